This design comes from an exercise in tuning for small area, a short achievable clock period and few clock cycles per item on the open sky130 flow, not from production work. Function was checked by simulation only, so behaviour that the tests miss may differ from the original. Runs are listed by start time; runs that overlapped did not see each other's results, and the first one shown may already differ from the original design. The series may have gaps, and a smaller design here may also do less where the tests do not look.

[run.sh]
#!/bin/bash
# synth_recipe.tcl (not shown) runs the flow's synth.tcl, then flattens the netlist and writes it again
# the make line also repeats each setting of config.mk as NAME=value (left out here)
make -C /OpenROAD-flow-scripts/flow DESIGN_CONFIG=/design/flow/config.mk WORK_HOME=/design/flow/orfs CLKGATE_MAP_FILE= SYNTH_SCRIPT=/design/flow/synth_recipe.tcl finish
[config.mk]
export PLATFORM = sky130hd
export DESIGN_NAME = butterfly2_pipe
export DESIGN_NICKNAME = butterfly2_pipe
export VERILOG_FILES = /design/flow/design.v
export SDC_FILE = /design/flow/constraint.sdc
export NUM_CORES = 4
export LEC_CHECK = 0
export CAP_MARGIN = 20
export CORE_MARGIN = 2
export CORE_UTILIZATION = 40
export SLEW_MARGIN = 20
[constraint.sdc]
create_clock -name core_clock -period 9.0 [get_ports {clk}]
set_input_delay 1.8000 -clock core_clock [delete_from_list [all_inputs] [get_ports {clk}]]
set_output_delay 1.8000 -clock core_clock [all_outputs]
set_load 0.01 [all_outputs]
[design.v]
module cmul_round #(
    parameter int N = 16,
    parameter int Q = 14
) (
    input  logic                clk,
    input  logic                i_en,
    input  logic                i_inv,
    input  logic signed [N-1:0] i_b_r,
    input  logic signed [N-1:0] i_b_i,
    input  logic signed [N-1:0] i_w_r,
    input  logic signed [N-1:0] i_w_i,
    output logic signed [N+1:0] o_t_r,
    output logic signed [N+1:0] o_t_i
);
    localparam int PROD_W = 2 * N;
    localparam int T_W    = N + 2;
    localparam int ACC_W  = PROD_W + 1;
    localparam logic signed [ACC_W-1:0] RND = ACC_W'(1) <<< (Q - 1);
    logic signed [PROD_W-1:0] w_b_r, w_b_i, w_w_r, w_w_i;
    logic signed [PROD_W-1:0] r_brwr_p1, r_biwi_p1, r_brwi_p1, r_biwr_p1;
    logic                     r_inv_p1;
    logic signed [ACC_W-1:0]  w_sum_r, w_sum_i;
    logic signed [T_W-1:0]    w_rnd_r, w_rnd_i;
    logic signed [T_W-1:0]    r_t_r_p2, r_t_i_p2;
    assign w_b_r = PROD_W'(i_b_r);
    assign w_b_i = PROD_W'(i_b_i);
    assign w_w_r = PROD_W'(i_w_r);
    assign w_w_i = PROD_W'(i_w_i);
    always_ff @(posedge clk) begin
        if (i_en) begin
            r_brwr_p1 <= w_b_r * w_w_r;
            r_biwi_p1 <= w_b_i * w_w_i;
            r_brwi_p1 <= w_b_r * w_w_i;
            r_biwr_p1 <= w_b_i * w_w_r;
            r_inv_p1  <= i_inv;
        end
    end
    always_comb begin
        w_sum_r = '0;
        w_sum_i = '0;
        if (r_inv_p1) begin
            w_sum_r = ACC_W'(r_brwr_p1) + ACC_W'(r_biwi_p1);
            w_sum_i = ACC_W'(r_biwr_p1) - ACC_W'(r_brwi_p1);
        end else begin
            w_sum_r = ACC_W'(r_brwr_p1) - ACC_W'(r_biwi_p1);
            w_sum_i = ACC_W'(r_brwi_p1) + ACC_W'(r_biwr_p1);
        end
        w_rnd_r = T_W'((w_sum_r + RND) >>> Q);
        w_rnd_i = T_W'((w_sum_i + RND) >>> Q);
    end
    always_ff @(posedge clk) begin
        if (i_en) begin
            r_t_r_p2 <= w_rnd_r;
            r_t_i_p2 <= w_rnd_i;
        end
    end
    assign o_t_r = r_t_r_p2;
    assign o_t_i = r_t_i_p2;
endmodule
module butterfly2_pipe #(
    parameter int N = 16,
    parameter int Q = 14
) (
    input  logic                clk,
    input  logic                rst,
    input  logic                in_valid,
    output logic                in_ready,
    input  logic                in_inv,
    input  logic                in_scale,
    input  logic signed [N-1:0] in0_r,
    input  logic signed [N-1:0] in0_i,
    input  logic signed [N-1:0] in1_r,
    input  logic signed [N-1:0] in1_i,
    input  logic signed [N-1:0] twiddle_r,
    input  logic signed [N-1:0] twiddle_i,
    output logic                out_valid,
    input  logic                out_ready,
    output logic signed [N-1:0] out0_r,
    output logic signed [N-1:0] out0_i,
    output logic signed [N-1:0] out1_r,
    output logic signed [N-1:0] out1_i,
    output logic                ovf,
    input  logic                ovf_clr
);
    localparam int T_W   = N + 2;
    localparam int SUM_W = N + 3;
    localparam logic signed [SUM_W-1:0] SAT_HI = (SUM_W'(1) <<< (N - 1)) - SUM_W'(1);
    localparam logic signed [SUM_W-1:0] SAT_LO = -(SUM_W'(1) <<< (N - 1));
    function automatic logic signed [SUM_W-1:0] scale_fn(input logic signed [SUM_W-1:0] x,
                                                          input logic s);
        if (s) scale_fn = (x + SUM_W'(1)) >>> 1;
        else   scale_fn = x;
    endfunction
    function automatic logic [N:0] sat_fn(input logic signed [SUM_W-1:0] x);
        if (x > SAT_HI)      sat_fn = {1'b1, SAT_HI[N-1:0]};
        else if (x < SAT_LO) sat_fn = {1'b1, SAT_LO[N-1:0]};
        else                 sat_fn = {1'b0, x[N-1:0]};
    endfunction
    logic                   w_en;
    logic                   r_v_p1, r_v_p2, r_v_p3;
    logic signed [N-1:0]    r_a_r_p1, r_a_i_p1, r_a_r_p2, r_a_i_p2;
    logic                   r_scale_p1, r_scale_p2;
    logic signed [T_W-1:0]  w_t_r, w_t_i;
    logic signed [SUM_W-1:0] w_x0_r, w_x0_i, w_x1_r, w_x1_i;
    logic signed [N-1:0]    w_y0_r, w_y0_i, w_y1_r, w_y1_i;
    logic [3:0]             w_sat;
    logic signed [N-1:0]    r_x0_r_p3, r_x0_i_p3, r_x1_r_p3, r_x1_i_p3;
    logic                   r_ovf;
    assign w_en     = ~r_v_p3 | out_ready;
    assign in_ready = w_en;
    cmul_round #(.N(N), .Q(Q)) u_cmul (
        .clk   (clk),
        .i_en  (w_en),
        .i_inv (in_inv),
        .i_b_r (in1_r),
        .i_b_i (in1_i),
        .i_w_r (twiddle_r),
        .i_w_i (twiddle_i),
        .o_t_r (w_t_r),
        .o_t_i (w_t_i)
    );
    always_ff @(posedge clk) begin
        if (rst) begin
            r_v_p1 <= 1'b0;
            r_v_p2 <= 1'b0;
            r_v_p3 <= 1'b0;
        end else if (w_en) begin
            r_v_p1 <= in_valid;
            r_v_p2 <= r_v_p1;
            r_v_p3 <= r_v_p2;
        end
    end
    always_ff @(posedge clk) begin
        if (w_en) begin
            r_a_r_p1   <= in0_r;
            r_a_i_p1   <= in0_i;
            r_scale_p1 <= in_scale;
            r_a_r_p2   <= r_a_r_p1;
            r_a_i_p2   <= r_a_i_p1;
            r_scale_p2 <= r_scale_p1;
        end
    end
    always_comb begin
        w_x0_r = scale_fn(SUM_W'(r_a_r_p2) + SUM_W'(w_t_r), r_scale_p2);
        w_x0_i = scale_fn(SUM_W'(r_a_i_p2) + SUM_W'(w_t_i), r_scale_p2);
        w_x1_r = scale_fn(SUM_W'(r_a_r_p2) - SUM_W'(w_t_r), r_scale_p2);
        w_x1_i = scale_fn(SUM_W'(r_a_i_p2) - SUM_W'(w_t_i), r_scale_p2);
        {w_sat[0], w_y0_r} = sat_fn(w_x0_r);
        {w_sat[1], w_y0_i} = sat_fn(w_x0_i);
        {w_sat[2], w_y1_r} = sat_fn(w_x1_r);
        {w_sat[3], w_y1_i} = sat_fn(w_x1_i);
    end
    always_ff @(posedge clk) begin
        if (rst) begin
            r_x0_r_p3 <= '0;
            r_x0_i_p3 <= '0;
            r_x1_r_p3 <= '0;
            r_x1_i_p3 <= '0;
        end else if (w_en && r_v_p2) begin
            r_x0_r_p3 <= w_y0_r;
            r_x0_i_p3 <= w_y0_i;
            r_x1_r_p3 <= w_y1_r;
            r_x1_i_p3 <= w_y1_i;
        end
    end
    always_ff @(posedge clk) begin
        if (rst) begin
            r_ovf <= 1'b0;
        end else if (w_en && r_v_p2 && (|w_sat)) begin
            r_ovf <= 1'b1;
        end else if (ovf_clr) begin
            r_ovf <= 1'b0;
        end
    end
    assign out_valid = r_v_p3;
    assign out0_r    = r_x0_r_p3;
    assign out0_i    = r_x0_i_p3;
    assign out1_r    = r_x1_r_p3;
    assign out1_i    = r_x1_i_p3;
    assign ovf       = r_ovf;
endmodule
==> flow_metrics.env, run 1 <==
export IMPL_cp_top_family="adder cells"
export IMPL_antenna_found_initial=5
export IMPL_synth_area_leaders="fa_1 (36%), edfxtp_1 (12%), ha_1 (9.9%), inv_1 (8.4%), nand2_1 (4.7%)"
export IMPL_cp_data_arrival_time_ps=8790
export IMPL_synth_common_cells="inv_1 (1331), fa_1 (1052), nand2_1 (749), ha_1 (468), and2_1 (404)"
export IMPL_reg2reg_slack_ps=3180
export IMPL_hp_class="reg2reg"
export IMPL_cp_end_kind="flop"
export IMPL_synth_area_per_cell_sq_um=9.14
export IMPL_clock_latency_ps=610
export IMPL_grt_util_all_layers_pct=21.8
export IMPL_dp_cells=8485
export IMPL_synth_cells=6475
export IMPL_synth_edff_count=231
export IMPL_worst_r2r_cell_count=19
export IMPL_final_cell_area_sq_um=65300
export IMPL_numCtsBuffers=39
export IMPL_hold_violations=0
export IMPL_synth_nets=8098
export IMPL_area_delta_synth_final_pct=10.4
export IMPL_place_congestion=0.910
export IMPL_dr_pass1_iters=6
export IMPL_drcViolationCount=0
export IMPL_cts_root_buf="clkbuf_16"
export IMPL_grt_pass1_wl_mm=259
export IMPL_die_h_um=389
export IMPL_worstPathMaxFanout=11
export IMPL_timing_rr_start="u_cmul.r_biwi_p1[2]"
export IMPL_grt_max_degree=74
export IMPL_worst_path_buf_inv=5
export IMPL_critPathMaxStageDelay_ps=930
export IMPL_core_area_sq_um=147000
export IMPL_relSlewSlack_pct=32.6
export IMPL_die_width_um=389
export IMPL_grt_overflow_total=0
export IMPL_placed_cell_area_sq_um=64000
export IMPL_clock_skew_ps=30.5
export IMPL_syn_area_sq_um=59200
export IMPL_rows=141
export IMPL_slowest_stage="clkdlybuf4s50_1"
export IMPL_num_io_pins=170
export IMPL_outcome="no timing/DRC/antenna violations"
export IMPL_ctsHoldBuffers=0
export IMPL_drtAntennaViolNets=0
export IMPL_final_layout_size_suffix_gt1_share_pct=5.01
export IMPL_grt_pass1_vias=46700
export IMPL_synthFlopType="edfxtp_1"
export IMPL_viasPerCell=5.13
export IMPL_yosysWarnings=2
export IMPL_worst_slew_pin_slew_ps=1010
export IMPL_placement_io_buffers=169
export IMPL_seq_area_frac_synth_pct=14.0
export IMPL_synth_cell_type_count=126
export IMPL_fmaxAchievable_ghz=0.118
export IMPL_synth_largest_area_cell="fa_1"
export IMPL_rsz0062_at_grt="false"
export IMPL_cap_violations=0
export IMPL_setup_slack_ps=535
export IMPL_wl_per_cell_um=18.7
export IMPL_cp_depth=26
export IMPL_clock_sinks=299
export IMPL_drt_iter0_drc=2744
export IMPL_nets=8221
export IMPL_cp_common_cell="fa_1"
export IMPL_yosysMostFrequentCell="inv_1"
export IMPL_cts_resized=0
export IMPL_dieArea_sq_um=151000
export IMPL_final_cells=8560
export IMPL_clockBufferDepth=3
export IMPL_cp_start_kind="primary input"
export IMPL_dpl_hpwl_mm=131
export IMPL_ys_ff_latch=299
export IMPL_critPathRequiredTime_ps=9330
export IMPL_clkTransAtPathRegs_ps=60
export IMPL_fillers=14200
export IMPL_drv_slew=0
export IMPL_finalCriticalPeriod_ps=8470
export IMPL_initial_core_util_pct=40.2
export IMPL_crit_start="in1_i[6]"
export IMPL_post_place_ws_ps=-28.2
export IMPL_utilization_pct=44.4
export IMPL_critPathCapture="u_cmul.r_biwi_p1[31]"
export IMPL_finalSetupViolations=0
export IMPL_postCtsSetupRepairBufs=0
export IMPL_cts_tree="built"
export IMPL_path_class="in2reg"
export IMPL_final_period_utilization_pct=94.1
export IMPL_h_tree_depth=2
export IMPL_ys_async_sr_fraction_pct=0
export IMPL_totalWireLength_mm=160
export IMPL_holdPathStages=0
export IMPL_routed_via_count=44000
export IMPL_r2r_end="u_cmul.r_t_r_p2[16]"
export IMPL_yosysTopAreaCellShare_pct=35.6
[cell families (layout without fill, tap and decap cells)]
| group | count (synthesis) | after routing | synth area share (%) |
|---|---|---|---|
| simple gates | 1919 | 1919 | 15.9 |
| buf+inv | 1604 | 1755 | 10.4 |
| fa+ha+maj | 1520 | 1520 | 45.5 |
| compound gates | 798 | 798 | 9.19 |
| xor+xnor | 321 | 321 | 4.76 |
| flops | 299 | 299 | 14.0 |
| mux | 14 | 14 | 0.256 |
| other cells | 0 | 4 | 0 |
[flip-flops by register name (all words and copies together), names as in the netlist, 18 cells and up]
| name | cells |
|---|---|
| u_cmul.r_biwr_p1 | 32 |
| u_cmul.r_brwi_p1 | 32 |
| u_cmul.r_t_r_p2 | 18 |
| u_cmul.r_t_i_p2 | 18 |
| u_cmul.r_biwi_p1 | 32 |
| u_cmul.r_brwr_p1 | 32 |
[cell type report]
| cell class | count | area, sq um | area share [%] |
|---|---|---|---|
| clock buffers | 48 | 1070 | 1.64 |
| inverters | 1335 | 5010 | 7.67 |
| repair buffers | 351 | 3580 | 5.48 |
| flip-flops and latches | 299 | 8300 | 12.7 |
| diodes | 4 | 10.0 | 0.0153 |
| multi-input cells | 4572 | 44800 | 68.5 |
| clock inverters | 21 | 186 | 0.285 |
| well taps | 1930 | 2410 | 3.70 |
[worst min-delay path by stage]
stage	from	to	slack, ps
after floorplan	r_a_i_p1[0]	r_a_i_p2[0]	400
after global placement	r_a_i_p1[15]	r_a_i_p2[15]	400
after detailed placement	r_a_r_p1[14]	r_a_r_p2[14]	410
after CTS	r_a_r_p1[3]	r_a_r_p2[3]	400
after global routing	r_a_r_p1[3]	r_a_r_p2[3]	420
final	r_a_r_p1[3]	r_a_r_p2[3]	400
[layer usage]
metal  part of all wire [%]  track usage (%)
met1                     44             29.0
met2                     48             37.4
met3                    5.0             2.46
met4                    3.0             6.57
met5                 0.0075                0
[per-stage QoR]
step	TNS, ps	hold WS, ps
detailed placement	-28.2	405
finish	0	403
CTS	0	404
global route	0	416
floorplan	0	400
global placement	-69.8	401
[layout by cell type (no fill, tap or decap), drive strengths merged, types with 23 or more instances in the layout]
| master | instances |
|---|---|
| a211oi | 38 |
| a21o | 70 |
| a21oi | 236 |
| a31oi | 32 |
| and2 | 406 |
| and3 | 34 |
| buf | 181 |
| clkbuf | 49 |
| clkdlybuf4s50 | 169 |
| dfxtp | 68 |
| edfxtp | 231 |
| fa | 1052 |
| ha | 468 |
| inv | 1333 |
| nand2 | 750 |
| nand2b | 59 |
| nand3 | 70 |
| nand4 | 23 |
| nor2 | 302 |
| nor2b | 45 |
| nor3 | 96 |
| nor4 | 29 |
| o211ai | 28 |
| o21a | 38 |
| o21ai | 133 |
| o21bai | 37 |
| or3 | 27 |
| xnor2 | 225 |
| xor2 | 96 |
Testbench counts, summed over its fixed seeds: cycles 24,024, items 24,000.
Power of run 1 is left out: the tool's default activity adds up to more than one toggle a clock period on the data nets, which glitch-free logic cannot reach.
==> run 2: changes to the inputs <==
==> design.v (replaced) <==
module cmul_round (
    input  logic [15:0] b1,
    input  logic [15:0] b2,
    input  logic [7:0]  neg1,
    input  logic [7:0]  one1,
    input  logic [7:0]  two1,
    input  logic [7:0]  neg2,
    input  logic [7:0]  one2,
    input  logic [7:0]  two2,
    output logic [17:0] s_hi,
    output logic [17:0] c_hi,
    output logic        c14
);
    logic pp1_0_0;
    logic pp1_0_1;
    logic pp1_0_2;
    logic pp1_0_3;
    logic pp1_0_4;
    logic pp1_0_5;
    logic pp1_0_6;
    logic pp1_0_7;
    logic pp1_0_8;
    logic pp1_0_9;
    logic pp1_0_10;
    logic pp1_0_11;
    logic pp1_0_12;
    logic pp1_0_13;
    logic pp1_0_14;
    logic pp1_0_15;
    logic pp1_0_16;
    logic pp1_1_0;
    logic pp1_1_1;
    logic pp1_1_2;
    logic pp1_1_3;
    logic pp1_1_4;
    logic pp1_1_5;
    logic pp1_1_6;
    logic pp1_1_7;
    logic pp1_1_8;
    logic pp1_1_9;
    logic pp1_1_10;
    logic pp1_1_11;
    logic pp1_1_12;
    logic pp1_1_13;
    logic pp1_1_14;
    logic pp1_1_15;
    logic pp1_1_16;
    logic pp1_2_0;
    logic pp1_2_1;
    logic pp1_2_2;
    logic pp1_2_3;
    logic pp1_2_4;
    logic pp1_2_5;
    logic pp1_2_6;
    logic pp1_2_7;
    logic pp1_2_8;
    logic pp1_2_9;
    logic pp1_2_10;
    logic pp1_2_11;
    logic pp1_2_12;
    logic pp1_2_13;
    logic pp1_2_14;
    logic pp1_2_15;
    logic pp1_2_16;
    logic pp1_3_0;
    logic pp1_3_1;
    logic pp1_3_2;
    logic pp1_3_3;
    logic pp1_3_4;
    logic pp1_3_5;
    logic pp1_3_6;
    logic pp1_3_7;
    logic pp1_3_8;
    logic pp1_3_9;
    logic pp1_3_10;
    logic pp1_3_11;
    logic pp1_3_12;
    logic pp1_3_13;
    logic pp1_3_14;
    logic pp1_3_15;
    logic pp1_3_16;
    logic pp1_4_0;
    logic pp1_4_1;
    logic pp1_4_2;
    logic pp1_4_3;
    logic pp1_4_4;
    logic pp1_4_5;
    logic pp1_4_6;
    logic pp1_4_7;
    logic pp1_4_8;
    logic pp1_4_9;
    logic pp1_4_10;
    logic pp1_4_11;
    logic pp1_4_12;
    logic pp1_4_13;
    logic pp1_4_14;
    logic pp1_4_15;
    logic pp1_4_16;
    logic pp1_5_0;
    logic pp1_5_1;
    logic pp1_5_2;
    logic pp1_5_3;
    logic pp1_5_4;
    logic pp1_5_5;
    logic pp1_5_6;
    logic pp1_5_7;
    logic pp1_5_8;
    logic pp1_5_9;
    logic pp1_5_10;
    logic pp1_5_11;
    logic pp1_5_12;
    logic pp1_5_13;
    logic pp1_5_14;
    logic pp1_5_15;
    logic pp1_5_16;
    logic pp1_6_0;
    logic pp1_6_1;
    logic pp1_6_2;
    logic pp1_6_3;
    logic pp1_6_4;
    logic pp1_6_5;
    logic pp1_6_6;
    logic pp1_6_7;
    logic pp1_6_8;
    logic pp1_6_9;
    logic pp1_6_10;
    logic pp1_6_11;
    logic pp1_6_12;
    logic pp1_6_13;
    logic pp1_6_14;
    logic pp1_6_15;
    logic pp1_6_16;
    logic pp1_7_0;
    logic pp1_7_1;
    logic pp1_7_2;
    logic pp1_7_3;
    logic pp1_7_4;
    logic pp1_7_5;
    logic pp1_7_6;
    logic pp1_7_7;
    logic pp1_7_8;
    logic pp1_7_9;
    logic pp1_7_10;
    logic pp1_7_11;
    logic pp1_7_12;
    logic pp1_7_13;
    logic pp1_7_14;
    logic pp1_7_15;
    logic pp1_7_16;
    logic pp2_0_0;
    logic pp2_0_1;
    logic pp2_0_2;
    logic pp2_0_3;
    logic pp2_0_4;
    logic pp2_0_5;
    logic pp2_0_6;
    logic pp2_0_7;
    logic pp2_0_8;
    logic pp2_0_9;
    logic pp2_0_10;
    logic pp2_0_11;
    logic pp2_0_12;
    logic pp2_0_13;
    logic pp2_0_14;
    logic pp2_0_15;
    logic pp2_0_16;
    logic pp2_1_0;
    logic pp2_1_1;
    logic pp2_1_2;
    logic pp2_1_3;
    logic pp2_1_4;
    logic pp2_1_5;
    logic pp2_1_6;
    logic pp2_1_7;
    logic pp2_1_8;
    logic pp2_1_9;
    logic pp2_1_10;
    logic pp2_1_11;
    logic pp2_1_12;
    logic pp2_1_13;
    logic pp2_1_14;
    logic pp2_1_15;
    logic pp2_1_16;
    logic pp2_2_0;
    logic pp2_2_1;
    logic pp2_2_2;
    logic pp2_2_3;
    logic pp2_2_4;
    logic pp2_2_5;
    logic pp2_2_6;
    logic pp2_2_7;
    logic pp2_2_8;
    logic pp2_2_9;
    logic pp2_2_10;
    logic pp2_2_11;
    logic pp2_2_12;
    logic pp2_2_13;
    logic pp2_2_14;
    logic pp2_2_15;
    logic pp2_2_16;
    logic pp2_3_0;
    logic pp2_3_1;
    logic pp2_3_2;
    logic pp2_3_3;
    logic pp2_3_4;
    logic pp2_3_5;
    logic pp2_3_6;
    logic pp2_3_7;
    logic pp2_3_8;
    logic pp2_3_9;
    logic pp2_3_10;
    logic pp2_3_11;
    logic pp2_3_12;
    logic pp2_3_13;
    logic pp2_3_14;
    logic pp2_3_15;
    logic pp2_3_16;
    logic pp2_4_0;
    logic pp2_4_1;
    logic pp2_4_2;
    logic pp2_4_3;
    logic pp2_4_4;
    logic pp2_4_5;
    logic pp2_4_6;
    logic pp2_4_7;
    logic pp2_4_8;
    logic pp2_4_9;
    logic pp2_4_10;
    logic pp2_4_11;
    logic pp2_4_12;
    logic pp2_4_13;
    logic pp2_4_14;
    logic pp2_4_15;
    logic pp2_4_16;
    logic pp2_5_0;
    logic pp2_5_1;
    logic pp2_5_2;
    logic pp2_5_3;
    logic pp2_5_4;
    logic pp2_5_5;
    logic pp2_5_6;
    logic pp2_5_7;
    logic pp2_5_8;
    logic pp2_5_9;
    logic pp2_5_10;
    logic pp2_5_11;
    logic pp2_5_12;
    logic pp2_5_13;
    logic pp2_5_14;
    logic pp2_5_15;
    logic pp2_5_16;
    logic pp2_6_0;
    logic pp2_6_1;
    logic pp2_6_2;
    logic pp2_6_3;
    logic pp2_6_4;
    logic pp2_6_5;
    logic pp2_6_6;
    logic pp2_6_7;
    logic pp2_6_8;
    logic pp2_6_9;
    logic pp2_6_10;
    logic pp2_6_11;
    logic pp2_6_12;
    logic pp2_6_13;
    logic pp2_6_14;
    logic pp2_6_15;
    logic pp2_6_16;
    logic pp2_7_0;
    logic pp2_7_1;
    logic pp2_7_2;
    logic pp2_7_3;
    logic pp2_7_4;
    logic pp2_7_5;
    logic pp2_7_6;
    logic pp2_7_7;
    logic pp2_7_8;
    logic pp2_7_9;
    logic pp2_7_10;
    logic pp2_7_11;
    logic pp2_7_12;
    logic pp2_7_13;
    logic pp2_7_14;
    logic pp2_7_15;
    logic pp2_7_16;
    logic hs0;
    logic hc0;
    logic fs0;
    logic fc0;
    logic hs1;
    logic hc1;
    logic fs1;
    logic fc1;
    logic fs2;
    logic fc2;
    logic fs3;
    logic fc3;
    logic fs4;
    logic fc4;
    logic fs5;
    logic fc5;
    logic hs2;
    logic hc2;
    logic fs6;
    logic fc6;
    logic fs7;
    logic fc7;
    logic fs8;
    logic fc8;
    logic hs3;
    logic hc3;
    logic fs9;
    logic fc9;
    logic fs10;
    logic fc10;
    logic fs11;
    logic fc11;
    logic hs4;
    logic hc4;
    logic fs12;
    logic fc12;
    logic fs13;
    logic fc13;
    logic fs14;
    logic fc14;
    logic fs15;
    logic fc15;
    logic fs16;
    logic fc16;
    logic hs5;
    logic hc5;
    logic fs17;
    logic fc17;
    logic hs6;
    logic hc6;
    logic hs7;
    logic hc7;
    logic fs18;
    logic fc18;
    logic hs8;
    logic hc8;
    logic fs19;
    logic fc19;
    logic hs9;
    logic hc9;
    logic fs20;
    logic fc20;
    logic fs21;
    logic fc21;
    logic fs22;
    logic fc22;
    logic fs23;
    logic fc23;
    logic fs24;
    logic fc24;
    logic fs25;
    logic fc25;
    logic hs10;
    logic hc10;
    logic fs26;
    logic fc26;
    logic fs27;
    logic fc27;
    logic fs28;
    logic fc28;
    logic fs29;
    logic fc29;
    logic fs30;
    logic fc30;
    logic fs31;
    logic fc31;
    logic fs32;
    logic fc32;
    logic fs33;
    logic fc33;
    logic fs34;
    logic fc34;
    logic fs35;
    logic fc35;
    logic fs36;
    logic fc36;
    logic fs37;
    logic fc37;
    logic fs38;
    logic fc38;
    logic fs39;
    logic fc39;
    logic fs40;
    logic fc40;
    logic fs41;
    logic fc41;
    logic fs42;
    logic fc42;
    logic fs43;
    logic fc43;
    logic fs44;
    logic fc44;
    logic fs45;
    logic fc45;
    logic fs46;
    logic fc46;
    logic fs47;
    logic fc47;
    logic fs48;
    logic fc48;
    logic fs49;
    logic fc49;
    logic fs50;
    logic fc50;
    logic fs51;
    logic fc51;
    logic fs52;
    logic fc52;
    logic fs53;
    logic fc53;
    logic fs54;
    logic fc54;
    logic fs55;
    logic fc55;
    logic fs56;
    logic fc56;
    logic fs57;
    logic fc57;
    logic fs58;
    logic fc58;
    logic fs59;
    logic fc59;
    logic fs60;
    logic fc60;
    logic fs61;
    logic fc61;
    logic fs62;
    logic fc62;
    logic fs63;
    logic fc63;
    logic fs64;
    logic fc64;
    logic fs65;
    logic fc65;
    logic fs66;
    logic fc66;
    logic hs11;
    logic hc11;
    logic fs67;
    logic fc67;
    logic hs12;
    logic hc12;
    logic fs68;
    logic fc68;
    logic hs13;
    logic hc13;
    logic fs69;
    logic fc69;
    logic fs70;
    logic fc70;
    logic fs71;
    logic fc71;
    logic fs72;
    logic fc72;
    logic hs14;
    logic hc14;
    logic fs73;
    logic fc73;
    logic fs74;
    logic fc74;
    logic fs75;
    logic fc75;
    logic fs76;
    logic fc76;
    logic fs77;
    logic fc77;
    logic fs78;
    logic fc78;
    logic fs79;
    logic fc79;
    logic fs80;
    logic fc80;
    logic fs81;
    logic fc81;
    logic fs82;
    logic fc82;
    logic fs83;
    logic fc83;
    logic fs84;
    logic fc84;
    logic fs85;
    logic fc85;
    logic fs86;
    logic fc86;
    logic fs87;
    logic fc87;
    logic fs88;
    logic fc88;
    logic fs89;
    logic fc89;
    logic fs90;
    logic fc90;
    logic fs91;
    logic fc91;
    logic fs92;
    logic fc92;
    logic fs93;
    logic fc93;
    logic fs94;
    logic fc94;
    logic fs95;
    logic fc95;
    logic fs96;
    logic fc96;
    logic fs97;
    logic fc97;
    logic fs98;
    logic fc98;
    logic fs99;
    logic fc99;
    logic fs100;
    logic fc100;
    logic fs101;
    logic fc101;
    logic fs102;
    logic fc102;
    logic fs103;
    logic fc103;
    logic fs104;
    logic fc104;
    logic fs105;
    logic fc105;
    logic fs106;
    logic fc106;
    logic fs107;
    logic fc107;
    logic fs108;
    logic fc108;
    logic fs109;
    logic fc109;
    logic fs110;
    logic fc110;
    logic fs111;
    logic fc111;
    logic fs112;
    logic fc112;
    logic fs113;
    logic fc113;
    logic fs114;
    logic fc114;
    logic fs115;
    logic fc115;
    logic fs116;
    logic fc116;
    logic fs117;
    logic fc117;
    logic fs118;
    logic fc118;
    logic fs119;
    logic fc119;
    logic fs120;
    logic fc120;
    logic fs121;
    logic fc121;
    logic fs122;
    logic fc122;
    logic fs123;
    logic fc123;
    logic fs124;
    logic fc124;
    logic fs125;
    logic fc125;
    logic fs126;
    logic fc126;
    logic hs15;
    logic hc15;
    logic fs127;
    logic fc127;
    logic hs16;
    logic hc16;
    logic fs128;
    logic fc128;
    logic hs17;
    logic hc17;
    logic fs129;
    logic fc129;
    logic fs130;
    logic fc130;
    logic fs131;
    logic fc131;
    logic fs132;
    logic fc132;
    logic fs133;
    logic fc133;
    logic fs134;
    logic fc134;
    logic fs135;
    logic fc135;
    logic fs136;
    logic fc136;
    logic fs137;
    logic fc137;
    logic fs138;
    logic fc138;
    logic fs139;
    logic fc139;
    logic fs140;
    logic fc140;
    logic fs141;
    logic fc141;
    logic fs142;
    logic fc142;
    logic fs143;
    logic fc143;
    logic fs144;
    logic fc144;
    logic fs145;
    logic fc145;
    logic fs146;
    logic fc146;
    logic fs147;
    logic fc147;
    logic fs148;
    logic fc148;
    logic fs149;
    logic fc149;
    logic fs150;
    logic fc150;
    logic fs151;
    logic fc151;
    logic fs152;
    logic fc152;
    logic fs153;
    logic fc153;
    logic fs154;
    logic fc154;
    logic fs155;
    logic fc155;
    logic fs156;
    logic fc156;
    logic fs157;
    logic fc157;
    logic fs158;
    logic fc158;
    logic fs159;
    logic fc159;
    logic fs160;
    logic fc160;
    logic fs161;
    logic fc161;
    logic fs162;
    logic fc162;
    logic fs163;
    logic fc163;
    logic fs164;
    logic fc164;
    logic fs165;
    logic fc165;
    logic fs166;
    logic fc166;
    logic fs167;
    logic fc167;
    logic fs168;
    logic fc168;
    logic fs169;
    logic fc169;
    logic fs170;
    logic fc170;
    logic fs171;
    logic fc171;
    logic fs172;
    logic fc172;
    logic fs173;
    logic fc173;
    logic fs174;
    logic fc174;
    logic fs175;
    logic fc175;
    logic hs18;
    logic hc18;
    logic hs19;
    logic hc19;
    logic hs20;
    logic hc20;
    logic fs176;
    logic fc176;
    logic fs177;
    logic fc177;
    logic fs178;
    logic fc178;
    logic fs179;
    logic fc179;
    logic fs180;
    logic fc180;
    logic fs181;
    logic fc181;
    logic fs182;
    logic fc182;
    logic fs183;
    logic fc183;
    logic fs184;
    logic fc184;
    logic fs185;
    logic fc185;
    logic fs186;
    logic fc186;
    logic fs187;
    logic fc187;
    logic fs188;
    logic fc188;
    logic fs189;
    logic fc189;
    logic fs190;
    logic fc190;
    logic fs191;
    logic fc191;
    logic fs192;
    logic fc192;
    logic fs193;
    logic fc193;
    logic fs194;
    logic fc194;
    logic fs195;
    logic fc195;
    logic fs196;
    logic fc196;
    logic fs197;
    logic fc197;
    logic fs198;
    logic fc198;
    logic fs199;
    logic fc199;
    logic fs200;
    logic fc200;
    logic fs201;
    logic fc201;
    logic fs202;
    logic fc202;
    logic hs21;
    logic hc21;
    logic hs22;
    logic hc22;
    logic fs203;
    logic fc203;
    logic fs204;
    logic fc204;
    logic fs205;
    logic fc205;
    logic fs206;
    logic fc206;
    logic fs207;
    logic fc207;
    logic fs208;
    logic fc208;
    logic fs209;
    logic fc209;
    logic fs210;
    logic fc210;
    logic fs211;
    logic fc211;
    logic fs212;
    logic fc212;
    logic fs213;
    logic fc213;
    logic fs214;
    logic fc214;
    logic fs215;
    logic fc215;
    logic fs216;
    logic fc216;
    logic fs217;
    logic fc217;
    logic fs218;
    logic fc218;
    logic fs219;
    logic fc219;
    logic fs220;
    logic fc220;
    logic fs221;
    logic fc221;
    logic fs222;
    logic fc222;
    logic fs223;
    logic fc223;
    logic fs224;
    logic fc224;
    logic fs225;
    logic fc225;
    logic fs226;
    logic fc226;
    logic fs227;
    logic fc227;
    logic fs228;
    logic fc228;
    logic fs229;
    logic fc229;
    logic fs230;
    logic fc230;
    logic fs231;
    logic fc231;
    logic fs232;
    logic fc232;
    logic [31:0] s_row, c_row;
    logic [14:0] w_lo;
    assign pp1_0_0 = (one1[0] & b1[0]) ^ neg1[0];
    assign pp1_0_1 = ((one1[0] & b1[1]) | (two1[0] & b1[0])) ^ neg1[0];
    assign pp1_0_2 = ((one1[0] & b1[2]) | (two1[0] & b1[1])) ^ neg1[0];
    assign pp1_0_3 = ((one1[0] & b1[3]) | (two1[0] & b1[2])) ^ neg1[0];
    assign pp1_0_4 = ((one1[0] & b1[4]) | (two1[0] & b1[3])) ^ neg1[0];
    assign pp1_0_5 = ((one1[0] & b1[5]) | (two1[0] & b1[4])) ^ neg1[0];
    assign pp1_0_6 = ((one1[0] & b1[6]) | (two1[0] & b1[5])) ^ neg1[0];
    assign pp1_0_7 = ((one1[0] & b1[7]) | (two1[0] & b1[6])) ^ neg1[0];
    assign pp1_0_8 = ((one1[0] & b1[8]) | (two1[0] & b1[7])) ^ neg1[0];
    assign pp1_0_9 = ((one1[0] & b1[9]) | (two1[0] & b1[8])) ^ neg1[0];
    assign pp1_0_10 = ((one1[0] & b1[10]) | (two1[0] & b1[9])) ^ neg1[0];
    assign pp1_0_11 = ((one1[0] & b1[11]) | (two1[0] & b1[10])) ^ neg1[0];
    assign pp1_0_12 = ((one1[0] & b1[12]) | (two1[0] & b1[11])) ^ neg1[0];
    assign pp1_0_13 = ((one1[0] & b1[13]) | (two1[0] & b1[12])) ^ neg1[0];
    assign pp1_0_14 = ((one1[0] & b1[14]) | (two1[0] & b1[13])) ^ neg1[0];
    assign pp1_0_15 = ((one1[0] & b1[15]) | (two1[0] & b1[14])) ^ neg1[0];
    assign pp1_0_16 = ~(((one1[0] & b1[15]) | (two1[0] & b1[15])) ^ neg1[0]);
    assign pp1_1_0 = (one1[1] & b1[0]) ^ neg1[1];
    assign pp1_1_1 = ((one1[1] & b1[1]) | (two1[1] & b1[0])) ^ neg1[1];
    assign pp1_1_2 = ((one1[1] & b1[2]) | (two1[1] & b1[1])) ^ neg1[1];
    assign pp1_1_3 = ((one1[1] & b1[3]) | (two1[1] & b1[2])) ^ neg1[1];
    assign pp1_1_4 = ((one1[1] & b1[4]) | (two1[1] & b1[3])) ^ neg1[1];
    assign pp1_1_5 = ((one1[1] & b1[5]) | (two1[1] & b1[4])) ^ neg1[1];
    assign pp1_1_6 = ((one1[1] & b1[6]) | (two1[1] & b1[5])) ^ neg1[1];
    assign pp1_1_7 = ((one1[1] & b1[7]) | (two1[1] & b1[6])) ^ neg1[1];
    assign pp1_1_8 = ((one1[1] & b1[8]) | (two1[1] & b1[7])) ^ neg1[1];
    assign pp1_1_9 = ((one1[1] & b1[9]) | (two1[1] & b1[8])) ^ neg1[1];
    assign pp1_1_10 = ((one1[1] & b1[10]) | (two1[1] & b1[9])) ^ neg1[1];
    assign pp1_1_11 = ((one1[1] & b1[11]) | (two1[1] & b1[10])) ^ neg1[1];
    assign pp1_1_12 = ((one1[1] & b1[12]) | (two1[1] & b1[11])) ^ neg1[1];
    assign pp1_1_13 = ((one1[1] & b1[13]) | (two1[1] & b1[12])) ^ neg1[1];
    assign pp1_1_14 = ((one1[1] & b1[14]) | (two1[1] & b1[13])) ^ neg1[1];
    assign pp1_1_15 = ((one1[1] & b1[15]) | (two1[1] & b1[14])) ^ neg1[1];
    assign pp1_1_16 = ~(((one1[1] & b1[15]) | (two1[1] & b1[15])) ^ neg1[1]);
    assign pp1_2_0 = (one1[2] & b1[0]) ^ neg1[2];
    assign pp1_2_1 = ((one1[2] & b1[1]) | (two1[2] & b1[0])) ^ neg1[2];
    assign pp1_2_2 = ((one1[2] & b1[2]) | (two1[2] & b1[1])) ^ neg1[2];
    assign pp1_2_3 = ((one1[2] & b1[3]) | (two1[2] & b1[2])) ^ neg1[2];
    assign pp1_2_4 = ((one1[2] & b1[4]) | (two1[2] & b1[3])) ^ neg1[2];
    assign pp1_2_5 = ((one1[2] & b1[5]) | (two1[2] & b1[4])) ^ neg1[2];
    assign pp1_2_6 = ((one1[2] & b1[6]) | (two1[2] & b1[5])) ^ neg1[2];
    assign pp1_2_7 = ((one1[2] & b1[7]) | (two1[2] & b1[6])) ^ neg1[2];
    assign pp1_2_8 = ((one1[2] & b1[8]) | (two1[2] & b1[7])) ^ neg1[2];
    assign pp1_2_9 = ((one1[2] & b1[9]) | (two1[2] & b1[8])) ^ neg1[2];
    assign pp1_2_10 = ((one1[2] & b1[10]) | (two1[2] & b1[9])) ^ neg1[2];
    assign pp1_2_11 = ((one1[2] & b1[11]) | (two1[2] & b1[10])) ^ neg1[2];
    assign pp1_2_12 = ((one1[2] & b1[12]) | (two1[2] & b1[11])) ^ neg1[2];
    assign pp1_2_13 = ((one1[2] & b1[13]) | (two1[2] & b1[12])) ^ neg1[2];
    assign pp1_2_14 = ((one1[2] & b1[14]) | (two1[2] & b1[13])) ^ neg1[2];
    assign pp1_2_15 = ((one1[2] & b1[15]) | (two1[2] & b1[14])) ^ neg1[2];
    assign pp1_2_16 = ~(((one1[2] & b1[15]) | (two1[2] & b1[15])) ^ neg1[2]);
    assign pp1_3_0 = (one1[3] & b1[0]) ^ neg1[3];
    assign pp1_3_1 = ((one1[3] & b1[1]) | (two1[3] & b1[0])) ^ neg1[3];
    assign pp1_3_2 = ((one1[3] & b1[2]) | (two1[3] & b1[1])) ^ neg1[3];
    assign pp1_3_3 = ((one1[3] & b1[3]) | (two1[3] & b1[2])) ^ neg1[3];
    assign pp1_3_4 = ((one1[3] & b1[4]) | (two1[3] & b1[3])) ^ neg1[3];
    assign pp1_3_5 = ((one1[3] & b1[5]) | (two1[3] & b1[4])) ^ neg1[3];
    assign pp1_3_6 = ((one1[3] & b1[6]) | (two1[3] & b1[5])) ^ neg1[3];
    assign pp1_3_7 = ((one1[3] & b1[7]) | (two1[3] & b1[6])) ^ neg1[3];
    assign pp1_3_8 = ((one1[3] & b1[8]) | (two1[3] & b1[7])) ^ neg1[3];
    assign pp1_3_9 = ((one1[3] & b1[9]) | (two1[3] & b1[8])) ^ neg1[3];
    assign pp1_3_10 = ((one1[3] & b1[10]) | (two1[3] & b1[9])) ^ neg1[3];
    assign pp1_3_11 = ((one1[3] & b1[11]) | (two1[3] & b1[10])) ^ neg1[3];
    assign pp1_3_12 = ((one1[3] & b1[12]) | (two1[3] & b1[11])) ^ neg1[3];
    assign pp1_3_13 = ((one1[3] & b1[13]) | (two1[3] & b1[12])) ^ neg1[3];
    assign pp1_3_14 = ((one1[3] & b1[14]) | (two1[3] & b1[13])) ^ neg1[3];
    assign pp1_3_15 = ((one1[3] & b1[15]) | (two1[3] & b1[14])) ^ neg1[3];
    assign pp1_3_16 = ~(((one1[3] & b1[15]) | (two1[3] & b1[15])) ^ neg1[3]);
    assign pp1_4_0 = (one1[4] & b1[0]) ^ neg1[4];
    assign pp1_4_1 = ((one1[4] & b1[1]) | (two1[4] & b1[0])) ^ neg1[4];
    assign pp1_4_2 = ((one1[4] & b1[2]) | (two1[4] & b1[1])) ^ neg1[4];
    assign pp1_4_3 = ((one1[4] & b1[3]) | (two1[4] & b1[2])) ^ neg1[4];
    assign pp1_4_4 = ((one1[4] & b1[4]) | (two1[4] & b1[3])) ^ neg1[4];
    assign pp1_4_5 = ((one1[4] & b1[5]) | (two1[4] & b1[4])) ^ neg1[4];
    assign pp1_4_6 = ((one1[4] & b1[6]) | (two1[4] & b1[5])) ^ neg1[4];
    assign pp1_4_7 = ((one1[4] & b1[7]) | (two1[4] & b1[6])) ^ neg1[4];
    assign pp1_4_8 = ((one1[4] & b1[8]) | (two1[4] & b1[7])) ^ neg1[4];
    assign pp1_4_9 = ((one1[4] & b1[9]) | (two1[4] & b1[8])) ^ neg1[4];
    assign pp1_4_10 = ((one1[4] & b1[10]) | (two1[4] & b1[9])) ^ neg1[4];
    assign pp1_4_11 = ((one1[4] & b1[11]) | (two1[4] & b1[10])) ^ neg1[4];
    assign pp1_4_12 = ((one1[4] & b1[12]) | (two1[4] & b1[11])) ^ neg1[4];
    assign pp1_4_13 = ((one1[4] & b1[13]) | (two1[4] & b1[12])) ^ neg1[4];
    assign pp1_4_14 = ((one1[4] & b1[14]) | (two1[4] & b1[13])) ^ neg1[4];
    assign pp1_4_15 = ((one1[4] & b1[15]) | (two1[4] & b1[14])) ^ neg1[4];
    assign pp1_4_16 = ~(((one1[4] & b1[15]) | (two1[4] & b1[15])) ^ neg1[4]);
    assign pp1_5_0 = (one1[5] & b1[0]) ^ neg1[5];
    assign pp1_5_1 = ((one1[5] & b1[1]) | (two1[5] & b1[0])) ^ neg1[5];
    assign pp1_5_2 = ((one1[5] & b1[2]) | (two1[5] & b1[1])) ^ neg1[5];
    assign pp1_5_3 = ((one1[5] & b1[3]) | (two1[5] & b1[2])) ^ neg1[5];
    assign pp1_5_4 = ((one1[5] & b1[4]) | (two1[5] & b1[3])) ^ neg1[5];
    assign pp1_5_5 = ((one1[5] & b1[5]) | (two1[5] & b1[4])) ^ neg1[5];
    assign pp1_5_6 = ((one1[5] & b1[6]) | (two1[5] & b1[5])) ^ neg1[5];
    assign pp1_5_7 = ((one1[5] & b1[7]) | (two1[5] & b1[6])) ^ neg1[5];
    assign pp1_5_8 = ((one1[5] & b1[8]) | (two1[5] & b1[7])) ^ neg1[5];
    assign pp1_5_9 = ((one1[5] & b1[9]) | (two1[5] & b1[8])) ^ neg1[5];
    assign pp1_5_10 = ((one1[5] & b1[10]) | (two1[5] & b1[9])) ^ neg1[5];
    assign pp1_5_11 = ((one1[5] & b1[11]) | (two1[5] & b1[10])) ^ neg1[5];
    assign pp1_5_12 = ((one1[5] & b1[12]) | (two1[5] & b1[11])) ^ neg1[5];
    assign pp1_5_13 = ((one1[5] & b1[13]) | (two1[5] & b1[12])) ^ neg1[5];
    assign pp1_5_14 = ((one1[5] & b1[14]) | (two1[5] & b1[13])) ^ neg1[5];
    assign pp1_5_15 = ((one1[5] & b1[15]) | (two1[5] & b1[14])) ^ neg1[5];
    assign pp1_5_16 = ~(((one1[5] & b1[15]) | (two1[5] & b1[15])) ^ neg1[5]);
    assign pp1_6_0 = (one1[6] & b1[0]) ^ neg1[6];
    assign pp1_6_1 = ((one1[6] & b1[1]) | (two1[6] & b1[0])) ^ neg1[6];
    assign pp1_6_2 = ((one1[6] & b1[2]) | (two1[6] & b1[1])) ^ neg1[6];
    assign pp1_6_3 = ((one1[6] & b1[3]) | (two1[6] & b1[2])) ^ neg1[6];
    assign pp1_6_4 = ((one1[6] & b1[4]) | (two1[6] & b1[3])) ^ neg1[6];
    assign pp1_6_5 = ((one1[6] & b1[5]) | (two1[6] & b1[4])) ^ neg1[6];
    assign pp1_6_6 = ((one1[6] & b1[6]) | (two1[6] & b1[5])) ^ neg1[6];
    assign pp1_6_7 = ((one1[6] & b1[7]) | (two1[6] & b1[6])) ^ neg1[6];
    assign pp1_6_8 = ((one1[6] & b1[8]) | (two1[6] & b1[7])) ^ neg1[6];
    assign pp1_6_9 = ((one1[6] & b1[9]) | (two1[6] & b1[8])) ^ neg1[6];
    assign pp1_6_10 = ((one1[6] & b1[10]) | (two1[6] & b1[9])) ^ neg1[6];
    assign pp1_6_11 = ((one1[6] & b1[11]) | (two1[6] & b1[10])) ^ neg1[6];
    assign pp1_6_12 = ((one1[6] & b1[12]) | (two1[6] & b1[11])) ^ neg1[6];
    assign pp1_6_13 = ((one1[6] & b1[13]) | (two1[6] & b1[12])) ^ neg1[6];
    assign pp1_6_14 = ((one1[6] & b1[14]) | (two1[6] & b1[13])) ^ neg1[6];
    assign pp1_6_15 = ((one1[6] & b1[15]) | (two1[6] & b1[14])) ^ neg1[6];
    assign pp1_6_16 = ~(((one1[6] & b1[15]) | (two1[6] & b1[15])) ^ neg1[6]);
    assign pp1_7_0 = (one1[7] & b1[0]) ^ neg1[7];
    assign pp1_7_1 = ((one1[7] & b1[1]) | (two1[7] & b1[0])) ^ neg1[7];
    assign pp1_7_2 = ((one1[7] & b1[2]) | (two1[7] & b1[1])) ^ neg1[7];
    assign pp1_7_3 = ((one1[7] & b1[3]) | (two1[7] & b1[2])) ^ neg1[7];
    assign pp1_7_4 = ((one1[7] & b1[4]) | (two1[7] & b1[3])) ^ neg1[7];
    assign pp1_7_5 = ((one1[7] & b1[5]) | (two1[7] & b1[4])) ^ neg1[7];
    assign pp1_7_6 = ((one1[7] & b1[6]) | (two1[7] & b1[5])) ^ neg1[7];
    assign pp1_7_7 = ((one1[7] & b1[7]) | (two1[7] & b1[6])) ^ neg1[7];
    assign pp1_7_8 = ((one1[7] & b1[8]) | (two1[7] & b1[7])) ^ neg1[7];
    assign pp1_7_9 = ((one1[7] & b1[9]) | (two1[7] & b1[8])) ^ neg1[7];
    assign pp1_7_10 = ((one1[7] & b1[10]) | (two1[7] & b1[9])) ^ neg1[7];
    assign pp1_7_11 = ((one1[7] & b1[11]) | (two1[7] & b1[10])) ^ neg1[7];
    assign pp1_7_12 = ((one1[7] & b1[12]) | (two1[7] & b1[11])) ^ neg1[7];
    assign pp1_7_13 = ((one1[7] & b1[13]) | (two1[7] & b1[12])) ^ neg1[7];
    assign pp1_7_14 = ((one1[7] & b1[14]) | (two1[7] & b1[13])) ^ neg1[7];
    assign pp1_7_15 = ((one1[7] & b1[15]) | (two1[7] & b1[14])) ^ neg1[7];
    assign pp1_7_16 = ~(((one1[7] & b1[15]) | (two1[7] & b1[15])) ^ neg1[7]);
    assign pp2_0_0 = (one2[0] & b2[0]) ^ neg2[0];
    assign pp2_0_1 = ((one2[0] & b2[1]) | (two2[0] & b2[0])) ^ neg2[0];
    assign pp2_0_2 = ((one2[0] & b2[2]) | (two2[0] & b2[1])) ^ neg2[0];
    assign pp2_0_3 = ((one2[0] & b2[3]) | (two2[0] & b2[2])) ^ neg2[0];
    assign pp2_0_4 = ((one2[0] & b2[4]) | (two2[0] & b2[3])) ^ neg2[0];
    assign pp2_0_5 = ((one2[0] & b2[5]) | (two2[0] & b2[4])) ^ neg2[0];
    assign pp2_0_6 = ((one2[0] & b2[6]) | (two2[0] & b2[5])) ^ neg2[0];
    assign pp2_0_7 = ((one2[0] & b2[7]) | (two2[0] & b2[6])) ^ neg2[0];
    assign pp2_0_8 = ((one2[0] & b2[8]) | (two2[0] & b2[7])) ^ neg2[0];
    assign pp2_0_9 = ((one2[0] & b2[9]) | (two2[0] & b2[8])) ^ neg2[0];
    assign pp2_0_10 = ((one2[0] & b2[10]) | (two2[0] & b2[9])) ^ neg2[0];
    assign pp2_0_11 = ((one2[0] & b2[11]) | (two2[0] & b2[10])) ^ neg2[0];
    assign pp2_0_12 = ((one2[0] & b2[12]) | (two2[0] & b2[11])) ^ neg2[0];
    assign pp2_0_13 = ((one2[0] & b2[13]) | (two2[0] & b2[12])) ^ neg2[0];
    assign pp2_0_14 = ((one2[0] & b2[14]) | (two2[0] & b2[13])) ^ neg2[0];
    assign pp2_0_15 = ((one2[0] & b2[15]) | (two2[0] & b2[14])) ^ neg2[0];
    assign pp2_0_16 = ~(((one2[0] & b2[15]) | (two2[0] & b2[15])) ^ neg2[0]);
    assign pp2_1_0 = (one2[1] & b2[0]) ^ neg2[1];
    assign pp2_1_1 = ((one2[1] & b2[1]) | (two2[1] & b2[0])) ^ neg2[1];
    assign pp2_1_2 = ((one2[1] & b2[2]) | (two2[1] & b2[1])) ^ neg2[1];
    assign pp2_1_3 = ((one2[1] & b2[3]) | (two2[1] & b2[2])) ^ neg2[1];
    assign pp2_1_4 = ((one2[1] & b2[4]) | (two2[1] & b2[3])) ^ neg2[1];
    assign pp2_1_5 = ((one2[1] & b2[5]) | (two2[1] & b2[4])) ^ neg2[1];
    assign pp2_1_6 = ((one2[1] & b2[6]) | (two2[1] & b2[5])) ^ neg2[1];
    assign pp2_1_7 = ((one2[1] & b2[7]) | (two2[1] & b2[6])) ^ neg2[1];
    assign pp2_1_8 = ((one2[1] & b2[8]) | (two2[1] & b2[7])) ^ neg2[1];
    assign pp2_1_9 = ((one2[1] & b2[9]) | (two2[1] & b2[8])) ^ neg2[1];
    assign pp2_1_10 = ((one2[1] & b2[10]) | (two2[1] & b2[9])) ^ neg2[1];
    assign pp2_1_11 = ((one2[1] & b2[11]) | (two2[1] & b2[10])) ^ neg2[1];
    assign pp2_1_12 = ((one2[1] & b2[12]) | (two2[1] & b2[11])) ^ neg2[1];
    assign pp2_1_13 = ((one2[1] & b2[13]) | (two2[1] & b2[12])) ^ neg2[1];
    assign pp2_1_14 = ((one2[1] & b2[14]) | (two2[1] & b2[13])) ^ neg2[1];
    assign pp2_1_15 = ((one2[1] & b2[15]) | (two2[1] & b2[14])) ^ neg2[1];
    assign pp2_1_16 = ~(((one2[1] & b2[15]) | (two2[1] & b2[15])) ^ neg2[1]);
    assign pp2_2_0 = (one2[2] & b2[0]) ^ neg2[2];
    assign pp2_2_1 = ((one2[2] & b2[1]) | (two2[2] & b2[0])) ^ neg2[2];
    assign pp2_2_2 = ((one2[2] & b2[2]) | (two2[2] & b2[1])) ^ neg2[2];
    assign pp2_2_3 = ((one2[2] & b2[3]) | (two2[2] & b2[2])) ^ neg2[2];
    assign pp2_2_4 = ((one2[2] & b2[4]) | (two2[2] & b2[3])) ^ neg2[2];
    assign pp2_2_5 = ((one2[2] & b2[5]) | (two2[2] & b2[4])) ^ neg2[2];
    assign pp2_2_6 = ((one2[2] & b2[6]) | (two2[2] & b2[5])) ^ neg2[2];
    assign pp2_2_7 = ((one2[2] & b2[7]) | (two2[2] & b2[6])) ^ neg2[2];
    assign pp2_2_8 = ((one2[2] & b2[8]) | (two2[2] & b2[7])) ^ neg2[2];
    assign pp2_2_9 = ((one2[2] & b2[9]) | (two2[2] & b2[8])) ^ neg2[2];
    assign pp2_2_10 = ((one2[2] & b2[10]) | (two2[2] & b2[9])) ^ neg2[2];
    assign pp2_2_11 = ((one2[2] & b2[11]) | (two2[2] & b2[10])) ^ neg2[2];
    assign pp2_2_12 = ((one2[2] & b2[12]) | (two2[2] & b2[11])) ^ neg2[2];
    assign pp2_2_13 = ((one2[2] & b2[13]) | (two2[2] & b2[12])) ^ neg2[2];
    assign pp2_2_14 = ((one2[2] & b2[14]) | (two2[2] & b2[13])) ^ neg2[2];
    assign pp2_2_15 = ((one2[2] & b2[15]) | (two2[2] & b2[14])) ^ neg2[2];
    assign pp2_2_16 = ~(((one2[2] & b2[15]) | (two2[2] & b2[15])) ^ neg2[2]);
    assign pp2_3_0 = (one2[3] & b2[0]) ^ neg2[3];
    assign pp2_3_1 = ((one2[3] & b2[1]) | (two2[3] & b2[0])) ^ neg2[3];
    assign pp2_3_2 = ((one2[3] & b2[2]) | (two2[3] & b2[1])) ^ neg2[3];
    assign pp2_3_3 = ((one2[3] & b2[3]) | (two2[3] & b2[2])) ^ neg2[3];
    assign pp2_3_4 = ((one2[3] & b2[4]) | (two2[3] & b2[3])) ^ neg2[3];
    assign pp2_3_5 = ((one2[3] & b2[5]) | (two2[3] & b2[4])) ^ neg2[3];
    assign pp2_3_6 = ((one2[3] & b2[6]) | (two2[3] & b2[5])) ^ neg2[3];
    assign pp2_3_7 = ((one2[3] & b2[7]) | (two2[3] & b2[6])) ^ neg2[3];
    assign pp2_3_8 = ((one2[3] & b2[8]) | (two2[3] & b2[7])) ^ neg2[3];
    assign pp2_3_9 = ((one2[3] & b2[9]) | (two2[3] & b2[8])) ^ neg2[3];
    assign pp2_3_10 = ((one2[3] & b2[10]) | (two2[3] & b2[9])) ^ neg2[3];
    assign pp2_3_11 = ((one2[3] & b2[11]) | (two2[3] & b2[10])) ^ neg2[3];
    assign pp2_3_12 = ((one2[3] & b2[12]) | (two2[3] & b2[11])) ^ neg2[3];
    assign pp2_3_13 = ((one2[3] & b2[13]) | (two2[3] & b2[12])) ^ neg2[3];
    assign pp2_3_14 = ((one2[3] & b2[14]) | (two2[3] & b2[13])) ^ neg2[3];
    assign pp2_3_15 = ((one2[3] & b2[15]) | (two2[3] & b2[14])) ^ neg2[3];
    assign pp2_3_16 = ~(((one2[3] & b2[15]) | (two2[3] & b2[15])) ^ neg2[3]);
    assign pp2_4_0 = (one2[4] & b2[0]) ^ neg2[4];
    assign pp2_4_1 = ((one2[4] & b2[1]) | (two2[4] & b2[0])) ^ neg2[4];
    assign pp2_4_2 = ((one2[4] & b2[2]) | (two2[4] & b2[1])) ^ neg2[4];
    assign pp2_4_3 = ((one2[4] & b2[3]) | (two2[4] & b2[2])) ^ neg2[4];
    assign pp2_4_4 = ((one2[4] & b2[4]) | (two2[4] & b2[3])) ^ neg2[4];
    assign pp2_4_5 = ((one2[4] & b2[5]) | (two2[4] & b2[4])) ^ neg2[4];
    assign pp2_4_6 = ((one2[4] & b2[6]) | (two2[4] & b2[5])) ^ neg2[4];
    assign pp2_4_7 = ((one2[4] & b2[7]) | (two2[4] & b2[6])) ^ neg2[4];
    assign pp2_4_8 = ((one2[4] & b2[8]) | (two2[4] & b2[7])) ^ neg2[4];
    assign pp2_4_9 = ((one2[4] & b2[9]) | (two2[4] & b2[8])) ^ neg2[4];
    assign pp2_4_10 = ((one2[4] & b2[10]) | (two2[4] & b2[9])) ^ neg2[4];
    assign pp2_4_11 = ((one2[4] & b2[11]) | (two2[4] & b2[10])) ^ neg2[4];
    assign pp2_4_12 = ((one2[4] & b2[12]) | (two2[4] & b2[11])) ^ neg2[4];
    assign pp2_4_13 = ((one2[4] & b2[13]) | (two2[4] & b2[12])) ^ neg2[4];
    assign pp2_4_14 = ((one2[4] & b2[14]) | (two2[4] & b2[13])) ^ neg2[4];
    assign pp2_4_15 = ((one2[4] & b2[15]) | (two2[4] & b2[14])) ^ neg2[4];
    assign pp2_4_16 = ~(((one2[4] & b2[15]) | (two2[4] & b2[15])) ^ neg2[4]);
    assign pp2_5_0 = (one2[5] & b2[0]) ^ neg2[5];
    assign pp2_5_1 = ((one2[5] & b2[1]) | (two2[5] & b2[0])) ^ neg2[5];
    assign pp2_5_2 = ((one2[5] & b2[2]) | (two2[5] & b2[1])) ^ neg2[5];
    assign pp2_5_3 = ((one2[5] & b2[3]) | (two2[5] & b2[2])) ^ neg2[5];
    assign pp2_5_4 = ((one2[5] & b2[4]) | (two2[5] & b2[3])) ^ neg2[5];
    assign pp2_5_5 = ((one2[5] & b2[5]) | (two2[5] & b2[4])) ^ neg2[5];
    assign pp2_5_6 = ((one2[5] & b2[6]) | (two2[5] & b2[5])) ^ neg2[5];
    assign pp2_5_7 = ((one2[5] & b2[7]) | (two2[5] & b2[6])) ^ neg2[5];
    assign pp2_5_8 = ((one2[5] & b2[8]) | (two2[5] & b2[7])) ^ neg2[5];
    assign pp2_5_9 = ((one2[5] & b2[9]) | (two2[5] & b2[8])) ^ neg2[5];
    assign pp2_5_10 = ((one2[5] & b2[10]) | (two2[5] & b2[9])) ^ neg2[5];
    assign pp2_5_11 = ((one2[5] & b2[11]) | (two2[5] & b2[10])) ^ neg2[5];
    assign pp2_5_12 = ((one2[5] & b2[12]) | (two2[5] & b2[11])) ^ neg2[5];
    assign pp2_5_13 = ((one2[5] & b2[13]) | (two2[5] & b2[12])) ^ neg2[5];
    assign pp2_5_14 = ((one2[5] & b2[14]) | (two2[5] & b2[13])) ^ neg2[5];
    assign pp2_5_15 = ((one2[5] & b2[15]) | (two2[5] & b2[14])) ^ neg2[5];
    assign pp2_5_16 = ~(((one2[5] & b2[15]) | (two2[5] & b2[15])) ^ neg2[5]);
    assign pp2_6_0 = (one2[6] & b2[0]) ^ neg2[6];
    assign pp2_6_1 = ((one2[6] & b2[1]) | (two2[6] & b2[0])) ^ neg2[6];
    assign pp2_6_2 = ((one2[6] & b2[2]) | (two2[6] & b2[1])) ^ neg2[6];
    assign pp2_6_3 = ((one2[6] & b2[3]) | (two2[6] & b2[2])) ^ neg2[6];
    assign pp2_6_4 = ((one2[6] & b2[4]) | (two2[6] & b2[3])) ^ neg2[6];
    assign pp2_6_5 = ((one2[6] & b2[5]) | (two2[6] & b2[4])) ^ neg2[6];
    assign pp2_6_6 = ((one2[6] & b2[6]) | (two2[6] & b2[5])) ^ neg2[6];
    assign pp2_6_7 = ((one2[6] & b2[7]) | (two2[6] & b2[6])) ^ neg2[6];
    assign pp2_6_8 = ((one2[6] & b2[8]) | (two2[6] & b2[7])) ^ neg2[6];
    assign pp2_6_9 = ((one2[6] & b2[9]) | (two2[6] & b2[8])) ^ neg2[6];
    assign pp2_6_10 = ((one2[6] & b2[10]) | (two2[6] & b2[9])) ^ neg2[6];
    assign pp2_6_11 = ((one2[6] & b2[11]) | (two2[6] & b2[10])) ^ neg2[6];
    assign pp2_6_12 = ((one2[6] & b2[12]) | (two2[6] & b2[11])) ^ neg2[6];
    assign pp2_6_13 = ((one2[6] & b2[13]) | (two2[6] & b2[12])) ^ neg2[6];
    assign pp2_6_14 = ((one2[6] & b2[14]) | (two2[6] & b2[13])) ^ neg2[6];
    assign pp2_6_15 = ((one2[6] & b2[15]) | (two2[6] & b2[14])) ^ neg2[6];
    assign pp2_6_16 = ~(((one2[6] & b2[15]) | (two2[6] & b2[15])) ^ neg2[6]);
    assign pp2_7_0 = (one2[7] & b2[0]) ^ neg2[7];
    assign pp2_7_1 = ((one2[7] & b2[1]) | (two2[7] & b2[0])) ^ neg2[7];
    assign pp2_7_2 = ((one2[7] & b2[2]) | (two2[7] & b2[1])) ^ neg2[7];
    assign pp2_7_3 = ((one2[7] & b2[3]) | (two2[7] & b2[2])) ^ neg2[7];
    assign pp2_7_4 = ((one2[7] & b2[4]) | (two2[7] & b2[3])) ^ neg2[7];
    assign pp2_7_5 = ((one2[7] & b2[5]) | (two2[7] & b2[4])) ^ neg2[7];
    assign pp2_7_6 = ((one2[7] & b2[6]) | (two2[7] & b2[5])) ^ neg2[7];
    assign pp2_7_7 = ((one2[7] & b2[7]) | (two2[7] & b2[6])) ^ neg2[7];
    assign pp2_7_8 = ((one2[7] & b2[8]) | (two2[7] & b2[7])) ^ neg2[7];
    assign pp2_7_9 = ((one2[7] & b2[9]) | (two2[7] & b2[8])) ^ neg2[7];
    assign pp2_7_10 = ((one2[7] & b2[10]) | (two2[7] & b2[9])) ^ neg2[7];
    assign pp2_7_11 = ((one2[7] & b2[11]) | (two2[7] & b2[10])) ^ neg2[7];
    assign pp2_7_12 = ((one2[7] & b2[12]) | (two2[7] & b2[11])) ^ neg2[7];
    assign pp2_7_13 = ((one2[7] & b2[13]) | (two2[7] & b2[12])) ^ neg2[7];
    assign pp2_7_14 = ((one2[7] & b2[14]) | (two2[7] & b2[13])) ^ neg2[7];
    assign pp2_7_15 = ((one2[7] & b2[15]) | (two2[7] & b2[14])) ^ neg2[7];
    assign pp2_7_16 = ~(((one2[7] & b2[15]) | (two2[7] & b2[15])) ^ neg2[7]);
    assign hs0 = neg1[5] ^ neg2[5];
    assign hc0 = neg1[5] & neg2[5];
    assign fs0 = neg1[6] ^ neg2[6] ^ pp1_0_12;
    assign fc0 = (neg1[6] & neg2[6]) | (neg1[6] & pp1_0_12) | (neg2[6] & pp1_0_12);
    assign hs1 = pp1_1_10 ^ pp1_2_8;
    assign hc1 = pp1_1_10 & pp1_2_8;
    assign fs1 = 1'b1 ^ pp1_0_13 ^ pp1_1_11;
    assign fc1 = (1'b1 & pp1_0_13) | (1'b1 & pp1_1_11) | (pp1_0_13 & pp1_1_11);
    assign fs2 = pp1_2_9 ^ pp1_3_7 ^ pp1_4_5;
    assign fc2 = (pp1_2_9 & pp1_3_7) | (pp1_2_9 & pp1_4_5) | (pp1_3_7 & pp1_4_5);
    assign fs3 = neg1[7] ^ neg2[7] ^ pp1_0_14;
    assign fc3 = (neg1[7] & neg2[7]) | (neg1[7] & pp1_0_14) | (neg2[7] & pp1_0_14);
    assign fs4 = pp1_1_12 ^ pp1_2_10 ^ pp1_3_8;
    assign fc4 = (pp1_1_12 & pp1_2_10) | (pp1_1_12 & pp1_3_8) | (pp1_2_10 & pp1_3_8);
    assign fs5 = pp1_4_6 ^ pp1_5_4 ^ pp1_6_2;
    assign fc5 = (pp1_4_6 & pp1_5_4) | (pp1_4_6 & pp1_6_2) | (pp1_5_4 & pp1_6_2);
    assign hs2 = pp1_7_0 ^ pp2_0_14;
    assign hc2 = pp1_7_0 & pp2_0_14;
    assign fs6 = pp1_0_15 ^ pp1_1_13 ^ pp1_2_11;
    assign fc6 = (pp1_0_15 & pp1_1_13) | (pp1_0_15 & pp1_2_11) | (pp1_1_13 & pp1_2_11);
    assign fs7 = pp1_3_9 ^ pp1_4_7 ^ pp1_5_5;
    assign fc7 = (pp1_3_9 & pp1_4_7) | (pp1_3_9 & pp1_5_5) | (pp1_4_7 & pp1_5_5);
    assign fs8 = pp1_6_3 ^ pp1_7_1 ^ pp2_0_15;
    assign fc8 = (pp1_6_3 & pp1_7_1) | (pp1_6_3 & pp2_0_15) | (pp1_7_1 & pp2_0_15);
    assign hs3 = pp2_1_13 ^ pp2_2_11;
    assign hc3 = pp2_1_13 & pp2_2_11;
    assign fs9 = pp1_0_16 ^ pp1_1_14 ^ pp1_2_12;
    assign fc9 = (pp1_0_16 & pp1_1_14) | (pp1_0_16 & pp1_2_12) | (pp1_1_14 & pp1_2_12);
    assign fs10 = pp1_3_10 ^ pp1_4_8 ^ pp1_5_6;
    assign fc10 = (pp1_3_10 & pp1_4_8) | (pp1_3_10 & pp1_5_6) | (pp1_4_8 & pp1_5_6);
    assign fs11 = pp1_6_4 ^ pp1_7_2 ^ pp2_0_16;
    assign fc11 = (pp1_6_4 & pp1_7_2) | (pp1_6_4 & pp2_0_16) | (pp1_7_2 & pp2_0_16);
    assign hs4 = pp2_1_14 ^ pp2_2_12;
    assign hc4 = pp2_1_14 & pp2_2_12;
    assign fs12 = 1'b1 ^ pp1_1_15 ^ pp1_2_13;
    assign fc12 = (1'b1 & pp1_1_15) | (1'b1 & pp1_2_13) | (pp1_1_15 & pp1_2_13);
    assign fs13 = pp1_3_11 ^ pp1_4_9 ^ pp1_5_7;
    assign fc13 = (pp1_3_11 & pp1_4_9) | (pp1_3_11 & pp1_5_7) | (pp1_4_9 & pp1_5_7);
    assign fs14 = pp1_6_5 ^ pp1_7_3 ^ pp2_1_15;
    assign fc14 = (pp1_6_5 & pp1_7_3) | (pp1_6_5 & pp2_1_15) | (pp1_7_3 & pp2_1_15);
    assign fs15 = 1'b1 ^ pp1_1_16 ^ pp1_2_14;
    assign fc15 = (1'b1 & pp1_1_16) | (1'b1 & pp1_2_14) | (pp1_1_16 & pp1_2_14);
    assign fs16 = pp1_3_12 ^ pp1_4_10 ^ pp1_5_8;
    assign fc16 = (pp1_3_12 & pp1_4_10) | (pp1_3_12 & pp1_5_8) | (pp1_4_10 & pp1_5_8);
    assign hs5 = pp1_6_6 ^ pp1_7_4;
    assign hc5 = pp1_6_6 & pp1_7_4;
    assign fs17 = pp1_2_15 ^ pp1_3_13 ^ pp1_4_11;
    assign fc17 = (pp1_2_15 & pp1_3_13) | (pp1_2_15 & pp1_4_11) | (pp1_3_13 & pp1_4_11);
    assign hs6 = 1'b1 ^ pp1_2_16;
    assign hc6 = 1'b1 & pp1_2_16;
    assign hs7 = neg1[3] ^ neg2[3];
    assign hc7 = neg1[3] & neg2[3];
    assign fs18 = neg1[4] ^ neg2[4] ^ pp1_0_8;
    assign fc18 = (neg1[4] & neg2[4]) | (neg1[4] & pp1_0_8) | (neg2[4] & pp1_0_8);
    assign hs8 = pp1_1_6 ^ pp1_2_4;
    assign hc8 = pp1_1_6 & pp1_2_4;
    assign fs19 = pp1_0_9 ^ pp1_1_7 ^ pp1_2_5;
    assign fc19 = (pp1_0_9 & pp1_1_7) | (pp1_0_9 & pp1_2_5) | (pp1_1_7 & pp1_2_5);
    assign hs9 = pp1_3_3 ^ pp1_4_1;
    assign hc9 = pp1_3_3 & pp1_4_1;
    assign fs20 = hs0 ^ pp1_0_10 ^ pp1_1_8;
    assign fc20 = (hs0 & pp1_0_10) | (hs0 & pp1_1_8) | (pp1_0_10 & pp1_1_8);
    assign fs21 = pp1_2_6 ^ pp1_3_4 ^ pp1_4_2;
    assign fc21 = (pp1_2_6 & pp1_3_4) | (pp1_2_6 & pp1_4_2) | (pp1_3_4 & pp1_4_2);
    assign fs22 = pp1_5_0 ^ pp2_0_10 ^ pp2_1_8;
    assign fc22 = (pp1_5_0 & pp2_0_10) | (pp1_5_0 & pp2_1_8) | (pp2_0_10 & pp2_1_8);
    assign fs23 = hc0 ^ pp1_0_11 ^ pp1_1_9;
    assign fc23 = (hc0 & pp1_0_11) | (hc0 & pp1_1_9) | (pp1_0_11 & pp1_1_9);
    assign fs24 = pp1_2_7 ^ pp1_3_5 ^ pp1_4_3;
    assign fc24 = (pp1_2_7 & pp1_3_5) | (pp1_2_7 & pp1_4_3) | (pp1_3_5 & pp1_4_3);
    assign fs25 = pp1_5_1 ^ pp2_0_11 ^ pp2_1_9;
    assign fc25 = (pp1_5_1 & pp2_0_11) | (pp1_5_1 & pp2_1_9) | (pp2_0_11 & pp2_1_9);
    assign hs10 = pp2_2_7 ^ pp2_3_5;
    assign hc10 = pp2_2_7 & pp2_3_5;
    assign fs26 = pp1_3_6 ^ pp1_4_4 ^ pp1_5_2;
    assign fc26 = (pp1_3_6 & pp1_4_4) | (pp1_3_6 & pp1_5_2) | (pp1_4_4 & pp1_5_2);
    assign fs27 = pp1_6_0 ^ pp2_0_12 ^ pp2_1_10;
    assign fc27 = (pp1_6_0 & pp2_0_12) | (pp1_6_0 & pp2_1_10) | (pp2_0_12 & pp2_1_10);
    assign fs28 = pp2_2_8 ^ pp2_3_6 ^ pp2_4_4;
    assign fc28 = (pp2_2_8 & pp2_3_6) | (pp2_2_8 & pp2_4_4) | (pp2_3_6 & pp2_4_4);
    assign fs29 = pp2_5_2 ^ pp2_6_0 ^ hs1;
    assign fc29 = (pp2_5_2 & pp2_6_0) | (pp2_5_2 & hs1) | (pp2_6_0 & hs1);
    assign fs30 = pp1_5_3 ^ pp1_6_1 ^ pp2_0_13;
    assign fc30 = (pp1_5_3 & pp1_6_1) | (pp1_5_3 & pp2_0_13) | (pp1_6_1 & pp2_0_13);
    assign fs31 = pp2_1_11 ^ pp2_2_9 ^ pp2_3_7;
    assign fc31 = (pp2_1_11 & pp2_2_9) | (pp2_1_11 & pp2_3_7) | (pp2_2_9 & pp2_3_7);
    assign fs32 = pp2_4_5 ^ pp2_5_3 ^ pp2_6_1;
    assign fc32 = (pp2_4_5 & pp2_5_3) | (pp2_4_5 & pp2_6_1) | (pp2_5_3 & pp2_6_1);
    assign fs33 = hc1 ^ fc0 ^ fs1;
    assign fc33 = (hc1 & fc0) | (hc1 & fs1) | (fc0 & fs1);
    assign fs34 = pp2_1_12 ^ pp2_2_10 ^ pp2_3_8;
    assign fc34 = (pp2_1_12 & pp2_2_10) | (pp2_1_12 & pp2_3_8) | (pp2_2_10 & pp2_3_8);
    assign fs35 = pp2_4_6 ^ pp2_5_4 ^ pp2_6_2;
    assign fc35 = (pp2_4_6 & pp2_5_4) | (pp2_4_6 & pp2_6_2) | (pp2_5_4 & pp2_6_2);
    assign fs36 = pp2_7_0 ^ hs2 ^ fc1;
    assign fc36 = (pp2_7_0 & hs2) | (pp2_7_0 & fc1) | (hs2 & fc1);
    assign fs37 = fc2 ^ fs3 ^ fs4;
    assign fc37 = (fc2 & fs3) | (fc2 & fs4) | (fs3 & fs4);
    assign fs38 = pp2_3_9 ^ pp2_4_7 ^ pp2_5_5;
    assign fc38 = (pp2_3_9 & pp2_4_7) | (pp2_3_9 & pp2_5_5) | (pp2_4_7 & pp2_5_5);
    assign fs39 = pp2_6_3 ^ pp2_7_1 ^ hc2;
    assign fc39 = (pp2_6_3 & pp2_7_1) | (pp2_6_3 & hc2) | (pp2_7_1 & hc2);
    assign fs40 = hs3 ^ fc3 ^ fc4;
    assign fc40 = (hs3 & fc3) | (hs3 & fc4) | (fc3 & fc4);
    assign fs41 = fc5 ^ fs6 ^ fs7;
    assign fc41 = (fc5 & fs6) | (fc5 & fs7) | (fs6 & fs7);
    assign fs42 = pp2_3_10 ^ pp2_4_8 ^ pp2_5_6;
    assign fc42 = (pp2_3_10 & pp2_4_8) | (pp2_3_10 & pp2_5_6) | (pp2_4_8 & pp2_5_6);
    assign fs43 = pp2_6_4 ^ pp2_7_2 ^ hc3;
    assign fc43 = (pp2_6_4 & pp2_7_2) | (pp2_6_4 & hc3) | (pp2_7_2 & hc3);
    assign fs44 = hs4 ^ fc6 ^ fc7;
    assign fc44 = (hs4 & fc6) | (hs4 & fc7) | (fc6 & fc7);
    assign fs45 = fc8 ^ fs9 ^ fs10;
    assign fc45 = (fc8 & fs9) | (fc8 & fs10) | (fs9 & fs10);
    assign fs46 = pp2_2_13 ^ pp2_3_11 ^ pp2_4_9;
    assign fc46 = (pp2_2_13 & pp2_3_11) | (pp2_2_13 & pp2_4_9) | (pp2_3_11 & pp2_4_9);
    assign fs47 = pp2_5_7 ^ pp2_6_5 ^ pp2_7_3;
    assign fc47 = (pp2_5_7 & pp2_6_5) | (pp2_5_7 & pp2_7_3) | (pp2_6_5 & pp2_7_3);
    assign fs48 = hc4 ^ fc9 ^ fc10;
    assign fc48 = (hc4 & fc9) | (hc4 & fc10) | (fc9 & fc10);
    assign fs49 = fc11 ^ fs12 ^ fs13;
    assign fc49 = (fc11 & fs12) | (fc11 & fs13) | (fs12 & fs13);
    assign fs50 = pp2_1_16 ^ pp2_2_14 ^ pp2_3_12;
    assign fc50 = (pp2_1_16 & pp2_2_14) | (pp2_1_16 & pp2_3_12) | (pp2_2_14 & pp2_3_12);
    assign fs51 = pp2_4_10 ^ pp2_5_8 ^ pp2_6_6;
    assign fc51 = (pp2_4_10 & pp2_5_8) | (pp2_4_10 & pp2_6_6) | (pp2_5_8 & pp2_6_6);
    assign fs52 = pp2_7_4 ^ hs5 ^ fc12;
    assign fc52 = (pp2_7_4 & hs5) | (pp2_7_4 & fc12) | (hs5 & fc12);
    assign fs53 = fc13 ^ fc14 ^ fs15;
    assign fc53 = (fc13 & fc14) | (fc13 & fs15) | (fc14 & fs15);
    assign fs54 = pp1_5_9 ^ pp1_6_7 ^ pp1_7_5;
    assign fc54 = (pp1_5_9 & pp1_6_7) | (pp1_5_9 & pp1_7_5) | (pp1_6_7 & pp1_7_5);
    assign fs55 = pp2_2_15 ^ pp2_3_13 ^ pp2_4_11;
    assign fc55 = (pp2_2_15 & pp2_3_13) | (pp2_2_15 & pp2_4_11) | (pp2_3_13 & pp2_4_11);
    assign fs56 = pp2_5_9 ^ pp2_6_7 ^ pp2_7_5;
    assign fc56 = (pp2_5_9 & pp2_6_7) | (pp2_5_9 & pp2_7_5) | (pp2_6_7 & pp2_7_5);
    assign fs57 = hc5 ^ fc15 ^ fc16;
    assign fc57 = (hc5 & fc15) | (hc5 & fc16) | (fc15 & fc16);
    assign fs58 = pp1_3_14 ^ pp1_4_12 ^ pp1_5_10;
    assign fc58 = (pp1_3_14 & pp1_4_12) | (pp1_3_14 & pp1_5_10) | (pp1_4_12 & pp1_5_10);
    assign fs59 = pp1_6_8 ^ pp1_7_6 ^ pp2_2_16;
    assign fc59 = (pp1_6_8 & pp1_7_6) | (pp1_6_8 & pp2_2_16) | (pp1_7_6 & pp2_2_16);
    assign fs60 = pp2_3_14 ^ pp2_4_12 ^ pp2_5_10;
    assign fc60 = (pp2_3_14 & pp2_4_12) | (pp2_3_14 & pp2_5_10) | (pp2_4_12 & pp2_5_10);
    assign fs61 = pp2_6_8 ^ pp2_7_6 ^ hs6;
    assign fc61 = (pp2_6_8 & pp2_7_6) | (pp2_6_8 & hs6) | (pp2_7_6 & hs6);
    assign fs62 = pp1_3_15 ^ pp1_4_13 ^ pp1_5_11;
    assign fc62 = (pp1_3_15 & pp1_4_13) | (pp1_3_15 & pp1_5_11) | (pp1_4_13 & pp1_5_11);
    assign fs63 = pp1_6_9 ^ pp1_7_7 ^ pp2_3_15;
    assign fc63 = (pp1_6_9 & pp1_7_7) | (pp1_6_9 & pp2_3_15) | (pp1_7_7 & pp2_3_15);
    assign fs64 = pp2_4_13 ^ pp2_5_11 ^ pp2_6_9;
    assign fc64 = (pp2_4_13 & pp2_5_11) | (pp2_4_13 & pp2_6_9) | (pp2_5_11 & pp2_6_9);
    assign fs65 = 1'b1 ^ pp1_3_16 ^ pp1_4_14;
    assign fc65 = (1'b1 & pp1_3_16) | (1'b1 & pp1_4_14) | (pp1_3_16 & pp1_4_14);
    assign fs66 = pp1_5_12 ^ pp1_6_10 ^ pp1_7_8;
    assign fc66 = (pp1_5_12 & pp1_6_10) | (pp1_5_12 & pp1_7_8) | (pp1_6_10 & pp1_7_8);
    assign hs11 = pp2_3_16 ^ pp2_4_14;
    assign hc11 = pp2_3_16 & pp2_4_14;
    assign fs67 = pp1_4_15 ^ pp1_5_13 ^ pp1_6_11;
    assign fc67 = (pp1_4_15 & pp1_5_13) | (pp1_4_15 & pp1_6_11) | (pp1_5_13 & pp1_6_11);
    assign hs12 = 1'b1 ^ pp1_4_16;
    assign hc12 = 1'b1 & pp1_4_16;
    assign fs68 = neg1[2] ^ neg2[2] ^ pp1_0_4;
    assign fc68 = (neg1[2] & neg2[2]) | (neg1[2] & pp1_0_4) | (neg2[2] & pp1_0_4);
    assign hs13 = pp1_0_5 ^ pp1_1_3;
    assign hc13 = pp1_0_5 & pp1_1_3;
    assign fs69 = hs7 ^ pp1_0_6 ^ pp1_1_4;
    assign fc69 = (hs7 & pp1_0_6) | (hs7 & pp1_1_4) | (pp1_0_6 & pp1_1_4);
    assign fs70 = pp1_2_2 ^ pp1_3_0 ^ pp2_0_6;
    assign fc70 = (pp1_2_2 & pp1_3_0) | (pp1_2_2 & pp2_0_6) | (pp1_3_0 & pp2_0_6);
    assign fs71 = hc7 ^ pp1_0_7 ^ pp1_1_5;
    assign fc71 = (hc7 & pp1_0_7) | (hc7 & pp1_1_5) | (pp1_0_7 & pp1_1_5);
    assign fs72 = pp1_2_3 ^ pp1_3_1 ^ pp2_0_7;
    assign fc72 = (pp1_2_3 & pp1_3_1) | (pp1_2_3 & pp2_0_7) | (pp1_3_1 & pp2_0_7);
    assign hs14 = pp2_1_5 ^ pp2_2_3;
    assign hc14 = pp2_1_5 & pp2_2_3;
    assign fs73 = pp1_3_2 ^ pp1_4_0 ^ pp2_0_8;
    assign fc73 = (pp1_3_2 & pp1_4_0) | (pp1_3_2 & pp2_0_8) | (pp1_4_0 & pp2_0_8);
    assign fs74 = pp2_1_6 ^ pp2_2_4 ^ pp2_3_2;
    assign fc74 = (pp2_1_6 & pp2_2_4) | (pp2_1_6 & pp2_3_2) | (pp2_2_4 & pp2_3_2);
    assign fs75 = pp2_4_0 ^ hs8 ^ fs18;
    assign fc75 = (pp2_4_0 & hs8) | (pp2_4_0 & fs18) | (hs8 & fs18);
    assign fs76 = pp2_0_9 ^ pp2_1_7 ^ pp2_2_5;
    assign fc76 = (pp2_0_9 & pp2_1_7) | (pp2_0_9 & pp2_2_5) | (pp2_1_7 & pp2_2_5);
    assign fs77 = pp2_3_3 ^ pp2_4_1 ^ hc8;
    assign fc77 = (pp2_3_3 & pp2_4_1) | (pp2_3_3 & hc8) | (pp2_4_1 & hc8);
    assign fs78 = hs9 ^ fc18 ^ fs19;
    assign fc78 = (hs9 & fc18) | (hs9 & fs19) | (fc18 & fs19);
    assign fs79 = pp2_2_6 ^ pp2_3_4 ^ pp2_4_2;
    assign fc79 = (pp2_2_6 & pp2_3_4) | (pp2_2_6 & pp2_4_2) | (pp2_3_4 & pp2_4_2);
    assign fs80 = pp2_5_0 ^ hc9 ^ fc19;
    assign fc80 = (pp2_5_0 & hc9) | (pp2_5_0 & fc19) | (hc9 & fc19);
    assign fs81 = fs20 ^ fs21 ^ fs22;
    assign fc81 = (fs20 & fs21) | (fs20 & fs22) | (fs21 & fs22);
    assign fs82 = pp2_4_3 ^ pp2_5_1 ^ hs10;
    assign fc82 = (pp2_4_3 & pp2_5_1) | (pp2_4_3 & hs10) | (pp2_5_1 & hs10);
    assign fs83 = fc20 ^ fc21 ^ fc22;
    assign fc83 = (fc20 & fc21) | (fc20 & fc22) | (fc21 & fc22);
    assign fs84 = fs23 ^ fs24 ^ fs25;
    assign fc84 = (fs23 & fs24) | (fs23 & fs25) | (fs24 & fs25);
    assign fs85 = hc10 ^ fc23 ^ fc24;
    assign fc85 = (hc10 & fc23) | (hc10 & fc24) | (fc23 & fc24);
    assign fs86 = fc25 ^ fs26 ^ fs27;
    assign fc86 = (fc25 & fs26) | (fc25 & fs27) | (fs26 & fs27);
    assign fs87 = fs28 ^ fs0 ^ fs29;
    assign fc87 = (fs28 & fs0) | (fs28 & fs29) | (fs0 & fs29);
    assign fs88 = fc26 ^ fc27 ^ fc28;
    assign fc88 = (fc26 & fc27) | (fc26 & fc28) | (fc27 & fc28);
    assign fs89 = fs30 ^ fs31 ^ fs32;
    assign fc89 = (fs30 & fs31) | (fs30 & fs32) | (fs31 & fs32);
    assign fs90 = fs2 ^ fc29 ^ fs33;
    assign fc90 = (fs2 & fc29) | (fs2 & fs33) | (fc29 & fs33);
    assign fs91 = fc30 ^ fc31 ^ fc32;
    assign fc91 = (fc30 & fc31) | (fc30 & fc32) | (fc31 & fc32);
    assign fs92 = fs34 ^ fs35 ^ fs5;
    assign fc92 = (fs34 & fs35) | (fs34 & fs5) | (fs35 & fs5);
    assign fs93 = fc33 ^ fs36 ^ fs37;
    assign fc93 = (fc33 & fs36) | (fc33 & fs37) | (fs36 & fs37);
    assign fs94 = fc34 ^ fc35 ^ fs38;
    assign fc94 = (fc34 & fc35) | (fc34 & fs38) | (fc35 & fs38);
    assign fs95 = fs8 ^ fs39 ^ fc36;
    assign fc95 = (fs8 & fs39) | (fs8 & fc36) | (fs39 & fc36);
    assign fs96 = fc37 ^ fs40 ^ fs41;
    assign fc96 = (fc37 & fs40) | (fc37 & fs41) | (fs40 & fs41);
    assign fs97 = fc38 ^ fs42 ^ fs11;
    assign fc97 = (fc38 & fs42) | (fc38 & fs11) | (fs42 & fs11);
    assign fs98 = fc39 ^ fs43 ^ fc40;
    assign fc98 = (fc39 & fs43) | (fc39 & fc40) | (fs43 & fc40);
    assign fs99 = fc41 ^ fs44 ^ fs45;
    assign fc99 = (fc41 & fs44) | (fc41 & fs45) | (fs44 & fs45);
    assign fs100 = fc42 ^ fs46 ^ fs47;
    assign fc100 = (fc42 & fs46) | (fc42 & fs47) | (fs46 & fs47);
    assign fs101 = fs14 ^ fc43 ^ fc44;
    assign fc101 = (fs14 & fc43) | (fs14 & fc44) | (fc43 & fc44);
    assign fs102 = fc45 ^ fs48 ^ fs49;
    assign fc102 = (fc45 & fs48) | (fc45 & fs49) | (fs48 & fs49);
    assign fs103 = fc46 ^ fc47 ^ fs50;
    assign fc103 = (fc46 & fc47) | (fc46 & fs50) | (fc47 & fs50);
    assign fs104 = fs51 ^ fs16 ^ fc48;
    assign fc104 = (fs51 & fs16) | (fs51 & fc48) | (fs16 & fc48);
    assign fs105 = fc49 ^ fs52 ^ fs53;
    assign fc105 = (fc49 & fs52) | (fc49 & fs53) | (fs52 & fs53);
    assign fs106 = fc50 ^ fc51 ^ fs54;
    assign fc106 = (fc50 & fc51) | (fc50 & fs54) | (fc51 & fs54);
    assign fs107 = fs55 ^ fs56 ^ fs17;
    assign fc107 = (fs55 & fs56) | (fs55 & fs17) | (fs56 & fs17);
    assign fs108 = fc52 ^ fc53 ^ fs57;
    assign fc108 = (fc52 & fc53) | (fc52 & fs57) | (fc53 & fs57);
    assign fs109 = fc54 ^ fc55 ^ fc56;
    assign fc109 = (fc54 & fc55) | (fc54 & fc56) | (fc55 & fc56);
    assign fs110 = fc17 ^ fs58 ^ fs59;
    assign fc110 = (fc17 & fs58) | (fc17 & fs59) | (fs58 & fs59);
    assign fs111 = fs60 ^ fc57 ^ fs61;
    assign fc111 = (fs60 & fc57) | (fs60 & fs61) | (fc57 & fs61);
    assign fs112 = pp2_7_7 ^ hc6 ^ fc58;
    assign fc112 = (pp2_7_7 & hc6) | (pp2_7_7 & fc58) | (hc6 & fc58);
    assign fs113 = fc59 ^ fc60 ^ fs62;
    assign fc113 = (fc59 & fc60) | (fc59 & fs62) | (fc60 & fs62);
    assign fs114 = fs63 ^ fs64 ^ fc61;
    assign fc114 = (fs63 & fs64) | (fs63 & fc61) | (fs64 & fc61);
    assign fs115 = pp2_5_12 ^ pp2_6_10 ^ pp2_7_8;
    assign fc115 = (pp2_5_12 & pp2_6_10) | (pp2_5_12 & pp2_7_8) | (pp2_6_10 & pp2_7_8);
    assign fs116 = hs11 ^ fc62 ^ fc63;
    assign fc116 = (hs11 & fc62) | (hs11 & fc63) | (fc62 & fc63);
    assign fs117 = fc64 ^ fs65 ^ fs66;
    assign fc117 = (fc64 & fs65) | (fc64 & fs66) | (fs65 & fs66);
    assign fs118 = pp1_7_9 ^ pp2_4_15 ^ pp2_5_13;
    assign fc118 = (pp1_7_9 & pp2_4_15) | (pp1_7_9 & pp2_5_13) | (pp2_4_15 & pp2_5_13);
    assign fs119 = pp2_6_11 ^ pp2_7_9 ^ hc11;
    assign fc119 = (pp2_6_11 & pp2_7_9) | (pp2_6_11 & hc11) | (pp2_7_9 & hc11);
    assign fs120 = fc65 ^ fc66 ^ fs67;
    assign fc120 = (fc65 & fc66) | (fc65 & fs67) | (fc66 & fs67);
    assign fs121 = pp1_5_14 ^ pp1_6_12 ^ pp1_7_10;
    assign fc121 = (pp1_5_14 & pp1_6_12) | (pp1_5_14 & pp1_7_10) | (pp1_6_12 & pp1_7_10);
    assign fs122 = pp2_4_16 ^ pp2_5_14 ^ pp2_6_12;
    assign fc122 = (pp2_4_16 & pp2_5_14) | (pp2_4_16 & pp2_6_12) | (pp2_5_14 & pp2_6_12);
    assign fs123 = pp2_7_10 ^ hs12 ^ fc67;
    assign fc123 = (pp2_7_10 & hs12) | (pp2_7_10 & fc67) | (hs12 & fc67);
    assign fs124 = pp1_5_15 ^ pp1_6_13 ^ pp1_7_11;
    assign fc124 = (pp1_5_15 & pp1_6_13) | (pp1_5_15 & pp1_7_11) | (pp1_6_13 & pp1_7_11);
    assign fs125 = pp2_5_15 ^ pp2_6_13 ^ pp2_7_11;
    assign fc125 = (pp2_5_15 & pp2_6_13) | (pp2_5_15 & pp2_7_11) | (pp2_6_13 & pp2_7_11);
    assign fs126 = 1'b1 ^ pp1_5_16 ^ pp1_6_14;
    assign fc126 = (1'b1 & pp1_5_16) | (1'b1 & pp1_6_14) | (pp1_5_16 & pp1_6_14);
    assign hs15 = pp1_7_12 ^ pp2_5_16;
    assign hc15 = pp1_7_12 & pp2_5_16;
    assign fs127 = neg1[1] ^ neg2[1] ^ pp1_0_2;
    assign fc127 = (neg1[1] & neg2[1]) | (neg1[1] & pp1_0_2) | (neg2[1] & pp1_0_2);
    assign hs16 = pp1_0_3 ^ pp1_1_1;
    assign hc16 = pp1_0_3 & pp1_1_1;
    assign fs128 = pp1_1_2 ^ pp1_2_0 ^ pp2_0_4;
    assign fc128 = (pp1_1_2 & pp1_2_0) | (pp1_1_2 & pp2_0_4) | (pp1_2_0 & pp2_0_4);
    assign hs17 = pp2_1_2 ^ pp2_2_0;
    assign hc17 = pp2_1_2 & pp2_2_0;
    assign fs129 = pp1_2_1 ^ pp2_0_5 ^ pp2_1_3;
    assign fc129 = (pp1_2_1 & pp2_0_5) | (pp1_2_1 & pp2_1_3) | (pp2_0_5 & pp2_1_3);
    assign fs130 = pp2_2_1 ^ hs13 ^ fc68;
    assign fc130 = (pp2_2_1 & hs13) | (pp2_2_1 & fc68) | (hs13 & fc68);
    assign fs131 = pp2_1_4 ^ pp2_2_2 ^ pp2_3_0;
    assign fc131 = (pp2_1_4 & pp2_2_2) | (pp2_1_4 & pp2_3_0) | (pp2_2_2 & pp2_3_0);
    assign fs132 = hc13 ^ fs69 ^ fs70;
    assign fc132 = (hc13 & fs69) | (hc13 & fs70) | (fs69 & fs70);
    assign fs133 = pp2_3_1 ^ hs14 ^ fc69;
    assign fc133 = (pp2_3_1 & hs14) | (pp2_3_1 & fc69) | (hs14 & fc69);
    assign fs134 = fc70 ^ fs71 ^ fs72;
    assign fc134 = (fc70 & fs71) | (fc70 & fs72) | (fs71 & fs72);
    assign fs135 = hc14 ^ fc71 ^ fc72;
    assign fc135 = (hc14 & fc71) | (hc14 & fc72) | (fc71 & fc72);
    assign fs136 = fs73 ^ fs74 ^ fs75;
    assign fc136 = (fs73 & fs74) | (fs73 & fs75) | (fs74 & fs75);
    assign fs137 = fc73 ^ fc74 ^ fs76;
    assign fc137 = (fc73 & fc74) | (fc73 & fs76) | (fc74 & fs76);
    assign fs138 = fs77 ^ fc75 ^ fs78;
    assign fc138 = (fs77 & fc75) | (fs77 & fs78) | (fc75 & fs78);
    assign fs139 = fc76 ^ fs79 ^ fc77;
    assign fc139 = (fc76 & fs79) | (fc76 & fc77) | (fs79 & fc77);
    assign fs140 = fc78 ^ fs80 ^ fs81;
    assign fc140 = (fc78 & fs80) | (fc78 & fs81) | (fs80 & fs81);
    assign fs141 = fc79 ^ fc80 ^ fs82;
    assign fc141 = (fc79 & fc80) | (fc79 & fs82) | (fc80 & fs82);
    assign fs142 = fc81 ^ fs83 ^ fs84;
    assign fc142 = (fc81 & fs83) | (fc81 & fs84) | (fs83 & fs84);
    assign fs143 = fc82 ^ fc83 ^ fc84;
    assign fc143 = (fc82 & fc83) | (fc82 & fc84) | (fc83 & fc84);
    assign fs144 = fs85 ^ fs86 ^ fs87;
    assign fc144 = (fs85 & fs86) | (fs85 & fs87) | (fs86 & fs87);
    assign fs145 = fc85 ^ fc86 ^ fs88;
    assign fc145 = (fc85 & fc86) | (fc85 & fs88) | (fc86 & fs88);
    assign fs146 = fs89 ^ fc87 ^ fs90;
    assign fc146 = (fs89 & fc87) | (fs89 & fs90) | (fc87 & fs90);
    assign fs147 = fc88 ^ fc89 ^ fs91;
    assign fc147 = (fc88 & fc89) | (fc88 & fs91) | (fc89 & fs91);
    assign fs148 = fs92 ^ fc90 ^ fs93;
    assign fc148 = (fs92 & fc90) | (fs92 & fs93) | (fc90 & fs93);
    assign fs149 = fc91 ^ fc92 ^ fs94;
    assign fc149 = (fc91 & fc92) | (fc91 & fs94) | (fc92 & fs94);
    assign fs150 = fs95 ^ fc93 ^ fs96;
    assign fc150 = (fs95 & fc93) | (fs95 & fs96) | (fc93 & fs96);
    assign fs151 = fc94 ^ fs97 ^ fc95;
    assign fc151 = (fc94 & fs97) | (fc94 & fc95) | (fs97 & fc95);
    assign fs152 = fs98 ^ fc96 ^ fs99;
    assign fc152 = (fs98 & fc96) | (fs98 & fs99) | (fc96 & fs99);
    assign fs153 = fc97 ^ fs100 ^ fc98;
    assign fc153 = (fc97 & fs100) | (fc97 & fc98) | (fs100 & fc98);
    assign fs154 = fs101 ^ fc99 ^ fs102;
    assign fc154 = (fs101 & fc99) | (fs101 & fs102) | (fc99 & fs102);
    assign fs155 = fc100 ^ fs103 ^ fc101;
    assign fc155 = (fc100 & fs103) | (fc100 & fc101) | (fs103 & fc101);
    assign fs156 = fs104 ^ fc102 ^ fs105;
    assign fc156 = (fs104 & fc102) | (fs104 & fs105) | (fc102 & fs105);
    assign fs157 = fc103 ^ fs106 ^ fs107;
    assign fc157 = (fc103 & fs106) | (fc103 & fs107) | (fs106 & fs107);
    assign fs158 = fc104 ^ fc105 ^ fs108;
    assign fc158 = (fc104 & fc105) | (fc104 & fs108) | (fc105 & fs108);
    assign fs159 = fc106 ^ fc107 ^ fs109;
    assign fc159 = (fc106 & fc107) | (fc106 & fs109) | (fc107 & fs109);
    assign fs160 = fs110 ^ fc108 ^ fs111;
    assign fc160 = (fs110 & fc108) | (fs110 & fs111) | (fc108 & fs111);
    assign fs161 = fc109 ^ fc110 ^ fs112;
    assign fc161 = (fc109 & fc110) | (fc109 & fs112) | (fc110 & fs112);
    assign fs162 = fs113 ^ fs114 ^ fc111;
    assign fc162 = (fs113 & fs114) | (fs113 & fc111) | (fs114 & fc111);
    assign fs163 = fs115 ^ fc112 ^ fc113;
    assign fc163 = (fs115 & fc112) | (fs115 & fc113) | (fc112 & fc113);
    assign fs164 = fs116 ^ fs117 ^ fc114;
    assign fc164 = (fs116 & fs117) | (fs116 & fc114) | (fs117 & fc114);
    assign fs165 = fc115 ^ fs118 ^ fs119;
    assign fc165 = (fc115 & fs118) | (fc115 & fs119) | (fs118 & fs119);
    assign fs166 = fc116 ^ fc117 ^ fs120;
    assign fc166 = (fc116 & fc117) | (fc116 & fs120) | (fc117 & fs120);
    assign fs167 = fc118 ^ fs121 ^ fs122;
    assign fc167 = (fc118 & fs121) | (fc118 & fs122) | (fs121 & fs122);
    assign fs168 = fc119 ^ fc120 ^ fs123;
    assign fc168 = (fc119 & fc120) | (fc119 & fs123) | (fc120 & fs123);
    assign fs169 = hc12 ^ fc121 ^ fc122;
    assign fc169 = (hc12 & fc121) | (hc12 & fc122) | (fc121 & fc122);
    assign fs170 = fs124 ^ fs125 ^ fc123;
    assign fc170 = (fs124 & fs125) | (fs124 & fc123) | (fs125 & fc123);
    assign fs171 = pp2_6_14 ^ pp2_7_12 ^ hs15;
    assign fc171 = (pp2_6_14 & pp2_7_12) | (pp2_6_14 & hs15) | (pp2_7_12 & hs15);
    assign fs172 = fc124 ^ fc125 ^ fs126;
    assign fc172 = (fc124 & fc125) | (fc124 & fs126) | (fc125 & fs126);
    assign fs173 = pp1_6_15 ^ pp1_7_13 ^ pp2_6_15;
    assign fc173 = (pp1_6_15 & pp1_7_13) | (pp1_6_15 & pp2_6_15) | (pp1_7_13 & pp2_6_15);
    assign fs174 = pp2_7_13 ^ hc15 ^ fc126;
    assign fc174 = (pp2_7_13 & hc15) | (pp2_7_13 & fc126) | (hc15 & fc126);
    assign fs175 = 1'b1 ^ pp1_6_16 ^ pp1_7_14;
    assign fc175 = (1'b1 & pp1_6_16) | (1'b1 & pp1_7_14) | (pp1_6_16 & pp1_7_14);
    assign hs18 = pp2_6_16 ^ pp2_7_14;
    assign hc18 = pp2_6_16 & pp2_7_14;
    assign hs19 = neg1[0] ^ neg2[0];
    assign hc19 = neg1[0] & neg2[0];
    assign hs20 = pp1_1_0 ^ pp2_0_2;
    assign hc20 = pp1_1_0 & pp2_0_2;
    assign fs176 = pp2_0_3 ^ pp2_1_1 ^ hs16;
    assign fc176 = (pp2_0_3 & pp2_1_1) | (pp2_0_3 & hs16) | (pp2_1_1 & hs16);
    assign fs177 = hc16 ^ hs17 ^ fs128;
    assign fc177 = (hc16 & hs17) | (hc16 & fs128) | (hs17 & fs128);
    assign fs178 = hc17 ^ fc128 ^ fs129;
    assign fc178 = (hc17 & fc128) | (hc17 & fs129) | (fc128 & fs129);
    assign fs179 = fc129 ^ fs131 ^ fc130;
    assign fc179 = (fc129 & fs131) | (fc129 & fc130) | (fs131 & fc130);
    assign fs180 = fc131 ^ fc132 ^ fs133;
    assign fc180 = (fc131 & fc132) | (fc131 & fs133) | (fc132 & fs133);
    assign fs181 = fc133 ^ fc134 ^ fs135;
    assign fc181 = (fc133 & fc134) | (fc133 & fs135) | (fc134 & fs135);
    assign fs182 = fc135 ^ fs137 ^ fc136;
    assign fc182 = (fc135 & fs137) | (fc135 & fc136) | (fs137 & fc136);
    assign fs183 = fc137 ^ fs139 ^ fc138;
    assign fc183 = (fc137 & fs139) | (fc137 & fc138) | (fs139 & fc138);
    assign fs184 = fc139 ^ fs141 ^ fc140;
    assign fc184 = (fc139 & fs141) | (fc139 & fc140) | (fs141 & fc140);
    assign fs185 = fc141 ^ fs143 ^ fc142;
    assign fc185 = (fc141 & fs143) | (fc141 & fc142) | (fs143 & fc142);
    assign fs186 = fc143 ^ fs145 ^ fc144;
    assign fc186 = (fc143 & fs145) | (fc143 & fc144) | (fs145 & fc144);
    assign fs187 = fc145 ^ fs147 ^ fc146;
    assign fc187 = (fc145 & fs147) | (fc145 & fc146) | (fs147 & fc146);
    assign fs188 = fc147 ^ fs149 ^ fc148;
    assign fc188 = (fc147 & fs149) | (fc147 & fc148) | (fs149 & fc148);
    assign fs189 = fc149 ^ fs151 ^ fc150;
    assign fc189 = (fc149 & fs151) | (fc149 & fc150) | (fs151 & fc150);
    assign fs190 = fc151 ^ fs153 ^ fc152;
    assign fc190 = (fc151 & fs153) | (fc151 & fc152) | (fs153 & fc152);
    assign fs191 = fc153 ^ fs155 ^ fc154;
    assign fc191 = (fc153 & fs155) | (fc153 & fc154) | (fs155 & fc154);
    assign fs192 = fs157 ^ fc155 ^ fc156;
    assign fc192 = (fs157 & fc155) | (fs157 & fc156) | (fc155 & fc156);
    assign fs193 = fc157 ^ fs159 ^ fc158;
    assign fc193 = (fc157 & fs159) | (fc157 & fc158) | (fs159 & fc158);
    assign fs194 = fc159 ^ fs161 ^ fc160;
    assign fc194 = (fc159 & fs161) | (fc159 & fc160) | (fs161 & fc160);
    assign fs195 = fc161 ^ fs163 ^ fc162;
    assign fc195 = (fc161 & fs163) | (fc161 & fc162) | (fs163 & fc162);
    assign fs196 = fs165 ^ fc163 ^ fc164;
    assign fc196 = (fs165 & fc163) | (fs165 & fc164) | (fc163 & fc164);
    assign fs197 = fs167 ^ fc165 ^ fc166;
    assign fc197 = (fs167 & fc165) | (fs167 & fc166) | (fc165 & fc166);
    assign fs198 = fc167 ^ fs169 ^ fc168;
    assign fc198 = (fc167 & fs169) | (fc167 & fc168) | (fs169 & fc168);
    assign fs199 = fc169 ^ fs171 ^ fs172;
    assign fc199 = (fc169 & fs171) | (fc169 & fs172) | (fs171 & fs172);
    assign fs200 = fs173 ^ fc171 ^ fc172;
    assign fc200 = (fs173 & fc171) | (fs173 & fc172) | (fc171 & fc172);
    assign fs201 = hs18 ^ fc173 ^ fs175;
    assign fc201 = (hs18 & fc173) | (hs18 & fs175) | (fc173 & fs175);
    assign fs202 = pp1_7_15 ^ pp2_7_15 ^ hc18;
    assign fc202 = (pp1_7_15 & pp2_7_15) | (pp1_7_15 & hc18) | (pp2_7_15 & hc18);
    assign hs21 = 1'b1 ^ pp1_7_16;
    assign hc21 = 1'b1 & pp1_7_16;
    assign hs22 = hs19 ^ pp1_0_0;
    assign hc22 = hs19 & pp1_0_0;
    assign fs203 = hc19 ^ pp1_0_1 ^ pp2_0_1;
    assign fc203 = (hc19 & pp1_0_1) | (hc19 & pp2_0_1) | (pp1_0_1 & pp2_0_1);
    assign fs204 = pp2_1_0 ^ hs20 ^ fs127;
    assign fc204 = (pp2_1_0 & hs20) | (pp2_1_0 & fs127) | (hs20 & fs127);
    assign fs205 = hc20 ^ fc127 ^ fs176;
    assign fc205 = (hc20 & fc127) | (hc20 & fs176) | (fc127 & fs176);
    assign fs206 = fs68 ^ fc176 ^ fs177;
    assign fc206 = (fs68 & fc176) | (fs68 & fs177) | (fc176 & fs177);
    assign fs207 = fc177 ^ fs130 ^ fs178;
    assign fc207 = (fc177 & fs130) | (fc177 & fs178) | (fs130 & fs178);
    assign fs208 = fc178 ^ fs132 ^ fs179;
    assign fc208 = (fc178 & fs132) | (fc178 & fs179) | (fs132 & fs179);
    assign fs209 = fs134 ^ fc179 ^ fs180;
    assign fc209 = (fs134 & fc179) | (fs134 & fs180) | (fc179 & fs180);
    assign fs210 = fc180 ^ fs181 ^ fs136;
    assign fc210 = (fc180 & fs181) | (fc180 & fs136) | (fs181 & fs136);
    assign fs211 = fc181 ^ fs138 ^ fs182;
    assign fc211 = (fc181 & fs138) | (fc181 & fs182) | (fs138 & fs182);
    assign fs212 = fs140 ^ fc182 ^ fs183;
    assign fc212 = (fs140 & fc182) | (fs140 & fs183) | (fc182 & fs183);
    assign fs213 = fs142 ^ fc183 ^ fs184;
    assign fc213 = (fs142 & fc183) | (fs142 & fs184) | (fc183 & fs184);
    assign fs214 = fc184 ^ fs144 ^ fs185;
    assign fc214 = (fc184 & fs144) | (fc184 & fs185) | (fs144 & fs185);
    assign fs215 = fc185 ^ fs146 ^ fs186;
    assign fc215 = (fc185 & fs146) | (fc185 & fs186) | (fs146 & fs186);
    assign fs216 = fs148 ^ fc186 ^ fs187;
    assign fc216 = (fs148 & fc186) | (fs148 & fs187) | (fc186 & fs187);
    assign fs217 = fs150 ^ fc187 ^ fs188;
    assign fc217 = (fs150 & fc187) | (fs150 & fs188) | (fc187 & fs188);
    assign fs218 = fs152 ^ fc188 ^ fs189;
    assign fc218 = (fs152 & fc188) | (fs152 & fs189) | (fc188 & fs189);
    assign fs219 = fs154 ^ fc189 ^ fs190;
    assign fc219 = (fs154 & fc189) | (fs154 & fs190) | (fc189 & fs190);
    assign fs220 = fs156 ^ fc190 ^ fs191;
    assign fc220 = (fs156 & fc190) | (fs156 & fs191) | (fc190 & fs191);
    assign fs221 = fs158 ^ fc191 ^ fs192;
    assign fc221 = (fs158 & fc191) | (fs158 & fs192) | (fc191 & fs192);
    assign fs222 = fs160 ^ fc192 ^ fs193;
    assign fc222 = (fs160 & fc192) | (fs160 & fs193) | (fc192 & fs193);
    assign fs223 = fs162 ^ fc193 ^ fs194;
    assign fc223 = (fs162 & fc193) | (fs162 & fs194) | (fc193 & fs194);
    assign fs224 = fs164 ^ fc194 ^ fs195;
    assign fc224 = (fs164 & fc194) | (fs164 & fs195) | (fc194 & fs195);
    assign fs225 = fs166 ^ fc195 ^ fs196;
    assign fc225 = (fs166 & fc195) | (fs166 & fs196) | (fc195 & fs196);
    assign fs226 = fs168 ^ fc196 ^ fs197;
    assign fc226 = (fs168 & fc196) | (fs168 & fs197) | (fc196 & fs197);
    assign fs227 = fs170 ^ fc197 ^ fs198;
    assign fc227 = (fs170 & fc197) | (fs170 & fs198) | (fc197 & fs198);
    assign fs228 = fc170 ^ fs199 ^ fc198;
    assign fc228 = (fc170 & fs199) | (fc170 & fc198) | (fs199 & fc198);
    assign fs229 = fs174 ^ fs200 ^ fc199;
    assign fc229 = (fs174 & fs200) | (fs174 & fc199) | (fs200 & fc199);
    assign fs230 = fc174 ^ fs201 ^ fc200;
    assign fc230 = (fc174 & fs201) | (fc174 & fc200) | (fs201 & fc200);
    assign fs231 = fc175 ^ fs202 ^ fc201;
    assign fc231 = (fc175 & fs202) | (fc175 & fc201) | (fs202 & fc201);
    assign fs232 = pp2_7_16 ^ hs21 ^ fc202;
    assign fc232 = (pp2_7_16 & hs21) | (pp2_7_16 & fc202) | (hs21 & fc202);
    assign s_row = {fc232, fc231, fc230, fc229, fc228, fc227, fc226, fc225, fc224, fc223, fc222, fc221, fc220, fc219, fc218, fc217, fc216, fc215, fc214, fc213, fc212, fc211, fc210, fc209, fc208, fc207, fc206, fc205, fc204, fc203, hc22, hs22};
    assign c_row = {hc21, fs232, fs231, fs230, fs229, fs228, fs227, fs226, fs225, fs224, fs223, fs222, fs221, fs220, fs219, fs218, fs217, fs216, fs215, fs214, fs213, fs212, fs211, fs210, fs209, fs208, fs207, fs206, fs205, fs204, fs203, pp2_0_0};
    assign w_lo = {1'b0, s_row[13:0]} + {1'b0, c_row[13:0]};
    assign c14  = w_lo[14];
    assign s_hi = s_row[31:14];
    assign c_hi = c_row[31:14];
endmodule
module butterfly2_pipe #(
    parameter int N = 16,
    parameter int Q = 14
) (
    input  logic                clk,
    input  logic                rst,
    input  logic                in_valid,
    output logic                in_ready,
    input  logic                in_inv,
    input  logic                in_scale,
    input  logic signed [N-1:0] in0_r,
    input  logic signed [N-1:0] in0_i,
    input  logic signed [N-1:0] in1_r,
    input  logic signed [N-1:0] in1_i,
    input  logic signed [N-1:0] twiddle_r,
    input  logic signed [N-1:0] twiddle_i,
    output logic                out_valid,
    input  logic                out_ready,
    output logic signed [N-1:0] out0_r,
    output logic signed [N-1:0] out0_i,
    output logic signed [N-1:0] out1_r,
    output logic signed [N-1:0] out1_i,
    output logic                ovf,
    input  logic                ovf_clr
);
    logic                w_en;
    logic                r_v1, r_v2, r_v3;
    logic signed [15:0]  r_ar1, r_ai1, r_br1, r_bi1, r_wr1, r_wi1;
    logic                r_inv1, r_sc1;
    logic [7:0]          w_one_r, w_two_r, w_neg_r;
    logic [7:0]          w_one_i, w_two_i, w_negi_re, w_negi_im;
    logic [17:0]         w_sr, w_cr, w_si, w_ci;
    logic                w_c14r, w_c14i;
    logic [17:0]         r_sr2, r_cr2, r_si2, r_ci2;
    logic                r_c14r2, r_c14i2;
    logic signed [15:0]  r_ar2, r_ai2;
    logic                r_sc2;
    logic signed [15:0]  r_x0r, r_x0i, r_x1r, r_x1i;
    logic                r_ovf;
    logic [15:0]         w_y0r, w_y0i, w_y1r, w_y1i;
    logic [3:0]          w_sat;
    assign w_en     = ~r_v3 | out_ready;
    assign in_ready = w_en;
    always_ff @(posedge clk) begin
        if (rst) begin
            r_v1 <= 1'b0;
            r_v2 <= 1'b0;
            r_v3 <= 1'b0;
        end else if (w_en) begin
            r_v1 <= in_valid;
            r_v2 <= r_v1;
            r_v3 <= r_v2;
        end
    end
    always_ff @(posedge clk) begin
        if (w_en) begin
            r_ar1  <= in0_r;
            r_ai1  <= in0_i;
            r_br1  <= in1_r;
            r_bi1  <= in1_i;
            r_wr1  <= twiddle_r;
            r_wi1  <= twiddle_i;
            r_inv1 <= in_inv;
            r_sc1  <= in_scale;
        end
    end
    for (genvar k = 0; k < 8; k++) begin : g_booth
        logic hr, mr, lr, hi, mi, li;
        assign hr = r_wr1[2*k+1];
        assign mr = r_wr1[2*k];
        assign hi = r_wi1[2*k+1];
        assign mi = r_wi1[2*k];
        if (k == 0) begin : g_lsb
            assign lr = 1'b0;
            assign li = 1'b0;
        end else begin : g_mid
            assign lr = r_wr1[2*k-1];
            assign li = r_wi1[2*k-1];
        end
        assign w_one_r[k]   = mr ^ lr;
        assign w_two_r[k]   = (hr ^ mr) & ~(mr ^ lr);
        assign w_neg_r[k]   = hr;
        assign w_one_i[k]   = mi ^ li;
        assign w_two_i[k]   = (hi ^ mi) & ~(mi ^ li);
        assign w_negi_re[k] = hi ^ ~r_inv1;
        assign w_negi_im[k] = hi ^ r_inv1;
    end
    cmul_round u_re (
        .b1   (r_br1),
        .b2   (r_bi1),
        .neg1 (w_neg_r),
        .one1 (w_one_r),
        .two1 (w_two_r),
        .neg2 (w_negi_re),
        .one2 (w_one_i),
        .two2 (w_two_i),
        .s_hi (w_sr),
        .c_hi (w_cr),
        .c14  (w_c14r)
    );
    cmul_round u_im (
        .b1   (r_br1),
        .b2   (r_bi1),
        .neg1 (w_negi_im),
        .one1 (w_one_i),
        .two1 (w_two_i),
        .neg2 (w_neg_r),
        .one2 (w_one_r),
        .two2 (w_two_r),
        .s_hi (w_si),
        .c_hi (w_ci),
        .c14  (w_c14i)
    );
    always_ff @(posedge clk) begin
        if (w_en) begin
            r_sr2   <= w_sr;
            r_cr2   <= w_cr;
            r_c14r2 <= w_c14r;
            r_si2   <= w_si;
            r_ci2   <= w_ci;
            r_c14i2 <= w_c14i;
            r_ar2   <= r_ar1;
            r_ai2   <= r_ai1;
            r_sc2   <= r_sc1;
        end
    end
    function automatic logic [16:0] bfly(input logic signed [15:0] a,
                                         input logic [17:0] s, input logic [17:0] c,
                                         input logic cin, input logic sub,
                                         input logic sc);
        logic signed [17:0] t;
        logic signed [19:0] x;
        logic signed [19:0] y;
        t = s + c + {17'd0, cin};
        if (sub) x = 20'(a) - 20'(t) + 20'(sc);
        else     x = 20'(a) + 20'(t) + 20'(sc);
        if (sc)  y = x >>> 1;
        else     y = x;
        if (y > 20'sd32767)       bfly = {1'b1, 16'h7fff};
        else if (y < -20'sd32768) bfly = {1'b1, 16'h8000};
        else                      bfly = {1'b0, y[15:0]};
    endfunction
    always_comb begin
        {w_sat[0], w_y0r} = bfly(r_ar2, r_sr2, r_cr2, r_c14r2, 1'b0, r_sc2);
        {w_sat[1], w_y0i} = bfly(r_ai2, r_si2, r_ci2, r_c14i2, 1'b0, r_sc2);
        {w_sat[2], w_y1r} = bfly(r_ar2, r_sr2, r_cr2, r_c14r2, 1'b1, r_sc2);
        {w_sat[3], w_y1i} = bfly(r_ai2, r_si2, r_ci2, r_c14i2, 1'b1, r_sc2);
    end
    always_ff @(posedge clk) begin
        if (w_en) begin
            r_x0r <= w_y0r;
            r_x0i <= w_y0i;
            r_x1r <= w_y1r;
            r_x1i <= w_y1i;
        end
    end
    always_ff @(posedge clk) begin
        if (rst) begin
            r_ovf <= 1'b0;
        end else if (w_en && r_v2 && (|w_sat)) begin
            r_ovf <= 1'b1;
        end else if (ovf_clr) begin
            r_ovf <= 1'b0;
        end
    end
    assign out_valid = r_v3;
    assign out0_r    = r_x0r;
    assign out0_i    = r_x0i;
    assign out1_r    = r_x1r;
    assign out1_i    = r_x1i;
    assign ovf       = r_ovf;
endmodule
==> flow_metrics.env, run 2 <==
export IMPL_worst_slew_pin_slew_ps=1250
export IMPL_initial_core_util_pct=40.3
export IMPL_hold_violations=0
export IMPL_yosysTopAreaCellShare_pct=22.2
export IMPL_grt_max_degree=102
export IMPL_hp_class="reg2reg"
export IMPL_drv_slew=0
export IMPL_cp_data_arrival_time_ps=6750
export IMPL_num_io_pins=170
export IMPL_die_h_um=327
export IMPL_final_period_utilization_pct=71.4
export IMPL_antenna_found_initial=0
export IMPL_layout_commonest_cell="inv_1"
export IMPL_nets=5427
export IMPL_routed_via_count=35300
export IMPL_rows=118
export IMPL_relSlewSlack_pct=16.9
export IMPL_cp_end_kind="flop"
export IMPL_cts_tree="built"
export IMPL_final_layout_size_suffix_gt1_share_pct=4.97
export IMPL_dpl_hpwl_mm=97.8
export IMPL_synth_nets=5566
export IMPL_tns_ps=0
export IMPL_dieArea_sq_um=107000
export IMPL_ys_async_sr_fraction_pct=0
export IMPL_totalWireLength_mm=139
export IMPL_clock_skew_ps=73.3
export IMPL_drt_iter0_drc=4136
export IMPL_clkTransAtPathRegs_ps=80
export IMPL_wl_per_cell_um=22.9
export IMPL_worstPathMaxFanout=65
export IMPL_ys_ff_latch=273
export IMPL_synth_area_per_cell_sq_um=8.74
export IMPL_grt_pass1_wl_mm=212
export IMPL_die_width_um=327
export IMPL_multi_input_area_sq_um=29800
export IMPL_drcViolationCount=0
export IMPL_grt_util_all_layers_pct=25.7
export IMPL_ctsHoldBuffers=0
export IMPL_clock_latency_ps=660
export IMPL_area_delta_synth_final_pct=9.17
export IMPL_drtAntennaViolNets=0
export IMPL_yosysMostFrequentCell="inv_1"
export IMPL_place_congestion=0.933
export IMPL_finalSetupViolations=0
export IMPL_synth_cell_type_count=89
export IMPL_grt_pass1_vias=34400
export IMPL_clock_sinks=273
export IMPL_path_class="reg2reg"
export IMPL_synth_common_cells="inv_1 (601), fa_1 (464), nand2_1 (383), clkbuf_1 (374), a22oi_1 (343)"
export IMPL_cp_start_kind="flop"
export IMPL_clockBufferDepth=3
export IMPL_placement_io_buffers=169
export IMPL_seq_area_frac_synth_pct=19.5
export IMPL_cts_resized=0
export IMPL_fmaxAchievable_ghz=0.156
export IMPL_outcome="no timing/DRC/antenna violations"
export IMPL_layout_area_seq_sq_um=8160
export IMPL_synth_largest_area_cell="fa_1"
export IMPL_postCtsSetupRepairBufs=0
export IMPL_cts_root_buf="clkbuf_16"
export IMPL_critPathRequiredTime_ps=9330
export IMPL_h_tree_depth=2
export IMPL_cap_violations=0
export IMPL_dr_pass1_iters=7
export IMPL_core_area_sq_um=104000
export IMPL_synth_edff_count=269
export IMPL_yosysWarnings=1
export IMPL_synthFlopType="edfxtp_1"
export IMPL_numCtsBuffers=35
export IMPL_synth_cells=4781
export IMPL_grt_overflow_total=0
export IMPL_syn_area_sq_um=41800
export IMPL_rsz0062_at_grt="false"
export IMPL_mostFrequentLayoutCells="inv_1 (601), fa_1 (464), nand2_1 (383), a22oi_1 (343), xnor2_1 (338)"
export IMPL_finalCriticalPeriod_ps=6420
export IMPL_viasPerCell=5.83
export IMPL_fillers=10100
export IMPL_synth_area_leaders="fa_1 (22%), edfxtp_1 (19%), xnor2_1 (7.1%), ha_1 (6.5%), a22oi_1 (6.2%)"
## run 2: cell count changes after synthesis, sizes merged, moves of 64 or more
cell    before  now
clkbuf     247  376
nand2      750  383
nor3        96   18
xnor2      225  340
a22oi        5  343
dfxtp       68    4
fa        1052  464
maj3         0   75
inv       1332  607
ha         468  218
and2       406   17
o21ai      133  312
## run 2: kinds of logic after synthesis
group | count (synthesis) | synth area share [%]
compound gates | 1315 | 20.5
xor+xnor | 417 | 8.76
fa+ha+maj | 757 | 30.5
buf+inv | 1066 | 9.60
flops | 273 | 19.5
mux | 67 | 1.61
simple gates | 886 | 9.44
## run 2: stage by stage
stage          worst slack [ps]  instance area, sq um  hold WS (ps)  cells  util (%)
2_1_floorplan              1860                 41800           400   4781         -
3_3_place_gp               2720                 44500           403   5985      42.9
3_5_place_dp               2650                 44500           405   5985      42.9
4_1_cts                    2640                 45600           417   6046      44.0
5_1_grt                    2140                 45600           427   6046      44.0
6_report                   2580                 45600           417   6047      44.0
## run 2: worst paths after layout
check	from	to	slack [ps]	depth (start not counted)
max	r_wr1[9]	r_c14i2	2580	15
min	r_ai1[11]	r_ai2[11]	420	0
max reg2reg	r_wr1[9]	r_c14i2	2580	15
min reg2reg	r_ai1[11]	r_ai2[11]	420	0
## run 2: cell type report
cell class / instances / share of cell area (%)
clock inverter: 21 / 0.527
clock buffer: 40 / 1.96
tap: 1380 / 3.78
antenna: 1 / 0.00548
inverter: 611 / 5.03
multi-input combinational: 3442 / 65.3
timing repair buffer: 279 / 5.54
sequential: 273 / 17.9
## run 2: routing by layer
metal | share of wire [%] | GRT usage (%)
met1 | 41 | 35.6
met2 | 42 | 38.2
met3 | 11 | 5.62
met4 | 5.2 | 12.3
met5 | 0 | 0
## run 2: worst max-delay path, stage by stage (launching register included)
cell	delay (ps)
edfxtp_1	330
buf_4	590
nand2_1	810
o21ai_0	390
nor2_1	60
o21ai_0	330
fa_1	510
fa_1	540
fa_1	470
fa_1	510
fa_1	550
inv_1	50
ha_1	300
and3_1	160
a221oi_1	250
o21ai_0	140
Testbench counts for the RTL of run 2, summed over its fixed seeds: cycles 24,024, items 24,000.
Power of run 2 is left out for the same reason.
## Run 3: large edit since run 2, in outline
design.v: 1762 -> 2255 lines; modules unchanged: 0
  cmul_round: edited, 1590 -> 1501 lines, shown in part
  bfly_add_p: new, 173 lines
  bfly_add_m: new, 395 lines
  butterfly2_pipe: edited, 172 -> 186 lines
==> module cmul_round, changes in run 3, first 101 of 1995 lines <==
@@ -8,7 +8,8 @@
     input  logic [7:0]  one2,
     input  logic [7:0]  two2,
-    output logic [17:0] s_hi,
-    output logic [17:0] c_hi,
-    output logic        c14
+    output logic [21:0] r0,
+    output logic [21:0] r1,
+    output logic [21:0] r2,
+    output logic        cl
 );
     logic pp1_0_0;
@@ -284,518 +285,473 @@
     logic pp2_7_15;
     logic pp2_7_16;
-    logic hs0;
-    logic hc0;
-    logic fs0;
-    logic fc0;
-    logic hs1;
-    logic hc1;
-    logic fs1;
-    logic fc1;
-    logic fs2;
-    logic fc2;
-    logic fs3;
-    logic fc3;
-    logic fs4;
-    logic fc4;
-    logic fs5;
-    logic fc5;
-    logic hs2;
-    logic hc2;
-    logic fs6;
-    logic fc6;
-    logic fs7;
-    logic fc7;
-    logic fs8;
-    logic fc8;
-    logic hs3;
-    logic hc3;
-    logic fs9;
-    logic fc9;
-    logic fs10;
-    logic fc10;
-    logic fs11;
-    logic fc11;
-    logic hs4;
-    logic hc4;
-    logic fs12;
-    logic fc12;
-    logic fs13;
-    logic fc13;
-    logic fs14;
-    logic fc14;
-    logic fs15;
-    logic fc15;
-    logic fs16;
-    logic fc16;
-    logic hs5;
-    logic hc5;
-    logic fs17;
-    logic fc17;
-    logic hs6;
-    logic hc6;
-    logic hs7;
-    logic hc7;
-    logic fs18;
-    logic fc18;
-    logic hs8;
-    logic hc8;
-    logic fs19;
-    logic fc19;
-    logic hs9;
-    logic hc9;
-    logic fs20;
-    logic fc20;
-    logic fs21;
-    logic fc21;
-    logic fs22;
-    logic fc22;
-    logic fs23;
-    logic fc23;
-    logic fs24;
-    logic fc24;
-    logic fs25;
-    logic fc25;
-    logic hs10;
-    logic hc10;
-    logic fs26;
-    logic fc26;
-    logic fs27;
-    logic fc27;
-    logic fs28;
-    logic fc28;
-    logic fs29;
-    logic fc29;
-    logic fs30;
-    logic fc30;
-    logic fs31;
-    logic fc31;
==> module bfly_add_p as of run 3 <==
module bfly_add_p (
    input  logic [15:0] a,
    input  logic [21:0] r0,
    input  logic [21:0] r1,
    input  logic [21:0] r2,
    input  logic        cl,
    input  logic        sc,
    output logic [17:0] x
);
    logic xs0;
    logic xc0;
    logic xs1;
    logic xc1;
    logic xs2;
    logic xc2;
    logic xs3;
    logic xc3;
    logic xs4;
    logic xc4;
    logic xs5;
    logic xc5;
    logic xs6;
    logic xc6;
    logic xs7;
    logic xc7;
    logic xs8;
    logic xc8;
    logic xs9;
    logic xc9;
    logic xs10;
    logic xc10;
    logic xs11;
    logic xc11;
    logic xs12;
    logic xc12;
    logic xs13;
    logic xc13;
    logic xs14;
    logic xc14;
    logic xs15;
    logic xc15;
    logic xs16;
    logic xc16;
    logic xs17;
    logic xc17;
    logic xs18;
    logic xc18;
    logic xs19;
    logic xc19;
    logic xs20;
    logic xc20;
    logic xs21;
    logic xc21;
    logic xs22;
    logic xc22;
    logic xs23;
    logic xc23;
    logic xs24;
    logic xc24;
    logic xs25;
    logic xc25;
    logic xs26;
    logic xc26;
    logic xs27;
    logic xc27;
    logic xs28;
    logic xc28;
    logic xs29;
    logic xc29;
    logic xs30;
    logic xc30;
    logic xs31;
    logic xc31;
    logic xs32;
    logic xc32;
    logic xs33;
    logic xc33;
    logic xs34;
    logic xc34;
    logic xs35;
    logic xc35;
    logic xs36;
    logic xc36;
    logic xs37;
    logic xc37;
    logic xs38;
    logic xc38;
    logic xs39;
    logic xc39;
    logic [21:0] w_sum;
    assign xs0 = r0[0] ^ r1[0] ^ r2[0];
    assign xc0 = (r0[0] & r1[0]) | (r0[0] & r2[0]) | (r1[0] & r2[0]);
    assign xs1 = r0[1] ^ r1[1] ^ r2[1];
    assign xc1 = (r0[1] & r1[1]) | (r0[1] & r2[1]) | (r1[1] & r2[1]);
    assign xs2 = r0[2] ^ r1[2] ^ r2[2];
    assign xc2 = (r0[2] & r1[2]) | (r0[2] & r2[2]) | (r1[2] & r2[2]);
    assign xs3 = r0[3] ^ r1[3] ^ r2[3];
    assign xc3 = (r0[3] & r1[3]) | (r0[3] & r2[3]) | (r1[3] & r2[3]);
    assign xs4 = a[0] ^ r0[4] ^ r1[4];
    assign xc4 = (a[0] & r0[4]) | (a[0] & r1[4]) | (r0[4] & r1[4]);
    assign xs5 = r2[4] ^ sc ^ xc3;
    assign xc5 = (r2[4] & sc) | (r2[4] & xc3) | (sc & xc3);
    assign xs6 = a[1] ^ r0[5] ^ r1[5];
    assign xc6 = (a[1] & r0[5]) | (a[1] & r1[5]) | (r0[5] & r1[5]);
    assign xs7 = r2[5] ^ xc4 ^ xs6;
    assign xc7 = (r2[5] & xc4) | (r2[5] & xs6) | (xc4 & xs6);
    assign xs8 = a[2] ^ r0[6] ^ r1[6];
    assign xc8 = (a[2] & r0[6]) | (a[2] & r1[6]) | (r0[6] & r1[6]);
    assign xs9 = r2[6] ^ xc6 ^ xs8;
    assign xc9 = (r2[6] & xc6) | (r2[6] & xs8) | (xc6 & xs8);
    assign xs10 = a[3] ^ r0[7] ^ r1[7];
    assign xc10 = (a[3] & r0[7]) | (a[3] & r1[7]) | (r0[7] & r1[7]);
    assign xs11 = r2[7] ^ xc8 ^ xs10;
    assign xc11 = (r2[7] & xc8) | (r2[7] & xs10) | (xc8 & xs10);
    assign xs12 = a[4] ^ r0[8] ^ r1[8];
    assign xc12 = (a[4] & r0[8]) | (a[4] & r1[8]) | (r0[8] & r1[8]);
    assign xs13 = r2[8] ^ xc10 ^ xs12;
    assign xc13 = (r2[8] & xc10) | (r2[8] & xs12) | (xc10 & xs12);
    assign xs14 = a[5] ^ r0[9] ^ r1[9];
    assign xc14 = (a[5] & r0[9]) | (a[5] & r1[9]) | (r0[9] & r1[9]);
    assign xs15 = r2[9] ^ xc12 ^ xs14;
    assign xc15 = (r2[9] & xc12) | (r2[9] & xs14) | (xc12 & xs14);
    assign xs16 = a[6] ^ r0[10] ^ r1[10];
    assign xc16 = (a[6] & r0[10]) | (a[6] & r1[10]) | (r0[10] & r1[10]);
    assign xs17 = r2[10] ^ xc14 ^ xs16;
    assign xc17 = (r2[10] & xc14) | (r2[10] & xs16) | (xc14 & xs16);
    assign xs18 = a[7] ^ r0[11] ^ r1[11];
    assign xc18 = (a[7] & r0[11]) | (a[7] & r1[11]) | (r0[11] & r1[11]);
    assign xs19 = r2[11] ^ xc16 ^ xs18;
    assign xc19 = (r2[11] & xc16) | (r2[11] & xs18) | (xc16 & xs18);
    assign xs20 = a[8] ^ r0[12] ^ r1[12];
    assign xc20 = (a[8] & r0[12]) | (a[8] & r1[12]) | (r0[12] & r1[12]);
    assign xs21 = r2[12] ^ xc18 ^ xs20;
    assign xc21 = (r2[12] & xc18) | (r2[12] & xs20) | (xc18 & xs20);
    assign xs22 = a[9] ^ r0[13] ^ r1[13];
    assign xc22 = (a[9] & r0[13]) | (a[9] & r1[13]) | (r0[13] & r1[13]);
    assign xs23 = r2[13] ^ xc20 ^ xs22;
    assign xc23 = (r2[13] & xc20) | (r2[13] & xs22) | (xc20 & xs22);
    assign xs24 = a[10] ^ r0[14] ^ r1[14];
    assign xc24 = (a[10] & r0[14]) | (a[10] & r1[14]) | (r0[14] & r1[14]);
    assign xs25 = r2[14] ^ xc22 ^ xs24;
    assign xc25 = (r2[14] & xc22) | (r2[14] & xs24) | (xc22 & xs24);
    assign xs26 = a[11] ^ r0[15] ^ r1[15];
    assign xc26 = (a[11] & r0[15]) | (a[11] & r1[15]) | (r0[15] & r1[15]);
    assign xs27 = r2[15] ^ xc24 ^ xs26;
    assign xc27 = (r2[15] & xc24) | (r2[15] & xs26) | (xc24 & xs26);
    assign xs28 = a[12] ^ r0[16] ^ r1[16];
    assign xc28 = (a[12] & r0[16]) | (a[12] & r1[16]) | (r0[16] & r1[16]);
    assign xs29 = r2[16] ^ xc26 ^ xs28;
    assign xc29 = (r2[16] & xc26) | (r2[16] & xs28) | (xc26 & xs28);
    assign xs30 = a[13] ^ r0[17] ^ r1[17];
    assign xc30 = (a[13] & r0[17]) | (a[13] & r1[17]) | (r0[17] & r1[17]);
    assign xs31 = r2[17] ^ xc28 ^ xs30;
    assign xc31 = (r2[17] & xc28) | (r2[17] & xs30) | (xc28 & xs30);
    assign xs32 = a[14] ^ r0[18] ^ r1[18];
    assign xc32 = (a[14] & r0[18]) | (a[14] & r1[18]) | (r0[18] & r1[18]);
    assign xs33 = r2[18] ^ xc30 ^ xs32;
    assign xc33 = (r2[18] & xc30) | (r2[18] & xs32) | (xc30 & xs32);
    assign xs34 = a[15] ^ r0[19] ^ r1[19];
    assign xc34 = (a[15] & r0[19]) | (a[15] & r1[19]) | (r0[19] & r1[19]);
    assign xs35 = r2[19] ^ xc32 ^ xs34;
    assign xc35 = (r2[19] & xc32) | (r2[19] & xs34) | (xc32 & xs34);
    assign xs36 = a[15] ^ r0[20] ^ r1[20];
    assign xc36 = (a[15] & r0[20]) | (a[15] & r1[20]) | (r0[20] & r1[20]);
    assign xs37 = r2[20] ^ xc34 ^ xs36;
    assign xc37 = (r2[20] & xc34) | (r2[20] & xs36) | (xc34 & xs36);
    assign xs38 = a[15] ^ r0[21] ^ r1[21];
    assign xc38 = (a[15] & r0[21]) | (a[15] & r1[21]) | (r0[21] & r1[21]);
    assign xs39 = r2[21] ^ xc36 ^ xs38;
    assign xc39 = (r2[21] & xc36) | (r2[21] & xs38) | (xc36 & xs38);
    assign w_sum = {xc37, xc35, xc33, xc31, xc29, xc27, xc25, xc23, xc21, xc19, xc17, xc15, xc13, xc11, xc9, xc7, xc5, xs4, xc2, xc1, xc0, cl} + {xs39, xs37, xs35, xs33, xs31, xs29, xs27, xs25, xs23, xs21, xs19, xs17, xs15, xs13, xs11, xs9, xs7, xs5, xs3, xs2, xs1, xs0};
    assign x = w_sum[21:4];
endmodule
==> module bfly_add_m as of run 3 <==
module bfly_add_m (
    input  logic [15:0] a,
    input  logic [21:0] r0,
    input  logic [21:0] r1,
    input  logic [21:0] r2,
    input  logic        cl,
    input  logic        sc,
    output logic [17:0] x
);
    logic rn0_0;
    logic rn0_1;
    logic rn0_2;
    logic rn0_3;
    logic rn0_4;
    logic rn0_5;
    logic rn0_6;
    logic rn0_7;
    logic rn0_8;
    logic rn0_9;
    logic rn0_10;
    logic rn0_11;
    logic rn0_12;
    logic rn0_13;
    logic rn0_14;
    logic rn0_15;
    logic rn0_16;
    logic rn0_17;
    logic rn0_18;
    logic rn0_19;
    logic rn0_20;
    logic rn0_21;
    logic rn1_0;
    logic rn1_1;
    logic rn1_2;
    logic rn1_3;
    logic rn1_4;
    logic rn1_5;
    logic rn1_6;
    logic rn1_7;
    logic rn1_8;
    logic rn1_9;
    logic rn1_10;
    logic rn1_11;
    logic rn1_12;
    logic rn1_13;
    logic rn1_14;
    logic rn1_15;
    logic rn1_16;
    logic rn1_17;
    logic rn1_18;
    logic rn1_19;
    logic rn1_20;
    logic rn1_21;
    logic rn2_0;
    logic rn2_1;
    logic rn2_2;
    logic rn2_3;
    logic rn2_4;
    logic rn2_5;
    logic rn2_6;
    logic rn2_7;
    logic rn2_8;
    logic rn2_9;
    logic rn2_10;
    logic rn2_11;
    logic rn2_12;
    logic rn2_13;
    logic rn2_14;
    logic rn2_15;
    logic rn2_16;
    logic rn2_17;
    logic rn2_18;
    logic rn2_19;
    logic rn2_20;
    logic rn2_21;
    logic cln;
    logic xs0;
    logic xc0;
    logic xh0;
    logic xk0;
    logic xs1;
    logic xc1;
    logic xh1;
    logic xk1;
    logic xs2;
    logic xc2;
    logic xh2;
    logic xk2;
    logic xs3;
    logic xc3;
    logic xh3;
    logic xk3;
    logic xs4;
    logic xc4;
    logic xs5;
    logic xc5;
    logic xs6;
    logic xc6;
    logic xs7;
    logic xc7;
    logic xs8;
    logic xc8;
    logic xh4;
    logic xk4;
    logic xs9;
    logic xc9;
    logic xs10;
    logic xc10;
    logic xh5;
    logic xk5;
    logic xs11;
    logic xc11;
    logic xs12;
    logic xc12;
    logic xh6;
    logic xk6;
    logic xs13;
    logic xc13;
    logic xs14;
    logic xc14;
    logic xh7;
    logic xk7;
    logic xs15;
    logic xc15;
    logic xs16;
    logic xc16;
    logic xh8;
    logic xk8;
    logic xs17;
    logic xc17;
    logic xs18;
    logic xc18;
    logic xh9;
    logic xk9;
    logic xs19;
    logic xc19;
    logic xs20;
    logic xc20;
    logic xh10;
    logic xk10;
    logic xs21;
    logic xc21;
    logic xs22;
    logic xc22;
    logic xh11;
    logic xk11;
    logic xs23;
    logic xc23;
    logic xs24;
    logic xc24;
    logic xh12;
    logic xk12;
    logic xs25;
    logic xc25;
    logic xs26;
    logic xc26;
    logic xh13;
    logic xk13;
    logic xs27;
    logic xc27;
    logic xs28;
    logic xc28;
    logic xh14;
    logic xk14;
    logic xs29;
    logic xc29;
    logic xs30;
    logic xc30;
    logic xh15;
    logic xk15;
    logic xs31;
    logic xc31;
    logic xs32;
    logic xc32;
    logic xh16;
    logic xk16;
    logic xs33;
    logic xc33;
    logic xs34;
    logic xc34;
    logic xh17;
    logic xk17;
    logic xs35;
    logic xc35;
    logic xs36;
    logic xc36;
    logic xh18;
    logic xk18;
    logic xs37;
    logic xc37;
    logic xs38;
    logic xc38;
    logic xh19;
    logic xk19;
    logic xs39;
    logic xc39;
    logic xs40;
    logic xc40;
    logic xh20;
    logic xk20;
    logic [21:0] w_sum;
    assign rn0_0 = ~r0[0];
    assign rn0_1 = ~r0[1];
    assign rn0_2 = ~r0[2];
    assign rn0_3 = ~r0[3];
    assign rn0_4 = ~r0[4];
    assign rn0_5 = ~r0[5];
    assign rn0_6 = ~r0[6];
    assign rn0_7 = ~r0[7];
    assign rn0_8 = ~r0[8];
    assign rn0_9 = ~r0[9];
    assign rn0_10 = ~r0[10];
    assign rn0_11 = ~r0[11];
    assign rn0_12 = ~r0[12];
    assign rn0_13 = ~r0[13];
    assign rn0_14 = ~r0[14];
    assign rn0_15 = ~r0[15];
    assign rn0_16 = ~r0[16];
    assign rn0_17 = ~r0[17];
    assign rn0_18 = ~r0[18];
    assign rn0_19 = ~r0[19];
    assign rn0_20 = ~r0[20];
    assign rn0_21 = ~r0[21];
    assign rn1_0 = ~r1[0];
    assign rn1_1 = ~r1[1];
    assign rn1_2 = ~r1[2];
    assign rn1_3 = ~r1[3];
    assign rn1_4 = ~r1[4];
    assign rn1_5 = ~r1[5];
    assign rn1_6 = ~r1[6];
    assign rn1_7 = ~r1[7];
    assign rn1_8 = ~r1[8];
    assign rn1_9 = ~r1[9];
    assign rn1_10 = ~r1[10];
    assign rn1_11 = ~r1[11];
    assign rn1_12 = ~r1[12];
    assign rn1_13 = ~r1[13];
    assign rn1_14 = ~r1[14];
    assign rn1_15 = ~r1[15];
    assign rn1_16 = ~r1[16];
    assign rn1_17 = ~r1[17];
    assign rn1_18 = ~r1[18];
    assign rn1_19 = ~r1[19];
    assign rn1_20 = ~r1[20];
    assign rn1_21 = ~r1[21];
    assign rn2_0 = ~r2[0];
    assign rn2_1 = ~r2[1];
    assign rn2_2 = ~r2[2];
    assign rn2_3 = ~r2[3];
    assign rn2_4 = ~r2[4];
    assign rn2_5 = ~r2[5];
    assign rn2_6 = ~r2[6];
    assign rn2_7 = ~r2[7];
    assign rn2_8 = ~r2[8];
    assign rn2_9 = ~r2[9];
    assign rn2_10 = ~r2[10];
    assign rn2_11 = ~r2[11];
    assign rn2_12 = ~r2[12];
    assign rn2_13 = ~r2[13];
    assign rn2_14 = ~r2[14];
    assign rn2_15 = ~r2[15];
    assign rn2_16 = ~r2[16];
    assign rn2_17 = ~r2[17];
    assign rn2_18 = ~r2[18];
    assign rn2_19 = ~r2[19];
    assign rn2_20 = ~r2[20];
    assign rn2_21 = ~r2[21];
    assign cln = ~cl;
    assign xs0 = 1'b1 ^ rn0_0 ^ rn1_0;
    assign xc0 = (1'b1 & rn0_0) | (1'b1 & rn1_0) | (rn0_0 & rn1_0);
    assign xh0 = rn2_0 ^ cln;
    assign xk0 = rn2_0 & cln;
    assign xs1 = rn0_1 ^ rn1_1 ^ rn2_1;
    assign xc1 = (rn0_1 & rn1_1) | (rn0_1 & rn2_1) | (rn1_1 & rn2_1);
    assign xh1 = xk0 ^ xc0;
    assign xk1 = xk0 & xc0;
    assign xs2 = rn0_2 ^ rn1_2 ^ rn2_2;
    assign xc2 = (rn0_2 & rn1_2) | (rn0_2 & rn2_2) | (rn1_2 & rn2_2);
    assign xh2 = xc1 ^ xs2;
    assign xk2 = xc1 & xs2;
    assign xs3 = rn0_3 ^ rn1_3 ^ rn2_3;
    assign xc3 = (rn0_3 & rn1_3) | (rn0_3 & rn2_3) | (rn1_3 & rn2_3);
    assign xh3 = xc2 ^ xs3;
    assign xk3 = xc2 & xs3;
    assign xs4 = 1'b1 ^ a[0] ^ sc;
    assign xc4 = (1'b1 & a[0]) | (1'b1 & sc) | (a[0] & sc);
    assign xs5 = rn0_4 ^ rn1_4 ^ rn2_4;
    assign xc5 = (rn0_4 & rn1_4) | (rn0_4 & rn2_4) | (rn1_4 & rn2_4);
    assign xs6 = xc3 ^ xs4 ^ xs5;
    assign xc6 = (xc3 & xs4) | (xc3 & xs5) | (xs4 & xs5);
    assign xs7 = a[1] ^ rn0_5 ^ rn1_5;
    assign xc7 = (a[1] & rn0_5) | (a[1] & rn1_5) | (rn0_5 & rn1_5);
    assign xs8 = rn2_5 ^ xc4 ^ xc5;
    assign xc8 = (rn2_5 & xc4) | (rn2_5 & xc5) | (xc4 & xc5);
    assign xh4 = xs7 ^ xc6;
    assign xk4 = xs7 & xc6;
    assign xs9 = a[2] ^ rn0_6 ^ rn1_6;
    assign xc9 = (a[2] & rn0_6) | (a[2] & rn1_6) | (rn0_6 & rn1_6);
    assign xs10 = rn2_6 ^ xc7 ^ xs9;
    assign xc10 = (rn2_6 & xc7) | (rn2_6 & xs9) | (xc7 & xs9);
    assign xh5 = xc8 ^ xs10;
    assign xk5 = xc8 & xs10;
    assign xs11 = a[3] ^ rn0_7 ^ rn1_7;
    assign xc11 = (a[3] & rn0_7) | (a[3] & rn1_7) | (rn0_7 & rn1_7);
    assign xs12 = rn2_7 ^ xc9 ^ xs11;
    assign xc12 = (rn2_7 & xc9) | (rn2_7 & xs11) | (xc9 & xs11);
    assign xh6 = xc10 ^ xs12;
    assign xk6 = xc10 & xs12;
    assign xs13 = a[4] ^ rn0_8 ^ rn1_8;
    assign xc13 = (a[4] & rn0_8) | (a[4] & rn1_8) | (rn0_8 & rn1_8);
    assign xs14 = rn2_8 ^ xc11 ^ xs13;
    assign xc14 = (rn2_8 & xc11) | (rn2_8 & xs13) | (xc11 & xs13);
    assign xh7 = xc12 ^ xs14;
    assign xk7 = xc12 & xs14;
    assign xs15 = a[5] ^ rn0_9 ^ rn1_9;
    assign xc15 = (a[5] & rn0_9) | (a[5] & rn1_9) | (rn0_9 & rn1_9);
    assign xs16 = rn2_9 ^ xc13 ^ xs15;
    assign xc16 = (rn2_9 & xc13) | (rn2_9 & xs15) | (xc13 & xs15);
    assign xh8 = xc14 ^ xs16;
    assign xk8 = xc14 & xs16;
    assign xs17 = a[6] ^ rn0_10 ^ rn1_10;
    assign xc17 = (a[6] & rn0_10) | (a[6] & rn1_10) | (rn0_10 & rn1_10);
    assign xs18 = rn2_10 ^ xc15 ^ xs17;
    assign xc18 = (rn2_10 & xc15) | (rn2_10 & xs17) | (xc15 & xs17);
    assign xh9 = xc16 ^ xs18;
    assign xk9 = xc16 & xs18;
    assign xs19 = a[7] ^ rn0_11 ^ rn1_11;
    assign xc19 = (a[7] & rn0_11) | (a[7] & rn1_11) | (rn0_11 & rn1_11);
    assign xs20 = rn2_11 ^ xc17 ^ xs19;
    assign xc20 = (rn2_11 & xc17) | (rn2_11 & xs19) | (xc17 & xs19);
    assign xh10 = xc18 ^ xs20;
    assign xk10 = xc18 & xs20;
    assign xs21 = a[8] ^ rn0_12 ^ rn1_12;
    assign xc21 = (a[8] & rn0_12) | (a[8] & rn1_12) | (rn0_12 & rn1_12);
    assign xs22 = rn2_12 ^ xc19 ^ xs21;
    assign xc22 = (rn2_12 & xc19) | (rn2_12 & xs21) | (xc19 & xs21);
    assign xh11 = xc20 ^ xs22;
    assign xk11 = xc20 & xs22;
    assign xs23 = a[9] ^ rn0_13 ^ rn1_13;
    assign xc23 = (a[9] & rn0_13) | (a[9] & rn1_13) | (rn0_13 & rn1_13);
    assign xs24 = rn2_13 ^ xc21 ^ xs23;
    assign xc24 = (rn2_13 & xc21) | (rn2_13 & xs23) | (xc21 & xs23);
    assign xh12 = xc22 ^ xs24;
    assign xk12 = xc22 & xs24;
    assign xs25 = a[10] ^ rn0_14 ^ rn1_14;
    assign xc25 = (a[10] & rn0_14) | (a[10] & rn1_14) | (rn0_14 & rn1_14);
    assign xs26 = rn2_14 ^ xc23 ^ xs25;
    assign xc26 = (rn2_14 & xc23) | (rn2_14 & xs25) | (xc23 & xs25);
    assign xh13 = xc24 ^ xs26;
    assign xk13 = xc24 & xs26;
    assign xs27 = a[11] ^ rn0_15 ^ rn1_15;
    assign xc27 = (a[11] & rn0_15) | (a[11] & rn1_15) | (rn0_15 & rn1_15);
    assign xs28 = rn2_15 ^ xc25 ^ xs27;
    assign xc28 = (rn2_15 & xc25) | (rn2_15 & xs27) | (xc25 & xs27);
    assign xh14 = xc26 ^ xs28;
    assign xk14 = xc26 & xs28;
    assign xs29 = a[12] ^ rn0_16 ^ rn1_16;
    assign xc29 = (a[12] & rn0_16) | (a[12] & rn1_16) | (rn0_16 & rn1_16);
    assign xs30 = rn2_16 ^ xc27 ^ xs29;
    assign xc30 = (rn2_16 & xc27) | (rn2_16 & xs29) | (xc27 & xs29);
    assign xh15 = xc28 ^ xs30;
    assign xk15 = xc28 & xs30;
    assign xs31 = a[13] ^ rn0_17 ^ rn1_17;
    assign xc31 = (a[13] & rn0_17) | (a[13] & rn1_17) | (rn0_17 & rn1_17);
    assign xs32 = rn2_17 ^ xc29 ^ xs31;
    assign xc32 = (rn2_17 & xc29) | (rn2_17 & xs31) | (xc29 & xs31);
    assign xh16 = xc30 ^ xs32;
    assign xk16 = xc30 & xs32;
    assign xs33 = a[14] ^ rn0_18 ^ rn1_18;
    assign xc33 = (a[14] & rn0_18) | (a[14] & rn1_18) | (rn0_18 & rn1_18);
    assign xs34 = rn2_18 ^ xc31 ^ xs33;
    assign xc34 = (rn2_18 & xc31) | (rn2_18 & xs33) | (xc31 & xs33);
    assign xh17 = xc32 ^ xs34;
    assign xk17 = xc32 & xs34;
    assign xs35 = a[15] ^ rn0_19 ^ rn1_19;
    assign xc35 = (a[15] & rn0_19) | (a[15] & rn1_19) | (rn0_19 & rn1_19);
    assign xs36 = rn2_19 ^ xc33 ^ xs35;
    assign xc36 = (rn2_19 & xc33) | (rn2_19 & xs35) | (xc33 & xs35);
    assign xh18 = xc34 ^ xs36;
    assign xk18 = xc34 & xs36;
    assign xs37 = a[15] ^ rn0_20 ^ rn1_20;
    assign xc37 = (a[15] & rn0_20) | (a[15] & rn1_20) | (rn0_20 & rn1_20);
    assign xs38 = rn2_20 ^ xc35 ^ xs37;
    assign xc38 = (rn2_20 & xc35) | (rn2_20 & xs37) | (xc35 & xs37);
    assign xh19 = xc36 ^ xs38;
    assign xk19 = xc36 & xs38;
    assign xs39 = a[15] ^ rn0_21 ^ rn1_21;
    assign xc39 = (a[15] & rn0_21) | (a[15] & rn1_21) | (rn0_21 & rn1_21);
    assign xs40 = rn2_21 ^ xc37 ^ xs39;
    assign xc40 = (rn2_21 & xc37) | (rn2_21 & xs39) | (xc37 & xs39);
    assign xh20 = xc38 ^ xs40;
    assign xk20 = xc38 & xs40;
    assign w_sum = {xk19, xk18, xk17, xk16, xk15, xk14, xk13, xk12, xk11, xk10, xk9, xk8, xk7, xk6, xk5, xk4, xs8, xk3, xk2, xk1, xs1, xh0} + {xh20, xh19, xh18, xh17, xh16, xh15, xh14, xh13, xh12, xh11, xh10, xh9, xh8, xh7, xh6, xh5, xh4, xs6, xh3, xh2, xh1, xs0};
    assign x = w_sum[21:4];
endmodule
==> module butterfly2_pipe as of run 3 <==
module butterfly2_pipe #(
    parameter int N = 16,
    parameter int Q = 14
) (
    input  logic                clk,
    input  logic                rst,
    input  logic                in_valid,
    output logic                in_ready,
    input  logic                in_inv,
    input  logic                in_scale,
    input  logic signed [N-1:0] in0_r,
    input  logic signed [N-1:0] in0_i,
    input  logic signed [N-1:0] in1_r,
    input  logic signed [N-1:0] in1_i,
    input  logic signed [N-1:0] twiddle_r,
    input  logic signed [N-1:0] twiddle_i,
    output logic                out_valid,
    input  logic                out_ready,
    output logic signed [N-1:0] out0_r,
    output logic signed [N-1:0] out0_i,
    output logic signed [N-1:0] out1_r,
    output logic signed [N-1:0] out1_i,
    output logic                ovf,
    input  logic                ovf_clr
);
    localparam int L  = 10;             
    localparam int WR = 32 - L;
    logic                w_en;
    logic                r_v1, r_v2, r_v3;
    logic [7:0]          w_one_r, w_two_r, w_neg_r;
    logic [7:0]          w_one_i, w_two_i, w_negi_re, w_negi_im;
    for (genvar k = 0; k < 8; k++) begin : g_booth
        logic hr, mr, lr, hi, mi, li;
        assign hr = twiddle_r[2*k+1];
        assign mr = twiddle_r[2*k];
        assign hi = twiddle_i[2*k+1];
        assign mi = twiddle_i[2*k];
        if (k == 0) begin : g_lsb
            assign lr = 1'b0;
            assign li = 1'b0;
        end else begin : g_mid
            assign lr = twiddle_r[2*k-1];
            assign li = twiddle_i[2*k-1];
        end
        assign w_one_r[k]   = mr ^ lr;
        assign w_two_r[k]   = (hr ^ mr) & ~(mr ^ lr);
        assign w_neg_r[k]   = hr;
        assign w_one_i[k]   = mi ^ li;
        assign w_two_i[k]   = (hi ^ mi) & ~(mi ^ li);
        assign w_negi_re[k] = hi ^ ~in_inv;
        assign w_negi_im[k] = hi ^ in_inv;
    end
    logic [15:0]         r_ar1, r_ai1, r_br1, r_bi1;
    logic [7:0]          r_one_r1, r_two_r1, r_neg_r1;
    logic [7:0]          r_one_i1, r_two_i1, r_negi_re1, r_negi_im1;
    logic                r_sc1;
    logic [WR-1:0]       w_re0, w_re1, w_re2, w_im0, w_im1, w_im2;
    logic                w_cl_re, w_cl_im;
    logic [WR-1:0]       r_re0, r_re1, r_re2, r_im0, r_im1, r_im2;
    logic                r_cl_re, r_cl_im;
    logic [15:0]         r_ar2, r_ai2;
    logic                r_sc2;
    logic [17:0]         w_x0r, w_x0i, w_x1r, w_x1i;
    logic [15:0]         w_y0r, w_y0i, w_y1r, w_y1i;
    logic [3:0]          w_sat;
    logic [15:0]         r_x0r, r_x0i, r_x1r, r_x1i;
    logic                r_ovf;
    assign w_en     = ~r_v3 | out_ready;
    assign in_ready = w_en;
    always_ff @(posedge clk) begin
        if (rst) begin
            r_v1 <= 1'b0;
            r_v2 <= 1'b0;
            r_v3 <= 1'b0;
        end else if (w_en) begin
            r_v1 <= in_valid;
            r_v2 <= r_v1;
            r_v3 <= r_v2;
        end
    end
    always_ff @(posedge clk) begin
        if (w_en) begin
            r_ar1      <= in0_r;
            r_ai1      <= in0_i;
            r_br1      <= in1_r;
            r_bi1      <= in1_i;
            r_one_r1   <= w_one_r;
            r_two_r1   <= w_two_r;
            r_neg_r1   <= w_neg_r;
            r_one_i1   <= w_one_i;
            r_two_i1   <= w_two_i;
            r_negi_re1 <= w_negi_re;
            r_negi_im1 <= w_negi_im;
            r_sc1      <= in_scale;
        end
    end
    cmul_round u_re (
        .b1   (r_br1),
        .b2   (r_bi1),
        .neg1 (r_neg_r1),
        .one1 (r_one_r1),
        .two1 (r_two_r1),
        .neg2 (r_negi_re1),
        .one2 (r_one_i1),
        .two2 (r_two_i1),
        .r0   (w_re0),
        .r1   (w_re1),
        .r2   (w_re2),
        .cl   (w_cl_re)
    );
    cmul_round u_im (
        .b1   (r_br1),
        .b2   (r_bi1),
        .neg1 (r_negi_im1),
        .one1 (r_one_i1),
        .two1 (r_two_i1),
        .neg2 (r_neg_r1),
        .one2 (r_one_r1),
        .two2 (r_two_r1),
        .r0   (w_im0),
        .r1   (w_im1),
        .r2   (w_im2),
        .cl   (w_cl_im)
    );
    always_ff @(posedge clk) begin
        if (w_en) begin
            r_re0   <= w_re0;
            r_re1   <= w_re1;
            r_re2   <= w_re2;
            r_cl_re <= w_cl_re;
            r_im0   <= w_im0;
            r_im1   <= w_im1;
            r_im2   <= w_im2;
            r_cl_im <= w_cl_im;
            r_ar2   <= r_ar1;
            r_ai2   <= r_ai1;
            r_sc2   <= r_sc1;
        end
    end
    bfly_add_p u_x0r (.a(r_ar2), .r0(r_re0), .r1(r_re1), .r2(r_re2), .cl(r_cl_re), .sc(r_sc2), .x(w_x0r));
    bfly_add_p u_x0i (.a(r_ai2), .r0(r_im0), .r1(r_im1), .r2(r_im2), .cl(r_cl_im), .sc(r_sc2), .x(w_x0i));
    bfly_add_m u_x1r (.a(r_ar2), .r0(r_re0), .r1(r_re1), .r2(r_re2), .cl(r_cl_re), .sc(r_sc2), .x(w_x1r));
    bfly_add_m u_x1i (.a(r_ai2), .r0(r_im0), .r1(r_im1), .r2(r_im2), .cl(r_cl_im), .sc(r_sc2), .x(w_x1i));
    function automatic logic [16:0] sat_fn(input logic [17:0] x, input logic sc);
        logic ov;
        logic [15:0] v;
        if (sc) begin
            ov = x[17] ^ x[16];
            v  = x[16:1];
        end else begin
            ov = (x[17] ^ x[16]) | (x[16] ^ x[15]);
            v  = x[15:0];
        end
        if (ov) sat_fn = {1'b1, x[17], {15{~x[17]}}};
        else    sat_fn = {1'b0, v};
    endfunction
    always_comb begin
        {w_sat[0], w_y0r} = sat_fn(w_x0r, r_sc2);
        {w_sat[1], w_y0i} = sat_fn(w_x0i, r_sc2);
        {w_sat[2], w_y1r} = sat_fn(w_x1r, r_sc2);
        {w_sat[3], w_y1i} = sat_fn(w_x1i, r_sc2);
    end
    always_ff @(posedge clk) begin
        if (w_en) begin
            r_x0r <= w_y0r;
            r_x0i <= w_y0i;
            r_x1r <= w_y1r;
            r_x1i <= w_y1i;
        end
    end
    always_ff @(posedge clk) begin
        if (rst) begin
            r_ovf <= 1'b0;
        end else if (w_en && r_v2 && (|w_sat)) begin
            r_ovf <= 1'b1;
        end else if (ovf_clr) begin
            r_ovf <= 1'b0;
        end
    end
    assign out_valid = r_v3;
    assign out0_r    = r_x0r;
    assign out0_i    = r_x0i;
    assign out1_r    = r_x1r;
    assign out1_i    = r_x1i;
    assign ovf       = r_ovf;
endmodule
--- a/config.mk
+++ b/config.mk
@@ -8,4 +8,5 @@
 export CAP_MARGIN = 20
 export CORE_MARGIN = 2
-export CORE_UTILIZATION = 40
+export CORE_UTILIZATION = 50
+export SETUP_SLACK_MARGIN = 4.5
 export SLEW_MARGIN = 20
==> flow_metrics.env, run 3 <==
export IMPL_outcome="no timing/DRC/antenna violations"
export IMPL_numCtsBuffers=43
export IMPL_worstPathMaxFanout=5
export IMPL_rows=104
export IMPL_drcViolationCount=0
export IMPL_mostFrequentLayoutCells="inv_1 (579), fa_1 (536), xnor2_1 (465), a22oi_1 (465), edfxtp_1 (348)"
export IMPL_die_h_um=289
export IMPL_synth_edff_count=348
export IMPL_initial_core_util_pct=50.5
export IMPL_grt_max_degree=151
export IMPL_grt_overflow_total=0
export IMPL_synth_area_leaders="fa_1 (27%), edfxtp_1 (26%), xnor2_1 (10%), a22oi_1 (8.9%), ha_1 (6.1%)"
export IMPL_cp_start_kind="flop"
export IMPL_layout_area_seq_sq_um=10500
export IMPL_yosysMostFrequentCell="inv_1"
export IMPL_slowest_stage="fa_1"
export IMPL_hold_ws_ps=416
export IMPL_critPathMaxStageDelay_ps=610
export IMPL_dieArea_sq_um=83700
export IMPL_ctsHoldBuffers=0
export IMPL_clock_skew_ps=29.4
export IMPL_synthFlopType="edfxtp_1"
export IMPL_path_class="reg2reg"
export IMPL_cts_tree="built"
export IMPL_cp_data_arrival_time_ps=5340
export IMPL_synth_cells=3801
export IMPL_routed_via_count=30300
export IMPL_num_io_pins=170
export IMPL_relSlewSlack_pct=36.7
export IMPL_placement_io_buffers=169
export IMPL_synth_nets=4654
export IMPL_hp_class="reg2reg"
export IMPL_synth_common_cells="inv_1 (580), fa_1 (552), a22oi_1 (483), xnor2_1 (474), edfxtp_1 (348)"
export IMPL_finalSetupViolations=0
export IMPL_final_period_utilization_pct=54.5
export IMPL_crit_chain="fa_1, fa_1, ha_4, ha_4, a21o_1, a31oi_4, o2111ai_4, a31oi_4, o21bai_4, a221oi_4, xnor2_4, mux4_2, a32oi_4, buf_4, buf_12, mux2i_2"
export IMPL_wl_per_cell_um=25.9
export IMPL_h_tree_depth=2
export IMPL_ys_async_sr_fraction_pct=0
export IMPL_dr_pass1_iters=7
export IMPL_fmaxAchievable_ghz=0.204
export IMPL_final_layout_size_suffix_gt1_share_pct=12.2
export IMPL_die_width_um=289
export IMPL_clock_latency_ps=600
export IMPL_clockBufferDepth=3
export IMPL_finalCriticalPeriod_ps=4900
export IMPL_grt_pass1_wl_mm=191
export IMPL_clock_sinks=352
export IMPL_drt_iter0_drc=3072
export IMPL_synth_area_per_cell_sq_um=10.7
export IMPL_synth_cell_type_count=71
export IMPL_seq_area_frac_synth_pct=25.9
export IMPL_antenna_found_initial=7
export IMPL_viasPerCell=5.97
export IMPL_fillers=6824
export IMPL_tns_ps=0
export IMPL_layout_commonest_cell="inv_1"
export IMPL_drtAntennaViolNets=0
export IMPL_cap_violations=0
export IMPL_place_congestion=0.893
export IMPL_reg_top3="r_im0 x22, r_re0 x22"
export IMPL_yosysWarnings=1
export IMPL_synth_largest_area_cell="fa_1"
export IMPL_yosysTopAreaCellShare_pct=27.1
export IMPL_dpl_hpwl_mm=83.3
export IMPL_clkTransAtPathRegs_ps=60
export IMPL_cp_end_kind="flop"
export IMPL_ys_ff_latch=352
export IMPL_grt_pass1_vias=30500
export IMPL_final_cell_area_sq_um=47900
export IMPL_nets=4842
export IMPL_multi_input_area_sq_um=27700
export IMPL_critPathRequiredTime_ps=9430
export IMPL_totalWireLength_mm=132
export IMPL_placed_cell_area_sq_um=43400
export IMPL_rsz0062_at_grt="true"
export IMPL_core_area_sq_um=80500
export IMPL_syn_area_sq_um=40700
export IMPL_drv_slew=0
export IMPL_grt_util_all_layers_pct=30.5
export IMPL_worst_slew_pin_slew_ps=943
export IMPL_area_delta_synth_final_pct=17.7
export IMPL_hold_violations=0
export IMPL_cts_root_buf="clkbuf_16"
==> run 3: per-layer routing <==
metal  global-route usage, %  wire length [um]  vias up
li1                        -                 -    13000
met4                    11.4              6200        6
met5                       0                43        -
met1                    41.7             52000    15000
met3                    7.53             15600      476
met2                    47.0             57800     1788
==> run 3: timing repair <==
action	in CTS	in global routing
gates cloned	5	14
setup endpoints to repair	77	62
pin swaps	19	54
setup buffers	53	112
resized for setup	101	241
endpoints found under the hold margin	0	0
==> run 3: layout make-up <==
type	count	share of cell area (%)
inverter	594	4.80
clock inverter	22	0.446
timing repair buffer	446	9.88
antenna	1	0.00522
multi-input combinational	2552	57.8
clock buffer	54	2.33
sequential	352	22.0
tap	1060	2.77
==> run 3: kinds of logic (layout without fill, tap and decap cells) <==
family / after synthesis / in the layout / share of synthesized area, %
buffers and inverters: 898 / 1116 / 8.32
DFF: 352 / 352 / 25.9
adders and majority gates: 751 / 751 / 33.3
xor gates and xnor gates: 639 / 640 / 13.7
other: 0 / 1 / 0
muxes: 61 / 61 / 1.55
AOI/OAI and AO/OA: 791 / 791 / 13.7
and+or+nand+nor: 309 / 309 / 3.52
==> run 3: path summary, 6_finish.rpt <==
check        depth (start not counted)  slack (ps)       from   endpoint
min reg2reg                          0         420  r_ai1[12]  r_ai2[12]
min                                  0         420  r_ai1[12]  r_ai2[12]
max                                 16        4100   r_ai2[4]   r_x1i[9]
max reg2reg                         16        4100   r_ai2[4]   r_x1i[9]
==> run 3: worst max-delay path: cells and delay by family, from the launching register on <==
kind / cells / cell delay, ps
adder cells (fa/ha/maj): 4 / 1570
multiplexers: 2 / 760
XOR/XNOR: 1 / 180
buffers and inverters: 2 / 280
AO/OA/AOI/OAI: 7 / 1530
flip-flops: 1 / 420
==> run 3: per-stage QoR <==
step                      utilization, %  instances  setup WS, ps
after global placement              53.8       4820          3290
after floorplan                        -       3801          4140
after CTS                           56.8       4954          4090
final                               59.5       5081          4100
after detailed placement            53.8       4820          3260
after global routing                59.5       5080          3970
Testbench counts for the RTL of run 3, summed over its fixed seeds: cycles 24,024, items 24,000.
Power of run 3 is left out for the same reason.
==> run 4: too many edits to list; what changed since run 3 <==
design.v: 2255 -> 1684 lines; modules unchanged: 0
  cmul_round: edited, 1501 -> 1267 lines, shown in part
  bfly_add: new, 225 lines
  butterfly2_pipe: edited, 186 -> 192 lines
  removed: bfly_add_p, bfly_add_m
==> module cmul_round as of run 4, first 87 of 1267 lines <==
module cmul_round (
    input  logic [15:0] b1,
    input  logic [15:0] b2,
    input  logic [7:0]  neg1,
    input  logic [7:0]  one1,
    input  logic [7:0]  two1,
    input  logic [7:0]  neg2,
    input  logic [7:0]  one2,
    input  logic [7:0]  two2,
    output logic [21:0] r0,
    output logic [21:0] r1,
    output logic [21:0] r2,
    output logic        cl
);
    logic pp1_0_0;
    logic pp1_0_1;
    logic pp1_0_2;
    logic pp1_0_3;
    logic pp1_0_4;
    logic pp1_0_5;
    logic pp1_0_6;
    logic pp1_0_7;
    logic pp1_0_8;
    logic pp1_0_9;
    logic pp1_0_10;
    logic pp1_0_11;
    logic pp1_0_12;
    logic pp1_0_13;
    logic pp1_0_14;
    logic pp1_0_15;
    logic pp1_0_16;
    logic pp1_1_0;
    logic pp1_1_1;
    logic pp1_1_2;
    logic pp1_1_3;
    logic pp1_1_4;
    logic pp1_1_5;
    logic pp1_1_6;
    logic pp1_1_7;
    logic pp1_1_8;
    logic pp1_1_9;
    logic pp1_1_10;
    logic pp1_1_11;
    logic pp1_1_12;
    logic pp1_1_13;
    logic pp1_1_14;
    logic pp1_1_15;
    logic pp1_1_16;
    logic pp1_2_0;
    logic pp1_2_1;
    logic pp1_2_2;
    logic pp1_2_3;
    logic pp1_2_4;
    logic pp1_2_5;
    logic pp1_2_6;
    logic pp1_2_7;
    logic pp1_2_8;
    logic pp1_2_9;
    logic pp1_2_10;
    logic pp1_2_11;
    logic pp1_2_12;
    logic pp1_2_13;
    logic pp1_2_14;
    logic pp1_2_15;
    logic pp1_2_16;
    logic pp1_3_0;
    logic pp1_3_1;
    logic pp1_3_2;
    logic pp1_3_3;
    logic pp1_3_4;
    logic pp1_3_5;
    logic pp1_3_6;
    logic pp1_3_7;
    logic pp1_3_8;
    logic pp1_3_9;
    logic pp1_3_10;
    logic pp1_3_11;
    logic pp1_3_12;
    logic pp1_3_13;
    logic pp1_3_14;
    logic pp1_3_15;
    logic pp1_3_16;
    logic pp1_4_0;
    logic pp1_4_1;
    logic pp1_4_2;
    logic pp1_4_3;
    logic pp1_4_4;
==> module bfly_add as of run 4 <==
module bfly_add (
    input  logic [16:0] ap,
    input  logic [21:0] r0,
    input  logic [21:0] r1,
    input  logic [21:0] r2,
    input  logic        cl,
    output logic [17:0] x0,
    output logic [17:0] x1
);
    logic xs0;
    logic xc0;
    logic xs1;
    logic xc1;
    logic xs2;
    logic xc2;
    logic xs3;
    logic xc3;
    logic xs4;
    logic xc4;
    logic xs5;
    logic xc5;
    logic xs6;
    logic xc6;
    logic xs7;
    logic xc7;
    logic xs8;
    logic xc8;
    logic xs9;
    logic xc9;
    logic xs10;
    logic xc10;
    logic xs11;
    logic xc11;
    logic xs12;
    logic xc12;
    logic xs13;
    logic xc13;
    logic xs14;
    logic xc14;
    logic xs15;
    logic xc15;
    logic xs16;
    logic xc16;
    logic xs17;
    logic xc17;
    logic xs18;
    logic xc18;
    logic xs19;
    logic xc19;
    logic xs20;
    logic xc20;
    logic xs21;
    logic xc21;
    logic zh0;
    logic zk0;
    logic zs22;
    logic zc22;
    logic zs23;
    logic zc23;
    logic zs24;
    logic zc24;
    logic zs25;
    logic zc25;
    logic zs26;
    logic zc26;
    logic zs27;
    logic zc27;
    logic zs28;
    logic zc28;
    logic zs29;
    logic zc29;
    logic zs30;
    logic zc30;
    logic zs31;
    logic zc31;
    logic zs32;
    logic zc32;
    logic zs33;
    logic zc33;
    logic zs34;
    logic zc34;
    logic zs35;
    logic zc35;
    logic zs36;
    logic zc36;
    logic zs37;
    logic zc37;
    logic zs38;
    logic zc38;
    logic apn4;
    logic apn5;
    logic apn6;
    logic apn7;
    logic apn8;
    logic apn9;
    logic apn10;
    logic apn11;
    logic apn12;
    logic apn13;
    logic apn14;
    logic apn15;
    logic apn16;
    logic apn17;
    logic apn18;
    logic apn19;
    logic apn20;
    logic apn21;
    logic yh1;
    logic yk1;
    logic ys39;
    logic yc39;
    logic ys40;
    logic yc40;
    logic ys41;
    logic yc41;
    logic ys42;
    logic yc42;
    logic ys43;
    logic yc43;
    logic ys44;
    logic yc44;
    logic ys45;
    logic yc45;
    logic ys46;
    logic yc46;
    logic ys47;
    logic yc47;
    logic ys48;
    logic yc48;
    logic ys49;
    logic yc49;
    logic ys50;
    logic yc50;
    logic ys51;
    logic yc51;
    logic ys52;
    logic yc52;
    logic ys53;
    logic yc53;
    logic ys54;
    logic yc54;
    logic ys55;
    logic yc55;
    logic [21:0] w_p, w_m;
    assign {xc0, xs0} = r0[0] + r1[0] + r2[0];
    assign {xc1, xs1} = r0[1] + r1[1] + r2[1];
    assign {xc2, xs2} = r0[2] + r1[2] + r2[2];
    assign {xc3, xs3} = r0[3] + r1[3] + r2[3];
    assign {xc4, xs4} = r0[4] + r1[4] + r2[4];
    assign {xc5, xs5} = r0[5] + r1[5] + r2[5];
    assign {xc6, xs6} = r0[6] + r1[6] + r2[6];
    assign {xc7, xs7} = r0[7] + r1[7] + r2[7];
    assign {xc8, xs8} = r0[8] + r1[8] + r2[8];
    assign {xc9, xs9} = r0[9] + r1[9] + r2[9];
    assign {xc10, xs10} = r0[10] + r1[10] + r2[10];
    assign {xc11, xs11} = r0[11] + r1[11] + r2[11];
    assign {xc12, xs12} = r0[12] + r1[12] + r2[12];
    assign {xc13, xs13} = r0[13] + r1[13] + r2[13];
    assign {xc14, xs14} = r0[14] + r1[14] + r2[14];
    assign {xc15, xs15} = r0[15] + r1[15] + r2[15];
    assign {xc16, xs16} = r0[16] + r1[16] + r2[16];
    assign {xc17, xs17} = r0[17] + r1[17] + r2[17];
    assign {xc18, xs18} = r0[18] + r1[18] + r2[18];
    assign {xc19, xs19} = r0[19] + r1[19] + r2[19];
    assign {xc20, xs20} = r0[20] + r1[20] + r2[20];
    assign {xc21, xs21} = r0[21] + r1[21] + r2[21];
    assign {zk0, zh0} = ap[0] + xc3;
    assign {zc22, zs22} = ap[1] + xc4 + xs5;
    assign {zc23, zs23} = ap[2] + xc5 + xs6;
    assign {zc24, zs24} = ap[3] + xc6 + xs7;
    assign {zc25, zs25} = ap[4] + xc7 + xs8;
    assign {zc26, zs26} = ap[5] + xc8 + xs9;
    assign {zc27, zs27} = ap[6] + xc9 + xs10;
    assign {zc28, zs28} = ap[7] + xc10 + xs11;
    assign {zc29, zs29} = ap[8] + xc11 + xs12;
    assign {zc30, zs30} = ap[9] + xc12 + xs13;
    assign {zc31, zs31} = ap[10] + xc13 + xs14;
    assign {zc32, zs32} = ap[11] + xc14 + xs15;
    assign {zc33, zs33} = ap[12] + xc15 + xs16;
    assign {zc34, zs34} = ap[13] + xc16 + xs17;
    assign {zc35, zs35} = ap[14] + xc17 + xs18;
    assign {zc36, zs36} = ap[15] + xc18 + xs19;
    assign {zc37, zs37} = ap[16] + xc19 + xs20;
    assign {zc38, zs38} = ap[16] + xc20 + xs21;
    assign apn4 = ~ap[0];
    assign apn5 = ~ap[1];
    assign apn6 = ~ap[2];
    assign apn7 = ~ap[3];
    assign apn8 = ~ap[4];
    assign apn9 = ~ap[5];
    assign apn10 = ~ap[6];
    assign apn11 = ~ap[7];
    assign apn12 = ~ap[8];
    assign apn13 = ~ap[9];
    assign apn14 = ~ap[10];
    assign apn15 = ~ap[11];
    assign apn16 = ~ap[12];
    assign apn17 = ~ap[13];
    assign apn18 = ~ap[14];
    assign apn19 = ~ap[15];
    assign apn20 = ~ap[16];
    assign apn21 = ~ap[16];
    assign {yk1, yh1} = apn4 + xc3;
    assign {yc39, ys39} = apn5 + xc4 + xs5;
    assign {yc40, ys40} = apn6 + xc5 + xs6;
    assign {yc41, ys41} = apn7 + xc6 + xs7;
    assign {yc42, ys42} = apn8 + xc7 + xs8;
    assign {yc43, ys43} = apn9 + xc8 + xs9;
    assign {yc44, ys44} = apn10 + xc9 + xs10;
    assign {yc45, ys45} = apn11 + xc10 + xs11;
    assign {yc46, ys46} = apn12 + xc11 + xs12;
    assign {yc47, ys47} = apn13 + xc12 + xs13;
    assign {yc48, ys48} = apn14 + xc13 + xs14;
    assign {yc49, ys49} = apn15 + xc14 + xs15;
    assign {yc50, ys50} = apn16 + xc15 + xs16;
    assign {yc51, ys51} = apn17 + xc16 + xs17;
    assign {yc52, ys52} = apn18 + xc17 + xs18;
    assign {yc53, ys53} = apn19 + xc18 + xs19;
    assign {yc54, ys54} = apn20 + xc19 + xs20;
    assign {yc55, ys55} = apn21 + xc20 + xs21;
    assign w_p = {zc37, zc36, zc35, zc34, zc33, zc32, zc31, zc30, zc29, zc28, zc27, zc26, zc25, zc24, zc23, zc22, zk0, xs4, xc2, xc1, xc0, cl} + {zs38, zs37, zs36, zs35, zs34, zs33, zs32, zs31, zs30, zs29, zs28, zs27, zs26, zs25, zs24, zs23, zs22, zh0, xs3, xs2, xs1, xs0};
    assign w_m = {yc54, yc53, yc52, yc51, yc50, yc49, yc48, yc47, yc46, yc45, yc44, yc43, yc42, yc41, yc40, yc39, yk1, xs4, xc2, xc1, xc0, cl} + {ys55, ys54, ys53, ys52, ys51, ys50, ys49, ys48, ys47, ys46, ys45, ys44, ys43, ys42, ys41, ys40, ys39, yh1, xs3, xs2, xs1, xs0};
    assign x0 = w_p[21:4];
    assign x1 = ~w_m[21:4];
endmodule
==> module butterfly2_pipe, changes in run 4 <==
@@ -59,10 +59,10 @@
     logic [WR-1:0]       r_re0, r_re1, r_re2, r_im0, r_im1, r_im2;
     logic                r_cl_re, r_cl_im;
-    logic [15:0]         r_ar2, r_ai2;
+    logic [16:0]         r_apr2, r_api2;    
     logic                r_sc2;
     logic [17:0]         w_x0r, w_x0i, w_x1r, w_x1i;
-    logic [15:0]         w_y0r, w_y0i, w_y1r, w_y1i;
     logic [3:0]          w_sat;
-    logic [15:0]         r_x0r, r_x0i, r_x1r, r_x1i;
+    logic [17:0]         r_x0r, r_x0i, r_x1r, r_x1i;
+    logic                r_sc3;
     logic                r_ovf;
     assign w_en     = ~r_v3 | out_ready;
@@ -133,13 +133,11 @@
             r_im2   <= w_im2;
             r_cl_im <= w_cl_im;
-            r_ar2   <= r_ar1;
-            r_ai2   <= r_ai1;
+            r_apr2  <= {r_ar1[15], r_ar1} + {16'd0, r_sc1};
+            r_api2  <= {r_ai1[15], r_ai1} + {16'd0, r_sc1};
             r_sc2   <= r_sc1;
         end
     end
-    bfly_add_p u_x0r (.a(r_ar2), .r0(r_re0), .r1(r_re1), .r2(r_re2), .cl(r_cl_re), .sc(r_sc2), .x(w_x0r));
-    bfly_add_p u_x0i (.a(r_ai2), .r0(r_im0), .r1(r_im1), .r2(r_im2), .cl(r_cl_im), .sc(r_sc2), .x(w_x0i));
-    bfly_add_m u_x1r (.a(r_ar2), .r0(r_re0), .r1(r_re1), .r2(r_re2), .cl(r_cl_re), .sc(r_sc2), .x(w_x1r));
-    bfly_add_m u_x1i (.a(r_ai2), .r0(r_im0), .r1(r_im1), .r2(r_im2), .cl(r_cl_im), .sc(r_sc2), .x(w_x1i));
+    bfly_add u_xr (.ap(r_apr2), .r0(r_re0), .r1(r_re1), .r2(r_re2), .cl(r_cl_re), .x0(w_x0r), .x1(w_x1r));
+    bfly_add u_xi (.ap(r_api2), .r0(r_im0), .r1(r_im1), .r2(r_im2), .cl(r_cl_im), .x0(w_x0i), .x1(w_x1i));
     function automatic logic [16:0] sat_fn(input logic [17:0] x, input logic sc);
         logic ov;
@@ -155,16 +153,19 @@
         else    sat_fn = {1'b0, v};
     endfunction
-    always_comb begin
-        {w_sat[0], w_y0r} = sat_fn(w_x0r, r_sc2);
-        {w_sat[1], w_y0i} = sat_fn(w_x0i, r_sc2);
-        {w_sat[2], w_y1r} = sat_fn(w_x1r, r_sc2);
-        {w_sat[3], w_y1i} = sat_fn(w_x1i, r_sc2);
-    end
+    function automatic logic ov_fn(input logic [17:0] x, input logic sc);
+        if (sc) ov_fn = x[17] ^ x[16];
+        else    ov_fn = (x[17] ^ x[16]) | (x[16] ^ x[15]);
+    endfunction
+    assign w_sat[0] = ov_fn(w_x0r, r_sc2);
+    assign w_sat[1] = ov_fn(w_x0i, r_sc2);
+    assign w_sat[2] = ov_fn(w_x1r, r_sc2);
+    assign w_sat[3] = ov_fn(w_x1i, r_sc2);
     always_ff @(posedge clk) begin
         if (w_en) begin
-            r_x0r <= w_y0r;
-            r_x0i <= w_y0i;
-            r_x1r <= w_y1r;
-            r_x1i <= w_y1i;
+            r_x0r <= w_x0r;
+            r_x0i <= w_x0i;
+            r_x1r <= w_x1r;
+            r_x1i <= w_x1i;
+            r_sc3 <= r_sc2;
         end
     end
@@ -178,9 +179,14 @@
         end
     end
+    logic [16:0] w_o0r, w_o0i, w_o1r, w_o1i;
+    assign w_o0r = sat_fn(r_x0r, r_sc3);
+    assign w_o0i = sat_fn(r_x0i, r_sc3);
+    assign w_o1r = sat_fn(r_x1r, r_sc3);
+    assign w_o1i = sat_fn(r_x1i, r_sc3);
     assign out_valid = r_v3;
-    assign out0_r    = r_x0r;
-    assign out0_i    = r_x0i;
-    assign out1_r    = r_x1r;
-    assign out1_i    = r_x1i;
+    assign out0_r    = w_o0r[15:0];
+    assign out0_i    = w_o0i[15:0];
+    assign out1_r    = w_o1r[15:0];
+    assign out1_i    = w_o1i[15:0];
     assign ovf       = r_ovf;
 endmodule
--- a/config.mk
+++ b/config.mk
@@ -9,4 +9,4 @@
 export CORE_MARGIN = 2
 export CORE_UTILIZATION = 50
-export SETUP_SLACK_MARGIN = 4.5
+export SETUP_SLACK_MARGIN = 4.6
 export SLEW_MARGIN = 20
==> flow_metrics.env, run 4 <==
export IMPL_cp_start_kind="flop"
export IMPL_cp_data_arrival_time_ps=4730
export IMPL_outcome="no timing/DRC/antenna violations"
export IMPL_area_delta_synth_final_pct=14.0
export IMPL_grt_overflow_total=0
export IMPL_synth_common_cells="xnor2_1 (549), fa_1 (514), a22oi_1 (480), inv_1 (414), edfxtp_1 (359)"
export IMPL_synth_cell_type_count=68
export IMPL_path_class="reg2reg"
export IMPL_reg_top3="r_im0 x22, r_re0 x22"
export IMPL_synth_cells=3546
export IMPL_layout_commonest_cell="xnor2_1"
export IMPL_post_place_ws_ps=3590
export IMPL_synth_compound_area_share_pct=14.0
export IMPL_final_layout_size_suffix_gt1_share_pct=8.52
export IMPL_grt_max_degree=75
export IMPL_placement_io_buffers=169
export IMPL_tns_ps=0
export IMPL_finalCriticalPeriod_ps=4390
export IMPL_rsz0062_at_grt="true"
export IMPL_worst_r2r_cell_count=12
export IMPL_yosysTopAreaCellShare_pct=27.6
export IMPL_syn_area_sq_um=39000
export IMPL_clock_sinks=363
export IMPL_yosysMostFrequentCell="xnor2_1"
export IMPL_mostFrequentLayoutCells="xnor2_1 (539), fa_1 (511), a22oi_1 (473), inv_1 (414), edfxtp_1 (359)"
export IMPL_clockBufferDepth=3
export IMPL_worstPathMaxFanout=8
export IMPL_reg2reg_slack_ps=4610
export IMPL_clock_latency_ps=610
export IMPL_wl_per_cell_um=25.8
export IMPL_clock_skew_ps=29.4
export IMPL_cap_violations=0
export IMPL_antenna_found_initial=0
export IMPL_clkTransAtPathRegs_ps=50
export IMPL_die_h_um=283
export IMPL_holdPathStages=2
export IMPL_fmaxAchievable_ghz=0.228
export IMPL_drcViolationCount=0
export IMPL_synth_fa_ha_area_share_pct=31.4
export IMPL_rows=102
export IMPL_hp_class="reg2reg"
export IMPL_dieArea_sq_um=80200
export IMPL_die_width_um=283
export IMPL_place_congestion=0.922
export IMPL_synth_nets=4319
export IMPL_grt_util_all_layers_pct=29.8
export IMPL_initial_core_util_pct=50.4
export IMPL_num_io_pins=170
export IMPL_seq_area_frac_synth_pct=27.9
export IMPL_nets=4399
export IMPL_totalWireLength_mm=121
export IMPL_grt_pass1_vias=30000
export IMPL_critPathRequiredTime_ps=9340
export IMPL_yosysWarnings=1
export IMPL_synth_largest_area_cell="edfxtp_1"
export IMPL_numCtsBuffers=45
export IMPL_drtAntennaViolNets=0
export IMPL_grt_pass1_wl_mm=182
export IMPL_ys_async_sr_fraction_pct=0
export IMPL_core_area_sq_um=77300
export IMPL_setup_slack_ps=4610
export IMPL_cts_tree="built"
export IMPL_cts_root_buf="clkbuf_16"
export IMPL_dr_pass1_iters=8
export IMPL_synth_area_leaders="edfxtp_1 (28%), fa_1 (26%), xnor2_1 (12%), a22oi_1 (9.2%), ha_1 (5.0%)"
export IMPL_viasPerCell=6.05
export IMPL_synth_area_per_cell_sq_um=11.0
export IMPL_multi_input_area_sq_um=25800
export IMPL_finalSetupViolations=0
export IMPL_ys_ff_latch=363
export IMPL_routed_via_count=28500
export IMPL_final_period_utilization_pct=48.8
export IMPL_dpl_hpwl_mm=81.1
export IMPL_synthXorXnorAreaFrac_pct=15.2
export IMPL_fillers=6577
export IMPL_hold_violations=0
export IMPL_synth_comb_area_leader="adder cells"
export IMPL_synth_edff_count=359
export IMPL_h_tree_depth=2
export IMPL_layout_area_seq_sq_um=10900
export IMPL_ctsHoldBuffers=0
export IMPL_muxShareOfSynthArea_pct=0.494
export IMPL_drt_iter0_drc=3010
export IMPL_synthSimpleGateAreaFrac_pct=4.08
export IMPL_synthFlopType="edfxtp_1"
export IMPL_worst_slew_pin_slew_ps=836
export IMPL_drv_slew=0
export IMPL_cp_end_kind="flop"
export IMPL_relSlewSlack_pct=43.9
run 4: changes by cell type after synthesis, sizes merged, moves of 39 or more:
cell	delta
nor2	+41
a211oi	+48
ha	-42
nand2	-39
xor2	-39
nor2b	+40
xnor2	+75
inv	-153
run 4: critical path, stage by stage, from the launching register on:
cell	delay, ps
edfxtp_1	430
buf_12	170
buf_4	140
buf_4	170
o21ai_0	260
xor2_1	370
fa_1	490
inv_1	90
fa_1	480
fa_1	460
fa_1	480
fa_1	540
inv_1	40
run 4: per-layer routing:
metal | part of all wire [%] | up-vias | wire length [um] | global-route usage, %
li1 | - | 12100 | - | -
met1 | 39 | 14300 | 47700 | 39.0
met2 | 46 | 1599 | 55700 | 47.7
met3 | 10 | 407 | 12400 | 7.54
met4 | 4.5 | 0 | 5440 | 11.9
met5 | 0 | - | 0 | 0
run 4: area by class of cell:
class / count / share of cell area [%]
antenna: 1 / 0.00563
inverter: 436 / 3.75
clock inverter: 25 / 0.687
tap: 1040 / 2.93
clock buffer: 57 / 2.64
multi-input combinational: 2466 / 58.0
sequential: 363 / 24.4
timing repair buffer: 314 / 7.52
run 4: final timing paths:
path / from / endpoint
setup / recovery: r_one_i1[0] / r_im2[7]
hold reg to reg: r_v2 / r_v3
hold / removal: r_v2 / r_v3
setup reg to reg: r_one_i1[0] / r_im2[7]
run 4: per-stage QoR:
stage          instance area, sq um  hold slack, ps  util [%]  cells
3_3_place_gp                  41500             460      53.7   4553
6_report                      44400             480      57.5   4702
3_5_place_dp                  41500             466      53.7   4553
2_1_floorplan                 39000             426         -   3546
5_1_grt                       44400             485      57.5   4701
4_1_cts                       43800             473      56.7   4677
run 4: timing repair:
action,in CTS,in global routing
setup buffers,36,22
cloned,6,2
setup endpoints to repair,228,55
resized for setup,97,96
pin swaps,7,20
run 4: cells by family after synthesis:
| group | after synthesis |
|---|---|
| AND/OR/NAND/NOR | 336 |
| AO/OA/AOI/OAI | 765 |
| buffers and inverters | 717 |
| multiplexers | 19 |
| XOR/XNOR | 676 |
| adder cells (fa/ha/maj) | 670 |
| flip-flops | 363 |
Testbench counts for the RTL of run 4, summed over its fixed seeds: cycles 24,024, items 24,000.
Power of run 4 is left out for the same reason.
==> run 5: changes to the inputs <==
--- a/design.v
+++ b/design.v
@@ -8,8 +8,7 @@
     input  logic [7:0]  one2,
     input  logic [7:0]  two2,
-    output logic [21:0] r0,
-    output logic [21:0] r1,
-    output logic [21:0] r2,
-    output logic        cl
+    output logic [31:0] r0,
+    output logic [31:0] r1,
+    output logic [21:0] r2
 );
     logic pp1_0_0;
@@ -753,5 +752,4 @@
     logic h20;
     logic k20;
-    logic [10:0] w_lo;
     assign pp1_0_0 = (one1[0] & b1[0]) ^ neg1[0];
     assign pp1_0_1 = ((one1[0] & b1[1]) | (two1[0] & b1[0])) ^ neg1[0];
@@ -1260,19 +1258,18 @@
     assign {c212, s212} = pp1_7_15 + pp2_7_15 + c210;
     assign {k20, h20} = 1'b1 + pp1_7_16;
-    assign r0 = {k20, pp2_7_16, c211, c208, c206, s206, c197, s197, c184, s184, c167, s167, c146, s146, c121, k12, k11, s95, c70, k9, s59, c40};
-    assign r1 = {1'b0, h20, s212, h19, s209, h18, s202, h17, k16, h16, k15, h15, k14, h14, k13, s121, s108, h11, s81, h10, h9, s50};
+    assign r0 = {k20, pp2_7_16, c211, c208, c206, s206, c197, s197, c184, s184, c167, s167, c146, s146, c121, k12, k11, s95, c70, k9, s59, c40, k7, k6, s24, s18, s12, s8, s4, s2, h0, pp2_0_0};
+    assign r1 = {1'b0, h20, s212, h19, s209, h18, s202, h17, k16, h16, k15, h15, k14, h14, k13, s121, s108, h11, s81, h10, h9, s50, h8, h7, h6, h5, h4, h3, h2, h1, c0, s0};
     assign r2 = {1'b0, c212, k19, c209, k18, c202, k17, c191, s191, c176, s176, c157, s157, c134, s134, h13, h12, c82, s82, s70, c50, k8};
-    assign w_lo = {1'b0, {k7, k6, s24, s18, s12, s8, s4, s2, c0, pp2_0_0}} + {1'b0, {h8, h7, h6, h5, h4, h3, h2, h1, h0, s0}};
-    assign cl = w_lo[10];
 endmodule
 module bfly_add (
     input  logic [16:0] ap,
-    input  logic [21:0] r0,
-    input  logic [21:0] r1,
+    input  logic [31:0] r0,
+    input  logic [31:0] r1,
     input  logic [21:0] r2,
-    input  logic        cl,
     output logic [17:0] x0,
     output logic [17:0] x1
 );
+    logic xh0;
+    logic xk0;
     logic xs0;
     logic xc0;
@@ -1317,8 +1314,8 @@
     logic xs20;
     logic xc20;
-    logic xs21;
-    logic xc21;
-    logic zh0;
-    logic zk0;
+    logic zh1;
+    logic zk1;
+    logic zs21;
+    logic zc21;
     logic zs22;
     logic zc22;
@@ -1353,16 +1350,4 @@
     logic zs37;
     logic zc37;
-    logic zs38;
-    logic zc38;
-    logic apn4;
-    logic apn5;
-    logic apn6;
-    logic apn7;
-    logic apn8;
-    logic apn9;
-    logic apn10;
-    logic apn11;
-    logic apn12;
-    logic apn13;
     logic apn14;
     logic apn15;
@@ -1373,6 +1358,18 @@
     logic apn20;
     logic apn21;
-    logic yh1;
-    logic yk1;
+    logic apn22;
+    logic apn23;
+    logic apn24;
+    logic apn25;
+    logic apn26;
+    logic apn27;
+    logic apn28;
+    logic apn29;
+    logic apn30;
+    logic apn31;
+    logic yh2;
+    logic yk2;
+    logic ys38;
+    logic yc38;
     logic ys39;
     logic yc39;
@@ -1407,87 +1404,85 @@
     logic ys54;
     logic yc54;
-    logic ys55;
-    logic yc55;
-    logic [21:0] w_p, w_m;
-    assign {xc0, xs0} = r0[0] + r1[0] + r2[0];
-    assign {xc1, xs1} = r0[1] + r1[1] + r2[1];
-    assign {xc2, xs2} = r0[2] + r1[2] + r2[2];
-    assign {xc3, xs3} = r0[3] + r1[3] + r2[3];
-    assign {xc4, xs4} = r0[4] + r1[4] + r2[4];
-    assign {xc5, xs5} = r0[5] + r1[5] + r2[5];
-    assign {xc6, xs6} = r0[6] + r1[6] + r2[6];
-    assign {xc7, xs7} = r0[7] + r1[7] + r2[7];
-    assign {xc8, xs8} = r0[8] + r1[8] + r2[8];
-    assign {xc9, xs9} = r0[9] + r1[9] + r2[9];
-    assign {xc10, xs10} = r0[10] + r1[10] + r2[10];
-    assign {xc11, xs11} = r0[11] + r1[11] + r2[11];
-    assign {xc12, xs12} = r0[12] + r1[12] + r2[12];
-    assign {xc13, xs13} = r0[13] + r1[13] + r2[13];
-    assign {xc14, xs14} = r0[14] + r1[14] + r2[14];
-    assign {xc15, xs15} = r0[15] + r1[15] + r2[15];
-    assign {xc16, xs16} = r0[16] + r1[16] + r2[16];
-    assign {xc17, xs17} = r0[17] + r1[17] + r2[17];
-    assign {xc18, xs18} = r0[18] + r1[18] + r2[18];
-    assign {xc19, xs19} = r0[19] + r1[19] + r2[19];
-    assign {xc20, xs20} = r0[20] + r1[20] + r2[20];
-    assign {xc21, xs21} = r0[21] + r1[21] + r2[21];
-    assign {zk0, zh0} = ap[0] + xc3;
-    assign {zc22, zs22} = ap[1] + xc4 + xs5;
-    assign {zc23, zs23} = ap[2] + xc5 + xs6;
-    assign {zc24, zs24} = ap[3] + xc6 + xs7;
-    assign {zc25, zs25} = ap[4] + xc7 + xs8;
-    assign {zc26, zs26} = ap[5] + xc8 + xs9;
-    assign {zc27, zs27} = ap[6] + xc9 + xs10;
-    assign {zc28, zs28} = ap[7] + xc10 + xs11;
-    assign {zc29, zs29} = ap[8] + xc11 + xs12;
-    assign {zc30, zs30} = ap[9] + xc12 + xs13;
-    assign {zc31, zs31} = ap[10] + xc13 + xs14;
-    assign {zc32, zs32} = ap[11] + xc14 + xs15;
-    assign {zc33, zs33} = ap[12] + xc15 + xs16;
-    assign {zc34, zs34} = ap[13] + xc16 + xs17;
-    assign {zc35, zs35} = ap[14] + xc17 + xs18;
-    assign {zc36, zs36} = ap[15] + xc18 + xs19;
+    logic [31:0] w_p, w_m;
+    assign {xk0, xh0} = r0[10] + r1[10];
+    assign {xc0, xs0} = r0[11] + r1[11] + r2[1];
+    assign {xc1, xs1} = r0[12] + r1[12] + r2[2];
+    assign {xc2, xs2} = r0[13] + r1[13] + r2[3];
+    assign {xc3, xs3} = r0[14] + r1[14] + r2[4];
+    assign {xc4, xs4} = r0[15] + r1[15] + r2[5];
+    assign {xc5, xs5} = r0[16] + r1[16] + r2[6];
+    assign {xc6, xs6} = r0[17] + r1[17] + r2[7];
+    assign {xc7, xs7} = r0[18] + r1[18] + r2[8];
+    assign {xc8, xs8} = r0[19] + r1[19] + r2[9];
+    assign {xc9, xs9} = r0[20] + r1[20] + r2[10];
+    assign {xc10, xs10} = r0[21] + r1[21] + r2[11];
+    assign {xc11, xs11} = r0[22] + r1[22] + r2[12];
+    assign {xc12, xs12} = r0[23] + r1[23] + r2[13];
+    assign {xc13, xs13} = r0[24] + r1[24] + r2[14];
+    assign {xc14, xs14} = r0[25] + r1[25] + r2[15];
+    assign {xc15, xs15} = r0[26] + r1[26] + r2[16];
+    assign {xc16, xs16} = r0[27] + r1[27] + r2[17];
+    assign {xc17, xs17} = r0[28] + r1[28] + r2[18];
+    assign {xc18, xs18} = r0[29] + r1[29] + r2[19];
+    assign {xc19, xs19} = r0[30] + r1[30] + r2[20];
+    assign {xc20, xs20} = r0[31] + r1[31] + r2[21];
+    assign {zk1, zh1} = ap[0] + xc2;
+    assign {zc21, zs21} = ap[1] + xc3 + xs4;
+    assign {zc22, zs22} = ap[2] + xc4 + xs5;
+    assign {zc23, zs23} = ap[3] + xc5 + xs6;
+    assign {zc24, zs24} = ap[4] + xc6 + xs7;
+    assign {zc25, zs25} = ap[5] + xc7 + xs8;
+    assign {zc26, zs26} = ap[6] + xc8 + xs9;
+    assign {zc27, zs27} = ap[7] + xc9 + xs10;
+    assign {zc28, zs28} = ap[8] + xc10 + xs11;
+    assign {zc29, zs29} = ap[9] + xc11 + xs12;
+    assign {zc30, zs30} = ap[10] + xc12 + xs13;
+    assign {zc31, zs31} = ap[11] + xc13 + xs14;
+    assign {zc32, zs32} = ap[12] + xc14 + xs15;
+    assign {zc33, zs33} = ap[13] + xc15 + xs16;
+    assign {zc34, zs34} = ap[14] + xc16 + xs17;
+    assign {zc35, zs35} = ap[15] + xc17 + xs18;
+    assign {zc36, zs36} = ap[16] + xc18 + xs19;
     assign {zc37, zs37} = ap[16] + xc19 + xs20;
-    assign {zc38, zs38} = ap[16] + xc20 + xs21;
-    assign apn4 = ~ap[0];
-    assign apn5 = ~ap[1];
-    assign apn6 = ~ap[2];
-    assign apn7 = ~ap[3];
-    assign apn8 = ~ap[4];
-    assign apn9 = ~ap[5];
-    assign apn10 = ~ap[6];
-    assign apn11 = ~ap[7];
-    assign apn12 = ~ap[8];
-    assign apn13 = ~ap[9];
-    assign apn14 = ~ap[10];
-    assign apn15 = ~ap[11];
-    assign apn16 = ~ap[12];
-    assign apn17 = ~ap[13];
-    assign apn18 = ~ap[14];
-    assign apn19 = ~ap[15];
-    assign apn20 = ~ap[16];
-    assign apn21 = ~ap[16];
-    assign {yk1, yh1} = apn4 + xc3;
-    assign {yc39, ys39} = apn5 + xc4 + xs5;
-    assign {yc40, ys40} = apn6 + xc5 + xs6;
-    assign {yc41, ys41} = apn7 + xc6 + xs7;
-    assign {yc42, ys42} = apn8 + xc7 + xs8;
-    assign {yc43, ys43} = apn9 + xc8 + xs9;
-    assign {yc44, ys44} = apn10 + xc9 + xs10;
-    assign {yc45, ys45} = apn11 + xc10 + xs11;
-    assign {yc46, ys46} = apn12 + xc11 + xs12;
-    assign {yc47, ys47} = apn13 + xc12 + xs13;
-    assign {yc48, ys48} = apn14 + xc13 + xs14;
-    assign {yc49, ys49} = apn15 + xc14 + xs15;
-    assign {yc50, ys50} = apn16 + xc15 + xs16;
-    assign {yc51, ys51} = apn17 + xc16 + xs17;
-    assign {yc52, ys52} = apn18 + xc17 + xs18;
-    assign {yc53, ys53} = apn19 + xc18 + xs19;
-    assign {yc54, ys54} = apn20 + xc19 + xs20;
-    assign {yc55, ys55} = apn21 + xc20 + xs21;
-    assign w_p = {zc37, zc36, zc35, zc34, zc33, zc32, zc31, zc30, zc29, zc28, zc27, zc26, zc25, zc24, zc23, zc22, zk0, xs4, xc2, xc1, xc0, cl} + {zs38, zs37, zs36, zs35, zs34, zs33, zs32, zs31, zs30, zs29, zs28, zs27, zs26, zs25, zs24, zs23, zs22, zh0, xs3, xs2, xs1, xs0};
-    assign w_m = {yc54, yc53, yc52, yc51, yc50, yc49, yc48, yc47, yc46, yc45, yc44, yc43, yc42, yc41, yc40, yc39, yk1, xs4, xc2, xc1, xc0, cl} + {ys55, ys54, ys53, ys52, ys51, ys50, ys49, ys48, ys47, ys46, ys45, ys44, ys43, ys42, ys41, ys40, ys39, yh1, xs3, xs2, xs1, xs0};
-    assign x0 = w_p[21:4];
-    assign x1 = ~w_m[21:4];
+    assign apn14 = ~ap[0];
+    assign apn15 = ~ap[1];
+    assign apn16 = ~ap[2];
+    assign apn17 = ~ap[3];
+    assign apn18 = ~ap[4];
+    assign apn19 = ~ap[5];
+    assign apn20 = ~ap[6];
+    assign apn21 = ~ap[7];
+    assign apn22 = ~ap[8];
+    assign apn23 = ~ap[9];
+    assign apn24 = ~ap[10];
+    assign apn25 = ~ap[11];
+    assign apn26 = ~ap[12];
+    assign apn27 = ~ap[13];
+    assign apn28 = ~ap[14];
+    assign apn29 = ~ap[15];
+    assign apn30 = ~ap[16];
+    assign apn31 = ~ap[16];
+    assign {yk2, yh2} = apn14 + xc2;
+    assign {yc38, ys38} = apn15 + xc3 + xs4;
+    assign {yc39, ys39} = apn16 + xc4 + xs5;
+    assign {yc40, ys40} = apn17 + xc5 + xs6;
+    assign {yc41, ys41} = apn18 + xc6 + xs7;
+    assign {yc42, ys42} = apn19 + xc7 + xs8;
+    assign {yc43, ys43} = apn20 + xc8 + xs9;
+    assign {yc44, ys44} = apn21 + xc9 + xs10;
+    assign {yc45, ys45} = apn22 + xc10 + xs11;
+    assign {yc46, ys46} = apn23 + xc11 + xs12;
+    assign {yc47, ys47} = apn24 + xc12 + xs13;
+    assign {yc48, ys48} = apn25 + xc13 + xs14;
+    assign {yc49, ys49} = apn26 + xc14 + xs15;
+    assign {yc50, ys50} = apn27 + xc15 + xs16;
+    assign {yc51, ys51} = apn28 + xc16 + xs17;
+    assign {yc52, ys52} = apn29 + xc17 + xs18;
+    assign {yc53, ys53} = apn30 + xc18 + xs19;
+    assign {yc54, ys54} = apn31 + xc19 + xs20;
+    assign w_p = {zc36, zc35, zc34, zc33, zc32, zc31, zc30, zc29, zc28, zc27, zc26, zc25, zc24, zc23, zc22, zc21, zk1, xs3, xc1, xc0, xk0, r2[0], r0[9], r0[8], r0[7], r0[6], r0[5], r0[4], r0[3], r0[2], r0[1], r0[0]} + {zs37, zs36, zs35, zs34, zs33, zs32, zs31, zs30, zs29, zs28, zs27, zs26, zs25, zs24, zs23, zs22, zs21, zh1, xs2, xs1, xs0, xh0, r1[9], r1[8], r1[7], r1[6], r1[5], r1[4], r1[3], r1[2], r1[1], r1[0]};
+    assign w_m = {yc53, yc52, yc51, yc50, yc49, yc48, yc47, yc46, yc45, yc44, yc43, yc42, yc41, yc40, yc39, yc38, yk2, xs3, xc1, xc0, xk0, r2[0], r0[9], r0[8], r0[7], r0[6], r0[5], r0[4], r0[3], r0[2], r0[1], r0[0]} + {ys54, ys53, ys52, ys51, ys50, ys49, ys48, ys47, ys46, ys45, ys44, ys43, ys42, ys41, ys40, ys39, ys38, yh2, xs2, xs1, xs0, xh0, r1[9], r1[8], r1[7], r1[6], r1[5], r1[4], r1[3], r1[2], r1[1], r1[0]};
+    assign x0 = w_p[31:14];
+    assign x1 = ~w_m[31:14];
 endmodule
 module butterfly2_pipe #(
@@ -1547,8 +1542,8 @@
     logic [7:0]          r_one_i1, r_two_i1, r_negi_re1, r_negi_im1;
     logic                r_sc1;
-    logic [WR-1:0]       w_re0, w_re1, w_re2, w_im0, w_im1, w_im2;
-    logic                w_cl_re, w_cl_im;
-    logic [WR-1:0]       r_re0, r_re1, r_re2, r_im0, r_im1, r_im2;
-    logic                r_cl_re, r_cl_im;
+    logic [31:0]         w_re0, w_re1, w_im0, w_im1;
+    logic [WR-1:0]       w_re2, w_im2;
+    logic [31:0]         r_re0, r_re1, r_im0, r_im1;
+    logic [WR-1:0]       r_re2, r_im2;
     logic [16:0]         r_apr2, r_api2;    
     logic                r_sc2;
@@ -1598,6 +1593,5 @@
         .r0   (w_re0),
         .r1   (w_re1),
-        .r2   (w_re2),
-        .cl   (w_cl_re)
+        .r2   (w_re2)
     );
     cmul_round u_im (
@@ -1612,6 +1606,5 @@
         .r0   (w_im0),
         .r1   (w_im1),
-        .r2   (w_im2),
-        .cl   (w_cl_im)
+        .r2   (w_im2)
     );
     always_ff @(posedge clk) begin
@@ -1620,9 +1613,7 @@
             r_re1   <= w_re1;
             r_re2   <= w_re2;
-            r_cl_re <= w_cl_re;
             r_im0   <= w_im0;
             r_im1   <= w_im1;
             r_im2   <= w_im2;
-            r_cl_im <= w_cl_im;
             r_apr2  <= {r_ar1[15], r_ar1} + {16'd0, r_sc1};
             r_api2  <= {r_ai1[15], r_ai1} + {16'd0, r_sc1};
@@ -1630,6 +1621,6 @@
         end
     end
-    bfly_add u_xr (.ap(r_apr2), .r0(r_re0), .r1(r_re1), .r2(r_re2), .cl(r_cl_re), .x0(w_x0r), .x1(w_x1r));
-    bfly_add u_xi (.ap(r_api2), .r0(r_im0), .r1(r_im1), .r2(r_im2), .cl(r_cl_im), .x0(w_x0i), .x1(w_x1i));
+    bfly_add u_xr (.ap(r_apr2), .r0(r_re0), .r1(r_re1), .r2(r_re2), .x0(w_x0r), .x1(w_x1r));
+    bfly_add u_xi (.ap(r_api2), .r0(r_im0), .r1(r_im1), .r2(r_im2), .x0(w_x0i), .x1(w_x1i));
     function automatic logic [16:0] sat_fn(input logic [17:0] x, input logic sc);
         logic ov;
--- a/config.mk
+++ b/config.mk
@@ -9,4 +9,4 @@
 export CORE_MARGIN = 2
 export CORE_UTILIZATION = 50
-export SETUP_SLACK_MARGIN = 4.6
+export SETUP_SLACK_MARGIN = 4.8
 export SLEW_MARGIN = 20
==> flow_metrics.env, run 5 <==
export IMPL_cts_root_buf="clkbuf_16"
export IMPL_worst_r2r_cell_count=17
export IMPL_cp_data_arrival_time_ps=2480
export IMPL_drt_iter0_drc=3380
export IMPL_ys_async_sr_fraction_pct=0
export IMPL_hold_path_end="r_v3"
export IMPL_drv_slew=0
export IMPL_clock_sinks=401
export IMPL_synth_edff_count=397
export IMPL_holdPathStages=2
export IMPL_synth_cells=3637
export IMPL_timing_rr_start="r_im0[24]"
export IMPL_relSlewSlack_pct=35.7
export IMPL_finalSetupViolations=0
export IMPL_viasPerCell=6.18
export IMPL_place_congestion=0.915
export IMPL_synth_area_leaders="edfxtp_1 (29%), fa_1 (25%), xnor2_1 (12%), a22oi_1 (8.9%), ha_1 (4.9%)"
export IMPL_syn_area_sq_um=40500
export IMPL_die_h_um=289
export IMPL_synth_nets=4412
export IMPL_synthFlopType="edfxtp_1"
export IMPL_die_width_um=289
export IMPL_totalWireLength_mm=131
export IMPL_finalCriticalPeriod_ps=4280
export IMPL_grt_pass1_wl_mm=193
export IMPL_clkTransAtPathRegs_ps=60
export IMPL_rsz0062_at_grt="true"
export IMPL_reg_top3="r_im0 x32, r_re0 x32"
export IMPL_ys_ff_latch=401
export IMPL_wl_per_cell_um=27.1
export IMPL_core_area_sq_um=80400
export IMPL_fmaxAchievable_ghz=0.233
export IMPL_mostFrequentLayoutCells="xnor2_1 (540), fa_1 (502), a22oi_1 (480), inv_1 (404), edfxtp_1 (397)"
export IMPL_num_io_pins=170
export IMPL_h_tree_depth=2
export IMPL_seq_area_frac_synth_pct=29.6
export IMPL_layout_commonest_cell="xnor2_1"
export IMPL_synth_cell_type_count=79
export IMPL_antenna_found_initial=3
export IMPL_cts_tree="built"
export IMPL_rows=104
export IMPL_area_delta_synth_final_pct=14.3
export IMPL_worst_slew_pin_slew_ps=964
export IMPL_synth_fa_ha_area_share_pct=30.2
export IMPL_cap_violations=0
export IMPL_yosysMostFrequentCell="xnor2_1"
export IMPL_drtAntennaViolNets=0
export IMPL_cp_start_kind="flop"
export IMPL_initial_core_util_pct=50.4
export IMPL_placement_io_buffers=169
export IMPL_grt_util_all_layers_pct=31.3
export IMPL_muxShareOfSynthArea_pct=0.553
export IMPL_synth_comb_area_leader="adder cells"
export IMPL_yosysTopAreaCellShare_pct=29.4
export IMPL_hp_class="reg2reg"
export IMPL_grt_pass1_vias=31100
export IMPL_synth_area_per_cell_sq_um=11.1
export IMPL_worstPathMaxFanout=10
export IMPL_outcome="no timing/DRC/antenna violations"
export IMPL_path_class="reg2out"
export IMPL_r2r_end="r_ovf"
export IMPL_yosysWarnings=1
export IMPL_clock_skew_ps=32.2
export IMPL_nets=4498
export IMPL_grt_overflow_total=0
export IMPL_critPathRequiredTime_ps=7200
export IMPL_tns_ps=0
export IMPL_dr_pass1_iters=8
export IMPL_numCtsBuffers=49
export IMPL_final_layout_size_suffix_gt1_share_pct=11.1
export IMPL_dieArea_sq_um=83300
export IMPL_final_period_utilization_pct=47.6
export IMPL_reg2reg_slack_ps=4800
export IMPL_clockBufferDepth=3
export IMPL_synth_common_cells="xnor2_1 (553), fa_1 (512), a22oi_1 (480), inv_1 (409), edfxtp_1 (397)"
export IMPL_grt_max_degree=136
export IMPL_dpl_hpwl_mm=82.5
export IMPL_drcViolationCount=0
export IMPL_routed_via_count=29800
export IMPL_cp_end_kind="output pin"
export IMPL_synth_compound_area_share_pct=13.9
export IMPL_hold_violations=0
export IMPL_synthSimpleGateAreaFrac_pct=4.54
export IMPL_clock_latency_ps=620
export IMPL_min_from="r_v2"
export IMPL_synthXorXnorAreaFrac_pct=14.6
export IMPL_synth_largest_area_cell="edfxtp_1"
[run 5: through the flow]
step                      setup slack, ps  instance area [sq um]  utilization (%)  hold WS, ps  std cells
after floorplan                      4250                  40500                -          432       3637
after global placement               3540                  43100             53.6          466       4662
after detailed placement             3500                  43100             53.6          470       4662
after CTS                            4570                  45400             56.4          478       4782
after global routing                 4620                  46300             57.6          515       4822
final                                4720                  46300             57.6          475       4823
[run 5: cell families after synthesis]
family                     count (synthesis)
adders and majority gates                672
buffers and inverters                    713
AOI/OAI and AO/OA                        785
and+or+nand+nor                          372
xor gates and xnor gates                 672
muxes                                     22
DFF                                      401
[run 5: worst max-delay path by stage]
| stage | from | endpoint | cells after the start |
|---|---|---|---|
| 6_report | r_sc3 | out1_r[1] | 6 |
| 2_1_floorplan | out_ready | in_ready | 2 |
| 4_1_cts | r_sc3 | out0_r[13] | 6 |
| 3_5_place_dp | out_ready | in_ready | 3 |
| 5_1_grt | r_x1r[17] | out1_r[0] | 5 |
| 3_3_place_gp | out_ready | in_ready | 3 |
[run 5: area by class of cell]
class / count / area [sq um]
clock buffers: 55 / 1250
diodes: 1 / 2.50
repair buffers: 313 / 3070
flip-flops and latches: 401 / 12000
multi-input cells: 2527 / 26700
repair inverters: 1 / 8.76
fillers: 6698 / 34100
well taps: 1060 / 1330
inverters: 430 / 1680
clock inverters: 35 / 290
[run 5: repair_timing]
item,4_1_cts,5_1_grt
gates resized for setup,161,166
cloned,6,4
hold buffers,0,0
setup buffers,24,36
pin swaps,27,46
setup endpoints to repair,214,80
[run 5: routing by layer]
metal	up-vias	wire (um)	GRT usage [%]
li1	12500	-	-
met1	14900	51100	42.1
met4	2	6360	13.8
met2	1968	58100	47.8
met3	455	15400	8.31
met5	-	19	0
[run 5: worst max-delay path, stage by stage, from the launching register on]
cell             delay [ps]
edfxtp_1                500
buf_4                   210
clkbuf_16               180
and2_1                  140
a211oi_1                270
nor2_1                   70
clkdlybuf4s50_1         480
Testbench counts for the RTL of run 5, summed over its fixed seeds: cycles 24,024, items 24,000.
Power of run 5 is left out for the same reason.
==> run 6: changes to the inputs <==
--- a/design.v
+++ b/design.v
@@ -1513,6 +1513,7 @@
     localparam int L  = 10;             
     localparam int WR = 32 - L;
-    logic                w_en;
-    logic                r_v1, r_v2, r_v3;
+    logic                w_en;               
+    logic                w_ld3;              
+    logic                r_v1, r_v2, r_v3, r_vk;
     logic [7:0]          w_one_r, w_two_r, w_neg_r;
     logic [7:0]          w_one_i, w_two_i, w_negi_re, w_negi_im;
@@ -1552,6 +1553,11 @@
     logic [17:0]         r_x0r, r_x0i, r_x1r, r_x1i;
     logic                r_sc3;
+    logic [3:0]          r_sat3;             
     logic                r_ovf;
-    assign w_en     = ~r_v3 | out_ready;
+    logic [17:0]         r_k0r, r_k0i, r_k1r, r_k1i;
+    logic                r_ksc;
+    logic [3:0]          r_ksat;
+    assign w_en     = ~r_vk;
+    assign w_ld3    = ~r_v3 | out_ready;
     assign in_ready = w_en;
     always_ff @(posedge clk) begin
@@ -1559,9 +1565,16 @@
             r_v1 <= 1'b0;
             r_v2 <= 1'b0;
-            r_v3 <= 1'b0;
         end else if (w_en) begin
             r_v1 <= in_valid;
             r_v2 <= r_v1;
-            r_v3 <= r_v2;
+        end
+    end
+    always_ff @(posedge clk) begin
+        if (rst) begin
+            r_v3 <= 1'b0;
+            r_vk <= 1'b0;
+        end else begin
+            if (w_ld3) r_v3 <= r_vk | r_v2;
+            r_vk <= ~out_ready & (r_vk | (r_v2 & r_v3));
         end
     end
@@ -1623,16 +1636,9 @@
     bfly_add u_xr (.ap(r_apr2), .r0(r_re0), .r1(r_re1), .r2(r_re2), .x0(w_x0r), .x1(w_x1r));
     bfly_add u_xi (.ap(r_api2), .r0(r_im0), .r1(r_im1), .r2(r_im2), .x0(w_x0i), .x1(w_x1i));
-    function automatic logic [16:0] sat_fn(input logic [17:0] x, input logic sc);
-        logic ov;
-        logic [15:0] v;
-        if (sc) begin
-            ov = x[17] ^ x[16];
-            v  = x[16:1];
-        end else begin
-            ov = (x[17] ^ x[16]) | (x[16] ^ x[15]);
-            v  = x[15:0];
-        end
-        if (ov) sat_fn = {1'b1, x[17], {15{~x[17]}}};
-        else    sat_fn = {1'b0, v};
+    function automatic logic [15:0] sat_fn(input logic [17:0] x, input logic sc,
+                                           input logic ov);
+        if (ov)      sat_fn = {x[17], {15{~x[17]}}};
+        else if (sc) sat_fn = x[16:1];
+        else         sat_fn = x[15:0];
     endfunction
     function automatic logic ov_fn(input logic [17:0] x, input logic sc);
@@ -1646,9 +1652,29 @@
     always_ff @(posedge clk) begin
         if (w_en) begin
-            r_x0r <= w_x0r;
-            r_x0i <= w_x0i;
-            r_x1r <= w_x1r;
-            r_x1i <= w_x1i;
-            r_sc3 <= r_sc2;
+            r_k0r  <= w_x0r;
+            r_k0i  <= w_x0i;
+            r_k1r  <= w_x1r;
+            r_k1i  <= w_x1i;
+            r_ksc  <= r_sc2;
+            r_ksat <= w_sat;
+        end
+    end
+    always_ff @(posedge clk) begin
+        if (w_ld3) begin
+            if (r_vk) begin
+                r_x0r <= r_k0r;
+                r_x0i <= r_k0i;
+                r_x1r <= r_k1r;
+                r_x1i <= r_k1i;
+                r_sc3  <= r_ksc;
+                r_sat3 <= r_ksat;
+            end else begin
+                r_x0r <= w_x0r;
+                r_x0i <= w_x0i;
+                r_x1r <= w_x1r;
+                r_x1i <= w_x1i;
+                r_sc3  <= r_sc2;
+                r_sat3 <= w_sat;
+            end
         end
     end
@@ -1656,5 +1682,5 @@
         if (rst) begin
             r_ovf <= 1'b0;
-        end else if (w_en && r_v2 && (|w_sat)) begin
+        end else if (w_ld3 && (r_vk ? (|r_ksat) : (r_v2 && (|w_sat)))) begin
             r_ovf <= 1'b1;
         end else if (ovf_clr) begin
@@ -1662,14 +1688,14 @@
         end
     end
-    logic [16:0] w_o0r, w_o0i, w_o1r, w_o1i;
-    assign w_o0r = sat_fn(r_x0r, r_sc3);
-    assign w_o0i = sat_fn(r_x0i, r_sc3);
-    assign w_o1r = sat_fn(r_x1r, r_sc3);
-    assign w_o1i = sat_fn(r_x1i, r_sc3);
+    logic [15:0] w_o0r, w_o0i, w_o1r, w_o1i;
+    assign w_o0r = sat_fn(r_x0r, r_sc3, r_sat3[0]);
+    assign w_o0i = sat_fn(r_x0i, r_sc3, r_sat3[1]);
+    assign w_o1r = sat_fn(r_x1r, r_sc3, r_sat3[2]);
+    assign w_o1i = sat_fn(r_x1i, r_sc3, r_sat3[3]);
     assign out_valid = r_v3;
-    assign out0_r    = w_o0r[15:0];
-    assign out0_i    = w_o0i[15:0];
-    assign out1_r    = w_o1r[15:0];
-    assign out1_i    = w_o1i[15:0];
+    assign out0_r    = w_o0r;
+    assign out0_i    = w_o0i;
+    assign out1_r    = w_o1r;
+    assign out1_i    = w_o1i;
     assign ovf       = r_ovf;
 endmodule
--- a/config.mk
+++ b/config.mk
@@ -8,5 +8,5 @@
 export CAP_MARGIN = 20
 export CORE_MARGIN = 2
-export CORE_UTILIZATION = 50
-export SETUP_SLACK_MARGIN = 4.8
+export CORE_UTILIZATION = 40
+export SETUP_SLACK_MARGIN = 5
 export SLEW_MARGIN = 20
==> flow_metrics.env, run 6 <==
export IMPL_worst_r2r_cell_count=15
export IMPL_synth_common_cells="xnor2_1 (537), fa_1 (512), a22oi_1 (481), edfxtp_1 (401), inv_1 (372)"
export IMPL_mostFrequentLayoutCells="xnor2_1 (529), fa_1 (485), a22oi_1 (461), edfxtp_1 (401), inv_1 (370)"
export IMPL_grt_util_all_layers_pct=24.1
export IMPL_totalWireLength_mm=134
export IMPL_synthFlopType="edfxtp_1"
export IMPL_worstPathMaxFanout=5
export IMPL_worst_slew_pin_slew_ps=1140
export IMPL_yosysWarnings=1
export IMPL_placement_io_buffers=169
export IMPL_area_delta_synth_final_pct=17.2
export IMPL_r2r_end="r_sat3[3]"
export IMPL_utilization_pct=47.1
export IMPL_viasPerCell=5.70
export IMPL_core_area_sq_um=107000
export IMPL_grt_pass1_wl_mm=199
export IMPL_clock_latency_ps=670
export IMPL_h_tree_depth=2
export IMPL_synth_largest_area_cell="edfxtp_1"
export IMPL_rows=120
export IMPL_num_io_pins=170
export IMPL_syn_area_sq_um=42800
export IMPL_synth_cells=3869
export IMPL_synth_nets=4644
export IMPL_timing_rr_start="r_im2[7]"
export IMPL_final_period_utilization_pct=48.6
export IMPL_grt_max_degree=80
export IMPL_cp_start_kind="flop"
export IMPL_reg2reg_slack_ps=4630
export IMPL_holdPathStages=2
export IMPL_yosysMostFrequentCell="xnor2_1"
export IMPL_outcome="no timing/DRC/antenna violations"
export IMPL_relSlewSlack_pct=23.7
export IMPL_tns_ps=0
export IMPL_hold_path_end="r_k1i[3]"
export IMPL_hp_class="reg2reg"
export IMPL_final_cell_area_sq_um=50200
export IMPL_seq_area_frac_synth_pct=32.0
export IMPL_drcViolationCount=0
export IMPL_yosysTopAreaCellShare_pct=28.1
export IMPL_place_congestion=0.877
export IMPL_cp_data_arrival_time_ps=4780
export IMPL_layout_commonest_cell="xnor2_1"
export IMPL_highest_layer="met5"
export IMPL_placed_cell_area_sq_um=45900
export IMPL_wl_per_cell_um=24.6
export IMPL_path_class="reg2reg"
export IMPL_hold_violations=0
export IMPL_route_met2_wl_mm=58.0
export IMPL_nets=4745
export IMPL_cts_tree="built"
export IMPL_ys_ff_latch=483
export IMPL_critPathRequiredTime_ps=9410
export IMPL_drt_iter0_drc=3179
export IMPL_numCtsBuffers=57
export IMPL_rsz0062_at_grt="true"
export IMPL_clockBufferDepth=3
export IMPL_die_width_um=331
export IMPL_reg_top3="r_im0 x32, r_re0 x32"
export IMPL_dr_pass1_iters=7
export IMPL_cp_end_kind="flop"
export IMPL_cap_violations=0
export IMPL_clock_sinks=483
export IMPL_synth_area_per_cell_sq_um=11.1
export IMPL_clkTransAtPathRegs_ps=60
export IMPL_fmaxAchievable_ghz=0.229
export IMPL_ys_async_sr_fraction_pct=0
export IMPL_die_h_um=331
export IMPL_routed_via_count=30900
export IMPL_ctsHoldBuffers=0
export IMPL_synth_cell_type_count=73
export IMPL_min_from="r_k1i[3]"
export IMPL_finalCriticalPeriod_ps=4370
export IMPL_drtAntennaViolNets=0
export IMPL_dieArea_sq_um=110000
export IMPL_final_layout_size_suffix_gt1_share_pct=11.9
export IMPL_grt_pass1_vias=31600
export IMPL_met3_length_mm=14.5
export IMPL_initial_core_util_pct=40.2
export IMPL_finalSetupViolations=0
export IMPL_drv_slew=0
export IMPL_dpl_hpwl_mm=87.2
export IMPL_antenna_cells=0
export IMPL_antenna_found_initial=4
export IMPL_clock_skew_ps=31.4
export IMPL_cts_root_buf="clkbuf_16"
export IMPL_synth_area_leaders="edfxtp_1 (28%), fa_1 (24%), xnor2_1 (11%), a22oi_1 (8.4%), ha_1 (4.7%)"
export IMPL_grt_overflow_total=0
export IMPL_wl_met1_mm=56.2
export IMPL_synth_edff_count=401
run 6: critical path, cell delays in order (launching register included):
cell and delay, ps:
edfxtp_1 460, fa_2 620, fa_1 470, ha_4 260, a21oi_2 140, o21ai_2 80, a221oi_2 300, o21ai_2 110
o211ai_2 250, a211oi_4 130, buf_4 170, o2111a_1 260, a211oi_4 280, o311ai_2 140, a21o_1 200, mux2_4 270
run 6: cells by family (layout without fill, tap and decap cells):
| kind of cell | count (synthesis) | after routing | synth area share (%) |
|---|---|---|---|
| flops | 483 | 483 | 32.0 |
| xor+xnor | 639 | 639 | 13.1 |
| buf+inv | 705 | 853 | 6.18 |
| compound gates | 868 | 868 | 14.4 |
| fa+ha+maj | 673 | 673 | 28.6 |
| mux | 19 | 19 | 0.500 |
| simple gates | 482 | 482 | 5.28 |
run 6: what timing repair did:
action | 4_1_cts | 5_1_grt
pin swaps | 55 | 80
resized for setup | 216 | 276
endpoints found under the setup margin | 171 | 115
gates cloned | 1 | 5
setup buffers | 56 | 37
run 6: layout make-up:
type,count,area (sq um)
clock buffer,78,1580
sequential,483,13700
tap,1403,1760
inverter,396,1560
fill,9846,56400
timing repair buffer,351,3790
multi-input combinational,2681,27500
clock inverter,28,272
run 6: worst max-delay path by stage:
stage / cells past startpoint / start / endpoint
after detailed placement: 14 / r_im2[9] / r_sat3[3]
final: 15 / r_im2[7] / r_sat3[3]
after CTS: 14 / r_im0[15] / r_sat3[1]
after global routing: 15 / r_im0[20] / r_sat3[3]
after global placement: 14 / r_im2[9] / r_sat3[3]
after floorplan: 14 / r_im2[5] / r_sat3[1]
run 6: per-stage QoR:
step           hold slack, ps  cells  setup WS (ps)
2_1_floorplan             412   3869           4910
3_5_place_dp              437   5214           4080
4_1_cts                   452   5377           4630
6_report                  447   5420           4630
5_1_grt                   478   5420           4460
3_3_place_gp              433   5214           4140
run 6: layer usage:
layer  track usage, %  vias to the layer above
met5                0                        -
li1                 -                    13400
met4             8.05                        4
met1             34.3                    15400
met2             35.8                     1778
met3             5.98                      349
Testbench counts for the RTL of run 6, summed over its fixed seeds: cycles 24,024, items 24,000.
Power of run 6 is left out for the same reason.
==> run 7: changes to the inputs <==
--- a/design.v
+++ b/design.v
@@ -8,7 +8,8 @@
     input  logic [7:0]  one2,
     input  logic [7:0]  two2,
-    output logic [31:0] r0,
-    output logic [31:0] r1,
-    output logic [21:0] r2
+    output logic [24:0] r0,
+    output logic [24:0] r1,
+    output logic [9:0] r2,
+    output logic        cl
 );
     logic pp1_0_0;
@@ -404,4 +405,6 @@
     logic s50;
     logic c50;
+    logic h9;
+    logic k9;
     logic s51;
     logic c51;
@@ -422,8 +425,8 @@
     logic s59;
     logic c59;
-    logic h9;
-    logic k9;
     logic s60;
     logic c60;
+    logic h10;
+    logic k10;
     logic s61;
     logic c61;
@@ -446,6 +449,4 @@
     logic s70;
     logic c70;
-    logic h10;
-    logic k10;
     logic s71;
     logic c71;
@@ -498,10 +499,10 @@
     logic s95;
     logic c95;
-    logic h11;
-    logic k11;
     logic s96;
     logic c96;
     logic s97;
     logic c97;
+    logic h11;
+    logic k11;
     logic s98;
     logic c98;
@@ -526,10 +527,10 @@
     logic s108;
     logic c108;
-    logic h12;
-    logic k12;
     logic s109;
     logic c109;
     logic s110;
     logic c110;
+    logic h12;
+    logic k12;
     logic s111;
     logic c111;
@@ -554,10 +555,10 @@
     logic s121;
     logic c121;
-    logic h13;
-    logic k13;
     logic s122;
     logic c122;
     logic s123;
     logic c123;
+    logic h13;
+    logic k13;
     logic s124;
     logic c124;
@@ -606,10 +607,10 @@
     logic s146;
     logic c146;
-    logic h14;
-    logic k14;
     logic s147;
     logic c147;
     logic s148;
     logic c148;
+    logic h14;
+    logic k14;
     logic s149;
     logic c149;
@@ -650,10 +651,10 @@
     logic s167;
     logic c167;
-    logic h15;
-    logic k15;
     logic s168;
     logic c168;
     logic s169;
     logic c169;
+    logic h15;
+    logic k15;
     logic s170;
     logic c170;
@@ -686,6 +687,4 @@
     logic s184;
     logic c184;
-    logic h16;
-    logic k16;
     logic s185;
     logic c185;
@@ -708,4 +707,6 @@
     logic s194;
     logic c194;
+    logic h16;
+    logic k16;
     logic s195;
     logic c195;
@@ -714,6 +715,4 @@
     logic s197;
     logic c197;
-    logic h17;
-    logic k17;
     logic s198;
     logic c198;
@@ -724,4 +723,6 @@
     logic s201;
     logic c201;
+    logic h17;
+    logic k17;
     logic s202;
     logic c202;
@@ -734,6 +735,4 @@
     logic s206;
     logic c206;
-    logic h18;
-    logic k18;
     logic s207;
     logic c207;
@@ -746,10 +745,33 @@
     logic s211;
     logic c211;
-    logic h19;
-    logic k19;
     logic s212;
     logic c212;
+    logic h18;
+    logic k18;
+    logic s213;
+    logic c213;
+    logic s214;
+    logic c214;
+    logic s215;
+    logic c215;
+    logic s216;
+    logic c216;
+    logic s217;
+    logic c217;
+    logic s218;
+    logic c218;
+    logic s219;
+    logic c219;
+    logic h19;
+    logic k19;
+    logic s220;
+    logic c220;
+    logic s221;
+    logic c221;
+    logic s222;
+    logic c222;
     logic h20;
     logic k20;
+    logic [7:0] w_lo;
     assign pp1_0_0 = (one1[0] & b1[0]) ^ neg1[0];
     assign pp1_0_1 = ((one1[0] & b1[1]) | (two1[0] & b1[0])) ^ neg1[0];
@@ -1084,4 +1106,5 @@
     assign {c49, s49} = s46 + s47 + c38;
     assign {c50, s50} = s48 + c39 + s49;
+    assign {k9, h9} = c40 + s50;
     assign {c51, s51} = pp1_0_11 + pp1_1_9 + pp1_2_7;
     assign {c52, s52} = pp1_3_5 + pp1_4_3 + pp1_5_1;
@@ -1093,178 +1116,190 @@
     assign {c58, s58} = c46 + c47 + s55;
     assign {c59, s59} = s56 + s57 + c48;
-    assign {k9, h9} = s58 + c49;
-    assign {c60, s60} = neg1[6] + neg2[6] + pp1_0_12;
-    assign {c61, s61} = pp1_1_10 + pp1_2_8 + pp1_3_6;
-    assign {c62, s62} = pp1_4_4 + pp1_5_2 + pp1_6_0;
-    assign {c63, s63} = pp2_0_12 + pp2_1_10 + pp2_2_8;
-    assign {c64, s64} = pp2_3_6 + pp2_4_4 + pp2_5_2;
-    assign {c65, s65} = pp2_6_0 + s60 + c51;
-    assign {c66, s66} = c52 + c53 + c54;
-    assign {c67, s67} = s61 + s62 + s63;
-    assign {c68, s68} = s64 + c55 + s65;
-    assign {c69, s69} = c56 + s66 + s67;
-    assign {c70, s70} = c57 + s68 + c58;
-    assign {k10, h10} = s69 + c59;
-    assign {c71, s71} = 1'b1 + pp1_0_13 + pp1_1_11;
-    assign {c72, s72} = pp1_2_9 + pp1_3_7 + pp1_4_5;
-    assign {c73, s73} = pp1_5_3 + pp1_6_1 + pp2_0_13;
-    assign {c74, s74} = pp2_1_11 + pp2_2_9 + pp2_3_7;
-    assign {c75, s75} = pp2_4_5 + pp2_5_3 + pp2_6_1;
-    assign {c76, s76} = c60 + c61 + c62;
-    assign {c77, s77} = c63 + c64 + s71;
-    assign {c78, s78} = s72 + s73 + s74;
-    assign {c79, s79} = s75 + c65 + c66;
-    assign {c80, s80} = c67 + s76 + s77;
-    assign {c81, s81} = s78 + c68 + s79;
-    assign {c82, s82} = c69 + s80 + k10;
-    assign {c83, s83} = neg1[7] + neg2[7] + pp1_0_14;
-    assign {c84, s84} = pp1_1_12 + pp1_2_10 + pp1_3_8;
-    assign {c85, s85} = pp1_4_6 + pp1_5_4 + pp1_6_2;
-    assign {c86, s86} = pp1_7_0 + pp2_0_14 + pp2_1_12;
-    assign {c87, s87} = pp2_2_10 + pp2_3_8 + pp2_4_6;
-    assign {c88, s88} = pp2_5_4 + pp2_6_2 + pp2_7_0;
-    assign {c89, s89} = s83 + c71 + c72;
-    assign {c90, s90} = c73 + c74 + c75;
-    assign {c91, s91} = s84 + s85 + s86;
-    assign {c92, s92} = s87 + s88 + c76;
-    assign {c93, s93} = c77 + c78 + s89;
-    assign {c94, s94} = s90 + s91 + c79;
-    assign {c95, s95} = s92 + c80 + s93;
-    assign {k11, h11} = s94 + c81;
-    assign {c96, s96} = pp1_0_15 + pp1_1_13 + pp1_2_11;
-    assign {c97, s97} = pp1_3_9 + pp1_4_7 + pp1_5_5;
-    assign {c98, s98} = pp1_6_3 + pp1_7_1 + pp2_0_15;
-    assign {c99, s99} = pp2_1_13 + pp2_2_11 + pp2_3_9;
-    assign {c100, s100} = pp2_4_7 + pp2_5_5 + pp2_6_3;
-    assign {c101, s101} = pp2_7_1 + c83 + c84;
-    assign {c102, s102} = c85 + c86 + c87;
-    assign {c103, s103} = c88 + s96 + s97;
-    assign {c104, s104} = s98 + s99 + s100;
-    assign {c105, s105} = s101 + c89 + c90;
-    assign {c106, s106} = c91 + s102 + s103;
-    assign {c107, s107} = s104 + c92 + s105;
-    assign {c108, s108} = c93 + s106 + c94;
-    assign {k12, h12} = s107 + c95;
-    assign {c109, s109} = pp1_0_16 + pp1_1_14 + pp1_2_12;
-    assign {c110, s110} = pp1_3_10 + pp1_4_8 + pp1_5_6;
-    assign {c111, s111} = pp1_6_4 + pp1_7_2 + pp2_0_16;
-    assign {c112, s112} = pp2_1_14 + pp2_2_12 + pp2_3_10;
-    assign {c113, s113} = pp2_4_8 + pp2_5_6 + pp2_6_4;
-    assign {c114, s114} = pp2_7_2 + c96 + c97;
-    assign {c115, s115} = c98 + c99 + c100;
-    assign {c116, s116} = s109 + s110 + s111;
-    assign {c117, s117} = s112 + s113 + c101;
-    assign {c118, s118} = c102 + c103 + c104;
-    assign {c119, s119} = s114 + s115 + s116;
-    assign {c120, s120} = s117 + c105 + c106;
-    assign {c121, s121} = s118 + s119 + c107;
-    assign {k13, h13} = s120 + c108;
-    assign {c122, s122} = 1'b1 + pp1_1_15 + pp1_2_13;
-    assign {c123, s123} = pp1_3_11 + pp1_4_9 + pp1_5_7;
-    assign {c124, s124} = pp1_6_5 + pp1_7_3 + pp2_1_15;
-    assign {c125, s125} = pp2_2_13 + pp2_3_11 + pp2_4_9;
-    assign {c126, s126} = pp2_5_7 + pp2_6_5 + pp2_7_3;
-    assign {c127, s127} = c109 + c110 + c111;
-    assign {c128, s128} = c112 + c113 + s122;
-    assign {c129, s129} = s123 + s124 + s125;
-    assign {c130, s130} = s126 + c114 + c115;
-    assign {c131, s131} = c116 + s127 + s128;
-    assign {c132, s132} = s129 + c117 + s130;
-    assign {c133, s133} = c118 + c119 + s131;
-    assign {c134, s134} = c120 + s132 + s133;
-    assign {c135, s135} = 1'b1 + pp1_1_16 + pp1_2_14;
-    assign {c136, s136} = pp1_3_12 + pp1_4_10 + pp1_5_8;
-    assign {c137, s137} = pp1_6_6 + pp1_7_4 + pp2_1_16;
-    assign {c138, s138} = pp2_2_14 + pp2_3_12 + pp2_4_10;
-    assign {c139, s139} = pp2_5_8 + pp2_6_6 + pp2_7_4;
-    assign {c140, s140} = c122 + c123 + c124;
-    assign {c141, s141} = c125 + c126 + s135;
-    assign {c142, s142} = s136 + s137 + s138;
-    assign {c143, s143} = s139 + c127 + c128;
-    assign {c144, s144} = c129 + s140 + s141;
-    assign {c145, s145} = s142 + c130 + s143;
-    assign {c146, s146} = c131 + s144 + c132;
-    assign {k14, h14} = c133 + s145;
-    assign {c147, s147} = pp1_2_15 + pp1_3_13 + pp1_4_11;
-    assign {c148, s148} = pp1_5_9 + pp1_6_7 + pp1_7_5;
-    assign {c149, s149} = pp2_2_15 + pp2_3_13 + pp2_4_11;
-    assign {c150, s150} = pp2_5_9 + pp2_6_7 + pp2_7_5;
-    assign {c151, s151} = c135 + c136 + c137;
-    assign {c152, s152} = c138 + c139 + s147;
-    assign {c153, s153} = s148 + s149 + s150;
-    assign {c154, s154} = c140 + c141 + c142;
-    assign {c155, s155} = s151 + s152 + s153;
-    assign {c156, s156} = c143 + s154 + c144;
-    assign {c157, s157} = s155 + c145 + s156;
-    assign {c158, s158} = 1'b1 + pp1_2_16 + pp1_3_14;
-    assign {c159, s159} = pp1_4_12 + pp1_5_10 + pp1_6_8;
-    assign {c160, s160} = pp1_7_6 + pp2_2_16 + pp2_3_14;
-    assign {c161, s161} = pp2_4_12 + pp2_5_10 + pp2_6_8;
-    assign {c162, s162} = pp2_7_6 + c147 + c148;
-    assign {c163, s163} = c149 + c150 + s158;
-    assign {c164, s164} = s159 + s160 + s161;
-    assign {c165, s165} = c151 + c152 + c153;
-    assign {c166, s166} = s162 + s163 + s164;
-    assign {c167, s167} = c154 + s165 + c155;
-    assign {k15, h15} = s166 + c156;
-    assign {c168, s168} = pp1_3_15 + pp1_4_13 + pp1_5_11;
-    assign {c169, s169} = pp1_6_9 + pp1_7_7 + pp2_3_15;
-    assign {c170, s170} = pp2_4_13 + pp2_5_11 + pp2_6_9;
-    assign {c171, s171} = pp2_7_7 + c158 + c159;
-    assign {c172, s172} = c160 + c161 + s168;
-    assign {c173, s173} = s169 + s170 + c162;
-    assign {c174, s174} = c163 + c164 + s171;
-    assign {c175, s175} = s172 + s173 + c165;
-    assign {c176, s176} = c166 + s174 + s175;
-    assign {c177, s177} = 1'b1 + pp1_3_16 + pp1_4_14;
-    assign {c178, s178} = pp1_5_12 + pp1_6_10 + pp1_7_8;
-    assign {c179, s179} = pp2_3_16 + pp2_4_14 + pp2_5_12;
-    assign {c180, s180} = pp2_6_10 + pp2_7_8 + c168;
-    assign {c181, s181} = c169 + c170 + s177;
-    assign {c182, s182} = s178 + s179 + s180;
-    assign {c183, s183} = c171 + c172 + s181;
-    assign {c184, s184} = c173 + s182 + s183;
-    assign {k16, h16} = c174 + c175;
-    assign {c185, s185} = pp1_4_15 + pp1_5_13 + pp1_6_11;
-    assign {c186, s186} = pp1_7_9 + pp2_4_15 + pp2_5_13;
-    assign {c187, s187} = pp2_6_11 + pp2_7_9 + c177;
-    assign {c188, s188} = c178 + c179 + s185;
-    assign {c189, s189} = s186 + c180 + s187;
-    assign {c190, s190} = c181 + s188 + c182;
-    assign {c191, s191} = s189 + c183 + s190;
-    assign {c192, s192} = 1'b1 + pp1_4_16 + pp1_5_14;
-    assign {c193, s193} = pp1_6_12 + pp1_7_10 + pp2_4_16;
-    assign {c194, s194} = pp2_5_14 + pp2_6_12 + pp2_7_10;
-    assign {c195, s195} = c185 + c186 + s192;
-    assign {c196, s196} = s193 + s194 + c187;
-    assign {c197, s197} = c188 + s195 + s196;
-    assign {k17, h17} = c189 + c190;
-    assign {c198, s198} = pp1_5_15 + pp1_6_13 + pp1_7_11;
-    assign {c199, s199} = pp2_5_15 + pp2_6_13 + pp2_7_11;
-    assign {c200, s200} = c192 + c193 + c194;
-    assign {c201, s201} = s198 + s199 + c195;
-    assign {c202, s202} = s200 + c196 + s201;
-    assign {c203, s203} = 1'b1 + pp1_5_16 + pp1_6_14;
-    assign {c204, s204} = pp1_7_12 + pp2_5_16 + pp2_6_14;
-    assign {c205, s205} = pp2_7_12 + c198 + c199;
-    assign {c206, s206} = s203 + s204 + c200;
-    assign {k18, h18} = s205 + c201;
-    assign {c207, s207} = pp1_6_15 + pp1_7_13 + pp2_6_15;
-    assign {c208, s208} = pp2_7_13 + c203 + c204;
-    assign {c209, s209} = s207 + c205 + s208;
-    assign {c210, s210} = 1'b1 + pp1_6_16 + pp1_7_14;
-    assign {c211, s211} = pp2_6_16 + pp2_7_14 + c207;
-    assign {k19, h19} = s210 + s211;
-    assign {c212, s212} = pp1_7_15 + pp2_7_15 + c210;
-    assign {k20, h20} = 1'b1 + pp1_7_16;
-    assign r0 = {k20, pp2_7_16, c211, c208, c206, s206, c197, s197, c184, s184, c167, s167, c146, s146, c121, k12, k11, s95, c70, k9, s59, c40, k7, k6, s24, s18, s12, s8, s4, s2, h0, pp2_0_0};
-    assign r1 = {1'b0, h20, s212, h19, s209, h18, s202, h17, k16, h16, k15, h15, k14, h14, k13, s121, s108, h11, s81, h10, h9, s50, h8, h7, h6, h5, h4, h3, h2, h1, c0, s0};
-    assign r2 = {1'b0, c212, k19, c209, k18, c202, k17, c191, s191, c176, s176, c157, s157, c134, s134, h13, h12, c82, s82, s70, c50, k8};
+    assign {c60, s60} = s58 + c49 + s59;
+    assign {k10, h10} = c50 + s60;
+    assign {c61, s61} = neg1[6] + neg2[6] + pp1_0_12;
+    assign {c62, s62} = pp1_1_10 + pp1_2_8 + pp1_3_6;
+    assign {c63, s63} = pp1_4_4 + pp1_5_2 + pp1_6_0;
+    assign {c64, s64} = pp2_0_12 + pp2_1_10 + pp2_2_8;
+    assign {c65, s65} = pp2_3_6 + pp2_4_4 + pp2_5_2;
+    assign {c66, s66} = pp2_6_0 + s61 + c51;
+    assign {c67, s67} = c52 + c53 + c54;
+    assign {c68, s68} = s62 + s63 + s64;
+    assign {c69, s69} = s65 + c55 + s66;
+    assign {c70, s70} = c56 + s67 + s68;
+    assign {c71, s71} = c57 + s69 + c58;
+    assign {c72, s72} = s70 + c59 + s71;
+    assign {c73, s73} = 1'b1 + pp1_0_13 + pp1_1_11;
+    assign {c74, s74} = pp1_2_9 + pp1_3_7 + pp1_4_5;
+    assign {c75, s75} = pp1_5_3 + pp1_6_1 + pp2_0_13;
+    assign {c76, s76} = pp2_1_11 + pp2_2_9 + pp2_3_7;
+    assign {c77, s77} = pp2_4_5 + pp2_5_3 + pp2_6_1;
+    assign {c78, s78} = c61 + c62 + c63;
+    assign {c79, s79} = c64 + c65 + s73;
+    assign {c80, s80} = s74 + s75 + s76;
+    assign {c81, s81} = s77 + c66 + c67;
+    assign {c82, s82} = c68 + s78 + s79;
+    assign {c83, s83} = s80 + c69 + s81;
+    assign {c84, s84} = c70 + s82 + c71;
+    assign {c85, s85} = neg1[7] + neg2[7] + pp1_0_14;
+    assign {c86, s86} = pp1_1_12 + pp1_2_10 + pp1_3_8;
+    assign {c87, s87} = pp1_4_6 + pp1_5_4 + pp1_6_2;
+    assign {c88, s88} = pp1_7_0 + pp2_0_14 + pp2_1_12;
+    assign {c89, s89} = pp2_2_10 + pp2_3_8 + pp2_4_6;
+    assign {c90, s90} = pp2_5_4 + pp2_6_2 + pp2_7_0;
+    assign {c91, s91} = s85 + c73 + c74;
+    assign {c92, s92} = c75 + c76 + c77;
+    assign {c93, s93} = s86 + s87 + s88;
+    assign {c94, s94} = s89 + s90 + c78;
+    assign {c95, s95} = c79 + c80 + s91;
+    assign {c96, s96} = s92 + s93 + c81;
+    assign {c97, s97} = s94 + c82 + s95;
+    assign {k11, h11} = s96 + c83;
+    assign {c98, s98} = pp1_0_15 + pp1_1_13 + pp1_2_11;
+    assign {c99, s99} = pp1_3_9 + pp1_4_7 + pp1_5_5;
+    assign {c100, s100} = pp1_6_3 + pp1_7_1 + pp2_0_15;
+    assign {c101, s101} = pp2_1_13 + pp2_2_11 + pp2_3_9;
+    assign {c102, s102} = pp2_4_7 + pp2_5_5 + pp2_6_3;
+    assign {c103, s103} = pp2_7_1 + c85 + c86;
+    assign {c104, s104} = c87 + c88 + c89;
+    assign {c105, s105} = c90 + s98 + s99;
+    assign {c106, s106} = s100 + s101 + s102;
+    assign {c107, s107} = s103 + c91 + c92;
+    assign {c108, s108} = c93 + s104 + s105;
+    assign {c109, s109} = s106 + c94 + s107;
+    assign {c110, s110} = c95 + s108 + c96;
+    assign {k12, h12} = s109 + c97;
+    assign {c111, s111} = pp1_0_16 + pp1_1_14 + pp1_2_12;
+    assign {c112, s112} = pp1_3_10 + pp1_4_8 + pp1_5_6;
+    assign {c113, s113} = pp1_6_4 + pp1_7_2 + pp2_0_16;
+    assign {c114, s114} = pp2_1_14 + pp2_2_12 + pp2_3_10;
+    assign {c115, s115} = pp2_4_8 + pp2_5_6 + pp2_6_4;
+    assign {c116, s116} = pp2_7_2 + c98 + c99;
+    assign {c117, s117} = c100 + c101 + c102;
+    assign {c118, s118} = s111 + s112 + s113;
+    assign {c119, s119} = s114 + s115 + c103;
+    assign {c120, s120} = c104 + c105 + c106;
+    assign {c121, s121} = s116 + s117 + s118;
+    assign {c122, s122} = s119 + c107 + c108;
+    assign {c123, s123} = s120 + s121 + c109;
+    assign {k13, h13} = s122 + c110;
+    assign {c124, s124} = 1'b1 + pp1_1_15 + pp1_2_13;
+    assign {c125, s125} = pp1_3_11 + pp1_4_9 + pp1_5_7;
+    assign {c126, s126} = pp1_6_5 + pp1_7_3 + pp2_1_15;
+    assign {c127, s127} = pp2_2_13 + pp2_3_11 + pp2_4_9;
+    assign {c128, s128} = pp2_5_7 + pp2_6_5 + pp2_7_3;
+    assign {c129, s129} = c111 + c112 + c113;
+    assign {c130, s130} = c114 + c115 + s124;
+    assign {c131, s131} = s125 + s126 + s127;
+    assign {c132, s132} = s128 + c116 + c117;
+    assign {c133, s133} = c118 + s129 + s130;
+    assign {c134, s134} = s131 + c119 + s132;
+    assign {c135, s135} = c120 + c121 + s133;
+    assign {c136, s136} = c122 + s134 + s135;
+    assign {c137, s137} = 1'b1 + pp1_1_16 + pp1_2_14;
+    assign {c138, s138} = pp1_3_12 + pp1_4_10 + pp1_5_8;
+    assign {c139, s139} = pp1_6_6 + pp1_7_4 + pp2_1_16;
+    assign {c140, s140} = pp2_2_14 + pp2_3_12 + pp2_4_10;
+    assign {c141, s141} = pp2_5_8 + pp2_6_6 + pp2_7_4;
+    assign {c142, s142} = c124 + c125 + c126;
+    assign {c143, s143} = c127 + c128 + s137;
+    assign {c144, s144} = s138 + s139 + s140;
+    assign {c145, s145} = s141 + c129 + c130;
+    assign {c146, s146} = c131 + s142 + s143;
+    assign {c147, s147} = s144 + c132 + s145;
+    assign {c148, s148} = c133 + s146 + c134;
+    assign {k14, h14} = c135 + s147;
+    assign {c149, s149} = pp1_2_15 + pp1_3_13 + pp1_4_11;
+    assign {c150, s150} = pp1_5_9 + pp1_6_7 + pp1_7_5;
+    assign {c151, s151} = pp2_2_15 + pp2_3_13 + pp2_4_11;
+    assign {c152, s152} = pp2_5_9 + pp2_6_7 + pp2_7_5;
+    assign {c153, s153} = c137 + c138 + c139;
+    assign {c154, s154} = c140 + c141 + s149;
+    assign {c155, s155} = s150 + s151 + s152;
+    assign {c156, s156} = c142 + c143 + c144;
+    assign {c157, s157} = s153 + s154 + s155;
+    assign {c158, s158} = c145 + s156 + c146;
+    assign {c159, s159} = s157 + c147 + s158;
+    assign {c160, s160} = 1'b1 + pp1_2_16 + pp1_3_14;
+    assign {c161, s161} = pp1_4_12 + pp1_5_10 + pp1_6_8;
+    assign {c162, s162} = pp1_7_6 + pp2_2_16 + pp2_3_14;
+    assign {c163, s163} = pp2_4_12 + pp2_5_10 + pp2_6_8;
+    assign {c164, s164} = pp2_7_6 + c149 + c150;
+    assign {c165, s165} = c151 + c152 + s160;
+    assign {c166, s166} = s161 + s162 + s163;
+    assign {c167, s167} = c153 + c154 + c155;
+    assign {c168, s168} = s164 + s165 + s166;
+    assign {c169, s169} = c156 + s167 + c157;
+    assign {k15, h15} = s168 + c158;
+    assign {c170, s170} = pp1_3_15 + pp1_4_13 + pp1_5_11;
+    assign {c171, s171} = pp1_6_9 + pp1_7_7 + pp2_3_15;
+    assign {c172, s172} = pp2_4_13 + pp2_5_11 + pp2_6_9;
+    assign {c173, s173} = pp2_7_7 + c160 + c161;
+    assign {c174, s174} = c162 + c163 + s170;
+    assign {c175, s175} = s171 + s172 + c164;
+    assign {c176, s176} = c165 + c166 + s173;
+    assign {c177, s177} = s174 + s175 + c167;
+    assign {c178, s178} = c168 + s176 + s177;
+    assign {c179, s179} = 1'b1 + pp1_3_16 + pp1_4_14;
+    assign {c180, s180} = pp1_5_12 + pp1_6_10 + pp1_7_8;
+    assign {c181, s181} = pp2_3_16 + pp2_4_14 + pp2_5_12;
+    assign {c182, s182} = pp2_6_10 + pp2_7_8 + c170;
+    assign {c183, s183} = c171 + c172 + s179;
+    assign {c184, s184} = s180 + s181 + s182;
+    assign {c185, s185} = c173 + c174 + s183;
+    assign {c186, s186} = c175 + s184 + s185;
+    assign {c187, s187} = c176 + c177 + s186;
+    assign {c188, s188} = pp1_4_15 + pp1_5_13 + pp1_6_11;
+    assign {c189, s189} = pp1_7_9 + pp2_4_15 + pp2_5_13;
+    assign {c190, s190} = pp2_6_11 + pp2_7_9 + c179;
+    assign {c191, s191} = c180 + c181 + s188;
+    assign {c192, s192} = s189 + c182 + s190;
+    assign {c193, s193} = c183 + s191 + c184;
+    assign {c194, s194} = s192 + c185 + s193;
+    assign {k16, h16} = c186 + s194;
+    assign {c195, s195} = 1'b1 + pp1_4_16 + pp1_5_14;
+    assign {c196, s196} = pp1_6_12 + pp1_7_10 + pp2_4_16;
+    assign {c197, s197} = pp2_5_14 + pp2_6_12 + pp2_7_10;
+    assign {c198, s198} = c188 + c189 + s195;
+    assign {c199, s199} = s196 + s197 + c190;
+    assign {c200, s200} = c191 + s198 + s199;
+    assign {c201, s201} = c192 + c193 + s200;
+    assign {k17, h17} = c194 + s201;
+    assign {c202, s202} = pp1_5_15 + pp1_6_13 + pp1_7_11;
+    assign {c203, s203} = pp2_5_15 + pp2_6_13 + pp2_7_11;
+    assign {c204, s204} = c195 + c196 + c197;
+    assign {c205, s205} = s202 + s203 + c198;
+    assign {c206, s206} = s204 + c199 + s205;
+    assign {c207, s207} = c200 + s206 + c201;
+    assign {c208, s208} = 1'b1 + pp1_5_16 + pp1_6_14;
+    assign {c209, s209} = pp1_7_12 + pp2_5_16 + pp2_6_14;
+    assign {c210, s210} = pp2_7_12 + c202 + c203;
+    assign {c211, s211} = s208 + s209 + c204;
+    assign {c212, s212} = s210 + c205 + s211;
+    assign {k18, h18} = c206 + s212;
+    assign {c213, s213} = pp1_6_15 + pp1_7_13 + pp2_6_15;
+    assign {c214, s214} = pp2_7_13 + c208 + c209;
+    assign {c215, s215} = s213 + c210 + s214;
+    assign {c216, s216} = c211 + s215 + c212;
+    assign {c217, s217} = 1'b1 + pp1_6_16 + pp1_7_14;
+    assign {c218, s218} = pp2_6_16 + pp2_7_14 + c213;
+    assign {c219, s219} = s217 + s218 + c214;
+    assign {k19, h19} = c215 + s219;
+    assign {c220, s220} = pp1_7_15 + pp2_7_15 + c217;
+    assign {c221, s221} = c218 + s220 + c219;
+    assign {c222, s222} = 1'b1 + pp1_7_16 + pp2_7_16;
+    assign {k20, h20} = s222 + c220;
+    assign r0 = {c222, h20, k19, h19, k18, h18, k17, k16, c187, c178, c169, s169, c148, s148, c123, k12, k11, s97, s83, c60, k9, k8, k7, k6, s24};
+    assign r1 = {k20, c221, s221, c216, s216, c207, s207, h17, h16, s187, k15, h15, k14, h14, k13, s123, s110, h11, s84, k10, h10, h9, h8, h7, h6};
+    assign r2 = {s178, c159, s159, c136, s136, h13, h12, c84, c72, s72};
+    assign w_lo = {1'b0, {s18, s12, s8, s4, s2, c0, pp2_0_0}} + {1'b0, {h5, h4, h3, h2, h1, h0, s0}};
+    assign cl = w_lo[7];
 endmodule
 module bfly_add (
     input  logic [16:0] ap,
-    input  logic [31:0] r0,
-    input  logic [31:0] r1,
-    input  logic [21:0] r2,
+    input  logic [24:0] r0,
+    input  logic [24:0] r1,
+    input  logic [9:0] r2,
+    input  logic        cl,
     output logic [17:0] x0,
     output logic [17:0] x1
@@ -1272,4 +1307,12 @@
     logic xh0;
     logic xk0;
+    logic xh1;
+    logic xk1;
+    logic xh2;
+    logic xk2;
+    logic xh3;
+    logic xk3;
+    logic xh4;
+    logic xk4;
     logic xs0;
     logic xc0;
@@ -1292,28 +1335,48 @@
     logic xs9;
     logic xc9;
-    logic xs10;
-    logic xc10;
-    logic xs11;
-    logic xc11;
-    logic xs12;
-    logic xc12;
-    logic xs13;
-    logic xc13;
-    logic xs14;
-    logic xc14;
-    logic xs15;
-    logic xc15;
-    logic xs16;
-    logic xc16;
-    logic xs17;
-    logic xc17;
-    logic xs18;
-    logic xc18;
-    logic xs19;
-    logic xc19;
-    logic xs20;
-    logic xc20;
-    logic zh1;
-    logic zk1;
+    logic xh5;
+    logic xk5;
+    logic xh6;
+    logic xk6;
+    logic xh7;
+    logic xk7;
+    logic xh8;
+    logic xk8;
+    logic xh9;
+    logic xk9;
+    logic xh10;
+    logic xk10;
+    logic xh11;
+    logic xk11;
+    logic xh12;
+    logic xk12;
+    logic xh13;
+    logic xk13;
+    logic xh14;
+    logic xk14;
+    logic zh15;
+    logic zk15;
+    logic zs10;
+    logic zc10;
+    logic zs11;
+    logic zc11;
+    logic zs12;
+    logic zc12;
+    logic zs13;
+    logic zc13;
+    logic zs14;
+    logic zc14;
+    logic zs15;
+    logic zc15;
+    logic zs16;
+    logic zc16;
+    logic zs17;
+    logic zc17;
+    logic zs18;
+    logic zc18;
+    logic zs19;
+    logic zc19;
+    logic zs20;
+    logic zc20;
     logic zs21;
     logic zc21;
@@ -1328,26 +1391,11 @@
     logic zs26;
     logic zc26;
-    logic zs27;
-    logic zc27;
-    logic zs28;
-    logic zc28;
-    logic zs29;
-    logic zc29;
-    logic zs30;
-    logic zc30;
-    logic zs31;
-    logic zc31;
-    logic zs32;
-    logic zc32;
-    logic zs33;
-    logic zc33;
-    logic zs34;
-    logic zc34;
-    logic zs35;
-    logic zc35;
-    logic zs36;
-    logic zc36;
-    logic zs37;
-    logic zc37;
+    logic apn7;
+    logic apn8;
+    logic apn9;
+    logic apn10;
+    logic apn11;
+    logic apn12;
+    logic apn13;
     logic apn14;
     logic apn15;
@@ -1361,13 +1409,28 @@
     logic apn23;
     logic apn24;
-    logic apn25;
-    logic apn26;
-    logic apn27;
-    logic apn28;
-    logic apn29;
-    logic apn30;
-    logic apn31;
-    logic yh2;
-    logic yk2;
+    logic yh16;
+    logic yk16;
+    logic ys27;
+    logic yc27;
+    logic ys28;
+    logic yc28;
+    logic ys29;
+    logic yc29;
+    logic ys30;
+    logic yc30;
+    logic ys31;
+    logic yc31;
+    logic ys32;
+    logic yc32;
+    logic ys33;
+    logic yc33;
+    logic ys34;
+    logic yc34;
+    logic ys35;
+    logic yc35;
+    logic ys36;
+    logic yc36;
+    logic ys37;
+    logic yc37;
     logic ys38;
     logic yc38;
@@ -1382,107 +1445,88 @@
     logic ys43;
     logic yc43;
-    logic ys44;
-    logic yc44;
-    logic ys45;
-    logic yc45;
-    logic ys46;
-    logic yc46;
-    logic ys47;
-    logic yc47;
-    logic ys48;
-    logic yc48;
-    logic ys49;
-    logic yc49;
-    logic ys50;
-    logic yc50;
-    logic ys51;
-    logic yc51;
-    logic ys52;
-    logic yc52;
-    logic ys53;
-    logic yc53;
-    logic ys54;
-    logic yc54;
-    logic [31:0] w_p, w_m;
-    assign {xk0, xh0} = r0[10] + r1[10];
-    assign {xc0, xs0} = r0[11] + r1[11] + r2[1];
-    assign {xc1, xs1} = r0[12] + r1[12] + r2[2];
-    assign {xc2, xs2} = r0[13] + r1[13] + r2[3];
-    assign {xc3, xs3} = r0[14] + r1[14] + r2[4];
-    assign {xc4, xs4} = r0[15] + r1[15] + r2[5];
-    assign {xc5, xs5} = r0[16] + r1[16] + r2[6];
-    assign {xc6, xs6} = r0[17] + r1[17] + r2[7];
-    assign {xc7, xs7} = r0[18] + r1[18] + r2[8];
-    assign {xc8, xs8} = r0[19] + r1[19] + r2[9];
-    assign {xc9, xs9} = r0[20] + r1[20] + r2[10];
-    assign {xc10, xs10} = r0[21] + r1[21] + r2[11];
-    assign {xc11, xs11} = r0[22] + r1[22] + r2[12];
-    assign {xc12, xs12} = r0[23] + r1[23] + r2[13];
-    assign {xc13, xs13} = r0[24] + r1[24] + r2[14];
-    assign {xc14, xs14} = r0[25] + r1[25] + r2[15];
-    assign {xc15, xs15} = r0[26] + r1[26] + r2[16];
-    assign {xc16, xs16} = r0[27] + r1[27] + r2[17];
-    assign {xc17, xs17} = r0[28] + r1[28] + r2[18];
-    assign {xc18, xs18} = r0[29] + r1[29] + r2[19];
-    assign {xc19, xs19} = r0[30] + r1[30] + r2[20];
-    assign {xc20, xs20} = r0[31] + r1[31] + r2[21];
-    assign {zk1, zh1} = ap[0] + xc2;
-    assign {zc21, zs21} = ap[1] + xc3 + xs4;
-    assign {zc22, zs22} = ap[2] + xc4 + xs5;
-    assign {zc23, zs23} = ap[3] + xc5 + xs6;
-    assign {zc24, zs24} = ap[4] + xc6 + xs7;
-    assign {zc25, zs25} = ap[5] + xc7 + xs8;
-    assign {zc26, zs26} = ap[6] + xc8 + xs9;
-    assign {zc27, zs27} = ap[7] + xc9 + xs10;
-    assign {zc28, zs28} = ap[8] + xc10 + xs11;
-    assign {zc29, zs29} = ap[9] + xc11 + xs12;
-    assign {zc30, zs30} = ap[10] + xc12 + xs13;
-    assign {zc31, zs31} = ap[11] + xc13 + xs14;
-    assign {zc32, zs32} = ap[12] + xc14 + xs15;
-    assign {zc33, zs33} = ap[13] + xc15 + xs16;
-    assign {zc34, zs34} = ap[14] + xc16 + xs17;
-    assign {zc35, zs35} = ap[15] + xc17 + xs18;
-    assign {zc36, zs36} = ap[16] + xc18 + xs19;
-    assign {zc37, zs37} = ap[16] + xc19 + xs20;
-    assign apn14 = ~ap[0];
-    assign apn15 = ~ap[1];
-    assign apn16 = ~ap[2];
-    assign apn17 = ~ap[3];
-    assign apn18 = ~ap[4];
-    assign apn19 = ~ap[5];
-    assign apn20 = ~ap[6];
-    assign apn21 = ~ap[7];
-    assign apn22 = ~ap[8];
-    assign apn23 = ~ap[9];
-    assign apn24 = ~ap[10];
-    assign apn25 = ~ap[11];
-    assign apn26 = ~ap[12];
-    assign apn27 = ~ap[13];
-    assign apn28 = ~ap[14];
-    assign apn29 = ~ap[15];
-    assign apn30 = ~ap[16];
-    assign apn31 = ~ap[16];
-    assign {yk2, yh2} = apn14 + xc2;
-    assign {yc38, ys38} = apn15 + xc3 + xs4;
-    assign {yc39, ys39} = apn16 + xc4 + xs5;
-    assign {yc40, ys40} = apn17 + xc5 + xs6;
-    assign {yc41, ys41} = apn18 + xc6 + xs7;
-    assign {yc42, ys42} = apn19 + xc7 + xs8;
-    assign {yc43, ys43} = apn20 + xc8 + xs9;
-    assign {yc44, ys44} = apn21 + xc9 + xs10;
-    assign {yc45, ys45} = apn22 + xc10 + xs11;
-    assign {yc46, ys46} = apn23 + xc11 + xs12;
-    assign {yc47, ys47} = apn24 + xc12 + xs13;
-    assign {yc48, ys48} = apn25 + xc13 + xs14;
-    assign {yc49, ys49} = apn26 + xc14 + xs15;
-    assign {yc50, ys50} = apn27 + xc15 + xs16;
-    assign {yc51, ys51} = apn28 + xc16 + xs17;
-    assign {yc52, ys52} = apn29 + xc17 + xs18;
-    assign {yc53, ys53} = apn30 + xc18 + xs19;
-    assign {yc54, ys54} = apn31 + xc19 + xs20;
-    assign w_p = {zc36, zc35, zc34, zc33, zc32, zc31, zc30, zc29, zc28, zc27, zc26, zc25, zc24, zc23, zc22, zc21, zk1, xs3, xc1, xc0, xk0, r2[0], r0[9], r0[8], r0[7], r0[6], r0[5], r0[4], r0[3], r0[2], r0[1], r0[0]} + {zs37, zs36, zs35, zs34, zs33, zs32, zs31, zs30, zs29, zs28, zs27, zs26, zs25, zs24, zs23, zs22, zs21, zh1, xs2, xs1, xs0, xh0, r1[9], r1[8], r1[7], r1[6], r1[5], r1[4], r1[3], r1[2], r1[1], r1[0]};
-    assign w_m = {yc53, yc52, yc51, yc50, yc49, yc48, yc47, yc46, yc45, yc44, yc43, yc42, yc41, yc40, yc39, yc38, yk2, xs3, xc1, xc0, xk0, r2[0], r0[9], r0[8], r0[7], r0[6], r0[5], r0[4], r0[3], r0[2], r0[1], r0[0]} + {ys54, ys53, ys52, ys51, ys50, ys49, ys48, ys47, ys46, ys45, ys44, ys43, ys42, ys41, ys40, ys39, ys38, yh2, xs2, xs1, xs0, xh0, r1[9], r1[8], r1[7], r1[6], r1[5], r1[4], r1[3], r1[2], r1[1], r1[0]};
-    assign x0 = w_p[31:14];
-    assign x1 = ~w_m[31:14];
+    logic [24:0] w_p, w_m;
+    assign {xk0, xh0} = r0[0] + r1[0];
+    assign {xk1, xh1} = r0[1] + r1[1];
+    assign {xk2, xh2} = r0[2] + r1[2];
+    assign {xk3, xh3} = r0[3] + r1[3];
+    assign {xk4, xh4} = r0[4] + r1[4];
+    assign {xc0, xs0} = r0[5] + r1[5] + r2[0];
+    assign {xc1, xs1} = r0[6] + r1[6] + r2[1];
+    assign {xc2, xs2} = r0[7] + r1[7] + r2[2];
+    assign {xc3, xs3} = r0[8] + r1[8] + r2[3];
+    assign {xc4, xs4} = r0[9] + r1[9] + r2[4];
+    assign {xc5, xs5} = r0[10] + r1[10] + r2[5];
+    assign {xc6, xs6} = r0[11] + r1[11] + r2[6];
+    assign {xc7, xs7} = r0[12] + r1[12] + r2[7];
+    assign {xc8, xs8} = r0[13] + r1[13] + r2[8];
+    assign {xc9, xs9} = r0[14] + r1[14] + r2[9];
+    assign {xk5, xh5} = r0[15] + r1[15];
+    assign {xk6, xh6} = r0[16] + r1[16];
+    assign {xk7, xh7} = r0[17] + r1[17];
+    assign {xk8, xh8} = r0[18] + r1[18];
+    assign {xk9, xh9} = r0[19] + r1[19];
+    assign {xk10, xh10} = r0[20] + r1[20];
+    assign {xk11, xh11} = r0[21] + r1[21];
+    assign {xk12, xh12} = r0[22] + r1[22];
+    assign {xk13, xh13} = r0[23] + r1[23];
+    assign {xk14, xh14} = r0[24] + r1[24];
+    assign {zk15, zh15} = ap[0] + xc1;
+    assign {zc10, zs10} = ap[1] + xc2 + xs3;
+    assign {zc11, zs11} = ap[2] + xc3 + xs4;
+    assign {zc12, zs12} = ap[3] + xc4 + xs5;
+    assign {zc13, zs13} = ap[4] + xc5 + xs6;
+    assign {zc14, zs14} = ap[5] + xc6 + xs7;
+    assign {zc15, zs15} = ap[6] + xc7 + xs8;
+    assign {zc16, zs16} = ap[7] + xc8 + xs9;
+    assign {zc17, zs17} = ap[8] + xh5 + xc9;
+    assign {zc18, zs18} = ap[9] + xk5 + xh6;
+    assign {zc19, zs19} = ap[10] + xk6 + xh7;
+    assign {zc20, zs20} = ap[11] + xk7 + xh8;
+    assign {zc21, zs21} = ap[12] + xk8 + xh9;
+    assign {zc22, zs22} = ap[13] + xk9 + xh10;
+    assign {zc23, zs23} = ap[14] + xk10 + xh11;
+    assign {zc24, zs24} = ap[15] + xk11 + xh12;
+    assign {zc25, zs25} = ap[16] + xk12 + xh13;
+    assign {zc26, zs26} = ap[16] + xk13 + xh14;
+    assign apn7 = ~ap[0];
+    assign apn8 = ~ap[1];
+    assign apn9 = ~ap[2];
+    assign apn10 = ~ap[3];
+    assign apn11 = ~ap[4];
+    assign apn12 = ~ap[5];
+    assign apn13 = ~ap[6];
+    assign apn14 = ~ap[7];
+    assign apn15 = ~ap[8];
+    assign apn16 = ~ap[9];
+    assign apn17 = ~ap[10];
+    assign apn18 = ~ap[11];
+    assign apn19 = ~ap[12];
+    assign apn20 = ~ap[13];
+    assign apn21 = ~ap[14];
+    assign apn22 = ~ap[15];
+    assign apn23 = ~ap[16];
+    assign apn24 = ~ap[16];
+    assign {yk16, yh16} = apn7 + xc1;
+    assign {yc27, ys27} = apn8 + xc2 + xs3;
+    assign {yc28, ys28} = apn9 + xc3 + xs4;
+    assign {yc29, ys29} = apn10 + xc4 + xs5;
+    assign {yc30, ys30} = apn11 + xc5 + xs6;
+    assign {yc31, ys31} = apn12 + xc6 + xs7;
+    assign {yc32, ys32} = apn13 + xc7 + xs8;
+    assign {yc33, ys33} = apn14 + xc8 + xs9;
+    assign {yc34, ys34} = apn15 + xh5 + xc9;
+    assign {yc35, ys35} = apn16 + xk5 + xh6;
+    assign {yc36, ys36} = apn17 + xk6 + xh7;
+    assign {yc37, ys37} = apn18 + xk7 + xh8;
+    assign {yc38, ys38} = apn19 + xk8 + xh9;
+    assign {yc39, ys39} = apn20 + xk9 + xh10;
+    assign {yc40, ys40} = apn21 + xk10 + xh11;
+    assign {yc41, ys41} = apn22 + xk11 + xh12;
+    assign {yc42, ys42} = apn23 + xk12 + xh13;
+    assign {yc43, ys43} = apn24 + xk13 + xh14;
+    assign w_p = {zc25, zc24, zc23, zc22, zc21, zc20, zc19, zc18, zs18, zs17, zc15, zc14, zc13, zc12, zc11, zc10, zk15, xs2, xc0, xk4, xk3, xk2, xk1, xk0, cl} + {zs26, zs25, zs24, zs23, zs22, zs21, zs20, zs19, zc17, zc16, zs16, zs15, zs14, zs13, zs12, zs11, zs10, zh15, xs1, xs0, xh4, xh3, xh2, xh1, xh0};
+    assign w_m = {yc42, yc41, yc40, yc39, yc38, yc37, yc36, yc35, ys35, ys34, yc32, yc31, yc30, yc29, yc28, yc27, yk16, xs2, xc0, xk4, xk3, xk2, xk1, xk0, cl} + {ys43, ys42, ys41, ys40, ys39, ys38, ys37, ys36, yc34, yc33, ys33, ys32, ys31, ys30, ys29, ys28, ys27, yh16, xs1, xs0, xh4, xh3, xh2, xh1, xh0};
+    assign x0 = w_p[24:7];
+    assign x1 = ~w_m[24:7];
 endmodule
 module butterfly2_pipe #(
@@ -1511,9 +1555,9 @@
     input  logic                ovf_clr
 );
-    localparam int L  = 10;             
-    localparam int WR = 32 - L;
-    logic                w_en;               
-    logic                w_ld3;              
-    logic                r_v1, r_v2, r_v3, r_vk;
+    localparam int L  = 12;
+    localparam int H  = 21;
+    localparam int LC = 7;
+    logic                w_en;
+    logic                r_v1, r_v2, r_v3;
     logic [7:0]          w_one_r, w_two_r, w_neg_r;
     logic [7:0]          w_one_i, w_two_i, w_negi_re, w_negi_im;
@@ -1543,8 +1587,10 @@
     logic [7:0]          r_one_i1, r_two_i1, r_negi_re1, r_negi_im1;
     logic                r_sc1;
-    logic [31:0]         w_re0, w_re1, w_im0, w_im1;
-    logic [WR-1:0]       w_re2, w_im2;
-    logic [31:0]         r_re0, r_re1, r_im0, r_im1;
-    logic [WR-1:0]       r_re2, r_im2;
+    logic [31-LC:0]      w_re0, w_re1, w_im0, w_im1;
+    logic [H-L:0]        w_re2, w_im2;
+    logic                w_cl_re, w_cl_im;
+    logic [31-LC:0]      r_re0, r_re1, r_im0, r_im1;
+    logic [H-L:0]        r_re2, r_im2;
+    logic                r_cl_re, r_cl_im;
     logic [16:0]         r_apr2, r_api2;    
     logic                r_sc2;
@@ -1555,9 +1601,5 @@
     logic [3:0]          r_sat3;             
     logic                r_ovf;
-    logic [17:0]         r_k0r, r_k0i, r_k1r, r_k1i;
-    logic                r_ksc;
-    logic [3:0]          r_ksat;
-    assign w_en     = ~r_vk;
-    assign w_ld3    = ~r_v3 | out_ready;
+    assign w_en     = ~r_v3 | out_ready;
     assign in_ready = w_en;
     always_ff @(posedge clk) begin
@@ -1565,16 +1607,9 @@
             r_v1 <= 1'b0;
             r_v2 <= 1'b0;
+            r_v3 <= 1'b0;
         end else if (w_en) begin
             r_v1 <= in_valid;
             r_v2 <= r_v1;
-        end
-    end
-    always_ff @(posedge clk) begin
-        if (rst) begin
-            r_v3 <= 1'b0;
-            r_vk <= 1'b0;
-        end else begin
-            if (w_ld3) r_v3 <= r_vk | r_v2;
-            r_vk <= ~out_ready & (r_vk | (r_v2 & r_v3));
+            r_v3 <= r_v2;
         end
     end
@@ -1606,5 +1641,6 @@
         .r0   (w_re0),
         .r1   (w_re1),
-        .r2   (w_re2)
+        .r2   (w_re2),
+        .cl   (w_cl_re)
     );
     cmul_round u_im (
@@ -1619,5 +1655,6 @@
         .r0   (w_im0),
         .r1   (w_im1),
-        .r2   (w_im2)
+        .r2   (w_im2),
+        .cl   (w_cl_im)
     );
     always_ff @(posedge clk) begin
@@ -1626,7 +1663,9 @@
             r_re1   <= w_re1;
             r_re2   <= w_re2;
+            r_cl_re <= w_cl_re;
             r_im0   <= w_im0;
             r_im1   <= w_im1;
             r_im2   <= w_im2;
+            r_cl_im <= w_cl_im;
             r_apr2  <= {r_ar1[15], r_ar1} + {16'd0, r_sc1};
             r_api2  <= {r_ai1[15], r_ai1} + {16'd0, r_sc1};
@@ -1634,6 +1673,6 @@
         end
     end
-    bfly_add u_xr (.ap(r_apr2), .r0(r_re0), .r1(r_re1), .r2(r_re2), .x0(w_x0r), .x1(w_x1r));
-    bfly_add u_xi (.ap(r_api2), .r0(r_im0), .r1(r_im1), .r2(r_im2), .x0(w_x0i), .x1(w_x1i));
+    bfly_add u_xr (.ap(r_apr2), .r0(r_re0), .r1(r_re1), .r2(r_re2), .cl(r_cl_re), .x0(w_x0r), .x1(w_x1r));
+    bfly_add u_xi (.ap(r_api2), .r0(r_im0), .r1(r_im1), .r2(r_im2), .cl(r_cl_im), .x0(w_x0i), .x1(w_x1i));
     function automatic logic [15:0] sat_fn(input logic [17:0] x, input logic sc,
                                            input logic ov);
@@ -1652,29 +1691,10 @@
     always_ff @(posedge clk) begin
         if (w_en) begin
-            r_k0r  <= w_x0r;
-            r_k0i  <= w_x0i;
-            r_k1r  <= w_x1r;
-            r_k1i  <= w_x1i;
-            r_ksc  <= r_sc2;
-            r_ksat <= w_sat;
-        end
-    end
-    always_ff @(posedge clk) begin
-        if (w_ld3) begin
-            if (r_vk) begin
-                r_x0r <= r_k0r;
-                r_x0i <= r_k0i;
-                r_x1r <= r_k1r;
-                r_x1i <= r_k1i;
-                r_sc3  <= r_ksc;
-                r_sat3 <= r_ksat;
-            end else begin
-                r_x0r <= w_x0r;
-                r_x0i <= w_x0i;
-                r_x1r <= w_x1r;
-                r_x1i <= w_x1i;
-                r_sc3  <= r_sc2;
-                r_sat3 <= w_sat;
-            end
+            r_x0r  <= w_x0r;
+            r_x0i  <= w_x0i;
+            r_x1r  <= w_x1r;
+            r_x1i  <= w_x1i;
+            r_sc3  <= r_sc2;
+            r_sat3 <= w_sat;
         end
     end
@@ -1682,5 +1702,5 @@
         if (rst) begin
             r_ovf <= 1'b0;
-        end else if (w_ld3 && (r_vk ? (|r_ksat) : (r_v2 && (|w_sat)))) begin
+        end else if (w_en && r_v2 && (|w_sat)) begin
             r_ovf <= 1'b1;
         end else if (ovf_clr) begin
--- a/config.mk
+++ b/config.mk
@@ -9,4 +9,4 @@
 export CORE_MARGIN = 2
 export CORE_UTILIZATION = 40
-export SETUP_SLACK_MARGIN = 5
+export SETUP_SLACK_MARGIN = 4.75
 export SLEW_MARGIN = 20
==> flow_metrics.env, run 7 <==
export IMPL_dr_pass1_iters=7
export IMPL_num_io_pins=170
export IMPL_die_h_um=318
export IMPL_grt_overflow_total=0
export IMPL_placed_cell_area_sq_um=42200
export IMPL_holdPathStages=2
export IMPL_clockBufferDepth=3
export IMPL_tns_ps=0
export IMPL_ys_async_sr_fraction_pct=0
export IMPL_grt_util_all_layers_pct=22.9
export IMPL_drv_slew=0
export IMPL_worstPathMaxFanout=34
export IMPL_synth_area_per_cell_sq_um=11.0
export IMPL_area_delta_synth_final_pct=14.1
export IMPL_rows=115
export IMPL_rsz0062_at_grt="true"
export IMPL_nets=4451
export IMPL_final_layout_size_suffix_gt1_share_pct=8.36
export IMPL_layout_commonest_cell="xnor2_1"
export IMPL_core_area_sq_um=98000
export IMPL_utilization_pct=45.8
export IMPL_placement_io_buffers=169
export IMPL_muxShareOfSynthArea_pct=0.261
export IMPL_die_width_um=318
export IMPL_grt_pass1_vias=28400
export IMPL_cp_start_kind="flop"
export IMPL_finalSetupViolations=0
export IMPL_synth_cell_type_count=66
export IMPL_final_cell_area_sq_um=44900
export IMPL_synthFlopType="edfxtp_1"
export IMPL_fillers=9028
export IMPL_yosysWarnings=1
export IMPL_cp_data_arrival_time_ps=4530
export IMPL_ys_ff_latch=359
export IMPL_synth_nets=4391
export IMPL_relSlewSlack_pct=32.6
export IMPL_seq_area_frac_synth_pct=27.3
export IMPL_finalCriticalPeriod_ps=4150
export IMPL_synth_largest_area_cell="edfxtp_1"
export IMPL_h_tree_depth=2
export IMPL_fmaxAchievable_ghz=0.241
export IMPL_antenna_cells=0
export IMPL_ctsHoldBuffers=0
export IMPL_dieArea_sq_um=101000
export IMPL_clkTransAtPathRegs_ps=60
export IMPL_synthSimpleGateAreaFrac_pct=5.21
export IMPL_path_class="reg2reg"
export IMPL_synth_common_cells="xnor2_1 (543), fa_1 (512), a22oi_1 (480), inv_1 (368), edfxtp_1 (355)"
export IMPL_hp_class="reg2reg"
export IMPL_synth_comb_area_leader="adder cells"
export IMPL_cp_end_kind="flop"
export IMPL_dpl_hpwl_mm=76.9
export IMPL_grt_pass1_wl_mm=177
export IMPL_mostFrequentLayoutCells="xnor2_1 (542), fa_1 (505), a22oi_1 (478), inv_1 (366), edfxtp_1 (355)"
export IMPL_yosysTopAreaCellShare_pct=27.1
export IMPL_syn_area_sq_um=39300
export IMPL_outcome="no timing/DRC/antenna violations"
export IMPL_drt_iter0_drc=2743
export IMPL_clock_latency_ps=620
export IMPL_wl_met1_mm=49.5
export IMPL_worst_r2r_cell_count=10
export IMPL_yosysMostFrequentCell="xnor2_1"
export IMPL_clock_skew_ps=28.9
export IMPL_drtAntennaViolNets=0
export IMPL_synth_fa_ha_area_share_pct=32.0
export IMPL_hold_violations=0
export IMPL_initial_core_util_pct=40.2
export IMPL_antenna_found_initial=1
export IMPL_place_congestion=0.863
export IMPL_synth_cells=3588
export IMPL_synth_compound_area_share_pct=14.0
export IMPL_synthXorXnorAreaFrac_pct=14.7
export IMPL_drcViolationCount=0
export IMPL_final_period_utilization_pct=46.1
export IMPL_viasPerCell=5.64
export IMPL_wl_per_cell_um=23.6
export IMPL_numCtsBuffers=44
export IMPL_worst_slew_pin_slew_ps=1010
export IMPL_totalWireLength_mm=117
export IMPL_cts_root_buf="clkbuf_16"
export IMPL_met3_length_mm=11.1
export IMPL_critPathRequiredTime_ps=9380
export IMPL_clock_sinks=359
export IMPL_synth_edff_count=355
export IMPL_routed_via_count=28100
export IMPL_synth_area_leaders="edfxtp_1 (27%), fa_1 (26%), xnor2_1 (12%), a22oi_1 (9.2%), ha_1 (6.0%)"
export IMPL_highest_layer="met4"
export IMPL_cap_violations=0
export IMPL_route_met2_wl_mm=52.7
export IMPL_grt_max_degree=79
export IMPL_cts_tree="built"
[run 7: cell types whose count changed after synthesis, moves of 19 or more]
cell / delta
nand2_1: -63
dfxtp_1: -78
ha_1: +28
edfxtp_1: -46
o21ai_0: -57
buf_1: -19
[run 7: what timing repair did]
action,4_1_cts,5_1_grt
cloned,2,0
pin swaps,18,35
resized for setup,72,138
setup buffers,18,36
setup endpoints to repair,257,117
[run 7: layout make-up]
| cell class | count | area (sq um) | area share [%] |
|---|---|---|---|
| clock buffers | 54 | 1180 | 2.63 |
| clock inverters | 28 | 262 | 0.583 |
| inverters | 388 | 1550 | 3.46 |
| multi-input cells | 2551 | 26500 | 59.1 |
| flip-flops and latches | 359 | 10700 | 23.9 |
| well taps | 1287 | 1610 | 3.59 |
| repair buffers | 304 | 3020 | 6.73 |
[run 7: cells by family after synthesis]
logic type / Yosys count
compound gates: 763
fa+ha+maj: 700
buf+inv: 680
xor+xnor: 658
simple gates: 418
flops: 359
mux: 10
[run 7: final timing paths]
kind | from | slack [ps] | to
min | r_v2 | 480 | r_v3
max | r_one_i1[3] | 4850 | r_im1[3]
min reg2reg | r_v2 | 480 | r_v3
max reg2reg | r_one_i1[3] | 4850 | r_im1[3]
[run 7: metrics by stage]
step	hold slack (ps)	cells	setup WS, ps
detailed placement	479	4833	3380
CTS	487	4935	4500
global route	525	4971	4700
floorplan	432	3588	4340
global placement	472	4833	3420
finish	480	4971	4850
[run 7: per-layer routing]
metal | vias to the layer above | global-route usage, %
li1 | 12300 | -
met2 | 1380 | 35.7
met4 | 0 | 7.59
met5 | - | 0
met3 | 295 | 5.28
met1 | 14100 | 31.7
[run 7: critical path, cell delays in order, from the launching register on]
cell,delay [ps]
edfxtp_1,340
buf_6,360
a22oi_1,140
xnor2_1,170
fa_1,480
fa_1,530
fa_1,460
fa_1,520
fa_1,560
inv_1,40
ha_1,270
Testbench counts for the RTL of run 7, summed over its fixed seeds: cycles 24,024, items 24,000.
Power of run 7 is not shown: the default activity estimate is doubtful for this run.
==> run 8: changes to the inputs <==
--- a/config.mk
+++ b/config.mk
@@ -9,4 +9,5 @@
 export CORE_MARGIN = 2
 export CORE_UTILIZATION = 40
+export CTS_BUF_LIST = sky130_fd_sc_hd__clkbuf_4 sky130_fd_sc_hd__clkbuf_8
 export SETUP_SLACK_MARGIN = 4.75
 export SLEW_MARGIN = 20
==> flow_metrics.env, run 8 <==
export IMPL_outcome="no timing/DRC/antenna violations"
export IMPL_grt_pass1_wl_mm=178
export IMPL_initial_core_util_pct=40.2
export IMPL_clockBufferDepth=3
export IMPL_ys_async_sr_fraction_pct=0
export IMPL_grt_overflow_total=0
export IMPL_totalWireLength_mm=118
export IMPL_place_congestion=0.863
export IMPL_routed_via_count=28200
export IMPL_synth_area_leaders="edfxtp_1 (27%), fa_1 (26%), xnor2_1 (12%), a22oi_1 (9.2%), ha_1 (6.0%)"
export IMPL_clock_sinks=359
export IMPL_grt_util_met3_pct=5.69
export IMPL_antenna_found_initial=2
export IMPL_synth_nets=4391
export IMPL_fillers=9014
export IMPL_ys_ff_latch=359
export IMPL_cp_start_kind="primary input"
export IMPL_worst_path_buf_inv=2
export IMPL_finalSetupViolations=0
export IMPL_numCtsBuffers=71
export IMPL_clkTransAtPathRegs_ps=50
export IMPL_layout_commonest_cell="xnor2_1"
export IMPL_drcViolationCount=0
export IMPL_synth_cells=3588
export IMPL_grt_util_all_layers_pct=23.1
export IMPL_yosysWarnings=1
export IMPL_drv_slew=0
export IMPL_core_area_sq_um=98000
export IMPL_wl_per_cell_um=23.5
export IMPL_synth_edff_count=355
export IMPL_cp_data_arrival_time_ps=2400
export IMPL_hp_class="reg2reg"
export IMPL_yosysMostFrequentCell="xnor2_1"
export IMPL_busiest_layer="met2"
export IMPL_tns_ps=0
export IMPL_grt_util_met1_pct=31.5
export IMPL_grt_util_met2_pct=35.7
export IMPL_syn_area_sq_um=39300
export IMPL_rsz0062_at_grt="true"
export IMPL_cts_tree="built"
export IMPL_path_class="in2out"
export IMPL_crit_chain="clkdlybuf4s15_2, nand2b_4, clkbuf_2"
export IMPL_slowest_stage="clkdlybuf4s15_2"
export IMPL_cap_violations=0
export IMPL_synth_common_cells="xnor2_1 (543), fa_1 (512), a22oi_1 (480), inv_1 (368), edfxtp_1 (355)"
export IMPL_dpl_hpwl_mm=76.9
export IMPL_critPathMaxStageDelay_ps=220
export IMPL_synthFlopType="edfxtp_1"
export IMPL_grt_max_degree=79
export IMPL_synth_area_per_cell_sq_um=11.0
export IMPL_fmaxAchievable_ghz=0.238
export IMPL_h_tree_depth=3
export IMPL_hold_violations=0
export IMPL_worst_slew_pin_slew_ps=1000
export IMPL_cp_top_family="buffers and inverters"
export IMPL_relSlewSlack_pct=33.3
export IMPL_synth_cell_type_count=66
export IMPL_clock_skew_ps=65.3
export IMPL_critPathRequiredTime_ps=7200
export IMPL_nets=4477
export IMPL_finalCriticalPeriod_ps=4200
export IMPL_worstPathMaxFanout=3
export IMPL_num_io_pins=170
export IMPL_drt_iter0_drc=2788
export IMPL_drtAntennaViolNets=0
export IMPL_final_period_utilization_pct=46.7
export IMPL_clock_latency_ps=730
export IMPL_dieArea_sq_um=101000
export IMPL_placement_io_buffers=169
export IMPL_ctsHoldBuffers=0
export IMPL_mostFrequentLayoutCells="xnor2_1 (542), fa_1 (504), a22oi_1 (476), inv_1 (367), edfxtp_1 (355)"
export IMPL_die_h_um=318
export IMPL_rows=115
export IMPL_seq_area_frac_synth_pct=27.3
export IMPL_cp_end_kind="output pin"
export IMPL_die_width_um=318
export IMPL_yosysTopAreaCellShare_pct=27.1
export IMPL_viasPerCell=5.63
export IMPL_cts_root_buf="clkbuf_8"
export IMPL_area_delta_synth_final_pct=14.4
export IMPL_synth_largest_area_cell="edfxtp_1"
export IMPL_grt_pass1_vias=28600
export IMPL_dr_pass1_iters=6
export IMPL_final_layout_size_suffix_gt1_share_pct=9.48
[run 8: worst paths after layout]
| kind | slack (ps) | endpoint | depth (start not counted) | from |
|---|---|---|---|---|
| worst min register to register | 490 | r_v3 | 2 | r_v2 |
| worst min-delay path | 490 | r_v3 | 2 | r_v2 |
| worst max-delay path | 4800 | in_ready | 3 | out_ready |
| worst max register to register | 4850 | r_im2[5] | 8 | r_negi_im1[7] |
[run 8: cell families after synthesis]
logic type,count (synthesis),synth area share (%)
AND/OR/NAND/NOR,418,5.21
XOR/XNOR,658,14.7
multiplexers,10,0.261
AO/OA/AOI/OAI,763,14.0
buffers and inverters,680,6.49
flip-flops,359,27.3
adder cells (fa/ha/maj),700,32.0
[run 8: area by class of cell]
cell class	count	area [sq um]	share of cell area (%)
inverters	388	1550	3.45
diodes	1	2.50	0.00556
multi-input cells	2551	26500	58.9
well taps	1287	1610	3.58
flip-flops and latches	359	10700	23.9
clock buffers	86	1100	2.44
clock inverters	37	377	0.837
repair buffers	303	3130	6.96
[run 8: through the flow]
step | util (%) | area (sq um) | cells | setup slack, ps | hold slack (ps)
2_1_floorplan | - | 39400 | 3588 | 4340 | 432
3_3_place_gp | 43.0 | 42200 | 4833 | 3420 | 472
3_5_place_dp | 43.0 | 42200 | 4833 | 3380 | 479
4_1_cts | 45.0 | 44100 | 4976 | 4630 | 487
5_1_grt | 45.9 | 45000 | 5012 | 4670 | 524
6_report | 45.9 | 45000 | 5012 | 4800 | 487
[run 8: metal layers]
layer	share of wire, %	vias up
met1	41	14000
met2	45	1500
li1	-	12400
met4	3.9	0
met5	0	-
met3	9.9	332
[run 8: tightest hold or removal path, cell delays in order (launching register included)]
cell,delay [ps]
dfxtp_1,320
inv_1,50
a21oi_1,60
[run 8: repair_timing]
action	CTS	global route
endpoints found under the setup margin	254	135
hold endpoints to repair	0	0
gates resized for setup	77	163
setup buffers	18	33
gates cloned	2	2
pin swaps	15	17
Power of run 8 is not shown: the default activity estimate is doubtful for this run.
==> run 9: changes to the inputs <==
==> flow/run.sh (new file) <==
#!/bin/bash
set -e
export BUFFER_PORTS_ARGS="-buffer_cell sky130_fd_sc_hd__buf_2"
bash standard.sh > standard.log 2>&1
==> standard.sh (new file) <==
#!/bin/bash
# synth_recipe.tcl (not shown) runs the flow's synth.tcl, then flattens the netlist and writes it again
# the make line also repeats each setting of config.mk as NAME=value (left out here)
make -C /OpenROAD-flow-scripts/flow DESIGN_CONFIG=/design/flow/config.mk WORK_HOME=/design/flow/orfs CLKGATE_MAP_FILE= SYNTH_SCRIPT=/design/flow/synth_recipe.tcl "${@:-finish}"
--- a/config.mk
+++ b/config.mk
@@ -9,5 +9,4 @@
 export CORE_MARGIN = 2
 export CORE_UTILIZATION = 40
-export CTS_BUF_LIST = sky130_fd_sc_hd__clkbuf_4 sky130_fd_sc_hd__clkbuf_8
 export SETUP_SLACK_MARGIN = 4.75
 export SLEW_MARGIN = 20
removed: run.sh
==> flow_metrics.env, run 9 <==
export IMPL_outcome="no timing/DRC/antenna violations"
export IMPL_synth_common_cells="xnor2_1 (543), fa_1 (512), a22oi_1 (480), inv_1 (368), edfxtp_1 (355)"
export IMPL_finalCriticalPeriod_ps=4160
export IMPL_routed_via_count=28400
export IMPL_yosysWarnings=1
export IMPL_mostFrequentLayoutCells="xnor2_1 (542), fa_1 (504), a22oi_1 (471), inv_1 (366), edfxtp_1 (355)"
export IMPL_fillers=9164
export IMPL_totalWireLength_mm=122
export IMPL_clockBufferDepth=3
export IMPL_layout_commonest_cell="xnor2_1"
export IMPL_antenna_cells=0
export IMPL_nets=4428
export IMPL_final_layout_size_suffix_gt1_share_pct=12.3
export IMPL_slowest_stage="fa_2"
export IMPL_clock_skew_ps=60.0
export IMPL_yosysTopAreaCellShare_pct=27.1
export IMPL_clock_latency_ps=660
export IMPL_worst_slew_pin_slew_ps=955
export IMPL_dr_pass1_iters=7
export IMPL_finalSetupViolations=0
export IMPL_viasPerCell=5.73
export IMPL_hp_class="reg2reg"
export IMPL_crit_chain="fa_2, inv_1, fa_1, inv_1, ha_4, a211oi_2, o21ai_0, a221o_1, nand3_1, nand2_1, a21oi_2, buf_4, a211o_1, nand3_1, xnor2_1, nand2_1"
export IMPL_busiest_layer="met2"
export IMPL_drv_slew=0
export IMPL_wl_per_cell_um=24.7
export IMPL_final_period_utilization_pct=46.2
export IMPL_ys_async_sr_fraction_pct=0
export IMPL_die_h_um=318
export IMPL_drtAntennaViolNets=0
export IMPL_cp_end_kind="flop"
export IMPL_drt_iter0_drc=2994
export IMPL_rows=115
export IMPL_seq_area_frac_synth_pct=27.3
export IMPL_cts_tree="built"
export IMPL_synth_cell_type_count=66
export IMPL_antenna_found_initial=1
export IMPL_cp_start_kind="flop"
export IMPL_critPathRequiredTime_ps=9360
export IMPL_num_io_pins=170
export IMPL_syn_area_sq_um=39300
export IMPL_path_class="reg2reg"
export IMPL_synth_area_leaders="edfxtp_1 (27%), fa_1 (26%), xnor2_1 (12%), a22oi_1 (9.2%), ha_1 (6.0%)"
export IMPL_numCtsBuffers=45
export IMPL_grt_pass1_vias=29100
export IMPL_synth_largest_area_cell="edfxtp_1"
export IMPL_tns_ps=0
export IMPL_hold_violations=0
export IMPL_die_width_um=318
export IMPL_place_congestion=0.897
export IMPL_cp_data_arrival_time_ps=4510
export IMPL_ys_ff_latch=359
export IMPL_synth_cells=3588
export IMPL_synthFlopType="edfxtp_1"
export IMPL_synth_area_per_cell_sq_um=11.0
export IMPL_grt_util_met1_pct=32.3
export IMPL_grt_util_met2_pct=36.4
export IMPL_holdPathStages=2
export IMPL_worst_r2r_cell_count=16
export IMPL_dieArea_sq_um=101000
export IMPL_synth_edff_count=355
export IMPL_initial_core_util_pct=40.2
export IMPL_yosysMostFrequentCell="xnor2_1"
export IMPL_worst_path_buf_inv=3
export IMPL_grt_pass1_wl_mm=183
export IMPL_synth_nets=4391
export IMPL_clkTransAtPathRegs_ps=60
export IMPL_grt_util_met3_pct=6.66
export IMPL_clock_sinks=359
export IMPL_dp_cells=4830
export IMPL_relSlewSlack_pct=36.3
export IMPL_grt_overflow_total=0
export IMPL_worstPathMaxFanout=4
export IMPL_rsz0062_at_grt="true"
export IMPL_drcViolationCount=0
export IMPL_h_tree_depth=2
export IMPL_placement_io_buffers=169
export IMPL_fmaxAchievable_ghz=0.241
export IMPL_critPathMaxStageDelay_ps=610
export IMPL_core_area_sq_um=98000
export IMPL_grt_max_degree=146
export IMPL_final_cells=4948
export IMPL_dpl_hpwl_mm=79.1
export IMPL_grt_util_all_layers_pct=23.8
export IMPL_area_delta_synth_final_pct=11.8
export IMPL_cp_top_family="adder cells"
export IMPL_cts_root_buf="clkbuf_16"
export IMPL_cp_depth=16
export IMPL_cap_violations=0
-- run 9: cell counts after synthesis --
Identical to the previous run, type by type.
-- run 9: stage by stage --
step | hold slack, ps | util (%) | worst slack, ps | instance area, sq um
2_1_floorplan | 432 | - | 4340 | 39400
3_3_place_gp | 459 | 42.2 | 4410 | 41300
3_5_place_dp | 470 | 42.2 | 4350 | 41300
4_1_cts | 479 | 44.0 | 4750 | 43100
5_1_grt | 506 | 44.9 | 4710 | 44000
6_report | 479 | 44.9 | 4840 | 44000
-- run 9: what timing repair did --
action / in CTS / in global routing
setup buffers: 16 / 13
cloned: 1 / 5
endpoints found under the setup margin: 44 / 32
endpoints found under the hold margin: 0 / 0
hold buffers: 0 / 0
gates resized for setup: 53 / 162
pin swaps: 11 / 30
-- run 9: area by class of cell --
cell class,count,area [sq um],area share [%]
Timing Repair Buffer,281,2170,4.93
Multi-Input combinational cell,2550,26500,60.3
Sequential cell,359,10700,24.4
Clock inverter,29,264,0.600
Inverter,388,1490,3.39
Tap cell,1287,1610,3.66
Clock buffer,54,1200,2.73
-- run 9: cells by family after synthesis --
family	count (synthesis)	share of synthesized area, %
AOI/OAI and AO/OA	763	14.0
adders and majority gates	700	32.0
buffers and inverters	680	6.49
xor gates and xnor gates	658	14.7
and+or+nand+nor	418	5.21
DFF	359	27.3
muxes	10	0.261
-- run 9: path summary, 6_finish.rpt --
check / from / end / slack, ps
max: r_im2[6] / r_sat3[1] / 4840
max reg2reg: r_im2[6] / r_sat3[1] / 4840
min: r_v2 / r_v3 / 480
min reg2reg: r_v2 / r_v3 / 480
-- run 9: worst min-delay path, delay by kind of cell, from the launching register on --
family | cells | cell delay, ps
buffers and inverters | 1 | 50
AO/OA/AOI/OAI | 1 | 50
flip-flops | 1 | 330
-- run 9: per-layer routing --
metal	routed length, um	vias to the layer above	share of wire (%)
li1	-	12300	-
met1	50500	14100	41
met2	53500	1615	44
met3	13500	356	11
met4	4910	2	4.0
met5	11	-	0.0090
Power of run 9 is not shown: default switching activity piles up to over one toggle a cycle in this logic, so the estimate is an artifact.
==> run 10: changes to the inputs <==
==> run.sh (new file) <==
#!/bin/bash
# synth_recipe.tcl (not shown) runs the flow's synth.tcl, then flattens the netlist and writes it again
# the make line also repeats each setting of config.mk as NAME=value (left out here)
make -C /OpenROAD-flow-scripts/flow DESIGN_CONFIG=/design/flow/config.mk WORK_HOME=/design/flow/orfs CLKGATE_MAP_FILE= SYNTH_SCRIPT=/design/flow/synth_recipe.tcl finish
--- a/config.mk
+++ b/config.mk
@@ -9,4 +9,4 @@
 export CORE_MARGIN = 2
 export CORE_UTILIZATION = 40
-export SETUP_SLACK_MARGIN = 4.75
+export SETUP_SLACK_MARGIN = 5
 export SLEW_MARGIN = 20
removed: flow/run.sh
removed: standard.sh
==> flow_metrics.env, run 10 <==
export IMPL_drtAntennaViolNets=0
export IMPL_worstPathMaxFanout=5
export IMPL_dr_pass1_iters=6
export IMPL_routed_via_count=29500
export IMPL_cp_end_kind="flop"
export IMPL_fmaxAchievable_ghz=0.245
export IMPL_finalCriticalPeriod_ps=4080
export IMPL_hp_class="reg2reg"
export IMPL_ys_async_sr_fraction_pct=0
export IMPL_cap_violations=0
export IMPL_ys_ff_latch=359
export IMPL_grt_max_degree=140
export IMPL_path_class="reg2reg"
export IMPL_grt_pass1_vias=29800
export IMPL_final_layout_size_suffix_gt1_share_pct=17.0
export IMPL_grt_pass1_wl_mm=188
export IMPL_drv_slew=0
export IMPL_dpl_hpwl_mm=77.6
export IMPL_final_period_utilization_pct=45.3
export IMPL_synth_edff_count=355
export IMPL_yosysWarnings=1
export IMPL_clock_latency_ps=630
export IMPL_totalWireLength_mm=131
export IMPL_numCtsBuffers=45
export IMPL_grt_util_all_layers_pct=24.6
export IMPL_die_h_um=318
export IMPL_cts_tree="built"
export IMPL_worst_r2r_cell_count=15
export IMPL_relSlewSlack_pct=34.1
export IMPL_area_delta_synth_final_pct=21.5
export IMPL_cts_root_buf="clkbuf_16"
export IMPL_seq_area_frac_synth_pct=27.3
export IMPL_critPathRequiredTime_ps=9480
export IMPL_viasPerCell=5.82
export IMPL_cp_start_kind="flop"
export IMPL_outcome="no timing/DRC/antenna violations"
export IMPL_synth_cell_type_count=66
export IMPL_nets=4549
export IMPL_ctsHoldBuffers=0
export IMPL_yosysTopAreaCellShare_pct=27.1
export IMPL_clkTransAtPathRegs_ps=60
export IMPL_drt_iter0_drc=3010
export IMPL_drcViolationCount=0
export IMPL_synth_common_cells="xnor2_1 (543), fa_1 (512), a22oi_1 (480), inv_1 (368), edfxtp_1 (355)"
export IMPL_num_io_pins=170
export IMPL_grt_overflow_total=0
export IMPL_synth_cells=3588
export IMPL_synth_nets=4391
export IMPL_synth_largest_area_cell="edfxtp_1"
export IMPL_syn_area_sq_um=39300
export IMPL_initial_core_util_pct=40.2
export IMPL_dieArea_sq_um=101000
export IMPL_placement_io_buffers=169
export IMPL_holdPathStages=2
export IMPL_die_width_um=318
export IMPL_wl_per_cell_um=25.9
export IMPL_finalSetupViolations=0
export IMPL_synth_area_leaders="edfxtp_1 (27%), fa_1 (26%), xnor2_1 (12%), a22oi_1 (9.2%), ha_1 (6.0%)"
export IMPL_yosysMostFrequentCell="xnor2_1"
export IMPL_core_area_sq_um=98000
export IMPL_layout_commonest_cell="xnor2_1"
export IMPL_antenna_found_initial=3
export IMPL_tns_ps=0
export IMPL_mostFrequentLayoutCells="xnor2_1 (531), fa_1 (429), a22oi_1 (415), inv_1 (361), edfxtp_1 (355)"
export IMPL_synthFlopType="edfxtp_1"
export IMPL_hold_ws_ps=469
export IMPL_place_congestion=0.882
export IMPL_clockBufferDepth=3
export IMPL_rsz0062_at_grt="true"
export IMPL_worst_slew_pin_slew_ps=989
export IMPL_cp_data_arrival_time_ps=4560
export IMPL_h_tree_depth=2
export IMPL_clock_skew_ps=29.6
export IMPL_clock_sinks=359
export IMPL_hold_violations=0
export IMPL_rows=115
export IMPL_synth_area_per_cell_sq_um=11.0
==> run 10: cell counts after synthesis <==
Identical to the previous run, type by type.
==> run 10: final cells by class <==
| cell class | count | area [sq um] |
|---|---|---|
| Multi-Input combinational cell | 2549 | 27600 |
| Tap cell | 1287 | 1610 |
| Clock inverter | 28 | 343 |
| Sequential cell | 359 | 10700 |
| Antenna cell | 1 | 2.50 |
| Fill cell | 8710 | 50200 |
| Timing Repair Buffer | 403 | 4820 |
| Clock buffer | 53 | 1180 |
| Inverter | 388 | 1530 |
==> run 10: metrics by stage <==
step	setup WS, ps	cell area [sq um]	instances	util [%]
after detailed placement	3970	42200	4832	43.0
after global placement	3960	42200	4832	43.0
after global routing	4820	47800	5067	48.8
final	4920	47800	5068	48.8
after floorplan	4340	39400	3588	-
after CTS	4850	45800	4986	46.7
==> run 10: critical path, cell delays in order, from the launching register on <==
cell       delay [ps]
edfxtp_1          400
fa_2              600
buf_4             110
fa_1              460
ha_4              320
and4_4            230
a221o_1           190
a31oi_4            60
o211ai_1          310
and2_4            230
a41oi_4           100
buf_4             160
a21bo_2           200
xor2_2            180
a2111oi_4         240
a41oi_2           140
==> run 10: worst paths after layout <==
check,start,endpoint,slack [ps]
worst max-delay path,r_re0[10],r_ovf,4920
worst min-delay path,r_v2,r_v3,470
worst min register to register,r_v2,r_v3,470
worst max register to register,r_re0[10],r_ovf,4920
==> run 10: logic make-up (layout without fill, tap and decap cells) <==
| group | Yosys count | after routing | synth area share, % |
|---|---|---|---|
| XOR/XNOR | 658 | 658 | 14.7 |
| other | 0 | 1 | 0 |
| AO/OA/AOI/OAI | 763 | 763 | 14.0 |
| flip-flops | 359 | 359 | 27.3 |
| adder cells (fa/ha/maj) | 700 | 700 | 32.0 |
| buffers and inverters | 680 | 872 | 6.49 |
| AND/OR/NAND/NOR | 418 | 418 | 5.21 |
| multiplexers | 10 | 10 | 0.261 |
==> run 10: routing by layer <==
metal	part of all wire, %	global-route usage (%)
met1	39	33.1
met2	44	37.6
met3	12	6.29
met4	5.3	10.3
met5	0.0084	0
==> run 10: what timing repair did <==
item                                    in CTS  in global routing
pin swaps                                   59                129
endpoints found under the setup margin     176                100
gates cloned                                15                 13
resized for setup                          323                340
setup buffers                               58                 68
Power of run 10 is not shown: the default activity estimate is doubtful for this run.
==> run 11: changes to the inputs <==
--- a/design.v
+++ b/design.v
@@ -1561,5 +1561,5 @@
     logic                r_v1, r_v2, r_v3;
     logic [7:0]          w_one_r, w_two_r, w_neg_r;
-    logic [7:0]          w_one_i, w_two_i, w_negi_re, w_negi_im;
+    logic [7:0]          w_one_i, w_two_i, w_negi_im;
     for (genvar k = 0; k < 8; k++) begin : g_booth
         logic hr, mr, lr, hi, mi, li;
@@ -1576,14 +1576,18 @@
         end
         assign w_one_r[k]   = mr ^ lr;
-        assign w_two_r[k]   = (hr ^ mr) & ~(mr ^ lr);
         assign w_neg_r[k]   = hr;
         assign w_one_i[k]   = mi ^ li;
-        assign w_two_i[k]   = (hi ^ mi) & ~(mi ^ li);
-        assign w_negi_re[k] = hi ^ ~in_inv;
         assign w_negi_im[k] = hi ^ in_inv;
+        if (k == 7) begin : g_top
+            assign w_two_r[k] = 1'b0;
+            assign w_two_i[k] = 1'b0;
+        end else begin : g_two
+            assign w_two_r[k] = (hr ^ mr) & ~(mr ^ lr);
+            assign w_two_i[k] = (hi ^ mi) & ~(mi ^ li);
+        end
     end
     logic [15:0]         r_ar1, r_ai1, r_br1, r_bi1;
     logic [7:0]          r_one_r1, r_two_r1, r_neg_r1;
-    logic [7:0]          r_one_i1, r_two_i1, r_negi_re1, r_negi_im1;
+    logic [7:0]          r_one_i1, r_two_i1, r_negi_im1;
     logic                r_sc1;
     logic [31-LC:0]      w_re0, w_re1, w_im0, w_im1;
@@ -1596,9 +1600,9 @@
     logic                r_sc2;
     logic [17:0]         w_x0r, w_x0i, w_x1r, w_x1i;
-    logic [3:0]          w_sat;
     logic [17:0]         r_x0r, r_x0i, r_x1r, r_x1i;
     logic                r_sc3;
-    logic [3:0]          r_sat3;             
-    logic                r_ovf;
+    logic                r_first;            
+    logic                r_ovf, r_clr;       
+    logic                w_ovf;
     assign w_en     = ~r_v3 | out_ready;
     assign in_ready = w_en;
@@ -1625,5 +1629,4 @@
             r_one_i1   <= w_one_i;
             r_two_i1   <= w_two_i;
-            r_negi_re1 <= w_negi_re;
             r_negi_im1 <= w_negi_im;
             r_sc1      <= in_scale;
@@ -1636,5 +1639,5 @@
         .one1 (r_one_r1),
         .two1 (r_two_r1),
-        .neg2 (r_negi_re1),
+        .neg2 (~r_negi_im1),
         .one2 (r_one_i1),
         .two2 (r_two_i1),
@@ -1675,42 +1678,40 @@
     bfly_add u_xr (.ap(r_apr2), .r0(r_re0), .r1(r_re1), .r2(r_re2), .cl(r_cl_re), .x0(w_x0r), .x1(w_x1r));
     bfly_add u_xi (.ap(r_api2), .r0(r_im0), .r1(r_im1), .r2(r_im2), .cl(r_cl_im), .x0(w_x0i), .x1(w_x1i));
-    function automatic logic [15:0] sat_fn(input logic [17:0] x, input logic sc,
-                                           input logic ov);
-        if (ov)      sat_fn = {x[17], {15{~x[17]}}};
-        else if (sc) sat_fn = x[16:1];
-        else         sat_fn = x[15:0];
-    endfunction
     function automatic logic ov_fn(input logic [17:0] x, input logic sc);
         if (sc) ov_fn = x[17] ^ x[16];
         else    ov_fn = (x[17] ^ x[16]) | (x[16] ^ x[15]);
     endfunction
-    assign w_sat[0] = ov_fn(w_x0r, r_sc2);
-    assign w_sat[1] = ov_fn(w_x0i, r_sc2);
-    assign w_sat[2] = ov_fn(w_x1r, r_sc2);
-    assign w_sat[3] = ov_fn(w_x1i, r_sc2);
+    function automatic logic [15:0] sat_fn(input logic [17:0] x, input logic sc);
+        if (ov_fn(x, sc)) sat_fn = {x[17], {15{~x[17]}}};
+        else if (sc)      sat_fn = x[16:1];
+        else              sat_fn = x[15:0];
+    endfunction
     always_ff @(posedge clk) begin
         if (w_en) begin
-            r_x0r  <= w_x0r;
-            r_x0i  <= w_x0i;
-            r_x1r  <= w_x1r;
-            r_x1i  <= w_x1i;
-            r_sc3  <= r_sc2;
-            r_sat3 <= w_sat;
+            r_x0r <= w_x0r;
+            r_x0i <= w_x0i;
+            r_x1r <= w_x1r;
+            r_x1i <= w_x1i;
+            r_sc3 <= r_sc2;
         end
     end
     always_ff @(posedge clk) begin
         if (rst) begin
-            r_ovf <= 1'b0;
-        end else if (w_en && r_v2 && (|w_sat)) begin
-            r_ovf <= 1'b1;
-        end else if (ovf_clr) begin
-            r_ovf <= 1'b0;
-        end
-    end
+            r_first <= 1'b0;
+            r_ovf   <= 1'b0;
+        end else begin
+            r_first <= w_en & r_v2;
+            r_ovf   <= w_ovf;
+        end
+        r_clr <= ovf_clr;
+    end
+    assign w_ovf = (r_first & (ov_fn(r_x0r, r_sc3) | ov_fn(r_x0i, r_sc3) |
+                               ov_fn(r_x1r, r_sc3) | ov_fn(r_x1i, r_sc3))) |
+                   (~r_clr & r_ovf);
     logic [15:0] w_o0r, w_o0i, w_o1r, w_o1i;
-    assign w_o0r = sat_fn(r_x0r, r_sc3, r_sat3[0]);
-    assign w_o0i = sat_fn(r_x0i, r_sc3, r_sat3[1]);
-    assign w_o1r = sat_fn(r_x1r, r_sc3, r_sat3[2]);
-    assign w_o1i = sat_fn(r_x1i, r_sc3, r_sat3[3]);
+    assign w_o0r = sat_fn(r_x0r, r_sc3);
+    assign w_o0i = sat_fn(r_x0i, r_sc3);
+    assign w_o1r = sat_fn(r_x1r, r_sc3);
+    assign w_o1i = sat_fn(r_x1i, r_sc3);
     assign out_valid = r_v3;
     assign out0_r    = w_o0r;
@@ -1718,4 +1719,4 @@
     assign out1_r    = w_o1r;
     assign out1_i    = w_o1i;
-    assign ovf       = r_ovf;
+    assign ovf       = w_ovf;
 endmodule
==> flow/run.sh (new file) <==
#!/bin/bash
# The standard layout (standard.sh: ORFS with the standard flow's config, constraints
# and scripts), with two changes after synthesis:
#  - the buffers ORFS puts on every input and output port are buf_2 cells
#    instead of the default clkdlybuf4s50_1 delay cells;
#  - timing repair aims at 4.8 ns of setup slack at the fixed 9 ns period
#    (a 4.2 ns path delay).
# Synthesis is the standard one, run on its own first.
set -euo pipefail
export BUFFER_PORTS_ARGS="-buffer_cell sky130_fd_sc_hd__buf_2"
bash standard.sh synth > synth.log 2>&1
bash standard.sh finish SETUP_SLACK_MARGIN=4.8 > layout.log 2>&1
==> standard.sh (new file) <==
#!/bin/bash
# synth_recipe.tcl (not shown) runs the flow's synth.tcl, then flattens the netlist and writes it again
# the make line also repeats each setting of config.mk as NAME=value (left out here)
make -C /OpenROAD-flow-scripts/flow DESIGN_CONFIG=/design/flow/config.mk WORK_HOME=/design/flow/orfs CLKGATE_MAP_FILE= SYNTH_SCRIPT=/design/flow/synth_recipe.tcl "${@:-finish}"
--- a/config.mk
+++ b/config.mk
@@ -9,4 +9,3 @@
 export CORE_MARGIN = 2
 export CORE_UTILIZATION = 40
-export SETUP_SLACK_MARGIN = 5
 export SLEW_MARGIN = 20
removed: run.sh
==> flow_metrics.env, run 11 <==
export IMPL_final_layout_size_suffix_gt1_share_pct=10.6
export IMPL_antenna_found_initial=1
export IMPL_num_io_pins=170
export IMPL_synth_cells=3603
export IMPL_critPathRequiredTime_ps=9320
export IMPL_cp_end_kind="flop"
export IMPL_yosysWarnings=1
export IMPL_cp_data_arrival_time_ps=4500
export IMPL_seq_area_frac_synth_pct=26.7
export IMPL_final_period_utilization_pct=46.5
export IMPL_grt_util_met1_pct=32.4
export IMPL_ys_async_sr_fraction_pct=0
export IMPL_tns_ps=0
export IMPL_synth_common_cells="xnor2_1 (574), fa_1 (512), inv_1 (433), a22oi_1 (424), edfxtp_1 (341)"
export IMPL_synth_cell_type_count=64
export IMPL_initial_core_util_pct=40.3
export IMPL_numCtsBuffers=43
export IMPL_grt_util_all_layers_pct=23.4
export IMPL_synth_nets=4406
export IMPL_grt_util_met3_pct=5.86
export IMPL_yosysTopAreaCellShare_pct=26.4
export IMPL_hold_violations=0
export IMPL_grt_max_degree=81
export IMPL_cts_tree="built"
export IMPL_nets=4465
export IMPL_drv_slew=0
export IMPL_finalSetupViolations=0
export IMPL_clockBufferDepth=3
export IMPL_area_delta_synth_final_pct=11.2
export IMPL_rsz0062_at_grt="true"
export IMPL_hp_class="reg2reg"
export IMPL_syn_area_sq_um=38800
export IMPL_synthFlopType="edfxtp_1"
export IMPL_fmaxAchievable_ghz=0.239
export IMPL_grt_pass1_vias=28500
export IMPL_placement_io_buffers=169
export IMPL_clock_sinks=347
export IMPL_outcome="no timing/DRC/antenna violations"
export IMPL_synth_area_leaders="fa_1 (26%), edfxtp_1 (26%), xnor2_1 (13%), a22oi_1 (8.2%), ha_1 (6.1%)"
export IMPL_relSlewSlack_pct=32.7
export IMPL_drt_iter0_drc=2720
export IMPL_h_tree_depth=2
export IMPL_worstPathMaxFanout=30
export IMPL_die_h_um=316
export IMPL_routed_via_count=27900
export IMPL_core_area_sq_um=96400
export IMPL_totalWireLength_mm=117
export IMPL_layout_commonest_cell="xnor2_1"
export IMPL_cap_violations=0
export IMPL_die_width_um=316
export IMPL_synth_edff_count=341
export IMPL_cts_root_buf="clkbuf_16"
export IMPL_yosysMostFrequentCell="xnor2_1"
export IMPL_synth_largest_area_cell="fa_1"
export IMPL_clkTransAtPathRegs_ps=60
export IMPL_dr_pass1_iters=8
export IMPL_path_class="reg2reg"
export IMPL_rows=114
export IMPL_mostFrequentLayoutCells="xnor2_1 (573), fa_1 (510), inv_1 (432), a22oi_1 (421), edfxtp_1 (341)"
export IMPL_synth_area_per_cell_sq_um=10.8
export IMPL_clock_skew_ps=45.3
export IMPL_drtAntennaViolNets=0
export IMPL_holdPathStages=0
export IMPL_clock_latency_ps=610
export IMPL_grt_overflow_total=0
export IMPL_wl_per_cell_um=23.4
export IMPL_place_congestion=0.904
export IMPL_dieArea_sq_um=99600
export IMPL_viasPerCell=5.61
export IMPL_worst_slew_pin_slew_ps=1010
export IMPL_drcViolationCount=0
export IMPL_busiest_layer="met2"
export IMPL_finalCriticalPeriod_ps=4180
export IMPL_grt_pass1_wl_mm=176
export IMPL_cp_start_kind="flop"
export IMPL_ys_ff_latch=347
export IMPL_dpl_hpwl_mm=78.1
export IMPL_grt_util_met2_pct=35.8
export IMPL_worst_r2r_cell_count=10
run 11: cell types whose count changed in the layout (fill, tap and decap cells not counted), moves of 58 or more:
cell	before	now
fa_2	83	2
nand2_1	91	166
clkdlybuf4s50_1	103	0
inv_1	361	432
nor2b_1	68	8
buf_4	115	57
a22oi_2	65	3
fa_1	429	510
buf_2	0	168
a21oi_1	33	126
run 11: per-stage QoR:
step                      cell area [sq um]  hold slack [ps]  utilization (%)  setup slack [ps]  instances
after floorplan                       38900              400                -              1460       3603
after global placement                40900              404             42.4              3980       4860
after detailed placement              40900              430             42.4              3940       4860
after CTS                             42800              432             44.4              4800       4952
after global routing                  43200              439             44.8              4710       4971
final                                 43200              430             44.8              4820       4972
run 11: cell families (layout without fill, tap and decap cells):
family	Yosys count	in the layout	share of synthesized area (%)
AO/OA/AOI/OAI	734	734	13.0
adder cells (fa/ha/maj)	700	700	32.5
multiplexers	62	62	1.60
AND/OR/NAND/NOR	376	376	4.39
other	0	1	0
XOR/XNOR	658	658	14.9
buffers and inverters	726	818	7.02
flip-flops	347	347	26.7
run 11: per-layer routing:
metal	up-vias	wire length [um]
li1	12200	-
met5	-	0
met3	263	12700
met2	1537	51600
met1	13900	48600
met4	0	3620
run 11: cell type report:
class	count	area, sq um
clock buffer	49	1100
tap	1276	1600
fill	9139	53200
timing repair buffer	292	2290
sequential	347	10400
inverter	448	1770
antenna	1	2.50
clock inverter	29	265
multi-input combinational	2530	25800
run 11: timing repair:
| item | CTS | global route |
|---|---|---|
| pin swaps | 1 | 2 |
| setup endpoints to repair | 183 | 74 |
| gates cloned | 5 | 1 |
| setup buffers | 9 | 18 |
| hold buffers | 0 | 0 |
| resized for setup | 79 | 72 |
run 11: worst paths after layout:
path	start	endpoint	slack (ps)
setup / recovery	r_br1[11]	r_im1[16]	4820
hold / removal	r_sc2	r_sc3	430
setup reg to reg	r_br1[11]	r_im1[16]	4820
hold reg to reg	r_sc2	r_sc3	430
run 11: critical path, cell delays in order (launching register included):
cell and delay [ps]:
edfxtp_1 350, buf_6 320, a22oi_2 150, xnor2_1 160, fa_1 510, fa_1 530, fa_1 460, fa_1 550
inv_1 60, fa_1 480, ha_1 310
Testbench counts for the RTL of run 11, summed over its fixed seeds: cycles 24,024, items 24,000.
Power of run 11 is not shown: the default activity estimate is doubtful for this run.
==> run 12: changes to the inputs <==
--- a/design.v
+++ b/design.v
@@ -1558,6 +1558,7 @@
     localparam int H  = 21;
     localparam int LC = 7;
-    logic                w_en;
-    logic                r_v1, r_v2, r_v3;
+    logic                w_en;               
+    logic                w_ld3;              
+    logic                r_v1, r_v2, r_v3, r_vk;
     logic [7:0]          w_one_r, w_two_r, w_neg_r;
     logic [7:0]          w_one_i, w_two_i, w_negi_im;
@@ -1605,5 +1606,8 @@
     logic                r_ovf, r_clr;       
     logic                w_ovf;
-    assign w_en     = ~r_v3 | out_ready;
+    logic [17:0]         r_k0r, r_k0i, r_k1r, r_k1i;
+    logic                r_ksc;
+    assign w_en     = ~r_vk;
+    assign w_ld3    = ~r_v3 | out_ready;
     assign in_ready = w_en;
     always_ff @(posedge clk) begin
@@ -1611,9 +1615,16 @@
             r_v1 <= 1'b0;
             r_v2 <= 1'b0;
-            r_v3 <= 1'b0;
         end else if (w_en) begin
             r_v1 <= in_valid;
             r_v2 <= r_v1;
-            r_v3 <= r_v2;
+        end
+    end
+    always_ff @(posedge clk) begin
+        if (rst) begin
+            r_v3 <= 1'b0;
+            r_vk <= 1'b0;
+        end else begin
+            if (w_ld3) r_v3 <= r_vk | r_v2;
+            r_vk <= ~out_ready & (r_vk | (r_v2 & r_v3));
         end
     end
@@ -1689,9 +1700,26 @@
     always_ff @(posedge clk) begin
         if (w_en) begin
-            r_x0r <= w_x0r;
-            r_x0i <= w_x0i;
-            r_x1r <= w_x1r;
-            r_x1i <= w_x1i;
-            r_sc3 <= r_sc2;
+            r_k0r  <= w_x0r;
+            r_k0i  <= w_x0i;
+            r_k1r  <= w_x1r;
+            r_k1i  <= w_x1i;
+            r_ksc  <= r_sc2;
+        end
+    end
+    always_ff @(posedge clk) begin
+        if (w_ld3) begin
+            if (r_vk) begin
+                r_x0r <= r_k0r;
+                r_x0i <= r_k0i;
+                r_x1r <= r_k1r;
+                r_x1i <= r_k1i;
+                r_sc3 <= r_ksc;
+            end else begin
+                r_x0r <= w_x0r;
+                r_x0i <= w_x0i;
+                r_x1r <= w_x1r;
+                r_x1i <= w_x1i;
+                r_sc3 <= r_sc2;
+            end
         end
     end
@@ -1701,5 +1729,5 @@
             r_ovf   <= 1'b0;
         end else begin
-            r_first <= w_en & r_v2;
+            r_first <= w_ld3 & (r_vk | r_v2);
             r_ovf   <= w_ovf;
         end
==> flow/run.sh (replaced) <==
#!/bin/bash
# The standard layout (standard.sh: ORFS with the standard flow's config, constraints
# and scripts), with two changes after synthesis:
#  - the buffers ORFS puts on every input and output port are buf_2 cells
#    instead of the default clkdlybuf4s50_1 delay cells;
#  - timing repair aims at 5.0 ns of setup slack at the fixed 9 ns period
#    (a 4.0 ns path delay).
# Synthesis is the standard one, run on its own first.
set -euo pipefail
export BUFFER_PORTS_ARGS="-buffer_cell sky130_fd_sc_hd__buf_2"
bash standard.sh synth > synth.log 2>&1
bash standard.sh finish SETUP_SLACK_MARGIN=5.0 > layout.log 2>&1
==> flow_metrics.env, run 12 <==
export IMPL_yosysMostFrequentCell="xnor2_1"
export IMPL_synth_area_leaders="fa_1 (25%), edfxtp_1 (25%), xnor2_1 (12%), a22oi_1 (7.7%), ha_1 (5.7%)"
export IMPL_grt_pass1_vias=30300
export IMPL_clock_latency_ps=650
export IMPL_final_period_utilization_pct=44.4
export IMPL_synth_common_cells="xnor2_1 (565), fa_1 (512), inv_1 (475), a22oi_1 (424), edfxtp_1 (341)"
export IMPL_yosysWarnings=1
export IMPL_synth_edff_count=341
export IMPL_synth_nets=4657
export IMPL_synth_cells=3854
export IMPL_syn_area_sq_um=41200
export IMPL_wl_met1_mm=50.7
export IMPL_ctsHoldBuffers=0
export IMPL_synth_area_per_cell_sq_um=10.7
export IMPL_dr_pass1_iters=6
export IMPL_drcViolationCount=0
export IMPL_routed_via_count=29700
export IMPL_seq_area_frac_synth_pct=28.8
export IMPL_critPathRequiredTime_ps=9370
export IMPL_relSlewSlack_pct=34.9
export IMPL_cts_root_buf="clkbuf_16"
export IMPL_finalSetupViolations=0
export IMPL_wl_per_cell_um=22.7
export IMPL_clockBufferDepth=3
export IMPL_die_width_um=325
export IMPL_grt_pass1_wl_mm=183
export IMPL_cp_data_arrival_time_ps=4370
export IMPL_ys_ff_latch=421
export IMPL_clock_skew_ps=25.4
export IMPL_initial_core_util_pct=40.4
export IMPL_grt_max_degree=121
export IMPL_place_congestion=0.899
export IMPL_worstPathMaxFanout=4
export IMPL_nets=4742
export IMPL_hold_ws_ps=445
export IMPL_dpl_hpwl_mm=80.5
export IMPL_core_area_sq_um=102000
export IMPL_synthFlopType="edfxtp_1"
export IMPL_hp_class="reg2reg"
export IMPL_clock_sinks=421
export IMPL_viasPerCell=5.55
export IMPL_synth_cell_type_count=64
export IMPL_worst_r2r_cell_count=12
export IMPL_tns_ps=0
export IMPL_hold_violations=0
export IMPL_cap_violations=0
export IMPL_cp_start_kind="flop"
export IMPL_worst_slew_pin_slew_ps=976
export IMPL_antenna_found_initial=2
export IMPL_met3_length_mm=10.8
export IMPL_grt_overflow_total=0
export IMPL_h_tree_depth=2
export IMPL_route_met2_wl_mm=55.3
export IMPL_cp_end_kind="flop"
export IMPL_die_h_um=325
export IMPL_final_layout_size_suffix_gt1_share_pct=13.8
export IMPL_area_delta_synth_final_pct=14.8
export IMPL_clkTransAtPathRegs_ps=60
export IMPL_yosysTopAreaCellShare_pct=24.9
export IMPL_finalCriticalPeriod_ps=3990
export IMPL_grt_util_all_layers_pct=22.4
export IMPL_layout_commonest_cell="xnor2_1"
export IMPL_dieArea_sq_um=106000
export IMPL_ys_async_sr_fraction_pct=0
export IMPL_drt_iter0_drc=3089
export IMPL_drv_slew=0
export IMPL_num_io_pins=170
export IMPL_synth_largest_area_cell="fa_1"
export IMPL_holdPathStages=2
export IMPL_mostFrequentLayoutCells="xnor2_1 (555), fa_1 (482), inv_1 (473), a22oi_1 (389), edfxtp_1 (341)"
export IMPL_highest_layer="met5"
export IMPL_outcome="no timing/DRC/antenna violations"
export IMPL_cts_tree="built"
export IMPL_rows=117
export IMPL_drtAntennaViolNets=0
export IMPL_placement_io_buffers=169
export IMPL_numCtsBuffers=50
export IMPL_rsz0062_at_grt="true"
export IMPL_totalWireLength_mm=122
export IMPL_fmaxAchievable_ghz=0.250
export IMPL_path_class="reg2reg"
-- run 12: layout make-up --
class                           count  area, sq um
Fill cell                        9545        54600
Multi-Input combinational cell   2657        27000
Sequential cell                   421        11800
Timing Repair Buffer              319         2990
Inverter                          490         1980
Tap cell                         1368         1710
Clock buffer                       68         1430
Clock inverter                     25          270
Antenna cell                        2         5.00
-- run 12: final timing paths --
check        slack, ps         to  startpoint
max               5010   r_re1[4]    r_br1[9]
max reg2reg       5010   r_re1[4]    r_br1[9]
min                440  r_k1i[13]   r_k1i[13]
min reg2reg        440  r_k1i[13]   r_k1i[13]
-- run 12: per-layer routing --
layer  up-vias  track usage, %
li1      13100               -
met1     14800            31.0
met2      1506            35.1
met3       304            3.78
met4         4            8.42
met5         -           0.906
-- run 12: what timing repair did --
item,in CTS,in global routing
cloned,8,9
gates resized for setup,162,190
setup buffers,26,24
pin swaps,16,50
setup endpoints to repair,166,132
hold endpoints to repair,0,0
-- run 12: kinds of logic after synthesis --
kind of cell	Yosys count	share of synthesized area (%)
muxes	71	1.75
adders and majority gates	700	30.6
buffers and inverters	778	7.09
and+or+nand+nor	418	4.48
DFF	421	28.8
AOI/OAI and AO/OA	818	13.5
xor gates and xnor gates	648	13.8
-- run 12: stage by stage --
| step | cell area (sq um) | setup slack [ps] | std cells | util, % |
|---|---|---|---|---|
| after CTS | 46100 | 4980 | 5315 | 45.3 |
| after global routing | 47300 | 4890 | 5349 | 46.4 |
| final | 47300 | 5010 | 5350 | 46.4 |
| after detailed placement | 43400 | 4200 | 5188 | 42.6 |
| after floorplan | 41300 | 5000 | 3854 | - |
| after global placement | 43400 | 4310 | 5188 | 42.6 |
-- run 12: critical path, cell delays in order, from the launching register on --
cell and delay, ps:
edfxtp_1 470, buf_12 180, a22oi_2 180, xor2_1 220, fa_1 450, fa_2 360, fa_1 510, inv_1 50
fa_1 500, inv_2 40, fa_1 470, inv_1 40, ha_1 260
Testbench counts for the RTL of run 12, summed over its fixed seeds: cycles 24,024, items 24,000.
Power of run 12 is left out: the tool's default activity adds up to more than one toggle a clock period on the data nets, which glitch-free logic cannot reach.
==> run 13: changes to the inputs <==
--- a/design.v
+++ b/design.v
@@ -1558,7 +1558,6 @@
     localparam int H  = 21;
     localparam int LC = 7;
-    logic                w_en;               
-    logic                w_ld3;              
-    logic                r_v1, r_v2, r_v3, r_vk;
+    logic                w_en;
+    logic                r_v1, r_v2, r_v3;
     logic [7:0]          w_one_r, w_two_r, w_neg_r;
     logic [7:0]          w_one_i, w_two_i, w_negi_im;
@@ -1606,8 +1605,5 @@
     logic                r_ovf, r_clr;       
     logic                w_ovf;
-    logic [17:0]         r_k0r, r_k0i, r_k1r, r_k1i;
-    logic                r_ksc;
-    assign w_en     = ~r_vk;
-    assign w_ld3    = ~r_v3 | out_ready;
+    assign w_en     = ~r_v3 | out_ready;
     assign in_ready = w_en;
     always_ff @(posedge clk) begin
@@ -1615,16 +1611,9 @@
             r_v1 <= 1'b0;
             r_v2 <= 1'b0;
+            r_v3 <= 1'b0;
         end else if (w_en) begin
             r_v1 <= in_valid;
             r_v2 <= r_v1;
-        end
-    end
-    always_ff @(posedge clk) begin
-        if (rst) begin
-            r_v3 <= 1'b0;
-            r_vk <= 1'b0;
-        end else begin
-            if (w_ld3) r_v3 <= r_vk | r_v2;
-            r_vk <= ~out_ready & (r_vk | (r_v2 & r_v3));
+            r_v3 <= r_v2;
         end
     end
@@ -1700,26 +1689,9 @@
     always_ff @(posedge clk) begin
         if (w_en) begin
-            r_k0r  <= w_x0r;
-            r_k0i  <= w_x0i;
-            r_k1r  <= w_x1r;
-            r_k1i  <= w_x1i;
-            r_ksc  <= r_sc2;
-        end
-    end
-    always_ff @(posedge clk) begin
-        if (w_ld3) begin
-            if (r_vk) begin
-                r_x0r <= r_k0r;
-                r_x0i <= r_k0i;
-                r_x1r <= r_k1r;
-                r_x1i <= r_k1i;
-                r_sc3 <= r_ksc;
-            end else begin
-                r_x0r <= w_x0r;
-                r_x0i <= w_x0i;
-                r_x1r <= w_x1r;
-                r_x1i <= w_x1i;
-                r_sc3 <= r_sc2;
-            end
+            r_x0r <= w_x0r;
+            r_x0i <= w_x0i;
+            r_x1r <= w_x1r;
+            r_x1i <= w_x1i;
+            r_sc3 <= r_sc2;
         end
     end
@@ -1729,5 +1701,5 @@
             r_ovf   <= 1'b0;
         end else begin
-            r_first <= w_ld3 & (r_vk | r_v2);
+            r_first <= w_en & r_v2;
             r_ovf   <= w_ovf;
         end
==> flow/run.sh (replaced) <==
#!/bin/bash
# The standard layout (standard.sh: ORFS with the standard flow's config, constraints
# and scripts), with two changes after synthesis:
#  - the buffers ORFS puts on every input and output port are buf_2 cells
#    instead of the default clkdlybuf4s50_1 delay cells;
#  - timing repair aims at 4.6 ns of setup slack at the fixed 9 ns period
#    (a 4.4 ns path delay).
# Synthesis is the standard one, run on its own first.
set -euo pipefail
export BUFFER_PORTS_ARGS="-buffer_cell sky130_fd_sc_hd__buf_2"
bash standard.sh synth > synth.log 2>&1
bash standard.sh finish SETUP_SLACK_MARGIN=4.6 > layout.log 2>&1
==> flow_metrics.env, run 13 <==
export IMPL_outcome="no timing/DRC/antenna violations"
export IMPL_die_width_um=316
export IMPL_antenna_cells=0
export IMPL_slowest_stage="fa_1"
export IMPL_tns_ps=0
export IMPL_synth_area_leaders="fa_1 (26%), edfxtp_1 (26%), xnor2_1 (13%), a22oi_1 (8.2%), ha_1 (6.1%)"
export IMPL_ys_async_sr_fraction_pct=0
export IMPL_final_period_utilization_pct=47.8
export IMPL_hold_ws_ps=423
export IMPL_synthFlopType="edfxtp_1"
export IMPL_area_delta_synth_final_pct=9.58
export IMPL_drtAntennaViolNets=0
export IMPL_cp_end_kind="flop"
export IMPL_crit_chain="buf_4, inv_4, xnor2_1, fa_1, fa_1, fa_1, fa_1, inv_1, fa_1, ha_1"
export IMPL_grt_pass1_vias=28800
export IMPL_ctsHoldBuffers=0
export IMPL_viasPerCell=5.63
export IMPL_initial_core_util_pct=40.3
export IMPL_critPathMaxStageDelay_ps=560
export IMPL_dr_pass1_iters=6
export IMPL_cts_root_buf="clkbuf_16"
export IMPL_fmaxAchievable_ghz=0.232
export IMPL_final_cells=4939
export IMPL_worst_slew_pin_slew_ps=1040
export IMPL_layout_commonest_cell="xnor2_1"
export IMPL_numCtsBuffers=44
export IMPL_rows=114
export IMPL_dp_cells=4857
export IMPL_routed_via_count=27800
export IMPL_yosysWarnings=1
export IMPL_finalCriticalPeriod_ps=4300
export IMPL_synth_edff_count=341
export IMPL_synth_nets=4406
export IMPL_synth_cell_type_count=64
export IMPL_critPathRequiredTime_ps=9330
export IMPL_synth_common_cells="xnor2_1 (574), fa_1 (512), inv_1 (433), a22oi_1 (424), edfxtp_1 (341)"
export IMPL_synth_cells=3603
export IMPL_yosysTopAreaCellShare_pct=26.4
export IMPL_cp_data_arrival_time_ps=4630
export IMPL_placement_io_buffers=169
export IMPL_clkTransAtPathRegs_ps=60
export IMPL_cp_start_kind="flop"
export IMPL_die_h_um=316
export IMPL_antenna_found_initial=0
export IMPL_drt_iter0_drc=2778
export IMPL_mostFrequentLayoutCells="xnor2_1 (572), fa_1 (511), inv_1 (432), a22oi_1 (423), edfxtp_1 (341)"
export IMPL_fillers=9175
export IMPL_dpl_hpwl_mm=78.9
export IMPL_drv_slew=0
export IMPL_yosysMostFrequentCell="xnor2_1"
export IMPL_clock_skew_ps=43.9
export IMPL_cp_common_cell="fa_1"
export IMPL_core_area_sq_um=96400
export IMPL_relSlewSlack_pct=30.7
export IMPL_synth_area_per_cell_sq_um=10.8
export IMPL_grt_util_all_layers_pct=23.6
export IMPL_seq_area_frac_synth_pct=26.7
export IMPL_ys_ff_latch=347
export IMPL_h_tree_depth=2
export IMPL_rsz0062_at_grt="false"
export IMPL_synth_largest_area_cell="fa_1"
export IMPL_finalSetupViolations=0
export IMPL_nets=4435
export IMPL_grt_pass1_wl_mm=178
export IMPL_dieArea_sq_um=99600
export IMPL_utilization_pct=44.1
export IMPL_hold_violations=0
export IMPL_path_class="reg2reg"
export IMPL_totalWireLength_mm=117
export IMPL_grt_overflow_total=0
export IMPL_place_congestion=0.904
export IMPL_cap_violations=0
export IMPL_wl_per_cell_um=23.7
export IMPL_final_layout_size_suffix_gt1_share_pct=9.77
export IMPL_drcViolationCount=0
export IMPL_hp_class="reg2reg"
export IMPL_clock_latency_ps=610
export IMPL_cts_tree="built"
export IMPL_num_io_pins=170
export IMPL_clock_sinks=347
export IMPL_grt_max_degree=79
export IMPL_worstPathMaxFanout=19
export IMPL_syn_area_sq_um=38800
export IMPL_clockBufferDepth=3
run 13: cell types whose count changed in the layout (fill, tap and decap cells not counted), moves of 13 or more:
cell / before / now
a21o_1: 40 / 22
a22oi_1: 389 / 423
a22oi_2: 35 / 1
a31oi_1: 16 / 3
buf_12: 34 / 1
buf_8: 18 / 3
clkbuf_16: 59 / 45
dfxtp_1: 79 / 6
fa_1: 482 / 511
fa_2: 30 / 1
inv_1: 473 / 432
nand2_1: 222 / 166
o21ai_0: 113 / 77
xnor2_1: 555 / 572
run 13: logic make-up (layout without fill, tap and decap cells):
group / count (synthesis) / after routing / synth area share, %
AO/OA/AOI/OAI: 734 / 734 / 13.0
buffers and inverters: 726 / 786 / 7.02
adder cells (fa/ha/maj): 700 / 700 / 32.5
XOR/XNOR: 658 / 658 / 14.9
AND/OR/NAND/NOR: 376 / 376 / 4.39
flip-flops: 347 / 347 / 26.7
multiplexers: 62 / 62 / 1.60
run 13: worst max-delay path: cells and delay by family (launching register included):
family | cells | cell delay, ps
xor gates and xnor gates | 1 | 210
adders and majority gates | 6 | 2790
buffers and inverters | 3 | 700
DFF | 1 | 320
run 13: layout make-up:
class	instances	area [sq um]	share of cell area, %
Clock buffer	51	1150	2.70
Clock inverter	26	241	0.568
Inverter	448	1730	4.06
Multi-Input combinational cell	2530	25800	60.6
Sequential cell	347	10400	24.4
Tap cell	1276	1600	3.75
Timing Repair Buffer	260	1680	3.95
Timing Repair inverter	1	5.00	0.0118
run 13: final timing paths:
path                                  end  depth (start not counted)          start  slack, ps
worst max-delay path            r_im1[16]                         10  r_negi_im1[4]       4700
worst min-delay path                r_sc3                          0          r_sc2        420
worst max register to register  r_im1[16]                         10  r_negi_im1[4]       4700
worst min register to register      r_sc3                          0          r_sc2        420
run 13: through the flow:
step	setup WS [ps]	area, sq um
4_1_cts	4600	42400
2_1_floorplan	1460	38800
3_3_place_gp	3900	40900
3_5_place_dp	3890	40900
5_1_grt	4590	42500
6_report	4700	42500
run 13: metal layers:
layer | global-route usage [%] | wire (um)
met1 | 32.1 | 48100
met2 | 36.7 | 52400
met3 | 6.03 | 12500
met4 | 8.16 | 4100
met5 | 0 | 0
run 13: what timing repair did:
item / CTS / global route
gates resized for setup: 17 / 56
hold endpoints to repair: 0 / 0
endpoints found under the setup margin: 31 / 74
setup buffers: 3 / 1
gates cloned: 1 / 0
pin swaps: 0 / 1
Testbench counts for the RTL of run 13, summed over its fixed seeds: cycles 24,024, items 24,000.
Power of run 13 is not shown: the default activity estimate is doubtful for this run.
==> run 14: changes to the inputs <==
--- a/design.v
+++ b/design.v
@@ -10,5 +10,5 @@
     output logic [24:0] r0,
     output logic [24:0] r1,
-    output logic [9:0] r2,
+    output logic [12:0] r2,
     output logic        cl
 );
@@ -427,6 +427,4 @@
     logic s60;
     logic c60;
-    logic h10;
-    logic k10;
     logic s61;
     logic c61;
@@ -451,4 +449,6 @@
     logic s71;
     logic c71;
+    logic h10;
+    logic k10;
     logic s72;
     logic c72;
@@ -501,8 +501,8 @@
     logic s96;
     logic c96;
-    logic s97;
-    logic c97;
     logic h11;
     logic k11;
+    logic s97;
+    logic c97;
     logic s98;
     logic c98;
@@ -529,8 +529,8 @@
     logic s109;
     logic c109;
-    logic s110;
-    logic c110;
     logic h12;
     logic k12;
+    logic s110;
+    logic c110;
     logic s111;
     logic c111;
@@ -557,8 +557,8 @@
     logic s122;
     logic c122;
-    logic s123;
-    logic c123;
     logic h13;
     logic k13;
+    logic s123;
+    logic c123;
     logic s124;
     logic c124;
@@ -609,8 +609,8 @@
     logic s147;
     logic c147;
-    logic s148;
-    logic c148;
     logic h14;
     logic k14;
+    logic s148;
+    logic c148;
     logic s149;
     logic c149;
@@ -653,8 +653,8 @@
     logic s168;
     logic c168;
-    logic s169;
-    logic c169;
     logic h15;
     logic k15;
+    logic s169;
+    logic c169;
     logic s170;
     logic c170;
@@ -689,4 +689,6 @@
     logic s185;
     logic c185;
+    logic h16;
+    logic k16;
     logic s186;
     logic c186;
@@ -707,6 +709,4 @@
     logic s194;
     logic c194;
-    logic h16;
-    logic k16;
     logic s195;
     logic c195;
@@ -723,6 +723,4 @@
     logic s201;
     logic c201;
-    logic h17;
-    logic k17;
     logic s202;
     logic c202;
@@ -731,4 +729,6 @@
     logic s204;
     logic c204;
+    logic h17;
+    logic k17;
     logic s205;
     logic c205;
@@ -741,4 +741,6 @@
     logic s209;
     logic c209;
+    logic h18;
+    logic k18;
     logic s210;
     logic c210;
@@ -747,6 +749,4 @@
     logic s212;
     logic c212;
-    logic h18;
-    logic k18;
     logic s213;
     logic c213;
@@ -757,4 +757,6 @@
     logic s216;
     logic c216;
+    logic h19;
+    logic k19;
     logic s217;
     logic c217;
@@ -763,12 +765,4 @@
     logic s219;
     logic c219;
-    logic h19;
-    logic k19;
-    logic s220;
-    logic c220;
-    logic s221;
-    logic c221;
-    logic s222;
-    logic c222;
     logic h20;
     logic k20;
@@ -1056,6 +1050,6 @@
     assign {c5, s5} = neg1[2] + neg2[2] + pp1_0_4;
     assign {c6, s6} = pp1_1_2 + pp1_2_0 + pp2_0_4;
-    assign {c7, s7} = pp2_1_2 + pp2_2_0 + s5;
-    assign {c8, s8} = c3 + s6 + c4;
+    assign {c7, s7} = pp2_1_2 + pp2_2_0 + c3;
+    assign {c8, s8} = s5 + s6 + c4;
     assign {k3, h3} = s7 + k2;
     assign {c9, s9} = pp1_0_5 + pp1_1_3 + pp1_2_1;
@@ -1067,8 +1061,8 @@
     assign {c14, s14} = pp1_1_4 + pp1_2_2 + pp1_3_0;
     assign {c15, s15} = pp2_0_6 + pp2_1_4 + pp2_2_2;
-    assign {c16, s16} = pp2_3_0 + s13 + c9;
-    assign {c17, s17} = c10 + s14 + s15;
+    assign {c16, s16} = pp2_3_0 + c9 + c10;
+    assign {c17, s17} = s13 + s14 + s15;
     assign {c18, s18} = c11 + s16 + s17;
-    assign {k5, h5} = c12 + k4;
+    assign {k5, h5} = c12 + s18;
     assign {c19, s19} = pp1_0_7 + pp1_1_5 + pp1_2_3;
     assign {c20, s20} = pp1_3_1 + pp2_0_7 + pp2_1_5;
@@ -1082,5 +1076,5 @@
     assign {c27, s27} = pp1_4_0 + pp2_0_8 + pp2_1_6;
     assign {c28, s28} = pp2_2_4 + pp2_3_2 + pp2_4_0;
-    assign {c29, s29} = s25 + c19 + c20;
+    assign {c29, s29} = c19 + c20 + s25;
     assign {c30, s30} = s26 + s27 + s28;
     assign {c31, s31} = c21 + c22 + s29;
@@ -1092,6 +1086,6 @@
     assign {c36, s36} = pp2_4_1 + c25 + c26;
     assign {c37, s37} = c27 + c28 + s33;
-    assign {c38, s38} = s34 + s35 + s36;
-    assign {c39, s39} = c29 + c30 + s37;
+    assign {c38, s38} = s34 + s35 + c29;
+    assign {c39, s39} = s36 + c30 + s37;
     assign {c40, s40} = s38 + c31 + s39;
     assign {k8, h8} = c32 + s40;
@@ -1100,11 +1094,11 @@
     assign {c43, s43} = pp1_4_2 + pp1_5_0 + pp2_0_10;
     assign {c44, s44} = pp2_1_8 + pp2_2_6 + pp2_3_4;
-    assign {c45, s45} = pp2_4_2 + pp2_5_0 + s41;
-    assign {c46, s46} = c33 + c34 + c35;
+    assign {c45, s45} = pp2_4_2 + pp2_5_0 + c33;
+    assign {c46, s46} = c34 + c35 + s41;
     assign {c47, s47} = s42 + s43 + s44;
     assign {c48, s48} = c36 + s45 + c37;
     assign {c49, s49} = s46 + s47 + c38;
-    assign {c50, s50} = s48 + c39 + s49;
-    assign {k9, h9} = c40 + s50;
+    assign {c50, s50} = c39 + s48 + s49;
+    assign {k9, h9} = c40 + k8;
     assign {c51, s51} = pp1_0_11 + pp1_1_9 + pp1_2_7;
     assign {c52, s52} = pp1_3_5 + pp1_4_3 + pp1_5_1;
@@ -1117,5 +1111,4 @@
     assign {c59, s59} = s56 + s57 + c48;
     assign {c60, s60} = s58 + c49 + s59;
-    assign {k10, h10} = c50 + s60;
     assign {c61, s61} = neg1[6] + neg2[6] + pp1_0_12;
     assign {c62, s62} = pp1_1_10 + pp1_2_8 + pp1_3_6;
@@ -1123,175 +1116,173 @@
     assign {c64, s64} = pp2_0_12 + pp2_1_10 + pp2_2_8;
     assign {c65, s65} = pp2_3_6 + pp2_4_4 + pp2_5_2;
-    assign {c66, s66} = pp2_6_0 + s61 + c51;
-    assign {c67, s67} = c52 + c53 + c54;
+    assign {c66, s66} = pp2_6_0 + c51 + c52;
+    assign {c67, s67} = c53 + c54 + s61;
     assign {c68, s68} = s62 + s63 + s64;
-    assign {c69, s69} = s65 + c55 + s66;
-    assign {c70, s70} = c56 + s67 + s68;
-    assign {c71, s71} = c57 + s69 + c58;
-    assign {c72, s72} = s70 + c59 + s71;
-    assign {c73, s73} = 1'b1 + pp1_0_13 + pp1_1_11;
-    assign {c74, s74} = pp1_2_9 + pp1_3_7 + pp1_4_5;
-    assign {c75, s75} = pp1_5_3 + pp1_6_1 + pp2_0_13;
-    assign {c76, s76} = pp2_1_11 + pp2_2_9 + pp2_3_7;
-    assign {c77, s77} = pp2_4_5 + pp2_5_3 + pp2_6_1;
-    assign {c78, s78} = c61 + c62 + c63;
-    assign {c79, s79} = c64 + c65 + s73;
-    assign {c80, s80} = s74 + s75 + s76;
-    assign {c81, s81} = s77 + c66 + c67;
-    assign {c82, s82} = c68 + s78 + s79;
-    assign {c83, s83} = s80 + c69 + s81;
-    assign {c84, s84} = c70 + s82 + c71;
-    assign {c85, s85} = neg1[7] + neg2[7] + pp1_0_14;
-    assign {c86, s86} = pp1_1_12 + pp1_2_10 + pp1_3_8;
-    assign {c87, s87} = pp1_4_6 + pp1_5_4 + pp1_6_2;
-    assign {c88, s88} = pp1_7_0 + pp2_0_14 + pp2_1_12;
-    assign {c89, s89} = pp2_2_10 + pp2_3_8 + pp2_4_6;
-    assign {c90, s90} = pp2_5_4 + pp2_6_2 + pp2_7_0;
-    assign {c91, s91} = s85 + c73 + c74;
-    assign {c92, s92} = c75 + c76 + c77;
-    assign {c93, s93} = s86 + s87 + s88;
-    assign {c94, s94} = s89 + s90 + c78;
-    assign {c95, s95} = c79 + c80 + s91;
-    assign {c96, s96} = s92 + s93 + c81;
-    assign {c97, s97} = s94 + c82 + s95;
-    assign {k11, h11} = s96 + c83;
-    assign {c98, s98} = pp1_0_15 + pp1_1_13 + pp1_2_11;
-    assign {c99, s99} = pp1_3_9 + pp1_4_7 + pp1_5_5;
-    assign {c100, s100} = pp1_6_3 + pp1_7_1 + pp2_0_15;
-    assign {c101, s101} = pp2_1_13 + pp2_2_11 + pp2_3_9;
-    assign {c102, s102} = pp2_4_7 + pp2_5_5 + pp2_6_3;
-    assign {c103, s103} = pp2_7_1 + c85 + c86;
-    assign {c104, s104} = c87 + c88 + c89;
-    assign {c105, s105} = c90 + s98 + s99;
-    assign {c106, s106} = s100 + s101 + s102;
-    assign {c107, s107} = s103 + c91 + c92;
-    assign {c108, s108} = c93 + s104 + s105;
-    assign {c109, s109} = s106 + c94 + s107;
-    assign {c110, s110} = c95 + s108 + c96;
-    assign {k12, h12} = s109 + c97;
-    assign {c111, s111} = pp1_0_16 + pp1_1_14 + pp1_2_12;
-    assign {c112, s112} = pp1_3_10 + pp1_4_8 + pp1_5_6;
-    assign {c113, s113} = pp1_6_4 + pp1_7_2 + pp2_0_16;
-    assign {c114, s114} = pp2_1_14 + pp2_2_12 + pp2_3_10;
-    assign {c115, s115} = pp2_4_8 + pp2_5_6 + pp2_6_4;
-    assign {c116, s116} = pp2_7_2 + c98 + c99;
-    assign {c117, s117} = c100 + c101 + c102;
-    assign {c118, s118} = s111 + s112 + s113;
-    assign {c119, s119} = s114 + s115 + c103;
-    assign {c120, s120} = c104 + c105 + c106;
-    assign {c121, s121} = s116 + s117 + s118;
-    assign {c122, s122} = s119 + c107 + c108;
-    assign {c123, s123} = s120 + s121 + c109;
-    assign {k13, h13} = s122 + c110;
-    assign {c124, s124} = 1'b1 + pp1_1_15 + pp1_2_13;
-    assign {c125, s125} = pp1_3_11 + pp1_4_9 + pp1_5_7;
-    assign {c126, s126} = pp1_6_5 + pp1_7_3 + pp2_1_15;
-    assign {c127, s127} = pp2_2_13 + pp2_3_11 + pp2_4_9;
-    assign {c128, s128} = pp2_5_7 + pp2_6_5 + pp2_7_3;
-    assign {c129, s129} = c111 + c112 + c113;
-    assign {c130, s130} = c114 + c115 + s124;
-    assign {c131, s131} = s125 + s126 + s127;
-    assign {c132, s132} = s128 + c116 + c117;
-    assign {c133, s133} = c118 + s129 + s130;
-    assign {c134, s134} = s131 + c119 + s132;
-    assign {c135, s135} = c120 + c121 + s133;
-    assign {c136, s136} = c122 + s134 + s135;
-    assign {c137, s137} = 1'b1 + pp1_1_16 + pp1_2_14;
-    assign {c138, s138} = pp1_3_12 + pp1_4_10 + pp1_5_8;
-    assign {c139, s139} = pp1_6_6 + pp1_7_4 + pp2_1_16;
-    assign {c140, s140} = pp2_2_14 + pp2_3_12 + pp2_4_10;
-    assign {c141, s141} = pp2_5_8 + pp2_6_6 + pp2_7_4;
-    assign {c142, s142} = c124 + c125 + c126;
-    assign {c143, s143} = c127 + c128 + s137;
-    assign {c144, s144} = s138 + s139 + s140;
-    assign {c145, s145} = s141 + c129 + c130;
-    assign {c146, s146} = c131 + s142 + s143;
-    assign {c147, s147} = s144 + c132 + s145;
-    assign {c148, s148} = c133 + s146 + c134;
-    assign {k14, h14} = c135 + s147;
-    assign {c149, s149} = pp1_2_15 + pp1_3_13 + pp1_4_11;
-    assign {c150, s150} = pp1_5_9 + pp1_6_7 + pp1_7_5;
-    assign {c151, s151} = pp2_2_15 + pp2_3_13 + pp2_4_11;
-    assign {c152, s152} = pp2_5_9 + pp2_6_7 + pp2_7_5;
-    assign {c153, s153} = c137 + c138 + c139;
-    assign {c154, s154} = c140 + c141 + s149;
-    assign {c155, s155} = s150 + s151 + s152;
-    assign {c156, s156} = c142 + c143 + c144;
-    assign {c157, s157} = s153 + s154 + s155;
-    assign {c158, s158} = c145 + s156 + c146;
-    assign {c159, s159} = s157 + c147 + s158;
-    assign {c160, s160} = 1'b1 + pp1_2_16 + pp1_3_14;
-    assign {c161, s161} = pp1_4_12 + pp1_5_10 + pp1_6_8;
-    assign {c162, s162} = pp1_7_6 + pp2_2_16 + pp2_3_14;
-    assign {c163, s163} = pp2_4_12 + pp2_5_10 + pp2_6_8;
-    assign {c164, s164} = pp2_7_6 + c149 + c150;
-    assign {c165, s165} = c151 + c152 + s160;
-    assign {c166, s166} = s161 + s162 + s163;
-    assign {c167, s167} = c153 + c154 + c155;
-    assign {c168, s168} = s164 + s165 + s166;
-    assign {c169, s169} = c156 + s167 + c157;
-    assign {k15, h15} = s168 + c158;
-    assign {c170, s170} = pp1_3_15 + pp1_4_13 + pp1_5_11;
-    assign {c171, s171} = pp1_6_9 + pp1_7_7 + pp2_3_15;
-    assign {c172, s172} = pp2_4_13 + pp2_5_11 + pp2_6_9;
-    assign {c173, s173} = pp2_7_7 + c160 + c161;
-    assign {c174, s174} = c162 + c163 + s170;
-    assign {c175, s175} = s171 + s172 + c164;
-    assign {c176, s176} = c165 + c166 + s173;
-    assign {c177, s177} = s174 + s175 + c167;
-    assign {c178, s178} = c168 + s176 + s177;
-    assign {c179, s179} = 1'b1 + pp1_3_16 + pp1_4_14;
-    assign {c180, s180} = pp1_5_12 + pp1_6_10 + pp1_7_8;
-    assign {c181, s181} = pp2_3_16 + pp2_4_14 + pp2_5_12;
-    assign {c182, s182} = pp2_6_10 + pp2_7_8 + c170;
-    assign {c183, s183} = c171 + c172 + s179;
-    assign {c184, s184} = s180 + s181 + s182;
-    assign {c185, s185} = c173 + c174 + s183;
-    assign {c186, s186} = c175 + s184 + s185;
-    assign {c187, s187} = c176 + c177 + s186;
-    assign {c188, s188} = pp1_4_15 + pp1_5_13 + pp1_6_11;
-    assign {c189, s189} = pp1_7_9 + pp2_4_15 + pp2_5_13;
-    assign {c190, s190} = pp2_6_11 + pp2_7_9 + c179;
-    assign {c191, s191} = c180 + c181 + s188;
-    assign {c192, s192} = s189 + c182 + s190;
-    assign {c193, s193} = c183 + s191 + c184;
-    assign {c194, s194} = s192 + c185 + s193;
-    assign {k16, h16} = c186 + s194;
-    assign {c195, s195} = 1'b1 + pp1_4_16 + pp1_5_14;
-    assign {c196, s196} = pp1_6_12 + pp1_7_10 + pp2_4_16;
-    assign {c197, s197} = pp2_5_14 + pp2_6_12 + pp2_7_10;
-    assign {c198, s198} = c188 + c189 + s195;
-    assign {c199, s199} = s196 + s197 + c190;
-    assign {c200, s200} = c191 + s198 + s199;
-    assign {c201, s201} = c192 + c193 + s200;
-    assign {k17, h17} = c194 + s201;
-    assign {c202, s202} = pp1_5_15 + pp1_6_13 + pp1_7_11;
-    assign {c203, s203} = pp2_5_15 + pp2_6_13 + pp2_7_11;
-    assign {c204, s204} = c195 + c196 + c197;
-    assign {c205, s205} = s202 + s203 + c198;
-    assign {c206, s206} = s204 + c199 + s205;
-    assign {c207, s207} = c200 + s206 + c201;
-    assign {c208, s208} = 1'b1 + pp1_5_16 + pp1_6_14;
-    assign {c209, s209} = pp1_7_12 + pp2_5_16 + pp2_6_14;
-    assign {c210, s210} = pp2_7_12 + c202 + c203;
-    assign {c211, s211} = s208 + s209 + c204;
-    assign {c212, s212} = s210 + c205 + s211;
-    assign {k18, h18} = c206 + s212;
-    assign {c213, s213} = pp1_6_15 + pp1_7_13 + pp2_6_15;
-    assign {c214, s214} = pp2_7_13 + c208 + c209;
-    assign {c215, s215} = s213 + c210 + s214;
-    assign {c216, s216} = c211 + s215 + c212;
-    assign {c217, s217} = 1'b1 + pp1_6_16 + pp1_7_14;
-    assign {c218, s218} = pp2_6_16 + pp2_7_14 + c213;
-    assign {c219, s219} = s217 + s218 + c214;
-    assign {k19, h19} = c215 + s219;
-    assign {c220, s220} = pp1_7_15 + pp2_7_15 + c217;
-    assign {c221, s221} = c218 + s220 + c219;
-    assign {c222, s222} = 1'b1 + pp1_7_16 + pp2_7_16;
-    assign {k20, h20} = s222 + c220;
-    assign r0 = {c222, h20, k19, h19, k18, h18, k17, k16, c187, c178, c169, s169, c148, s148, c123, k12, k11, s97, s83, c60, k9, k8, k7, k6, s24};
-    assign r1 = {k20, c221, s221, c216, s216, c207, s207, h17, h16, s187, k15, h15, k14, h14, k13, s123, s110, h11, s84, k10, h10, h9, h8, h7, h6};
-    assign r2 = {s178, c159, s159, c136, s136, h13, h12, c84, c72, s72};
-    assign w_lo = {1'b0, {s18, s12, s8, s4, s2, c0, pp2_0_0}} + {1'b0, {h5, h4, h3, h2, h1, h0, s0}};
+    assign {c69, s69} = s65 + c55 + c56;
+    assign {c70, s70} = s66 + s67 + s68;
+    assign {c71, s71} = c57 + c58 + s69;
+    assign {k10, h10} = s70 + c59;
+    assign {c72, s72} = 1'b1 + pp1_0_13 + pp1_1_11;
+    assign {c73, s73} = pp1_2_9 + pp1_3_7 + pp1_4_5;
+    assign {c74, s74} = pp1_5_3 + pp1_6_1 + pp2_0_13;
+    assign {c75, s75} = pp2_1_11 + pp2_2_9 + pp2_3_7;
+    assign {c76, s76} = pp2_4_5 + pp2_5_3 + pp2_6_1;
+    assign {c77, s77} = c61 + c62 + c63;
+    assign {c78, s78} = c64 + c65 + s72;
+    assign {c79, s79} = s73 + s74 + s75;
+    assign {c80, s80} = s76 + c66 + c67;
+    assign {c81, s81} = c68 + s77 + s78;
+    assign {c82, s82} = s79 + c69 + s80;
+    assign {c83, s83} = c70 + s81 + c71;
+    assign {c84, s84} = neg1[7] + neg2[7] + pp1_0_14;
+    assign {c85, s85} = pp1_1_12 + pp1_2_10 + pp1_3_8;
+    assign {c86, s86} = pp1_4_6 + pp1_5_4 + pp1_6_2;
+    assign {c87, s87} = pp1_7_0 + pp2_0_14 + pp2_1_12;
+    assign {c88, s88} = pp2_2_10 + pp2_3_8 + pp2_4_6;
+    assign {c89, s89} = pp2_5_4 + pp2_6_2 + pp2_7_0;
+    assign {c90, s90} = c72 + c73 + c74;
+    assign {c91, s91} = c75 + c76 + s84;
+    assign {c92, s92} = s85 + s86 + s87;
+    assign {c93, s93} = s88 + s89 + c77;
+    assign {c94, s94} = c78 + c79 + s90;
+    assign {c95, s95} = s91 + s92 + c80;
+    assign {c96, s96} = s93 + c81 + s94;
+    assign {k11, h11} = s95 + c82;
+    assign {c97, s97} = pp1_0_15 + pp1_1_13 + pp1_2_11;
+    assign {c98, s98} = pp1_3_9 + pp1_4_7 + pp1_5_5;
+    assign {c99, s99} = pp1_6_3 + pp1_7_1 + pp2_0_15;
+    assign {c100, s100} = pp2_1_13 + pp2_2_11 + pp2_3_9;
+    assign {c101, s101} = pp2_4_7 + pp2_5_5 + pp2_6_3;
+    assign {c102, s102} = pp2_7_1 + c84 + c85;
+    assign {c103, s103} = c86 + c87 + c88;
+    assign {c104, s104} = c89 + s97 + s98;
+    assign {c105, s105} = s99 + s100 + s101;
+    assign {c106, s106} = c90 + c91 + s102;
+    assign {c107, s107} = c92 + s103 + s104;
+    assign {c108, s108} = s105 + c93 + c94;
+    assign {c109, s109} = s106 + s107 + c95;
+    assign {k12, h12} = s108 + c96;
+    assign {c110, s110} = pp1_0_16 + pp1_1_14 + pp1_2_12;
+    assign {c111, s111} = pp1_3_10 + pp1_4_8 + pp1_5_6;
+    assign {c112, s112} = pp1_6_4 + pp1_7_2 + pp2_0_16;
+    assign {c113, s113} = pp2_1_14 + pp2_2_12 + pp2_3_10;
+    assign {c114, s114} = pp2_4_8 + pp2_5_6 + pp2_6_4;
+    assign {c115, s115} = pp2_7_2 + c97 + c98;
+    assign {c116, s116} = c99 + c100 + c101;
+    assign {c117, s117} = s110 + s111 + s112;
+    assign {c118, s118} = s113 + s114 + c102;
+    assign {c119, s119} = c103 + c104 + c105;
+    assign {c120, s120} = s115 + s116 + s117;
+    assign {c121, s121} = s118 + c106 + c107;
+    assign {c122, s122} = s119 + s120 + c108;
+    assign {k13, h13} = s121 + k12;
+    assign {c123, s123} = 1'b1 + pp1_1_15 + pp1_2_13;
+    assign {c124, s124} = pp1_3_11 + pp1_4_9 + pp1_5_7;
+    assign {c125, s125} = pp1_6_5 + pp1_7_3 + pp2_1_15;
+    assign {c126, s126} = pp2_2_13 + pp2_3_11 + pp2_4_9;
+    assign {c127, s127} = pp2_5_7 + pp2_6_5 + pp2_7_3;
+    assign {c128, s128} = c110 + c111 + c112;
+    assign {c129, s129} = c113 + c114 + s123;
+    assign {c130, s130} = s124 + s125 + s126;
+    assign {c131, s131} = s127 + c115 + c116;
+    assign {c132, s132} = c117 + s128 + s129;
+    assign {c133, s133} = s130 + c118 + c119;
+    assign {c134, s134} = s131 + c120 + s132;
+    assign {c135, s135} = s133 + c121 + s134;
+    assign {c136, s136} = 1'b1 + pp1_1_16 + pp1_2_14;
+    assign {c137, s137} = pp1_3_12 + pp1_4_10 + pp1_5_8;
+    assign {c138, s138} = pp1_6_6 + pp1_7_4 + pp2_1_16;
+    assign {c139, s139} = pp2_2_14 + pp2_3_12 + pp2_4_10;
+    assign {c140, s140} = pp2_5_8 + pp2_6_6 + pp2_7_4;
+    assign {c141, s141} = c123 + c124 + c125;
+    assign {c142, s142} = c126 + c127 + s136;
+    assign {c143, s143} = s137 + s138 + s139;
+    assign {c144, s144} = s140 + c128 + c129;
+    assign {c145, s145} = c130 + s141 + s142;
+    assign {c146, s146} = s143 + c131 + c132;
+    assign {c147, s147} = s144 + s145 + c133;
+    assign {k14, h14} = s146 + c134;
+    assign {c148, s148} = pp1_2_15 + pp1_3_13 + pp1_4_11;
+    assign {c149, s149} = pp1_5_9 + pp1_6_7 + pp1_7_5;
+    assign {c150, s150} = pp2_2_15 + pp2_3_13 + pp2_4_11;
+    assign {c151, s151} = pp2_5_9 + pp2_6_7 + pp2_7_5;
+    assign {c152, s152} = c136 + c137 + c138;
+    assign {c153, s153} = c139 + c140 + s148;
+    assign {c154, s154} = s149 + s150 + s151;
+    assign {c155, s155} = c141 + c142 + c143;
+    assign {c156, s156} = s152 + s153 + s154;
+    assign {c157, s157} = c144 + c145 + s155;
+    assign {c158, s158} = s156 + c146 + s157;
+    assign {c159, s159} = 1'b1 + pp1_2_16 + pp1_3_14;
+    assign {c160, s160} = pp1_4_12 + pp1_5_10 + pp1_6_8;
+    assign {c161, s161} = pp1_7_6 + pp2_2_16 + pp2_3_14;
+    assign {c162, s162} = pp2_4_12 + pp2_5_10 + pp2_6_8;
+    assign {c163, s163} = pp2_7_6 + c148 + c149;
+    assign {c164, s164} = c150 + c151 + s159;
+    assign {c165, s165} = s160 + s161 + s162;
+    assign {c166, s166} = c152 + c153 + c154;
+    assign {c167, s167} = s163 + s164 + s165;
+    assign {c168, s168} = c155 + c156 + s166;
+    assign {k15, h15} = s167 + c157;
+    assign {c169, s169} = pp1_3_15 + pp1_4_13 + pp1_5_11;
+    assign {c170, s170} = pp1_6_9 + pp1_7_7 + pp2_3_15;
+    assign {c171, s171} = pp2_4_13 + pp2_5_11 + pp2_6_9;
+    assign {c172, s172} = pp2_7_7 + c159 + c160;
+    assign {c173, s173} = c161 + c162 + s169;
+    assign {c174, s174} = s170 + s171 + c163;
+    assign {c175, s175} = c164 + c165 + s172;
+    assign {c176, s176} = s173 + s174 + c166;
+    assign {c177, s177} = c167 + s175 + s176;
+    assign {c178, s178} = 1'b1 + pp1_3_16 + pp1_4_14;
+    assign {c179, s179} = pp1_5_12 + pp1_6_10 + pp1_7_8;
+    assign {c180, s180} = pp2_3_16 + pp2_4_14 + pp2_5_12;
+    assign {c181, s181} = pp2_6_10 + pp2_7_8 + c169;
+    assign {c182, s182} = c170 + c171 + s178;
+    assign {c183, s183} = s179 + s180 + c172;
+    assign {c184, s184} = s181 + c173 + s182;
+    assign {c185, s185} = c174 + s183 + c175;
+    assign {k16, h16} = s184 + c176;
+    assign {c186, s186} = pp1_4_15 + pp1_5_13 + pp1_6_11;
+    assign {c187, s187} = pp1_7_9 + pp2_4_15 + pp2_5_13;
+    assign {c188, s188} = pp2_6_11 + pp2_7_9 + c178;
+    assign {c189, s189} = c179 + c180 + s186;
+    assign {c190, s190} = s187 + c181 + s188;
+    assign {c191, s191} = c182 + s189 + c183;
+    assign {c192, s192} = c184 + s190 + s191;
+    assign {c193, s193} = 1'b1 + pp1_4_16 + pp1_5_14;
+    assign {c194, s194} = pp1_6_12 + pp1_7_10 + pp2_4_16;
+    assign {c195, s195} = pp2_5_14 + pp2_6_12 + pp2_7_10;
+    assign {c196, s196} = c186 + c187 + s193;
+    assign {c197, s197} = s194 + s195 + c188;
+    assign {c198, s198} = c189 + s196 + s197;
+    assign {c199, s199} = c190 + c191 + s198;
+    assign {c200, s200} = pp1_5_15 + pp1_6_13 + pp1_7_11;
+    assign {c201, s201} = pp2_5_15 + pp2_6_13 + pp2_7_11;
+    assign {c202, s202} = c193 + c194 + c195;
+    assign {c203, s203} = s200 + s201 + c196;
+    assign {c204, s204} = s202 + c197 + s203;
+    assign {k17, h17} = c198 + s204;
+    assign {c205, s205} = 1'b1 + pp1_5_16 + pp1_6_14;
+    assign {c206, s206} = pp1_7_12 + pp2_5_16 + pp2_6_14;
+    assign {c207, s207} = pp2_7_12 + c200 + c201;
+    assign {c208, s208} = s205 + s206 + c202;
+    assign {c209, s209} = s207 + s208 + c203;
+    assign {k18, h18} = c204 + s209;
+    assign {c210, s210} = pp1_6_15 + pp1_7_13 + pp2_6_15;
+    assign {c211, s211} = pp2_7_13 + c205 + c206;
+    assign {c212, s212} = s210 + c207 + s211;
+    assign {c213, s213} = c208 + s212 + c209;
+    assign {c214, s214} = 1'b1 + pp1_6_16 + pp1_7_14;
+    assign {c215, s215} = pp2_6_16 + pp2_7_14 + c210;
+    assign {c216, s216} = s214 + c211 + s215;
+    assign {k19, h19} = c212 + s216;
+    assign {c217, s217} = pp1_7_15 + pp2_7_15 + c214;
+    assign {c218, s218} = c215 + s217 + c216;
+    assign {c219, s219} = 1'b1 + pp1_7_16 + pp2_7_16;
+    assign {k20, h20} = s219 + c217;
+    assign r0 = {c219, h20, k19, h19, k18, k17, h17, c192, c185, s185, c168, s168, k14, h14, c122, c109, k11, s96, s82, s71, c50, s50, k7, k6, s24};
+    assign r1 = {k20, c218, s218, c213, s213, h18, c199, s199, k16, h16, k15, h15, c147, s147, k13, s122, h12, h11, k10, h10, s60, h9, h8, h7, h6};
+    assign r2 = {s192, c177, s177, c158, s158, c135, s135, h13, s109, c83, s83, c60, k9};
+    assign w_lo = {1'b0, {k4, s12, s8, s4, s2, c0, pp2_0_0}} + {1'b0, {h5, h4, h3, h2, h1, h0, s0}};
     assign cl = w_lo[7];
 endmodule
@@ -1300,5 +1291,5 @@
     input  logic [24:0] r0,
     input  logic [24:0] r1,
-    input  logic [9:0] r2,
+    input  logic [12:0] r2,
     input  logic        cl,
     output logic [17:0] x0,
@@ -1313,6 +1304,4 @@
     logic xh3;
     logic xk3;
-    logic xh4;
-    logic xk4;
     logic xs0;
     logic xc0;
@@ -1335,4 +1324,12 @@
     logic xs9;
     logic xc9;
+    logic xs10;
+    logic xc10;
+    logic xs11;
+    logic xc11;
+    logic xs12;
+    logic xc12;
+    logic xh4;
+    logic xk4;
     logic xh5;
     logic xk5;
@@ -1349,18 +1346,6 @@
     logic xh11;
     logic xk11;
-    logic xh12;
-    logic xk12;
-    logic xh13;
-    logic xk13;
-    logic xh14;
-    logic xk14;
-    logic zh15;
-    logic zk15;
-    logic zs10;
-    logic zc10;
-    logic zs11;
-    logic zc11;
-    logic zs12;
-    logic zc12;
+    logic zh12;
+    logic zk12;
     logic zs13;
     logic zc13;
@@ -1391,4 +1376,10 @@
     logic zs26;
     logic zc26;
+    logic zs27;
+    logic zc27;
+    logic zs28;
+    logic zc28;
+    logic zs29;
+    logic zc29;
     logic apn7;
     logic apn8;
@@ -1409,12 +1400,6 @@
     logic apn23;
     logic apn24;
-    logic yh16;
-    logic yk16;
-    logic ys27;
-    logic yc27;
-    logic ys28;
-    logic yc28;
-    logic ys29;
-    logic yc29;
+    logic yh13;
+    logic yk13;
     logic ys30;
     logic yc30;
@@ -1445,4 +1430,10 @@
     logic ys43;
     logic yc43;
+    logic ys44;
+    logic yc44;
+    logic ys45;
+    logic yc45;
+    logic ys46;
+    logic yc46;
     logic [24:0] w_p, w_m;
     assign {xk0, xh0} = r0[0] + r1[0];
@@ -1450,43 +1441,43 @@
     assign {xk2, xh2} = r0[2] + r1[2];
     assign {xk3, xh3} = r0[3] + r1[3];
-    assign {xk4, xh4} = r0[4] + r1[4];
-    assign {xc0, xs0} = r0[5] + r1[5] + r2[0];
-    assign {xc1, xs1} = r0[6] + r1[6] + r2[1];
-    assign {xc2, xs2} = r0[7] + r1[7] + r2[2];
-    assign {xc3, xs3} = r0[8] + r1[8] + r2[3];
-    assign {xc4, xs4} = r0[9] + r1[9] + r2[4];
-    assign {xc5, xs5} = r0[10] + r1[10] + r2[5];
-    assign {xc6, xs6} = r0[11] + r1[11] + r2[6];
-    assign {xc7, xs7} = r0[12] + r1[12] + r2[7];
-    assign {xc8, xs8} = r0[13] + r1[13] + r2[8];
-    assign {xc9, xs9} = r0[14] + r1[14] + r2[9];
-    assign {xk5, xh5} = r0[15] + r1[15];
-    assign {xk6, xh6} = r0[16] + r1[16];
-    assign {xk7, xh7} = r0[17] + r1[17];
-    assign {xk8, xh8} = r0[18] + r1[18];
-    assign {xk9, xh9} = r0[19] + r1[19];
-    assign {xk10, xh10} = r0[20] + r1[20];
-    assign {xk11, xh11} = r0[21] + r1[21];
-    assign {xk12, xh12} = r0[22] + r1[22];
-    assign {xk13, xh13} = r0[23] + r1[23];
-    assign {xk14, xh14} = r0[24] + r1[24];
-    assign {zk15, zh15} = ap[0] + xc1;
-    assign {zc10, zs10} = ap[1] + xc2 + xs3;
-    assign {zc11, zs11} = ap[2] + xc3 + xs4;
-    assign {zc12, zs12} = ap[3] + xc4 + xs5;
-    assign {zc13, zs13} = ap[4] + xc5 + xs6;
-    assign {zc14, zs14} = ap[5] + xc6 + xs7;
-    assign {zc15, zs15} = ap[6] + xc7 + xs8;
-    assign {zc16, zs16} = ap[7] + xc8 + xs9;
-    assign {zc17, zs17} = ap[8] + xh5 + xc9;
-    assign {zc18, zs18} = ap[9] + xk5 + xh6;
-    assign {zc19, zs19} = ap[10] + xk6 + xh7;
-    assign {zc20, zs20} = ap[11] + xk7 + xh8;
-    assign {zc21, zs21} = ap[12] + xk8 + xh9;
-    assign {zc22, zs22} = ap[13] + xk9 + xh10;
-    assign {zc23, zs23} = ap[14] + xk10 + xh11;
-    assign {zc24, zs24} = ap[15] + xk11 + xh12;
-    assign {zc25, zs25} = ap[16] + xk12 + xh13;
-    assign {zc26, zs26} = ap[16] + xk13 + xh14;
+    assign {xc0, xs0} = r0[4] + r1[4] + r2[0];
+    assign {xc1, xs1} = r0[5] + r1[5] + r2[1];
+    assign {xc2, xs2} = r0[6] + r1[6] + r2[2];
+    assign {xc3, xs3} = r0[7] + r1[7] + r2[3];
+    assign {xc4, xs4} = r0[8] + r1[8] + r2[4];
+    assign {xc5, xs5} = r0[9] + r1[9] + r2[5];
+    assign {xc6, xs6} = r0[10] + r1[10] + r2[6];
+    assign {xc7, xs7} = r0[11] + r1[11] + r2[7];
+    assign {xc8, xs8} = r0[12] + r1[12] + r2[8];
+    assign {xc9, xs9} = r0[13] + r1[13] + r2[9];
+    assign {xc10, xs10} = r0[14] + r1[14] + r2[10];
+    assign {xc11, xs11} = r0[15] + r1[15] + r2[11];
+    assign {xc12, xs12} = r0[16] + r1[16] + r2[12];
+    assign {xk4, xh4} = r0[17] + r1[17];
+    assign {xk5, xh5} = r0[18] + r1[18];
+    assign {xk6, xh6} = r0[19] + r1[19];
+    assign {xk7, xh7} = r0[20] + r1[20];
+    assign {xk8, xh8} = r0[21] + r1[21];
+    assign {xk9, xh9} = r0[22] + r1[22];
+    assign {xk10, xh10} = r0[23] + r1[23];
+    assign {xk11, xh11} = r0[24] + r1[24];
+    assign {zk12, zh12} = ap[0] + xc2;
+    assign {zc13, zs13} = ap[1] + xc3 + xs4;
+    assign {zc14, zs14} = ap[2] + xc4 + xs5;
+    assign {zc15, zs15} = ap[3] + xc5 + xs6;
+    assign {zc16, zs16} = ap[4] + xc6 + xs7;
+    assign {zc17, zs17} = ap[5] + xc7 + xs8;
+    assign {zc18, zs18} = ap[6] + xc8 + xs9;
+    assign {zc19, zs19} = ap[7] + xc9 + xs10;
+    assign {zc20, zs20} = ap[8] + xc10 + xs11;
+    assign {zc21, zs21} = ap[9] + xc11 + xs12;
+    assign {zc22, zs22} = ap[10] + xh4 + xc12;
+    assign {zc23, zs23} = ap[11] + xk4 + xh5;
+    assign {zc24, zs24} = ap[12] + xk5 + xh6;
+    assign {zc25, zs25} = ap[13] + xk6 + xh7;
+    assign {zc26, zs26} = ap[14] + xk7 + xh8;
+    assign {zc27, zs27} = ap[15] + xk8 + xh9;
+    assign {zc28, zs28} = ap[16] + xk9 + xh10;
+    assign {zc29, zs29} = ap[16] + xk10 + xh11;
     assign apn7 = ~ap[0];
     assign apn8 = ~ap[1];
@@ -1507,24 +1498,24 @@
     assign apn23 = ~ap[16];
     assign apn24 = ~ap[16];
-    assign {yk16, yh16} = apn7 + xc1;
-    assign {yc27, ys27} = apn8 + xc2 + xs3;
-    assign {yc28, ys28} = apn9 + xc3 + xs4;
-    assign {yc29, ys29} = apn10 + xc4 + xs5;
-    assign {yc30, ys30} = apn11 + xc5 + xs6;
-    assign {yc31, ys31} = apn12 + xc6 + xs7;
-    assign {yc32, ys32} = apn13 + xc7 + xs8;
-    assign {yc33, ys33} = apn14 + xc8 + xs9;
-    assign {yc34, ys34} = apn15 + xh5 + xc9;
-    assign {yc35, ys35} = apn16 + xk5 + xh6;
-    assign {yc36, ys36} = apn17 + xk6 + xh7;
-    assign {yc37, ys37} = apn18 + xk7 + xh8;
-    assign {yc38, ys38} = apn19 + xk8 + xh9;
-    assign {yc39, ys39} = apn20 + xk9 + xh10;
-    assign {yc40, ys40} = apn21 + xk10 + xh11;
-    assign {yc41, ys41} = apn22 + xk11 + xh12;
-    assign {yc42, ys42} = apn23 + xk12 + xh13;
-    assign {yc43, ys43} = apn24 + xk13 + xh14;
-    assign w_p = {zc25, zc24, zc23, zc22, zc21, zc20, zc19, zc18, zs18, zs17, zc15, zc14, zc13, zc12, zc11, zc10, zk15, xs2, xc0, xk4, xk3, xk2, xk1, xk0, cl} + {zs26, zs25, zs24, zs23, zs22, zs21, zs20, zs19, zc17, zc16, zs16, zs15, zs14, zs13, zs12, zs11, zs10, zh15, xs1, xs0, xh4, xh3, xh2, xh1, xh0};
-    assign w_m = {yc42, yc41, yc40, yc39, yc38, yc37, yc36, yc35, ys35, ys34, yc32, yc31, yc30, yc29, yc28, yc27, yk16, xs2, xc0, xk4, xk3, xk2, xk1, xk0, cl} + {ys43, ys42, ys41, ys40, ys39, ys38, ys37, ys36, yc34, yc33, ys33, ys32, ys31, ys30, ys29, ys28, ys27, yh16, xs1, xs0, xh4, xh3, xh2, xh1, xh0};
+    assign {yk13, yh13} = apn7 + xc2;
+    assign {yc30, ys30} = apn8 + xc3 + xs4;
+    assign {yc31, ys31} = apn9 + xc4 + xs5;
+    assign {yc32, ys32} = apn10 + xc5 + xs6;
+    assign {yc33, ys33} = apn11 + xc6 + xs7;
+    assign {yc34, ys34} = apn12 + xc7 + xs8;
+    assign {yc35, ys35} = apn13 + xc8 + xs9;
+    assign {yc36, ys36} = apn14 + xc9 + xs10;
+    assign {yc37, ys37} = apn15 + xc10 + xs11;
+    assign {yc38, ys38} = apn16 + xc11 + xs12;
+    assign {yc39, ys39} = apn17 + xh4 + xc12;
+    assign {yc40, ys40} = apn18 + xk4 + xh5;
+    assign {yc41, ys41} = apn19 + xk5 + xh6;
+    assign {yc42, ys42} = apn20 + xk6 + xh7;
+    assign {yc43, ys43} = apn21 + xk7 + xh8;
+    assign {yc44, ys44} = apn22 + xk8 + xh9;
+    assign {yc45, ys45} = apn23 + xk9 + xh10;
+    assign {yc46, ys46} = apn24 + xk10 + xh11;
+    assign w_p = {zc28, zc27, zc26, zc25, zc24, zc23, zs23, zs22, zc20, zc19, zc18, zc17, zc16, zc15, zc14, zc13, zk12, xs3, xc1, xc0, xk3, xk2, xk1, xk0, cl} + {zs29, zs28, zs27, zs26, zs25, zs24, zc22, zc21, zs21, zs20, zs19, zs18, zs17, zs16, zs15, zs14, zs13, zh12, xs2, xs1, xs0, xh3, xh2, xh1, xh0};
+    assign w_m = {yc45, yc44, yc43, yc42, yc41, yc40, ys40, ys39, yc37, yc36, yc35, yc34, yc33, yc32, yc31, yc30, yk13, xs3, xc1, xc0, xk3, xk2, xk1, xk0, cl} + {ys46, ys45, ys44, ys43, ys42, ys41, yc39, yc38, ys38, ys37, ys36, ys35, ys34, ys33, ys32, ys31, ys30, yh13, xs2, xs1, xs0, xh3, xh2, xh1, xh0};
     assign x0 = w_p[24:7];
     assign x1 = ~w_m[24:7];
@@ -1555,6 +1546,6 @@
     input  logic                ovf_clr
 );
-    localparam int L  = 12;
-    localparam int H  = 21;
+    localparam int L  = 11;
+    localparam int H  = 23;
     localparam int LC = 7;
     logic                w_en;
==> flow/run.sh (replaced) <==
#!/bin/bash
# The standard layout (standard.sh: ORFS with the standard flow's config, constraints
# and scripts), with two changes after synthesis:
#  - the buffers ORFS puts on every input and output port are buf_2 cells
#    instead of the default clkdlybuf4s50_1 delay cells;
#  - timing repair aims at 4.9 ns of setup slack at the fixed 9 ns period
#    (a 4.1 ns path delay).
# Synthesis is the standard one, run on its own first.
set -euo pipefail
export BUFFER_PORTS_ARGS="-buffer_cell sky130_fd_sc_hd__buf_2"
bash standard.sh synth > synth.log 2>&1
bash standard.sh finish SETUP_SLACK_MARGIN=4.9 > layout.log 2>&1
==> flow_metrics.env, run 14 <==
export IMPL_outcome="no timing/DRC/antenna violations"
export IMPL_initial_core_util_pct=40.4
export IMPL_grt_util_met1_pct=30.5
export IMPL_multi_input_area_sq_um=25500
export IMPL_hold_violations=0
export IMPL_antenna_cells=0
export IMPL_finalSetupViolations=0
export IMPL_ys_async_sr_fraction_pct=0
export IMPL_cts_root_buf="clkbuf_16"
export IMPL_dieArea_sq_um=98800
export IMPL_grt_util_met3_pct=3.63
export IMPL_fillers=8928
export IMPL_fmaxAchievable_ghz=0.242
export IMPL_rsz0062_at_grt="true"
export IMPL_placement_io_buffers=169
export IMPL_dp_cells=4768
export IMPL_path_class="reg2out"
export IMPL_ctsHoldBuffers=0
export IMPL_totalWireLength_mm=111
export IMPL_num_io_pins=170
export IMPL_r2r_end="r_im2[8]"
export IMPL_wl_per_cell_um=22.6
export IMPL_relSlewSlack_pct=41.4
export IMPL_busiest_layer="met2"
export IMPL_synth_area_leaders="edfxtp_1 (27%), fa_1 (27%), xnor2_1 (13%), a22oi_1 (8.3%), ha_1 (5.9%)"
export IMPL_clockBufferDepth=3
export IMPL_antenna_found_initial=4
export IMPL_die_width_um=314
export IMPL_routed_via_count=27200
export IMPL_synth_comb_area_leader="adder cells"
export IMPL_synth_compound_area_share_pct=12.6
export IMPL_cp_start_kind="flop"
export IMPL_drtAntennaViolNets=0
export IMPL_synth_fa_ha_area_share_pct=32.5
export IMPL_ys_ff_latch=353
export IMPL_h_tree_depth=2
export IMPL_clock_latency_ps=640
export IMPL_mostFrequentLayoutCells="xnor2_1 (556), fa_1 (512), inv_1 (450), a22oi_1 (423), edfxtp_1 (347)"
export IMPL_drcViolationCount=0
export IMPL_worst_r2r_cell_count=9
export IMPL_cp_data_arrival_time_ps=2340
export IMPL_cap_violations=0
export IMPL_critPathRequiredTime_ps=7200
export IMPL_finalCriticalPeriod_ps=4140
export IMPL_dpl_hpwl_mm=73.5
export IMPL_drt_iter0_drc=2586
export IMPL_core_area_sq_um=95300
export IMPL_yosysWarnings=1
export IMPL_grt_max_degree=134
export IMPL_synth_cells=3526
export IMPL_synth_common_cells="xnor2_1 (557), fa_1 (512), inv_1 (451), a22oi_1 (424), edfxtp_1 (347)"
export IMPL_cp_end_kind="output pin"
export IMPL_nets=4396
export IMPL_synth_area_per_cell_sq_um=10.9
export IMPL_layout_commonest_cell="xnor2_1"
export IMPL_syn_area_sq_um=38500
export IMPL_muxShareOfSynthArea_pct=1.54
export IMPL_synth_edff_count=347
export IMPL_min_from="r_sc2"
export IMPL_drv_slew=0
export IMPL_synthSimpleGateAreaFrac_pct=3.81
export IMPL_rows=113
export IMPL_synth_largest_area_cell="edfxtp_1"
export IMPL_grt_overflow_total=0
export IMPL_die_h_um=314
export IMPL_utilization_pct=45.5
export IMPL_final_period_utilization_pct=46.0
export IMPL_placed_cell_area_sq_um=40600
export IMPL_final_layout_size_suffix_gt1_share_pct=12.3
export IMPL_clkTransAtPathRegs_ps=60
export IMPL_seq_area_frac_synth_pct=27.4
export IMPL_holdPathStages=0
export IMPL_synthFlopType="edfxtp_1"
export IMPL_cts_tree="built"
export IMPL_worstPathMaxFanout=7
export IMPL_synthXorXnorAreaFrac_pct=15.0
export IMPL_grt_util_met2_pct=36.1
export IMPL_dr_pass1_iters=7
export IMPL_tns_ps=0
export IMPL_viasPerCell=5.55
export IMPL_grt_util_all_layers_pct=22.4
export IMPL_place_congestion=0.881
export IMPL_area_delta_synth_final_pct=12.5
export IMPL_timing_rr_start="r_one_r1[4]"
export IMPL_layout_area_seq_sq_um=10500
export IMPL_hold_path_end="r_sc3"
export IMPL_synth_cell_type_count=57
export IMPL_reg2reg_slack_ps=4980
export IMPL_yosysTopAreaCellShare_pct=27.0
export IMPL_numCtsBuffers=45
export IMPL_synth_nets=4323
export IMPL_clock_skew_ps=49.8
export IMPL_clock_sinks=353
export IMPL_worst_slew_pin_slew_ps=879
export IMPL_hp_class="reg2reg"
export IMPL_yosysMostFrequentCell="xnor2_1"
export IMPL_grt_pass1_wl_mm=170
export IMPL_final_cells=4900
export IMPL_grt_pass1_vias=28300
export IMPL_final_cell_area_sq_um=43300
-- run 14: worst max path at each step --
stage               from         end  slack [ps]  depth (start not counted)
6_report           r_sc3   out0_r[0]        4860                          9
5_1_grt            r_sc3  out0_r[10]        4730                          9
4_1_cts            r_sc3  out0_r[12]        4820                          8
3_5_place_dp   out_ready   r_br1[13]        3870                          6
3_3_place_gp   out_ready   r_br1[13]        3930                          6
2_1_floorplan  out_ready    r_ai1[0]        1370                          2
-- run 14: critical path: stages, from the launching register on --
cell and delay, ps:
edfxtp_1 430, buf_12 170, buf_16 120, o211ai_1 260, o31ai_4 150, nor2_4 150
buf_6 120, buf_12 130, a21oi_2 40, buf_2 140
-- run 14: metal layers --
metal,routed length (um),up-vias
met5,13,-
met4,4160,2
met3,9020,242
met2,51800,1321
met1,45800,13700
li1,-,11900
-- run 14: cell type report --
type | instances | share of cell area, %
clock inverters | 25 | 0.546
repair buffers | 302 | 5.62
inverters | 466 | 4.15
flip-flops and latches | 353 | 24.3
well taps | 1265 | 3.65
clock buffers | 58 | 2.76
multi-input cells | 2431 | 59.0
-- run 14: timing repair --
action | 4_1_cts | 5_1_grt
setup buffers | 20 | 23
resized for setup | 88 | 110
cloned | 4 | 2
pin swaps | 5 | 11
endpoints found under the setup margin | 182 | 152
-- run 14: cell families after synthesis --
logic type | Yosys count
buffers and inverters | 742
adder cells (fa/ha/maj) | 694
AO/OA/AOI/OAI | 693
XOR/XNOR | 659
flip-flops | 353
AND/OR/NAND/NOR | 326
multiplexers | 59
-- run 14: stage by stage --
| step | setup WS, ps | hold WS (ps) |
|---|---|---|
| after floorplan | 1370 | 400 |
| after detailed placement | 3870 | 405 |
| final | 4860 | 384 |
| after CTS | 4820 | 385 |
| after global placement | 3930 | 404 |
| after global routing | 4730 | 397 |
Testbench counts for the RTL of run 14, summed over its fixed seeds: cycles 24,024, items 24,000.
Power of run 14 is not shown: the default activity estimate is doubtful for this run.
==> run 15: changes to the inputs <==
==> flow/run.sh (replaced) <==
#!/bin/bash
# The standard layout (standard.sh: ORFS with the standard flow's config, constraints
# and scripts), with two changes after synthesis:
#  - the buffers ORFS puts on every input and output port are buf_2 cells
#    instead of the default clkdlybuf4s50_1 delay cells;
#  - timing repair aims at 4.8 ns of setup slack at the fixed 9 ns period
#    (a 4.2 ns path delay).
# Synthesis is the standard one, run on its own first.
set -euo pipefail
export BUFFER_PORTS_ARGS="-buffer_cell sky130_fd_sc_hd__buf_2"
bash standard.sh synth > synth.log 2>&1
bash standard.sh finish SETUP_SLACK_MARGIN=4.8 > layout.log 2>&1
==> flow_metrics.env, run 15 <==
export IMPL_nets=4373
export IMPL_path_class="in2out"
export IMPL_worst_slew_pin_slew_ps=1020
export IMPL_viasPerCell=5.53
export IMPL_syn_area_sq_um=38500
export IMPL_num_io_pins=170
export IMPL_worstPathMaxFanout=2
export IMPL_ys_async_sr_fraction_pct=0
export IMPL_finalCriticalPeriod_ps=4240
export IMPL_drv_slew=0
export IMPL_dr_pass1_iters=9
export IMPL_synth_common_cells="xnor2_1 (557), fa_1 (512), inv_1 (451), a22oi_1 (424), edfxtp_1 (347)"
export IMPL_cp_start_kind="primary input"
export IMPL_outcome="no timing/DRC/antenna violations"
export IMPL_hp_class="reg2reg"
export IMPL_die_width_um=314
export IMPL_yosysMostFrequentCell="xnor2_1"
export IMPL_fmaxAchievable_ghz=0.236
export IMPL_numCtsBuffers=45
export IMPL_area_delta_synth_final_pct=10.4
export IMPL_core_area_sq_um=95300
export IMPL_ys_ff_latch=353
export IMPL_synth_area_per_cell_sq_um=10.9
export IMPL_ctsHoldBuffers=0
export IMPL_clkTransAtPathRegs_ps=70
export IMPL_clock_skew_ps=43.0
export IMPL_placement_io_buffers=169
export IMPL_synth_largest_area_cell="edfxtp_1"
export IMPL_dieArea_sq_um=98800
export IMPL_h_tree_depth=2
export IMPL_worst_r2r_cell_count=13
export IMPL_synth_nets=4323
export IMPL_grt_pass1_vias=28100
export IMPL_cts_tree="built"
export IMPL_drt_iter0_drc=2769
export IMPL_final_period_utilization_pct=47.1
export IMPL_synth_cell_type_count=57
export IMPL_routed_via_count=26900
export IMPL_grt_util_all_layers_pct=22.4
export IMPL_antenna_found_initial=1
export IMPL_clock_sinks=353
export IMPL_final_cells=4871
export IMPL_synth_edff_count=347
export IMPL_critPathRequiredTime_ps=7200
export IMPL_dpl_hpwl_mm=73.2
export IMPL_relSlewSlack_pct=32.3
export IMPL_layout_area_seq_sq_um=10500
export IMPL_synth_cells=3526
export IMPL_holdPathStages=0
export IMPL_seq_area_frac_synth_pct=27.4
export IMPL_antenna_cells=0
export IMPL_cp_end_kind="output pin"
export IMPL_layout_commonest_cell="xnor2_1"
export IMPL_drtAntennaViolNets=0
export IMPL_synthFlopType="edfxtp_1"
export IMPL_place_congestion=0.859
export IMPL_hold_ws_ps=436
export IMPL_clock_latency_ps=640
export IMPL_dp_cells=4770
export IMPL_hold_violations=0
export IMPL_grt_overflow_total=0
export IMPL_rows=113
export IMPL_totalWireLength_mm=110
export IMPL_finalSetupViolations=0
export IMPL_yosysTopAreaCellShare_pct=27.0
export IMPL_grt_pass1_wl_mm=170
export IMPL_clockBufferDepth=3
export IMPL_cp_data_arrival_time_ps=2440
export IMPL_initial_core_util_pct=40.4
export IMPL_grt_max_degree=82
export IMPL_yosysWarnings=1
export IMPL_wl_per_cell_um=22.6
export IMPL_final_layout_size_suffix_gt1_share_pct=10.5
export IMPL_rsz0062_at_grt="true"
export IMPL_cts_root_buf="clkbuf_16"
export IMPL_synth_area_leaders="edfxtp_1 (27%), fa_1 (27%), xnor2_1 (13%), a22oi_1 (8.3%), ha_1 (5.9%)"
export IMPL_multi_input_area_sq_um=25300
export IMPL_cap_violations=0
export IMPL_die_h_um=314
export IMPL_drcViolationCount=0
export IMPL_tns_ps=0
export IMPL_mostFrequentLayoutCells="xnor2_1 (556), fa_1 (512), inv_1 (450), a22oi_1 (424), edfxtp_1 (347)"
export IMPL_fillers=8967
==> run 15: changes by cell type in the layout (fill, tap and decap cells not counted), sizes merged <==
| cell | before | now |
|---|---|---|
| clkinvlp | 2 | 5 |
| buf | 298 | 275 |
| bufinv | 3 | 5 |
| clkinv | 22 | 17 |
| inv | 464 | 465 |
| clkbuf | 60 | 53 |
==> run 15: cell type report <==
cell class              instances  area share [%]
clock inverters                24           0.685
flip-flops and latches        353            24.8
multi-input cells            2431            59.4
repair buffers                277            4.40
inverters                     466            4.20
well taps                    1265            3.72
clock buffers                  53            2.77
repair inverters                2          0.0294
==> run 15: worst paths after layout <==
| kind | start | end | slack [ps] |
|---|---|---|---|
| min reg2reg | r_sc2 | r_sc3 | 440 |
| max | out_ready | in_ready | 4760 |
| min | r_sc2 | r_sc3 | 440 |
| max reg2reg | r_im0[8] | r_x0i[17] | 4810 |
==> run 15: cell families after synthesis <==
family	Yosys count	share of synthesized area, %
muxes	59	1.54
xor gates and xnor gates	659	15.0
buffers and inverters	742	7.23
AOI/OAI and AO/OA	693	12.6
DFF	353	27.4
adders and majority gates	694	32.5
and+or+nand+nor	326	3.81
==> run 15: through the flow <==
stage               area, sq um  worst slack, ps  util [%]
global placement          40600             3690      42.6
detailed placement        40600             3670      42.6
global route              42500             4660      44.7
CTS                       42400             4700      44.5
finish                    42500             4760      44.7
floorplan                 38500             1370         -
==> run 15: what timing repair did <==
action,in CTS,in global routing
setup endpoints to repair,201,106
gates resized for setup,34,28
setup buffers,11,9
pin swaps,4,3
gates cloned,4,0
==> run 15: worst max-delay path: stages <==
cell	delay (ps)
buf_6	90
nor2b_4	140
clkinvlp_4	110
buf_12	150
buf_6	120
==> run 15: layer usage <==
metal | GRT usage, % | share of wire, % | up-vias
met5 | 0 | 0 | -
met4 | 8.34 | 3.8 | 0
met3 | 3.81 | 8.2 | 259
met2 | 35.3 | 46 | 1270
met1 | 31.1 | 42 | 13500
li1 | - | - | 11900
Power of run 15 is not shown: the default activity estimate is doubtful for this run.
==> run 16: changes to the inputs <==
==> flow/run.sh (replaced) <==
#!/bin/bash
# The standard layout (standard.sh: ORFS with the standard flow's config, constraints
# and scripts), with two changes after synthesis:
#  - the buffers ORFS puts on every input and output port are buf_2 cells
#    instead of the default clkdlybuf4s50_1 delay cells;
#  - timing repair aims at 4.9 ns of setup slack at the fixed 9 ns period
#    (a 4.1 ns path delay).
# Synthesis is the standard one, run on its own first.
set -euo pipefail
export BUFFER_PORTS_ARGS="-buffer_cell sky130_fd_sc_hd__buf_2"
bash standard.sh synth > synth.log 2>&1
bash standard.sh finish SETUP_SLACK_MARGIN=4.9 > layout.log 2>&1
--- a/config.mk
+++ b/config.mk
@@ -9,3 +9,5 @@
 export CORE_MARGIN = 2
 export CORE_UTILIZATION = 40
+export CTS_CLUSTER_DIAMETER = 80
+export CTS_CLUSTER_SIZE = 30
 export SLEW_MARGIN = 20
==> flow_metrics.env, run 16 <==
export IMPL_outcome="no timing/DRC/antenna violations"
export IMPL_rsz0062_at_grt="true"
export IMPL_relSlewSlack_pct=42.7
export IMPL_path_class="in2out"
export IMPL_clock_latency_ps=640
export IMPL_worst_slew_pin_slew_ps=860
export IMPL_synth_area_leaders="edfxtp_1 (27%), fa_1 (27%), xnor2_1 (13%), a22oi_1 (8.3%), ha_1 (5.9%)"
export IMPL_core_area_sq_um=95300
export IMPL_totalWireLength_mm=110
export IMPL_synth_area_per_cell_sq_um=10.9
export IMPL_mostFrequentLayoutCells="xnor2_1 (556), fa_1 (512), inv_1 (450), a22oi_1 (422), edfxtp_1 (347)"
export IMPL_ys_ff_latch=353
export IMPL_nets=4368
export IMPL_synth_cell_type_count=57
export IMPL_cp_end_kind="output pin"
export IMPL_cp_start_kind="primary input"
export IMPL_dpl_hpwl_mm=73.5
export IMPL_grt_max_degree=134
export IMPL_final_period_utilization_pct=46.0
export IMPL_die_h_um=314
export IMPL_area_delta_synth_final_pct=10.6
export IMPL_cap_violations=0
export IMPL_synth_largest_area_cell="edfxtp_1"
export IMPL_cts_tree="built"
export IMPL_syn_area_sq_um=38500
export IMPL_placement_io_buffers=169
export IMPL_drt_iter0_drc=2527
export IMPL_dr_pass1_iters=6
export IMPL_grt_util_all_layers_pct=22.1
export IMPL_synth_common_cells="xnor2_1 (557), fa_1 (512), inv_1 (451), a22oi_1 (424), edfxtp_1 (347)"
export IMPL_h_tree_depth=1
export IMPL_final_cells=4860
export IMPL_yosysTopAreaCellShare_pct=27.0
export IMPL_worstPathMaxFanout=2
export IMPL_clock_skew_ps=25.4
export IMPL_routed_via_count=27000
export IMPL_finalSetupViolations=0
export IMPL_timing_rr_start="r_one_r1[4]"
export IMPL_dieArea_sq_um=98800
export IMPL_ys_async_sr_fraction_pct=0
export IMPL_cp_data_arrival_time_ps=2340
export IMPL_initial_core_util_pct=40.4
export IMPL_synthFlopType="edfxtp_1"
export IMPL_yosysWarnings=1
export IMPL_wl_per_cell_um=22.6
export IMPL_seq_area_frac_synth_pct=27.4
export IMPL_finalCriticalPeriod_ps=4140
export IMPL_clock_sinks=353
export IMPL_numCtsBuffers=31
export IMPL_grt_pass1_wl_mm=168
export IMPL_crit_start="out_ready"
export IMPL_hp_class="reg2reg"
export IMPL_dp_cells=4768
export IMPL_place_congestion=0.881
export IMPL_clkTransAtPathRegs_ps=90
export IMPL_ctsHoldBuffers=0
export IMPL_yosysMostFrequentCell="xnor2_1"
export IMPL_synth_edff_count=347
export IMPL_grt_pass1_vias=28200
export IMPL_final_layout_size_suffix_gt1_share_pct=11.0
export IMPL_synth_cells=3526
export IMPL_drv_slew=0
export IMPL_layout_commonest_cell="xnor2_1"
export IMPL_drtAntennaViolNets=0
export IMPL_die_width_um=314
export IMPL_cts_root_buf="clkbuf_16"
export IMPL_hold_violations=0
export IMPL_min_from="r_sc2"
export IMPL_clockBufferDepth=3
export IMPL_antenna_found_initial=1
export IMPL_drcViolationCount=0
export IMPL_num_io_pins=170
export IMPL_synth_nets=4323
export IMPL_viasPerCell=5.56
export IMPL_antenna_cells=0
export IMPL_rows=113
export IMPL_critPathRequiredTime_ps=7200
export IMPL_grt_overflow_total=0
export IMPL_tns_ps=0
export IMPL_fmaxAchievable_ghz=0.241
## run 16: changes by cell type in the layout (fill, tap and decap cells not counted), sizes merged
cell,previous run,this run
clkbuf,53,31
inv,465,478
buf,275,286
clkinv,17,11
clkinvlp,5,1
bufinv,5,2
## run 16: metrics by stage
step | cell area, sq um | hold slack (ps) | setup slack, ps | util, %
after floorplan | 38500 | 400 | 1370 | -
after global placement | 40600 | 404 | 3930 | 42.6
after detailed placement | 40600 | 405 | 3870 | 42.6
after CTS | 42200 | 427 | 4840 | 44.3
after global routing | 42600 | 440 | 4790 | 44.7
final | 42600 | 424 | 4860 | 44.7
## run 16: final timing paths
check                           cells past startpoint  slack [ps]        to
worst max-delay path                                4        4860  in_ready
worst min-delay path                                0         420     r_sc3
worst max register to register                      9        4960  r_im2[8]
worst min register to register                      0         420     r_sc3
## run 16: area by class of cell
type                            count  area, sq um
Timing Repair Buffer              288         2160
Multi-Input combinational cell   2431        25400
Inverter                          466         1800
Sequential cell                   353        10500
Clock buffer                       31          776
Clock inverter                     26          424
Tap cell                         1265         1580
Fill cell                        9002        52700
## run 16: kinds of logic (layout without fill, tap and decap cells)
group	Yosys count	after routing	share of synthesized area (%)
buf+inv	742	811	7.23
fa+ha+maj	694	694	32.5
compound gates	693	693	12.6
xor+xnor	659	659	15.0
flops	353	353	27.4
simple gates	326	326	3.81
mux	59	59	1.54
## run 16: what timing repair did
item / CTS / global route
setup buffers: 16 / 17
gates resized for setup: 56 / 81
gates cloned: 2 / 0
endpoints found under the setup margin: 185 / 118
pin swaps: 8 / 8
## run 16: per-layer routing
metal | wire length, um | part of all wire (%) | track usage, % | up-vias
li1 | - | - | - | 11900
met1 | 45300 | 41 | 30.2 | 13600
met2 | 51200 | 47 | 35.7 | 1336
met3 | 9080 | 8.3 | 3.24 | 218
met4 | 4030 | 3.7 | 8.24 | 2
met5 | 13 | 0.012 | 0 | -
## run 16: critical path, stage by stage
cell and delay [ps]:
buf_6 100, nor2b_4 140, clkinvlp_4 130, buf_12 160
Power of run 16 is not shown: the default activity estimate is doubtful for this run.
==> run 17: changes to the inputs <==
--- a/design.v
+++ b/design.v
@@ -1551,4 +1551,5 @@
     logic                w_en;
     logic                r_v1, r_v2, r_v3;
+    logic                r_nv3;              
     logic [7:0]          w_one_r, w_two_r, w_neg_r;
     logic [7:0]          w_one_i, w_two_i, w_negi_im;
@@ -1597,14 +1598,16 @@
     logic                w_ovf;
     assign w_en     = ~r_v3 | out_ready;
-    assign in_ready = w_en;
+    assign in_ready = r_nv3 | out_ready;
     always_ff @(posedge clk) begin
         if (rst) begin
-            r_v1 <= 1'b0;
-            r_v2 <= 1'b0;
-            r_v3 <= 1'b0;
+            r_v1  <= 1'b0;
+            r_v2  <= 1'b0;
+            r_v3  <= 1'b0;
+            r_nv3 <= 1'b1;
         end else if (w_en) begin
-            r_v1 <= in_valid;
-            r_v2 <= r_v1;
-            r_v3 <= r_v2;
+            r_v1  <= in_valid;
+            r_v2  <= r_v1;
+            r_v3  <= r_v2;
+            r_nv3 <= ~r_v2;
         end
     end
==> flow/run.sh (replaced) <==
#!/bin/bash
# The standard layout (standard.sh: ORFS with the standard flow's config, constraints
# and scripts), with two changes after synthesis:
#  - the buffers ORFS puts on every input and output port are buf_2 cells
#    instead of the default clkdlybuf4s50_1 delay cells;
#  - timing repair aims at 5.0 ns of setup slack at the fixed 9 ns period
#    (a 4.0 ns path delay).
# Synthesis is the standard one, run on its own first.
set -euo pipefail
export BUFFER_PORTS_ARGS="-buffer_cell sky130_fd_sc_hd__buf_2"
bash standard.sh synth > synth.log 2>&1
bash standard.sh finish SETUP_SLACK_MARGIN=5.0 > layout.log 2>&1
--- a/config.mk
+++ b/config.mk
@@ -9,5 +9,3 @@
 export CORE_MARGIN = 2
 export CORE_UTILIZATION = 40
-export CTS_CLUSTER_DIAMETER = 80
-export CTS_CLUSTER_SIZE = 30
 export SLEW_MARGIN = 20
==> flow_metrics.env, run 17 <==
export IMPL_outcome="no timing/DRC/antenna violations"
export IMPL_wl_per_cell_um=23.1
export IMPL_ys_ff_latch=354
export IMPL_path_class="reg2out"
export IMPL_cap_violations=0
export IMPL_dieArea_sq_um=99100
export IMPL_cp_data_arrival_time_ps=2240
export IMPL_clkTransAtPathRegs_ps=60
export IMPL_synth_area_leaders="edfxtp_1 (27%), fa_1 (27%), xnor2_1 (13%), a22oi_1 (8.2%), ha_1 (5.9%)"
export IMPL_mostFrequentLayoutCells="xnor2_1 (557), fa_1 (511), inv_1 (453), a22oi_1 (415), edfxtp_1 (347)"
export IMPL_cts_tree="built"
export IMPL_fmaxAchievable_ghz=0.248
export IMPL_grt_overflow_total=0
export IMPL_clock_latency_ps=600
export IMPL_cp_start_kind="flop"
export IMPL_core_area_sq_um=96300
export IMPL_num_io_pins=170
export IMPL_antenna_found_initial=1
export IMPL_r2r_end="r_re1[3]"
export IMPL_min_from="r_sc2"
export IMPL_routed_via_count=27200
export IMPL_setup_slack_ps=4960
export IMPL_hold_ws_ps=422
export IMPL_hold_violations=0
export IMPL_synth_area_per_cell_sq_um=10.9
export IMPL_post_place_ws_ps=4330
export IMPL_grt_pass1_vias=27900
export IMPL_finalSetupViolations=0
export IMPL_numCtsBuffers=46
export IMPL_placement_io_buffers=169
export IMPL_totalWireLength_mm=114
export IMPL_initial_core_util_pct=40.1
export IMPL_grt_max_degree=177
export IMPL_final_layout_size_suffix_gt1_share_pct=12.3
export IMPL_dr_pass1_iters=7
export IMPL_die_width_um=315
export IMPL_synth_edff_count=347
export IMPL_area_delta_synth_final_pct=13.0
export IMPL_syn_area_sq_um=38600
export IMPL_timing_rr_start="r_br1[5]"
export IMPL_synth_largest_area_cell="edfxtp_1"
export IMPL_relSlewSlack_pct=27.0
export IMPL_ys_async_sr_fraction_pct=0
export IMPL_viasPerCell=5.52
export IMPL_final_period_utilization_pct=44.9
export IMPL_synth_common_cells="xnor2_1 (563), fa_1 (512), inv_1 (454), a22oi_1 (424), edfxtp_1 (347)"
export IMPL_rsz0062_at_grt="true"
export IMPL_hp_class="reg2reg"
export IMPL_worstPathMaxFanout=14
export IMPL_finalCriticalPeriod_ps=4040
export IMPL_grt_pass1_wl_mm=171
export IMPL_synth_cells=3545
export IMPL_dpl_hpwl_mm=75.9
export IMPL_yosysTopAreaCellShare_pct=27.0
export IMPL_clock_skew_ps=23.4
export IMPL_yosysMostFrequentCell="xnor2_1"
export IMPL_reg2reg_slack_ps=5050
export IMPL_place_congestion=0.908
export IMPL_layout_commonest_cell="xnor2_1"
export IMPL_synth_nets=4342
export IMPL_nets=4406
export IMPL_die_h_um=315
export IMPL_synthFlopType="edfxtp_1"
export IMPL_h_tree_depth=2
export IMPL_worst_slew_pin_slew_ps=1090
export IMPL_ctsHoldBuffers=0
export IMPL_drv_slew=0
export IMPL_yosysWarnings=1
export IMPL_cp_end_kind="output pin"
export IMPL_drtAntennaViolNets=0
export IMPL_clockBufferDepth=3
export IMPL_holdPathStages=0
export IMPL_grt_util_all_layers_pct=22.6
export IMPL_seq_area_frac_synth_pct=27.3
export IMPL_cts_root_buf="clkbuf_16"
export IMPL_hold_path_end="r_sc3"
export IMPL_rows=114
export IMPL_synth_cell_type_count=65
export IMPL_critPathRequiredTime_ps=7200
export IMPL_drt_iter0_drc=2670
export IMPL_clock_sinks=354
export IMPL_drcViolationCount=0
export IMPL_worst_r2r_cell_count=10
export IMPL_tns_ps=0
-- run 17: layout make-up --
class / instances / area (sq um)
fillers: 8991 / 52600
multi-input cells: 2447 / 25600
flip-flops and latches: 354 / 10600
repair buffers: 292 / 2590
inverters: 468 / 1820
well taps: 1276 / 1600
clock buffers: 54 / 1180
clock inverters: 28 / 332
diodes: 1 / 2.50
-- run 17: what timing repair did --
action	in CTS	in global routing
setup buffers	18	12
cloned	5	5
gates resized for setup	115	151
pin swaps	8	14
endpoints found under the setup margin	185	96
-- run 17: layer usage --
metal | routed length, um | vias up | global-route usage [%]
li1 | - | 11900 | -
met1 | 45800 | 13400 | 30.6
met2 | 51400 | 1480 | 35.4
met3 | 11300 | 334 | 4.83
met4 | 5330 | 0 | 9.00
met5 | 0 | - | 0
-- run 17: logic make-up (layout without fill, tap and decap cells) --
kind of cell    count (synthesis)  after routing  synth area share [%]
xor+xnor                      663            663                  15.0
fa+ha+maj                     694            694                  32.4
compound gates                700            700                  12.6
other cells                     0              1                     0
flops                         354            354                  27.3
simple gates                  330            331                  3.83
mux                            59             59                  1.53
buf+inv                       745            842                  7.24
-- run 17: how the worst max path moves through the flow --
stage,startpoint,end,cells past startpoint
after detailed placement,out_ready,r_two_r1[2],5
after global routing,r_sc3,out1_i[0],8
after global placement,out_ready,r_one_r1[2],5
final,r_sc3,out1_i[9],8
after floorplan,out_ready,r_ai1[0],3
after CTS,r_sc3,out1_i[9],8
-- run 17: critical path, cell delays in order (launching register included) --
cell and delay (ps):
edfxtp_1 410, buf_6 140, buf_12 110, o211ai_1 260, o31ai_4 150, buf_4 170, buf_12 140, a21oi_2 120
buf_2 140
-- run 17: stage by stage --
step                area [sq um]  instances  util [%]
global placement           40700       4797      42.3
finish                     43700       4920      45.4
CTS                        43000       4902      44.6
floorplan                  38700       3545         -
global route               43700       4919      45.4
detailed placement         40700       4797      42.3
Testbench counts for the RTL of run 17, summed over its fixed seeds: cycles 24,024, items 24,000.
Power of run 17 is not shown: the default activity estimate is doubtful for this run.
==> run 18: changes to the inputs <==
--- a/config.mk
+++ b/config.mk
@@ -9,3 +9,5 @@
 export CORE_MARGIN = 2
 export CORE_UTILIZATION = 40
+export CTS_CLUSTER_DIAMETER = 80
+export CTS_CLUSTER_SIZE = 30
 export SLEW_MARGIN = 20
==> flow_metrics.env, run 18 <==
export IMPL_outcome="no timing/DRC/antenna violations"
export IMPL_routed_via_count=27200
export IMPL_synth_cells=3545
export IMPL_viasPerCell=5.55
export IMPL_dpl_hpwl_mm=75.9
export IMPL_worst_r2r_cell_count=12
export IMPL_finalSetupViolations=0
export IMPL_final_layout_size_suffix_gt1_share_pct=12.0
export IMPL_cp_end_kind="output pin"
export IMPL_wl_per_cell_um=23.0
export IMPL_setup_slack_ps=4970
export IMPL_min_from="r_sc2"
export IMPL_hp_class="reg2reg"
export IMPL_worst_slew_pin_slew_ps=1070
export IMPL_grt_pass1_wl_mm=170
export IMPL_dieArea_sq_um=99100
export IMPL_num_io_pins=170
export IMPL_antenna_found_initial=1
export IMPL_layout_commonest_cell="xnor2_1"
export IMPL_h_tree_depth=1
export IMPL_synth_area_per_cell_sq_um=10.9
export IMPL_clock_sinks=354
export IMPL_initial_core_util_pct=40.1
export IMPL_numCtsBuffers=28
export IMPL_totalWireLength_mm=113
export IMPL_place_congestion=0.908
export IMPL_cp_common_cell="buf_6"
export IMPL_finalCriticalPeriod_ps=4030
export IMPL_yosysWarnings=1
export IMPL_clockBufferDepth=3
export IMPL_synthFlopType="edfxtp_1"
export IMPL_hold_violations=0
export IMPL_cp_start_kind="primary input"
export IMPL_hold_ws_ps=435
export IMPL_core_area_sq_um=96300
export IMPL_synth_area_leaders="edfxtp_1 (27%), fa_1 (27%), xnor2_1 (13%), a22oi_1 (8.2%), ha_1 (5.9%)"
export IMPL_placement_io_buffers=169
export IMPL_synth_edff_count=347
export IMPL_grt_util_all_layers_pct=22.4
export IMPL_final_period_utilization_pct=44.7
export IMPL_cap_violations=0
export IMPL_hold_path_end="r_sc3"
export IMPL_critPathRequiredTime_ps=7200
export IMPL_drv_slew=0
export IMPL_mostFrequentLayoutCells="xnor2_1 (558), fa_1 (508), inv_1 (453), a22oi_1 (407), edfxtp_1 (347)"
export IMPL_reg2reg_slack_ps=5020
export IMPL_yosysTopAreaCellShare_pct=27.0
export IMPL_synth_nets=4342
export IMPL_utilization_pct=45.0
export IMPL_synth_common_cells="xnor2_1 (563), fa_1 (512), inv_1 (454), a22oi_1 (424), edfxtp_1 (347)"
export IMPL_area_delta_synth_final_pct=12.2
export IMPL_dr_pass1_iters=7
export IMPL_crit_chain="buf_6, or2_4, buf_6"
export IMPL_ys_ff_latch=354
export IMPL_worstPathMaxFanout=2
export IMPL_clock_skew_ps=45.9
export IMPL_slowest_stage="or2_4"
export IMPL_fillers=8996
export IMPL_drtAntennaViolNets=0
export IMPL_rows=114
export IMPL_cts_tree="built"
export IMPL_clock_latency_ps=650
export IMPL_timing_rr_start="r_re0[16]"
export IMPL_rsz0062_at_grt="true"
export IMPL_clkTransAtPathRegs_ps=100
export IMPL_grt_max_degree=177
export IMPL_seq_area_frac_synth_pct=27.3
export IMPL_synth_cell_type_count=65
export IMPL_cts_root_buf="clkbuf_16"
export IMPL_yosysMostFrequentCell="xnor2_1"
export IMPL_grt_pass1_vias=27600
export IMPL_synth_largest_area_cell="edfxtp_1"
export IMPL_tns_ps=0
export IMPL_holdPathStages=0
export IMPL_nets=4394
export IMPL_drt_iter0_drc=2851
export IMPL_path_class="in2out"
export IMPL_drcViolationCount=0
export IMPL_syn_area_sq_um=38600
export IMPL_relSlewSlack_pct=28.8
export IMPL_die_width_um=315
export IMPL_fmaxAchievable_ghz=0.248
export IMPL_cp_data_arrival_time_ps=2230
export IMPL_ys_async_sr_fraction_pct=0
export IMPL_grt_overflow_total=0
export IMPL_die_h_um=315
export IMPL_post_place_ws_ps=4330
export IMPL_r2r_end="r_x1r[17]"
export IMPL_critPathMaxStageDelay_ps=220
-- run 18: cell count changes in the layout (fill, tap and decap cells not counted), sizes merged --
cell,before,now
buf,282,290
bufinv,6,0
clkbuf,60,33
clkinv,19,13
clkinvlp,6,1
inv,465,476
-- run 18: final cells by class --
class                           instances  area, sq um  share of cell area (%)
Antenna cell                            1         2.50                 0.00577
Sequential cell                       354        10600                    24.4
Multi-Input combinational cell       2447        25600                    59.0
Clock inverter                         22          408                   0.941
Timing Repair Buffer                  298         2640                    6.09
Tap cell                             1276         1600                    3.68
Clock buffer                           29          726                    1.67
Inverter                              468         1830                    4.21
-- run 18: routing by layer --
layer / global-route usage [%] / wire length [um] / vias up
li1: - / - / 11900
met1: 30.8 / 45900 / 13500
met2: 35.2 / 51000 / 1434
met3: 4.47 / 10800 / 305
met4: 7.98 / 4800 / 0
met5: 0 / 0 / -
-- run 18: metrics by stage --
step / cells / cell area (sq um)
floorplan: 3545 / 38700
global placement: 4797 / 40700
detailed placement: 4797 / 40700
CTS: 4873 / 42500
global route: 4894 / 43300
finish: 4895 / 43300
-- run 18: logic make-up after synthesis --
family	Yosys count	share of synthesized area (%)
buf+inv	745	7.24
compound gates	700	12.6
fa+ha+maj	694	32.4
xor+xnor	663	15.0
flops	354	27.3
simple gates	330	3.83
mux	59	1.53
-- run 18: worst max-delay path by stage --
| stage | start | to | slack, ps |
|---|---|---|---|
| finish | out_ready | in_ready | 4970 |
| global route | r_sc3 | ovf | 4850 |
| CTS | r_sc3 | out1_r[14] | 4890 |
| detailed placement | out_ready | r_two_r1[2] | 4330 |
| global placement | out_ready | r_one_r1[2] | 4370 |
| floorplan | out_ready | r_ai1[0] | 1350 |
-- run 18: repair_timing --
action	4_1_cts	5_1_grt
pin swaps	8	19
setup endpoints to repair	129	148
setup buffers	21	17
hold buffers	0	0
gates cloned	4	4
resized for setup	100	177
-- run 18: critical path, delay by kind of cell --
family | cells | cell delay [ps]
AND/OR/NAND/NOR | 1 | 220
buffers and inverters | 2 | 210
Power of run 18 is not shown: the default activity estimate is doubtful for this run.
==> run 19: changes to the inputs <==
==> flow/run.sh (replaced) <==
#!/bin/bash
# The standard layout (standard.sh: ORFS with the standard flow's config, constraints
# and scripts), with two changes after synthesis:
#  - the buffers ORFS puts on every input and output port are buf_2 cells
#    instead of the default clkdlybuf4s50_1 delay cells;
#  - timing repair aims at 5.15 ns of setup slack at the fixed 9 ns period
#    (a 3.85 ns path delay).
# Synthesis is the standard one, run on its own first.
set -euo pipefail
export BUFFER_PORTS_ARGS="-buffer_cell sky130_fd_sc_hd__buf_2"
bash standard.sh synth > synth.log 2>&1
bash standard.sh finish SETUP_SLACK_MARGIN=5.15 > layout.log 2>&1
==> flow_metrics.env, run 19 <==
export IMPL_hold_violations=0
export IMPL_clock_sinks=354
export IMPL_nets=4478
export IMPL_h_tree_depth=1
export IMPL_clock_skew_ps=50.9
export IMPL_grt_util_met2_pct=37.4
export IMPL_grt_max_degree=167
export IMPL_core_area_sq_um=96300
export IMPL_syn_area_sq_um=38600
export IMPL_clkTransAtPathRegs_ps=90
export IMPL_die_width_um=315
export IMPL_totalWireLength_mm=123
export IMPL_grt_overflow_total=0
export IMPL_cp_start_kind="primary input"
export IMPL_grt_pass1_vias=28700
export IMPL_die_h_um=315
export IMPL_drtAntennaViolNets=0
export IMPL_busiest_layer="met2"
export IMPL_holdPathStages=0
export IMPL_crit_start="out_ready"
export IMPL_r2r_end="r_im2[6]"
export IMPL_fmaxAchievable_ghz=0.248
export IMPL_clockBufferDepth=3
export IMPL_ys_ff_latch=354
export IMPL_placement_io_buffers=169
export IMPL_seq_area_frac_synth_pct=27.3
export IMPL_finalSetupViolations=0
export IMPL_yosysMostFrequentCell="xnor2_1"
export IMPL_drv_slew=0
export IMPL_drcViolationCount=0
export IMPL_tns_ps=0
export IMPL_reg2reg_slack_ps=5020
export IMPL_dpl_hpwl_mm=76.5
export IMPL_finalCriticalPeriod_ps=4030
export IMPL_ctsHoldBuffers=0
export IMPL_yosysTopAreaCellShare_pct=27.0
export IMPL_min_from="r_sc2"
export IMPL_viasPerCell=5.69
export IMPL_hp_class="reg2reg"
export IMPL_final_layout_size_suffix_gt1_share_pct=21.4
export IMPL_cp_data_arrival_time_ps=2230
export IMPL_final_period_utilization_pct=44.7
export IMPL_outcome="no timing/DRC/antenna violations"
export IMPL_grt_util_met1_pct=32.4
export IMPL_place_congestion=0.900
export IMPL_synth_area_leaders="edfxtp_1 (27%), fa_1 (27%), xnor2_1 (13%), a22oi_1 (8.2%), ha_1 (5.9%)"
export IMPL_worstPathMaxFanout=2
export IMPL_hold_path_end="r_sc3"
export IMPL_grt_util_met3_pct=5.75
export IMPL_yosysWarnings=1
export IMPL_worst_r2r_cell_count=10
export IMPL_critPathRequiredTime_ps=7200
export IMPL_cts_root_buf="clkbuf_16"
export IMPL_grt_util_all_layers_pct=24.2
export IMPL_drt_iter0_drc=3496
export IMPL_routed_via_count=28400
export IMPL_initial_core_util_pct=40.1
export IMPL_rsz0062_at_grt="true"
export IMPL_wl_per_cell_um=24.8
export IMPL_cap_violations=0
export IMPL_fillers=8658
export IMPL_synth_area_per_cell_sq_um=10.9
export IMPL_layout_commonest_cell="xnor2_1"
export IMPL_cp_end_kind="output pin"
export IMPL_dieArea_sq_um=99100
export IMPL_synth_common_cells="xnor2_1 (563), fa_1 (512), inv_1 (454), a22oi_1 (424), edfxtp_1 (347)"
export IMPL_ys_async_sr_fraction_pct=0
export IMPL_timing_rr_start="r_one_r1[3]"
export IMPL_grt_pass1_wl_mm=181
export IMPL_path_class="in2out"
export IMPL_clock_latency_ps=660
export IMPL_area_delta_synth_final_pct=19.3
export IMPL_cts_tree="built"
export IMPL_dr_pass1_iters=8
export IMPL_rows=114
export IMPL_mostFrequentLayoutCells="xnor2_1 (532), inv_1 (443), fa_1 (412), edfxtp_1 (347), a22oi_1 (337)"
export IMPL_num_io_pins=170
export IMPL_numCtsBuffers=28
export IMPL_antenna_found_initial=1
export IMPL_synthFlopType="edfxtp_1"
export IMPL_synth_edff_count=347
export IMPL_synth_cell_type_count=65
export IMPL_synth_largest_area_cell="edfxtp_1"
export IMPL_synth_nets=4342
export IMPL_relSlewSlack_pct=33.3
export IMPL_worst_slew_pin_slew_ps=1000
export IMPL_synth_cells=3545
==> run 19: cell counts after synthesis <==
No cell type changed its count.
==> run 19: cells by family (layout without fill, tap and decap cells) <==
family	Yosys count	count (layout)	share of synthesized area, %
buffers and inverters	745	903	7.24
AND/OR/NAND/NOR	330	330	3.83
AO/OA/AOI/OAI	700	700	12.6
other	0	1	0
XOR/XNOR	663	663	15.0
multiplexers	59	59	1.53
flip-flops	354	354	27.3
adder cells (fa/ha/maj)	694	694	32.4
==> run 19: layer usage <==
metal  share of wire, %  vias to the layer above
li1                   -                    12100
met1                 39                    14100
met2                 44                     1691
met3                 11                      464
met4                5.4                        4
met5               0.13                        -
==> run 19: final cells by class <==
class	count	area (sq um)	share of cell area [%]
multi-input cells	2446	26800	58.2
flip-flops and latches	354	10600	22.9
repair buffers	382	4120	8.94
inverters	468	1860	4.03
well taps	1276	1600	3.46
clock buffers	29	726	1.57
clock inverters	23	407	0.882
repair inverters	1	5.00	0.0109
diodes	1	2.50	0.00543
==> run 19: worst max-delay path by stage <==
stage                            end  slack, ps  cells after the start
after floorplan             r_ai1[0]       1350                      3
after global placement      r_im2[6]       4340                      9
after detailed placement    r_im2[6]       4270                      9
after CTS                  out1_i[8]       4950                      9
after global routing      out1_i[12]       4890                      9
final                       in_ready       4970                      3
==> run 19: critical path: stages <==
cell	delay (ps)
buf_6	90
or2_4	220
buf_6	120
==> run 19: stage by stage <==
stage / util [%] / hold slack [ps] / setup slack [ps] / std cells / area, sq um
global route: 47.9 / 463 / 4890 / 4979 / 46100
global placement: 42.3 / 404 / 4340 / 4799 / 40700
CTS: 46.0 / 432 / 4950 / 4927 / 44300
detailed placement: 42.3 / 408 / 4270 / 4799 / 40700
finish: 47.9 / 421 / 4970 / 4980 / 46100
floorplan: - / 400 / 1350 / 3545 / 38800
==> run 19: timing repair <==
item / 4_1_cts / 5_1_grt
pin swaps: 54 / 183
gates cloned: 19 / 8
resized for setup: 328 / 302
setup endpoints to repair: 409 / 137
setup buffers: 57 / 44
Power of run 19 is not shown: the default activity estimate is doubtful for this run.
==> run 20: changes to the inputs <==
==> flow/run.sh (replaced) <==
#!/bin/bash
# The standard layout (standard.sh: ORFS with the standard flow's config, constraints
# and scripts), with two changes after synthesis:
#  - the buffers ORFS puts on every input and output port are buf_2 cells
#    instead of the default clkdlybuf4s50_1 delay cells;
#  - timing repair aims at 5.0 ns of setup slack at the fixed 9 ns period
#    (a 4.0 ns path delay).
# Synthesis is the standard one, run on its own first.
set -euo pipefail
export BUFFER_PORTS_ARGS="-buffer_cell sky130_fd_sc_hd__buf_2"
bash standard.sh synth > synth.log 2>&1
bash standard.sh finish SETUP_SLACK_MARGIN=5.0 > layout.log 2>&1
--- a/config.mk
+++ b/config.mk
@@ -8,5 +8,5 @@
 export CAP_MARGIN = 20
 export CORE_MARGIN = 2
-export CORE_UTILIZATION = 40
+export CORE_UTILIZATION = 45
 export CTS_CLUSTER_DIAMETER = 80
 export CTS_CLUSTER_SIZE = 30
==> flow_metrics.env, run 20 <==
export IMPL_outcome="no timing/DRC/antenna violations"
export IMPL_crit_chain="buf_12, buf_16, buf_4, nor2_4, nor2_4, buf_6, nor2_4, buf_6, buf_12, a21oi_1, buf_2"
export IMPL_worst_r2r_cell_count=12
export IMPL_synth_cell_type_count=65
export IMPL_rows=107
export IMPL_totalWireLength_mm=113
export IMPL_cp_top_family="buffers and inverters"
export IMPL_routed_via_count=27400
export IMPL_synth_area_leaders="edfxtp_1 (27%), fa_1 (27%), xnor2_1 (13%), a22oi_1 (8.2%), ha_1 (5.9%)"
export IMPL_finalCriticalPeriod_ps=4110
export IMPL_clkTransAtPathRegs_ps=100
export IMPL_hp_class="reg2reg"
export IMPL_layout_area_seq_sq_um=10600
export IMPL_dr_pass1_iters=6
export IMPL_finalSetupViolations=0
export IMPL_yosysTopAreaCellShare_pct=27.0
export IMPL_slowest_stage="edfxtp_1"
export IMPL_hold_violations=0
export IMPL_area_delta_synth_final_pct=12.8
export IMPL_die_h_um=297
export IMPL_synth_edff_count=347
export IMPL_cp_depth=11
export IMPL_synth_area_per_cell_sq_um=10.9
export IMPL_placement_io_buffers=169
export IMPL_cp_data_arrival_time_ps=2310
export IMPL_syn_area_sq_um=38600
export IMPL_multi_input_area_sq_um=25700
export IMPL_crit_start="r_sc3"
export IMPL_ys_ff_latch=354
export IMPL_clock_sinks=354
export IMPL_drt_iter0_drc=2682
export IMPL_h_tree_depth=1
export IMPL_drcViolationCount=0
export IMPL_grt_pass1_wl_mm=172
export IMPL_die_width_um=297
export IMPL_synth_nets=4342
export IMPL_final_period_utilization_pct=45.7
export IMPL_initial_core_util_pct=45.4
export IMPL_tns_ps=0
export IMPL_seq_area_frac_synth_pct=27.3
export IMPL_nets=4417
export IMPL_yosysWarnings=1
export IMPL_grt_pass1_vias=28100
export IMPL_worst_slew_pin_slew_ps=864
export IMPL_final_layout_size_suffix_gt1_share_pct=13.0
export IMPL_drtAntennaViolNets=0
export IMPL_cts_root_buf="clkbuf_16"
export IMPL_timing_rr_start="r_re0[15]"
export IMPL_clock_latency_ps=630
export IMPL_critPathMaxStageDelay_ps=440
export IMPL_min_from="r_nv3"
export IMPL_drv_slew=0
export IMPL_holdPathStages=2
export IMPL_synth_common_cells="xnor2_1 (563), fa_1 (512), inv_1 (454), a22oi_1 (424), edfxtp_1 (347)"
export IMPL_worst_path_buf_inv=7
export IMPL_path_class="reg2out"
export IMPL_ys_async_sr_fraction_pct=0
export IMPL_dpl_hpwl_mm=74.7
export IMPL_cp_common_cell="nor2_4"
export IMPL_worstPathMaxFanout=7
export IMPL_grt_util_all_layers_pct=25.4
export IMPL_grt_overflow_total=0
export IMPL_num_io_pins=170
export IMPL_viasPerCell=5.72
export IMPL_rsz0062_at_grt="true"
export IMPL_cap_violations=0
export IMPL_numCtsBuffers=28
export IMPL_wl_per_cell_um=23.7
export IMPL_clockBufferDepth=3
export IMPL_synth_largest_area_cell="edfxtp_1"
export IMPL_critPathRequiredTime_ps=7200
export IMPL_relSlewSlack_pct=42.4
export IMPL_grt_max_degree=121
export IMPL_cp_end_kind="output pin"
export IMPL_antenna_found_initial=0
export IMPL_synth_cells=3545
export IMPL_yosysMostFrequentCell="xnor2_1"
export IMPL_mostFrequentLayoutCells="xnor2_1 (558), fa_1 (510), inv_1 (453), a22oi_1 (407), edfxtp_1 (347)"
export IMPL_fillers=7631
export IMPL_synthFlopType="edfxtp_1"
export IMPL_dieArea_sq_um=88200
export IMPL_clock_skew_ps=27.7
export IMPL_layout_commonest_cell="xnor2_1"
export IMPL_cts_tree="built"
export IMPL_core_area_sq_um=85100
export IMPL_place_congestion=0.888
export IMPL_fmaxAchievable_ghz=0.243
export IMPL_cp_start_kind="flop"
==> run 20: cell count changes in the layout (fill, tap and decap cells not counted), sizes merged <==
| cell | change |
|---|---|
| clkinvlp | -1 |
| bufbuf | -8 |
| buf | -48 |
| nor2 | +1 |
| bufinv | -1 |
| inv | -1 |
| clkbuf | -5 |
| clkinv | +2 |
==> run 20: metal layers <==
metal / vias to the layer above / track usage [%] / share of wire [%]
li1: 12000 / - / -
met4: 0 / 10.3 / 4.6
met2: 1522 / 39.4 / 45
met3: 345 / 4.89 / 10
met5: - / 0 / 0
met1: 13600 / 35.1 / 41
==> run 20: cells by family (layout without fill, tap and decap cells) <==
family / count (synthesis) / count (layout) / synth area share [%]
muxes: 59 / 59 / 1.53
other: 0 / 1 / 0
adders and majority gates: 694 / 694 / 32.4
buffers and inverters: 745 / 841 / 7.24
DFF: 354 / 354 / 27.3
and+or+nand+nor: 330 / 331 / 3.83
AOI/OAI and AO/OA: 700 / 700 / 12.6
xor gates and xnor gates: 663 / 663 / 15.0
==> run 20: area by class of cell <==
cell class	instances	share of cell area, %
multi-input combinational	2447	58.9
sequential	354	24.2
timing repair buffer	321	6.81
inverter	468	4.24
tap	1144	3.28
clock buffer	29	1.66
clock inverter	23	0.867
antenna	1	0.00574
==> run 20: timing repair <==
item | 4_1_cts | 5_1_grt
setup endpoints to repair | 152 | 90
hold buffers | 0 | 0
pin swaps | 11 | 16
resized for setup | 142 | 178
setup buffers | 30 | 27
cloned | 7 | 2
==> run 20: worst paths after layout <==
kind | endpoint | slack, ps
min | r_nv3 | 450
max | out0_r[12] | 4890
max reg2reg | r_x1r[17] | 5050
min reg2reg | r_nv3 | 450
==> run 20: worst register-to-register path, cell delays in order (launching register included) <==
cell	delay, ps
edfxtp_1	420
fa_1	560
inv_1	80
fa_1	480
ha_1	410
a21oi_1	230
o21bai_1	90
a21o_1	210
a2111oi_1	480
a2bb2oi_1	260
a31oi_1	180
a21oi_1	210
xnor2_1	80
==> run 20: metrics by stage <==
stage               hold WS, ps  setup WS [ps]  std cells  util (%)  cell area (sq um)
floorplan                   400           1350       3545         -              38700
global placement            430           4170       4667      47.6              40600
detailed placement          429           4010       4667      47.6              40600
CTS                         451           4820       4756      50.1              42700
global route                488           4750       4786      51.2              43600
finish                      447           4890       4787      51.2              43600
Power of run 20 is not shown: the default activity estimate is doubtful for this run.

what the ideal ports hide:
The results above use ideal ports. As a check the final layouts listed here were re-extracted and re-timed, cells and wires unchanged. Step 1 assumes that a clkbuf_16 drives the clock port and a buf_2 every other input. Step 2 also shifts input and output timing later by t, the mid clock arrival at the registers, as if the neighbouring blocks saw the same clock. a / b / c = ideal ports / drivers / drivers and shift; a / b = the first two.
run	t (ns)	setup WS [ns]	worst hold slack (ns)	worst setup path after step 2	worst slew at a driven data input, ns
run 1	0.675	0.535 / 0.580 / -0.095	0.403 / 0.403 / 0.403	input to register	0.19
run 2	0.696	2.576 / 2.576 / 2.576	0.417 / 0.417 / 0.417	register to register	0.07
run 3	0.645	4.097 / 4.097 / 4.097	0.416 / 0.416 / 0.416	register to register	0.06
run 4	0.659	4.608 / 4.564 / 4.346	0.480 / 0.480 / 0.480	input to register	0.07
run 5	0.676	4.717 / 4.648 / 4.394	0.475 / 0.475 / 0.475	input to register	0.05
run 6	0.726	4.626 / 4.626 / 4.626	0.447 / 0.447 / 0.447	register to register	0.07
run 7	0.679	4.849 / 4.788 / 4.379	0.480 / 0.480 / 0.480	input to register	0.07
run 8	0.769	4.796 / 4.752 / 4.262	0.487 / 0.487 / 0.487	input to register	0.07
run 9	0.703	4.842 / 4.842 / 4.708	0.479 / 0.479 / 0.479	input to register	0.06
run 10	0.690	4.924 / 4.924 / 4.800	0.469 / 0.469 / 0.469	input to register	0.07
run 11	0.653	4.817 / 4.817 / 4.562	0.430 / 0.430 / 0.430	input to register	0.08
run 12	0.700	5.006 / 4.980 / 5.006	0.445 / 0.445 / 0.445	register to register	0.09
run 13	0.660	4.695 / 4.695 / 4.404	0.423 / 0.423 / 0.423	input to register	0.07
run 14	0.680	4.864 / 4.794 / 4.406	0.384 / 0.384 / 0.384	input to register	0.10
run 15	0.679	4.757 / 4.725 / 4.446	0.436 / 0.436 / 0.436	input to register	0.05
run 16	0.701	4.857 / 4.823 / 4.432	0.424 / 0.424 / 0.424	input to register	0.08
run 17	0.659	4.960 / 4.889 / 4.934	0.422 / 0.422 / 0.422	input to register	0.08
run 18	0.700	4.975 / 4.910 / 4.922	0.435 / 0.435 / 0.435	input to register	0.08
run 19	0.700	4.973 / 4.919 / 4.586	0.421 / 0.421 / 0.421	input to register	0.07
run 20	0.687	4.890 / 4.822 / 4.944	0.447 / 0.447 / 0.447	input to output	0.06
Met with ideal ports but missed after step 2: setup timing in run 1. The setup slack of run 1, which loses most, moves by +0.045 ns with the drivers and by -0.630 ns with both steps.
